This design comes from an exercise in tuning for small area, a short achievable clock period and few clock cycles per item on the open sky130 flow, not from production work.
At most, simulation tests tie the RTL to the original design; equivalence was not proved.
Order is by start time. A run may have started before the one above it ended, and the first run may already hold edits.
The series may have gaps, and a smaller design here may also do less where the tests do not look.
For runs 2, 10, 12, 15, 17, 18, 22 and 24, only the layout was checked, not whether the RTL still works.
Power is estimated from default activity; no workload was simulated.

[run.sh]
#!/bin/bash
# synth_recipe.tcl (not shown) runs the flow's synth.tcl, then flattens the netlist and writes it again
# the make line also repeats each setting of config.mk as NAME=value (left out here)
make -C /OpenROAD-flow-scripts/flow DESIGN_CONFIG=/design/flow/config.mk WORK_HOME=/design/flow/orfs CLKGATE_MAP_FILE= SYNTH_SCRIPT=/design/flow/synth_recipe.tcl finish
[config.mk]
export PLATFORM = sky130hd
export DESIGN_NAME = cla_mp_add_seq
export DESIGN_NICKNAME = cla_mp_add_seq
export VERILOG_FILES = /design/flow/design.v
export SDC_FILE = /design/flow/constraint.sdc
export NUM_CORES = 4
export LEC_CHECK = 0
export CAP_MARGIN = 20
export CORE_MARGIN = 2
export CORE_UTILIZATION = 40
export SLEW_MARGIN = 20
[constraint.sdc]
create_clock -name core_clock -period 10.0 [get_ports {clk}]
set_input_delay 2.0000 -clock core_clock [delete_from_list [all_inputs] [get_ports {clk}]]
set_output_delay 2.0000 -clock core_clock [all_outputs]
set_load 0.01 [all_outputs]
[design.v]
package cla_pkg;
    localparam int WORD_W = 64;
    typedef enum logic [1:0] {IDLE, RUN, DONE} state_t;
    function automatic integer idx_w(input integer n);
        idx_w = n <= 1 ? 1 : $clog2(n);
    endfunction
endpackage
module carry_look_ahead_64bit (
    input  logic [63:0] a,
    input  logic [63:0] b,
    input  logic        cin,
    output logic [63:0] sum,
    output logic        cout
);
    assign {cout, sum} = {1'b0, a} + {1'b0, b} + {64'd0, cin};
endmodule
import cla_pkg::*;
module cla_mp_add_seq #(
    parameter int NUM_WORDS = 4
) (
    input  logic                                 clk,
    input  logic                                 rst,
    input  logic                                 in_valid,
    output logic                                 in_ready,
    input  logic [NUM_WORDS*cla_pkg::WORD_W-1:0] in_a,
    input  logic [NUM_WORDS*cla_pkg::WORD_W-1:0] in_b,
    input  logic                                 in_cin,
    input  logic                                 in_sub,
    output logic                                 out_valid,
    input  logic                                 out_ready,
    output logic [NUM_WORDS*cla_pkg::WORD_W-1:0] out_sum,
    output logic                                 out_cout,
    output logic                                 out_ovf,
    output logic                                 busy
);
    localparam int W = NUM_WORDS * WORD_W;
    logic [W-1:0] bb, sum_r;
    logic [W:0]   r;
    logic         c0, cout_r, ovf_r, valid_r, take;
    assign bb   = in_b ^ {W{in_sub}};
    assign c0   = in_cin ^ in_sub;
    assign r    = {1'b0, in_a} + {1'b0, bb} + {{W{1'b0}}, c0};
    assign take = ~valid_r | out_ready;
    always_ff @(posedge clk) begin
        if (rst) valid_r <= 1'b0;
        else if (take) valid_r <= in_valid;
    end
    always_ff @(posedge clk) begin
        if (take) begin
            sum_r  <= r[W-1:0];
            cout_r <= r[W];
            ovf_r  <= in_a[W-1] ^ bb[W-1] ^ r[W-1] ^ r[W];
        end
    end
    assign in_ready  = take;
    assign out_valid = valid_r;
    assign busy      = valid_r;
    assign out_sum   = sum_r;
    assign out_cout  = cout_r;
    assign out_ovf   = ovf_r;
endmodule
==> impl_metrics.json, run 1 <==
{
  "grt_max_degree": 123,
  "synth_top_area_frac": 0.264,
  "syn_avg_cell_area_sq_um": 8.00,
  "multiInputGateArea_sq_um": 20600,
  "grt_pass1_wl_mm": 206,
  "synth.distinct_cells": 95,
  "path_buf_inv": 3,
  "die_boundary_height_um": 275,
  "avgViaCountPerCell": 6.01,
  "synth_enable_flop_cells": 258,
  "postCtsSetupBuffers": 0,
  "routed_wirelength_mm": 146,
  "routedWlPerCell_um": 27.2,
  "setup_viol": 0,
  "nFillCells": 7098,
  "hpwl_mm": 124,
  "part_of_the_cycle_the_worst_path_needs": 0.737,
  "crit_path_end_kind": "register",
  "floorplan.die.width_um": 275,
  "drc": 0,
  "holdCritStartpoint": "valid_r",
  "critical_path.reg2reg.startpoint": "valid_r",
  "seq_area_frac_synth": 0.264,
  "synth.ff_latch_count": 259,
  "maxCapViolCount": 0,
  "grt-ovfl-total": 0,
  "holdCritPathClass": "reg2reg",
  "layout_overhead_on_the_synthesized_area_pct": 33.1,
  "placeableCoreArea_sq_um": 72800,
  "fraction_of_layout_cells_with_a_size_suffix_above_1": 0.0345,
  "report.final.slew_viol_count": 0,
  "cts.sink_count": 259,
  "cpPeakStageDelay_ns": 0.95,
  "synth_top_cells_by_area": "sky130_fd_sc_hd__edfxtp_1 (26%), sky130_fd_sc_hd__ha_1 (11%), sky130_fd_sc_hd__xor2_1 (10%)",
  "place_congestion": 1.09,
  "storage_element_area_sq_um": 7770,
  "tritoncts_clock_tree": "done",
  "maximum_vdd_drop_mv": 0.167,
  "vias": 32219,
  "maximum_fanout_along_the_worst_path": 75,
  "fmax_ghz": 0.136,
  "clk_latency_ns": 0.57,
  "htree_levels": 2,
  "unrepaired_setup_endpoints_after_global_routing": "false",
  "worst-setup-path-type": "in2reg",
  "initialDrtViolationCount": 3251,
  "post_cts.resized_instances": 0,
  "worst-r2r-setup-slack_ns": 7.33,
  "yosys_most_used_dff": "sky130_fd_sc_hd__edfxtp_1",
  "finalHoldViolCount": 0,
  "boundaryPins": 779,
  "postSynthCellCount": 3674,
  "outcome": "no timing/DRC/antenna violations",
  "postSynthNetCount": 4449,
  "synth.cell_area_sq_um": 29400,
  "tns_ns": 0,
  "ys_warn_count": 1,
  "rows": 99,
  "cp.required_ns": 10.30,
  "dieArea_sq_um": 75700,
  "antenna_found_initial": 25,
  "path_clk_slew_ns": 0.05,
  "port_buffers": 778,
  "synthArstFlopShare": 0,
  "clk_path_buf_depth": 3,
  "slowest_stage": "sky130_fd_sc_hd__a211oi_1",
  "min_period_ns": 7.37,
  "skew_ns": 0.0182,
  "cts-root-buf": "sky130_fd_sc_hd__clkbuf_16",
  "final_net_count": 5128,
  "critical_path.top_delay_family": "compound AO/OA/AOI/OAI gates",
  "crit_path_cell_trace": "buf_8, buf_4, buf_4, xor2_1, ha_1, a21oi_1, o21ai_0, a21oi_1, o21ai_0, a21oi_1, nor2_1, a211oi_1, o221ai_1, a21oi_1, nand3b_1, a21o_1, a21o_1, xnor2_1",
  "cts.hold.buffers_added": 0,
  "track_usage": 0.367,
  "power.leakage_nw": 14.6,
  "critical-path-top-cell-by-count": "sky130_fd_sc_hd__a21oi_1",
  "first_pass_iters": 7,
  "yosys.area.top_type": "sky130_fd_sc_hd__edfxtp_1",
  "cts_inserted_buffers": 36,
  "first_global_vias": 31399,
  "setup.worst_path.start_class": "input pin",
  "ant_nets": 0,
  "whs_ns": 0.866,
  "p_per_area_nw_per_um2": 172,
  "arrival_ns": 7.67,
  "crit_start": "in_sub",
  "timing.max_slew.rel_slack": 0.189,
  "floorplan.initialDensity": 0.403,
  "finish.utilization": 0.537,
  "tightest_slew_ns": 1.21
}
[layer usage]
layer / track usage / vias up / share of wire
met5: 0 / - / 0.00043
li1: - / 14905 / -
met2: 0.614 / 1696 / 0.47
met1: 0.451 / 15264 / 0.39
met4: 0.188 / 8 / 0.055
met3: 0.0676 / 346 / 0.083
[synthesized netlist by cell type (all sizes together) (23+ instances only)]
library cell,count
o21bai,96
clkbuf,102
nor3,88
o31ai,30
a21oi,523
ha,255
xor2,344
nand4,150
o21ai,313
a21o,62
edfxtp,258
nand2,391
xnor2,166
a31oi,25
o211ai,23
buf,48
o21a,38
inv,106
nor2,331
nand3,54
nor4,34
a21boi,25
[cell usage in the layout (no fill, tap or decap), types with 11 or more instances in the layout]
| master | n |
|---|---|
| sky130_fd_sc_hd__a211oi_1 | 18 |
| sky130_fd_sc_hd__a21boi_0 | 21 |
| sky130_fd_sc_hd__a21o_1 | 62 |
| sky130_fd_sc_hd__a21oi_1 | 517 |
| sky130_fd_sc_hd__a31oi_1 | 21 |
| sky130_fd_sc_hd__buf_4 | 12 |
| sky130_fd_sc_hd__clkbuf_16 | 37 |
| sky130_fd_sc_hd__clkdlybuf4s50_1 | 777 |
| sky130_fd_sc_hd__diode_2 | 22 |
| sky130_fd_sc_hd__edfxtp_1 | 258 |
| sky130_fd_sc_hd__ha_1 | 255 |
| sky130_fd_sc_hd__inv_1 | 106 |
| sky130_fd_sc_hd__nand2_1 | 391 |
| sky130_fd_sc_hd__nand2b_1 | 15 |
| sky130_fd_sc_hd__nand3_1 | 53 |
| sky130_fd_sc_hd__nand4_1 | 150 |
| sky130_fd_sc_hd__nor2_1 | 327 |
| sky130_fd_sc_hd__nor3_1 | 88 |
| sky130_fd_sc_hd__nor4_1 | 31 |
| sky130_fd_sc_hd__o211ai_1 | 22 |
| sky130_fd_sc_hd__o21a_1 | 38 |
| sky130_fd_sc_hd__o21ai_0 | 291 |
| sky130_fd_sc_hd__o21ai_1 | 18 |
| sky130_fd_sc_hd__o21bai_1 | 92 |
| sky130_fd_sc_hd__o221ai_1 | 11 |
| sky130_fd_sc_hd__o31ai_1 | 27 |
| sky130_fd_sc_hd__or2_2 | 21 |
| sky130_fd_sc_hd__xnor2_1 | 166 |
| sky130_fd_sc_hd__xor2_1 | 344 |
[final timing paths]
check        cells after the start         to
max                             18      ovf_r
min                              2    valid_r
max reg2reg                      3  sum_r[38]
min reg2reg                      2    valid_r
[worst register-to-register path, stage by stage (launching register included)]
cell                       delay (ns)
sky130_fd_sc_hd__dfxtp_1         0.34
sky130_fd_sc_hd__nand2b_4        0.36
sky130_fd_sc_hd__buf_12          0.58
sky130_fd_sc_hd__buf_4           0.99
[cells by family (layout without fill, tap and decap cells)]
| kind of cell | Yosys count | after routing | synth area share |
|---|---|---|---|
| fa+ha+maj | 257 | 257 | 0.110 |
| flops | 259 | 259 | 0.264 |
| buf+inv | 256 | 961 | 0.0341 |
| compound gates | 1249 | 1249 | 0.261 |
| other cells | 0 | 22 | 0 |
| simple gates | 1143 | 1143 | 0.179 |
| xor+xnor | 510 | 510 | 0.152 |
[stage by stage]
| stage | worst slack [ns] | area (sq um) | cells | total power [mW] |
|---|---|---|---|---|
| after floorplan | 2.71 | 29400 | 3674 | 3.56 |
| after global placement | 2.25 | 37900 | 5274 | 5.32 |
| after detailed placement | 2.21 | 37900 | 5274 | 5.30 |
| after CTS | 2.83 | 39100 | 5338 | 6.67 |
| after global routing | 2.44 | 39100 | 5356 | 6.99 |
| final | 2.63 | 39100 | 5360 | 6.71 |
[flip-flops by register name, indices dropped and copies added, names as in the netlist]
name and count:
valid_r 1, ovf_r 1, sum_r 256, cout_r 1
[layout make-up]
class,count,share of cell area
Tap cell,959,0.0307
Sequential cell,259,0.199
Clock buffer,44,0.0243
Antenna cell,22,0.00141
Multi-Input combinational cell,3159,0.527
Timing Repair Buffer,791,0.202
Clock inverter,20,0.00544
Inverter,106,0.0102
[power breakdown]
group          switching [mW]  internal, mW
Sequential              0.130          1.65
Clock                   0.564         0.783
Combinational            2.09          1.49
Total                    2.79          3.93
Testbench counts, summed over its fixed seeds: cycles 1,608, items 1,600.
==> inputs of run 2 (changes only) <==
--- a/design.v
+++ b/design.v
@@ -6,16 +6,83 @@
     endfunction
 endpackage
-module carry_look_ahead_64bit (
-    input  logic [63:0] a,
-    input  logic [63:0] b,
-    input  logic        cin,
-    output logic [63:0] sum,
-    output logic        cout
+module pfx_add #(
+    parameter int N    = 256,
+    parameter int ARCH = 0
+) (
+    input  logic [N-1:0] a,
+    input  logic [N-1:0] b,
+    input  logic         cin,
+    output logic [N-1:0] sum,
+    output logic         cout
 );
-    assign {cout, sum} = {1'b0, a} + {1'b0, b} + {64'd0, cin};
+    localparam int M = N + 1;              
+    localparam int L = $clog2(M);
+    logic [M-1:0] g [0:2*L];
+    logic [M-1:0] p [0:2*L];
+    logic [M-1:0] cg;                      
+    assign g[0] = {a & b, cin};
+    assign p[0] = {a ^ b, 1'b0};
+    generate
+        if (ARCH == 0) begin : g_skl
+            for (genvar l = 0; l < L; l++) begin : g_lvl
+                for (genvar i = 0; i < M; i++) begin : g_bit
+                    if ((i >> l) & 1) begin : g_op
+                        localparam int J = ((i >> l) << l) - 1;
+                        assign g[l+1][i] = g[l][i] | p[l][i] & g[l][J];
+                        assign p[l+1][i] = p[l][i] & p[l][J];
+                    end else begin : g_pass
+                        assign g[l+1][i] = g[l][i];
+                        assign p[l+1][i] = p[l][i];
+                    end
+                end
+            end
+            assign cg = g[L];
+        end else if (ARCH == 1) begin : g_ks
+            for (genvar l = 0; l < L; l++) begin : g_lvl
+                for (genvar i = 0; i < M; i++) begin : g_bit
+                    if (i >= (1 << l)) begin : g_op
+                        assign g[l+1][i] = g[l][i] | p[l][i] & g[l][i-(1<<l)];
+                        assign p[l+1][i] = p[l][i] & p[l][i-(1<<l)];
+                    end else begin : g_pass
+                        assign g[l+1][i] = g[l][i];
+                        assign p[l+1][i] = p[l][i];
+                    end
+                end
+            end
+            assign cg = g[L];
+        end else begin : g_bk
+            for (genvar l = 0; l < L; l++) begin : g_up
+                for (genvar i = 0; i < M; i++) begin : g_bit
+                    if (((i + 1) % (1 << (l + 1))) == 0) begin : g_op
+                        assign g[l+1][i] = g[l][i] | p[l][i] & g[l][i-(1<<l)];
+                        assign p[l+1][i] = p[l][i] & p[l][i-(1<<l)];
+                    end else begin : g_pass
+                        assign g[l+1][i] = g[l][i];
+                        assign p[l+1][i] = p[l][i];
+                    end
+                end
+            end
+            for (genvar k = 0; k < L; k++) begin : g_dn
+                localparam int S = 1 << (L - 1 - k);
+                for (genvar i = 0; i < M; i++) begin : g_bit
+                    if (((i + 1) % (2 * S)) == S && i >= 2 * S - 1 && (i + 1) > S) begin : g_op
+                        assign g[L+k+1][i] = g[L+k][i] | p[L+k][i] & g[L+k][i-S];
+                        assign p[L+k+1][i] = p[L+k][i] & p[L+k][i-S];
+                    end else begin : g_pass
+                        assign g[L+k+1][i] = g[L+k][i];
+                        assign p[L+k+1][i] = p[L+k][i];
+                    end
+                end
+            end
+            assign cg = g[2*L];
+        end
+    endgenerate
+    assign sum  = p[0][N:1] ^ cg[N-1:0];
+    assign cout = cg[N];
 endmodule
 import cla_pkg::*;
 module cla_mp_add_seq #(
-    parameter int NUM_WORDS = 4
+    parameter int NUM_WORDS = 4,
+    parameter int ARCH      = 0
 ) (
     input  logic                                 clk,
@@ -35,11 +102,10 @@
 );
     localparam int W = NUM_WORDS * WORD_W;
-    logic [W-1:0] bb, sum_r;
-    logic [W:0]   r;
-    logic         c0, cout_r, ovf_r, valid_r, take;
+    logic [W-1:0] bb, s, sum_r;
+    logic         c0, co, cout_r, ovf_r, valid_r, take;
     assign bb   = in_b ^ {W{in_sub}};
     assign c0   = in_cin ^ in_sub;
-    assign r    = {1'b0, in_a} + {1'b0, bb} + {{W{1'b0}}, c0};
     assign take = ~valid_r | out_ready;
+    pfx_add #(.N(W), .ARCH(ARCH)) u_add (.a(in_a), .b(bb), .cin(c0), .sum(s), .cout(co));
     always_ff @(posedge clk) begin
         if (rst) valid_r <= 1'b0;
@@ -48,7 +114,7 @@
     always_ff @(posedge clk) begin
         if (take) begin
-            sum_r  <= r[W-1:0];
-            cout_r <= r[W];
-            ovf_r  <= in_a[W-1] ^ bb[W-1] ^ r[W-1] ^ r[W];
+            sum_r  <= s;
+            cout_r <= co;
+            ovf_r  <= in_a[W-1] ^ bb[W-1] ^ s[W-1] ^ co;
         end
     end
--- a/config.mk
+++ b/config.mk
@@ -9,3 +9,4 @@
 export CORE_MARGIN = 2
 export CORE_UTILIZATION = 40
+export SETUP_SLACK_MARGIN = 5
 export SLEW_MARGIN = 20
==> run 2 against run 1 <==
Compared with the run above: power decreased by 10%; sequential power hardly changed; area after synthesis shrank 30%; combinational power down 16%; clock power is 6% lower; register-to-register slack lost 0.76 ns; via count decreased by 35%; routed wire length down 34%; clock-buffer cell count is the same; maximum frequency grew 27%; highest routed layer unchanged.
==> impl_metrics.json, run 2 <==
{
  "critical-path-top-cell-by-count": "sky130_fd_sc_hd__buf_6",
  "synth.cell_area_sq_um": 20700,
  "yosys-top-cells-count": "sky130_fd_sc_hd__xor2_1 (333), sky130_fd_sc_hd__edfxtp_1 (258), sky130_fd_sc_hd__ha_1 (255)",
  "yosys_most_used_dff": "sky130_fd_sc_hd__edfxtp_1",
  "crit-reg2reg-capture": "sum_r[197]",
  "routed_wirelength_mm": 96.1,
  "cp.required_ns": 10.29,
  "placed_cells_incl_taps": 3410,
  "finalHoldViolCount": 0,
  "ant_nets": 0,
  "synth_top_cells_by_area": "sky130_fd_sc_hd__edfxtp_1 (37%), sky130_fd_sc_hd__ha_1 (15%), sky130_fd_sc_hd__xor2_1 (14%)",
  "critical_path.reg2reg.startpoint": "valid_r",
  "crit_start": "in_sub",
  "slowest_stage": "sky130_fd_sc_hd__ha_1",
  "port_buffers": 778,
  "synthArstFlopShare": 0,
  "most_frequent_standard_cell_in_the_layout_excluding_fill_and_tap_cells": "sky130_fd_sc_hd__clkdlybuf4s50_1",
  "synth_enable_flop_cells": 258,
  "clk_latency_ns": 0.55,
  "synth.ff_latch_count": 259,
  "setup_viol": 0,
  "first_pass_iters": 5,
  "avgViaCountPerCell": 5.38,
  "power.leakage_nw": 15.2,
  "postSynthNetCount": 2752,
  "cpPeakStageDelay_ns": 0.32,
  "rows": 83,
  "p_int_mw": 3.96,
  "vias": 20784,
  "yosys.area.top_type": "sky130_fd_sc_hd__edfxtp_1",
  "skew_ns": 0.0154,
  "worst-setup-path-type": "in2reg",
  "timing.critical_path.to": "sum_r[70]",
  "maximum_fanout_along_the_worst_path": 6,
  "path_buf_inv": 15,
  "fmax_ghz": 0.172,
  "layout_overhead_on_the_synthesized_area_pct": 74.0,
  "min_period_ns": 5.82,
  "p_per_area_nw_per_um2": 167,
  "report.final.slew_viol_count": 0,
  "drc": 0,
  "whs_path_depth": 1,
  "boundaryPins": 779,
  "htree_levels": 2,
  "die_boundary_height_um": 231,
  "antenna_found_initial": 50,
  "post-synth-top-count-cell": "sky130_fd_sc_hd__xor2_1",
  "tns_ns": 0,
  "final_net_count": 3900,
  "cts-root-buf": "sky130_fd_sc_hd__clkbuf_16",
  "grt_pass1_wl_mm": 132,
  "timing.max_slew.rel_slack": 0.444,
  "synth.distinct_cells": 74,
  "crit_path_end_kind": "register",
  "tightest_slew_ns": 0.834,
  "clk_path_buf_depth": 3,
  "holdCritPathClass": "reg2reg",
  "initialDrtViolationCount": 1318,
  "maximum_vdd_drop_mv": 0.150,
  "ys_warn_count": 4,
  "outcome": "no timing/DRC/antenna violations",
  "placeableCoreArea_sq_um": 51200,
  "setup.worst_path.start_class": "input pin",
  "clock_power_share": 0.212,
  "routedWlPerCell_um": 24.9,
  "tritoncts_clock_tree": "done",
  "fraction_of_layout_cells_with_a_size_suffix_above_1": 0.241,
  "floorplan.initialDensity": 0.404,
  "hpwl_mm": 71.3,
  "largest_reg_flops": 256,
  "part_of_the_cycle_the_worst_path_needs": 0.582,
  "grt-ovfl-total": 0,
  "final_cell_mix": "sky130_fd_sc_hd__clkdlybuf4s50_1 (694), sky130_fd_sc_hd__xor2_1 (315), sky130_fd_sc_hd__edfxtp_1 (258)",
  "comb_power_share": 0.497,
  "layout.cells.non_filler": 3863,
  "first_global_vias": 20710,
  "worst-r2r-setup-slack_ns": 6.57,
  "cts.sink_count": 259,
  "postSynthCellCount": 1970,
  "power.share.sequential": 0.291,
  "seq_area_frac_synth": 0.375,
  "synth_top_area_frac": 0.374,
  "maxCapViolCount": 0,
  "postPlaceCellArea_sq_um": 29600,
  "place_congestion": 0.979,
  "arrival_ns": 6.10,
  "regMostFlops": "sum_r",
  "dieArea_sq_um": 53600,
  "switching_power_mw": 2.07,
  "critical_path.top_delay_family": "buffers and inverters",
  "r2r.worst_path.cells": 5,
  "cts_inserted_buffers": 36,
  "path_clk_slew_ns": 0.06,
  "finalInstanceArea_sq_um": 36000,
  "unrepaired_setup_endpoints_after_global_routing": "true",
  "switching_portion_of_total_power": 0.343,
  "syn_avg_cell_area_sq_um": 10.5,
  "whs_ns": 1.08,
  "critical_path_depth": 30,
  "floorplan.die.width_um": 231,
  "grt_max_degree": 70,
  "track_usage": 0.335
}
[run 2: per-stage QoR]
| stage | util | setup slack, ns | total power [mW] |
|---|---|---|---|
| 3_3_place_gp | 0.579 | 2.57 | 4.15 |
| 6_report | 0.704 | 4.18 | 6.03 |
| 2_1_floorplan | - | 3.94 | 2.91 |
| 4_1_cts | 0.665 | 4.34 | 5.76 |
| 3_5_place_dp | 0.579 | 2.43 | 4.17 |
| 5_1_grt | 0.703 | 4.07 | 6.26 |
[run 2: worst register-to-register path: cells and delay by family, from the launching register on]
kind | cells | cell delay [ns]
and+or+nand+nor | 1 | 0.20
DFF | 1 | 0.45
buffers and inverters | 4 | 2.35
[run 2: worst min path at each step]
stage / from / to / slack [ns]
5_1_grt: valid_r / sum_r[166] / 1.10
3_3_place_gp: valid_r / sum_r[215] / 0.99
2_1_floorplan: rst / valid_r / 2.07
4_1_cts: valid_r / sum_r[163] / 1.05
6_report: valid_r / sum_r[166] / 1.08
3_5_place_dp: valid_r / sum_r[215] / 0.98
[run 2: logic make-up (layout without fill, tap and decap cells)]
kind of cell             Yosys count  count (layout)  synth area share
buffers and inverters             95            1267            0.0174
flip-flops                       259             259             0.375
other                              0              40                 0
AO/OA/AOI/OAI                    439             439             0.138
multiplexers                       1               1          0.000484
adder cells (fa/ha/maj)          264             264             0.163
AND/OR/NAND/NOR                  439             440             0.106
XOR/XNOR                         473             473             0.200
[run 2: power by group through the flow]
stage          combinational (mW)  sequential (mW)  clock, mW
4_1_cts                      2.72             1.75       1.29
2_1_floorplan               0.995             1.92          0
6_report                     3.00             1.76       1.27
3_5_place_dp                 2.41             1.77          0
5_1_grt                      3.15             1.78       1.33
3_3_place_gp                 2.39             1.77          0
[run 2: per-layer routing]
metal	part of all wire	vias to the layer above	global-route usage
li1	-	9535	-
met1	0.36	10080	0.367
met2	0.50	897	0.590
met3	0.081	254	0.0924
met4	0.055	18	0.171
met5	0.0012	-	0
[run 2: final cells by class]
class	instances	area, sq um
clock buffer	44	952
tap	680	851
sequential	259	7770
fill	3798	15200
clock inverter	19	159
inverter	64	243
multi-input combinational	1617	14600
antenna	40	100
timing repair buffer	1140	11300
[run 2: repair_timing]
item,in CTS,in global routing
setup buffers,236,101
hold buffers,0,0
gates cloned,13,0
pin swaps,244,201
setup endpoints to repair,300,261
resized for setup,339,259
==> inputs of run 3 (changes only) <==
==> design.v (replaced) <==
package cla_pkg;
    localparam int WORD_W = 64;
    typedef enum logic [1:0] {IDLE, RUN, DONE} state_t;
    function automatic integer idx_w(input integer n);
        idx_w = n <= 1 ? 1 : $clog2(n);
    endfunction
endpackage
module add256 (
    input  logic [255:0] a,
    input  logic [255:0] b,
    input  logic         cin,
    output logic [255:0] sum,
    output logic         cout
);
    logic [255:0] p, g, c;
    logic [64:0] gg, gp;    
    assign p = a ^ b;
    assign g = a & b;
    assign gg[0] = cin;
    assign gp[0] = 1'b0;
    assign gg[1] = g[3] | g[2] & p[3] | g[1] & p[2] & p[3] | g[0] & p[1] & p[2] & p[3];
    assign gp[1] = p[0] & p[1] & p[2] & p[3];
    assign gg[2] = g[7] | g[6] & p[7] | g[5] & p[6] & p[7] | g[4] & p[5] & p[6] & p[7];
    assign gp[2] = p[4] & p[5] & p[6] & p[7];
    assign gg[3] = g[11] | g[10] & p[11] | g[9] & p[10] & p[11] | g[8] & p[9] & p[10] & p[11];
    assign gp[3] = p[8] & p[9] & p[10] & p[11];
    assign gg[4] = g[15] | g[14] & p[15] | g[13] & p[14] & p[15] | g[12] & p[13] & p[14] & p[15];
    assign gp[4] = p[12] & p[13] & p[14] & p[15];
    assign gg[5] = g[19] | g[18] & p[19] | g[17] & p[18] & p[19] | g[16] & p[17] & p[18] & p[19];
    assign gp[5] = p[16] & p[17] & p[18] & p[19];
    assign gg[6] = g[23] | g[22] & p[23] | g[21] & p[22] & p[23] | g[20] & p[21] & p[22] & p[23];
    assign gp[6] = p[20] & p[21] & p[22] & p[23];
    assign gg[7] = g[27] | g[26] & p[27] | g[25] & p[26] & p[27] | g[24] & p[25] & p[26] & p[27];
    assign gp[7] = p[24] & p[25] & p[26] & p[27];
    assign gg[8] = g[31] | g[30] & p[31] | g[29] & p[30] & p[31] | g[28] & p[29] & p[30] & p[31];
    assign gp[8] = p[28] & p[29] & p[30] & p[31];
    assign gg[9] = g[35] | g[34] & p[35] | g[33] & p[34] & p[35] | g[32] & p[33] & p[34] & p[35];
    assign gp[9] = p[32] & p[33] & p[34] & p[35];
    assign gg[10] = g[39] | g[38] & p[39] | g[37] & p[38] & p[39] | g[36] & p[37] & p[38] & p[39];
    assign gp[10] = p[36] & p[37] & p[38] & p[39];
    assign gg[11] = g[43] | g[42] & p[43] | g[41] & p[42] & p[43] | g[40] & p[41] & p[42] & p[43];
    assign gp[11] = p[40] & p[41] & p[42] & p[43];
    assign gg[12] = g[47] | g[46] & p[47] | g[45] & p[46] & p[47] | g[44] & p[45] & p[46] & p[47];
    assign gp[12] = p[44] & p[45] & p[46] & p[47];
    assign gg[13] = g[51] | g[50] & p[51] | g[49] & p[50] & p[51] | g[48] & p[49] & p[50] & p[51];
    assign gp[13] = p[48] & p[49] & p[50] & p[51];
    assign gg[14] = g[55] | g[54] & p[55] | g[53] & p[54] & p[55] | g[52] & p[53] & p[54] & p[55];
    assign gp[14] = p[52] & p[53] & p[54] & p[55];
    assign gg[15] = g[59] | g[58] & p[59] | g[57] & p[58] & p[59] | g[56] & p[57] & p[58] & p[59];
    assign gp[15] = p[56] & p[57] & p[58] & p[59];
    assign gg[16] = g[63] | g[62] & p[63] | g[61] & p[62] & p[63] | g[60] & p[61] & p[62] & p[63];
    assign gp[16] = p[60] & p[61] & p[62] & p[63];
    assign gg[17] = g[67] | g[66] & p[67] | g[65] & p[66] & p[67] | g[64] & p[65] & p[66] & p[67];
    assign gp[17] = p[64] & p[65] & p[66] & p[67];
    assign gg[18] = g[71] | g[70] & p[71] | g[69] & p[70] & p[71] | g[68] & p[69] & p[70] & p[71];
    assign gp[18] = p[68] & p[69] & p[70] & p[71];
    assign gg[19] = g[75] | g[74] & p[75] | g[73] & p[74] & p[75] | g[72] & p[73] & p[74] & p[75];
    assign gp[19] = p[72] & p[73] & p[74] & p[75];
    assign gg[20] = g[79] | g[78] & p[79] | g[77] & p[78] & p[79] | g[76] & p[77] & p[78] & p[79];
    assign gp[20] = p[76] & p[77] & p[78] & p[79];
    assign gg[21] = g[83] | g[82] & p[83] | g[81] & p[82] & p[83] | g[80] & p[81] & p[82] & p[83];
    assign gp[21] = p[80] & p[81] & p[82] & p[83];
    assign gg[22] = g[87] | g[86] & p[87] | g[85] & p[86] & p[87] | g[84] & p[85] & p[86] & p[87];
    assign gp[22] = p[84] & p[85] & p[86] & p[87];
    assign gg[23] = g[91] | g[90] & p[91] | g[89] & p[90] & p[91] | g[88] & p[89] & p[90] & p[91];
    assign gp[23] = p[88] & p[89] & p[90] & p[91];
    assign gg[24] = g[95] | g[94] & p[95] | g[93] & p[94] & p[95] | g[92] & p[93] & p[94] & p[95];
    assign gp[24] = p[92] & p[93] & p[94] & p[95];
    assign gg[25] = g[99] | g[98] & p[99] | g[97] & p[98] & p[99] | g[96] & p[97] & p[98] & p[99];
    assign gp[25] = p[96] & p[97] & p[98] & p[99];
    assign gg[26] = g[103] | g[102] & p[103] | g[101] & p[102] & p[103] | g[100] & p[101] & p[102] & p[103];
    assign gp[26] = p[100] & p[101] & p[102] & p[103];
    assign gg[27] = g[107] | g[106] & p[107] | g[105] & p[106] & p[107] | g[104] & p[105] & p[106] & p[107];
    assign gp[27] = p[104] & p[105] & p[106] & p[107];
    assign gg[28] = g[111] | g[110] & p[111] | g[109] & p[110] & p[111] | g[108] & p[109] & p[110] & p[111];
    assign gp[28] = p[108] & p[109] & p[110] & p[111];
    assign gg[29] = g[115] | g[114] & p[115] | g[113] & p[114] & p[115] | g[112] & p[113] & p[114] & p[115];
    assign gp[29] = p[112] & p[113] & p[114] & p[115];
    assign gg[30] = g[119] | g[118] & p[119] | g[117] & p[118] & p[119] | g[116] & p[117] & p[118] & p[119];
    assign gp[30] = p[116] & p[117] & p[118] & p[119];
    assign gg[31] = g[123] | g[122] & p[123] | g[121] & p[122] & p[123] | g[120] & p[121] & p[122] & p[123];
    assign gp[31] = p[120] & p[121] & p[122] & p[123];
    assign gg[32] = g[127] | g[126] & p[127] | g[125] & p[126] & p[127] | g[124] & p[125] & p[126] & p[127];
    assign gp[32] = p[124] & p[125] & p[126] & p[127];
    assign gg[33] = g[131] | g[130] & p[131] | g[129] & p[130] & p[131] | g[128] & p[129] & p[130] & p[131];
    assign gp[33] = p[128] & p[129] & p[130] & p[131];
    assign gg[34] = g[135] | g[134] & p[135] | g[133] & p[134] & p[135] | g[132] & p[133] & p[134] & p[135];
    assign gp[34] = p[132] & p[133] & p[134] & p[135];
    assign gg[35] = g[139] | g[138] & p[139] | g[137] & p[138] & p[139] | g[136] & p[137] & p[138] & p[139];
    assign gp[35] = p[136] & p[137] & p[138] & p[139];
    assign gg[36] = g[143] | g[142] & p[143] | g[141] & p[142] & p[143] | g[140] & p[141] & p[142] & p[143];
    assign gp[36] = p[140] & p[141] & p[142] & p[143];
    assign gg[37] = g[147] | g[146] & p[147] | g[145] & p[146] & p[147] | g[144] & p[145] & p[146] & p[147];
    assign gp[37] = p[144] & p[145] & p[146] & p[147];
    assign gg[38] = g[151] | g[150] & p[151] | g[149] & p[150] & p[151] | g[148] & p[149] & p[150] & p[151];
    assign gp[38] = p[148] & p[149] & p[150] & p[151];
    assign gg[39] = g[155] | g[154] & p[155] | g[153] & p[154] & p[155] | g[152] & p[153] & p[154] & p[155];
    assign gp[39] = p[152] & p[153] & p[154] & p[155];
    assign gg[40] = g[159] | g[158] & p[159] | g[157] & p[158] & p[159] | g[156] & p[157] & p[158] & p[159];
    assign gp[40] = p[156] & p[157] & p[158] & p[159];
    assign gg[41] = g[163] | g[162] & p[163] | g[161] & p[162] & p[163] | g[160] & p[161] & p[162] & p[163];
    assign gp[41] = p[160] & p[161] & p[162] & p[163];
    assign gg[42] = g[167] | g[166] & p[167] | g[165] & p[166] & p[167] | g[164] & p[165] & p[166] & p[167];
    assign gp[42] = p[164] & p[165] & p[166] & p[167];
    assign gg[43] = g[171] | g[170] & p[171] | g[169] & p[170] & p[171] | g[168] & p[169] & p[170] & p[171];
    assign gp[43] = p[168] & p[169] & p[170] & p[171];
    assign gg[44] = g[175] | g[174] & p[175] | g[173] & p[174] & p[175] | g[172] & p[173] & p[174] & p[175];
    assign gp[44] = p[172] & p[173] & p[174] & p[175];
    assign gg[45] = g[179] | g[178] & p[179] | g[177] & p[178] & p[179] | g[176] & p[177] & p[178] & p[179];
    assign gp[45] = p[176] & p[177] & p[178] & p[179];
    assign gg[46] = g[183] | g[182] & p[183] | g[181] & p[182] & p[183] | g[180] & p[181] & p[182] & p[183];
    assign gp[46] = p[180] & p[181] & p[182] & p[183];
    assign gg[47] = g[187] | g[186] & p[187] | g[185] & p[186] & p[187] | g[184] & p[185] & p[186] & p[187];
    assign gp[47] = p[184] & p[185] & p[186] & p[187];
    assign gg[48] = g[191] | g[190] & p[191] | g[189] & p[190] & p[191] | g[188] & p[189] & p[190] & p[191];
    assign gp[48] = p[188] & p[189] & p[190] & p[191];
    assign gg[49] = g[195] | g[194] & p[195] | g[193] & p[194] & p[195] | g[192] & p[193] & p[194] & p[195];
    assign gp[49] = p[192] & p[193] & p[194] & p[195];
    assign gg[50] = g[199] | g[198] & p[199] | g[197] & p[198] & p[199] | g[196] & p[197] & p[198] & p[199];
    assign gp[50] = p[196] & p[197] & p[198] & p[199];
    assign gg[51] = g[203] | g[202] & p[203] | g[201] & p[202] & p[203] | g[200] & p[201] & p[202] & p[203];
    assign gp[51] = p[200] & p[201] & p[202] & p[203];
    assign gg[52] = g[207] | g[206] & p[207] | g[205] & p[206] & p[207] | g[204] & p[205] & p[206] & p[207];
    assign gp[52] = p[204] & p[205] & p[206] & p[207];
    assign gg[53] = g[211] | g[210] & p[211] | g[209] & p[210] & p[211] | g[208] & p[209] & p[210] & p[211];
    assign gp[53] = p[208] & p[209] & p[210] & p[211];
    assign gg[54] = g[215] | g[214] & p[215] | g[213] & p[214] & p[215] | g[212] & p[213] & p[214] & p[215];
    assign gp[54] = p[212] & p[213] & p[214] & p[215];
    assign gg[55] = g[219] | g[218] & p[219] | g[217] & p[218] & p[219] | g[216] & p[217] & p[218] & p[219];
    assign gp[55] = p[216] & p[217] & p[218] & p[219];
    assign gg[56] = g[223] | g[222] & p[223] | g[221] & p[222] & p[223] | g[220] & p[221] & p[222] & p[223];
    assign gp[56] = p[220] & p[221] & p[222] & p[223];
    assign gg[57] = g[227] | g[226] & p[227] | g[225] & p[226] & p[227] | g[224] & p[225] & p[226] & p[227];
    assign gp[57] = p[224] & p[225] & p[226] & p[227];
    assign gg[58] = g[231] | g[230] & p[231] | g[229] & p[230] & p[231] | g[228] & p[229] & p[230] & p[231];
    assign gp[58] = p[228] & p[229] & p[230] & p[231];
    assign gg[59] = g[235] | g[234] & p[235] | g[233] & p[234] & p[235] | g[232] & p[233] & p[234] & p[235];
    assign gp[59] = p[232] & p[233] & p[234] & p[235];
    assign gg[60] = g[239] | g[238] & p[239] | g[237] & p[238] & p[239] | g[236] & p[237] & p[238] & p[239];
    assign gp[60] = p[236] & p[237] & p[238] & p[239];
    assign gg[61] = g[243] | g[242] & p[243] | g[241] & p[242] & p[243] | g[240] & p[241] & p[242] & p[243];
    assign gp[61] = p[240] & p[241] & p[242] & p[243];
    assign gg[62] = g[247] | g[246] & p[247] | g[245] & p[246] & p[247] | g[244] & p[245] & p[246] & p[247];
    assign gp[62] = p[244] & p[245] & p[246] & p[247];
    assign gg[63] = g[251] | g[250] & p[251] | g[249] & p[250] & p[251] | g[248] & p[249] & p[250] & p[251];
    assign gp[63] = p[248] & p[249] & p[250] & p[251];
    assign gg[64] = g[255] | g[254] & p[255] | g[253] & p[254] & p[255] | g[252] & p[253] & p[254] & p[255];
    assign gp[64] = p[252] & p[253] & p[254] & p[255];
    logic n1g, n1p;
    assign n1g = gg[1] | gp[1] & gg[0];
    assign n1p = gp[1] & gp[0];
    logic n2g, n2p;
    assign n2g = gg[3] | gp[3] & gg[2];
    assign n2p = gp[3] & gp[2];
    logic n3g, n3p;
    assign n3g = gg[5] | gp[5] & gg[4];
    assign n3p = gp[5] & gp[4];
    logic n4g, n4p;
    assign n4g = gg[7] | gp[7] & gg[6];
    assign n4p = gp[7] & gp[6];
    logic n5g, n5p;
    assign n5g = gg[9] | gp[9] & gg[8];
    assign n5p = gp[9] & gp[8];
    logic n6g, n6p;
    assign n6g = gg[11] | gp[11] & gg[10];
    assign n6p = gp[11] & gp[10];
    logic n7g, n7p;
    assign n7g = gg[13] | gp[13] & gg[12];
    assign n7p = gp[13] & gp[12];
    logic n8g, n8p;
    assign n8g = gg[15] | gp[15] & gg[14];
    assign n8p = gp[15] & gp[14];
    logic n9g, n9p;
    assign n9g = gg[17] | gp[17] & gg[16];
    assign n9p = gp[17] & gp[16];
    logic n10g, n10p;
    assign n10g = gg[19] | gp[19] & gg[18];
    assign n10p = gp[19] & gp[18];
    logic n11g, n11p;
    assign n11g = gg[21] | gp[21] & gg[20];
    assign n11p = gp[21] & gp[20];
    logic n12g, n12p;
    assign n12g = gg[23] | gp[23] & gg[22];
    assign n12p = gp[23] & gp[22];
    logic n13g, n13p;
    assign n13g = gg[25] | gp[25] & gg[24];
    assign n13p = gp[25] & gp[24];
    logic n14g, n14p;
    assign n14g = gg[27] | gp[27] & gg[26];
    assign n14p = gp[27] & gp[26];
    logic n15g, n15p;
    assign n15g = gg[29] | gp[29] & gg[28];
    assign n15p = gp[29] & gp[28];
    logic n16g, n16p;
    assign n16g = gg[31] | gp[31] & gg[30];
    assign n16p = gp[31] & gp[30];
    logic n17g, n17p;
    assign n17g = gg[33] | gp[33] & gg[32];
    assign n17p = gp[33] & gp[32];
    logic n18g, n18p;
    assign n18g = gg[35] | gp[35] & gg[34];
    assign n18p = gp[35] & gp[34];
    logic n19g, n19p;
    assign n19g = gg[37] | gp[37] & gg[36];
    assign n19p = gp[37] & gp[36];
    logic n20g, n20p;
    assign n20g = gg[39] | gp[39] & gg[38];
    assign n20p = gp[39] & gp[38];
    logic n21g, n21p;
    assign n21g = gg[41] | gp[41] & gg[40];
    assign n21p = gp[41] & gp[40];
    logic n22g, n22p;
    assign n22g = gg[43] | gp[43] & gg[42];
    assign n22p = gp[43] & gp[42];
    logic n23g, n23p;
    assign n23g = gg[45] | gp[45] & gg[44];
    assign n23p = gp[45] & gp[44];
    logic n24g, n24p;
    assign n24g = gg[47] | gp[47] & gg[46];
    assign n24p = gp[47] & gp[46];
    logic n25g, n25p;
    assign n25g = gg[49] | gp[49] & gg[48];
    assign n25p = gp[49] & gp[48];
    logic n26g, n26p;
    assign n26g = gg[51] | gp[51] & gg[50];
    assign n26p = gp[51] & gp[50];
    logic n27g, n27p;
    assign n27g = gg[53] | gp[53] & gg[52];
    assign n27p = gp[53] & gp[52];
    logic n28g, n28p;
    assign n28g = gg[55] | gp[55] & gg[54];
    assign n28p = gp[55] & gp[54];
    logic n29g, n29p;
    assign n29g = gg[57] | gp[57] & gg[56];
    assign n29p = gp[57] & gp[56];
    logic n30g, n30p;
    assign n30g = gg[59] | gp[59] & gg[58];
    assign n30p = gp[59] & gp[58];
    logic n31g, n31p;
    assign n31g = gg[61] | gp[61] & gg[60];
    assign n31p = gp[61] & gp[60];
    logic n32g, n32p;
    assign n32g = gg[63] | gp[63] & gg[62];
    assign n32p = gp[63] & gp[62];
    logic n33g, n33p;
    assign n33g = n2g | n2p & n1g;
    assign n33p = n2p & n1p;
    logic n34g, n34p;
    assign n34g = n4g | n4p & n3g;
    assign n34p = n4p & n3p;
    logic n35g, n35p;
    assign n35g = n6g | n6p & n5g;
    assign n35p = n6p & n5p;
    logic n36g, n36p;
    assign n36g = n8g | n8p & n7g;
    assign n36p = n8p & n7p;
    logic n37g, n37p;
    assign n37g = n10g | n10p & n9g;
    assign n37p = n10p & n9p;
    logic n38g, n38p;
    assign n38g = n12g | n12p & n11g;
    assign n38p = n12p & n11p;
    logic n39g, n39p;
    assign n39g = n14g | n14p & n13g;
    assign n39p = n14p & n13p;
    logic n40g, n40p;
    assign n40g = n16g | n16p & n15g;
    assign n40p = n16p & n15p;
    logic n41g, n41p;
    assign n41g = n18g | n18p & n17g;
    assign n41p = n18p & n17p;
    logic n42g, n42p;
    assign n42g = n20g | n20p & n19g;
    assign n42p = n20p & n19p;
    logic n43g, n43p;
    assign n43g = n22g | n22p & n21g;
    assign n43p = n22p & n21p;
    logic n44g, n44p;
    assign n44g = n24g | n24p & n23g;
    assign n44p = n24p & n23p;
    logic n45g, n45p;
    assign n45g = n26g | n26p & n25g;
    assign n45p = n26p & n25p;
    logic n46g, n46p;
    assign n46g = n28g | n28p & n27g;
    assign n46p = n28p & n27p;
    logic n47g, n47p;
    assign n47g = n30g | n30p & n29g;
    assign n47p = n30p & n29p;
    logic n48g, n48p;
    assign n48g = n32g | n32p & n31g;
    assign n48p = n32p & n31p;
    logic n49g, n49p;
    assign n49g = n34g | n34p & n33g;
    assign n49p = n34p & n33p;
    logic n50g, n50p;
    assign n50g = n36g | n36p & n35g;
    assign n50p = n36p & n35p;
    logic n51g, n51p;
    assign n51g = n38g | n38p & n37g;
    assign n51p = n38p & n37p;
    logic n52g, n52p;
    assign n52g = n40g | n40p & n39g;
    assign n52p = n40p & n39p;
    logic n53g, n53p;
    assign n53g = n42g | n42p & n41g;
    assign n53p = n42p & n41p;
    logic n54g, n54p;
    assign n54g = n44g | n44p & n43g;
    assign n54p = n44p & n43p;
    logic n55g, n55p;
    assign n55g = n46g | n46p & n45g;
    assign n55p = n46p & n45p;
    logic n56g, n56p;
    assign n56g = n48g | n48p & n47g;
    assign n56p = n48p & n47p;
    logic n57g, n57p;
    assign n57g = n50g | n50p & n49g;
    assign n57p = n50p & n49p;
    logic n58g, n58p;
    assign n58g = n52g | n52p & n51g;
    assign n58p = n52p & n51p;
    logic n59g, n59p;
    assign n59g = n54g | n54p & n53g;
    assign n59p = n54p & n53p;
    logic n60g, n60p;
    assign n60g = n56g | n56p & n55g;
    assign n60p = n56p & n55p;
    logic n61g, n61p;
    assign n61g = n58g | n58p & n57g;
    assign n61p = n58p & n57p;
    logic n62g, n62p;
    assign n62g = n60g | n60p & n59g;
    assign n62p = n60p & n59p;
    logic n63g, n63p;
    assign n63g = n62g | n62p & n61g;
    assign n63p = n62p & n61p;
    logic n64g, n64p;
    assign n64g = n59g | n59p & n61g;
    assign n64p = n59p & n61p;
    logic n65g, n65p;
    assign n65g = n51g | n51p & n57g;
    assign n65p = n51p & n57p;
    logic n66g, n66p;
    assign n66g = n53g | n53p & n61g;
    assign n66p = n53p & n61p;
    logic n67g, n67p;
    assign n67g = n55g | n55p & n64g;
    assign n67p = n55p & n64p;
    logic n68g, n68p;
    assign n68g = n35g | n35p & n49g;
    assign n68p = n35p & n49p;
    logic n69g, n69p;
    assign n69g = n37g | n37p & n57g;
    assign n69p = n37p & n57p;
    logic n70g, n70p;
    assign n70g = n39g | n39p & n65g;
    assign n70p = n39p & n65p;
    logic n71g, n71p;
    assign n71g = n41g | n41p & n61g;
    assign n71p = n41p & n61p;
    logic n72g, n72p;
    assign n72g = n43g | n43p & n66g;
    assign n72p = n43p & n66p;
    logic n73g, n73p;
    assign n73g = n45g | n45p & n64g;
    assign n73p = n45p & n64p;
    logic n74g, n74p;
    assign n74g = n47g | n47p & n67g;
    assign n74p = n47p & n67p;
    logic n75g, n75p;
    assign n75g = n3g | n3p & n33g;
    assign n75p = n3p & n33p;
    logic n76g, n76p;
    assign n76g = n5g | n5p & n49g;
    assign n76p = n5p & n49p;
    logic n77g, n77p;
    assign n77g = n7g | n7p & n68g;
    assign n77p = n7p & n68p;
    logic n78g, n78p;
    assign n78g = n9g | n9p & n57g;
    assign n78p = n9p & n57p;
    logic n79g, n79p;
    assign n79g = n11g | n11p & n69g;
    assign n79p = n11p & n69p;
    logic n80g, n80p;
    assign n80g = n13g | n13p & n65g;
    assign n80p = n13p & n65p;
    logic n81g, n81p;
    assign n81g = n15g | n15p & n70g;
    assign n81p = n15p & n70p;
    logic n82g, n82p;
    assign n82g = n17g | n17p & n61g;
    assign n82p = n17p & n61p;
    logic n83g, n83p;
    assign n83g = n19g | n19p & n71g;
    assign n83p = n19p & n71p;
    logic n84g, n84p;
    assign n84g = n21g | n21p & n66g;
    assign n84p = n21p & n66p;
    logic n85g, n85p;
    assign n85g = n23g | n23p & n72g;
    assign n85p = n23p & n72p;
    logic n86g, n86p;
    assign n86g = n25g | n25p & n64g;
    assign n86p = n25p & n64p;
    logic n87g, n87p;
    assign n87g = n27g | n27p & n73g;
    assign n87p = n27p & n73p;
    logic n88g, n88p;
    assign n88g = n29g | n29p & n67g;
    assign n88p = n29p & n67p;
    logic n89g, n89p;
    assign n89g = n31g | n31p & n74g;
    assign n89p = n31p & n74p;
    logic n90g, n90p;
    assign n90g = gg[2] | gp[2] & n1g;
    assign n90p = gp[2] & n1p;
    logic n91g, n91p;
    assign n91g = gg[4] | gp[4] & n33g;
    assign n91p = gp[4] & n33p;
    logic n92g, n92p;
    assign n92g = gg[6] | gp[6] & n75g;
    assign n92p = gp[6] & n75p;
    logic n93g, n93p;
    assign n93g = gg[8] | gp[8] & n49g;
    assign n93p = gp[8] & n49p;
    logic n94g, n94p;
    assign n94g = gg[10] | gp[10] & n76g;
    assign n94p = gp[10] & n76p;
    logic n95g, n95p;
    assign n95g = gg[12] | gp[12] & n68g;
    assign n95p = gp[12] & n68p;
    logic n96g, n96p;
    assign n96g = gg[14] | gp[14] & n77g;
    assign n96p = gp[14] & n77p;
    logic n97g, n97p;
    assign n97g = gg[16] | gp[16] & n57g;
    assign n97p = gp[16] & n57p;
    logic n98g, n98p;
    assign n98g = gg[18] | gp[18] & n78g;
    assign n98p = gp[18] & n78p;
    logic n99g, n99p;
    assign n99g = gg[20] | gp[20] & n69g;
    assign n99p = gp[20] & n69p;
    logic n100g, n100p;
    assign n100g = gg[22] | gp[22] & n79g;
    assign n100p = gp[22] & n79p;
    logic n101g, n101p;
    assign n101g = gg[24] | gp[24] & n65g;
    assign n101p = gp[24] & n65p;
    logic n102g, n102p;
    assign n102g = gg[26] | gp[26] & n80g;
    assign n102p = gp[26] & n80p;
    logic n103g, n103p;
    assign n103g = gg[28] | gp[28] & n70g;
    assign n103p = gp[28] & n70p;
    logic n104g, n104p;
    assign n104g = gg[30] | gp[30] & n81g;
    assign n104p = gp[30] & n81p;
    logic n105g, n105p;
    assign n105g = gg[32] | gp[32] & n61g;
    assign n105p = gp[32] & n61p;
    logic n106g, n106p;
    assign n106g = gg[34] | gp[34] & n82g;
    assign n106p = gp[34] & n82p;
    logic n107g, n107p;
    assign n107g = gg[36] | gp[36] & n71g;
    assign n107p = gp[36] & n71p;
    logic n108g, n108p;
    assign n108g = gg[38] | gp[38] & n83g;
    assign n108p = gp[38] & n83p;
    logic n109g, n109p;
    assign n109g = gg[40] | gp[40] & n66g;
    assign n109p = gp[40] & n66p;
    logic n110g, n110p;
    assign n110g = gg[42] | gp[42] & n84g;
    assign n110p = gp[42] & n84p;
    logic n111g, n111p;
    assign n111g = gg[44] | gp[44] & n72g;
    assign n111p = gp[44] & n72p;
    logic n112g, n112p;
    assign n112g = gg[46] | gp[46] & n85g;
    assign n112p = gp[46] & n85p;
    logic n113g, n113p;
    assign n113g = gg[48] | gp[48] & n64g;
    assign n113p = gp[48] & n64p;
    logic n114g, n114p;
    assign n114g = gg[50] | gp[50] & n86g;
    assign n114p = gp[50] & n86p;
    logic n115g, n115p;
    assign n115g = gg[52] | gp[52] & n73g;
    assign n115p = gp[52] & n73p;
    logic n116g, n116p;
    assign n116g = gg[54] | gp[54] & n87g;
    assign n116p = gp[54] & n87p;
    logic n117g, n117p;
    assign n117g = gg[56] | gp[56] & n67g;
    assign n117p = gp[56] & n67p;
    logic n118g, n118p;
    assign n118g = gg[58] | gp[58] & n88g;
    assign n118p = gp[58] & n88p;
    logic n119g, n119p;
    assign n119g = gg[60] | gp[60] & n74g;
    assign n119p = gp[60] & n74p;
    logic n120g, n120p;
    assign n120g = gg[62] | gp[62] & n89g;
    assign n120p = gp[62] & n89p;
    logic n121g, n121p;
    assign n121g = gg[64] | gp[64] & n63g;
    assign n121p = gp[64] & n63p;
    logic [64:0] gc;    
    assign gc[0] = gg[0];
    assign gc[1] = n1g;
    assign gc[2] = n90g;
    assign gc[3] = n33g;
    assign gc[4] = n91g;
    assign gc[5] = n75g;
    assign gc[6] = n92g;
    assign gc[7] = n49g;
    assign gc[8] = n93g;
    assign gc[9] = n76g;
    assign gc[10] = n94g;
    assign gc[11] = n68g;
    assign gc[12] = n95g;
    assign gc[13] = n77g;
    assign gc[14] = n96g;
    assign gc[15] = n57g;
    assign gc[16] = n97g;
    assign gc[17] = n78g;
    assign gc[18] = n98g;
    assign gc[19] = n69g;
    assign gc[20] = n99g;
    assign gc[21] = n79g;
    assign gc[22] = n100g;
    assign gc[23] = n65g;
    assign gc[24] = n101g;
    assign gc[25] = n80g;
    assign gc[26] = n102g;
    assign gc[27] = n70g;
    assign gc[28] = n103g;
    assign gc[29] = n81g;
    assign gc[30] = n104g;
    assign gc[31] = n61g;
    assign gc[32] = n105g;
    assign gc[33] = n82g;
    assign gc[34] = n106g;
    assign gc[35] = n71g;
    assign gc[36] = n107g;
    assign gc[37] = n83g;
    assign gc[38] = n108g;
    assign gc[39] = n66g;
    assign gc[40] = n109g;
    assign gc[41] = n84g;
    assign gc[42] = n110g;
    assign gc[43] = n72g;
    assign gc[44] = n111g;
    assign gc[45] = n85g;
    assign gc[46] = n112g;
    assign gc[47] = n64g;
    assign gc[48] = n113g;
    assign gc[49] = n86g;
    assign gc[50] = n114g;
    assign gc[51] = n73g;
    assign gc[52] = n115g;
    assign gc[53] = n87g;
    assign gc[54] = n116g;
    assign gc[55] = n67g;
    assign gc[56] = n117g;
    assign gc[57] = n88g;
    assign gc[58] = n118g;
    assign gc[59] = n74g;
    assign gc[60] = n119g;
    assign gc[61] = n89g;
    assign gc[62] = n120g;
    assign gc[63] = n63g;
    assign gc[64] = n121g;
    assign c[0] = gc[0];
    assign c[1] = g[0] | p[0] & gc[0];
    assign c[2] = g[1] | g[0] & p[1] | p[0] & p[1] & gc[0];
    assign c[3] = g[2] | g[1] & p[2] | g[0] & p[1] & p[2] | p[0] & p[1] & p[2] & gc[0];
    assign c[4] = gc[1];
    assign c[5] = g[4] | p[4] & gc[1];
    assign c[6] = g[5] | g[4] & p[5] | p[4] & p[5] & gc[1];
    assign c[7] = g[6] | g[5] & p[6] | g[4] & p[5] & p[6] | p[4] & p[5] & p[6] & gc[1];
    assign c[8] = gc[2];
    assign c[9] = g[8] | p[8] & gc[2];
    assign c[10] = g[9] | g[8] & p[9] | p[8] & p[9] & gc[2];
    assign c[11] = g[10] | g[9] & p[10] | g[8] & p[9] & p[10] | p[8] & p[9] & p[10] & gc[2];
    assign c[12] = gc[3];
    assign c[13] = g[12] | p[12] & gc[3];
    assign c[14] = g[13] | g[12] & p[13] | p[12] & p[13] & gc[3];
    assign c[15] = g[14] | g[13] & p[14] | g[12] & p[13] & p[14] | p[12] & p[13] & p[14] & gc[3];
    assign c[16] = gc[4];
    assign c[17] = g[16] | p[16] & gc[4];
    assign c[18] = g[17] | g[16] & p[17] | p[16] & p[17] & gc[4];
    assign c[19] = g[18] | g[17] & p[18] | g[16] & p[17] & p[18] | p[16] & p[17] & p[18] & gc[4];
    assign c[20] = gc[5];
    assign c[21] = g[20] | p[20] & gc[5];
    assign c[22] = g[21] | g[20] & p[21] | p[20] & p[21] & gc[5];
    assign c[23] = g[22] | g[21] & p[22] | g[20] & p[21] & p[22] | p[20] & p[21] & p[22] & gc[5];
    assign c[24] = gc[6];
    assign c[25] = g[24] | p[24] & gc[6];
    assign c[26] = g[25] | g[24] & p[25] | p[24] & p[25] & gc[6];
    assign c[27] = g[26] | g[25] & p[26] | g[24] & p[25] & p[26] | p[24] & p[25] & p[26] & gc[6];
    assign c[28] = gc[7];
    assign c[29] = g[28] | p[28] & gc[7];
    assign c[30] = g[29] | g[28] & p[29] | p[28] & p[29] & gc[7];
    assign c[31] = g[30] | g[29] & p[30] | g[28] & p[29] & p[30] | p[28] & p[29] & p[30] & gc[7];
    assign c[32] = gc[8];
    assign c[33] = g[32] | p[32] & gc[8];
    assign c[34] = g[33] | g[32] & p[33] | p[32] & p[33] & gc[8];
    assign c[35] = g[34] | g[33] & p[34] | g[32] & p[33] & p[34] | p[32] & p[33] & p[34] & gc[8];
    assign c[36] = gc[9];
    assign c[37] = g[36] | p[36] & gc[9];
    assign c[38] = g[37] | g[36] & p[37] | p[36] & p[37] & gc[9];
    assign c[39] = g[38] | g[37] & p[38] | g[36] & p[37] & p[38] | p[36] & p[37] & p[38] & gc[9];
    assign c[40] = gc[10];
    assign c[41] = g[40] | p[40] & gc[10];
    assign c[42] = g[41] | g[40] & p[41] | p[40] & p[41] & gc[10];
    assign c[43] = g[42] | g[41] & p[42] | g[40] & p[41] & p[42] | p[40] & p[41] & p[42] & gc[10];
    assign c[44] = gc[11];
    assign c[45] = g[44] | p[44] & gc[11];
    assign c[46] = g[45] | g[44] & p[45] | p[44] & p[45] & gc[11];
    assign c[47] = g[46] | g[45] & p[46] | g[44] & p[45] & p[46] | p[44] & p[45] & p[46] & gc[11];
    assign c[48] = gc[12];
    assign c[49] = g[48] | p[48] & gc[12];
    assign c[50] = g[49] | g[48] & p[49] | p[48] & p[49] & gc[12];
    assign c[51] = g[50] | g[49] & p[50] | g[48] & p[49] & p[50] | p[48] & p[49] & p[50] & gc[12];
    assign c[52] = gc[13];
    assign c[53] = g[52] | p[52] & gc[13];
    assign c[54] = g[53] | g[52] & p[53] | p[52] & p[53] & gc[13];
    assign c[55] = g[54] | g[53] & p[54] | g[52] & p[53] & p[54] | p[52] & p[53] & p[54] & gc[13];
    assign c[56] = gc[14];
    assign c[57] = g[56] | p[56] & gc[14];
    assign c[58] = g[57] | g[56] & p[57] | p[56] & p[57] & gc[14];
    assign c[59] = g[58] | g[57] & p[58] | g[56] & p[57] & p[58] | p[56] & p[57] & p[58] & gc[14];
    assign c[60] = gc[15];
    assign c[61] = g[60] | p[60] & gc[15];
    assign c[62] = g[61] | g[60] & p[61] | p[60] & p[61] & gc[15];
    assign c[63] = g[62] | g[61] & p[62] | g[60] & p[61] & p[62] | p[60] & p[61] & p[62] & gc[15];
    assign c[64] = gc[16];
    assign c[65] = g[64] | p[64] & gc[16];
    assign c[66] = g[65] | g[64] & p[65] | p[64] & p[65] & gc[16];
    assign c[67] = g[66] | g[65] & p[66] | g[64] & p[65] & p[66] | p[64] & p[65] & p[66] & gc[16];
    assign c[68] = gc[17];
    assign c[69] = g[68] | p[68] & gc[17];
    assign c[70] = g[69] | g[68] & p[69] | p[68] & p[69] & gc[17];
    assign c[71] = g[70] | g[69] & p[70] | g[68] & p[69] & p[70] | p[68] & p[69] & p[70] & gc[17];
    assign c[72] = gc[18];
    assign c[73] = g[72] | p[72] & gc[18];
    assign c[74] = g[73] | g[72] & p[73] | p[72] & p[73] & gc[18];
    assign c[75] = g[74] | g[73] & p[74] | g[72] & p[73] & p[74] | p[72] & p[73] & p[74] & gc[18];
    assign c[76] = gc[19];
    assign c[77] = g[76] | p[76] & gc[19];
    assign c[78] = g[77] | g[76] & p[77] | p[76] & p[77] & gc[19];
    assign c[79] = g[78] | g[77] & p[78] | g[76] & p[77] & p[78] | p[76] & p[77] & p[78] & gc[19];
    assign c[80] = gc[20];
    assign c[81] = g[80] | p[80] & gc[20];
    assign c[82] = g[81] | g[80] & p[81] | p[80] & p[81] & gc[20];
    assign c[83] = g[82] | g[81] & p[82] | g[80] & p[81] & p[82] | p[80] & p[81] & p[82] & gc[20];
    assign c[84] = gc[21];
    assign c[85] = g[84] | p[84] & gc[21];
    assign c[86] = g[85] | g[84] & p[85] | p[84] & p[85] & gc[21];
    assign c[87] = g[86] | g[85] & p[86] | g[84] & p[85] & p[86] | p[84] & p[85] & p[86] & gc[21];
    assign c[88] = gc[22];
    assign c[89] = g[88] | p[88] & gc[22];
    assign c[90] = g[89] | g[88] & p[89] | p[88] & p[89] & gc[22];
    assign c[91] = g[90] | g[89] & p[90] | g[88] & p[89] & p[90] | p[88] & p[89] & p[90] & gc[22];
    assign c[92] = gc[23];
    assign c[93] = g[92] | p[92] & gc[23];
    assign c[94] = g[93] | g[92] & p[93] | p[92] & p[93] & gc[23];
    assign c[95] = g[94] | g[93] & p[94] | g[92] & p[93] & p[94] | p[92] & p[93] & p[94] & gc[23];
    assign c[96] = gc[24];
    assign c[97] = g[96] | p[96] & gc[24];
    assign c[98] = g[97] | g[96] & p[97] | p[96] & p[97] & gc[24];
    assign c[99] = g[98] | g[97] & p[98] | g[96] & p[97] & p[98] | p[96] & p[97] & p[98] & gc[24];
    assign c[100] = gc[25];
    assign c[101] = g[100] | p[100] & gc[25];
    assign c[102] = g[101] | g[100] & p[101] | p[100] & p[101] & gc[25];
    assign c[103] = g[102] | g[101] & p[102] | g[100] & p[101] & p[102] | p[100] & p[101] & p[102] & gc[25];
    assign c[104] = gc[26];
    assign c[105] = g[104] | p[104] & gc[26];
    assign c[106] = g[105] | g[104] & p[105] | p[104] & p[105] & gc[26];
    assign c[107] = g[106] | g[105] & p[106] | g[104] & p[105] & p[106] | p[104] & p[105] & p[106] & gc[26];
    assign c[108] = gc[27];
    assign c[109] = g[108] | p[108] & gc[27];
    assign c[110] = g[109] | g[108] & p[109] | p[108] & p[109] & gc[27];
    assign c[111] = g[110] | g[109] & p[110] | g[108] & p[109] & p[110] | p[108] & p[109] & p[110] & gc[27];
    assign c[112] = gc[28];
    assign c[113] = g[112] | p[112] & gc[28];
    assign c[114] = g[113] | g[112] & p[113] | p[112] & p[113] & gc[28];
    assign c[115] = g[114] | g[113] & p[114] | g[112] & p[113] & p[114] | p[112] & p[113] & p[114] & gc[28];
    assign c[116] = gc[29];
    assign c[117] = g[116] | p[116] & gc[29];
    assign c[118] = g[117] | g[116] & p[117] | p[116] & p[117] & gc[29];
    assign c[119] = g[118] | g[117] & p[118] | g[116] & p[117] & p[118] | p[116] & p[117] & p[118] & gc[29];
    assign c[120] = gc[30];
    assign c[121] = g[120] | p[120] & gc[30];
    assign c[122] = g[121] | g[120] & p[121] | p[120] & p[121] & gc[30];
    assign c[123] = g[122] | g[121] & p[122] | g[120] & p[121] & p[122] | p[120] & p[121] & p[122] & gc[30];
    assign c[124] = gc[31];
    assign c[125] = g[124] | p[124] & gc[31];
    assign c[126] = g[125] | g[124] & p[125] | p[124] & p[125] & gc[31];
    assign c[127] = g[126] | g[125] & p[126] | g[124] & p[125] & p[126] | p[124] & p[125] & p[126] & gc[31];
    assign c[128] = gc[32];
    assign c[129] = g[128] | p[128] & gc[32];
    assign c[130] = g[129] | g[128] & p[129] | p[128] & p[129] & gc[32];
    assign c[131] = g[130] | g[129] & p[130] | g[128] & p[129] & p[130] | p[128] & p[129] & p[130] & gc[32];
    assign c[132] = gc[33];
    assign c[133] = g[132] | p[132] & gc[33];
    assign c[134] = g[133] | g[132] & p[133] | p[132] & p[133] & gc[33];
    assign c[135] = g[134] | g[133] & p[134] | g[132] & p[133] & p[134] | p[132] & p[133] & p[134] & gc[33];
    assign c[136] = gc[34];
    assign c[137] = g[136] | p[136] & gc[34];
    assign c[138] = g[137] | g[136] & p[137] | p[136] & p[137] & gc[34];
    assign c[139] = g[138] | g[137] & p[138] | g[136] & p[137] & p[138] | p[136] & p[137] & p[138] & gc[34];
    assign c[140] = gc[35];
    assign c[141] = g[140] | p[140] & gc[35];
    assign c[142] = g[141] | g[140] & p[141] | p[140] & p[141] & gc[35];
    assign c[143] = g[142] | g[141] & p[142] | g[140] & p[141] & p[142] | p[140] & p[141] & p[142] & gc[35];
    assign c[144] = gc[36];
    assign c[145] = g[144] | p[144] & gc[36];
    assign c[146] = g[145] | g[144] & p[145] | p[144] & p[145] & gc[36];
    assign c[147] = g[146] | g[145] & p[146] | g[144] & p[145] & p[146] | p[144] & p[145] & p[146] & gc[36];
    assign c[148] = gc[37];
    assign c[149] = g[148] | p[148] & gc[37];
    assign c[150] = g[149] | g[148] & p[149] | p[148] & p[149] & gc[37];
    assign c[151] = g[150] | g[149] & p[150] | g[148] & p[149] & p[150] | p[148] & p[149] & p[150] & gc[37];
    assign c[152] = gc[38];
    assign c[153] = g[152] | p[152] & gc[38];
    assign c[154] = g[153] | g[152] & p[153] | p[152] & p[153] & gc[38];
    assign c[155] = g[154] | g[153] & p[154] | g[152] & p[153] & p[154] | p[152] & p[153] & p[154] & gc[38];
    assign c[156] = gc[39];
    assign c[157] = g[156] | p[156] & gc[39];
    assign c[158] = g[157] | g[156] & p[157] | p[156] & p[157] & gc[39];
    assign c[159] = g[158] | g[157] & p[158] | g[156] & p[157] & p[158] | p[156] & p[157] & p[158] & gc[39];
    assign c[160] = gc[40];
    assign c[161] = g[160] | p[160] & gc[40];
    assign c[162] = g[161] | g[160] & p[161] | p[160] & p[161] & gc[40];
    assign c[163] = g[162] | g[161] & p[162] | g[160] & p[161] & p[162] | p[160] & p[161] & p[162] & gc[40];
    assign c[164] = gc[41];
    assign c[165] = g[164] | p[164] & gc[41];
    assign c[166] = g[165] | g[164] & p[165] | p[164] & p[165] & gc[41];
    assign c[167] = g[166] | g[165] & p[166] | g[164] & p[165] & p[166] | p[164] & p[165] & p[166] & gc[41];
    assign c[168] = gc[42];
    assign c[169] = g[168] | p[168] & gc[42];
    assign c[170] = g[169] | g[168] & p[169] | p[168] & p[169] & gc[42];
    assign c[171] = g[170] | g[169] & p[170] | g[168] & p[169] & p[170] | p[168] & p[169] & p[170] & gc[42];
    assign c[172] = gc[43];
    assign c[173] = g[172] | p[172] & gc[43];
    assign c[174] = g[173] | g[172] & p[173] | p[172] & p[173] & gc[43];
    assign c[175] = g[174] | g[173] & p[174] | g[172] & p[173] & p[174] | p[172] & p[173] & p[174] & gc[43];
    assign c[176] = gc[44];
    assign c[177] = g[176] | p[176] & gc[44];
    assign c[178] = g[177] | g[176] & p[177] | p[176] & p[177] & gc[44];
    assign c[179] = g[178] | g[177] & p[178] | g[176] & p[177] & p[178] | p[176] & p[177] & p[178] & gc[44];
    assign c[180] = gc[45];
    assign c[181] = g[180] | p[180] & gc[45];
    assign c[182] = g[181] | g[180] & p[181] | p[180] & p[181] & gc[45];
    assign c[183] = g[182] | g[181] & p[182] | g[180] & p[181] & p[182] | p[180] & p[181] & p[182] & gc[45];
    assign c[184] = gc[46];
    assign c[185] = g[184] | p[184] & gc[46];
    assign c[186] = g[185] | g[184] & p[185] | p[184] & p[185] & gc[46];
    assign c[187] = g[186] | g[185] & p[186] | g[184] & p[185] & p[186] | p[184] & p[185] & p[186] & gc[46];
    assign c[188] = gc[47];
    assign c[189] = g[188] | p[188] & gc[47];
    assign c[190] = g[189] | g[188] & p[189] | p[188] & p[189] & gc[47];
    assign c[191] = g[190] | g[189] & p[190] | g[188] & p[189] & p[190] | p[188] & p[189] & p[190] & gc[47];
    assign c[192] = gc[48];
    assign c[193] = g[192] | p[192] & gc[48];
    assign c[194] = g[193] | g[192] & p[193] | p[192] & p[193] & gc[48];
    assign c[195] = g[194] | g[193] & p[194] | g[192] & p[193] & p[194] | p[192] & p[193] & p[194] & gc[48];
    assign c[196] = gc[49];
    assign c[197] = g[196] | p[196] & gc[49];
    assign c[198] = g[197] | g[196] & p[197] | p[196] & p[197] & gc[49];
    assign c[199] = g[198] | g[197] & p[198] | g[196] & p[197] & p[198] | p[196] & p[197] & p[198] & gc[49];
    assign c[200] = gc[50];
    assign c[201] = g[200] | p[200] & gc[50];
    assign c[202] = g[201] | g[200] & p[201] | p[200] & p[201] & gc[50];
    assign c[203] = g[202] | g[201] & p[202] | g[200] & p[201] & p[202] | p[200] & p[201] & p[202] & gc[50];
    assign c[204] = gc[51];
    assign c[205] = g[204] | p[204] & gc[51];
    assign c[206] = g[205] | g[204] & p[205] | p[204] & p[205] & gc[51];
    assign c[207] = g[206] | g[205] & p[206] | g[204] & p[205] & p[206] | p[204] & p[205] & p[206] & gc[51];
    assign c[208] = gc[52];
    assign c[209] = g[208] | p[208] & gc[52];
    assign c[210] = g[209] | g[208] & p[209] | p[208] & p[209] & gc[52];
    assign c[211] = g[210] | g[209] & p[210] | g[208] & p[209] & p[210] | p[208] & p[209] & p[210] & gc[52];
    assign c[212] = gc[53];
    assign c[213] = g[212] | p[212] & gc[53];
    assign c[214] = g[213] | g[212] & p[213] | p[212] & p[213] & gc[53];
    assign c[215] = g[214] | g[213] & p[214] | g[212] & p[213] & p[214] | p[212] & p[213] & p[214] & gc[53];
    assign c[216] = gc[54];
    assign c[217] = g[216] | p[216] & gc[54];
    assign c[218] = g[217] | g[216] & p[217] | p[216] & p[217] & gc[54];
    assign c[219] = g[218] | g[217] & p[218] | g[216] & p[217] & p[218] | p[216] & p[217] & p[218] & gc[54];
    assign c[220] = gc[55];
    assign c[221] = g[220] | p[220] & gc[55];
    assign c[222] = g[221] | g[220] & p[221] | p[220] & p[221] & gc[55];
    assign c[223] = g[222] | g[221] & p[222] | g[220] & p[221] & p[222] | p[220] & p[221] & p[222] & gc[55];
    assign c[224] = gc[56];
    assign c[225] = g[224] | p[224] & gc[56];
    assign c[226] = g[225] | g[224] & p[225] | p[224] & p[225] & gc[56];
    assign c[227] = g[226] | g[225] & p[226] | g[224] & p[225] & p[226] | p[224] & p[225] & p[226] & gc[56];
    assign c[228] = gc[57];
    assign c[229] = g[228] | p[228] & gc[57];
    assign c[230] = g[229] | g[228] & p[229] | p[228] & p[229] & gc[57];
    assign c[231] = g[230] | g[229] & p[230] | g[228] & p[229] & p[230] | p[228] & p[229] & p[230] & gc[57];
    assign c[232] = gc[58];
    assign c[233] = g[232] | p[232] & gc[58];
    assign c[234] = g[233] | g[232] & p[233] | p[232] & p[233] & gc[58];
    assign c[235] = g[234] | g[233] & p[234] | g[232] & p[233] & p[234] | p[232] & p[233] & p[234] & gc[58];
    assign c[236] = gc[59];
    assign c[237] = g[236] | p[236] & gc[59];
    assign c[238] = g[237] | g[236] & p[237] | p[236] & p[237] & gc[59];
    assign c[239] = g[238] | g[237] & p[238] | g[236] & p[237] & p[238] | p[236] & p[237] & p[238] & gc[59];
    assign c[240] = gc[60];
    assign c[241] = g[240] | p[240] & gc[60];
    assign c[242] = g[241] | g[240] & p[241] | p[240] & p[241] & gc[60];
    assign c[243] = g[242] | g[241] & p[242] | g[240] & p[241] & p[242] | p[240] & p[241] & p[242] & gc[60];
    assign c[244] = gc[61];
    assign c[245] = g[244] | p[244] & gc[61];
    assign c[246] = g[245] | g[244] & p[245] | p[244] & p[245] & gc[61];
    assign c[247] = g[246] | g[245] & p[246] | g[244] & p[245] & p[246] | p[244] & p[245] & p[246] & gc[61];
    assign c[248] = gc[62];
    assign c[249] = g[248] | p[248] & gc[62];
    assign c[250] = g[249] | g[248] & p[249] | p[248] & p[249] & gc[62];
    assign c[251] = g[250] | g[249] & p[250] | g[248] & p[249] & p[250] | p[248] & p[249] & p[250] & gc[62];
    assign c[252] = gc[63];
    assign c[253] = g[252] | p[252] & gc[63];
    assign c[254] = g[253] | g[252] & p[253] | p[252] & p[253] & gc[63];
    assign c[255] = g[254] | g[253] & p[254] | g[252] & p[253] & p[254] | p[252] & p[253] & p[254] & gc[63];
    assign sum = p ^ c;
    assign cout = gc[64];
endmodule
import cla_pkg::*;
module cla_mp_add_seq #(
    parameter int NUM_WORDS = 4
) (
    input  logic                                 clk,
    input  logic                                 rst,
    input  logic                                 in_valid,
    output logic                                 in_ready,
    input  logic [NUM_WORDS*cla_pkg::WORD_W-1:0] in_a,
    input  logic [NUM_WORDS*cla_pkg::WORD_W-1:0] in_b,
    input  logic                                 in_cin,
    input  logic                                 in_sub,
    output logic                                 out_valid,
    input  logic                                 out_ready,
    output logic [NUM_WORDS*cla_pkg::WORD_W-1:0] out_sum,
    output logic                                 out_cout,
    output logic                                 out_ovf,
    output logic                                 busy
);
    localparam int W = NUM_WORDS * WORD_W;
    logic [W-1:0] bb, s, sum_r;
    logic         c0, co, cout_r, ovf_r, valid_r, take;
    assign bb   = in_b ^ {W{in_sub}};
    assign c0   = in_cin ^ in_sub;
    assign take = ~valid_r | out_ready;
    add256 u_add (.a(in_a), .b(bb), .cin(c0), .sum(s), .cout(co));
    always_ff @(posedge clk) begin
        if (rst) valid_r <= 1'b0;
        else if (take) valid_r <= in_valid;
    end
    always_ff @(posedge clk) begin
        if (take) begin
            sum_r  <= s;
            cout_r <= co;
            ovf_r  <= in_a[W-1] ^ bb[W-1] ^ s[W-1] ^ co;
        end
    end
    assign in_ready  = take;
    assign out_valid = valid_r;
    assign busy      = valid_r;
    assign out_sum   = sum_r;
    assign out_cout  = cout_r;
    assign out_ovf   = ovf_r;
endmodule
--- a/config.mk
+++ b/config.mk
@@ -6,7 +6,7 @@
 export NUM_CORES = 4
 export LEC_CHECK = 0
+export ABC_AREA = 1
 export CAP_MARGIN = 20
 export CORE_MARGIN = 2
 export CORE_UTILIZATION = 40
-export SETUP_SLACK_MARGIN = 5
 export SLEW_MARGIN = 20
==> run 3 against run 2 <==
Compared with the run above: worst setup slack got worse by 0.51 ns; clock power barely moved; first-iteration DRC count fell by 29%; highest routed layer unchanged.
==> impl_metrics.json, run 3 <==
{
  "outcome": "no timing/DRC/antenna violations",
  "unrepaired_setup_endpoints_after_global_routing": "false",
  "preCtsSetupSlack_ns": 3.15,
  "nFillCells": 4922,
  "layout.cells.non_filler": 4013,
  "postSynthCellCount": 2426,
  "final_net_count": 4054,
  "maximum_vdd_drop_mv": 0.102,
  "post_synth_xor_area_fraction": 0.168,
  "synth_compound_area_frac": 0.0763,
  "syn_avg_cell_area_sq_um": 9.17,
  "synth-adder-area-share": 0.202,
  "avgViaCountPerCell": 4.88,
  "timing.max_slew.rel_slack": 0.397,
  "tritoncts_clock_tree": "done",
  "postCtsSetupBuffers": 0,
  "setup_viol": 0,
  "cts_inserted_buffers": 38,
  "fmax_ghz": 0.158,
  "track_usage": 0.292,
  "post_synth_mux_area_share": 0,
  "cts.hold.buffers_added": 0,
  "yosys_most_used_dff": "sky130_fd_sc_hd__edfxtp_1",
  "cp.required_ns": 10.29,
  "synth_top_cells_by_area": "sky130_fd_sc_hd__edfxtp_1 (35%), sky130_fd_sc_hd__ha_1 (14%), sky130_fd_sc_hd__xor2_1 (11%)",
  "placeableCoreArea_sq_um": 55100,
  "finalHoldViolCount": 0,
  "grt-ovfl-total": 0,
  "cts-root-buf": "sky130_fd_sc_hd__clkbuf_16",
  "fraction_of_layout_cells_with_a_size_suffix_above_1": 0.0351,
  "synth.ff_latch_count": 259,
  "hpwl_mm": 73.2,
  "placed_cells_incl_taps": 3924,
  "rows": 86,
  "final_cell_mix": "sky130_fd_sc_hd__clkdlybuf4s50_1 (777), sky130_fd_sc_hd__inv_1 (408), sky130_fd_sc_hd__nand2_1 (380)",
  "ys_warn_count": 1,
  "initialDrtViolationCount": 939,
  "grt_max_degree": 72,
  "vias": 19577,
  "yosys.area.top_type": "sky130_fd_sc_hd__edfxtp_1",
  "multiInputGateArea_sq_um": 12800,
  "largest_reg_flops": 256,
  "routed_wirelength_mm": 86.3,
  "synthArstFlopShare": 0,
  "tightest_slew_ns": 0.905,
  "maximum_fanout_along_the_worst_path": 71,
  "yosys-top-cells-count": "sky130_fd_sc_hd__inv_1 (408), sky130_fd_sc_hd__nand2_1 (381), sky130_fd_sc_hd__xor2_1 (275)",
  "routedWlPerCell_um": 21.5,
  "whs_path_depth": 1,
  "layout_overhead_on_the_synthesized_area_pct": 44.5,
  "r2r.worst_path.cells": 3,
  "port_buffers": 778,
  "antenna_found_initial": 41,
  "floorplan.initialDensity": 0.404,
  "arrival_ns": 6.61,
  "total_power_mw": 5.50,
  "synth.cell_area_sq_um": 22200,
  "first_global_vias": 19823,
  "holdCritPathClass": "reg2reg",
  "p_per_area_nw_per_um2": 171,
  "ant_nets": 0,
  "finalWorstSetupSlack_ns": 3.68,
  "dieArea_sq_um": 57500,
  "die_boundary_height_um": 240,
  "post_synth_and_or_nand_nor_area_fraction": 0.128,
  "storage_element_area_sq_um": 7770,
  "report.final.slew_viol_count": 0,
  "cts.sink_count": 259,
  "most_frequent_standard_cell_in_the_layout_excluding_fill_and_tap_cells": "sky130_fd_sc_hd__clkdlybuf4s50_1",
  "maxCapViolCount": 0,
  "floorplan.die.width_um": 240,
  "post-synth-top-count-cell": "sky130_fd_sc_hd__inv_1",
  "htree_levels": 2,
  "synth_top_area_frac": 0.348,
  "path_clk_slew_ns": 0.06,
  "setup.worst_path.start_class": "input pin",
  "power.leakage_nw": 14.7,
  "seq_area_frac_synth": 0.349,
  "regMostFlops": "sum_r",
  "first_pass_iters": 5,
  "part_of_the_cycle_the_worst_path_needs": 0.632,
  "tns_ns": 0,
  "grt_pass1_wl_mm": 123,
  "postSynthNetCount": 3264,
  "synth_comb_area_leader": "adder cells",
  "clk_latency_ns": 0.55,
  "post_cts.resized_instances": 0,
  "clk_path_buf_depth": 3,
  "boundaryPins": 779,
  "skew_ns": 0.0112,
  "synth.distinct_cells": 50,
  "crit_path_end_kind": "register",
  "drc": 0,
  "place_congestion": 0.931,
  "synth_enable_flop_cells": 258,
  "worst-setup-path-type": "in2reg",
  "min_period_ns": 6.32
}
-- run 3: changes by cell type after synthesis, sizes merged, moves of 17 or more --
cell / previous run / this run
nor2b: 37 / 0
xor2: 333 / 276
nand2: 74 / 402
a21o: 72 / 17
o21a: 34 / 2
o21ai: 72 / 55
nor3: 46 / 12
and2: 17 / 0
nand3: 30 / 102
inv: 64 / 415
fa: 9 / 64
nand4: 40 / 14
-- run 3: logic make-up after synthesis --
group | after synthesis
adder cells (fa/ha/maj) | 320
XOR/XNOR | 426
AND/OR/NAND/NOR | 682
buffers and inverters | 451
flip-flops | 259
AO/OA/AOI/OAI | 288
-- run 3: layer usage --
metal	part of all wire	routed length (um)	global-route usage
met1	0.37	31700	0.314
met2	0.49	42500	0.516
met3	0.092	7910	0.110
met4	0.044	3840	0.115
met5	0.0030	258	0
-- run 3: metrics by stage --
step	hold slack (ns)	utilization	instance area, sq um
after floorplan	2.07	-	22200
after global placement	1.03	0.561	30900
after detailed placement	1.04	0.561	30900
after CTS	1.04	0.582	32100
after global routing	1.07	0.583	32100
final	1.03	0.583	32100
-- run 3: final timing paths --
check | slack [ns] | endpoint | start
setup / recovery | 3.68 | sum_r[249] | in_sub
hold reg to reg | 1.03 | sum_r[99] | valid_r
hold / removal | 1.03 | sum_r[99] | valid_r
setup reg to reg | 7.32 | sum_r[163] | valid_r
-- run 3: power breakdown --
part / leakage [nW] / switching, mW / internal (mW) / total (mW)
Sequential: 2.68 / 0.108 / 1.63 / 1.74
Clock: 0.590 / 0.526 / 0.776 / 1.30
Combinational: 11.4 / 1.25 / 1.20 / 2.46
Total: 14.7 / 1.89 / 3.61 / 5.50
-- run 3: worst max-delay path, stage by stage --
cell	delay, ns
sky130_fd_sc_hd__buf_8	0.49
sky130_fd_sc_hd__buf_4	0.77
sky130_fd_sc_hd__xnor2_1	0.26
sky130_fd_sc_hd__inv_1	0.08
sky130_fd_sc_hd__ha_1	0.32
sky130_fd_sc_hd__nand4_1	0.13
sky130_fd_sc_hd__nor3_1	0.15
sky130_fd_sc_hd__nand2_1	0.08
sky130_fd_sc_hd__nand2_2	0.13
sky130_fd_sc_hd__nand2_2	0.08
sky130_fd_sc_hd__nand2_4	0.12
sky130_fd_sc_hd__nand2_2	0.08
sky130_fd_sc_hd__nand2_4	0.14
sky130_fd_sc_hd__nand2_2	0.08
sky130_fd_sc_hd__nand2_4	0.10
sky130_fd_sc_hd__nand2_2	0.07
sky130_fd_sc_hd__nand2_4	0.13
sky130_fd_sc_hd__nand2_4	0.06
sky130_fd_sc_hd__nand2_4	0.10
sky130_fd_sc_hd__nand2_2	0.06
sky130_fd_sc_hd__nand2_2	0.09
sky130_fd_sc_hd__nand2_1	0.08
sky130_fd_sc_hd__nand2_2	0.07
sky130_fd_sc_hd__nand2_1	0.06
sky130_fd_sc_hd__nand2_2	0.09
sky130_fd_sc_hd__inv_1	0.06
sky130_fd_sc_hd__fa_1	0.38
sky130_fd_sc_hd__xnor2_1	0.14
-- run 3: cell type report --
type / count / share of cell area
well taps: 748 / 0.0291
repair buffers: 786 / 0.245
inverters: 415 / 0.0485
clock inverters: 16 / 0.00214
flip-flops and latches: 259 / 0.242
diodes: 21 / 0.00163
clock buffers: 52 / 0.0348
multi-input cells: 1716 / 0.398
Testbench counts for the RTL of run 3, summed over its fixed seeds: cycles 1,608, items 1,600.
==> inputs of run 4 (changes only) <==
--- a/config.mk
+++ b/config.mk
@@ -10,3 +10,4 @@
 export CORE_MARGIN = 2
 export CORE_UTILIZATION = 40
+export SETUP_SLACK_MARGIN = 5
 export SLEW_MARGIN = 20
==> run 4 against run 3 <==
Compared with the run above: die area is the same; cell count grew 3.9%; clock power increased by 7%; still clean on timing, DRC and antenna; first-iteration DRC count up 6.9%; final area up 10%.
==> impl_metrics.json, run 4 <==
{
  "first_pass_iters": 7,
  "report.final.slew_viol_count": 0,
  "floorplan.die.width_um": 240,
  "cpPeakStageDelay_ns": 0.51,
  "yosys.area.top_type": "sky130_fd_sc_hd__edfxtp_1",
  "hpwl_mm": 72.5,
  "placeableCoreArea_sq_um": 55100,
  "tns_ns": 0,
  "drc": 0,
  "postSynthCellCount": 2426,
  "layout_overhead_on_the_synthesized_area_pct": 59.4,
  "largest_reg_flops": 256,
  "holdCritPathClass": "reg2reg",
  "grt-ovfl-total": 0,
  "synth.ff_latch_count": 259,
  "dieArea_sq_um": 57500,
  "most_frequent_standard_cell_in_the_layout_excluding_fill_and_tap_cells": "sky130_fd_sc_hd__clkdlybuf4s50_1",
  "vias": 20650,
  "grt_max_degree": 73,
  "clk_latency_ns": 0.55,
  "htree_levels": 2,
  "track_usage": 0.303,
  "die_boundary_height_um": 240,
  "setup.worst_path.start_class": "input pin",
  "ant_nets": 0,
  "path_clk_slew_ns": 0.06,
  "cts-root-buf": "sky130_fd_sc_hd__clkbuf_16",
  "avgViaCountPerCell": 4.95,
  "initialDrtViolationCount": 1004,
  "grt.met1_usage": 0.318,
  "routedWlPerCell_um": 22.5,
  "total_power_mw": 5.88,
  "floorplan.initialDensity": 0.404,
  "globalRoute.busiestLayer": "met2",
  "first_global_vias": 20444,
  "maxCapViolCount": 0,
  "cts.hold.buffers_added": 0,
  "postSynthNetCount": 3264,
  "outcome": "no timing/DRC/antenna violations",
  "synth.cell_area_sq_um": 22200,
  "yosys-top-cells-count": "sky130_fd_sc_hd__inv_1 (408), sky130_fd_sc_hd__nand2_1 (381), sky130_fd_sc_hd__xor2_1 (275)",
  "critical_path_depth": 4,
  "min_period_ns": 4.99,
  "fmax_ghz": 0.200,
  "crit_path_cell_trace": "clkdlybuf4s50_1, clkinvlp_4, nand2_8, buf_4",
  "synth.distinct_cells": 50,
  "ys_warn_count": 1,
  "antenna_found_initial": 44,
  "part_of_the_cycle_the_worst_path_needs": 0.499,
  "post-synth-top-count-cell": "sky130_fd_sc_hd__inv_1",
  "power.leakage_nw": 16.4,
  "nFillCells": 4625,
  "crit_path_end_kind": "primary output",
  "critical_path.top_delay_family": "buffers and inverters",
  "arrival_ns": 2.99,
  "regMostFlops": "sum_r",
  "tightest_slew_ns": 1.03,
  "path_buf_inv": 3,
  "port_buffers": 778,
  "grt_use_met3": 0.103,
  "setup_viol": 0,
  "cts.sink_count": 259,
  "tritoncts_clock_tree": "done",
  "boundaryPins": 779,
  "p_per_area_nw_per_um2": 166,
  "seq_area_frac_synth": 0.349,
  "finalHoldViolCount": 0,
  "worst-setup-path-type": "in2out",
  "unrepaired_setup_endpoints_after_global_routing": "true",
  "yosys_most_used_dff": "sky130_fd_sc_hd__edfxtp_1",
  "synth_enable_flop_cells": 258,
  "global_route.usage.met2": 0.555,
  "routed_wirelength_mm": 93.7,
  "skew_ns": 0.0210,
  "maximum_fanout_along_the_worst_path": 2,
  "syn_avg_cell_area_sq_um": 9.17,
  "clk_path_buf_depth": 3,
  "rows": 86,
  "synth_top_area_frac": 0.348,
  "synthArstFlopShare": 0,
  "fraction_of_layout_cells_with_a_size_suffix_above_1": 0.158,
  "final_cell_mix": "sky130_fd_sc_hd__clkdlybuf4s50_1 (721), sky130_fd_sc_hd__inv_1 (383), sky130_fd_sc_hd__nand2_1 (322)",
  "timing.max_slew.rel_slack": 0.312,
  "grt_pass1_wl_mm": 127,
  "cp.required_ns": 8.00,
  "whs_path_depth": 1,
  "place_congestion": 0.952,
  "slowest_stage": "sky130_fd_sc_hd__clkdlybuf4s50_1",
  "final_net_count": 4200,
  "r2r.worst_path.cells": 4,
  "cts_inserted_buffers": 37,
  "finish.utilization": 0.644,
  "maximum_vdd_drop_mv": 0.0988,
  "synth_top_cells_by_area": "sky130_fd_sc_hd__edfxtp_1 (35%), sky130_fd_sc_hd__ha_1 (14%), sky130_fd_sc_hd__xor2_1 (11%)"
}
## run 4: what timing repair did
| action | 4_1_cts | 5_1_grt |
|---|---|---|
| endpoints found under the hold margin | 0 | 0 |
| pin swaps | 33 | 202 |
| endpoints found under the setup margin | 236 | 96 |
| cloned | 9 | 4 |
| setup buffers | 36 | 98 |
| gates resized for setup | 96 | 316 |
## run 4: final timing paths
| kind | start | slack [ns] | to |
|---|---|---|---|
| worst max-delay path | out_ready | 5.01 | in_ready |
| worst min-delay path | valid_r | 1.02 | sum_r[147] |
| worst max register to register | valid_r | 7.06 | sum_r[40] |
| worst min register to register | valid_r | 1.02 | sum_r[147] |
## run 4: kinds of logic after synthesis
group                      synth area share
AOI/OAI and AO/OA                    0.0763
xor gates and xnor gates              0.168
buffers and inverters                0.0767
and+or+nand+nor                       0.128
DFF                                   0.349
adders and majority gates             0.202
## run 4: through the flow
stage          worst slack, ns  cells  hold WS [ns]  area, sq um
2_1_floorplan             4.73   2426          1.60        22500
3_3_place_gp              3.10   3924         0.901        31100
3_5_place_dp              3.06   3924         0.911        31100
4_1_cts                   4.98   4035          1.04        33200
5_1_grt                   4.91   4161          1.06        35400
6_report                  5.01   4171          1.02        35500
## run 4: layout make-up
type                            count  area [sq um]  area share
Multi-Input combinational cell   1717         14400       0.407
Timing Repair Buffer              932          9440       0.266
Sequential cell                   259          7770       0.219
Inverter                          415          1570      0.0442
Clock buffer                       48          1030      0.0290
Tap cell                          748           936      0.0264
Clock inverter                     18           225     0.00635
Antenna cell                       34          85.1     0.00240
## run 4: report_power, final
group	leakage [nW]	internal (mW)	switching (mW)	total, mW
clock network	0.612	0.856	0.539	1.39
registers	2.68	1.63	0.113	1.75
logic	13.1	1.37	1.37	2.74
## run 4: routing by layer
| layer | share of wire | wire, um |
|---|---|---|
| met1 | 0.35 | 32800 |
| met2 | 0.52 | 48300 |
| met3 | 0.090 | 8400 |
| met4 | 0.043 | 4050 |
| met5 | 0.0018 | 168 |
==> inputs of run 5 (changes only) <==
--- a/config.mk
+++ b/config.mk
@@ -9,5 +9,6 @@
 export CAP_MARGIN = 20
 export CORE_MARGIN = 2
-export CORE_UTILIZATION = 40
+export CORE_UTILIZATION = 65
+export CTS_BUF_LIST = sky130_fd_sc_hd__clkbuf_4 sky130_fd_sc_hd__clkbuf_8
 export SETUP_SLACK_MARGIN = 5
 export SLEW_MARGIN = 20
==> run 5 against run 4 <==
Compared with the run above: the run now fails in I/O pin placement (3_2_place_iop); synthesized cell count is the same; area after synthesis is the same.
==> impl_metrics.json, run 5 <==
{
  "postSynthNetCount": 3264,
  "postSynthCellCount": 2426,
  "synth_compound_area_frac": 0.0763,
  "floorplan.die.width_um": 189,
  "seq_area_frac_synth": 0.349,
  "outcome": "stopped before the end",
  "syn_avg_cell_area_sq_um": 9.17,
  "synth.distinct_cells": 50,
  "die_boundary_height_um": 189,
  "post_synth_and_or_nand_nor_area_fraction": 0.128,
  "stage_at_which_the_flow_ended": "I/O pin placement (3_2_place_iop)",
  "floorplan.initialDensity": 0.662,
  "yosys-top-cells-count": "sky130_fd_sc_hd__inv_1 (408), sky130_fd_sc_hd__nand2_1 (381), sky130_fd_sc_hd__xor2_1 (275)",
  "toolErrorMsg": "[ERROR PPL-0024] Number of IO pins (779) exceeds maximum number of available positions (678). Increase the die perimeter from 755.98um to 1059.44um.",
  "yosys_most_used_dff": "sky130_fd_sc_hd__edfxtp_1",
  "synthArstFlopShare": 0,
  "synth_enable_flop_cells": 258,
  "ys_warn_count": 1,
  "synth_top_area_frac": 0.348,
  "synth-adder-area-share": 0.202,
  "rows": 67,
  "synth_comb_area_leader": "adder cells",
  "yosys.area.top_type": "sky130_fd_sc_hd__edfxtp_1",
  "synth.cell_area_sq_um": 22200,
  "synth_top_cells_by_area": "sky130_fd_sc_hd__edfxtp_1 (35%), sky130_fd_sc_hd__ha_1 (14%), sky130_fd_sc_hd__xor2_1 (11%)",
  "synth.ff_latch_count": 259,
  "post_synth_xor_area_fraction": 0.168,
  "post-synth-top-count-cell": "sky130_fd_sc_hd__inv_1",
  "post_synth_mux_area_share": 0
}
==> run 5: cells by family after synthesis <==
| logic type | Yosys count |
|---|---|
| xor gates and xnor gates | 426 |
| AOI/OAI and AO/OA | 288 |
| DFF | 259 |
| buffers and inverters | 451 |
| adders and majority gates | 320 |
| and+or+nand+nor | 682 |
==> inputs of run 6 (changes only) <==
==> flow/run.sh (new file) <==
#!/bin/bash
# Layout flow: the standard ORFS flow, with the port buffers inserted as the smallest buffer
# (repair_design and repair_timing still resize them where timing needs it).
set -euo pipefail
export BUFFER_PORTS_ARGS="-buffer_cell sky130_fd_sc_hd__buf_1"
bash standard.sh > standard_flow.log 2>&1
==> standard.sh (new file) <==
#!/bin/bash
# synth_recipe.tcl (not shown) runs the flow's synth.tcl, then flattens the netlist and writes it again
# the make line also repeats each setting of config.mk as NAME=value (left out here)
make -C /OpenROAD-flow-scripts/flow DESIGN_CONFIG=/design/flow/config.mk WORK_HOME=/design/flow/orfs CLKGATE_MAP_FILE= SYNTH_SCRIPT=/design/flow/synth_recipe.tcl "${@:-finish}"
removed: run.sh
==> run 6 against run 5 <==
Compared with the run above: the run again fails in I/O pin placement (3_2_place_iop); synthesized cell count unchanged; area after synthesis unchanged.
==> impl_metrics.json, run 6 <==
{
  "synth-adder-area-share": 0.202,
  "synth_compound_area_frac": 0.0763,
  "syn_avg_cell_area_sq_um": 9.17,
  "synth.distinct_cells": 50,
  "yosys.area.top_type": "sky130_fd_sc_hd__edfxtp_1",
  "ys_warn_count": 1,
  "synth_top_area_frac": 0.348,
  "synth_enable_flop_cells": 258,
  "floorplan.die.width_um": 189,
  "outcome": "stopped before the end",
  "post_synth_mux_area_share": 0,
  "synthArstFlopShare": 0,
  "synth.cell_area_sq_um": 22200,
  "synth.ff_latch_count": 259,
  "postSynthCellCount": 2426,
  "postSynthNetCount": 3264,
  "seq_area_frac_synth": 0.349,
  "synth_comb_area_leader": "adder cells",
  "rows": 67,
  "stage_at_which_the_flow_ended": "I/O pin placement (3_2_place_iop)",
  "floorplan.initialDensity": 0.662,
  "yosys_most_used_dff": "sky130_fd_sc_hd__edfxtp_1",
  "yosys-top-cells-count": "sky130_fd_sc_hd__inv_1 (408), sky130_fd_sc_hd__nand2_1 (381), sky130_fd_sc_hd__xor2_1 (275)",
  "synth_top_cells_by_area": "sky130_fd_sc_hd__edfxtp_1 (35%), sky130_fd_sc_hd__ha_1 (14%), sky130_fd_sc_hd__xor2_1 (11%)",
  "post_synth_and_or_nand_nor_area_fraction": 0.128,
  "post-synth-top-count-cell": "sky130_fd_sc_hd__inv_1",
  "die_boundary_height_um": 189,
  "post_synth_xor_area_fraction": 0.168,
  "toolErrorMsg": "[ERROR PPL-0024] Number of IO pins (779) exceeds maximum number of available positions (678). Increase the die perimeter from 755.98um to 1059.44um."
}
run 6: cell counts after synthesis:
No cell type changed its count.
run 6: cells by family after synthesis:
group / Yosys count
buffers and inverters: 451
AO/OA/AOI/OAI: 288
adder cells (fa/ha/maj): 320
flip-flops: 259
AND/OR/NAND/NOR: 682
XOR/XNOR: 426
==> inputs of run 7 (changes only) <==
==> run.sh (new file) <==
#!/bin/bash
# synth_recipe.tcl (not shown) runs the flow's synth.tcl, then flattens the netlist and writes it again
# the make line also repeats each setting of config.mk as NAME=value (left out here)
make -C /OpenROAD-flow-scripts/flow DESIGN_CONFIG=/design/flow/config.mk WORK_HOME=/design/flow/orfs CLKGATE_MAP_FILE= SYNTH_SCRIPT=/design/flow/synth_recipe.tcl finish
--- a/config.mk
+++ b/config.mk
@@ -9,5 +9,5 @@
 export CAP_MARGIN = 20
 export CORE_MARGIN = 2
-export CORE_UTILIZATION = 65
+export CORE_UTILIZATION = 40
 export CTS_BUF_LIST = sky130_fd_sc_hd__clkbuf_4 sky130_fd_sc_hd__clkbuf_8
 export SETUP_SLACK_MARGIN = 5
removed: flow/run.sh
removed: standard.sh
==> run 7 against run 6 <==
Compared with the run above: the run now finishes clean; area after synthesis is the same; synthesized cell count is the same.
==> impl_metrics.json, run 7 <==
{
  "whs_path_depth": 1,
  "min_period_ns": 4.99,
  "slowest_stage": "sky130_fd_sc_hd__clkdlybuf4s50_1",
  "routedWlPerCell_um": 22.2,
  "switching_power_mw": 1.98,
  "synthArstFlopShare": 0,
  "grt_use_met3": 0.106,
  "nFillCells": 4798,
  "maximum_fanout_along_the_worst_path": 2,
  "finalInstanceArea_sq_um": 34300,
  "globalRoute.busiestLayer": "met2",
  "yosys_most_used_dff": "sky130_fd_sc_hd__edfxtp_1",
  "tightest_slew_ns": 1.03,
  "timing.max_slew.rel_slack": 0.312,
  "rows": 86,
  "layout.cells.non_filler": 4141,
  "unrepaired_setup_endpoints_after_global_routing": "true",
  "power.leakage_nw": 15.8,
  "syn_avg_cell_area_sq_um": 9.17,
  "initialDrtViolationCount": 972,
  "layout_overhead_on_the_synthesized_area_pct": 54.0,
  "place_congestion": 0.952,
  "global_route.usage.met2": 0.557,
  "largest_reg_flops": 256,
  "path_clk_slew_ns": 0.06,
  "cp.required_ns": 8.00,
  "placed_cells_incl_taps": 3924,
  "regMostFlops": "sum_r",
  "grt_pass1_wl_mm": 127,
  "track_usage": 0.304,
  "clk_path_buf_depth": 3,
  "first_pass_iters": 8,
  "maxCapViolCount": 0,
  "routed_wirelength_mm": 92.1,
  "tritoncts_clock_tree": "done",
  "setup.worst_path.start_class": "input pin",
  "cts.sink_count": 259,
  "hpwl_mm": 72.5,
  "r2r.worst_path.cells": 4,
  "holdCritPathClass": "reg2reg",
  "postSynthNetCount": 3264,
  "yosys.area.top_type": "sky130_fd_sc_hd__edfxtp_1",
  "worst-r2r-setup-slack_ns": 7.04,
  "htree_levels": 2,
  "preCtsSetupSlack_ns": 3.06,
  "crit_path_cell_trace": "clkdlybuf4s50_1, clkinvlp_4, nand2_8, buf_4",
  "avgViaCountPerCell": 4.91,
  "postSynthCellCount": 2426,
  "floorplan.die.width_um": 240,
  "postPlaceCellArea_sq_um": 31100,
  "synth_enable_flop_cells": 258,
  "yosys-top-cells-count": "sky130_fd_sc_hd__inv_1 (408), sky130_fd_sc_hd__nand2_1 (381), sky130_fd_sc_hd__xor2_1 (275)",
  "crit_path_end_kind": "primary output",
  "fraction_of_layout_cells_with_a_size_suffix_above_1": 0.120,
  "floorplan.initialDensity": 0.404,
  "first_global_vias": 20455,
  "grt_max_degree": 73,
  "worst-setup-path-type": "in2out",
  "seq_area_frac_synth": 0.349,
  "post-synth-top-count-cell": "sky130_fd_sc_hd__inv_1",
  "tns_ns": 0,
  "synth_top_cells_by_area": "sky130_fd_sc_hd__edfxtp_1 (35%), sky130_fd_sc_hd__ha_1 (14%), sky130_fd_sc_hd__xor2_1 (11%)",
  "port_buffers": 778,
  "skew_ns": 0.0110,
  "synth.ff_latch_count": 259,
  "finalWorstSetupSlack_ns": 5.01,
  "p_int_mw": 3.55,
  "path_buf_inv": 3,
  "grt-ovfl-total": 0,
  "dieArea_sq_um": 57500,
  "outcome": "no timing/DRC/antenna violations",
  "antenna_found_initial": 36,
  "cts_inserted_buffers": 52,
  "power.share.sequential": 0.316,
  "final_cell_mix": "sky130_fd_sc_hd__clkdlybuf4s50_1 (748), sky130_fd_sc_hd__inv_1 (397), sky130_fd_sc_hd__nand2_1 (353)",
  "vias": 20319,
  "final_net_count": 4161,
  "die_boundary_height_um": 240,
  "finalHoldViolCount": 0,
  "grt.met1_usage": 0.315,
  "fmax_ghz": 0.200,
  "clock_power_share": 0.205,
  "crit-reg2reg-capture": "sum_r[28]",
  "comb_power_share": 0.479,
  "critical_path.top_delay_family": "buffers and inverters",
  "part_of_the_cycle_the_worst_path_needs": 0.499,
  "synth.cell_area_sq_um": 22200,
  "p_per_area_nw_per_um2": 161,
  "boundaryPins": 779,
  "clk_latency_ns": 0.65,
  "whs_endpoint": "sum_r[222]",
  "synth.distinct_cells": 50,
  "setup_viol": 0,
  "report.final.slew_viol_count": 0,
  "switching_portion_of_total_power": 0.358,
  "cpPeakStageDelay_ns": 0.51,
  "drc": 0,
  "cts-root-buf": "sky130_fd_sc_hd__clkbuf_8",
  "maximum_vdd_drop_mv": 0.102,
  "holdCritStartpoint": "valid_r",
  "ant_nets": 0,
  "synth_top_area_frac": 0.348,
  "most_frequent_standard_cell_in_the_layout_excluding_fill_and_tap_cells": "sky130_fd_sc_hd__clkdlybuf4s50_1",
  "placeableCoreArea_sq_um": 55100,
  "critical_path.reg2reg.startpoint": "valid_r",
  "arrival_ns": 2.99,
  "ys_warn_count": 1
}
-- run 7: cell counts after synthesis --
No cell type changed its count.
-- run 7: repair_timing --
item,4_1_cts,5_1_grt
gates cloned,8,1
setup endpoints to repair,230,68
hold buffers,0,0
pin swaps,12,96
setup buffers,22,62
gates resized for setup,44,218
-- run 7: through the flow --
step	util	hold slack, ns	total power, mW
after floorplan	-	1.60	2.92
final	0.622	1.03	5.52
after CTS	0.593	1.04	5.42
after global placement	0.564	0.901	4.19
after global routing	0.621	1.06	5.82
after detailed placement	0.564	0.911	4.22
-- run 7: metal layers --
layer,up-vias,routed length (um)
met3,182,8780
li1,9751,-
met2,757,47300
met5,-,152
met4,22,3820
met1,9607,32000
-- run 7: cell type report --
cell class              instances  area [sq um]  share of cell area
repair buffers                878          8910               0.260
clock inverters                34           220             0.00643
well taps                     748           936              0.0273
diodes                         29          72.6             0.00212
flip-flops and latches        259          7770               0.227
clock buffers                  61           790              0.0230
inverters                     415          1570              0.0457
multi-input cells            1717         14000               0.408
-- run 7: worst max-delay path by stage --
stage | from | endpoint | slack (ns) | depth (start not counted)
global placement | in_sub | sum_r[248] | 3.10 | 28
floorplan | in_sub | sum_r[248] | 4.73 | 30
finish | out_ready | in_ready | 5.01 | 4
global route | in_sub | sum_r[244] | 4.93 | 28
CTS | in_b[0] | sum_r[200] | 5.01 | 27
detailed placement | in_sub | sum_r[249] | 3.06 | 28
-- run 7: cell families (layout without fill, tap and decap cells) --
| logic type | after synthesis | after routing | share of synthesized area |
|---|---|---|---|
| AND/OR/NAND/NOR | 682 | 683 | 0.128 |
| buffers and inverters | 451 | 1388 | 0.0767 |
| XOR/XNOR | 426 | 426 | 0.168 |
| adder cells (fa/ha/maj) | 320 | 320 | 0.202 |
| AO/OA/AOI/OAI | 288 | 288 | 0.0763 |
| flip-flops | 259 | 259 | 0.349 |
| other | 0 | 29 | 0 |
-- run 7: power groups by stage --
stage,combinational (mW),clock (mW),sequential [mW]
final,2.65,1.13,1.75
after global routing,2.85,1.20,1.77
after CTS,2.51,1.16,1.75
after detailed placement,2.45,0,1.76
after global placement,2.42,0,1.76
after floorplan,1.00,0,1.93
==> inputs of run 8 (changes only) <==
==> flow/run.sh (new file) <==
#!/bin/bash
# Layout flow: the standard ORFS flow, with the port buffers inserted as the smallest buffer
# (repair_design and repair_timing still resize them where timing needs it).
set -euo pipefail
export BUFFER_PORTS_ARGS="-buffer_cell sky130_fd_sc_hd__buf_1"
bash standard.sh > standard_flow.log 2>&1
==> standard.sh (new file) <==
#!/bin/bash
# synth_recipe.tcl (not shown) runs the flow's synth.tcl, then flattens the netlist and writes it again
# the make line also repeats each setting of config.mk as NAME=value (left out here)
make -C /OpenROAD-flow-scripts/flow DESIGN_CONFIG=/design/flow/config.mk WORK_HOME=/design/flow/orfs CLKGATE_MAP_FILE= SYNTH_SCRIPT=/design/flow/synth_recipe.tcl "${@:-finish}"
removed: run.sh
==> run 8 against run 7 <==
Compared with the run above: utilization decreased by 8.3 points; global-route usage decreased by 4.1 points; largest cell class unchanged; sequential power about the same; non-clock buffer count increased by 6; critical path type is now in2reg; clock power about the same; worst hold slack got worse by 0.077 ns; flip-flop and latch count unchanged; still clean; combinational power decreased by 21%.
==> impl_metrics.json, run 8 <==
{
  "clk_latency_ns": 0.62,
  "post_synth_xor_area_fraction": 0.168,
  "fraction_of_layout_cells_with_a_size_suffix_above_1": 0.128,
  "postSynthNetCount": 3264,
  "floorplan.initialDensity": 0.404,
  "critical_path.reg2reg.startpoint": "valid_r",
  "hpwl_mm": 61.3,
  "synthArstFlopShare": 0,
  "finalHoldViolCount": 0,
  "worst-r2r-setup-slack_ns": 7.48,
  "yosys-top-cells-count": "sky130_fd_sc_hd__inv_1 (408), sky130_fd_sc_hd__nand2_1 (381), sky130_fd_sc_hd__xor2_1 (275)",
  "placeableCoreArea_sq_um": 55100,
  "holdCritStartpoint": "valid_r",
  "ys_warn_count": 1,
  "maxCapViolCount": 0,
  "maximum_vdd_drop_mv": 0.0885,
  "seq_area_frac_synth": 0.349,
  "synth_enable_flop_cells": 258,
  "unrepaired_setup_endpoints_after_global_routing": "true",
  "setup_viol": 0,
  "cts_inserted_buffers": 53,
  "cts.hold.buffers_added": 0,
  "boundaryPins": 779,
  "placed_cells_incl_taps": 3923,
  "post_synth_mux_area_share": 0,
  "setup.worst_path.start_class": "input pin",
  "finish.utilization": 0.538,
  "drc": 0,
  "postPlaceCellArea_sq_um": 26200,
  "crit_path_end_kind": "register",
  "crit-reg2reg-capture": "sum_r[36]",
  "final_net_count": 4167,
  "tightest_slew_ns": 1.11,
  "storage_element_area_sq_um": 7770,
  "grt_pass1_wl_mm": 113,
  "yosys.area.top_type": "sky130_fd_sc_hd__edfxtp_1",
  "most_frequent_standard_cell_in_the_layout_excluding_fill_and_tap_cells": "sky130_fd_sc_hd__buf_1",
  "synth_comb_area_leader": "adder cells",
  "holdCritPathClass": "reg2reg",
  "postSynthCellCount": 2426,
  "cts.sink_count": 259,
  "tritoncts_clock_tree": "done",
  "first_global_vias": 19127,
  "floorplan.die.width_um": 240,
  "tns_ns": 0,
  "preCtsSetupSlack_ns": 3.47,
  "place_congestion": 0.938,
  "rows": 86,
  "ant_nets": 0,
  "outcome": "no timing/DRC/antenna violations",
  "synth_top_area_frac": 0.348,
  "part_of_the_cycle_the_worst_path_needs": 0.499,
  "multiInputGateArea_sq_um": 14100,
  "slowest_stage": "sky130_fd_sc_hd__fa_2",
  "whs_endpoint": "sum_r[192]",
  "synth.distinct_cells": 50,
  "syn_avg_cell_area_sq_um": 9.17,
  "critical_path.top_delay_family": "simple AND/OR/NAND/NOR gates",
  "synth_compound_area_frac": 0.0763,
  "post-synth-top-count-cell": "sky130_fd_sc_hd__inv_1",
  "htree_levels": 2,
  "synth-adder-area-share": 0.202,
  "regMostFlops": "sum_r",
  "power.leakage_nw": 13.6,
  "worst-setup-path-type": "in2reg",
  "synth.cell_area_sq_um": 22200,
  "fmax_ghz": 0.201,
  "finalWorstSetupSlack_ns": 5.01,
  "path_clk_slew_ns": 0.06,
  "layout.cells.non_filler": 4124,
  "cts-root-buf": "sky130_fd_sc_hd__clkbuf_8",
  "routed_wirelength_mm": 81.7,
  "final_cell_mix": "sky130_fd_sc_hd__buf_1 (777), sky130_fd_sc_hd__inv_1 (393), sky130_fd_sc_hd__nand2_1 (343)",
  "first_pass_iters": 5,
  "antenna_found_initial": 12,
  "track_usage": 0.263,
  "synth_top_cells_by_area": "sky130_fd_sc_hd__edfxtp_1 (35%), sky130_fd_sc_hd__ha_1 (14%), sky130_fd_sc_hd__xor2_1 (11%)",
  "dieArea_sq_um": 57500,
  "p_per_area_nw_per_um2": 167,
  "skew_ns": 0.0247,
  "routedWlPerCell_um": 19.8,
  "port_buffers": 778,
  "report.final.slew_viol_count": 0,
  "clk_path_buf_depth": 3,
  "largest_reg_flops": 256,
  "nFillCells": 5229,
  "avgViaCountPerCell": 4.86,
  "cp.required_ns": 10.38,
  "finalInstanceArea_sq_um": 29700,
  "vias": 20058,
  "post_synth_and_or_nand_nor_area_fraction": 0.128,
  "critical-path-top-cell-by-count": "sky130_fd_sc_hd__nand2_2",
  "initialDrtViolationCount": 826,
  "synth.ff_latch_count": 259,
  "die_boundary_height_um": 240,
  "timing.max_slew.rel_slack": 0.260,
  "grt-ovfl-total": 0,
  "arrival_ns": 5.37,
  "grt_max_degree": 143,
  "yosys_most_used_dff": "sky130_fd_sc_hd__edfxtp_1",
  "min_period_ns": 4.99,
  "whs_path_depth": 1,
  "layout_overhead_on_the_synthesized_area_pct": 33.3,
  "cpPeakStageDelay_ns": 0.51,
  "r2r.worst_path.cells": 3,
  "maximum_fanout_along_the_worst_path": 6,
  "path_buf_inv": 7
}
## run 8: worst max-delay path by stage
| stage | to | start | cells past startpoint |
|---|---|---|---|
| floorplan | sum_r[248] | in_sub | 30 |
| global placement | sum_r[169] | in_sub | 26 |
| detailed placement | sum_r[168] | in_sub | 26 |
| CTS | sum_r[241] | in_sub | 26 |
| global route | sum_r[168] | in_sub | 26 |
| finish | sum_r[168] | in_sub | 25 |
## run 8: through the flow
step                      hold WS, ns  power (mW)
final                           0.948        4.95
after global routing            0.989        5.26
after CTS                       0.954        4.85
after detailed placement        0.947        3.62
after global placement          0.937        3.62
after floorplan                  1.60        2.92
## run 8: logic make-up (layout without fill, tap and decap cells)
kind of cell / count (synthesis) / in the layout
AO/OA/AOI/OAI: 288 / 288
XOR/XNOR: 426 / 426
adder cells (fa/ha/maj): 320 / 320
buffers and inverters: 451 / 1394
flip-flops: 259 / 259
other: 0 / 7
AND/OR/NAND/NOR: 682 / 682
## run 8: cell type report
| class | count | area share |
|---|---|---|
| well taps | 748 | 0.0316 |
| inverters | 415 | 0.0527 |
| flip-flops and latches | 259 | 0.262 |
| repair buffers | 884 | 0.145 |
| clock buffers | 71 | 0.0292 |
| diodes | 7 | 0.000591 |
| multi-input cells | 1716 | 0.474 |
| clock inverters | 24 | 0.00511 |
## run 8: report_power, final
group	switching [mW]	internal, mW
clock	0.517	0.608
sequential	0.105	1.63
combinational	1.29	0.798
total	1.91	3.04
## run 8: per-layer routing
metal,track usage,routed length [um]
met5,0,93
met4,0.0919,3530
met3,0.0725,6720
met2,0.473,40900
met1,0.299,30400
## run 8: timing repair
item | 4_1_cts | 5_1_grt
pin swaps | 31 | 103
setup endpoints to repair | 186 | 55
cloned | 15 | 12
setup buffers | 23 | 49
resized for setup | 70 | 185
==> inputs of run 9 (changes only) <==
==> flow/run.sh (replaced) <==
#!/bin/bash
# Layout flow: the standard ORFS flow, with the port buffers inserted as the smallest buffer
# (repair_design and repair_timing still resize them where timing needs it), and timing repair
# aimed at a setup slack of 5.35 ns.
set -euo pipefail
export BUFFER_PORTS_ARGS="-buffer_cell sky130_fd_sc_hd__buf_1"
export SETUP_SLACK_MARGIN=5.35
bash standard.sh > standard_flow.log 2>&1
--- a/config.mk
+++ b/config.mk
@@ -11,4 +11,3 @@
 export CORE_UTILIZATION = 40
 export CTS_BUF_LIST = sky130_fd_sc_hd__clkbuf_4 sky130_fd_sc_hd__clkbuf_8
-export SETUP_SLACK_MARGIN = 5
 export SLEW_MARGIN = 20
==> run 9 against run 8 <==
Compared with the run above: worst hold slack better by 0.15 ns; global-route usage is 2.6 points higher; first-iteration DRC count is 22% higher; synthesized cell count stayed put; utilization is 3.1 points higher; largest cell class unchanged.
==> impl_metrics.json, run 9 <==
{
  "tritoncts_clock_tree": "done",
  "place_congestion": 0.963,
  "fmax_ghz": 0.202,
  "rows": 86,
  "part_of_the_cycle_the_worst_path_needs": 0.495,
  "min_period_ns": 4.95,
  "path_clk_slew_ns": 0.06,
  "global_route.usage.met2": 0.519,
  "first_pass_iters": 5,
  "port_buffers": 778,
  "postSynthCellCount": 2426,
  "cts.sink_count": 259,
  "tns_ns": 0,
  "antenna_found_initial": 21,
  "worst-setup-path-type": "in2reg",
  "fraction_of_layout_cells_with_a_size_suffix_above_1": 0.201,
  "maxCapViolCount": 0,
  "largest_reg_flops": 256,
  "most_frequent_standard_cell_in_the_layout_excluding_fill_and_tap_cells": "sky130_fd_sc_hd__buf_1",
  "track_usage": 0.290,
  "storage_element_area_sq_um": 7770,
  "regMostFlops": "sum_r",
  "synthArstFlopShare": 0,
  "boundaryPins": 779,
  "unrepaired_setup_endpoints_after_global_routing": "true",
  "globalRoute.busiestLayer": "met2",
  "seq_area_frac_synth": 0.349,
  "vias": 21187,
  "clock_power_share": 0.211,
  "worst-r2r-setup-slack_ns": 7.05,
  "final_net_count": 4281,
  "finish.utilization": 0.569,
  "tightest_slew_ns": 1.03,
  "finalHoldViolCount": 0,
  "arrival_ns": 5.48,
  "hpwl_mm": 65.7,
  "clk_path_buf_depth": 3,
  "synth.ff_latch_count": 259,
  "post-synth-top-count-cell": "sky130_fd_sc_hd__inv_1",
  "drc": 0,
  "dieArea_sq_um": 57500,
  "comb_power_share": 0.451,
  "holdCritPathClass": "reg2reg",
  "outcome": "no timing/DRC/antenna violations",
  "layout_overhead_on_the_synthesized_area_pct": 40.9,
  "skew_ns": 0.0222,
  "yosys-top-cells-count": "sky130_fd_sc_hd__inv_1 (408), sky130_fd_sc_hd__nand2_1 (381), sky130_fd_sc_hd__xor2_1 (275)",
  "cp.required_ns": 10.53,
  "htree_levels": 2,
  "synth.cell_area_sq_um": 22200,
  "power.share.sequential": 0.337,
  "grt_use_met3": 0.0855,
  "timing.max_slew.rel_slack": 0.315,
  "report.final.slew_viol_count": 0,
  "ant_nets": 0,
  "final_cell_mix": "sky130_fd_sc_hd__buf_1 (777), sky130_fd_sc_hd__inv_1 (376), sky130_fd_sc_hd__nand2_1 (308)",
  "postSynthNetCount": 3264,
  "routed_wirelength_mm": 89.1,
  "initialDrtViolationCount": 1009,
  "placeableCoreArea_sq_um": 55100,
  "p_per_area_nw_per_um2": 166,
  "nFillCells": 5004,
  "switching_portion_of_total_power": 0.397,
  "maximum_vdd_drop_mv": 0.125,
  "synth_top_area_frac": 0.348,
  "cts_inserted_buffers": 54,
  "setup_viol": 0,
  "yosys_most_used_dff": "sky130_fd_sc_hd__edfxtp_1",
  "yosys.area.top_type": "sky130_fd_sc_hd__edfxtp_1",
  "power.leakage_nw": 14.3,
  "cts-root-buf": "sky130_fd_sc_hd__clkbuf_8",
  "switching_power_mw": 2.06,
  "synth_enable_flop_cells": 258,
  "p_int_mw": 3.13,
  "grt_pass1_wl_mm": 124,
  "floorplan.die.width_um": 240,
  "first_global_vias": 20994,
  "syn_avg_cell_area_sq_um": 9.17,
  "die_boundary_height_um": 240,
  "routedWlPerCell_um": 20.9,
  "multiInputGateArea_sq_um": 14700,
  "crit_path_end_kind": "register",
  "clk_latency_ns": 0.66,
  "grt_max_degree": 77,
  "grt-ovfl-total": 0,
  "floorplan.initialDensity": 0.404,
  "grt.met1_usage": 0.306,
  "synth_top_cells_by_area": "sky130_fd_sc_hd__edfxtp_1 (35%), sky130_fd_sc_hd__ha_1 (14%), sky130_fd_sc_hd__xor2_1 (11%)",
  "setup.worst_path.start_class": "input pin",
  "synth.distinct_cells": 50,
  "ys_warn_count": 1,
  "maximum_fanout_along_the_worst_path": 13,
  "avgViaCountPerCell": 4.98
}
-- run 9: through the flow --
step                std cells  power, mW  cell area (sq um)  hold slack (ns)  setup WS [ns]
floorplan                2426       2.94              22700             1.60           4.73
global placement         3922       3.64              26300             1.07           3.47
detailed placement       3922       3.67              26300             1.08           3.38
CTS                      4160       5.00              29800             1.09           5.21
global route             4248       5.48              31300             1.12           4.97
finish                   4253       5.20              31300             1.10           5.05
-- run 9: timing repair --
| item | CTS | global route |
|---|---|---|
| resized for setup | 200 | 225 |
| hold buffers | 0 | 0 |
| setup endpoints to repair | 236 | 156 |
| setup buffers | 119 | 69 |
| cloned | 21 | 4 |
| pin swaps | 100 | 101 |
-- run 9: area by class of cell --
| cell class | count | area share |
|---|---|---|
| multi-input combinational | 1718 | 0.470 |
| sequential | 259 | 0.248 |
| timing repair buffer | 995 | 0.169 |
| inverter | 415 | 0.0505 |
| tap | 748 | 0.0299 |
| clock buffer | 68 | 0.0273 |
| clock inverter | 30 | 0.00423 |
| antenna | 20 | 0.00160 |
-- run 9: layer usage --
layer,part of all wire,vias to the layer above
met3,0.077,235
met1,0.36,10152
met4,0.057,10
met2,0.51,796
li1,-,9994
met5,0.00066,-
-- run 9: critical path, stage by stage --
cell and delay, ns:
sky130_fd_sc_hd__clkbuf_16 0.17, sky130_fd_sc_hd__buf_12 0.17, sky130_fd_sc_hd__buf_16 0.17, sky130_fd_sc_hd__xor2_1 0.18
sky130_fd_sc_hd__ha_1 0.36, sky130_fd_sc_hd__a21oi_1 0.24, sky130_fd_sc_hd__nand3_1 0.13, sky130_fd_sc_hd__nor2_2 0.15
sky130_fd_sc_hd__nor2_2 0.06, sky130_fd_sc_hd__nor2_4 0.12, sky130_fd_sc_hd__nand2_2 0.08, sky130_fd_sc_hd__a21oi_4 0.18
sky130_fd_sc_hd__nand2_8 0.10, sky130_fd_sc_hd__nand2_4 0.09, sky130_fd_sc_hd__nand2_8 0.07, sky130_fd_sc_hd__nand2_4 0.09
sky130_fd_sc_hd__nand2_8 0.07, sky130_fd_sc_hd__buf_12 0.13, sky130_fd_sc_hd__a21oi_4 0.18, sky130_fd_sc_hd__buf_6 0.12
sky130_fd_sc_hd__buf_6 0.10, sky130_fd_sc_hd__fa_2 0.42, sky130_fd_sc_hd__inv_1 0.07
-- run 9: power groups by stage --
stage | clock network, mW | registers [mW] | logic (mW)
floorplan | 0 | 1.93 | 1.02
global placement | 0 | 1.77 | 1.87
detailed placement | 0 | 1.77 | 1.90
CTS | 1.12 | 1.75 | 2.13
global route | 1.16 | 1.78 | 2.54
finish | 1.10 | 1.75 | 2.35
-- run 9: logic make-up after synthesis --
kind of cell / Yosys count / share of synthesized area
adders and majority gates: 320 / 0.202
buffers and inverters: 451 / 0.0767
DFF: 259 / 0.349
and+or+nand+nor: 682 / 0.128
AOI/OAI and AO/OA: 288 / 0.0763
xor gates and xnor gates: 426 / 0.168
-- run 9: worst paths after layout --
| check | startpoint | end | depth (start not counted) |
|---|---|---|---|
| min reg2reg | valid_r | sum_r[121] | 1 |
| min | valid_r | sum_r[121] | 1 |
| max | in_sub | sum_r[228] | 23 |
| max reg2reg | valid_r | sum_r[25] | 4 |
## Run 10: large edit since run 9, in outline
design.v: 880 -> 2602 lines; modules unchanged: 1
  add256: edited, 829 -> 2551 lines, shown in part
==> module add256 as of run 10, first 69 of 2551 lines <==
module add256 (
    input  logic [255:0] a,
    input  logic [255:0] b,
    input  logic         cin,
    output logic [255:0] sum,
    output logic         cout
);
    logic [255:0] p, g, c;
    logic [256:0] gg, gp;    
    assign p = a ^ b;
    assign g = a & b;
    assign gg[0] = cin;
    assign gp[0] = 1'b0;
    assign gg[1] = g[0];
    assign gp[1] = p[0];
    assign gg[2] = g[1];
    assign gp[2] = p[1];
    assign gg[3] = g[2];
    assign gp[3] = p[2];
    assign gg[4] = g[3];
    assign gp[4] = p[3];
    assign gg[5] = g[4];
    assign gp[5] = p[4];
    assign gg[6] = g[5];
    assign gp[6] = p[5];
    assign gg[7] = g[6];
    assign gp[7] = p[6];
    assign gg[8] = g[7];
    assign gp[8] = p[7];
    assign gg[9] = g[8];
    assign gp[9] = p[8];
    assign gg[10] = g[9];
    assign gp[10] = p[9];
    assign gg[11] = g[10];
    assign gp[11] = p[10];
    assign gg[12] = g[11];
    assign gp[12] = p[11];
    assign gg[13] = g[12];
    assign gp[13] = p[12];
    assign gg[14] = g[13];
    assign gp[14] = p[13];
    assign gg[15] = g[14];
    assign gp[15] = p[14];
    assign gg[16] = g[15];
    assign gp[16] = p[15];
    assign gg[17] = g[16];
    assign gp[17] = p[16];
    assign gg[18] = g[17];
    assign gp[18] = p[17];
    assign gg[19] = g[18];
    assign gp[19] = p[18];
    assign gg[20] = g[19];
    assign gp[20] = p[19];
    assign gg[21] = g[20];
    assign gp[21] = p[20];
    assign gg[22] = g[21];
    assign gp[22] = p[21];
    assign gg[23] = g[22];
    assign gp[23] = p[22];
    assign gg[24] = g[23];
    assign gp[24] = p[23];
    assign gg[25] = g[24];
    assign gp[25] = p[24];
    assign gg[26] = g[25];
    assign gp[26] = p[25];
    assign gg[27] = g[26];
    assign gp[27] = p[26];
    assign gg[28] = g[27];
    assign gp[28] = p[27];
==> flow/run.sh (replaced) <==
#!/bin/bash
# Layout flow: the standard ORFS flow (standard.sh's make command), changed in two ways:
#  - synthesis maps the logic with ABC's area mapper (flow/area.abc, through flow/synth.tcl, which
#    is the standard flow's synthesis script with that one change) and without the full/half adder cells;
#  - the port buffers are inserted as the smallest buffer (repair still resizes them).
# Each tool's output stays in orfs/logs; make's own output goes to flow.log.
set -euo pipefail
here=$(pwd)
export BUFFER_PORTS_ARGS="-buffer_cell sky130_fd_sc_hd__buf_1"
export MY_ABC_SCRIPT=$here/flow/area.abc
sed "s|SYNTH_SCRIPT=[^ ]*|SYNTH_SCRIPT=$here/flow/synth.tcl ADDER_MAP_FILE=|" standard.sh > own_standard.sh
bash own_standard.sh > flow.log 2>&1
==> flow/area.abc (new file) <==
strash
dch
amap
topo
stime -c
buffer -c
upsize -c
dnsize -c
==> flow/synth.tcl (new file) <==
proc synth {args} { yosys synth -nofsm -noshare {*}$args }
proc abc {args} {
  set i [lsearch -exact $args -script]
  if { $i >= 0 && [info exists ::env(MY_ABC_SCRIPT)] } { lset args [expr {$i + 1}] $::env(MY_ABC_SCRIPT) }
  yosys abc {*}$args
}
source $::env(SCRIPTS_DIR)/synth.tcl
# left out here: clear keep_hierarchy, flatten, clean up, hide names made inside functions, write 1_2_yosys.v
--- a/config.mk
+++ b/config.mk
@@ -6,8 +6,8 @@
 export NUM_CORES = 4
 export LEC_CHECK = 0
-export ABC_AREA = 1
 export CAP_MARGIN = 20
 export CORE_MARGIN = 2
 export CORE_UTILIZATION = 40
 export CTS_BUF_LIST = sky130_fd_sc_hd__clkbuf_4 sky130_fd_sc_hd__clkbuf_8
+export SETUP_SLACK_MARGIN = 5
 export SLEW_MARGIN = 20
==> run 10 against run 9 <==
Compared with the run above: still clean on timing, DRC and antenna; combinational power is 17% lower; global-route usage increased by 6.7 points; critical path depth increased by 15; final area is 0.45% lower; non-clock buffer count increased by 206; sequential power decreased by 13%; cell count is 6.9% higher; first-iteration DRC count up 69%; sequential share of layout area rose by 0.11 points; worst setup slack got worse by 0.92 ns; critical path type unchanged; critical endpoint is now sum_r[102].
==> impl_metrics.json, run 10 <==
{
  "clk_path_buf_depth": 3,
  "outcome": "no timing/DRC/antenna violations",
  "finalHoldViolCount": 0,
  "grt_max_degree": 91,
  "setup.worst_path.start_class": "input pin",
  "rows": 80,
  "ant_nets": 0,
  "floorplan.initialDensity": 0.406,
  "yosys.area.top_type": "sky130_fd_sc_hd__edfxtp_1",
  "layout.cells.non_filler": 4548,
  "path_buf_inv": 31,
  "synth_top_area_frac": 0.398,
  "final_net_count": 4373,
  "fraction_of_layout_cells_with_a_size_suffix_above_1": 0.267,
  "unrepaired_setup_endpoints_after_global_routing": "true",
  "min_period_ns": 5.87,
  "preCtsSetupSlack_ns": 2.08,
  "cts_inserted_buffers": 51,
  "largest_reg_flops": 256,
  "die_boundary_height_um": 225,
  "routedWlPerCell_um": 21.8,
  "power.leakage_nw": 11.8,
  "grt-ovfl-total": 0,
  "placed_cells_incl_taps": 3987,
  "htree_levels": 2,
  "most_frequent_standard_cell_in_the_layout_excluding_fill_and_tap_cells": "sky130_fd_sc_hd__buf_1",
  "postSynthNetCount": 3162,
  "timing.max_slew.rel_slack": 0.218,
  "boundaryPins": 779,
  "path_clk_slew_ns": 0.06,
  "critical-path-top-cell-by-count": "sky130_fd_sc_hd__buf_6",
  "cts.sink_count": 259,
  "synth.cell_area_sq_um": 19500,
  "antenna_found_initial": 48,
  "floorplan.die.width_um": 225,
  "slowest_stage": "sky130_fd_sc_hd__a31oi_4",
  "layout_overhead_on_the_synthesized_area_pct": 60.1,
  "maximum_fanout_along_the_worst_path": 7,
  "cp.required_ns": 10.38,
  "synth_top_cells_by_area": "sky130_fd_sc_hd__edfxtp_1 (40%), sky130_fd_sc_hd__o21ai_0 (13%), sky130_fd_sc_hd__nand2_1 (12%)",
  "clk_latency_ns": 0.65,
  "p_per_area_nw_per_um2": 145,
  "track_usage": 0.357,
  "synth_enable_flop_cells": 258,
  "regMostFlops": "sum_r",
  "tritoncts_clock_tree": "done",
  "cpPeakStageDelay_ns": 0.24,
  "maximum_vdd_drop_mv": 0.0972,
  "final_cell_mix": "sky130_fd_sc_hd__buf_1 (777), sky130_fd_sc_hd__nand2_1 (548), sky130_fd_sc_hd__o21ai_0 (317)",
  "nFillCells": 4084,
  "placeableCoreArea_sq_um": 47900,
  "ys_warn_count": 1,
  "part_of_the_cycle_the_worst_path_needs": 0.587,
  "yosys_most_used_dff": "sky130_fd_sc_hd__edfxtp_1",
  "synthArstFlopShare": 0,
  "synth.ff_latch_count": 259,
  "setup_viol": 0,
  "post-synth-top-count-cell": "sky130_fd_sc_hd__nand2_1",
  "skew_ns": 0.0191,
  "place_congestion": 0.946,
  "whs_ns": 0.901,
  "syn_avg_cell_area_sq_um": 7.37,
  "hpwl_mm": 66.5,
  "tns_ns": 0,
  "worst-setup-path-type": "in2reg",
  "drc": 0,
  "fmax_ghz": 0.170,
  "seq_area_frac_synth": 0.399,
  "grt_pass1_wl_mm": 135,
  "first_pass_iters": 8,
  "critical_path.top_delay_family": "buffers and inverters",
  "report.final.slew_viol_count": 0,
  "routed_wirelength_mm": 99.3,
  "yosys-top-cells-count": "sky130_fd_sc_hd__nand2_1 (631), sky130_fd_sc_hd__o21ai_0 (508), sky130_fd_sc_hd__edfxtp_1 (258)",
  "avgViaCountPerCell": 5.58,
  "postSynthCellCount": 2644,
  "port_buffers": 778,
  "cts.hold.buffers_added": 0,
  "initialDrtViolationCount": 1702,
  "vias": 25388,
  "dieArea_sq_um": 50500,
  "finalWorstSetupSlack_ns": 4.13,
  "maxCapViolCount": 0,
  "tightest_slew_ns": 1.17,
  "crit_path_end_kind": "register",
  "arrival_ns": 6.25,
  "cts-root-buf": "sky130_fd_sc_hd__clkbuf_8",
  "finish.utilization": 0.651,
  "holdCritPathClass": "reg2reg",
  "first_global_vias": 23060,
  "synth.distinct_cells": 54
}
-- run 10: cell count changes after synthesis, moves of 150 or more --
cell / previous run / this run
sky130_fd_sc_hd__o21ai_0: 51 / 508
sky130_fd_sc_hd__xor2_1: 275 / 0
sky130_fd_sc_hd__xnor2_1: 150 / 0
sky130_fd_sc_hd__ha_1: 256 / 0
sky130_fd_sc_hd__nand2_1: 381 / 631
sky130_fd_sc_hd__inv_1: 408 / 165
sky130_fd_sc_hd__o21ai_1: 3 / 179
-- run 10: logic make-up (layout without fill, tap and decap cells) --
| logic type | after synthesis | count (layout) | synth area share |
|---|---|---|---|
| DFF | 259 | 259 | 0.399 |
| AOI/OAI and AO/OA | 1169 | 1169 | 0.338 |
| other | 0 | 40 | 0 |
| and+or+nand+nor | 980 | 980 | 0.203 |
| buffers and inverters | 236 | 1485 | 0.0606 |
-- run 10: layer usage --
layer	global-route usage	vias up	wire, um	part of all wire
li1	-	12135	-	-
met1	0.375	11463	34100	0.34
met5	0	-	138	0.0014
met4	0.270	22	8280	0.083
met2	0.598	1314	47400	0.48
met3	0.113	454	9380	0.095
-- run 10: timing repair --
| action | in CTS | in global routing |
|---|---|---|
| gates resized for setup | 395 | 432 |
| endpoints found under the setup margin | 237 | 210 |
| pin swaps | 119 | 149 |
| setup buffers | 277 | 124 |
| gates cloned | 27 | 2 |
-- run 10: cell type report --
type                    count  area, sq um  share of cell area
multi-input cells        2149        13500               0.433
flip-flops and latches    259         7770               0.249
repair buffers           1201         7160               0.229
clock buffers              72          872              0.0279
well taps                 615          769              0.0247
inverters                 179          707              0.0227
repair inverters           14          230             0.00738
diodes                     40          100             0.00321
clock inverters            19         78.8             0.00253
-- run 10: power breakdown --
group	internal [mW]	switching, mW	total (mW)
registers	1.45	0.0737	1.52
logic	0.783	1.16	1.94
clock network	0.556	0.507	1.06
total	2.79	1.74	4.53
-- run 10: stage by stage --
stage          power (mW)  cell area [sq um]
2_1_floorplan        2.34              20100
3_3_place_gp         2.79              23400
3_5_place_dp         2.81              23400
4_1_cts              4.21              28500
5_1_grt              4.73              31200
6_report             4.53              31200
-- run 10: path summary, 6_finish.rpt --
kind | slack [ns] | depth (start not counted) | end | start
max | 4.13 | 38 | sum_r[102] | in_sub
max reg2reg | 6.28 | 5 | sum_r[164] | valid_r
min reg2reg | 0.90 | 3 | valid_r | valid_r
min | 0.90 | 3 | valid_r | valid_r
-- run 10: worst reg2reg max path: cells and delay by family (launching register included) --
kind / cells / cell delay (ns)
flip-flops: 1 / 0.45
AND/OR/NAND/NOR: 1 / 0.22
buffers and inverters: 4 / 2.61
==> inputs of run 11 (changes only) <==
==> design.v (replaced) <==
package cla_pkg;
    localparam int WORD_W = 64;
    typedef enum logic [1:0] {IDLE, RUN, DONE} state_t;
    function automatic integer idx_w(input integer n);
        idx_w = n <= 1 ? 1 : $clog2(n);
    endfunction
endpackage
module add256 (
    input  logic [255:0] a,
    input  logic [255:0] b,
    input  logic         cin,
    output logic [255:0] sum,
    output logic         cout
);
    wire [255:0] p = a ^ b;
    wire [255:0] g = a & b;
    wire [255:0] c;
    wire n1g = g[1] | p[1] & g[0];
    wire n1p = p[1] & p[0];
    wire n2g = g[3] | p[3] & g[2];
    wire n2p = p[3] & p[2];
    wire n3g = g[2] | p[2] & n1g;
    wire n3p = p[2] & n1p;
    wire n4g = n2g | n2p & n1g;
    wire n4p = n2p & n1p;
    wire n5g = g[5] | p[5] & g[4];
    wire n5p = p[5] & p[4];
    wire n6g = g[7] | p[7] & g[6];
    wire n6p = p[7] & p[6];
    wire n7g = g[6] | p[6] & n5g;
    wire n7p = p[6] & n5p;
    wire n8g = n6g | n6p & n5g;
    wire n8p = n6p & n5p;
    wire n9g = g[9] | p[9] & g[8];
    wire n9p = p[9] & p[8];
    wire n10g = g[11] | p[11] & g[10];
    wire n10p = p[11] & p[10];
    wire n11g = g[10] | p[10] & n9g;
    wire n11p = p[10] & n9p;
    wire n12g = n10g | n10p & n9g;
    wire n12p = n10p & n9p;
    wire n13g = g[13] | p[13] & g[12];
    wire n13p = p[13] & p[12];
    wire n14g = g[15] | p[15] & g[14];
    wire n14p = p[15] & p[14];
    wire n15g = g[14] | p[14] & n13g;
    wire n15p = p[14] & n13p;
    wire n16g = n14g | n14p & n13g;
    wire n16p = n14p & n13p;
    wire n17g = g[17] | p[17] & g[16];
    wire n17p = p[17] & p[16];
    wire n18g = g[19] | p[19] & g[18];
    wire n18p = p[19] & p[18];
    wire n19g = g[18] | p[18] & n17g;
    wire n19p = p[18] & n17p;
    wire n20g = n18g | n18p & n17g;
    wire n20p = n18p & n17p;
    wire n21g = g[21] | p[21] & g[20];
    wire n21p = p[21] & p[20];
    wire n22g = g[23] | p[23] & g[22];
    wire n22p = p[23] & p[22];
    wire n23g = g[22] | p[22] & n21g;
    wire n23p = p[22] & n21p;
    wire n24g = n22g | n22p & n21g;
    wire n24p = n22p & n21p;
    wire n25g = g[25] | p[25] & g[24];
    wire n25p = p[25] & p[24];
    wire n26g = g[27] | p[27] & g[26];
    wire n26p = p[27] & p[26];
    wire n27g = g[26] | p[26] & n25g;
    wire n27p = p[26] & n25p;
    wire n28g = n26g | n26p & n25g;
    wire n28p = n26p & n25p;
    wire n29g = g[29] | p[29] & g[28];
    wire n29p = p[29] & p[28];
    wire n30g = g[31] | p[31] & g[30];
    wire n30p = p[31] & p[30];
    wire n31g = g[30] | p[30] & n29g;
    wire n31p = p[30] & n29p;
    wire n32g = n30g | n30p & n29g;
    wire n32p = n30p & n29p;
    wire n33g = g[33] | p[33] & g[32];
    wire n33p = p[33] & p[32];
    wire n34g = g[35] | p[35] & g[34];
    wire n34p = p[35] & p[34];
    wire n35g = g[34] | p[34] & n33g;
    wire n35p = p[34] & n33p;
    wire n36g = n34g | n34p & n33g;
    wire n36p = n34p & n33p;
    wire n37g = g[37] | p[37] & g[36];
    wire n37p = p[37] & p[36];
    wire n38g = g[39] | p[39] & g[38];
    wire n38p = p[39] & p[38];
    wire n39g = g[38] | p[38] & n37g;
    wire n39p = p[38] & n37p;
    wire n40g = n38g | n38p & n37g;
    wire n40p = n38p & n37p;
    wire n41g = g[41] | p[41] & g[40];
    wire n41p = p[41] & p[40];
    wire n42g = g[43] | p[43] & g[42];
    wire n42p = p[43] & p[42];
    wire n43g = g[42] | p[42] & n41g;
    wire n43p = p[42] & n41p;
    wire n44g = n42g | n42p & n41g;
    wire n44p = n42p & n41p;
    wire n45g = g[45] | p[45] & g[44];
    wire n45p = p[45] & p[44];
    wire n46g = g[47] | p[47] & g[46];
    wire n46p = p[47] & p[46];
    wire n47g = g[46] | p[46] & n45g;
    wire n47p = p[46] & n45p;
    wire n48g = n46g | n46p & n45g;
    wire n48p = n46p & n45p;
    wire n49g = g[49] | p[49] & g[48];
    wire n49p = p[49] & p[48];
    wire n50g = g[51] | p[51] & g[50];
    wire n50p = p[51] & p[50];
    wire n51g = g[50] | p[50] & n49g;
    wire n51p = p[50] & n49p;
    wire n52g = n50g | n50p & n49g;
    wire n52p = n50p & n49p;
    wire n53g = g[53] | p[53] & g[52];
    wire n53p = p[53] & p[52];
    wire n54g = g[55] | p[55] & g[54];
    wire n54p = p[55] & p[54];
    wire n55g = g[54] | p[54] & n53g;
    wire n55p = p[54] & n53p;
    wire n56g = n54g | n54p & n53g;
    wire n56p = n54p & n53p;
    wire n57g = g[57] | p[57] & g[56];
    wire n57p = p[57] & p[56];
    wire n58g = g[59] | p[59] & g[58];
    wire n58p = p[59] & p[58];
    wire n59g = g[58] | p[58] & n57g;
    wire n59p = p[58] & n57p;
    wire n60g = n58g | n58p & n57g;
    wire n60p = n58p & n57p;
    wire n61g = g[61] | p[61] & g[60];
    wire n61p = p[61] & p[60];
    wire n62g = g[63] | p[63] & g[62];
    wire n62p = p[63] & p[62];
    wire n63g = g[62] | p[62] & n61g;
    wire n63p = p[62] & n61p;
    wire n64g = n62g | n62p & n61g;
    wire n64p = n62p & n61p;
    wire n65g = g[65] | p[65] & g[64];
    wire n65p = p[65] & p[64];
    wire n66g = g[67] | p[67] & g[66];
    wire n66p = p[67] & p[66];
    wire n67g = g[66] | p[66] & n65g;
    wire n67p = p[66] & n65p;
    wire n68g = n66g | n66p & n65g;
    wire n68p = n66p & n65p;
    wire n69g = g[69] | p[69] & g[68];
    wire n69p = p[69] & p[68];
    wire n70g = g[71] | p[71] & g[70];
    wire n70p = p[71] & p[70];
    wire n71g = g[70] | p[70] & n69g;
    wire n71p = p[70] & n69p;
    wire n72g = n70g | n70p & n69g;
    wire n72p = n70p & n69p;
    wire n73g = g[73] | p[73] & g[72];
    wire n73p = p[73] & p[72];
    wire n74g = g[75] | p[75] & g[74];
    wire n74p = p[75] & p[74];
    wire n75g = g[74] | p[74] & n73g;
    wire n75p = p[74] & n73p;
    wire n76g = n74g | n74p & n73g;
    wire n76p = n74p & n73p;
    wire n77g = g[77] | p[77] & g[76];
    wire n77p = p[77] & p[76];
    wire n78g = g[79] | p[79] & g[78];
    wire n78p = p[79] & p[78];
    wire n79g = g[78] | p[78] & n77g;
    wire n79p = p[78] & n77p;
    wire n80g = n78g | n78p & n77g;
    wire n80p = n78p & n77p;
    wire n81g = g[81] | p[81] & g[80];
    wire n81p = p[81] & p[80];
    wire n82g = g[83] | p[83] & g[82];
    wire n82p = p[83] & p[82];
    wire n83g = g[82] | p[82] & n81g;
    wire n83p = p[82] & n81p;
    wire n84g = n82g | n82p & n81g;
    wire n84p = n82p & n81p;
    wire n85g = g[85] | p[85] & g[84];
    wire n85p = p[85] & p[84];
    wire n86g = g[87] | p[87] & g[86];
    wire n86p = p[87] & p[86];
    wire n87g = g[86] | p[86] & n85g;
    wire n87p = p[86] & n85p;
    wire n88g = n86g | n86p & n85g;
    wire n88p = n86p & n85p;
    wire n89g = g[89] | p[89] & g[88];
    wire n89p = p[89] & p[88];
    wire n90g = g[91] | p[91] & g[90];
    wire n90p = p[91] & p[90];
    wire n91g = g[90] | p[90] & n89g;
    wire n91p = p[90] & n89p;
    wire n92g = n90g | n90p & n89g;
    wire n92p = n90p & n89p;
    wire n93g = g[93] | p[93] & g[92];
    wire n93p = p[93] & p[92];
    wire n94g = g[95] | p[95] & g[94];
    wire n94p = p[95] & p[94];
    wire n95g = g[94] | p[94] & n93g;
    wire n95p = p[94] & n93p;
    wire n96g = n94g | n94p & n93g;
    wire n96p = n94p & n93p;
    wire n97g = g[97] | p[97] & g[96];
    wire n97p = p[97] & p[96];
    wire n98g = g[99] | p[99] & g[98];
    wire n98p = p[99] & p[98];
    wire n99g = g[98] | p[98] & n97g;
    wire n99p = p[98] & n97p;
    wire n100g = n98g | n98p & n97g;
    wire n100p = n98p & n97p;
    wire n101g = g[101] | p[101] & g[100];
    wire n101p = p[101] & p[100];
    wire n102g = g[103] | p[103] & g[102];
    wire n102p = p[103] & p[102];
    wire n103g = g[102] | p[102] & n101g;
    wire n103p = p[102] & n101p;
    wire n104g = n102g | n102p & n101g;
    wire n104p = n102p & n101p;
    wire n105g = g[105] | p[105] & g[104];
    wire n105p = p[105] & p[104];
    wire n106g = g[107] | p[107] & g[106];
    wire n106p = p[107] & p[106];
    wire n107g = g[106] | p[106] & n105g;
    wire n107p = p[106] & n105p;
    wire n108g = n106g | n106p & n105g;
    wire n108p = n106p & n105p;
    wire n109g = g[109] | p[109] & g[108];
    wire n109p = p[109] & p[108];
    wire n110g = g[111] | p[111] & g[110];
    wire n110p = p[111] & p[110];
    wire n111g = g[110] | p[110] & n109g;
    wire n111p = p[110] & n109p;
    wire n112g = n110g | n110p & n109g;
    wire n112p = n110p & n109p;
    wire n113g = g[113] | p[113] & g[112];
    wire n113p = p[113] & p[112];
    wire n114g = g[115] | p[115] & g[114];
    wire n114p = p[115] & p[114];
    wire n115g = g[114] | p[114] & n113g;
    wire n115p = p[114] & n113p;
    wire n116g = n114g | n114p & n113g;
    wire n116p = n114p & n113p;
    wire n117g = g[117] | p[117] & g[116];
    wire n117p = p[117] & p[116];
    wire n118g = g[119] | p[119] & g[118];
    wire n118p = p[119] & p[118];
    wire n119g = g[118] | p[118] & n117g;
    wire n119p = p[118] & n117p;
    wire n120g = n118g | n118p & n117g;
    wire n120p = n118p & n117p;
    wire n121g = g[121] | p[121] & g[120];
    wire n121p = p[121] & p[120];
    wire n122g = g[123] | p[123] & g[122];
    wire n122p = p[123] & p[122];
    wire n123g = g[122] | p[122] & n121g;
    wire n123p = p[122] & n121p;
    wire n124g = n122g | n122p & n121g;
    wire n124p = n122p & n121p;
    wire n125g = g[125] | p[125] & g[124];
    wire n125p = p[125] & p[124];
    wire n126g = g[127] | p[127] & g[126];
    wire n126p = p[127] & p[126];
    wire n127g = g[126] | p[126] & n125g;
    wire n127p = p[126] & n125p;
    wire n128g = n126g | n126p & n125g;
    wire n128p = n126p & n125p;
    wire n129g = g[129] | p[129] & g[128];
    wire n129p = p[129] & p[128];
    wire n130g = g[131] | p[131] & g[130];
    wire n130p = p[131] & p[130];
    wire n131g = g[130] | p[130] & n129g;
    wire n131p = p[130] & n129p;
    wire n132g = n130g | n130p & n129g;
    wire n132p = n130p & n129p;
    wire n133g = g[133] | p[133] & g[132];
    wire n133p = p[133] & p[132];
    wire n134g = g[135] | p[135] & g[134];
    wire n134p = p[135] & p[134];
    wire n135g = g[134] | p[134] & n133g;
    wire n135p = p[134] & n133p;
    wire n136g = n134g | n134p & n133g;
    wire n136p = n134p & n133p;
    wire n137g = g[137] | p[137] & g[136];
    wire n137p = p[137] & p[136];
    wire n138g = g[139] | p[139] & g[138];
    wire n138p = p[139] & p[138];
    wire n139g = g[138] | p[138] & n137g;
    wire n139p = p[138] & n137p;
    wire n140g = n138g | n138p & n137g;
    wire n140p = n138p & n137p;
    wire n141g = g[141] | p[141] & g[140];
    wire n141p = p[141] & p[140];
    wire n142g = g[143] | p[143] & g[142];
    wire n142p = p[143] & p[142];
    wire n143g = g[142] | p[142] & n141g;
    wire n143p = p[142] & n141p;
    wire n144g = n142g | n142p & n141g;
    wire n144p = n142p & n141p;
    wire n145g = g[145] | p[145] & g[144];
    wire n145p = p[145] & p[144];
    wire n146g = g[147] | p[147] & g[146];
    wire n146p = p[147] & p[146];
    wire n147g = g[146] | p[146] & n145g;
    wire n147p = p[146] & n145p;
    wire n148g = n146g | n146p & n145g;
    wire n148p = n146p & n145p;
    wire n149g = g[149] | p[149] & g[148];
    wire n149p = p[149] & p[148];
    wire n150g = g[151] | p[151] & g[150];
    wire n150p = p[151] & p[150];
    wire n151g = g[150] | p[150] & n149g;
    wire n151p = p[150] & n149p;
    wire n152g = n150g | n150p & n149g;
    wire n152p = n150p & n149p;
    wire n153g = g[153] | p[153] & g[152];
    wire n153p = p[153] & p[152];
    wire n154g = g[155] | p[155] & g[154];
    wire n154p = p[155] & p[154];
    wire n155g = g[154] | p[154] & n153g;
    wire n155p = p[154] & n153p;
    wire n156g = n154g | n154p & n153g;
    wire n156p = n154p & n153p;
    wire n157g = g[157] | p[157] & g[156];
    wire n157p = p[157] & p[156];
    wire n158g = g[159] | p[159] & g[158];
    wire n158p = p[159] & p[158];
    wire n159g = g[158] | p[158] & n157g;
    wire n159p = p[158] & n157p;
    wire n160g = n158g | n158p & n157g;
    wire n160p = n158p & n157p;
    wire n161g = g[161] | p[161] & g[160];
    wire n161p = p[161] & p[160];
    wire n162g = g[163] | p[163] & g[162];
    wire n162p = p[163] & p[162];
    wire n163g = g[162] | p[162] & n161g;
    wire n163p = p[162] & n161p;
    wire n164g = n162g | n162p & n161g;
    wire n164p = n162p & n161p;
    wire n165g = g[165] | p[165] & g[164];
    wire n165p = p[165] & p[164];
    wire n166g = g[167] | p[167] & g[166];
    wire n166p = p[167] & p[166];
    wire n167g = g[166] | p[166] & n165g;
    wire n167p = p[166] & n165p;
    wire n168g = n166g | n166p & n165g;
    wire n168p = n166p & n165p;
    wire n169g = g[169] | p[169] & g[168];
    wire n169p = p[169] & p[168];
    wire n170g = g[171] | p[171] & g[170];
    wire n170p = p[171] & p[170];
    wire n171g = g[170] | p[170] & n169g;
    wire n171p = p[170] & n169p;
    wire n172g = n170g | n170p & n169g;
    wire n172p = n170p & n169p;
    wire n173g = g[173] | p[173] & g[172];
    wire n173p = p[173] & p[172];
    wire n174g = g[175] | p[175] & g[174];
    wire n174p = p[175] & p[174];
    wire n175g = g[174] | p[174] & n173g;
    wire n175p = p[174] & n173p;
    wire n176g = n174g | n174p & n173g;
    wire n176p = n174p & n173p;
    wire n177g = g[177] | p[177] & g[176];
    wire n177p = p[177] & p[176];
    wire n178g = g[179] | p[179] & g[178];
    wire n178p = p[179] & p[178];
    wire n179g = g[178] | p[178] & n177g;
    wire n179p = p[178] & n177p;
    wire n180g = n178g | n178p & n177g;
    wire n180p = n178p & n177p;
    wire n181g = g[181] | p[181] & g[180];
    wire n181p = p[181] & p[180];
    wire n182g = g[183] | p[183] & g[182];
    wire n182p = p[183] & p[182];
    wire n183g = g[182] | p[182] & n181g;
    wire n183p = p[182] & n181p;
    wire n184g = n182g | n182p & n181g;
    wire n184p = n182p & n181p;
    wire n185g = g[185] | p[185] & g[184];
    wire n185p = p[185] & p[184];
    wire n186g = g[187] | p[187] & g[186];
    wire n186p = p[187] & p[186];
    wire n187g = g[186] | p[186] & n185g;
    wire n187p = p[186] & n185p;
    wire n188g = n186g | n186p & n185g;
    wire n188p = n186p & n185p;
    wire n189g = g[189] | p[189] & g[188];
    wire n189p = p[189] & p[188];
    wire n190g = g[191] | p[191] & g[190];
    wire n190p = p[191] & p[190];
    wire n191g = g[190] | p[190] & n189g;
    wire n191p = p[190] & n189p;
    wire n192g = n190g | n190p & n189g;
    wire n192p = n190p & n189p;
    wire n193g = g[193] | p[193] & g[192];
    wire n193p = p[193] & p[192];
    wire n194g = g[195] | p[195] & g[194];
    wire n194p = p[195] & p[194];
    wire n195g = g[194] | p[194] & n193g;
    wire n195p = p[194] & n193p;
    wire n196g = n194g | n194p & n193g;
    wire n196p = n194p & n193p;
    wire n197g = g[197] | p[197] & g[196];
    wire n197p = p[197] & p[196];
    wire n198g = g[199] | p[199] & g[198];
    wire n198p = p[199] & p[198];
    wire n199g = g[198] | p[198] & n197g;
    wire n199p = p[198] & n197p;
    wire n200g = n198g | n198p & n197g;
    wire n200p = n198p & n197p;
    wire n201g = g[201] | p[201] & g[200];
    wire n201p = p[201] & p[200];
    wire n202g = g[203] | p[203] & g[202];
    wire n202p = p[203] & p[202];
    wire n203g = g[202] | p[202] & n201g;
    wire n203p = p[202] & n201p;
    wire n204g = n202g | n202p & n201g;
    wire n204p = n202p & n201p;
    wire n205g = g[205] | p[205] & g[204];
    wire n205p = p[205] & p[204];
    wire n206g = g[207] | p[207] & g[206];
    wire n206p = p[207] & p[206];
    wire n207g = g[206] | p[206] & n205g;
    wire n207p = p[206] & n205p;
    wire n208g = n206g | n206p & n205g;
    wire n208p = n206p & n205p;
    wire n209g = g[209] | p[209] & g[208];
    wire n209p = p[209] & p[208];
    wire n210g = g[211] | p[211] & g[210];
    wire n210p = p[211] & p[210];
    wire n211g = g[210] | p[210] & n209g;
    wire n211p = p[210] & n209p;
    wire n212g = n210g | n210p & n209g;
    wire n212p = n210p & n209p;
    wire n213g = g[213] | p[213] & g[212];
    wire n213p = p[213] & p[212];
    wire n214g = g[215] | p[215] & g[214];
    wire n214p = p[215] & p[214];
    wire n215g = g[214] | p[214] & n213g;
    wire n215p = p[214] & n213p;
    wire n216g = n214g | n214p & n213g;
    wire n216p = n214p & n213p;
    wire n217g = g[217] | p[217] & g[216];
    wire n217p = p[217] & p[216];
    wire n218g = g[219] | p[219] & g[218];
    wire n218p = p[219] & p[218];
    wire n219g = g[218] | p[218] & n217g;
    wire n219p = p[218] & n217p;
    wire n220g = n218g | n218p & n217g;
    wire n220p = n218p & n217p;
    wire n221g = g[221] | p[221] & g[220];
    wire n221p = p[221] & p[220];
    wire n222g = g[223] | p[223] & g[222];
    wire n222p = p[223] & p[222];
    wire n223g = g[222] | p[222] & n221g;
    wire n223p = p[222] & n221p;
    wire n224g = n222g | n222p & n221g;
    wire n224p = n222p & n221p;
    wire n225g = g[225] | p[225] & g[224];
    wire n225p = p[225] & p[224];
    wire n226g = g[227] | p[227] & g[226];
    wire n226p = p[227] & p[226];
    wire n227g = g[226] | p[226] & n225g;
    wire n227p = p[226] & n225p;
    wire n228g = n226g | n226p & n225g;
    wire n228p = n226p & n225p;
    wire n229g = g[229] | p[229] & g[228];
    wire n229p = p[229] & p[228];
    wire n230g = g[231] | p[231] & g[230];
    wire n230p = p[231] & p[230];
    wire n231g = g[230] | p[230] & n229g;
    wire n231p = p[230] & n229p;
    wire n232g = n230g | n230p & n229g;
    wire n232p = n230p & n229p;
    wire n233g = g[233] | p[233] & g[232];
    wire n233p = p[233] & p[232];
    wire n234g = g[235] | p[235] & g[234];
    wire n234p = p[235] & p[234];
    wire n235g = g[234] | p[234] & n233g;
    wire n235p = p[234] & n233p;
    wire n236g = n234g | n234p & n233g;
    wire n236p = n234p & n233p;
    wire n237g = g[237] | p[237] & g[236];
    wire n237p = p[237] & p[236];
    wire n238g = g[239] | p[239] & g[238];
    wire n238p = p[239] & p[238];
    wire n239g = g[238] | p[238] & n237g;
    wire n239p = p[238] & n237p;
    wire n240g = n238g | n238p & n237g;
    wire n240p = n238p & n237p;
    wire n241g = g[241] | p[241] & g[240];
    wire n241p = p[241] & p[240];
    wire n242g = g[243] | p[243] & g[242];
    wire n242p = p[243] & p[242];
    wire n243g = g[242] | p[242] & n241g;
    wire n243p = p[242] & n241p;
    wire n244g = n242g | n242p & n241g;
    wire n244p = n242p & n241p;
    wire n245g = g[245] | p[245] & g[244];
    wire n245p = p[245] & p[244];
    wire n246g = g[247] | p[247] & g[246];
    wire n246p = p[247] & p[246];
    wire n247g = g[246] | p[246] & n245g;
    wire n247p = p[246] & n245p;
    wire n248g = n246g | n246p & n245g;
    wire n248p = n246p & n245p;
    wire n249g = g[249] | p[249] & g[248];
    wire n249p = p[249] & p[248];
    wire n250g = g[251] | p[251] & g[250];
    wire n250p = p[251] & p[250];
    wire n251g = g[250] | p[250] & n249g;
    wire n251p = p[250] & n249p;
    wire n252g = n250g | n250p & n249g;
    wire n252p = n250p & n249p;
    wire n253g = g[253] | p[253] & g[252];
    wire n253p = p[253] & p[252];
    wire n254g = g[255] | p[255] & g[254];
    wire n254p = p[255] & p[254];
    wire n255g = g[254] | p[254] & n253g;
    wire n255p = p[254] & n253p;
    wire n256g = n254g | n254p & n253g;
    wire n256p = n254p & n253p;
    wire n257g = n4g | n4p & cin;
    wire n258g = n12g | n12p & n8g;
    wire n258p = n12p & n8p;
    wire n259g = n20g | n20p & n16g;
    wire n259p = n20p & n16p;
    wire n260g = n28g | n28p & n24g;
    wire n260p = n28p & n24p;
    wire n261g = n36g | n36p & n32g;
    wire n261p = n36p & n32p;
    wire n262g = n44g | n44p & n40g;
    wire n262p = n44p & n40p;
    wire n263g = n52g | n52p & n48g;
    wire n263p = n52p & n48p;
    wire n264g = n60g | n60p & n56g;
    wire n264p = n60p & n56p;
    wire n265g = n68g | n68p & n64g;
    wire n265p = n68p & n64p;
    wire n266g = n76g | n76p & n72g;
    wire n266p = n76p & n72p;
    wire n267g = n84g | n84p & n80g;
    wire n267p = n84p & n80p;
    wire n268g = n92g | n92p & n88g;
    wire n268p = n92p & n88p;
    wire n269g = n100g | n100p & n96g;
    wire n269p = n100p & n96p;
    wire n270g = n108g | n108p & n104g;
    wire n270p = n108p & n104p;
    wire n271g = n116g | n116p & n112g;
    wire n271p = n116p & n112p;
    wire n272g = n124g | n124p & n120g;
    wire n272p = n124p & n120p;
    wire n273g = n132g | n132p & n128g;
    wire n273p = n132p & n128p;
    wire n274g = n140g | n140p & n136g;
    wire n274p = n140p & n136p;
    wire n275g = n148g | n148p & n144g;
    wire n275p = n148p & n144p;
    wire n276g = n156g | n156p & n152g;
    wire n276p = n156p & n152p;
    wire n277g = n164g | n164p & n160g;
    wire n277p = n164p & n160p;
    wire n278g = n172g | n172p & n168g;
    wire n278p = n172p & n168p;
    wire n279g = n180g | n180p & n176g;
    wire n279p = n180p & n176p;
    wire n280g = n188g | n188p & n184g;
    wire n280p = n188p & n184p;
    wire n281g = n196g | n196p & n192g;
    wire n281p = n196p & n192p;
    wire n282g = n204g | n204p & n200g;
    wire n282p = n204p & n200p;
    wire n283g = n212g | n212p & n208g;
    wire n283p = n212p & n208p;
    wire n284g = n220g | n220p & n216g;
    wire n284p = n220p & n216p;
    wire n285g = n228g | n228p & n224g;
    wire n285p = n228p & n224p;
    wire n286g = n236g | n236p & n232g;
    wire n286p = n236p & n232p;
    wire n287g = n244g | n244p & n240g;
    wire n287p = n244p & n240p;
    wire n288g = n252g | n252p & n248g;
    wire n288p = n252p & n248p;
    wire n289g = n258g | n258p & n257g;
    wire n290g = n260g | n260p & n259g;
    wire n290p = n260p & n259p;
    wire n291g = n262g | n262p & n261g;
    wire n291p = n262p & n261p;
    wire n292g = n264g | n264p & n263g;
    wire n292p = n264p & n263p;
    wire n293g = n266g | n266p & n265g;
    wire n293p = n266p & n265p;
    wire n294g = n268g | n268p & n267g;
    wire n294p = n268p & n267p;
    wire n295g = n270g | n270p & n269g;
    wire n295p = n270p & n269p;
    wire n296g = n272g | n272p & n271g;
    wire n296p = n272p & n271p;
    wire n297g = n274g | n274p & n273g;
    wire n297p = n274p & n273p;
    wire n298g = n276g | n276p & n275g;
    wire n298p = n276p & n275p;
    wire n299g = n278g | n278p & n277g;
    wire n299p = n278p & n277p;
    wire n300g = n280g | n280p & n279g;
    wire n300p = n280p & n279p;
    wire n301g = n282g | n282p & n281g;
    wire n301p = n282p & n281p;
    wire n302g = n284g | n284p & n283g;
    wire n302p = n284p & n283p;
    wire n303g = n286g | n286p & n285g;
    wire n303p = n286p & n285p;
    wire n304g = n288g | n288p & n287g;
    wire n304p = n288p & n287p;
    wire n305g = n290g | n290p & n289g;
    wire n306g = n292g | n292p & n291g;
    wire n306p = n292p & n291p;
    wire n307g = n294g | n294p & n293g;
    wire n307p = n294p & n293p;
    wire n308g = n296g | n296p & n295g;
    wire n308p = n296p & n295p;
    wire n309g = n298g | n298p & n297g;
    wire n309p = n298p & n297p;
    wire n310g = n300g | n300p & n299g;
    wire n310p = n300p & n299p;
    wire n311g = n302g | n302p & n301g;
    wire n311p = n302p & n301p;
    wire n312g = n304g | n304p & n303g;
    wire n312p = n304p & n303p;
    wire n313g = n306g | n306p & n305g;
    wire n314g = n308g | n308p & n307g;
    wire n314p = n308p & n307p;
    wire n315g = n310g | n310p & n309g;
    wire n315p = n310p & n309p;
    wire n316g = n312g | n312p & n311g;
    wire n316p = n312p & n311p;
    wire n317g = n314g | n314p & n313g;
    wire n318g = n316g | n316p & n315g;
    wire n318p = n316p & n315p;
    wire n319g = n318g | n318p & n317g;
    wire n320g = n315g | n315p & n317g;
    wire n321g = n307g | n307p & n313g;
    wire n322g = n309g | n309p & n317g;
    wire n323g = n311g | n311p & n320g;
    wire n324g = n291g | n291p & n305g;
    wire n325g = n293g | n293p & n313g;
    wire n326g = n295g | n295p & n321g;
    wire n327g = n297g | n297p & n317g;
    wire n328g = n299g | n299p & n322g;
    wire n329g = n301g | n301p & n320g;
    wire n330g = n303g | n303p & n323g;
    wire n331g = n259g | n259p & n289g;
    wire n332g = n261g | n261p & n305g;
    wire n333g = n263g | n263p & n324g;
    wire n334g = n265g | n265p & n313g;
    wire n335g = n267g | n267p & n325g;
    wire n336g = n269g | n269p & n321g;
    wire n337g = n271g | n271p & n326g;
    wire n338g = n273g | n273p & n317g;
    wire n339g = n275g | n275p & n327g;
    wire n340g = n277g | n277p & n322g;
    wire n341g = n279g | n279p & n328g;
    wire n342g = n281g | n281p & n320g;
    wire n343g = n283g | n283p & n329g;
    wire n344g = n285g | n285p & n323g;
    wire n345g = n287g | n287p & n330g;
    wire n346g = n8g | n8p & n257g;
    wire n347g = n16g | n16p & n289g;
    wire n348g = n24g | n24p & n331g;
    wire n349g = n32g | n32p & n305g;
    wire n350g = n40g | n40p & n332g;
    wire n351g = n48g | n48p & n324g;
    wire n352g = n56g | n56p & n333g;
    wire n353g = n64g | n64p & n313g;
    wire n354g = n72g | n72p & n334g;
    wire n355g = n80g | n80p & n325g;
    wire n356g = n88g | n88p & n335g;
    wire n357g = n96g | n96p & n321g;
    wire n358g = n104g | n104p & n336g;
    wire n359g = n112g | n112p & n326g;
    wire n360g = n120g | n120p & n337g;
    wire n361g = n128g | n128p & n317g;
    wire n362g = n136g | n136p & n338g;
    wire n363g = n144g | n144p & n327g;
    wire n364g = n152g | n152p & n339g;
    wire n365g = n160g | n160p & n322g;
    wire n366g = n168g | n168p & n340g;
    wire n367g = n176g | n176p & n328g;
    wire n368g = n184g | n184p & n341g;
    wire n369g = n192g | n192p & n320g;
    wire n370g = n200g | n200p & n342g;
    wire n371g = n208g | n208p & n329g;
    wire n372g = n216g | n216p & n343g;
    wire n373g = n224g | n224p & n323g;
    wire n374g = n232g | n232p & n344g;
    wire n375g = n240g | n240p & n330g;
    wire n376g = n248g | n248p & n345g;
    wire n377g = n256g | n256p & n319g;
    assign c[0] = cin;
    wire n378g = g[0] | p[0] & cin;
    assign c[1] = n378g;
    wire n379g = n1g | n1p & cin;
    assign c[2] = n379g;
    wire n380g = n3g | n3p & cin;
    assign c[3] = n380g;
    assign c[4] = n257g;
    wire n381g = g[4] | p[4] & n257g;
    assign c[5] = n381g;
    wire n382g = n5g | n5p & n257g;
    assign c[6] = n382g;
    wire n383g = n7g | n7p & n257g;
    assign c[7] = n383g;
    assign c[8] = n346g;
    wire n384g = g[8] | p[8] & n346g;
    assign c[9] = n384g;
    wire n385g = n9g | n9p & n346g;
    assign c[10] = n385g;
    wire n386g = n11g | n11p & n346g;
    assign c[11] = n386g;
    assign c[12] = n289g;
    wire n387g = g[12] | p[12] & n289g;
    assign c[13] = n387g;
    wire n388g = n13g | n13p & n289g;
    assign c[14] = n388g;
    wire n389g = n15g | n15p & n289g;
    assign c[15] = n389g;
    assign c[16] = n347g;
    wire n390g = g[16] | p[16] & n347g;
    assign c[17] = n390g;
    wire n391g = n17g | n17p & n347g;
    assign c[18] = n391g;
    wire n392g = n19g | n19p & n347g;
    assign c[19] = n392g;
    assign c[20] = n331g;
    wire n393g = g[20] | p[20] & n331g;
    assign c[21] = n393g;
    wire n394g = n21g | n21p & n331g;
    assign c[22] = n394g;
    wire n395g = n23g | n23p & n331g;
    assign c[23] = n395g;
    assign c[24] = n348g;
    wire n396g = g[24] | p[24] & n348g;
    assign c[25] = n396g;
    wire n397g = n25g | n25p & n348g;
    assign c[26] = n397g;
    wire n398g = n27g | n27p & n348g;
    assign c[27] = n398g;
    assign c[28] = n305g;
    wire n399g = g[28] | p[28] & n305g;
    assign c[29] = n399g;
    wire n400g = n29g | n29p & n305g;
    assign c[30] = n400g;
    wire n401g = n31g | n31p & n305g;
    assign c[31] = n401g;
    assign c[32] = n349g;
    wire n402g = g[32] | p[32] & n349g;
    assign c[33] = n402g;
    wire n403g = n33g | n33p & n349g;
    assign c[34] = n403g;
    wire n404g = n35g | n35p & n349g;
    assign c[35] = n404g;
    assign c[36] = n332g;
    wire n405g = g[36] | p[36] & n332g;
    assign c[37] = n405g;
    wire n406g = n37g | n37p & n332g;
    assign c[38] = n406g;
    wire n407g = n39g | n39p & n332g;
    assign c[39] = n407g;
    assign c[40] = n350g;
    wire n408g = g[40] | p[40] & n350g;
    assign c[41] = n408g;
    wire n409g = n41g | n41p & n350g;
    assign c[42] = n409g;
    wire n410g = n43g | n43p & n350g;
    assign c[43] = n410g;
    assign c[44] = n324g;
    wire n411g = g[44] | p[44] & n324g;
    assign c[45] = n411g;
    wire n412g = n45g | n45p & n324g;
    assign c[46] = n412g;
    wire n413g = n47g | n47p & n324g;
    assign c[47] = n413g;
    assign c[48] = n351g;
    wire n414g = g[48] | p[48] & n351g;
    assign c[49] = n414g;
    wire n415g = n49g | n49p & n351g;
    assign c[50] = n415g;
    wire n416g = n51g | n51p & n351g;
    assign c[51] = n416g;
    assign c[52] = n333g;
    wire n417g = g[52] | p[52] & n333g;
    assign c[53] = n417g;
    wire n418g = n53g | n53p & n333g;
    assign c[54] = n418g;
    wire n419g = n55g | n55p & n333g;
    assign c[55] = n419g;
    assign c[56] = n352g;
    wire n420g = g[56] | p[56] & n352g;
    assign c[57] = n420g;
    wire n421g = n57g | n57p & n352g;
    assign c[58] = n421g;
    wire n422g = n59g | n59p & n352g;
    assign c[59] = n422g;
    assign c[60] = n313g;
    wire n423g = g[60] | p[60] & n313g;
    assign c[61] = n423g;
    wire n424g = n61g | n61p & n313g;
    assign c[62] = n424g;
    wire n425g = n63g | n63p & n313g;
    assign c[63] = n425g;
    assign c[64] = n353g;
    wire n426g = g[64] | p[64] & n353g;
    assign c[65] = n426g;
    wire n427g = n65g | n65p & n353g;
    assign c[66] = n427g;
    wire n428g = n67g | n67p & n353g;
    assign c[67] = n428g;
    assign c[68] = n334g;
    wire n429g = g[68] | p[68] & n334g;
    assign c[69] = n429g;
    wire n430g = n69g | n69p & n334g;
    assign c[70] = n430g;
    wire n431g = n71g | n71p & n334g;
    assign c[71] = n431g;
    assign c[72] = n354g;
    wire n432g = g[72] | p[72] & n354g;
    assign c[73] = n432g;
    wire n433g = n73g | n73p & n354g;
    assign c[74] = n433g;
    wire n434g = n75g | n75p & n354g;
    assign c[75] = n434g;
    assign c[76] = n325g;
    wire n435g = g[76] | p[76] & n325g;
    assign c[77] = n435g;
    wire n436g = n77g | n77p & n325g;
    assign c[78] = n436g;
    wire n437g = n79g | n79p & n325g;
    assign c[79] = n437g;
    assign c[80] = n355g;
    wire n438g = g[80] | p[80] & n355g;
    assign c[81] = n438g;
    wire n439g = n81g | n81p & n355g;
    assign c[82] = n439g;
    wire n440g = n83g | n83p & n355g;
    assign c[83] = n440g;
    assign c[84] = n335g;
    wire n441g = g[84] | p[84] & n335g;
    assign c[85] = n441g;
    wire n442g = n85g | n85p & n335g;
    assign c[86] = n442g;
    wire n443g = n87g | n87p & n335g;
    assign c[87] = n443g;
    assign c[88] = n356g;
    wire n444g = g[88] | p[88] & n356g;
    assign c[89] = n444g;
    wire n445g = n89g | n89p & n356g;
    assign c[90] = n445g;
    wire n446g = n91g | n91p & n356g;
    assign c[91] = n446g;
    assign c[92] = n321g;
    wire n447g = g[92] | p[92] & n321g;
    assign c[93] = n447g;
    wire n448g = n93g | n93p & n321g;
    assign c[94] = n448g;
    wire n449g = n95g | n95p & n321g;
    assign c[95] = n449g;
    assign c[96] = n357g;
    wire n450g = g[96] | p[96] & n357g;
    assign c[97] = n450g;
    wire n451g = n97g | n97p & n357g;
    assign c[98] = n451g;
    wire n452g = n99g | n99p & n357g;
    assign c[99] = n452g;
    assign c[100] = n336g;
    wire n453g = g[100] | p[100] & n336g;
    assign c[101] = n453g;
    wire n454g = n101g | n101p & n336g;
    assign c[102] = n454g;
    wire n455g = n103g | n103p & n336g;
    assign c[103] = n455g;
    assign c[104] = n358g;
    wire n456g = g[104] | p[104] & n358g;
    assign c[105] = n456g;
    wire n457g = n105g | n105p & n358g;
    assign c[106] = n457g;
    wire n458g = n107g | n107p & n358g;
    assign c[107] = n458g;
    assign c[108] = n326g;
    wire n459g = g[108] | p[108] & n326g;
    assign c[109] = n459g;
    wire n460g = n109g | n109p & n326g;
    assign c[110] = n460g;
    wire n461g = n111g | n111p & n326g;
    assign c[111] = n461g;
    assign c[112] = n359g;
    wire n462g = g[112] | p[112] & n359g;
    assign c[113] = n462g;
    wire n463g = n113g | n113p & n359g;
    assign c[114] = n463g;
    wire n464g = n115g | n115p & n359g;
    assign c[115] = n464g;
    assign c[116] = n337g;
    wire n465g = g[116] | p[116] & n337g;
    assign c[117] = n465g;
    wire n466g = n117g | n117p & n337g;
    assign c[118] = n466g;
    wire n467g = n119g | n119p & n337g;
    assign c[119] = n467g;
    assign c[120] = n360g;
    wire n468g = g[120] | p[120] & n360g;
    assign c[121] = n468g;
    wire n469g = n121g | n121p & n360g;
    assign c[122] = n469g;
    wire n470g = n123g | n123p & n360g;
    assign c[123] = n470g;
    assign c[124] = n317g;
    wire n471g = g[124] | p[124] & n317g;
    assign c[125] = n471g;
    wire n472g = n125g | n125p & n317g;
    assign c[126] = n472g;
    wire n473g = n127g | n127p & n317g;
    assign c[127] = n473g;
    assign c[128] = n361g;
    wire n474g = g[128] | p[128] & n361g;
    assign c[129] = n474g;
    wire n475g = n129g | n129p & n361g;
    assign c[130] = n475g;
    wire n476g = n131g | n131p & n361g;
    assign c[131] = n476g;
    assign c[132] = n338g;
    wire n477g = g[132] | p[132] & n338g;
    assign c[133] = n477g;
    wire n478g = n133g | n133p & n338g;
    assign c[134] = n478g;
    wire n479g = n135g | n135p & n338g;
    assign c[135] = n479g;
    assign c[136] = n362g;
    wire n480g = g[136] | p[136] & n362g;
    assign c[137] = n480g;
    wire n481g = n137g | n137p & n362g;
    assign c[138] = n481g;
    wire n482g = n139g | n139p & n362g;
    assign c[139] = n482g;
    assign c[140] = n327g;
    wire n483g = g[140] | p[140] & n327g;
    assign c[141] = n483g;
    wire n484g = n141g | n141p & n327g;
    assign c[142] = n484g;
    wire n485g = n143g | n143p & n327g;
    assign c[143] = n485g;
    assign c[144] = n363g;
    wire n486g = g[144] | p[144] & n363g;
    assign c[145] = n486g;
    wire n487g = n145g | n145p & n363g;
    assign c[146] = n487g;
    wire n488g = n147g | n147p & n363g;
    assign c[147] = n488g;
    assign c[148] = n339g;
    wire n489g = g[148] | p[148] & n339g;
    assign c[149] = n489g;
    wire n490g = n149g | n149p & n339g;
    assign c[150] = n490g;
    wire n491g = n151g | n151p & n339g;
    assign c[151] = n491g;
    assign c[152] = n364g;
    wire n492g = g[152] | p[152] & n364g;
    assign c[153] = n492g;
    wire n493g = n153g | n153p & n364g;
    assign c[154] = n493g;
    wire n494g = n155g | n155p & n364g;
    assign c[155] = n494g;
    assign c[156] = n322g;
    wire n495g = g[156] | p[156] & n322g;
    assign c[157] = n495g;
    wire n496g = n157g | n157p & n322g;
    assign c[158] = n496g;
    wire n497g = n159g | n159p & n322g;
    assign c[159] = n497g;
    assign c[160] = n365g;
    wire n498g = g[160] | p[160] & n365g;
    assign c[161] = n498g;
    wire n499g = n161g | n161p & n365g;
    assign c[162] = n499g;
    wire n500g = n163g | n163p & n365g;
    assign c[163] = n500g;
    assign c[164] = n340g;
    wire n501g = g[164] | p[164] & n340g;
    assign c[165] = n501g;
    wire n502g = n165g | n165p & n340g;
    assign c[166] = n502g;
    wire n503g = n167g | n167p & n340g;
    assign c[167] = n503g;
    assign c[168] = n366g;
    wire n504g = g[168] | p[168] & n366g;
    assign c[169] = n504g;
    wire n505g = n169g | n169p & n366g;
    assign c[170] = n505g;
    wire n506g = n171g | n171p & n366g;
    assign c[171] = n506g;
    assign c[172] = n328g;
    wire n507g = g[172] | p[172] & n328g;
    assign c[173] = n507g;
    wire n508g = n173g | n173p & n328g;
    assign c[174] = n508g;
    wire n509g = n175g | n175p & n328g;
    assign c[175] = n509g;
    assign c[176] = n367g;
    wire n510g = g[176] | p[176] & n367g;
    assign c[177] = n510g;
    wire n511g = n177g | n177p & n367g;
    assign c[178] = n511g;
    wire n512g = n179g | n179p & n367g;
    assign c[179] = n512g;
    assign c[180] = n341g;
    wire n513g = g[180] | p[180] & n341g;
    assign c[181] = n513g;
    wire n514g = n181g | n181p & n341g;
    assign c[182] = n514g;
    wire n515g = n183g | n183p & n341g;
    assign c[183] = n515g;
    assign c[184] = n368g;
    wire n516g = g[184] | p[184] & n368g;
    assign c[185] = n516g;
    wire n517g = n185g | n185p & n368g;
    assign c[186] = n517g;
    wire n518g = n187g | n187p & n368g;
    assign c[187] = n518g;
    assign c[188] = n320g;
    wire n519g = g[188] | p[188] & n320g;
    assign c[189] = n519g;
    wire n520g = n189g | n189p & n320g;
    assign c[190] = n520g;
    wire n521g = n191g | n191p & n320g;
    assign c[191] = n521g;
    assign c[192] = n369g;
    wire n522g = g[192] | p[192] & n369g;
    assign c[193] = n522g;
    wire n523g = n193g | n193p & n369g;
    assign c[194] = n523g;
    wire n524g = n195g | n195p & n369g;
    assign c[195] = n524g;
    assign c[196] = n342g;
    wire n525g = g[196] | p[196] & n342g;
    assign c[197] = n525g;
    wire n526g = n197g | n197p & n342g;
    assign c[198] = n526g;
    wire n527g = n199g | n199p & n342g;
    assign c[199] = n527g;
    assign c[200] = n370g;
    wire n528g = g[200] | p[200] & n370g;
    assign c[201] = n528g;
    wire n529g = n201g | n201p & n370g;
    assign c[202] = n529g;
    wire n530g = n203g | n203p & n370g;
    assign c[203] = n530g;
    assign c[204] = n329g;
    wire n531g = g[204] | p[204] & n329g;
    assign c[205] = n531g;
    wire n532g = n205g | n205p & n329g;
    assign c[206] = n532g;
    wire n533g = n207g | n207p & n329g;
    assign c[207] = n533g;
    assign c[208] = n371g;
    wire n534g = g[208] | p[208] & n371g;
    assign c[209] = n534g;
    wire n535g = n209g | n209p & n371g;
    assign c[210] = n535g;
    wire n536g = n211g | n211p & n371g;
    assign c[211] = n536g;
    assign c[212] = n343g;
    wire n537g = g[212] | p[212] & n343g;
    assign c[213] = n537g;
    wire n538g = n213g | n213p & n343g;
    assign c[214] = n538g;
    wire n539g = n215g | n215p & n343g;
    assign c[215] = n539g;
    assign c[216] = n372g;
    wire n540g = g[216] | p[216] & n372g;
    assign c[217] = n540g;
    wire n541g = n217g | n217p & n372g;
    assign c[218] = n541g;
    wire n542g = n219g | n219p & n372g;
    assign c[219] = n542g;
    assign c[220] = n323g;
    wire n543g = g[220] | p[220] & n323g;
    assign c[221] = n543g;
    wire n544g = n221g | n221p & n323g;
    assign c[222] = n544g;
    wire n545g = n223g | n223p & n323g;
    assign c[223] = n545g;
    assign c[224] = n373g;
    wire n546g = g[224] | p[224] & n373g;
    assign c[225] = n546g;
    wire n547g = n225g | n225p & n373g;
    assign c[226] = n547g;
    wire n548g = n227g | n227p & n373g;
    assign c[227] = n548g;
    assign c[228] = n344g;
    wire n549g = g[228] | p[228] & n344g;
    assign c[229] = n549g;
    wire n550g = n229g | n229p & n344g;
    assign c[230] = n550g;
    wire n551g = n231g | n231p & n344g;
    assign c[231] = n551g;
    assign c[232] = n374g;
    wire n552g = g[232] | p[232] & n374g;
    assign c[233] = n552g;
    wire n553g = n233g | n233p & n374g;
    assign c[234] = n553g;
    wire n554g = n235g | n235p & n374g;
    assign c[235] = n554g;
    assign c[236] = n330g;
    wire n555g = g[236] | p[236] & n330g;
    assign c[237] = n555g;
    wire n556g = n237g | n237p & n330g;
    assign c[238] = n556g;
    wire n557g = n239g | n239p & n330g;
    assign c[239] = n557g;
    assign c[240] = n375g;
    wire n558g = g[240] | p[240] & n375g;
    assign c[241] = n558g;
    wire n559g = n241g | n241p & n375g;
    assign c[242] = n559g;
    wire n560g = n243g | n243p & n375g;
    assign c[243] = n560g;
    assign c[244] = n345g;
    wire n561g = g[244] | p[244] & n345g;
    assign c[245] = n561g;
    wire n562g = n245g | n245p & n345g;
    assign c[246] = n562g;
    wire n563g = n247g | n247p & n345g;
    assign c[247] = n563g;
    assign c[248] = n376g;
    wire n564g = g[248] | p[248] & n376g;
    assign c[249] = n564g;
    wire n565g = n249g | n249p & n376g;
    assign c[250] = n565g;
    wire n566g = n251g | n251p & n376g;
    assign c[251] = n566g;
    assign c[252] = n319g;
    wire n567g = g[252] | p[252] & n319g;
    assign c[253] = n567g;
    wire n568g = n253g | n253p & n319g;
    assign c[254] = n568g;
    wire n569g = n255g | n255p & n319g;
    assign c[255] = n569g;
    assign sum  = p ^ c;
    assign cout = n377g;
endmodule
import cla_pkg::*;
module cla_mp_add_seq #(
    parameter int NUM_WORDS = 4
) (
    input  logic                                 clk,
    input  logic                                 rst,
    input  logic                                 in_valid,
    output logic                                 in_ready,
    input  logic [NUM_WORDS*cla_pkg::WORD_W-1:0] in_a,
    input  logic [NUM_WORDS*cla_pkg::WORD_W-1:0] in_b,
    input  logic                                 in_cin,
    input  logic                                 in_sub,
    output logic                                 out_valid,
    input  logic                                 out_ready,
    output logic [NUM_WORDS*cla_pkg::WORD_W-1:0] out_sum,
    output logic                                 out_cout,
    output logic                                 out_ovf,
    output logic                                 busy
);
    localparam int W = NUM_WORDS * WORD_W;
    logic [W-1:0] bb, s, sum_r;
    logic         c0, co, cout_r, ovf_r, valid_r, take;
    assign bb   = in_b ^ {W{in_sub}};
    assign c0   = in_cin ^ in_sub;
    assign take = ~valid_r | out_ready;
    add256 u_add (.a(in_a), .b(bb), .cin(c0), .sum(s), .cout(co));
    always_ff @(posedge clk) begin
        if (rst) valid_r <= 1'b0;
        else if (take) valid_r <= in_valid;
    end
    always_ff @(posedge clk) begin
        if (take) begin
            sum_r  <= s;
            cout_r <= co;
            ovf_r  <= in_a[W-1] ^ bb[W-1] ^ s[W-1] ^ co;
        end
    end
    assign in_ready  = take;
    assign out_valid = valid_r;
    assign busy      = valid_r;
    assign out_sum   = sum_r;
    assign out_cout  = cout_r;
    assign out_ovf   = ovf_r;
endmodule
==> flow/run.sh (replaced) <==
#!/bin/bash
# Layout flow: the standard ORFS flow, with the port buffers inserted as the smallest buffer
# (repair_design and repair_timing still resize them where timing needs it).
set -euo pipefail
export BUFFER_PORTS_ARGS="-buffer_cell sky130_fd_sc_hd__buf_1"
bash standard.sh > standard_flow.log 2>&1
--- a/config.mk
+++ b/config.mk
@@ -6,4 +6,5 @@
 export NUM_CORES = 4
 export LEC_CHECK = 0
+export ABC_AREA = 1
 export CAP_MARGIN = 20
 export CORE_MARGIN = 2
removed: flow/area.abc
removed: flow/synth.tcl
==> run 11 against run 10 <==
Compared with the run above: still clean; maximum frequency is 19% higher; global-route usage shrank 8.0 points; non-clock buffer count fell by 367; cell count shrank 15%; die area up 11%; flip-flop and latch count stayed put; worst setup slack improved by 0.95 ns; via count decreased by 24%; power is 8.6% higher; combinational power about the same; critical path type unchanged; largest cell class unchanged.
==> impl_metrics.json, run 11 <==
{
  "tightest_slew_ns": 0.901,
  "yosys.area.top_type": "sky130_fd_sc_hd__edfxtp_1",
  "synth.cell_area_sq_um": 21600,
  "maximum_fanout_along_the_worst_path": 7,
  "regMostFlops": "sum_r",
  "postSynthNetCount": 3105,
  "arrival_ns": 5.30,
  "synth.distinct_cells": 43,
  "power.leakage_nw": 12.9,
  "tritoncts_clock_tree": "done",
  "timing.max_slew.rel_slack": 0.399,
  "unrepaired_setup_endpoints_after_global_routing": "true",
  "synth_comb_area_leader": "adder cells",
  "ys_warn_count": 1,
  "synth-adder-area-share": 0.207,
  "post_synth_xor_area_fraction": 0.177,
  "worst-r2r-setup-slack_ns": 7.53,
  "syn_avg_cell_area_sq_um": 9.54,
  "htree_levels": 2,
  "most_frequent_standard_cell_in_the_layout_excluding_fill_and_tap_cells": "sky130_fd_sc_hd__buf_1",
  "place_congestion": 0.974,
  "maxCapViolCount": 0,
  "final_net_count": 3963,
  "path_clk_slew_ns": 0.06,
  "drc": 0,
  "antenna_found_initial": 29,
  "final_cell_mix": "sky130_fd_sc_hd__buf_1 (777), sky130_fd_sc_hd__nand2_1 (389), sky130_fd_sc_hd__inv_1 (344)",
  "part_of_the_cycle_the_worst_path_needs": 0.492,
  "floorplan.die.width_um": 237,
  "routed_wirelength_mm": 81.5,
  "setup_viol": 0,
  "postSynthCellCount": 2267,
  "worst-setup-path-type": "in2reg",
  "postPlaceCellArea_sq_um": 25600,
  "skew_ns": 0.0286,
  "clk_path_buf_depth": 3,
  "rows": 85,
  "finish.utilization": 0.523,
  "crit_path_end_kind": "register",
  "synth_enable_flop_cells": 258,
  "layout_overhead_on_the_synthesized_area_pct": 29.5,
  "post_synth_and_or_nand_nor_area_fraction": 0.116,
  "synthArstFlopShare": 0,
  "grt_pass1_wl_mm": 116,
  "grt_max_degree": 68,
  "yosys-top-cells-count": "sky130_fd_sc_hd__nand2_1 (403), sky130_fd_sc_hd__inv_1 (349), sky130_fd_sc_hd__xor2_1 (296)",
  "vias": 19177,
  "track_usage": 0.277,
  "synth_top_cells_by_area": "sky130_fd_sc_hd__edfxtp_1 (36%), sky130_fd_sc_hd__ha_1 (15%), sky130_fd_sc_hd__xor2_1 (12%)",
  "holdCritPathClass": "reg2reg",
  "total_power_mw": 4.92,
  "setup.worst_path.start_class": "input pin",
  "boundaryPins": 779,
  "die_boundary_height_um": 237,
  "maximum_vdd_drop_mv": 0.0943,
  "floorplan.initialDensity": 0.404,
  "ant_nets": 0,
  "hpwl_mm": 63.2,
  "largest_reg_flops": 256,
  "finalInstanceArea_sq_um": 28000,
  "fmax_ghz": 0.203,
  "outcome": "no timing/DRC/antenna violations",
  "report.final.slew_viol_count": 0,
  "cp.required_ns": 10.38,
  "port_buffers": 778,
  "fraction_of_layout_cells_with_a_size_suffix_above_1": 0.0866,
  "tns_ns": 0,
  "synth_compound_area_frac": 0.0740,
  "clk_latency_ns": 0.66,
  "synth.ff_latch_count": 259,
  "post_synth_mux_area_share": 0,
  "p_per_area_nw_per_um2": 176,
  "min_period_ns": 4.92,
  "synth_top_area_frac": 0.358,
  "post-synth-top-count-cell": "sky130_fd_sc_hd__nand2_1",
  "seq_area_frac_synth": 0.359,
  "whs_ns": 0.768,
  "cts.sink_count": 259,
  "first_global_vias": 19450,
  "avgViaCountPerCell": 4.94,
  "finalHoldViolCount": 0,
  "yosys_most_used_dff": "sky130_fd_sc_hd__edfxtp_1",
  "routedWlPerCell_um": 21.0,
  "first_pass_iters": 5,
  "placeableCoreArea_sq_um": 53600,
  "dieArea_sq_um": 56000,
  "cts-root-buf": "sky130_fd_sc_hd__clkbuf_8",
  "grt-ovfl-total": 0,
  "initialDrtViolationCount": 1009,
  "cts_inserted_buffers": 52
}
==> run 11: metal layers <==
layer  routed length, um  vias to the layer above  global-route usage  share of wire
met5                 120                        -                   0         0.0015
met4                4080                       20               0.133          0.050
met3                6850                      205              0.0849          0.084
met2               39800                      761               0.480           0.49
met1               30600                     9033               0.309           0.38
li1                    -                     9158                   -              -
==> run 11: kinds of logic after synthesis <==
| kind of cell | after synthesis |
|---|---|
| and+or+nand+nor | 603 |
| xor gates and xnor gates | 437 |
| DFF | 259 |
| AOI/OAI and AO/OA | 265 |
| adders and majority gates | 320 |
| buffers and inverters | 383 |
==> run 11: power by group <==
group	leakage (nW)	internal [mW]	total [mW]	switching, mW
Combinational	9.67	0.721	1.95	1.22
Clock	0.591	0.707	1.23	0.519
Sequential	2.68	1.64	1.75	0.110
Total	12.9	3.06	4.92	1.85
==> run 11: area by class of cell <==
class | count | area (sq um)
diodes | 19 | 47.5
fillers | 5145 | 25600
clock inverters | 25 | 268
repair buffers | 834 | 3800
clock buffers | 68 | 848
flip-flops and latches | 259 | 7770
multi-input cells | 1625 | 13100
well taps | 696 | 871
inverters | 353 | 1330
==> run 11: path summary, 6_finish.rpt <==
path | depth (start not counted) | from | to
setup / recovery | 25 | in_sub | sum_r[248]
setup reg to reg | 3 | valid_r | sum_r[49]
hold reg to reg | 2 | valid_r | valid_r
hold / removal | 2 | valid_r | valid_r
==> run 11: repair_timing <==
| item | in CTS | in global routing |
|---|---|---|
| gates cloned | 11 | 11 |
| setup buffers | 9 | 17 |
| setup endpoints to repair | 182 | 57 |
| hold buffers | 0 | 0 |
| pin swaps | 10 | 29 |
| gates resized for setup | 38 | 69 |
==> run 11: per-stage QoR <==
stage	cells	setup WS, ns
floorplan	2267	4.76
global placement	3719	3.49
detailed placement	3719	3.39
CTS	3832	5.01
global route	3874	4.94
finish	3879	5.08
==> run 11: critical path, cell delays in order <==
cell and delay, ns:
sky130_fd_sc_hd__clkbuf_16 0.18, sky130_fd_sc_hd__buf_16 0.19, sky130_fd_sc_hd__xor2_1 0.17, sky130_fd_sc_hd__ha_1 0.37, sky130_fd_sc_hd__nand2_2 0.09, sky130_fd_sc_hd__nor2_4 0.13
sky130_fd_sc_hd__nand2_2 0.09, sky130_fd_sc_hd__nor4_4 0.29, sky130_fd_sc_hd__nand2_1 0.10, sky130_fd_sc_hd__nor2_1 0.12, sky130_fd_sc_hd__nand2_2 0.07, sky130_fd_sc_hd__nand2_4 0.11
sky130_fd_sc_hd__nand2_4 0.08, sky130_fd_sc_hd__nand2_8 0.10, sky130_fd_sc_hd__nand2_4 0.05, sky130_fd_sc_hd__nand2_4 0.10, sky130_fd_sc_hd__nand2_2 0.06, sky130_fd_sc_hd__nand2_2 0.07
sky130_fd_sc_hd__nand2_1 0.06, sky130_fd_sc_hd__nand2_2 0.08, sky130_fd_sc_hd__nand2_1 0.06, sky130_fd_sc_hd__nand2_2 0.09, sky130_fd_sc_hd__inv_2 0.04, sky130_fd_sc_hd__fa_2 0.51
sky130_fd_sc_hd__inv_1 0.04
Testbench counts for the RTL of run 11, summed over its fixed seeds: cycles 1,608, items 1,600.
==> inputs of run 12 (changes only) <==
==> design.v (replaced) <==
package cla_pkg;
    localparam int WORD_W = 64;
    typedef enum logic [1:0] {IDLE, RUN, DONE} state_t;
    function automatic integer idx_w(input integer n);
        idx_w = n <= 1 ? 1 : $clog2(n);
    endfunction
endpackage
module add256 (
    input  logic [255:0] a,
    input  logic [255:0] b,
    input  logic         cin,
    output logic [255:0] sum,
    output logic         cout
);
    wire [255:0] p = a ^ b;
    wire [255:0] g = a & b;
    wire [255:0] c;
    wire n1g = g[1] | p[1] & g[0];
    wire n1p = p[1] & p[0];
    wire n2g = g[3] | p[3] & g[2];
    wire n2p = p[3] & p[2];
    wire n3g = g[5] | p[5] & g[4];
    wire n3p = p[5] & p[4];
    wire n4g = g[7] | p[7] & g[6];
    wire n4p = p[7] & p[6];
    wire n5g = g[2] | p[2] & n1g;
    wire n5p = p[2] & n1p;
    wire n6g = n2g | n2p & n1g;
    wire n6p = n2p & n1p;
    wire n7g = g[6] | p[6] & n3g;
    wire n7p = p[6] & n3p;
    wire n8g = n4g | n4p & n3g;
    wire n8p = n4p & n3p;
    wire n9g = g[4] | p[4] & n6g;
    wire n9p = p[4] & n6p;
    wire n10g = n3g | n3p & n6g;
    wire n10p = n3p & n6p;
    wire n11g = n7g | n7p & n6g;
    wire n11p = n7p & n6p;
    wire n12g = n8g | n8p & n6g;
    wire n12p = n8p & n6p;
    wire n13g = g[9] | p[9] & g[8];
    wire n13p = p[9] & p[8];
    wire n14g = g[11] | p[11] & g[10];
    wire n14p = p[11] & p[10];
    wire n15g = g[13] | p[13] & g[12];
    wire n15p = p[13] & p[12];
    wire n16g = g[15] | p[15] & g[14];
    wire n16p = p[15] & p[14];
    wire n17g = g[10] | p[10] & n13g;
    wire n17p = p[10] & n13p;
    wire n18g = n14g | n14p & n13g;
    wire n18p = n14p & n13p;
    wire n19g = g[14] | p[14] & n15g;
    wire n19p = p[14] & n15p;
    wire n20g = n16g | n16p & n15g;
    wire n20p = n16p & n15p;
    wire n21g = g[12] | p[12] & n18g;
    wire n21p = p[12] & n18p;
    wire n22g = n15g | n15p & n18g;
    wire n22p = n15p & n18p;
    wire n23g = n19g | n19p & n18g;
    wire n23p = n19p & n18p;
    wire n24g = n20g | n20p & n18g;
    wire n24p = n20p & n18p;
    wire n25g = g[17] | p[17] & g[16];
    wire n25p = p[17] & p[16];
    wire n26g = g[19] | p[19] & g[18];
    wire n26p = p[19] & p[18];
    wire n27g = g[21] | p[21] & g[20];
    wire n27p = p[21] & p[20];
    wire n28g = g[23] | p[23] & g[22];
    wire n28p = p[23] & p[22];
    wire n29g = g[18] | p[18] & n25g;
    wire n29p = p[18] & n25p;
    wire n30g = n26g | n26p & n25g;
    wire n30p = n26p & n25p;
    wire n31g = g[22] | p[22] & n27g;
    wire n31p = p[22] & n27p;
    wire n32g = n28g | n28p & n27g;
    wire n32p = n28p & n27p;
    wire n33g = g[20] | p[20] & n30g;
    wire n33p = p[20] & n30p;
    wire n34g = n27g | n27p & n30g;
    wire n34p = n27p & n30p;
    wire n35g = n31g | n31p & n30g;
    wire n35p = n31p & n30p;
    wire n36g = n32g | n32p & n30g;
    wire n36p = n32p & n30p;
    wire n37g = g[25] | p[25] & g[24];
    wire n37p = p[25] & p[24];
    wire n38g = g[27] | p[27] & g[26];
    wire n38p = p[27] & p[26];
    wire n39g = g[29] | p[29] & g[28];
    wire n39p = p[29] & p[28];
    wire n40g = g[31] | p[31] & g[30];
    wire n40p = p[31] & p[30];
    wire n41g = g[26] | p[26] & n37g;
    wire n41p = p[26] & n37p;
    wire n42g = n38g | n38p & n37g;
    wire n42p = n38p & n37p;
    wire n43g = g[30] | p[30] & n39g;
    wire n43p = p[30] & n39p;
    wire n44g = n40g | n40p & n39g;
    wire n44p = n40p & n39p;
    wire n45g = g[28] | p[28] & n42g;
    wire n45p = p[28] & n42p;
    wire n46g = n39g | n39p & n42g;
    wire n46p = n39p & n42p;
    wire n47g = n43g | n43p & n42g;
    wire n47p = n43p & n42p;
    wire n48g = n44g | n44p & n42g;
    wire n48p = n44p & n42p;
    wire n49g = g[33] | p[33] & g[32];
    wire n49p = p[33] & p[32];
    wire n50g = g[35] | p[35] & g[34];
    wire n50p = p[35] & p[34];
    wire n51g = g[37] | p[37] & g[36];
    wire n51p = p[37] & p[36];
    wire n52g = g[39] | p[39] & g[38];
    wire n52p = p[39] & p[38];
    wire n53g = g[34] | p[34] & n49g;
    wire n53p = p[34] & n49p;
    wire n54g = n50g | n50p & n49g;
    wire n54p = n50p & n49p;
    wire n55g = g[38] | p[38] & n51g;
    wire n55p = p[38] & n51p;
    wire n56g = n52g | n52p & n51g;
    wire n56p = n52p & n51p;
    wire n57g = g[36] | p[36] & n54g;
    wire n57p = p[36] & n54p;
    wire n58g = n51g | n51p & n54g;
    wire n58p = n51p & n54p;
    wire n59g = n55g | n55p & n54g;
    wire n59p = n55p & n54p;
    wire n60g = n56g | n56p & n54g;
    wire n60p = n56p & n54p;
    wire n61g = g[41] | p[41] & g[40];
    wire n61p = p[41] & p[40];
    wire n62g = g[43] | p[43] & g[42];
    wire n62p = p[43] & p[42];
    wire n63g = g[45] | p[45] & g[44];
    wire n63p = p[45] & p[44];
    wire n64g = g[47] | p[47] & g[46];
    wire n64p = p[47] & p[46];
    wire n65g = g[42] | p[42] & n61g;
    wire n65p = p[42] & n61p;
    wire n66g = n62g | n62p & n61g;
    wire n66p = n62p & n61p;
    wire n67g = g[46] | p[46] & n63g;
    wire n67p = p[46] & n63p;
    wire n68g = n64g | n64p & n63g;
    wire n68p = n64p & n63p;
    wire n69g = g[44] | p[44] & n66g;
    wire n69p = p[44] & n66p;
    wire n70g = n63g | n63p & n66g;
    wire n70p = n63p & n66p;
    wire n71g = n67g | n67p & n66g;
    wire n71p = n67p & n66p;
    wire n72g = n68g | n68p & n66g;
    wire n72p = n68p & n66p;
    wire n73g = g[49] | p[49] & g[48];
    wire n73p = p[49] & p[48];
    wire n74g = g[51] | p[51] & g[50];
    wire n74p = p[51] & p[50];
    wire n75g = g[53] | p[53] & g[52];
    wire n75p = p[53] & p[52];
    wire n76g = g[55] | p[55] & g[54];
    wire n76p = p[55] & p[54];
    wire n77g = g[50] | p[50] & n73g;
    wire n77p = p[50] & n73p;
    wire n78g = n74g | n74p & n73g;
    wire n78p = n74p & n73p;
    wire n79g = g[54] | p[54] & n75g;
    wire n79p = p[54] & n75p;
    wire n80g = n76g | n76p & n75g;
    wire n80p = n76p & n75p;
    wire n81g = g[52] | p[52] & n78g;
    wire n81p = p[52] & n78p;
    wire n82g = n75g | n75p & n78g;
    wire n82p = n75p & n78p;
    wire n83g = n79g | n79p & n78g;
    wire n83p = n79p & n78p;
    wire n84g = n80g | n80p & n78g;
    wire n84p = n80p & n78p;
    wire n85g = g[57] | p[57] & g[56];
    wire n85p = p[57] & p[56];
    wire n86g = g[59] | p[59] & g[58];
    wire n86p = p[59] & p[58];
    wire n87g = g[61] | p[61] & g[60];
    wire n87p = p[61] & p[60];
    wire n88g = g[63] | p[63] & g[62];
    wire n88p = p[63] & p[62];
    wire n89g = g[58] | p[58] & n85g;
    wire n89p = p[58] & n85p;
    wire n90g = n86g | n86p & n85g;
    wire n90p = n86p & n85p;
    wire n91g = g[62] | p[62] & n87g;
    wire n91p = p[62] & n87p;
    wire n92g = n88g | n88p & n87g;
    wire n92p = n88p & n87p;
    wire n93g = g[60] | p[60] & n90g;
    wire n93p = p[60] & n90p;
    wire n94g = n87g | n87p & n90g;
    wire n94p = n87p & n90p;
    wire n95g = n91g | n91p & n90g;
    wire n95p = n91p & n90p;
    wire n96g = n92g | n92p & n90g;
    wire n96p = n92p & n90p;
    wire n97g = g[65] | p[65] & g[64];
    wire n97p = p[65] & p[64];
    wire n98g = g[67] | p[67] & g[66];
    wire n98p = p[67] & p[66];
    wire n99g = g[69] | p[69] & g[68];
    wire n99p = p[69] & p[68];
    wire n100g = g[71] | p[71] & g[70];
    wire n100p = p[71] & p[70];
    wire n101g = g[66] | p[66] & n97g;
    wire n101p = p[66] & n97p;
    wire n102g = n98g | n98p & n97g;
    wire n102p = n98p & n97p;
    wire n103g = g[70] | p[70] & n99g;
    wire n103p = p[70] & n99p;
    wire n104g = n100g | n100p & n99g;
    wire n104p = n100p & n99p;
    wire n105g = g[68] | p[68] & n102g;
    wire n105p = p[68] & n102p;
    wire n106g = n99g | n99p & n102g;
    wire n106p = n99p & n102p;
    wire n107g = n103g | n103p & n102g;
    wire n107p = n103p & n102p;
    wire n108g = n104g | n104p & n102g;
    wire n108p = n104p & n102p;
    wire n109g = g[73] | p[73] & g[72];
    wire n109p = p[73] & p[72];
    wire n110g = g[75] | p[75] & g[74];
    wire n110p = p[75] & p[74];
    wire n111g = g[77] | p[77] & g[76];
    wire n111p = p[77] & p[76];
    wire n112g = g[79] | p[79] & g[78];
    wire n112p = p[79] & p[78];
    wire n113g = g[74] | p[74] & n109g;
    wire n113p = p[74] & n109p;
    wire n114g = n110g | n110p & n109g;
    wire n114p = n110p & n109p;
    wire n115g = g[78] | p[78] & n111g;
    wire n115p = p[78] & n111p;
    wire n116g = n112g | n112p & n111g;
    wire n116p = n112p & n111p;
    wire n117g = g[76] | p[76] & n114g;
    wire n117p = p[76] & n114p;
    wire n118g = n111g | n111p & n114g;
    wire n118p = n111p & n114p;
    wire n119g = n115g | n115p & n114g;
    wire n119p = n115p & n114p;
    wire n120g = n116g | n116p & n114g;
    wire n120p = n116p & n114p;
    wire n121g = g[81] | p[81] & g[80];
    wire n121p = p[81] & p[80];
    wire n122g = g[83] | p[83] & g[82];
    wire n122p = p[83] & p[82];
    wire n123g = g[85] | p[85] & g[84];
    wire n123p = p[85] & p[84];
    wire n124g = g[87] | p[87] & g[86];
    wire n124p = p[87] & p[86];
    wire n125g = g[82] | p[82] & n121g;
    wire n125p = p[82] & n121p;
    wire n126g = n122g | n122p & n121g;
    wire n126p = n122p & n121p;
    wire n127g = g[86] | p[86] & n123g;
    wire n127p = p[86] & n123p;
    wire n128g = n124g | n124p & n123g;
    wire n128p = n124p & n123p;
    wire n129g = g[84] | p[84] & n126g;
    wire n129p = p[84] & n126p;
    wire n130g = n123g | n123p & n126g;
    wire n130p = n123p & n126p;
    wire n131g = n127g | n127p & n126g;
    wire n131p = n127p & n126p;
    wire n132g = n128g | n128p & n126g;
    wire n132p = n128p & n126p;
    wire n133g = g[89] | p[89] & g[88];
    wire n133p = p[89] & p[88];
    wire n134g = g[91] | p[91] & g[90];
    wire n134p = p[91] & p[90];
    wire n135g = g[93] | p[93] & g[92];
    wire n135p = p[93] & p[92];
    wire n136g = g[95] | p[95] & g[94];
    wire n136p = p[95] & p[94];
    wire n137g = g[90] | p[90] & n133g;
    wire n137p = p[90] & n133p;
    wire n138g = n134g | n134p & n133g;
    wire n138p = n134p & n133p;
    wire n139g = g[94] | p[94] & n135g;
    wire n139p = p[94] & n135p;
    wire n140g = n136g | n136p & n135g;
    wire n140p = n136p & n135p;
    wire n141g = g[92] | p[92] & n138g;
    wire n141p = p[92] & n138p;
    wire n142g = n135g | n135p & n138g;
    wire n142p = n135p & n138p;
    wire n143g = n139g | n139p & n138g;
    wire n143p = n139p & n138p;
    wire n144g = n140g | n140p & n138g;
    wire n144p = n140p & n138p;
    wire n145g = g[97] | p[97] & g[96];
    wire n145p = p[97] & p[96];
    wire n146g = g[99] | p[99] & g[98];
    wire n146p = p[99] & p[98];
    wire n147g = g[101] | p[101] & g[100];
    wire n147p = p[101] & p[100];
    wire n148g = g[103] | p[103] & g[102];
    wire n148p = p[103] & p[102];
    wire n149g = g[98] | p[98] & n145g;
    wire n149p = p[98] & n145p;
    wire n150g = n146g | n146p & n145g;
    wire n150p = n146p & n145p;
    wire n151g = g[102] | p[102] & n147g;
    wire n151p = p[102] & n147p;
    wire n152g = n148g | n148p & n147g;
    wire n152p = n148p & n147p;
    wire n153g = g[100] | p[100] & n150g;
    wire n153p = p[100] & n150p;
    wire n154g = n147g | n147p & n150g;
    wire n154p = n147p & n150p;
    wire n155g = n151g | n151p & n150g;
    wire n155p = n151p & n150p;
    wire n156g = n152g | n152p & n150g;
    wire n156p = n152p & n150p;
    wire n157g = g[105] | p[105] & g[104];
    wire n157p = p[105] & p[104];
    wire n158g = g[107] | p[107] & g[106];
    wire n158p = p[107] & p[106];
    wire n159g = g[109] | p[109] & g[108];
    wire n159p = p[109] & p[108];
    wire n160g = g[111] | p[111] & g[110];
    wire n160p = p[111] & p[110];
    wire n161g = g[106] | p[106] & n157g;
    wire n161p = p[106] & n157p;
    wire n162g = n158g | n158p & n157g;
    wire n162p = n158p & n157p;
    wire n163g = g[110] | p[110] & n159g;
    wire n163p = p[110] & n159p;
    wire n164g = n160g | n160p & n159g;
    wire n164p = n160p & n159p;
    wire n165g = g[108] | p[108] & n162g;
    wire n165p = p[108] & n162p;
    wire n166g = n159g | n159p & n162g;
    wire n166p = n159p & n162p;
    wire n167g = n163g | n163p & n162g;
    wire n167p = n163p & n162p;
    wire n168g = n164g | n164p & n162g;
    wire n168p = n164p & n162p;
    wire n169g = g[113] | p[113] & g[112];
    wire n169p = p[113] & p[112];
    wire n170g = g[115] | p[115] & g[114];
    wire n170p = p[115] & p[114];
    wire n171g = g[117] | p[117] & g[116];
    wire n171p = p[117] & p[116];
    wire n172g = g[119] | p[119] & g[118];
    wire n172p = p[119] & p[118];
    wire n173g = g[114] | p[114] & n169g;
    wire n173p = p[114] & n169p;
    wire n174g = n170g | n170p & n169g;
    wire n174p = n170p & n169p;
    wire n175g = g[118] | p[118] & n171g;
    wire n175p = p[118] & n171p;
    wire n176g = n172g | n172p & n171g;
    wire n176p = n172p & n171p;
    wire n177g = g[116] | p[116] & n174g;
    wire n177p = p[116] & n174p;
    wire n178g = n171g | n171p & n174g;
    wire n178p = n171p & n174p;
    wire n179g = n175g | n175p & n174g;
    wire n179p = n175p & n174p;
    wire n180g = n176g | n176p & n174g;
    wire n180p = n176p & n174p;
    wire n181g = g[121] | p[121] & g[120];
    wire n181p = p[121] & p[120];
    wire n182g = g[123] | p[123] & g[122];
    wire n182p = p[123] & p[122];
    wire n183g = g[125] | p[125] & g[124];
    wire n183p = p[125] & p[124];
    wire n184g = g[127] | p[127] & g[126];
    wire n184p = p[127] & p[126];
    wire n185g = g[122] | p[122] & n181g;
    wire n185p = p[122] & n181p;
    wire n186g = n182g | n182p & n181g;
    wire n186p = n182p & n181p;
    wire n187g = g[126] | p[126] & n183g;
    wire n187p = p[126] & n183p;
    wire n188g = n184g | n184p & n183g;
    wire n188p = n184p & n183p;
    wire n189g = g[124] | p[124] & n186g;
    wire n189p = p[124] & n186p;
    wire n190g = n183g | n183p & n186g;
    wire n190p = n183p & n186p;
    wire n191g = n187g | n187p & n186g;
    wire n191p = n187p & n186p;
    wire n192g = n188g | n188p & n186g;
    wire n192p = n188p & n186p;
    wire n193g = g[129] | p[129] & g[128];
    wire n193p = p[129] & p[128];
    wire n194g = g[131] | p[131] & g[130];
    wire n194p = p[131] & p[130];
    wire n195g = g[133] | p[133] & g[132];
    wire n195p = p[133] & p[132];
    wire n196g = g[135] | p[135] & g[134];
    wire n196p = p[135] & p[134];
    wire n197g = g[130] | p[130] & n193g;
    wire n197p = p[130] & n193p;
    wire n198g = n194g | n194p & n193g;
    wire n198p = n194p & n193p;
    wire n199g = g[134] | p[134] & n195g;
    wire n199p = p[134] & n195p;
    wire n200g = n196g | n196p & n195g;
    wire n200p = n196p & n195p;
    wire n201g = g[132] | p[132] & n198g;
    wire n201p = p[132] & n198p;
    wire n202g = n195g | n195p & n198g;
    wire n202p = n195p & n198p;
    wire n203g = n199g | n199p & n198g;
    wire n203p = n199p & n198p;
    wire n204g = n200g | n200p & n198g;
    wire n204p = n200p & n198p;
    wire n205g = g[137] | p[137] & g[136];
    wire n205p = p[137] & p[136];
    wire n206g = g[139] | p[139] & g[138];
    wire n206p = p[139] & p[138];
    wire n207g = g[141] | p[141] & g[140];
    wire n207p = p[141] & p[140];
    wire n208g = g[143] | p[143] & g[142];
    wire n208p = p[143] & p[142];
    wire n209g = g[138] | p[138] & n205g;
    wire n209p = p[138] & n205p;
    wire n210g = n206g | n206p & n205g;
    wire n210p = n206p & n205p;
    wire n211g = g[142] | p[142] & n207g;
    wire n211p = p[142] & n207p;
    wire n212g = n208g | n208p & n207g;
    wire n212p = n208p & n207p;
    wire n213g = g[140] | p[140] & n210g;
    wire n213p = p[140] & n210p;
    wire n214g = n207g | n207p & n210g;
    wire n214p = n207p & n210p;
    wire n215g = n211g | n211p & n210g;
    wire n215p = n211p & n210p;
    wire n216g = n212g | n212p & n210g;
    wire n216p = n212p & n210p;
    wire n217g = g[145] | p[145] & g[144];
    wire n217p = p[145] & p[144];
    wire n218g = g[147] | p[147] & g[146];
    wire n218p = p[147] & p[146];
    wire n219g = g[149] | p[149] & g[148];
    wire n219p = p[149] & p[148];
    wire n220g = g[151] | p[151] & g[150];
    wire n220p = p[151] & p[150];
    wire n221g = g[146] | p[146] & n217g;
    wire n221p = p[146] & n217p;
    wire n222g = n218g | n218p & n217g;
    wire n222p = n218p & n217p;
    wire n223g = g[150] | p[150] & n219g;
    wire n223p = p[150] & n219p;
    wire n224g = n220g | n220p & n219g;
    wire n224p = n220p & n219p;
    wire n225g = g[148] | p[148] & n222g;
    wire n225p = p[148] & n222p;
    wire n226g = n219g | n219p & n222g;
    wire n226p = n219p & n222p;
    wire n227g = n223g | n223p & n222g;
    wire n227p = n223p & n222p;
    wire n228g = n224g | n224p & n222g;
    wire n228p = n224p & n222p;
    wire n229g = g[153] | p[153] & g[152];
    wire n229p = p[153] & p[152];
    wire n230g = g[155] | p[155] & g[154];
    wire n230p = p[155] & p[154];
    wire n231g = g[157] | p[157] & g[156];
    wire n231p = p[157] & p[156];
    wire n232g = g[159] | p[159] & g[158];
    wire n232p = p[159] & p[158];
    wire n233g = g[154] | p[154] & n229g;
    wire n233p = p[154] & n229p;
    wire n234g = n230g | n230p & n229g;
    wire n234p = n230p & n229p;
    wire n235g = g[158] | p[158] & n231g;
    wire n235p = p[158] & n231p;
    wire n236g = n232g | n232p & n231g;
    wire n236p = n232p & n231p;
    wire n237g = g[156] | p[156] & n234g;
    wire n237p = p[156] & n234p;
    wire n238g = n231g | n231p & n234g;
    wire n238p = n231p & n234p;
    wire n239g = n235g | n235p & n234g;
    wire n239p = n235p & n234p;
    wire n240g = n236g | n236p & n234g;
    wire n240p = n236p & n234p;
    wire n241g = g[161] | p[161] & g[160];
    wire n241p = p[161] & p[160];
    wire n242g = g[163] | p[163] & g[162];
    wire n242p = p[163] & p[162];
    wire n243g = g[165] | p[165] & g[164];
    wire n243p = p[165] & p[164];
    wire n244g = g[167] | p[167] & g[166];
    wire n244p = p[167] & p[166];
    wire n245g = g[162] | p[162] & n241g;
    wire n245p = p[162] & n241p;
    wire n246g = n242g | n242p & n241g;
    wire n246p = n242p & n241p;
    wire n247g = g[166] | p[166] & n243g;
    wire n247p = p[166] & n243p;
    wire n248g = n244g | n244p & n243g;
    wire n248p = n244p & n243p;
    wire n249g = g[164] | p[164] & n246g;
    wire n249p = p[164] & n246p;
    wire n250g = n243g | n243p & n246g;
    wire n250p = n243p & n246p;
    wire n251g = n247g | n247p & n246g;
    wire n251p = n247p & n246p;
    wire n252g = n248g | n248p & n246g;
    wire n252p = n248p & n246p;
    wire n253g = g[169] | p[169] & g[168];
    wire n253p = p[169] & p[168];
    wire n254g = g[171] | p[171] & g[170];
    wire n254p = p[171] & p[170];
    wire n255g = g[173] | p[173] & g[172];
    wire n255p = p[173] & p[172];
    wire n256g = g[175] | p[175] & g[174];
    wire n256p = p[175] & p[174];
    wire n257g = g[170] | p[170] & n253g;
    wire n257p = p[170] & n253p;
    wire n258g = n254g | n254p & n253g;
    wire n258p = n254p & n253p;
    wire n259g = g[174] | p[174] & n255g;
    wire n259p = p[174] & n255p;
    wire n260g = n256g | n256p & n255g;
    wire n260p = n256p & n255p;
    wire n261g = g[172] | p[172] & n258g;
    wire n261p = p[172] & n258p;
    wire n262g = n255g | n255p & n258g;
    wire n262p = n255p & n258p;
    wire n263g = n259g | n259p & n258g;
    wire n263p = n259p & n258p;
    wire n264g = n260g | n260p & n258g;
    wire n264p = n260p & n258p;
    wire n265g = g[177] | p[177] & g[176];
    wire n265p = p[177] & p[176];
    wire n266g = g[179] | p[179] & g[178];
    wire n266p = p[179] & p[178];
    wire n267g = g[181] | p[181] & g[180];
    wire n267p = p[181] & p[180];
    wire n268g = g[183] | p[183] & g[182];
    wire n268p = p[183] & p[182];
    wire n269g = g[178] | p[178] & n265g;
    wire n269p = p[178] & n265p;
    wire n270g = n266g | n266p & n265g;
    wire n270p = n266p & n265p;
    wire n271g = g[182] | p[182] & n267g;
    wire n271p = p[182] & n267p;
    wire n272g = n268g | n268p & n267g;
    wire n272p = n268p & n267p;
    wire n273g = g[180] | p[180] & n270g;
    wire n273p = p[180] & n270p;
    wire n274g = n267g | n267p & n270g;
    wire n274p = n267p & n270p;
    wire n275g = n271g | n271p & n270g;
    wire n275p = n271p & n270p;
    wire n276g = n272g | n272p & n270g;
    wire n276p = n272p & n270p;
    wire n277g = g[185] | p[185] & g[184];
    wire n277p = p[185] & p[184];
    wire n278g = g[187] | p[187] & g[186];
    wire n278p = p[187] & p[186];
    wire n279g = g[189] | p[189] & g[188];
    wire n279p = p[189] & p[188];
    wire n280g = g[191] | p[191] & g[190];
    wire n280p = p[191] & p[190];
    wire n281g = g[186] | p[186] & n277g;
    wire n281p = p[186] & n277p;
    wire n282g = n278g | n278p & n277g;
    wire n282p = n278p & n277p;
    wire n283g = g[190] | p[190] & n279g;
    wire n283p = p[190] & n279p;
    wire n284g = n280g | n280p & n279g;
    wire n284p = n280p & n279p;
    wire n285g = g[188] | p[188] & n282g;
    wire n285p = p[188] & n282p;
    wire n286g = n279g | n279p & n282g;
    wire n286p = n279p & n282p;
    wire n287g = n283g | n283p & n282g;
    wire n287p = n283p & n282p;
    wire n288g = n284g | n284p & n282g;
    wire n288p = n284p & n282p;
    wire n289g = g[193] | p[193] & g[192];
    wire n289p = p[193] & p[192];
    wire n290g = g[195] | p[195] & g[194];
    wire n290p = p[195] & p[194];
    wire n291g = g[197] | p[197] & g[196];
    wire n291p = p[197] & p[196];
    wire n292g = g[199] | p[199] & g[198];
    wire n292p = p[199] & p[198];
    wire n293g = g[194] | p[194] & n289g;
    wire n293p = p[194] & n289p;
    wire n294g = n290g | n290p & n289g;
    wire n294p = n290p & n289p;
    wire n295g = g[198] | p[198] & n291g;
    wire n295p = p[198] & n291p;
    wire n296g = n292g | n292p & n291g;
    wire n296p = n292p & n291p;
    wire n297g = g[196] | p[196] & n294g;
    wire n297p = p[196] & n294p;
    wire n298g = n291g | n291p & n294g;
    wire n298p = n291p & n294p;
    wire n299g = n295g | n295p & n294g;
    wire n299p = n295p & n294p;
    wire n300g = n296g | n296p & n294g;
    wire n300p = n296p & n294p;
    wire n301g = g[201] | p[201] & g[200];
    wire n301p = p[201] & p[200];
    wire n302g = g[203] | p[203] & g[202];
    wire n302p = p[203] & p[202];
    wire n303g = g[205] | p[205] & g[204];
    wire n303p = p[205] & p[204];
    wire n304g = g[207] | p[207] & g[206];
    wire n304p = p[207] & p[206];
    wire n305g = g[202] | p[202] & n301g;
    wire n305p = p[202] & n301p;
    wire n306g = n302g | n302p & n301g;
    wire n306p = n302p & n301p;
    wire n307g = g[206] | p[206] & n303g;
    wire n307p = p[206] & n303p;
    wire n308g = n304g | n304p & n303g;
    wire n308p = n304p & n303p;
    wire n309g = g[204] | p[204] & n306g;
    wire n309p = p[204] & n306p;
    wire n310g = n303g | n303p & n306g;
    wire n310p = n303p & n306p;
    wire n311g = n307g | n307p & n306g;
    wire n311p = n307p & n306p;
    wire n312g = n308g | n308p & n306g;
    wire n312p = n308p & n306p;
    wire n313g = g[209] | p[209] & g[208];
    wire n313p = p[209] & p[208];
    wire n314g = g[211] | p[211] & g[210];
    wire n314p = p[211] & p[210];
    wire n315g = g[213] | p[213] & g[212];
    wire n315p = p[213] & p[212];
    wire n316g = g[215] | p[215] & g[214];
    wire n316p = p[215] & p[214];
    wire n317g = g[210] | p[210] & n313g;
    wire n317p = p[210] & n313p;
    wire n318g = n314g | n314p & n313g;
    wire n318p = n314p & n313p;
    wire n319g = g[214] | p[214] & n315g;
    wire n319p = p[214] & n315p;
    wire n320g = n316g | n316p & n315g;
    wire n320p = n316p & n315p;
    wire n321g = g[212] | p[212] & n318g;
    wire n321p = p[212] & n318p;
    wire n322g = n315g | n315p & n318g;
    wire n322p = n315p & n318p;
    wire n323g = n319g | n319p & n318g;
    wire n323p = n319p & n318p;
    wire n324g = n320g | n320p & n318g;
    wire n324p = n320p & n318p;
    wire n325g = g[217] | p[217] & g[216];
    wire n325p = p[217] & p[216];
    wire n326g = g[219] | p[219] & g[218];
    wire n326p = p[219] & p[218];
    wire n327g = g[221] | p[221] & g[220];
    wire n327p = p[221] & p[220];
    wire n328g = g[223] | p[223] & g[222];
    wire n328p = p[223] & p[222];
    wire n329g = g[218] | p[218] & n325g;
    wire n329p = p[218] & n325p;
    wire n330g = n326g | n326p & n325g;
    wire n330p = n326p & n325p;
    wire n331g = g[222] | p[222] & n327g;
    wire n331p = p[222] & n327p;
    wire n332g = n328g | n328p & n327g;
    wire n332p = n328p & n327p;
    wire n333g = g[220] | p[220] & n330g;
    wire n333p = p[220] & n330p;
    wire n334g = n327g | n327p & n330g;
    wire n334p = n327p & n330p;
    wire n335g = n331g | n331p & n330g;
    wire n335p = n331p & n330p;
    wire n336g = n332g | n332p & n330g;
    wire n336p = n332p & n330p;
    wire n337g = g[225] | p[225] & g[224];
    wire n337p = p[225] & p[224];
    wire n338g = g[227] | p[227] & g[226];
    wire n338p = p[227] & p[226];
    wire n339g = g[229] | p[229] & g[228];
    wire n339p = p[229] & p[228];
    wire n340g = g[231] | p[231] & g[230];
    wire n340p = p[231] & p[230];
    wire n341g = g[226] | p[226] & n337g;
    wire n341p = p[226] & n337p;
    wire n342g = n338g | n338p & n337g;
    wire n342p = n338p & n337p;
    wire n343g = g[230] | p[230] & n339g;
    wire n343p = p[230] & n339p;
    wire n344g = n340g | n340p & n339g;
    wire n344p = n340p & n339p;
    wire n345g = g[228] | p[228] & n342g;
    wire n345p = p[228] & n342p;
    wire n346g = n339g | n339p & n342g;
    wire n346p = n339p & n342p;
    wire n347g = n343g | n343p & n342g;
    wire n347p = n343p & n342p;
    wire n348g = n344g | n344p & n342g;
    wire n348p = n344p & n342p;
    wire n349g = g[233] | p[233] & g[232];
    wire n349p = p[233] & p[232];
    wire n350g = g[235] | p[235] & g[234];
    wire n350p = p[235] & p[234];
    wire n351g = g[237] | p[237] & g[236];
    wire n351p = p[237] & p[236];
    wire n352g = g[239] | p[239] & g[238];
    wire n352p = p[239] & p[238];
    wire n353g = g[234] | p[234] & n349g;
    wire n353p = p[234] & n349p;
    wire n354g = n350g | n350p & n349g;
    wire n354p = n350p & n349p;
    wire n355g = g[238] | p[238] & n351g;
    wire n355p = p[238] & n351p;
    wire n356g = n352g | n352p & n351g;
    wire n356p = n352p & n351p;
    wire n357g = g[236] | p[236] & n354g;
    wire n357p = p[236] & n354p;
    wire n358g = n351g | n351p & n354g;
    wire n358p = n351p & n354p;
    wire n359g = n355g | n355p & n354g;
    wire n359p = n355p & n354p;
    wire n360g = n356g | n356p & n354g;
    wire n360p = n356p & n354p;
    wire n361g = g[241] | p[241] & g[240];
    wire n361p = p[241] & p[240];
    wire n362g = g[243] | p[243] & g[242];
    wire n362p = p[243] & p[242];
    wire n363g = g[245] | p[245] & g[244];
    wire n363p = p[245] & p[244];
    wire n364g = g[247] | p[247] & g[246];
    wire n364p = p[247] & p[246];
    wire n365g = g[242] | p[242] & n361g;
    wire n365p = p[242] & n361p;
    wire n366g = n362g | n362p & n361g;
    wire n366p = n362p & n361p;
    wire n367g = g[246] | p[246] & n363g;
    wire n367p = p[246] & n363p;
    wire n368g = n364g | n364p & n363g;
    wire n368p = n364p & n363p;
    wire n369g = g[244] | p[244] & n366g;
    wire n369p = p[244] & n366p;
    wire n370g = n363g | n363p & n366g;
    wire n370p = n363p & n366p;
    wire n371g = n367g | n367p & n366g;
    wire n371p = n367p & n366p;
    wire n372g = n368g | n368p & n366g;
    wire n372p = n368p & n366p;
    wire n373g = g[249] | p[249] & g[248];
    wire n373p = p[249] & p[248];
    wire n374g = g[251] | p[251] & g[250];
    wire n374p = p[251] & p[250];
    wire n375g = g[253] | p[253] & g[252];
    wire n375p = p[253] & p[252];
    wire n376g = g[255] | p[255] & g[254];
    wire n376p = p[255] & p[254];
    wire n377g = g[250] | p[250] & n373g;
    wire n377p = p[250] & n373p;
    wire n378g = n374g | n374p & n373g;
    wire n378p = n374p & n373p;
    wire n379g = g[254] | p[254] & n375g;
    wire n379p = p[254] & n375p;
    wire n380g = n376g | n376p & n375g;
    wire n380p = n376p & n375p;
    wire n381g = g[252] | p[252] & n378g;
    wire n381p = p[252] & n378p;
    wire n382g = n375g | n375p & n378g;
    wire n382p = n375p & n378p;
    wire n383g = n379g | n379p & n378g;
    wire n383p = n379p & n378p;
    wire n384g = n380g | n380p & n378g;
    wire n384p = n380p & n378p;
    wire n385g = n12g | n12p & cin;
    wire n386g = n36g | n36p & n24g;
    wire n386p = n36p & n24p;
    wire n387g = n60g | n60p & n48g;
    wire n387p = n60p & n48p;
    wire n388g = n84g | n84p & n72g;
    wire n388p = n84p & n72p;
    wire n389g = n108g | n108p & n96g;
    wire n389p = n108p & n96p;
    wire n390g = n132g | n132p & n120g;
    wire n390p = n132p & n120p;
    wire n391g = n156g | n156p & n144g;
    wire n391p = n156p & n144p;
    wire n392g = n180g | n180p & n168g;
    wire n392p = n180p & n168p;
    wire n393g = n204g | n204p & n192g;
    wire n393p = n204p & n192p;
    wire n394g = n228g | n228p & n216g;
    wire n394p = n228p & n216p;
    wire n395g = n252g | n252p & n240g;
    wire n395p = n252p & n240p;
    wire n396g = n276g | n276p & n264g;
    wire n396p = n276p & n264p;
    wire n397g = n300g | n300p & n288g;
    wire n397p = n300p & n288p;
    wire n398g = n324g | n324p & n312g;
    wire n398p = n324p & n312p;
    wire n399g = n348g | n348p & n336g;
    wire n399p = n348p & n336p;
    wire n400g = n372g | n372p & n360g;
    wire n400p = n372p & n360p;
    wire n401g = n386g | n386p & n385g;
    wire n402g = n388g | n388p & n387g;
    wire n402p = n388p & n387p;
    wire n403g = n390g | n390p & n389g;
    wire n403p = n390p & n389p;
    wire n404g = n392g | n392p & n391g;
    wire n404p = n392p & n391p;
    wire n405g = n394g | n394p & n393g;
    wire n405p = n394p & n393p;
    wire n406g = n396g | n396p & n395g;
    wire n406p = n396p & n395p;
    wire n407g = n398g | n398p & n397g;
    wire n407p = n398p & n397p;
    wire n408g = n400g | n400p & n399g;
    wire n408p = n400p & n399p;
    wire n409g = n402g | n402p & n401g;
    wire n410g = n404g | n404p & n403g;
    wire n410p = n404p & n403p;
    wire n411g = n406g | n406p & n405g;
    wire n411p = n406p & n405p;
    wire n412g = n408g | n408p & n407g;
    wire n412p = n408p & n407p;
    wire n413g = n410g | n410p & n409g;
    wire n414g = n412g | n412p & n411g;
    wire n414p = n412p & n411p;
    wire n415g = n414g | n414p & n413g;
    wire n416g = n411g | n411p & n413g;
    wire n417g = n403g | n403p & n409g;
    wire n418g = n405g | n405p & n413g;
    wire n419g = n407g | n407p & n416g;
    wire n420g = n387g | n387p & n401g;
    wire n421g = n389g | n389p & n409g;
    wire n422g = n391g | n391p & n417g;
    wire n423g = n393g | n393p & n413g;
    wire n424g = n395g | n395p & n418g;
    wire n425g = n397g | n397p & n416g;
    wire n426g = n399g | n399p & n419g;
    wire n427g = n24g | n24p & n385g;
    wire n428g = n48g | n48p & n401g;
    wire n429g = n72g | n72p & n420g;
    wire n430g = n96g | n96p & n409g;
    wire n431g = n120g | n120p & n421g;
    wire n432g = n144g | n144p & n417g;
    wire n433g = n168g | n168p & n422g;
    wire n434g = n192g | n192p & n413g;
    wire n435g = n216g | n216p & n423g;
    wire n436g = n240g | n240p & n418g;
    wire n437g = n264g | n264p & n424g;
    wire n438g = n288g | n288p & n416g;
    wire n439g = n312g | n312p & n425g;
    wire n440g = n336g | n336p & n419g;
    wire n441g = n360g | n360p & n426g;
    wire n442g = n384g | n384p & n415g;
    assign c[0] = cin;
    wire n443g = g[0] | p[0] & cin;
    assign c[1] = n443g;
    wire n444g = n1g | n1p & cin;
    assign c[2] = n444g;
    wire n445g = n5g | n5p & cin;
    assign c[3] = n445g;
    wire n446g = n6g | n6p & cin;
    assign c[4] = n446g;
    wire n447g = n9g | n9p & cin;
    assign c[5] = n447g;
    wire n448g = n10g | n10p & cin;
    assign c[6] = n448g;
    wire n449g = n11g | n11p & cin;
    assign c[7] = n449g;
    assign c[8] = n385g;
    wire n450g = g[8] | p[8] & n12g | p[8] & n12p & cin;
    assign c[9] = n450g;
    wire n451g = n13g | n13p & n385g;
    assign c[10] = n451g;
    wire n452g = n17g | n17p & n385g;
    assign c[11] = n452g;
    wire n453g = n18g | n18p & n385g;
    assign c[12] = n453g;
    wire n454g = n21g | n21p & n385g;
    assign c[13] = n454g;
    wire n455g = n22g | n22p & n385g;
    assign c[14] = n455g;
    wire n456g = n23g | n23p & n385g;
    assign c[15] = n456g;
    assign c[16] = n427g;
    wire n457g = g[16] | p[16] & n24g | p[16] & n24p & n385g;
    assign c[17] = n457g;
    wire n458g = n25g | n25p & n427g;
    assign c[18] = n458g;
    wire n459g = n29g | n29p & n427g;
    assign c[19] = n459g;
    wire n460g = n30g | n30p & n427g;
    assign c[20] = n460g;
    wire n461g = n33g | n33p & n427g;
    assign c[21] = n461g;
    wire n462g = n34g | n34p & n427g;
    assign c[22] = n462g;
    wire n463g = n35g | n35p & n427g;
    assign c[23] = n463g;
    assign c[24] = n401g;
    wire n464g = g[24] | p[24] & n386g | p[24] & n386p & n385g;
    assign c[25] = n464g;
    wire n465g = n37g | n37p & n401g;
    assign c[26] = n465g;
    wire n466g = n41g | n41p & n401g;
    assign c[27] = n466g;
    wire n467g = n42g | n42p & n401g;
    assign c[28] = n467g;
    wire n468g = n45g | n45p & n401g;
    assign c[29] = n468g;
    wire n469g = n46g | n46p & n401g;
    assign c[30] = n469g;
    wire n470g = n47g | n47p & n401g;
    assign c[31] = n470g;
    assign c[32] = n428g;
    wire n471g = g[32] | p[32] & n48g | p[32] & n48p & n401g;
    assign c[33] = n471g;
    wire n472g = n49g | n49p & n428g;
    assign c[34] = n472g;
    wire n473g = n53g | n53p & n428g;
    assign c[35] = n473g;
    wire n474g = n54g | n54p & n428g;
    assign c[36] = n474g;
    wire n475g = n57g | n57p & n428g;
    assign c[37] = n475g;
    wire n476g = n58g | n58p & n428g;
    assign c[38] = n476g;
    wire n477g = n59g | n59p & n428g;
    assign c[39] = n477g;
    assign c[40] = n420g;
    wire n478g = g[40] | p[40] & n387g | p[40] & n387p & n401g;
    assign c[41] = n478g;
    wire n479g = n61g | n61p & n420g;
    assign c[42] = n479g;
    wire n480g = n65g | n65p & n420g;
    assign c[43] = n480g;
    wire n481g = n66g | n66p & n420g;
    assign c[44] = n481g;
    wire n482g = n69g | n69p & n420g;
    assign c[45] = n482g;
    wire n483g = n70g | n70p & n420g;
    assign c[46] = n483g;
    wire n484g = n71g | n71p & n420g;
    assign c[47] = n484g;
    assign c[48] = n429g;
    wire n485g = g[48] | p[48] & n72g | p[48] & n72p & n420g;
    assign c[49] = n485g;
    wire n486g = n73g | n73p & n429g;
    assign c[50] = n486g;
    wire n487g = n77g | n77p & n429g;
    assign c[51] = n487g;
    wire n488g = n78g | n78p & n429g;
    assign c[52] = n488g;
    wire n489g = n81g | n81p & n429g;
    assign c[53] = n489g;
    wire n490g = n82g | n82p & n429g;
    assign c[54] = n490g;
    wire n491g = n83g | n83p & n429g;
    assign c[55] = n491g;
    assign c[56] = n409g;
    wire n492g = g[56] | p[56] & n402g | p[56] & n402p & n401g;
    assign c[57] = n492g;
    wire n493g = n85g | n85p & n409g;
    assign c[58] = n493g;
    wire n494g = n89g | n89p & n409g;
    assign c[59] = n494g;
    wire n495g = n90g | n90p & n409g;
    assign c[60] = n495g;
    wire n496g = n93g | n93p & n409g;
    assign c[61] = n496g;
    wire n497g = n94g | n94p & n409g;
    assign c[62] = n497g;
    wire n498g = n95g | n95p & n409g;
    assign c[63] = n498g;
    assign c[64] = n430g;
    wire n499g = g[64] | p[64] & n96g | p[64] & n96p & n409g;
    assign c[65] = n499g;
    wire n500g = n97g | n97p & n430g;
    assign c[66] = n500g;
    wire n501g = n101g | n101p & n430g;
    assign c[67] = n501g;
    wire n502g = n102g | n102p & n430g;
    assign c[68] = n502g;
    wire n503g = n105g | n105p & n430g;
    assign c[69] = n503g;
    wire n504g = n106g | n106p & n430g;
    assign c[70] = n504g;
    wire n505g = n107g | n107p & n430g;
    assign c[71] = n505g;
    assign c[72] = n421g;
    wire n506g = g[72] | p[72] & n389g | p[72] & n389p & n409g;
    assign c[73] = n506g;
    wire n507g = n109g | n109p & n421g;
    assign c[74] = n507g;
    wire n508g = n113g | n113p & n421g;
    assign c[75] = n508g;
    wire n509g = n114g | n114p & n421g;
    assign c[76] = n509g;
    wire n510g = n117g | n117p & n421g;
    assign c[77] = n510g;
    wire n511g = n118g | n118p & n421g;
    assign c[78] = n511g;
    wire n512g = n119g | n119p & n421g;
    assign c[79] = n512g;
    assign c[80] = n431g;
    wire n513g = g[80] | p[80] & n120g | p[80] & n120p & n421g;
    assign c[81] = n513g;
    wire n514g = n121g | n121p & n431g;
    assign c[82] = n514g;
    wire n515g = n125g | n125p & n431g;
    assign c[83] = n515g;
    wire n516g = n126g | n126p & n431g;
    assign c[84] = n516g;
    wire n517g = n129g | n129p & n431g;
    assign c[85] = n517g;
    wire n518g = n130g | n130p & n431g;
    assign c[86] = n518g;
    wire n519g = n131g | n131p & n431g;
    assign c[87] = n519g;
    assign c[88] = n417g;
    wire n520g = g[88] | p[88] & n403g | p[88] & n403p & n409g;
    assign c[89] = n520g;
    wire n521g = n133g | n133p & n417g;
    assign c[90] = n521g;
    wire n522g = n137g | n137p & n417g;
    assign c[91] = n522g;
    wire n523g = n138g | n138p & n417g;
    assign c[92] = n523g;
    wire n524g = n141g | n141p & n417g;
    assign c[93] = n524g;
    wire n525g = n142g | n142p & n417g;
    assign c[94] = n525g;
    wire n526g = n143g | n143p & n417g;
    assign c[95] = n526g;
    assign c[96] = n432g;
    wire n527g = g[96] | p[96] & n144g | p[96] & n144p & n417g;
    assign c[97] = n527g;
    wire n528g = n145g | n145p & n432g;
    assign c[98] = n528g;
    wire n529g = n149g | n149p & n432g;
    assign c[99] = n529g;
    wire n530g = n150g | n150p & n432g;
    assign c[100] = n530g;
    wire n531g = n153g | n153p & n432g;
    assign c[101] = n531g;
    wire n532g = n154g | n154p & n432g;
    assign c[102] = n532g;
    wire n533g = n155g | n155p & n432g;
    assign c[103] = n533g;
    assign c[104] = n422g;
    wire n534g = g[104] | p[104] & n391g | p[104] & n391p & n417g;
    assign c[105] = n534g;
    wire n535g = n157g | n157p & n422g;
    assign c[106] = n535g;
    wire n536g = n161g | n161p & n422g;
    assign c[107] = n536g;
    wire n537g = n162g | n162p & n422g;
    assign c[108] = n537g;
    wire n538g = n165g | n165p & n422g;
    assign c[109] = n538g;
    wire n539g = n166g | n166p & n422g;
    assign c[110] = n539g;
    wire n540g = n167g | n167p & n422g;
    assign c[111] = n540g;
    assign c[112] = n433g;
    wire n541g = g[112] | p[112] & n168g | p[112] & n168p & n422g;
    assign c[113] = n541g;
    wire n542g = n169g | n169p & n433g;
    assign c[114] = n542g;
    wire n543g = n173g | n173p & n433g;
    assign c[115] = n543g;
    wire n544g = n174g | n174p & n433g;
    assign c[116] = n544g;
    wire n545g = n177g | n177p & n433g;
    assign c[117] = n545g;
    wire n546g = n178g | n178p & n433g;
    assign c[118] = n546g;
    wire n547g = n179g | n179p & n433g;
    assign c[119] = n547g;
    assign c[120] = n413g;
    wire n548g = g[120] | p[120] & n410g | p[120] & n410p & n409g;
    assign c[121] = n548g;
    wire n549g = n181g | n181p & n413g;
    assign c[122] = n549g;
    wire n550g = n185g | n185p & n413g;
    assign c[123] = n550g;
    wire n551g = n186g | n186p & n413g;
    assign c[124] = n551g;
    wire n552g = n189g | n189p & n413g;
    assign c[125] = n552g;
    wire n553g = n190g | n190p & n413g;
    assign c[126] = n553g;
    wire n554g = n191g | n191p & n413g;
    assign c[127] = n554g;
    assign c[128] = n434g;
    wire n555g = g[128] | p[128] & n192g | p[128] & n192p & n413g;
    assign c[129] = n555g;
    wire n556g = n193g | n193p & n434g;
    assign c[130] = n556g;
    wire n557g = n197g | n197p & n434g;
    assign c[131] = n557g;
    wire n558g = n198g | n198p & n434g;
    assign c[132] = n558g;
    wire n559g = n201g | n201p & n434g;
    assign c[133] = n559g;
    wire n560g = n202g | n202p & n434g;
    assign c[134] = n560g;
    wire n561g = n203g | n203p & n434g;
    assign c[135] = n561g;
    assign c[136] = n423g;
    wire n562g = g[136] | p[136] & n393g | p[136] & n393p & n413g;
    assign c[137] = n562g;
    wire n563g = n205g | n205p & n423g;
    assign c[138] = n563g;
    wire n564g = n209g | n209p & n423g;
    assign c[139] = n564g;
    wire n565g = n210g | n210p & n423g;
    assign c[140] = n565g;
    wire n566g = n213g | n213p & n423g;
    assign c[141] = n566g;
    wire n567g = n214g | n214p & n423g;
    assign c[142] = n567g;
    wire n568g = n215g | n215p & n423g;
    assign c[143] = n568g;
    assign c[144] = n435g;
    wire n569g = g[144] | p[144] & n216g | p[144] & n216p & n423g;
    assign c[145] = n569g;
    wire n570g = n217g | n217p & n435g;
    assign c[146] = n570g;
    wire n571g = n221g | n221p & n435g;
    assign c[147] = n571g;
    wire n572g = n222g | n222p & n435g;
    assign c[148] = n572g;
    wire n573g = n225g | n225p & n435g;
    assign c[149] = n573g;
    wire n574g = n226g | n226p & n435g;
    assign c[150] = n574g;
    wire n575g = n227g | n227p & n435g;
    assign c[151] = n575g;
    assign c[152] = n418g;
    wire n576g = g[152] | p[152] & n405g | p[152] & n405p & n413g;
    assign c[153] = n576g;
    wire n577g = n229g | n229p & n418g;
    assign c[154] = n577g;
    wire n578g = n233g | n233p & n418g;
    assign c[155] = n578g;
    wire n579g = n234g | n234p & n418g;
    assign c[156] = n579g;
    wire n580g = n237g | n237p & n418g;
    assign c[157] = n580g;
    wire n581g = n238g | n238p & n418g;
    assign c[158] = n581g;
    wire n582g = n239g | n239p & n418g;
    assign c[159] = n582g;
    assign c[160] = n436g;
    wire n583g = g[160] | p[160] & n240g | p[160] & n240p & n418g;
    assign c[161] = n583g;
    wire n584g = n241g | n241p & n436g;
    assign c[162] = n584g;
    wire n585g = n245g | n245p & n436g;
    assign c[163] = n585g;
    wire n586g = n246g | n246p & n436g;
    assign c[164] = n586g;
    wire n587g = n249g | n249p & n436g;
    assign c[165] = n587g;
    wire n588g = n250g | n250p & n436g;
    assign c[166] = n588g;
    wire n589g = n251g | n251p & n436g;
    assign c[167] = n589g;
    assign c[168] = n424g;
    wire n590g = g[168] | p[168] & n395g | p[168] & n395p & n418g;
    assign c[169] = n590g;
    wire n591g = n253g | n253p & n424g;
    assign c[170] = n591g;
    wire n592g = n257g | n257p & n424g;
    assign c[171] = n592g;
    wire n593g = n258g | n258p & n424g;
    assign c[172] = n593g;
    wire n594g = n261g | n261p & n424g;
    assign c[173] = n594g;
    wire n595g = n262g | n262p & n424g;
    assign c[174] = n595g;
    wire n596g = n263g | n263p & n424g;
    assign c[175] = n596g;
    assign c[176] = n437g;
    wire n597g = g[176] | p[176] & n264g | p[176] & n264p & n424g;
    assign c[177] = n597g;
    wire n598g = n265g | n265p & n437g;
    assign c[178] = n598g;
    wire n599g = n269g | n269p & n437g;
    assign c[179] = n599g;
    wire n600g = n270g | n270p & n437g;
    assign c[180] = n600g;
    wire n601g = n273g | n273p & n437g;
    assign c[181] = n601g;
    wire n602g = n274g | n274p & n437g;
    assign c[182] = n602g;
    wire n603g = n275g | n275p & n437g;
    assign c[183] = n603g;
    assign c[184] = n416g;
    wire n604g = g[184] | p[184] & n411g | p[184] & n411p & n413g;
    assign c[185] = n604g;
    wire n605g = n277g | n277p & n416g;
    assign c[186] = n605g;
    wire n606g = n281g | n281p & n416g;
    assign c[187] = n606g;
    wire n607g = n282g | n282p & n416g;
    assign c[188] = n607g;
    wire n608g = n285g | n285p & n416g;
    assign c[189] = n608g;
    wire n609g = n286g | n286p & n416g;
    assign c[190] = n609g;
    wire n610g = n287g | n287p & n416g;
    assign c[191] = n610g;
    assign c[192] = n438g;
    wire n611g = g[192] | p[192] & n288g | p[192] & n288p & n416g;
    assign c[193] = n611g;
    wire n612g = n289g | n289p & n438g;
    assign c[194] = n612g;
    wire n613g = n293g | n293p & n438g;
    assign c[195] = n613g;
    wire n614g = n294g | n294p & n438g;
    assign c[196] = n614g;
    wire n615g = n297g | n297p & n438g;
    assign c[197] = n615g;
    wire n616g = n298g | n298p & n438g;
    assign c[198] = n616g;
    wire n617g = n299g | n299p & n438g;
    assign c[199] = n617g;
    assign c[200] = n425g;
    wire n618g = g[200] | p[200] & n397g | p[200] & n397p & n416g;
    assign c[201] = n618g;
    wire n619g = n301g | n301p & n425g;
    assign c[202] = n619g;
    wire n620g = n305g | n305p & n425g;
    assign c[203] = n620g;
    wire n621g = n306g | n306p & n425g;
    assign c[204] = n621g;
    wire n622g = n309g | n309p & n425g;
    assign c[205] = n622g;
    wire n623g = n310g | n310p & n425g;
    assign c[206] = n623g;
    wire n624g = n311g | n311p & n425g;
    assign c[207] = n624g;
    assign c[208] = n439g;
    wire n625g = g[208] | p[208] & n312g | p[208] & n312p & n425g;
    assign c[209] = n625g;
    wire n626g = n313g | n313p & n439g;
    assign c[210] = n626g;
    wire n627g = n317g | n317p & n439g;
    assign c[211] = n627g;
    wire n628g = n318g | n318p & n439g;
    assign c[212] = n628g;
    wire n629g = n321g | n321p & n439g;
    assign c[213] = n629g;
    wire n630g = n322g | n322p & n439g;
    assign c[214] = n630g;
    wire n631g = n323g | n323p & n439g;
    assign c[215] = n631g;
    assign c[216] = n419g;
    wire n632g = g[216] | p[216] & n407g | p[216] & n407p & n416g;
    assign c[217] = n632g;
    wire n633g = n325g | n325p & n419g;
    assign c[218] = n633g;
    wire n634g = n329g | n329p & n419g;
    assign c[219] = n634g;
    wire n635g = n330g | n330p & n419g;
    assign c[220] = n635g;
    wire n636g = n333g | n333p & n419g;
    assign c[221] = n636g;
    wire n637g = n334g | n334p & n419g;
    assign c[222] = n637g;
    wire n638g = n335g | n335p & n419g;
    assign c[223] = n638g;
    assign c[224] = n440g;
    wire n639g = g[224] | p[224] & n336g | p[224] & n336p & n419g;
    assign c[225] = n639g;
    wire n640g = n337g | n337p & n440g;
    assign c[226] = n640g;
    wire n641g = n341g | n341p & n440g;
    assign c[227] = n641g;
    wire n642g = n342g | n342p & n440g;
    assign c[228] = n642g;
    wire n643g = n345g | n345p & n440g;
    assign c[229] = n643g;
    wire n644g = n346g | n346p & n440g;
    assign c[230] = n644g;
    wire n645g = n347g | n347p & n440g;
    assign c[231] = n645g;
    assign c[232] = n426g;
    wire n646g = g[232] | p[232] & n399g | p[232] & n399p & n419g;
    assign c[233] = n646g;
    wire n647g = n349g | n349p & n426g;
    assign c[234] = n647g;
    wire n648g = n353g | n353p & n426g;
    assign c[235] = n648g;
    wire n649g = n354g | n354p & n426g;
    assign c[236] = n649g;
    wire n650g = n357g | n357p & n426g;
    assign c[237] = n650g;
    wire n651g = n358g | n358p & n426g;
    assign c[238] = n651g;
    wire n652g = n359g | n359p & n426g;
    assign c[239] = n652g;
    assign c[240] = n441g;
    wire n653g = g[240] | p[240] & n360g | p[240] & n360p & n426g;
    assign c[241] = n653g;
    wire n654g = n361g | n361p & n441g;
    assign c[242] = n654g;
    wire n655g = n365g | n365p & n441g;
    assign c[243] = n655g;
    wire n656g = n366g | n366p & n441g;
    assign c[244] = n656g;
    wire n657g = n369g | n369p & n441g;
    assign c[245] = n657g;
    wire n658g = n370g | n370p & n441g;
    assign c[246] = n658g;
    wire n659g = n371g | n371p & n441g;
    assign c[247] = n659g;
    assign c[248] = n415g;
    wire n660g = g[248] | p[248] & n414g | p[248] & n414p & n413g;
    assign c[249] = n660g;
    wire n661g = n373g | n373p & n415g;
    assign c[250] = n661g;
    wire n662g = n377g | n377p & n415g;
    assign c[251] = n662g;
    wire n663g = n378g | n378p & n415g;
    assign c[252] = n663g;
    wire n664g = n381g | n381p & n415g;
    assign c[253] = n664g;
    wire n665g = n382g | n382p & n415g;
    assign c[254] = n665g;
    wire n666g = n383g | n383p & n415g;
    assign c[255] = n666g;
    assign sum  = p ^ c;
    assign cout = n442g;
endmodule
import cla_pkg::*;
module cla_mp_add_seq #(
    parameter int NUM_WORDS = 4
) (
    input  logic                                 clk,
    input  logic                                 rst,
    input  logic                                 in_valid,
    output logic                                 in_ready,
    input  logic [NUM_WORDS*cla_pkg::WORD_W-1:0] in_a,
    input  logic [NUM_WORDS*cla_pkg::WORD_W-1:0] in_b,
    input  logic                                 in_cin,
    input  logic                                 in_sub,
    output logic                                 out_valid,
    input  logic                                 out_ready,
    output logic [NUM_WORDS*cla_pkg::WORD_W-1:0] out_sum,
    output logic                                 out_cout,
    output logic                                 out_ovf,
    output logic                                 busy
);
    localparam int W = NUM_WORDS * WORD_W;
    logic [W-1:0] bb, s, sum_r;
    logic         c0, co, cout_r, ovf_r, valid_r, take;
    assign bb   = in_b ^ {W{in_sub}};
    assign c0   = in_cin ^ in_sub;
    assign take = ~valid_r | out_ready;
    add256 u_add (.a(in_a), .b(bb), .cin(c0), .sum(s), .cout(co));
    always_ff @(posedge clk) begin
        if (rst) valid_r <= 1'b0;
        else if (take) valid_r <= in_valid;
    end
    always_ff @(posedge clk) begin
        if (take) begin
            sum_r  <= s;
            cout_r <= co;
            ovf_r  <= in_a[W-1] ^ bb[W-1] ^ s[W-1] ^ co;
        end
    end
    assign in_ready  = take;
    assign out_valid = valid_r;
    assign busy      = valid_r;
    assign out_sum   = sum_r;
    assign out_cout  = cout_r;
    assign out_ovf   = ovf_r;
endmodule
==> run 12 against run 11 <==
Compared with the run above: still clean on timing, DRC and antenna; sequential power hardly changed; global-route usage is 1.5 points lower; area after synthesis is 1.2% lower; die area is 1.1% lower; non-clock buffer count is 29 lower; routed wire length is 5.9% lower; critical endpoint is now sum_r[242]; highest routed layer unchanged.
==> impl_metrics.json, run 12 <==
{
  "outcome": "no timing/DRC/antenna violations",
  "cts.sink_count": 259,
  "yosys_most_used_dff": "sky130_fd_sc_hd__edfxtp_1",
  "clk_path_buf_depth": 3,
  "syn_avg_cell_area_sq_um": 8.91,
  "report.final.slew_viol_count": 0,
  "maximum_vdd_drop_mv": 0.0999,
  "synthArstFlopShare": 0,
  "final_net_count": 4003,
  "most_frequent_standard_cell_in_the_layout_excluding_fill_and_tap_cells": "sky130_fd_sc_hd__buf_1",
  "floorplan.die.width_um": 235,
  "grt_max_degree": 71,
  "layout_overhead_on_the_synthesized_area_pct": 24.8,
  "initialDrtViolationCount": 928,
  "finalHoldViolCount": 0,
  "p_per_area_nw_per_um2": 175,
  "timing.max_slew.rel_slack": 0.347,
  "cts_inserted_buffers": 52,
  "finalInstanceArea_sq_um": 26700,
  "fraction_of_layout_cells_with_a_size_suffix_above_1": 0.0546,
  "setup.worst_path.start_class": "input pin",
  "post-synth-top-count-cell": "sky130_fd_sc_hd__nand2_1",
  "nFillCells": 5124,
  "drc": 0,
  "first_global_vias": 19744,
  "hpwl_mm": 61.6,
  "place_congestion": 0.996,
  "rows": 84,
  "clk_latency_ns": 0.63,
  "synth.ff_latch_count": 259,
  "placeableCoreArea_sq_um": 52700,
  "synth.cell_area_sq_um": 21400,
  "antenna_found_initial": 20,
  "boundaryPins": 779,
  "layout.cells.non_filler": 3963,
  "port_buffers": 778,
  "placed_cells_incl_taps": 3841,
  "regMostFlops": "sum_r",
  "yosys.area.top_type": "sky130_fd_sc_hd__edfxtp_1",
  "min_period_ns": 4.89,
  "part_of_the_cycle_the_worst_path_needs": 0.489,
  "seq_area_frac_synth": 0.363,
  "power.leakage_nw": 12.3,
  "critical-path-top-cell-by-count": "sky130_fd_sc_hd__nand2_4",
  "largest_reg_flops": 256,
  "htree_levels": 2,
  "crit_path_cell_trace": "clkbuf_16, buf_16, xor2_1, ha_1, nand2_1, nand2_1, nand3_1, nand2_1, a21oi_1, nand2_1, a21oi_2, nand2_8, nand2_4, nand2_8, nand2_2, nand2_4, nand2_2, nand2_4, nand2_4, nand2_4, nand2_2, nand2_2, a21oi_1, nor2_1",
  "tns_ns": 0,
  "dieArea_sq_um": 55300,
  "routedWlPerCell_um": 19.4,
  "tritoncts_clock_tree": "done",
  "worst-setup-path-type": "in2reg",
  "cp.required_ns": 10.38,
  "yosys-top-cells-count": "sky130_fd_sc_hd__nand2_1 (504), sky130_fd_sc_hd__xor2_1 (406), sky130_fd_sc_hd__inv_1 (270)",
  "grt-ovfl-total": 0,
  "synth.distinct_cells": 40,
  "postSynthNetCount": 3174,
  "floorplan.initialDensity": 0.406,
  "arrival_ns": 5.27,
  "fmax_ghz": 0.204,
  "setup_viol": 0,
  "die_boundary_height_um": 235,
  "ant_nets": 0,
  "vias": 19695,
  "slowest_stage": "sky130_fd_sc_hd__ha_1",
  "synth_top_cells_by_area": "sky130_fd_sc_hd__edfxtp_1 (36%), sky130_fd_sc_hd__xor2_1 (17%), sky130_fd_sc_hd__ha_1 (15%)",
  "finish.utilization": 0.507,
  "tightest_slew_ns": 0.980,
  "grt_pass1_wl_mm": 112,
  "skew_ns": 0.0172,
  "postPlaceCellArea_sq_um": 25100,
  "routed_wirelength_mm": 76.7,
  "unrepaired_setup_endpoints_after_global_routing": "true",
  "maximum_fanout_along_the_worst_path": 15,
  "first_pass_iters": 5,
  "synth_top_area_frac": 0.362,
  "postSynthCellCount": 2399,
  "ys_warn_count": 1,
  "synth_enable_flop_cells": 258,
  "maxCapViolCount": 0,
  "track_usage": 0.262,
  "holdCritPathClass": "reg2reg",
  "crit_path_end_kind": "register",
  "final_cell_mix": "sky130_fd_sc_hd__buf_1 (777), sky130_fd_sc_hd__nand2_1 (501), sky130_fd_sc_hd__xor2_1 (402)",
  "path_clk_slew_ns": 0.06,
  "cts-root-buf": "sky130_fd_sc_hd__clkbuf_8",
  "avgViaCountPerCell": 4.97,
  "cpPeakStageDelay_ns": 0.35
}
-- run 12: cell types whose count changed in the layout (fill, tap and decap cells not counted), moves of 14 or more --
cell,change
sky130_fd_sc_hd__nand3_1,+39
sky130_fd_sc_hd__xnor2_2,-14
sky130_fd_sc_hd__buf_4,-19
sky130_fd_sc_hd__nor2_1,+39
sky130_fd_sc_hd__xor2_1,+111
sky130_fd_sc_hd__xnor2_1,-53
sky130_fd_sc_hd__inv_1,-74
sky130_fd_sc_hd__fa_1,-53
sky130_fd_sc_hd__a21oi_1,+67
sky130_fd_sc_hd__a21o_1,-22
sky130_fd_sc_hd__nand2_1,+112
sky130_fd_sc_hd__o21ai_0,+16
sky130_fd_sc_hd__nand2_2,-14
-- run 12: power breakdown --
part           total, mW  switching (mW)  internal (mW)
Combinational       1.86            1.20          0.663
Sequential          1.74           0.110           1.63
Clock               1.07           0.502          0.566
Total               4.66            1.81           2.85
-- run 12: worst paths after layout --
path           start         end  slack [ns]  cells past startpoint
max           in_sub  sum_r[242]        5.11                     24
min          valid_r     valid_r        0.83                      2
max reg2reg  valid_r   sum_r[66]        7.37                      3
min reg2reg  valid_r     valid_r        0.83                      2
-- run 12: per-stage QoR --
stage          hold WS, ns  total power, mW  setup slack (ns)
6_report             0.826             4.66              5.11
5_1_grt              0.882             4.95              4.99
4_1_cts              0.847             4.66              5.01
3_5_place_dp         0.838             3.56              3.45
3_3_place_gp         0.812             3.53              3.54
2_1_floorplan         1.60             2.88              4.90
-- run 12: timing repair --
| item | in CTS | in global routing |
|---|---|---|
| setup buffers | 0 | 9 |
| hold buffers | 0 | 0 |
| endpoints found under the setup margin | 185 | 125 |
| cloned | 4 | 8 |
| pin swaps | 0 | 7 |
| resized for setup | 17 | 25 |
| hold endpoints to repair | 0 | 0 |
-- run 12: logic make-up after synthesis --
| kind of cell | after synthesis | share of synthesized area |
|---|---|---|
| and+or+nand+nor | 777 | 0.153 |
| DFF | 259 | 0.363 |
| adders and majority gates | 257 | 0.151 |
| buffers and inverters | 313 | 0.0558 |
| AOI/OAI and AO/OA | 323 | 0.0844 |
| xor gates and xnor gates | 470 | 0.193 |
-- run 12: area by class of cell --
cell class | count | area (sq um) | share of cell area
antenna | 15 | 37.5 | 0.00141
clock buffer | 61 | 790 | 0.0296
clock inverter | 25 | 156 | 0.00586
inverter | 282 | 1060 | 0.0397
multi-input combinational | 1828 | 12600 | 0.472
sequential | 259 | 7770 | 0.291
tap | 688 | 861 | 0.0323
timing repair buffer | 805 | 3410 | 0.128
-- run 12: critical path, delay by kind of cell --
family	cells	cell delay [ns]
xor gates and xnor gates	1	0.17
buffers and inverters	2	0.39
AOI/OAI and AO/OA	3	0.66
adders and majority gates	1	0.35
and+or+nand+nor	17	1.65
-- run 12: layer usage --
layer	wire length [um]	vias up	global-route usage
li1	-	9626	-
met1	29300	9153	0.294
met2	38000	734	0.467
met3	5920	170	0.0708
met4	3400	12	0.109
met5	82	-	0
==> inputs of run 13 (changes only) <==
==> design.v (replaced) <==
package cla_pkg;
    localparam int WORD_W = 64;
    typedef enum logic [1:0] {IDLE, RUN, DONE} state_t;
    function automatic integer idx_w(input integer n);
        idx_w = n <= 1 ? 1 : $clog2(n);
    endfunction
endpackage
module add256 (
    input  logic [255:0] a,
    input  logic [255:0] b,
    input  logic         cin,
    output logic [255:0] sum,
    output logic         cout
);
    wire [255:0] p = a ^ b;
    wire [255:0] g = a & b;
    wire [255:0] c;
    wire n1g = g[1] | p[1] & g[0];
    wire n1p = p[1] & p[0];
    wire n2g = g[3] | p[3] & g[2];
    wire n2p = p[3] & p[2];
    wire n3g = g[2] | p[2] & n1g;
    wire n3p = p[2] & n1p;
    wire n4g = n2g | n2p & n1g;
    wire n4p = n2p & n1p;
    wire n5g = g[5] | p[5] & g[4];
    wire n5p = p[5] & p[4];
    wire n6g = g[7] | p[7] & g[6];
    wire n6p = p[7] & p[6];
    wire n7g = g[6] | p[6] & n5g;
    wire n7p = p[6] & n5p;
    wire n8g = n6g | n6p & n5g;
    wire n8p = n6p & n5p;
    wire n9g = g[9] | p[9] & g[8];
    wire n9p = p[9] & p[8];
    wire n10g = g[11] | p[11] & g[10];
    wire n10p = p[11] & p[10];
    wire n11g = g[10] | p[10] & n9g;
    wire n11p = p[10] & n9p;
    wire n12g = n10g | n10p & n9g;
    wire n12p = n10p & n9p;
    wire n13g = g[13] | p[13] & g[12];
    wire n13p = p[13] & p[12];
    wire n14g = g[15] | p[15] & g[14];
    wire n14p = p[15] & p[14];
    wire n15g = g[14] | p[14] & n13g;
    wire n15p = p[14] & n13p;
    wire n16g = n14g | n14p & n13g;
    wire n16p = n14p & n13p;
    wire n17g = g[17] | p[17] & g[16];
    wire n17p = p[17] & p[16];
    wire n18g = g[19] | p[19] & g[18];
    wire n18p = p[19] & p[18];
    wire n19g = g[18] | p[18] & n17g;
    wire n19p = p[18] & n17p;
    wire n20g = n18g | n18p & n17g;
    wire n20p = n18p & n17p;
    wire n21g = g[21] | p[21] & g[20];
    wire n21p = p[21] & p[20];
    wire n22g = g[23] | p[23] & g[22];
    wire n22p = p[23] & p[22];
    wire n23g = g[22] | p[22] & n21g;
    wire n23p = p[22] & n21p;
    wire n24g = n22g | n22p & n21g;
    wire n24p = n22p & n21p;
    wire n25g = g[25] | p[25] & g[24];
    wire n25p = p[25] & p[24];
    wire n26g = g[27] | p[27] & g[26];
    wire n26p = p[27] & p[26];
    wire n27g = g[26] | p[26] & n25g;
    wire n27p = p[26] & n25p;
    wire n28g = n26g | n26p & n25g;
    wire n28p = n26p & n25p;
    wire n29g = g[29] | p[29] & g[28];
    wire n29p = p[29] & p[28];
    wire n30g = g[31] | p[31] & g[30];
    wire n30p = p[31] & p[30];
    wire n31g = g[30] | p[30] & n29g;
    wire n31p = p[30] & n29p;
    wire n32g = n30g | n30p & n29g;
    wire n32p = n30p & n29p;
    wire n33g = g[33] | p[33] & g[32];
    wire n33p = p[33] & p[32];
    wire n34g = g[35] | p[35] & g[34];
    wire n34p = p[35] & p[34];
    wire n35g = g[34] | p[34] & n33g;
    wire n35p = p[34] & n33p;
    wire n36g = n34g | n34p & n33g;
    wire n36p = n34p & n33p;
    wire n37g = g[37] | p[37] & g[36];
    wire n37p = p[37] & p[36];
    wire n38g = g[39] | p[39] & g[38];
    wire n38p = p[39] & p[38];
    wire n39g = g[38] | p[38] & n37g;
    wire n39p = p[38] & n37p;
    wire n40g = n38g | n38p & n37g;
    wire n40p = n38p & n37p;
    wire n41g = g[41] | p[41] & g[40];
    wire n41p = p[41] & p[40];
    wire n42g = g[43] | p[43] & g[42];
    wire n42p = p[43] & p[42];
    wire n43g = g[42] | p[42] & n41g;
    wire n43p = p[42] & n41p;
    wire n44g = n42g | n42p & n41g;
    wire n44p = n42p & n41p;
    wire n45g = g[45] | p[45] & g[44];
    wire n45p = p[45] & p[44];
    wire n46g = g[47] | p[47] & g[46];
    wire n46p = p[47] & p[46];
    wire n47g = g[46] | p[46] & n45g;
    wire n47p = p[46] & n45p;
    wire n48g = n46g | n46p & n45g;
    wire n48p = n46p & n45p;
    wire n49g = g[49] | p[49] & g[48];
    wire n49p = p[49] & p[48];
    wire n50g = g[51] | p[51] & g[50];
    wire n50p = p[51] & p[50];
    wire n51g = g[50] | p[50] & n49g;
    wire n51p = p[50] & n49p;
    wire n52g = n50g | n50p & n49g;
    wire n52p = n50p & n49p;
    wire n53g = g[53] | p[53] & g[52];
    wire n53p = p[53] & p[52];
    wire n54g = g[55] | p[55] & g[54];
    wire n54p = p[55] & p[54];
    wire n55g = g[54] | p[54] & n53g;
    wire n55p = p[54] & n53p;
    wire n56g = n54g | n54p & n53g;
    wire n56p = n54p & n53p;
    wire n57g = g[57] | p[57] & g[56];
    wire n57p = p[57] & p[56];
    wire n58g = g[59] | p[59] & g[58];
    wire n58p = p[59] & p[58];
    wire n59g = g[58] | p[58] & n57g;
    wire n59p = p[58] & n57p;
    wire n60g = n58g | n58p & n57g;
    wire n60p = n58p & n57p;
    wire n61g = g[61] | p[61] & g[60];
    wire n61p = p[61] & p[60];
    wire n62g = g[63] | p[63] & g[62];
    wire n62p = p[63] & p[62];
    wire n63g = g[62] | p[62] & n61g;
    wire n63p = p[62] & n61p;
    wire n64g = n62g | n62p & n61g;
    wire n64p = n62p & n61p;
    wire n65g = g[65] | p[65] & g[64];
    wire n65p = p[65] & p[64];
    wire n66g = g[67] | p[67] & g[66];
    wire n66p = p[67] & p[66];
    wire n67g = g[66] | p[66] & n65g;
    wire n67p = p[66] & n65p;
    wire n68g = n66g | n66p & n65g;
    wire n68p = n66p & n65p;
    wire n69g = g[69] | p[69] & g[68];
    wire n69p = p[69] & p[68];
    wire n70g = g[71] | p[71] & g[70];
    wire n70p = p[71] & p[70];
    wire n71g = g[70] | p[70] & n69g;
    wire n71p = p[70] & n69p;
    wire n72g = n70g | n70p & n69g;
    wire n72p = n70p & n69p;
    wire n73g = g[73] | p[73] & g[72];
    wire n73p = p[73] & p[72];
    wire n74g = g[75] | p[75] & g[74];
    wire n74p = p[75] & p[74];
    wire n75g = g[74] | p[74] & n73g;
    wire n75p = p[74] & n73p;
    wire n76g = n74g | n74p & n73g;
    wire n76p = n74p & n73p;
    wire n77g = g[77] | p[77] & g[76];
    wire n77p = p[77] & p[76];
    wire n78g = g[79] | p[79] & g[78];
    wire n78p = p[79] & p[78];
    wire n79g = g[78] | p[78] & n77g;
    wire n79p = p[78] & n77p;
    wire n80g = n78g | n78p & n77g;
    wire n80p = n78p & n77p;
    wire n81g = g[81] | p[81] & g[80];
    wire n81p = p[81] & p[80];
    wire n82g = g[83] | p[83] & g[82];
    wire n82p = p[83] & p[82];
    wire n83g = g[82] | p[82] & n81g;
    wire n83p = p[82] & n81p;
    wire n84g = n82g | n82p & n81g;
    wire n84p = n82p & n81p;
    wire n85g = g[85] | p[85] & g[84];
    wire n85p = p[85] & p[84];
    wire n86g = g[87] | p[87] & g[86];
    wire n86p = p[87] & p[86];
    wire n87g = g[86] | p[86] & n85g;
    wire n87p = p[86] & n85p;
    wire n88g = n86g | n86p & n85g;
    wire n88p = n86p & n85p;
    wire n89g = g[89] | p[89] & g[88];
    wire n89p = p[89] & p[88];
    wire n90g = g[91] | p[91] & g[90];
    wire n90p = p[91] & p[90];
    wire n91g = g[90] | p[90] & n89g;
    wire n91p = p[90] & n89p;
    wire n92g = n90g | n90p & n89g;
    wire n92p = n90p & n89p;
    wire n93g = g[93] | p[93] & g[92];
    wire n93p = p[93] & p[92];
    wire n94g = g[95] | p[95] & g[94];
    wire n94p = p[95] & p[94];
    wire n95g = g[94] | p[94] & n93g;
    wire n95p = p[94] & n93p;
    wire n96g = n94g | n94p & n93g;
    wire n96p = n94p & n93p;
    wire n97g = g[97] | p[97] & g[96];
    wire n97p = p[97] & p[96];
    wire n98g = g[99] | p[99] & g[98];
    wire n98p = p[99] & p[98];
    wire n99g = g[98] | p[98] & n97g;
    wire n99p = p[98] & n97p;
    wire n100g = n98g | n98p & n97g;
    wire n100p = n98p & n97p;
    wire n101g = g[101] | p[101] & g[100];
    wire n101p = p[101] & p[100];
    wire n102g = g[103] | p[103] & g[102];
    wire n102p = p[103] & p[102];
    wire n103g = g[102] | p[102] & n101g;
    wire n103p = p[102] & n101p;
    wire n104g = n102g | n102p & n101g;
    wire n104p = n102p & n101p;
    wire n105g = g[105] | p[105] & g[104];
    wire n105p = p[105] & p[104];
    wire n106g = g[107] | p[107] & g[106];
    wire n106p = p[107] & p[106];
    wire n107g = g[106] | p[106] & n105g;
    wire n107p = p[106] & n105p;
    wire n108g = n106g | n106p & n105g;
    wire n108p = n106p & n105p;
    wire n109g = g[109] | p[109] & g[108];
    wire n109p = p[109] & p[108];
    wire n110g = g[111] | p[111] & g[110];
    wire n110p = p[111] & p[110];
    wire n111g = g[110] | p[110] & n109g;
    wire n111p = p[110] & n109p;
    wire n112g = n110g | n110p & n109g;
    wire n112p = n110p & n109p;
    wire n113g = g[113] | p[113] & g[112];
    wire n113p = p[113] & p[112];
    wire n114g = g[115] | p[115] & g[114];
    wire n114p = p[115] & p[114];
    wire n115g = g[114] | p[114] & n113g;
    wire n115p = p[114] & n113p;
    wire n116g = n114g | n114p & n113g;
    wire n116p = n114p & n113p;
    wire n117g = g[117] | p[117] & g[116];
    wire n117p = p[117] & p[116];
    wire n118g = g[119] | p[119] & g[118];
    wire n118p = p[119] & p[118];
    wire n119g = g[118] | p[118] & n117g;
    wire n119p = p[118] & n117p;
    wire n120g = n118g | n118p & n117g;
    wire n120p = n118p & n117p;
    wire n121g = g[121] | p[121] & g[120];
    wire n121p = p[121] & p[120];
    wire n122g = g[123] | p[123] & g[122];
    wire n122p = p[123] & p[122];
    wire n123g = g[122] | p[122] & n121g;
    wire n123p = p[122] & n121p;
    wire n124g = n122g | n122p & n121g;
    wire n124p = n122p & n121p;
    wire n125g = g[125] | p[125] & g[124];
    wire n125p = p[125] & p[124];
    wire n126g = g[127] | p[127] & g[126];
    wire n126p = p[127] & p[126];
    wire n127g = g[126] | p[126] & n125g;
    wire n127p = p[126] & n125p;
    wire n128g = n126g | n126p & n125g;
    wire n128p = n126p & n125p;
    wire n129g = g[129] | p[129] & g[128];
    wire n129p = p[129] & p[128];
    wire n130g = g[131] | p[131] & g[130];
    wire n130p = p[131] & p[130];
    wire n131g = g[130] | p[130] & n129g;
    wire n131p = p[130] & n129p;
    wire n132g = n130g | n130p & n129g;
    wire n132p = n130p & n129p;
    wire n133g = g[133] | p[133] & g[132];
    wire n133p = p[133] & p[132];
    wire n134g = g[135] | p[135] & g[134];
    wire n134p = p[135] & p[134];
    wire n135g = g[134] | p[134] & n133g;
    wire n135p = p[134] & n133p;
    wire n136g = n134g | n134p & n133g;
    wire n136p = n134p & n133p;
    wire n137g = g[137] | p[137] & g[136];
    wire n137p = p[137] & p[136];
    wire n138g = g[139] | p[139] & g[138];
    wire n138p = p[139] & p[138];
    wire n139g = g[138] | p[138] & n137g;
    wire n139p = p[138] & n137p;
    wire n140g = n138g | n138p & n137g;
    wire n140p = n138p & n137p;
    wire n141g = g[141] | p[141] & g[140];
    wire n141p = p[141] & p[140];
    wire n142g = g[143] | p[143] & g[142];
    wire n142p = p[143] & p[142];
    wire n143g = g[142] | p[142] & n141g;
    wire n143p = p[142] & n141p;
    wire n144g = n142g | n142p & n141g;
    wire n144p = n142p & n141p;
    wire n145g = g[145] | p[145] & g[144];
    wire n145p = p[145] & p[144];
    wire n146g = g[147] | p[147] & g[146];
    wire n146p = p[147] & p[146];
    wire n147g = g[146] | p[146] & n145g;
    wire n147p = p[146] & n145p;
    wire n148g = n146g | n146p & n145g;
    wire n148p = n146p & n145p;
    wire n149g = g[149] | p[149] & g[148];
    wire n149p = p[149] & p[148];
    wire n150g = g[151] | p[151] & g[150];
    wire n150p = p[151] & p[150];
    wire n151g = g[150] | p[150] & n149g;
    wire n151p = p[150] & n149p;
    wire n152g = n150g | n150p & n149g;
    wire n152p = n150p & n149p;
    wire n153g = g[153] | p[153] & g[152];
    wire n153p = p[153] & p[152];
    wire n154g = g[155] | p[155] & g[154];
    wire n154p = p[155] & p[154];
    wire n155g = g[154] | p[154] & n153g;
    wire n155p = p[154] & n153p;
    wire n156g = n154g | n154p & n153g;
    wire n156p = n154p & n153p;
    wire n157g = g[157] | p[157] & g[156];
    wire n157p = p[157] & p[156];
    wire n158g = g[159] | p[159] & g[158];
    wire n158p = p[159] & p[158];
    wire n159g = g[158] | p[158] & n157g;
    wire n159p = p[158] & n157p;
    wire n160g = n158g | n158p & n157g;
    wire n160p = n158p & n157p;
    wire n161g = g[161] | p[161] & g[160];
    wire n161p = p[161] & p[160];
    wire n162g = g[163] | p[163] & g[162];
    wire n162p = p[163] & p[162];
    wire n163g = g[162] | p[162] & n161g;
    wire n163p = p[162] & n161p;
    wire n164g = n162g | n162p & n161g;
    wire n164p = n162p & n161p;
    wire n165g = g[165] | p[165] & g[164];
    wire n165p = p[165] & p[164];
    wire n166g = g[167] | p[167] & g[166];
    wire n166p = p[167] & p[166];
    wire n167g = g[166] | p[166] & n165g;
    wire n167p = p[166] & n165p;
    wire n168g = n166g | n166p & n165g;
    wire n168p = n166p & n165p;
    wire n169g = g[169] | p[169] & g[168];
    wire n169p = p[169] & p[168];
    wire n170g = g[171] | p[171] & g[170];
    wire n170p = p[171] & p[170];
    wire n171g = g[170] | p[170] & n169g;
    wire n171p = p[170] & n169p;
    wire n172g = n170g | n170p & n169g;
    wire n172p = n170p & n169p;
    wire n173g = g[173] | p[173] & g[172];
    wire n173p = p[173] & p[172];
    wire n174g = g[175] | p[175] & g[174];
    wire n174p = p[175] & p[174];
    wire n175g = g[174] | p[174] & n173g;
    wire n175p = p[174] & n173p;
    wire n176g = n174g | n174p & n173g;
    wire n176p = n174p & n173p;
    wire n177g = g[177] | p[177] & g[176];
    wire n177p = p[177] & p[176];
    wire n178g = g[179] | p[179] & g[178];
    wire n178p = p[179] & p[178];
    wire n179g = g[178] | p[178] & n177g;
    wire n179p = p[178] & n177p;
    wire n180g = n178g | n178p & n177g;
    wire n180p = n178p & n177p;
    wire n181g = g[181] | p[181] & g[180];
    wire n181p = p[181] & p[180];
    wire n182g = g[183] | p[183] & g[182];
    wire n182p = p[183] & p[182];
    wire n183g = g[182] | p[182] & n181g;
    wire n183p = p[182] & n181p;
    wire n184g = n182g | n182p & n181g;
    wire n184p = n182p & n181p;
    wire n185g = g[185] | p[185] & g[184];
    wire n185p = p[185] & p[184];
    wire n186g = g[187] | p[187] & g[186];
    wire n186p = p[187] & p[186];
    wire n187g = g[186] | p[186] & n185g;
    wire n187p = p[186] & n185p;
    wire n188g = n186g | n186p & n185g;
    wire n188p = n186p & n185p;
    wire n189g = g[189] | p[189] & g[188];
    wire n189p = p[189] & p[188];
    wire n190g = g[191] | p[191] & g[190];
    wire n190p = p[191] & p[190];
    wire n191g = g[190] | p[190] & n189g;
    wire n191p = p[190] & n189p;
    wire n192g = n190g | n190p & n189g;
    wire n192p = n190p & n189p;
    wire n193g = g[193] | p[193] & g[192];
    wire n193p = p[193] & p[192];
    wire n194g = g[195] | p[195] & g[194];
    wire n194p = p[195] & p[194];
    wire n195g = g[194] | p[194] & n193g;
    wire n195p = p[194] & n193p;
    wire n196g = n194g | n194p & n193g;
    wire n196p = n194p & n193p;
    wire n197g = g[197] | p[197] & g[196];
    wire n197p = p[197] & p[196];
    wire n198g = g[199] | p[199] & g[198];
    wire n198p = p[199] & p[198];
    wire n199g = g[198] | p[198] & n197g;
    wire n199p = p[198] & n197p;
    wire n200g = n198g | n198p & n197g;
    wire n200p = n198p & n197p;
    wire n201g = g[201] | p[201] & g[200];
    wire n201p = p[201] & p[200];
    wire n202g = g[203] | p[203] & g[202];
    wire n202p = p[203] & p[202];
    wire n203g = g[202] | p[202] & n201g;
    wire n203p = p[202] & n201p;
    wire n204g = n202g | n202p & n201g;
    wire n204p = n202p & n201p;
    wire n205g = g[205] | p[205] & g[204];
    wire n205p = p[205] & p[204];
    wire n206g = g[207] | p[207] & g[206];
    wire n206p = p[207] & p[206];
    wire n207g = g[206] | p[206] & n205g;
    wire n207p = p[206] & n205p;
    wire n208g = n206g | n206p & n205g;
    wire n208p = n206p & n205p;
    wire n209g = g[209] | p[209] & g[208];
    wire n209p = p[209] & p[208];
    wire n210g = g[211] | p[211] & g[210];
    wire n210p = p[211] & p[210];
    wire n211g = g[210] | p[210] & n209g;
    wire n211p = p[210] & n209p;
    wire n212g = n210g | n210p & n209g;
    wire n212p = n210p & n209p;
    wire n213g = g[213] | p[213] & g[212];
    wire n213p = p[213] & p[212];
    wire n214g = g[215] | p[215] & g[214];
    wire n214p = p[215] & p[214];
    wire n215g = g[214] | p[214] & n213g;
    wire n215p = p[214] & n213p;
    wire n216g = n214g | n214p & n213g;
    wire n216p = n214p & n213p;
    wire n217g = g[217] | p[217] & g[216];
    wire n217p = p[217] & p[216];
    wire n218g = g[219] | p[219] & g[218];
    wire n218p = p[219] & p[218];
    wire n219g = g[218] | p[218] & n217g;
    wire n219p = p[218] & n217p;
    wire n220g = n218g | n218p & n217g;
    wire n220p = n218p & n217p;
    wire n221g = g[221] | p[221] & g[220];
    wire n221p = p[221] & p[220];
    wire n222g = g[223] | p[223] & g[222];
    wire n222p = p[223] & p[222];
    wire n223g = g[222] | p[222] & n221g;
    wire n223p = p[222] & n221p;
    wire n224g = n222g | n222p & n221g;
    wire n224p = n222p & n221p;
    wire n225g = g[225] | p[225] & g[224];
    wire n225p = p[225] & p[224];
    wire n226g = g[227] | p[227] & g[226];
    wire n226p = p[227] & p[226];
    wire n227g = g[226] | p[226] & n225g;
    wire n227p = p[226] & n225p;
    wire n228g = n226g | n226p & n225g;
    wire n228p = n226p & n225p;
    wire n229g = g[229] | p[229] & g[228];
    wire n229p = p[229] & p[228];
    wire n230g = g[231] | p[231] & g[230];
    wire n230p = p[231] & p[230];
    wire n231g = g[230] | p[230] & n229g;
    wire n231p = p[230] & n229p;
    wire n232g = n230g | n230p & n229g;
    wire n232p = n230p & n229p;
    wire n233g = g[233] | p[233] & g[232];
    wire n233p = p[233] & p[232];
    wire n234g = g[235] | p[235] & g[234];
    wire n234p = p[235] & p[234];
    wire n235g = g[234] | p[234] & n233g;
    wire n235p = p[234] & n233p;
    wire n236g = n234g | n234p & n233g;
    wire n236p = n234p & n233p;
    wire n237g = g[237] | p[237] & g[236];
    wire n237p = p[237] & p[236];
    wire n238g = g[239] | p[239] & g[238];
    wire n238p = p[239] & p[238];
    wire n239g = g[238] | p[238] & n237g;
    wire n239p = p[238] & n237p;
    wire n240g = n238g | n238p & n237g;
    wire n240p = n238p & n237p;
    wire n241g = g[241] | p[241] & g[240];
    wire n241p = p[241] & p[240];
    wire n242g = g[243] | p[243] & g[242];
    wire n242p = p[243] & p[242];
    wire n243g = g[242] | p[242] & n241g;
    wire n243p = p[242] & n241p;
    wire n244g = n242g | n242p & n241g;
    wire n244p = n242p & n241p;
    wire n245g = g[245] | p[245] & g[244];
    wire n245p = p[245] & p[244];
    wire n246g = g[247] | p[247] & g[246];
    wire n246p = p[247] & p[246];
    wire n247g = g[246] | p[246] & n245g;
    wire n247p = p[246] & n245p;
    wire n248g = n246g | n246p & n245g;
    wire n248p = n246p & n245p;
    wire n249g = g[249] | p[249] & g[248];
    wire n249p = p[249] & p[248];
    wire n250g = g[251] | p[251] & g[250];
    wire n250p = p[251] & p[250];
    wire n251g = g[250] | p[250] & n249g;
    wire n251p = p[250] & n249p;
    wire n252g = n250g | n250p & n249g;
    wire n252p = n250p & n249p;
    wire n253g = g[253] | p[253] & g[252];
    wire n253p = p[253] & p[252];
    wire n254g = g[255] | p[255] & g[254];
    wire n254p = p[255] & p[254];
    wire n255g = g[254] | p[254] & n253g;
    wire n255p = p[254] & n253p;
    wire n256g = n254g | n254p & n253g;
    wire n256p = n254p & n253p;
    wire n257g = n4g | n4p & cin;
    wire n258g = n12g | n12p & n8g;
    wire n258p = n12p & n8p;
    wire n259g = n20g | n20p & n16g;
    wire n259p = n20p & n16p;
    wire n260g = n28g | n28p & n24g;
    wire n260p = n28p & n24p;
    wire n261g = n36g | n36p & n32g;
    wire n261p = n36p & n32p;
    wire n262g = n44g | n44p & n40g;
    wire n262p = n44p & n40p;
    wire n263g = n52g | n52p & n48g;
    wire n263p = n52p & n48p;
    wire n264g = n60g | n60p & n56g;
    wire n264p = n60p & n56p;
    wire n265g = n68g | n68p & n64g;
    wire n265p = n68p & n64p;
    wire n266g = n76g | n76p & n72g;
    wire n266p = n76p & n72p;
    wire n267g = n84g | n84p & n80g;
    wire n267p = n84p & n80p;
    wire n268g = n92g | n92p & n88g;
    wire n268p = n92p & n88p;
    wire n269g = n100g | n100p & n96g;
    wire n269p = n100p & n96p;
    wire n270g = n108g | n108p & n104g;
    wire n270p = n108p & n104p;
    wire n271g = n116g | n116p & n112g;
    wire n271p = n116p & n112p;
    wire n272g = n124g | n124p & n120g;
    wire n272p = n124p & n120p;
    wire n273g = n132g | n132p & n128g;
    wire n273p = n132p & n128p;
    wire n274g = n140g | n140p & n136g;
    wire n274p = n140p & n136p;
    wire n275g = n148g | n148p & n144g;
    wire n275p = n148p & n144p;
    wire n276g = n156g | n156p & n152g;
    wire n276p = n156p & n152p;
    wire n277g = n164g | n164p & n160g;
    wire n277p = n164p & n160p;
    wire n278g = n172g | n172p & n168g;
    wire n278p = n172p & n168p;
    wire n279g = n180g | n180p & n176g;
    wire n279p = n180p & n176p;
    wire n280g = n188g | n188p & n184g;
    wire n280p = n188p & n184p;
    wire n281g = n196g | n196p & n192g;
    wire n281p = n196p & n192p;
    wire n282g = n204g | n204p & n200g;
    wire n282p = n204p & n200p;
    wire n283g = n212g | n212p & n208g;
    wire n283p = n212p & n208p;
    wire n284g = n220g | n220p & n216g;
    wire n284p = n220p & n216p;
    wire n285g = n228g | n228p & n224g;
    wire n285p = n228p & n224p;
    wire n286g = n236g | n236p & n232g;
    wire n286p = n236p & n232p;
    wire n287g = n244g | n244p & n240g;
    wire n287p = n244p & n240p;
    wire n288g = n252g | n252p & n248g;
    wire n288p = n252p & n248p;
    wire n289g = n258g | n258p & n257g;
    wire n290g = n260g | n260p & n259g;
    wire n290p = n260p & n259p;
    wire n291g = n262g | n262p & n261g;
    wire n291p = n262p & n261p;
    wire n292g = n264g | n264p & n263g;
    wire n292p = n264p & n263p;
    wire n293g = n266g | n266p & n265g;
    wire n293p = n266p & n265p;
    wire n294g = n268g | n268p & n267g;
    wire n294p = n268p & n267p;
    wire n295g = n270g | n270p & n269g;
    wire n295p = n270p & n269p;
    wire n296g = n272g | n272p & n271g;
    wire n296p = n272p & n271p;
    wire n297g = n274g | n274p & n273g;
    wire n297p = n274p & n273p;
    wire n298g = n276g | n276p & n275g;
    wire n298p = n276p & n275p;
    wire n299g = n278g | n278p & n277g;
    wire n299p = n278p & n277p;
    wire n300g = n280g | n280p & n279g;
    wire n300p = n280p & n279p;
    wire n301g = n282g | n282p & n281g;
    wire n301p = n282p & n281p;
    wire n302g = n284g | n284p & n283g;
    wire n302p = n284p & n283p;
    wire n303g = n286g | n286p & n285g;
    wire n303p = n286p & n285p;
    wire n304g = n288g | n288p & n287g;
    wire n304p = n288p & n287p;
    wire n305g = n290g | n290p & n289g;
    wire n306g = n292g | n292p & n291g;
    wire n306p = n292p & n291p;
    wire n307g = n294g | n294p & n293g;
    wire n307p = n294p & n293p;
    wire n308g = n296g | n296p & n295g;
    wire n308p = n296p & n295p;
    wire n309g = n298g | n298p & n297g;
    wire n309p = n298p & n297p;
    wire n310g = n300g | n300p & n299g;
    wire n310p = n300p & n299p;
    wire n311g = n302g | n302p & n301g;
    wire n311p = n302p & n301p;
    wire n312g = n304g | n304p & n303g;
    wire n312p = n304p & n303p;
    wire n313g = n306g | n306p & n305g;
    wire n314g = n308g | n308p & n307g;
    wire n314p = n308p & n307p;
    wire n315g = n310g | n310p & n309g;
    wire n315p = n310p & n309p;
    wire n316g = n312g | n312p & n311g;
    wire n316p = n312p & n311p;
    wire n317g = n314g | n314p & n313g;
    wire n318g = n316g | n316p & n315g;
    wire n318p = n316p & n315p;
    wire n319g = n318g | n318p & n317g;
    wire n320g = n315g | n315p & n317g;
    wire n321g = n307g | n307p & n313g;
    wire n322g = n309g | n309p & n317g;
    wire n323g = n311g | n311p & n320g;
    wire n324g = n291g | n291p & n305g;
    wire n325g = n293g | n293p & n313g;
    wire n326g = n295g | n295p & n321g;
    wire n327g = n297g | n297p & n317g;
    wire n328g = n299g | n299p & n322g;
    wire n329g = n301g | n301p & n320g;
    wire n330g = n303g | n303p & n323g;
    wire n331g = n259g | n259p & n289g;
    wire n332g = n261g | n261p & n305g;
    wire n333g = n263g | n263p & n324g;
    wire n334g = n265g | n265p & n313g;
    wire n335g = n267g | n267p & n325g;
    wire n336g = n269g | n269p & n321g;
    wire n337g = n271g | n271p & n326g;
    wire n338g = n273g | n273p & n317g;
    wire n339g = n275g | n275p & n327g;
    wire n340g = n277g | n277p & n322g;
    wire n341g = n279g | n279p & n328g;
    wire n342g = n281g | n281p & n320g;
    wire n343g = n283g | n283p & n329g;
    wire n344g = n285g | n285p & n323g;
    wire n345g = n287g | n287p & n330g;
    wire n346g = n8g | n8p & n257g;
    wire n347g = n16g | n16p & n289g;
    wire n348g = n24g | n24p & n331g;
    wire n349g = n32g | n32p & n305g;
    wire n350g = n40g | n40p & n332g;
    wire n351g = n48g | n48p & n324g;
    wire n352g = n56g | n56p & n333g;
    wire n353g = n64g | n64p & n313g;
    wire n354g = n72g | n72p & n334g;
    wire n355g = n80g | n80p & n325g;
    wire n356g = n88g | n88p & n335g;
    wire n357g = n96g | n96p & n321g;
    wire n358g = n104g | n104p & n336g;
    wire n359g = n112g | n112p & n326g;
    wire n360g = n120g | n120p & n337g;
    wire n361g = n128g | n128p & n317g;
    wire n362g = n136g | n136p & n338g;
    wire n363g = n144g | n144p & n327g;
    wire n364g = n152g | n152p & n339g;
    wire n365g = n160g | n160p & n322g;
    wire n366g = n168g | n168p & n340g;
    wire n367g = n176g | n176p & n328g;
    wire n368g = n184g | n184p & n341g;
    wire n369g = n192g | n192p & n320g;
    wire n370g = n200g | n200p & n342g;
    wire n371g = n208g | n208p & n329g;
    wire n372g = n216g | n216p & n343g;
    wire n373g = n224g | n224p & n323g;
    wire n374g = n232g | n232p & n344g;
    wire n375g = n240g | n240p & n330g;
    wire n376g = n248g | n248p & n345g;
    wire n377g = n256g | n256p & n319g;
    assign c[0] = cin;
    wire n378g = g[0] | p[0] & cin;
    assign c[1] = n378g;
    wire n379g = n1g | n1p & cin;
    assign c[2] = n379g;
    wire n380g = n3g | n3p & cin;
    assign c[3] = n380g;
    assign c[4] = n257g;
    wire n381g = g[4] | p[4] & n4g | p[4] & n4p & cin;
    assign c[5] = n381g;
    wire n382g = n5g | n5p & n257g;
    assign c[6] = n382g;
    wire n383g = n7g | n7p & n257g;
    assign c[7] = n383g;
    assign c[8] = n346g;
    wire n384g = g[8] | p[8] & n8g | p[8] & n8p & n257g;
    assign c[9] = n384g;
    wire n385g = n9g | n9p & n346g;
    assign c[10] = n385g;
    wire n386g = n11g | n11p & n346g;
    assign c[11] = n386g;
    assign c[12] = n289g;
    wire n387g = g[12] | p[12] & n258g | p[12] & n258p & n257g;
    assign c[13] = n387g;
    wire n388g = n13g | n13p & n289g;
    assign c[14] = n388g;
    wire n389g = n15g | n15p & n289g;
    assign c[15] = n389g;
    assign c[16] = n347g;
    wire n390g = g[16] | p[16] & n16g | p[16] & n16p & n289g;
    assign c[17] = n390g;
    wire n391g = n17g | n17p & n347g;
    assign c[18] = n391g;
    wire n392g = n19g | n19p & n347g;
    assign c[19] = n392g;
    assign c[20] = n331g;
    wire n393g = g[20] | p[20] & n259g | p[20] & n259p & n289g;
    assign c[21] = n393g;
    wire n394g = n21g | n21p & n331g;
    assign c[22] = n394g;
    wire n395g = n23g | n23p & n331g;
    assign c[23] = n395g;
    assign c[24] = n348g;
    wire n396g = g[24] | p[24] & n24g | p[24] & n24p & n331g;
    assign c[25] = n396g;
    wire n397g = n25g | n25p & n348g;
    assign c[26] = n397g;
    wire n398g = n27g | n27p & n348g;
    assign c[27] = n398g;
    assign c[28] = n305g;
    wire n399g = g[28] | p[28] & n290g | p[28] & n290p & n289g;
    assign c[29] = n399g;
    wire n400g = n29g | n29p & n305g;
    assign c[30] = n400g;
    wire n401g = n31g | n31p & n305g;
    assign c[31] = n401g;
    assign c[32] = n349g;
    wire n402g = g[32] | p[32] & n32g | p[32] & n32p & n305g;
    assign c[33] = n402g;
    wire n403g = n33g | n33p & n349g;
    assign c[34] = n403g;
    wire n404g = n35g | n35p & n349g;
    assign c[35] = n404g;
    assign c[36] = n332g;
    wire n405g = g[36] | p[36] & n261g | p[36] & n261p & n305g;
    assign c[37] = n405g;
    wire n406g = n37g | n37p & n332g;
    assign c[38] = n406g;
    wire n407g = n39g | n39p & n332g;
    assign c[39] = n407g;
    assign c[40] = n350g;
    wire n408g = g[40] | p[40] & n40g | p[40] & n40p & n332g;
    assign c[41] = n408g;
    wire n409g = n41g | n41p & n350g;
    assign c[42] = n409g;
    wire n410g = n43g | n43p & n350g;
    assign c[43] = n410g;
    assign c[44] = n324g;
    wire n411g = g[44] | p[44] & n291g | p[44] & n291p & n305g;
    assign c[45] = n411g;
    wire n412g = n45g | n45p & n324g;
    assign c[46] = n412g;
    wire n413g = n47g | n47p & n324g;
    assign c[47] = n413g;
    assign c[48] = n351g;
    wire n414g = g[48] | p[48] & n48g | p[48] & n48p & n324g;
    assign c[49] = n414g;
    wire n415g = n49g | n49p & n351g;
    assign c[50] = n415g;
    wire n416g = n51g | n51p & n351g;
    assign c[51] = n416g;
    assign c[52] = n333g;
    wire n417g = g[52] | p[52] & n263g | p[52] & n263p & n324g;
    assign c[53] = n417g;
    wire n418g = n53g | n53p & n333g;
    assign c[54] = n418g;
    wire n419g = n55g | n55p & n333g;
    assign c[55] = n419g;
    assign c[56] = n352g;
    wire n420g = g[56] | p[56] & n56g | p[56] & n56p & n333g;
    assign c[57] = n420g;
    wire n421g = n57g | n57p & n352g;
    assign c[58] = n421g;
    wire n422g = n59g | n59p & n352g;
    assign c[59] = n422g;
    assign c[60] = n313g;
    wire n423g = g[60] | p[60] & n306g | p[60] & n306p & n305g;
    assign c[61] = n423g;
    wire n424g = n61g | n61p & n313g;
    assign c[62] = n424g;
    wire n425g = n63g | n63p & n313g;
    assign c[63] = n425g;
    assign c[64] = n353g;
    wire n426g = g[64] | p[64] & n64g | p[64] & n64p & n313g;
    assign c[65] = n426g;
    wire n427g = n65g | n65p & n353g;
    assign c[66] = n427g;
    wire n428g = n67g | n67p & n353g;
    assign c[67] = n428g;
    assign c[68] = n334g;
    wire n429g = g[68] | p[68] & n265g | p[68] & n265p & n313g;
    assign c[69] = n429g;
    wire n430g = n69g | n69p & n334g;
    assign c[70] = n430g;
    wire n431g = n71g | n71p & n334g;
    assign c[71] = n431g;
    assign c[72] = n354g;
    wire n432g = g[72] | p[72] & n72g | p[72] & n72p & n334g;
    assign c[73] = n432g;
    wire n433g = n73g | n73p & n354g;
    assign c[74] = n433g;
    wire n434g = n75g | n75p & n354g;
    assign c[75] = n434g;
    assign c[76] = n325g;
    wire n435g = g[76] | p[76] & n293g | p[76] & n293p & n313g;
    assign c[77] = n435g;
    wire n436g = n77g | n77p & n325g;
    assign c[78] = n436g;
    wire n437g = n79g | n79p & n325g;
    assign c[79] = n437g;
    assign c[80] = n355g;
    wire n438g = g[80] | p[80] & n80g | p[80] & n80p & n325g;
    assign c[81] = n438g;
    wire n439g = n81g | n81p & n355g;
    assign c[82] = n439g;
    wire n440g = n83g | n83p & n355g;
    assign c[83] = n440g;
    assign c[84] = n335g;
    wire n441g = g[84] | p[84] & n267g | p[84] & n267p & n325g;
    assign c[85] = n441g;
    wire n442g = n85g | n85p & n335g;
    assign c[86] = n442g;
    wire n443g = n87g | n87p & n335g;
    assign c[87] = n443g;
    assign c[88] = n356g;
    wire n444g = g[88] | p[88] & n88g | p[88] & n88p & n335g;
    assign c[89] = n444g;
    wire n445g = n89g | n89p & n356g;
    assign c[90] = n445g;
    wire n446g = n91g | n91p & n356g;
    assign c[91] = n446g;
    assign c[92] = n321g;
    wire n447g = g[92] | p[92] & n307g | p[92] & n307p & n313g;
    assign c[93] = n447g;
    wire n448g = n93g | n93p & n321g;
    assign c[94] = n448g;
    wire n449g = n95g | n95p & n321g;
    assign c[95] = n449g;
    assign c[96] = n357g;
    wire n450g = g[96] | p[96] & n96g | p[96] & n96p & n321g;
    assign c[97] = n450g;
    wire n451g = n97g | n97p & n357g;
    assign c[98] = n451g;
    wire n452g = n99g | n99p & n357g;
    assign c[99] = n452g;
    assign c[100] = n336g;
    wire n453g = g[100] | p[100] & n269g | p[100] & n269p & n321g;
    assign c[101] = n453g;
    wire n454g = n101g | n101p & n336g;
    assign c[102] = n454g;
    wire n455g = n103g | n103p & n336g;
    assign c[103] = n455g;
    assign c[104] = n358g;
    wire n456g = g[104] | p[104] & n104g | p[104] & n104p & n336g;
    assign c[105] = n456g;
    wire n457g = n105g | n105p & n358g;
    assign c[106] = n457g;
    wire n458g = n107g | n107p & n358g;
    assign c[107] = n458g;
    assign c[108] = n326g;
    wire n459g = g[108] | p[108] & n295g | p[108] & n295p & n321g;
    assign c[109] = n459g;
    wire n460g = n109g | n109p & n326g;
    assign c[110] = n460g;
    wire n461g = n111g | n111p & n326g;
    assign c[111] = n461g;
    assign c[112] = n359g;
    wire n462g = g[112] | p[112] & n112g | p[112] & n112p & n326g;
    assign c[113] = n462g;
    wire n463g = n113g | n113p & n359g;
    assign c[114] = n463g;
    wire n464g = n115g | n115p & n359g;
    assign c[115] = n464g;
    assign c[116] = n337g;
    wire n465g = g[116] | p[116] & n271g | p[116] & n271p & n326g;
    assign c[117] = n465g;
    wire n466g = n117g | n117p & n337g;
    assign c[118] = n466g;
    wire n467g = n119g | n119p & n337g;
    assign c[119] = n467g;
    assign c[120] = n360g;
    wire n468g = g[120] | p[120] & n120g | p[120] & n120p & n337g;
    assign c[121] = n468g;
    wire n469g = n121g | n121p & n360g;
    assign c[122] = n469g;
    wire n470g = n123g | n123p & n360g;
    assign c[123] = n470g;
    assign c[124] = n317g;
    wire n471g = g[124] | p[124] & n314g | p[124] & n314p & n313g;
    assign c[125] = n471g;
    wire n472g = n125g | n125p & n317g;
    assign c[126] = n472g;
    wire n473g = n127g | n127p & n317g;
    assign c[127] = n473g;
    assign c[128] = n361g;
    wire n474g = g[128] | p[128] & n128g | p[128] & n128p & n317g;
    assign c[129] = n474g;
    wire n475g = n129g | n129p & n361g;
    assign c[130] = n475g;
    wire n476g = n131g | n131p & n361g;
    assign c[131] = n476g;
    assign c[132] = n338g;
    wire n477g = g[132] | p[132] & n273g | p[132] & n273p & n317g;
    assign c[133] = n477g;
    wire n478g = n133g | n133p & n338g;
    assign c[134] = n478g;
    wire n479g = n135g | n135p & n338g;
    assign c[135] = n479g;
    assign c[136] = n362g;
    wire n480g = g[136] | p[136] & n136g | p[136] & n136p & n338g;
    assign c[137] = n480g;
    wire n481g = n137g | n137p & n362g;
    assign c[138] = n481g;
    wire n482g = n139g | n139p & n362g;
    assign c[139] = n482g;
    assign c[140] = n327g;
    wire n483g = g[140] | p[140] & n297g | p[140] & n297p & n317g;
    assign c[141] = n483g;
    wire n484g = n141g | n141p & n327g;
    assign c[142] = n484g;
    wire n485g = n143g | n143p & n327g;
    assign c[143] = n485g;
    assign c[144] = n363g;
    wire n486g = g[144] | p[144] & n144g | p[144] & n144p & n327g;
    assign c[145] = n486g;
    wire n487g = n145g | n145p & n363g;
    assign c[146] = n487g;
    wire n488g = n147g | n147p & n363g;
    assign c[147] = n488g;
    assign c[148] = n339g;
    wire n489g = g[148] | p[148] & n275g | p[148] & n275p & n327g;
    assign c[149] = n489g;
    wire n490g = n149g | n149p & n339g;
    assign c[150] = n490g;
    wire n491g = n151g | n151p & n339g;
    assign c[151] = n491g;
    assign c[152] = n364g;
    wire n492g = g[152] | p[152] & n152g | p[152] & n152p & n339g;
    assign c[153] = n492g;
    wire n493g = n153g | n153p & n364g;
    assign c[154] = n493g;
    wire n494g = n155g | n155p & n364g;
    assign c[155] = n494g;
    assign c[156] = n322g;
    wire n495g = g[156] | p[156] & n309g | p[156] & n309p & n317g;
    assign c[157] = n495g;
    wire n496g = n157g | n157p & n322g;
    assign c[158] = n496g;
    wire n497g = n159g | n159p & n322g;
    assign c[159] = n497g;
    assign c[160] = n365g;
    wire n498g = g[160] | p[160] & n160g | p[160] & n160p & n322g;
    assign c[161] = n498g;
    wire n499g = n161g | n161p & n365g;
    assign c[162] = n499g;
    wire n500g = n163g | n163p & n365g;
    assign c[163] = n500g;
    assign c[164] = n340g;
    wire n501g = g[164] | p[164] & n277g | p[164] & n277p & n322g;
    assign c[165] = n501g;
    wire n502g = n165g | n165p & n340g;
    assign c[166] = n502g;
    wire n503g = n167g | n167p & n340g;
    assign c[167] = n503g;
    assign c[168] = n366g;
    wire n504g = g[168] | p[168] & n168g | p[168] & n168p & n340g;
    assign c[169] = n504g;
    wire n505g = n169g | n169p & n366g;
    assign c[170] = n505g;
    wire n506g = n171g | n171p & n366g;
    assign c[171] = n506g;
    assign c[172] = n328g;
    wire n507g = g[172] | p[172] & n299g | p[172] & n299p & n322g;
    assign c[173] = n507g;
    wire n508g = n173g | n173p & n328g;
    assign c[174] = n508g;
    wire n509g = n175g | n175p & n328g;
    assign c[175] = n509g;
    assign c[176] = n367g;
    wire n510g = g[176] | p[176] & n176g | p[176] & n176p & n328g;
    assign c[177] = n510g;
    wire n511g = n177g | n177p & n367g;
    assign c[178] = n511g;
    wire n512g = n179g | n179p & n367g;
    assign c[179] = n512g;
    assign c[180] = n341g;
    wire n513g = g[180] | p[180] & n279g | p[180] & n279p & n328g;
    assign c[181] = n513g;
    wire n514g = n181g | n181p & n341g;
    assign c[182] = n514g;
    wire n515g = n183g | n183p & n341g;
    assign c[183] = n515g;
    assign c[184] = n368g;
    wire n516g = g[184] | p[184] & n184g | p[184] & n184p & n341g;
    assign c[185] = n516g;
    wire n517g = n185g | n185p & n368g;
    assign c[186] = n517g;
    wire n518g = n187g | n187p & n368g;
    assign c[187] = n518g;
    assign c[188] = n320g;
    wire n519g = g[188] | p[188] & n315g | p[188] & n315p & n317g;
    assign c[189] = n519g;
    wire n520g = n189g | n189p & n320g;
    assign c[190] = n520g;
    wire n521g = n191g | n191p & n320g;
    assign c[191] = n521g;
    assign c[192] = n369g;
    wire n522g = g[192] | p[192] & n192g | p[192] & n192p & n320g;
    assign c[193] = n522g;
    wire n523g = n193g | n193p & n369g;
    assign c[194] = n523g;
    wire n524g = n195g | n195p & n369g;
    assign c[195] = n524g;
    assign c[196] = n342g;
    wire n525g = g[196] | p[196] & n281g | p[196] & n281p & n320g;
    assign c[197] = n525g;
    wire n526g = n197g | n197p & n342g;
    assign c[198] = n526g;
    wire n527g = n199g | n199p & n342g;
    assign c[199] = n527g;
    assign c[200] = n370g;
    wire n528g = g[200] | p[200] & n200g | p[200] & n200p & n342g;
    assign c[201] = n528g;
    wire n529g = n201g | n201p & n370g;
    assign c[202] = n529g;
    wire n530g = n203g | n203p & n370g;
    assign c[203] = n530g;
    assign c[204] = n329g;
    wire n531g = g[204] | p[204] & n301g | p[204] & n301p & n320g;
    assign c[205] = n531g;
    wire n532g = n205g | n205p & n329g;
    assign c[206] = n532g;
    wire n533g = n207g | n207p & n329g;
    assign c[207] = n533g;
    assign c[208] = n371g;
    wire n534g = g[208] | p[208] & n208g | p[208] & n208p & n329g;
    assign c[209] = n534g;
    wire n535g = n209g | n209p & n371g;
    assign c[210] = n535g;
    wire n536g = n211g | n211p & n371g;
    assign c[211] = n536g;
    assign c[212] = n343g;
    wire n537g = g[212] | p[212] & n283g | p[212] & n283p & n329g;
    assign c[213] = n537g;
    wire n538g = n213g | n213p & n343g;
    assign c[214] = n538g;
    wire n539g = n215g | n215p & n343g;
    assign c[215] = n539g;
    assign c[216] = n372g;
    wire n540g = g[216] | p[216] & n216g | p[216] & n216p & n343g;
    assign c[217] = n540g;
    wire n541g = n217g | n217p & n372g;
    assign c[218] = n541g;
    wire n542g = n219g | n219p & n372g;
    assign c[219] = n542g;
    assign c[220] = n323g;
    wire n543g = g[220] | p[220] & n311g | p[220] & n311p & n320g;
    assign c[221] = n543g;
    wire n544g = n221g | n221p & n323g;
    assign c[222] = n544g;
    wire n545g = n223g | n223p & n323g;
    assign c[223] = n545g;
    assign c[224] = n373g;
    wire n546g = g[224] | p[224] & n224g | p[224] & n224p & n323g;
    assign c[225] = n546g;
    wire n547g = n225g | n225p & n373g;
    assign c[226] = n547g;
    wire n548g = n227g | n227p & n373g;
    assign c[227] = n548g;
    assign c[228] = n344g;
    wire n549g = g[228] | p[228] & n285g | p[228] & n285p & n323g;
    assign c[229] = n549g;
    wire n550g = n229g | n229p & n344g;
    assign c[230] = n550g;
    wire n551g = n231g | n231p & n344g;
    assign c[231] = n551g;
    assign c[232] = n374g;
    wire n552g = g[232] | p[232] & n232g | p[232] & n232p & n344g;
    assign c[233] = n552g;
    wire n553g = n233g | n233p & n374g;
    assign c[234] = n553g;
    wire n554g = n235g | n235p & n374g;
    assign c[235] = n554g;
    assign c[236] = n330g;
    wire n555g = g[236] | p[236] & n303g | p[236] & n303p & n323g;
    assign c[237] = n555g;
    wire n556g = n237g | n237p & n330g;
    assign c[238] = n556g;
    wire n557g = n239g | n239p & n330g;
    assign c[239] = n557g;
    assign c[240] = n375g;
    wire n558g = g[240] | p[240] & n240g | p[240] & n240p & n330g;
    assign c[241] = n558g;
    wire n559g = n241g | n241p & n375g;
    assign c[242] = n559g;
    wire n560g = n243g | n243p & n375g;
    assign c[243] = n560g;
    assign c[244] = n345g;
    wire n561g = g[244] | p[244] & n287g | p[244] & n287p & n330g;
    assign c[245] = n561g;
    wire n562g = n245g | n245p & n345g;
    assign c[246] = n562g;
    wire n563g = n247g | n247p & n345g;
    assign c[247] = n563g;
    assign c[248] = n376g;
    wire n564g = g[248] | p[248] & n248g | p[248] & n248p & n345g;
    assign c[249] = n564g;
    wire n565g = n249g | n249p & n376g;
    assign c[250] = n565g;
    wire n566g = n251g | n251p & n376g;
    assign c[251] = n566g;
    assign c[252] = n319g;
    wire n567g = g[252] | p[252] & n318g | p[252] & n318p & n317g;
    assign c[253] = n567g;
    wire n568g = n253g | n253p & n319g;
    assign c[254] = n568g;
    wire n569g = n255g | n255p & n319g;
    assign c[255] = n569g;
    assign sum  = p ^ c;
    assign cout = n377g;
endmodule
import cla_pkg::*;
module cla_mp_add_seq #(
    parameter int NUM_WORDS = 4
) (
    input  logic                                 clk,
    input  logic                                 rst,
    input  logic                                 in_valid,
    output logic                                 in_ready,
    input  logic [NUM_WORDS*cla_pkg::WORD_W-1:0] in_a,
    input  logic [NUM_WORDS*cla_pkg::WORD_W-1:0] in_b,
    input  logic                                 in_cin,
    input  logic                                 in_sub,
    output logic                                 out_valid,
    input  logic                                 out_ready,
    output logic [NUM_WORDS*cla_pkg::WORD_W-1:0] out_sum,
    output logic                                 out_cout,
    output logic                                 out_ovf,
    output logic                                 busy
);
    localparam int W = NUM_WORDS * WORD_W;
    logic [W-1:0] bb, s, sum_r;
    logic         c0, co, cout_r, ovf_r, valid_r, take;
    assign bb   = in_b ^ {W{in_sub}};
    assign c0   = in_cin ^ in_sub;
    assign take = ~valid_r | out_ready;
    add256 u_add (.a(in_a), .b(bb), .cin(c0), .sum(s), .cout(co));
    always_ff @(posedge clk) begin
        if (rst) valid_r <= 1'b0;
        else if (take) valid_r <= in_valid;
    end
    always_ff @(posedge clk) begin
        if (take) begin
            sum_r  <= s;
            cout_r <= co;
            ovf_r  <= in_a[W-1] ^ bb[W-1] ^ s[W-1] ^ co;
        end
    end
    assign in_ready  = take;
    assign out_valid = valid_r;
    assign busy      = valid_r;
    assign out_sum   = sum_r;
    assign out_cout  = cout_r;
    assign out_ovf   = ovf_r;
endmodule
==> run 13 against run 12 <==
Compared with the run above: still clean; clock-buffer cell count is 9 higher; sequential share of layout area grew 0.39 points; clock skew decreased by 0.0072 ns; sequential power about the same; worst hold slack better by 0.040 ns; worst setup slack worse by 0.0015 ns; global-route usage up 1.6 points; non-clock buffer count down 12; maximum frequency hardly changed; via count down 2.9%; largest cell class unchanged.
==> impl_metrics.json, run 13 <==
{
  "cp.required_ns": 10.37,
  "worst-setup-path-type": "in2reg",
  "maxCapViolCount": 0,
  "placed_cells_incl_taps": 3739,
  "ys_warn_count": 1,
  "cts_inserted_buffers": 52,
  "unrepaired_setup_endpoints_after_global_routing": "true",
  "seq_area_frac_synth": 0.367,
  "synth_top_area_frac": 0.366,
  "drc": 0,
  "synth_top_cells_by_area": "sky130_fd_sc_hd__edfxtp_1 (37%), sky130_fd_sc_hd__xor2_1 (17%), sky130_fd_sc_hd__ha_1 (15%)",
  "yosys_most_used_dff": "sky130_fd_sc_hd__edfxtp_1",
  "port_buffers": 778,
  "track_usage": 0.278,
  "initialDrtViolationCount": 1081,
  "routedWlPerCell_um": 20.6,
  "critical_path.top_delay_family": "simple AND/OR/NAND/NOR gates",
  "min_period_ns": 4.89,
  "dieArea_sq_um": 54700,
  "met2_length_mm": 38.1,
  "grt_pass1_wl_mm": 112,
  "synth.cell_area_sq_um": 21100,
  "slowest_stage": "sky130_fd_sc_hd__xor2_1",
  "preCtsSetupSlack_ns": 3.44,
  "grt_max_degree": 138,
  "part_of_the_cycle_the_worst_path_needs": 0.489,
  "floorplan.die.width_um": 234,
  "rows": 84,
  "syn_avg_cell_area_sq_um": 9.21,
  "die_boundary_height_um": 234,
  "arrival_ns": 5.26,
  "finish.utilization": 0.502,
  "antenna_found_initial": 13,
  "placeableCoreArea_sq_um": 52400,
  "p_per_area_nw_per_um2": 181,
  "holdCritPathClass": "reg2reg",
  "yosys-top-cells-count": "sky130_fd_sc_hd__nand2_1 (464), sky130_fd_sc_hd__xor2_1 (414), sky130_fd_sc_hd__inv_1 (262)",
  "yosys.area.top_type": "sky130_fd_sc_hd__edfxtp_1",
  "clk_path_buf_depth": 3,
  "maximum_vdd_drop_mv": 0.115,
  "total_power_mw": 4.76,
  "report.final.slew_viol_count": 0,
  "path_clk_slew_ns": 0.06,
  "first_global_vias": 18831,
  "tns_ns": 0,
  "highest-signal-layer": "met5",
  "first_pass_iters": 5,
  "wirelength_met1_mm": 31.9,
  "power.leakage_nw": 12.1,
  "boundaryPins": 779,
  "fmax_ghz": 0.204,
  "most_frequent_standard_cell_in_the_layout_excluding_fill_and_tap_cells": "sky130_fd_sc_hd__buf_1",
  "whs_ns": 0.866,
  "layout_overhead_on_the_synthesized_area_pct": 24.5,
  "skew_ns": 0.00998,
  "setup_viol": 0,
  "cts.sink_count": 259,
  "fraction_of_layout_cells_with_a_size_suffix_above_1": 0.0539,
  "cts-root-buf": "sky130_fd_sc_hd__clkbuf_8",
  "tritoncts_clock_tree": "done",
  "postSynthCellCount": 2297,
  "setup.worst_path.start_class": "input pin",
  "routed_wirelength_mm": 79.5,
  "avgViaCountPerCell": 4.96,
  "regMostFlops": "sum_r",
  "synth.ff_latch_count": 259,
  "timing.max_slew.rel_slack": 0.465,
  "finalHoldViolCount": 0,
  "final_cell_mix": "sky130_fd_sc_hd__buf_1 (777), sky130_fd_sc_hd__nand2_1 (462), sky130_fd_sc_hd__xor2_1 (412)",
  "floorplan.initialDensity": 0.403,
  "largest_reg_flops": 256,
  "htree_levels": 2,
  "postSynthNetCount": 3072,
  "clk_latency_ns": 0.62,
  "finalInstanceArea_sq_um": 26300,
  "hpwl_mm": 64.7,
  "vias": 19123,
  "cpPeakStageDelay_ns": 0.39,
  "postPlaceCellArea_sq_um": 24900,
  "layout.cells.non_filler": 3859,
  "grt-ovfl-total": 0,
  "crit_path_end_kind": "register",
  "synth.distinct_cells": 48,
  "outcome": "no timing/DRC/antenna violations",
  "final_net_count": 3889,
  "maximum_fanout_along_the_worst_path": 27,
  "synthArstFlopShare": 0,
  "tightest_slew_ns": 0.803,
  "ant_nets": 0,
  "critical-path-top-cell-by-count": "sky130_fd_sc_hd__nand2_1",
  "place_congestion": 0.993,
  "finalWorstSetupSlack_ns": 5.11,
  "synth_enable_flop_cells": 258,
  "post-synth-top-count-cell": "sky130_fd_sc_hd__nand2_1",
  "crit_path_cell_trace": "clkbuf_16, buf_16, xor2_1, ha_1, nand2_1, nor2_1, nand2_1, nand2_1, nand2_1, nand2_1, nand2_1, nand2_1, a21oi_2, nand2_4, nand2_4, nand2_8, nand2_4, nand2_8, a21o_4, nand2_2, nand2_2, nand2_1, nand2_1, xor2_1",
  "path_buf_inv": 2,
  "dr_wl_met3_mm": 6.17
}
run 13: worst paths after layout:
check | from | endpoint | slack, ns | depth (start not counted)
setup reg to reg | valid_r | sum_r[205] | 7.58 | 3
hold reg to reg | valid_r | valid_r | 0.87 | 2
hold / removal | valid_r | valid_r | 0.87 | 2
setup / recovery | in_sub | sum_r[234] | 5.11 | 24
run 13: per-layer routing:
layer | up-vias | track usage
li1 | 9304 | -
met1 | 8958 | 0.330
met2 | 703 | 0.468
met3 | 154 | 0.0756
met4 | 4 | 0.125
met5 | - | 0
run 13: power breakdown:
part           internal (mW)  switching [mW]  leakage, nW
Combinational          0.667            1.21         8.84
Clock                  0.606           0.514        0.543
Sequential              1.64           0.130         2.68
run 13: final cells by class:
cell class              count  area [sq um]
diodes                     16          40.0
clock buffers              70           857
clock inverters            25           160
fillers                  5065         26100
inverters                 265           995
multi-input cells        1743         12400
flip-flops and latches    259          7770
well taps                 688           861
repair buffers            793          3270
run 13: worst register-to-register path, cell delays in order (launching register included):
cell and delay, ns:
sky130_fd_sc_hd__dfxtp_1 0.39, sky130_fd_sc_hd__nand2_8 0.33, sky130_fd_sc_hd__buf_4 0.63, sky130_fd_sc_hd__buf_4 0.68
run 13: what timing repair did:
action | in CTS | in global routing
cloned | 6 | 2
pin swaps | 0 | 0
setup buffers | 0 | 1
gates resized for setup | 11 | 19
hold buffers | 0 | 0
endpoints found under the setup margin | 220 | 62
run 13: kinds of logic after synthesis:
kind of cell,Yosys count,share of synthesized area
AO/OA/AOI/OAI,290,0.0816
XOR/XNOR,494,0.205
AND/OR/NAND/NOR,702,0.141
flip-flops,259,0.367
adder cells (fa/ha/maj),257,0.152
buffers and inverters,295,0.0527
Testbench counts for the RTL of run 13, summed over its fixed seeds: cycles 1,608, items 1,600.
==> inputs of run 14 (changes only) <==
--- a/config.mk
+++ b/config.mk
@@ -10,5 +10,5 @@
 export CORE_MARGIN = 2
 export CORE_UTILIZATION = 40
-export CTS_BUF_LIST = sky130_fd_sc_hd__clkbuf_4 sky130_fd_sc_hd__clkbuf_8
+export CTS_BUF_LIST = sky130_fd_sc_hd__clkbuf_4
 export SETUP_SLACK_MARGIN = 5
 export SLEW_MARGIN = 20
==> run 14 against run 13 <==
Compared with the run above: routed wire length is 0.69% lower; worst hold slack worse by 0.0043 ns; clock-buffer cell count is 35 higher; die area stayed put; largest cell class unchanged; maximum frequency is 1.5% higher; utilization is 0.41 points lower.
==> impl_metrics.json, run 14 <==
{
  "outcome": "no timing/DRC/antenna violations",
  "cts_inserted_buffers": 78,
  "fmax_ghz": 0.208,
  "maximum_vdd_drop_mv": 0.102,
  "postCtsSetupBuffers": 0,
  "path_clk_slew_ns": 0.06,
  "routed_wirelength_mm": 79.0,
  "final_net_count": 3911,
  "vias": 19249,
  "track_usage": 0.275,
  "postSynthNetCount": 3072,
  "maximum_fanout_along_the_worst_path": 29,
  "crit_path_end_kind": "register",
  "yosys.area.top_type": "sky130_fd_sc_hd__edfxtp_1",
  "whs_path_depth": 2,
  "r2r.worst_path.cells": 3,
  "seq_area_frac_synth": 0.367,
  "cts-root-buf": "sky130_fd_sc_hd__clkbuf_4",
  "routedWlPerCell_um": 20.3,
  "worst-setup-path-type": "in2reg",
  "syn_avg_cell_area_sq_um": 9.21,
  "port_buffers": 778,
  "clk_path_buf_depth": 3,
  "post-synth-top-count-cell": "sky130_fd_sc_hd__nand2_1",
  "initialDrtViolationCount": 1106,
  "arrival_ns": 5.38,
  "die_boundary_height_um": 234,
  "finalHoldViolCount": 0,
  "most_frequent_standard_cell_in_the_layout_excluding_fill_and_tap_cells": "sky130_fd_sc_hd__buf_1",
  "report.final.slew_viol_count": 0,
  "timing.max_slew.rel_slack": 0.445,
  "largest_reg_flops": 256,
  "final_cell_mix": "sky130_fd_sc_hd__buf_1 (777), sky130_fd_sc_hd__nand2_1 (462), sky130_fd_sc_hd__xor2_1 (413)",
  "tns_ns": 0,
  "total_power_mw": 4.68,
  "grt_max_degree": 138,
  "cp.required_ns": 10.56,
  "antenna_found_initial": 12,
  "setup_viol": 0,
  "tritoncts_clock_tree": "done",
  "skew_ns": 0.0397,
  "grt_pass1_wl_mm": 111,
  "placeableCoreArea_sq_um": 52400,
  "finish.utilization": 0.498,
  "cts.sink_count": 259,
  "critical_path.reg2reg.startpoint": "valid_r",
  "tightest_slew_ns": 0.833,
  "synth_top_area_frac": 0.366,
  "yosys-top-cells-count": "sky130_fd_sc_hd__nand2_1 (464), sky130_fd_sc_hd__xor2_1 (414), sky130_fd_sc_hd__inv_1 (262)",
  "floorplan.die.width_um": 234,
  "clk_latency_ns": 0.82,
  "synth.cell_area_sq_um": 21100,
  "crit_start": "in_sub",
  "part_of_the_cycle_the_worst_path_needs": 0.482,
  "first_pass_iters": 5,
  "maxCapViolCount": 0,
  "synth_enable_flop_cells": 258,
  "worst-r2r-setup-slack_ns": 7.56,
  "power.leakage_nw": 12.1,
  "place_congestion": 0.993,
  "unrepaired_setup_endpoints_after_global_routing": "false",
  "synth_top_cells_by_area": "sky130_fd_sc_hd__edfxtp_1 (37%), sky130_fd_sc_hd__xor2_1 (17%), sky130_fd_sc_hd__ha_1 (15%)",
  "ant_nets": 0,
  "rows": 84,
  "crit-reg2reg-capture": "sum_r[208]",
  "fraction_of_layout_cells_with_a_size_suffix_above_1": 0.0601,
  "htree_levels": 3,
  "hpwl_mm": 64.7,
  "setup.worst_path.start_class": "input pin",
  "cts.hold.buffers_added": 0,
  "dieArea_sq_um": 54700,
  "p_per_area_nw_per_um2": 179,
  "holdCritPathClass": "reg2reg",
  "synth.ff_latch_count": 259,
  "boundaryPins": 779,
  "regMostFlops": "sum_r",
  "postSynthCellCount": 2297,
  "timing.critical_path.to": "sum_r[234]",
  "layout_overhead_on_the_synthesized_area_pct": 23.5,
  "avgViaCountPerCell": 4.94,
  "whs_ns": 0.861,
  "drc": 0,
  "floorplan.initialDensity": 0.403,
  "yosys_most_used_dff": "sky130_fd_sc_hd__edfxtp_1",
  "grt-ovfl-total": 0,
  "min_period_ns": 4.82,
  "first_global_vias": 18872,
  "synthArstFlopShare": 0,
  "synth.distinct_cells": 48,
  "ys_warn_count": 1
}
[run 14: worst max-delay path, cell delays in order]
cell and delay (ns):
sky130_fd_sc_hd__clkbuf_16 0.23, sky130_fd_sc_hd__buf_16 0.24, sky130_fd_sc_hd__xor2_1 0.24, sky130_fd_sc_hd__ha_1 0.31, sky130_fd_sc_hd__a21o_1 0.19, sky130_fd_sc_hd__nor2_1 0.18
sky130_fd_sc_hd__nand2_1 0.12, sky130_fd_sc_hd__a21oi_2 0.19, sky130_fd_sc_hd__nand2_4 0.10, sky130_fd_sc_hd__nand2_2 0.09, sky130_fd_sc_hd__nand2_4 0.10, sky130_fd_sc_hd__nand2_4 0.10
sky130_fd_sc_hd__nand2_4 0.11, sky130_fd_sc_hd__nand2_4 0.11, sky130_fd_sc_hd__nand2_8 0.09, sky130_fd_sc_hd__nand2_4 0.10, sky130_fd_sc_hd__nand2_8 0.09, sky130_fd_sc_hd__a21o_4 0.26
sky130_fd_sc_hd__nand2_2 0.06, sky130_fd_sc_hd__nand2_2 0.07, sky130_fd_sc_hd__nand2_1 0.09, sky130_fd_sc_hd__nand2_1 0.06, sky130_fd_sc_hd__xor2_1 0.14
[run 14: worst min-delay path by stage]
stage / to / startpoint / slack (ns)
global route: valid_r / valid_r / 0.94
CTS: valid_r / valid_r / 0.90
detailed placement: valid_r / valid_r / 0.89
global placement: valid_r / valid_r / 0.88
floorplan: valid_r / valid_r / 1.60
finish: valid_r / valid_r / 0.86
[run 14: cell type report]
type                       count  area (sq um)
inverter                     265           995
clock inverter                33           159
antenna                       11          27.5
multi-input combinational   1743         12300
tap                          688           861
fill                        5111         26300
timing repair buffer         789          3190
clock buffer                 105           788
sequential                   259          7770
[run 14: kinds of logic after synthesis]
family,Yosys count,synth area share
simple gates,702,0.141
flops,259,0.367
compound gates,290,0.0816
xor+xnor,494,0.205
fa+ha+maj,257,0.152
buf+inv,295,0.0527
[run 14: routing by layer]
| layer | global-route usage | up-vias | routed length, um |
|---|---|---|---|
| li1 | - | 9379 | - |
| met1 | 0.322 | 8979 | 31300 |
| met2 | 0.473 | 738 | 38000 |
| met3 | 0.0736 | 149 | 6480 |
| met4 | 0.123 | 4 | 3180 |
| met5 | 0 | - | 26 |
[run 14: where the power goes]
group | leakage, nW | switching [mW] | total (mW) | internal, mW
registers | 2.68 | 0.130 | 1.76 | 1.64
clock network | 0.569 | 0.532 | 1.05 | 0.515
logic | 8.80 | 1.20 | 1.86 | 0.662
total | 12.1 | 1.86 | 4.68 | 2.81
[run 14: through the flow]
step	cells	worst slack [ns]	instance area, sq um
5_1_grt	3891	5.00	26100
3_3_place_gp	3739	3.46	24900
3_5_place_dp	3739	3.44	24900
6_report	3893	5.18	26100
4_1_cts	3880	5.13	26000
2_1_floorplan	2297	4.90	21300
[run 14: repair_timing]
action,4_1_cts,5_1_grt
hold endpoints to repair,0,0
cloned,3,2
endpoints found under the setup margin,196,51
resized for setup,11,4
==> inputs of run 15 (changes only) <==
==> design.v (replaced) <==
package cla_pkg;
    localparam int WORD_W = 64;
    typedef enum logic [1:0] {IDLE, RUN, DONE} state_t;
    function automatic integer idx_w(input integer n);
        idx_w = n <= 1 ? 1 : $clog2(n);
    endfunction
endpackage
module add256 (
    input  logic [255:0] a,
    input  logic [255:0] b,
    input  logic         cin,
    output logic [255:0] sum,
    output logic         cout
);
    wire [255:0] p = a ^ b;
    wire [255:0] g = a & b;
    wire [255:0] c;
    wire n1g = g[1] | p[1] & g[0];
    wire n1p = p[1] & p[0];
    wire n2g = g[3] | p[3] & g[2];
    wire n2p = p[3] & p[2];
    wire n3g = g[5] | p[5] & g[4];
    wire n3p = p[5] & p[4];
    wire n4g = g[7] | p[7] & g[6];
    wire n4p = p[7] & p[6];
    wire n5g = g[9] | p[9] & g[8];
    wire n5p = p[9] & p[8];
    wire n6g = g[11] | p[11] & g[10];
    wire n6p = p[11] & p[10];
    wire n7g = g[13] | p[13] & g[12];
    wire n7p = p[13] & p[12];
    wire n8g = g[15] | p[15] & g[14];
    wire n8p = p[15] & p[14];
    wire n9g = g[17] | p[17] & g[16];
    wire n9p = p[17] & p[16];
    wire n10g = g[19] | p[19] & g[18];
    wire n10p = p[19] & p[18];
    wire n11g = g[21] | p[21] & g[20];
    wire n11p = p[21] & p[20];
    wire n12g = g[23] | p[23] & g[22];
    wire n12p = p[23] & p[22];
    wire n13g = g[25] | p[25] & g[24];
    wire n13p = p[25] & p[24];
    wire n14g = g[27] | p[27] & g[26];
    wire n14p = p[27] & p[26];
    wire n15g = g[29] | p[29] & g[28];
    wire n15p = p[29] & p[28];
    wire n16g = g[31] | p[31] & g[30];
    wire n16p = p[31] & p[30];
    wire n17g = g[33] | p[33] & g[32];
    wire n17p = p[33] & p[32];
    wire n18g = g[35] | p[35] & g[34];
    wire n18p = p[35] & p[34];
    wire n19g = g[37] | p[37] & g[36];
    wire n19p = p[37] & p[36];
    wire n20g = g[39] | p[39] & g[38];
    wire n20p = p[39] & p[38];
    wire n21g = g[41] | p[41] & g[40];
    wire n21p = p[41] & p[40];
    wire n22g = g[43] | p[43] & g[42];
    wire n22p = p[43] & p[42];
    wire n23g = g[45] | p[45] & g[44];
    wire n23p = p[45] & p[44];
    wire n24g = g[47] | p[47] & g[46];
    wire n24p = p[47] & p[46];
    wire n25g = g[49] | p[49] & g[48];
    wire n25p = p[49] & p[48];
    wire n26g = g[51] | p[51] & g[50];
    wire n26p = p[51] & p[50];
    wire n27g = g[53] | p[53] & g[52];
    wire n27p = p[53] & p[52];
    wire n28g = g[55] | p[55] & g[54];
    wire n28p = p[55] & p[54];
    wire n29g = g[57] | p[57] & g[56];
    wire n29p = p[57] & p[56];
    wire n30g = g[59] | p[59] & g[58];
    wire n30p = p[59] & p[58];
    wire n31g = g[61] | p[61] & g[60];
    wire n31p = p[61] & p[60];
    wire n32g = g[63] | p[63] & g[62];
    wire n32p = p[63] & p[62];
    wire n33g = g[65] | p[65] & g[64];
    wire n33p = p[65] & p[64];
    wire n34g = g[67] | p[67] & g[66];
    wire n34p = p[67] & p[66];
    wire n35g = g[69] | p[69] & g[68];
    wire n35p = p[69] & p[68];
    wire n36g = g[71] | p[71] & g[70];
    wire n36p = p[71] & p[70];
    wire n37g = g[73] | p[73] & g[72];
    wire n37p = p[73] & p[72];
    wire n38g = g[75] | p[75] & g[74];
    wire n38p = p[75] & p[74];
    wire n39g = g[77] | p[77] & g[76];
    wire n39p = p[77] & p[76];
    wire n40g = g[79] | p[79] & g[78];
    wire n40p = p[79] & p[78];
    wire n41g = g[81] | p[81] & g[80];
    wire n41p = p[81] & p[80];
    wire n42g = g[83] | p[83] & g[82];
    wire n42p = p[83] & p[82];
    wire n43g = g[85] | p[85] & g[84];
    wire n43p = p[85] & p[84];
    wire n44g = g[87] | p[87] & g[86];
    wire n44p = p[87] & p[86];
    wire n45g = g[89] | p[89] & g[88];
    wire n45p = p[89] & p[88];
    wire n46g = g[91] | p[91] & g[90];
    wire n46p = p[91] & p[90];
    wire n47g = g[93] | p[93] & g[92];
    wire n47p = p[93] & p[92];
    wire n48g = g[95] | p[95] & g[94];
    wire n48p = p[95] & p[94];
    wire n49g = g[97] | p[97] & g[96];
    wire n49p = p[97] & p[96];
    wire n50g = g[99] | p[99] & g[98];
    wire n50p = p[99] & p[98];
    wire n51g = g[101] | p[101] & g[100];
    wire n51p = p[101] & p[100];
    wire n52g = g[103] | p[103] & g[102];
    wire n52p = p[103] & p[102];
    wire n53g = g[105] | p[105] & g[104];
    wire n53p = p[105] & p[104];
    wire n54g = g[107] | p[107] & g[106];
    wire n54p = p[107] & p[106];
    wire n55g = g[109] | p[109] & g[108];
    wire n55p = p[109] & p[108];
    wire n56g = g[111] | p[111] & g[110];
    wire n56p = p[111] & p[110];
    wire n57g = g[113] | p[113] & g[112];
    wire n57p = p[113] & p[112];
    wire n58g = g[115] | p[115] & g[114];
    wire n58p = p[115] & p[114];
    wire n59g = g[117] | p[117] & g[116];
    wire n59p = p[117] & p[116];
    wire n60g = g[119] | p[119] & g[118];
    wire n60p = p[119] & p[118];
    wire n61g = g[121] | p[121] & g[120];
    wire n61p = p[121] & p[120];
    wire n62g = g[123] | p[123] & g[122];
    wire n62p = p[123] & p[122];
    wire n63g = g[125] | p[125] & g[124];
    wire n63p = p[125] & p[124];
    wire n64g = g[127] | p[127] & g[126];
    wire n64p = p[127] & p[126];
    wire n65g = g[129] | p[129] & g[128];
    wire n65p = p[129] & p[128];
    wire n66g = g[131] | p[131] & g[130];
    wire n66p = p[131] & p[130];
    wire n67g = g[133] | p[133] & g[132];
    wire n67p = p[133] & p[132];
    wire n68g = g[135] | p[135] & g[134];
    wire n68p = p[135] & p[134];
    wire n69g = g[137] | p[137] & g[136];
    wire n69p = p[137] & p[136];
    wire n70g = g[139] | p[139] & g[138];
    wire n70p = p[139] & p[138];
    wire n71g = g[141] | p[141] & g[140];
    wire n71p = p[141] & p[140];
    wire n72g = g[143] | p[143] & g[142];
    wire n72p = p[143] & p[142];
    wire n73g = g[145] | p[145] & g[144];
    wire n73p = p[145] & p[144];
    wire n74g = g[147] | p[147] & g[146];
    wire n74p = p[147] & p[146];
    wire n75g = g[149] | p[149] & g[148];
    wire n75p = p[149] & p[148];
    wire n76g = g[151] | p[151] & g[150];
    wire n76p = p[151] & p[150];
    wire n77g = g[153] | p[153] & g[152];
    wire n77p = p[153] & p[152];
    wire n78g = g[155] | p[155] & g[154];
    wire n78p = p[155] & p[154];
    wire n79g = g[157] | p[157] & g[156];
    wire n79p = p[157] & p[156];
    wire n80g = g[159] | p[159] & g[158];
    wire n80p = p[159] & p[158];
    wire n81g = g[161] | p[161] & g[160];
    wire n81p = p[161] & p[160];
    wire n82g = g[163] | p[163] & g[162];
    wire n82p = p[163] & p[162];
    wire n83g = g[165] | p[165] & g[164];
    wire n83p = p[165] & p[164];
    wire n84g = g[167] | p[167] & g[166];
    wire n84p = p[167] & p[166];
    wire n85g = g[169] | p[169] & g[168];
    wire n85p = p[169] & p[168];
    wire n86g = g[171] | p[171] & g[170];
    wire n86p = p[171] & p[170];
    wire n87g = g[173] | p[173] & g[172];
    wire n87p = p[173] & p[172];
    wire n88g = g[175] | p[175] & g[174];
    wire n88p = p[175] & p[174];
    wire n89g = g[177] | p[177] & g[176];
    wire n89p = p[177] & p[176];
    wire n90g = g[179] | p[179] & g[178];
    wire n90p = p[179] & p[178];
    wire n91g = g[181] | p[181] & g[180];
    wire n91p = p[181] & p[180];
    wire n92g = g[183] | p[183] & g[182];
    wire n92p = p[183] & p[182];
    wire n93g = g[185] | p[185] & g[184];
    wire n93p = p[185] & p[184];
    wire n94g = g[187] | p[187] & g[186];
    wire n94p = p[187] & p[186];
    wire n95g = g[189] | p[189] & g[188];
    wire n95p = p[189] & p[188];
    wire n96g = g[191] | p[191] & g[190];
    wire n96p = p[191] & p[190];
    wire n97g = g[193] | p[193] & g[192];
    wire n97p = p[193] & p[192];
    wire n98g = g[195] | p[195] & g[194];
    wire n98p = p[195] & p[194];
    wire n99g = g[197] | p[197] & g[196];
    wire n99p = p[197] & p[196];
    wire n100g = g[199] | p[199] & g[198];
    wire n100p = p[199] & p[198];
    wire n101g = g[201] | p[201] & g[200];
    wire n101p = p[201] & p[200];
    wire n102g = g[203] | p[203] & g[202];
    wire n102p = p[203] & p[202];
    wire n103g = g[205] | p[205] & g[204];
    wire n103p = p[205] & p[204];
    wire n104g = g[207] | p[207] & g[206];
    wire n104p = p[207] & p[206];
    wire n105g = g[209] | p[209] & g[208];
    wire n105p = p[209] & p[208];
    wire n106g = g[211] | p[211] & g[210];
    wire n106p = p[211] & p[210];
    wire n107g = g[213] | p[213] & g[212];
    wire n107p = p[213] & p[212];
    wire n108g = g[215] | p[215] & g[214];
    wire n108p = p[215] & p[214];
    wire n109g = g[217] | p[217] & g[216];
    wire n109p = p[217] & p[216];
    wire n110g = g[219] | p[219] & g[218];
    wire n110p = p[219] & p[218];
    wire n111g = g[221] | p[221] & g[220];
    wire n111p = p[221] & p[220];
    wire n112g = g[223] | p[223] & g[222];
    wire n112p = p[223] & p[222];
    wire n113g = g[225] | p[225] & g[224];
    wire n113p = p[225] & p[224];
    wire n114g = g[227] | p[227] & g[226];
    wire n114p = p[227] & p[226];
    wire n115g = g[229] | p[229] & g[228];
    wire n115p = p[229] & p[228];
    wire n116g = g[231] | p[231] & g[230];
    wire n116p = p[231] & p[230];
    wire n117g = g[233] | p[233] & g[232];
    wire n117p = p[233] & p[232];
    wire n118g = g[235] | p[235] & g[234];
    wire n118p = p[235] & p[234];
    wire n119g = g[237] | p[237] & g[236];
    wire n119p = p[237] & p[236];
    wire n120g = g[239] | p[239] & g[238];
    wire n120p = p[239] & p[238];
    wire n121g = g[241] | p[241] & g[240];
    wire n121p = p[241] & p[240];
    wire n122g = g[243] | p[243] & g[242];
    wire n122p = p[243] & p[242];
    wire n123g = g[245] | p[245] & g[244];
    wire n123p = p[245] & p[244];
    wire n124g = g[247] | p[247] & g[246];
    wire n124p = p[247] & p[246];
    wire n125g = g[249] | p[249] & g[248];
    wire n125p = p[249] & p[248];
    wire n126g = g[251] | p[251] & g[250];
    wire n126p = p[251] & p[250];
    wire n127g = g[253] | p[253] & g[252];
    wire n127p = p[253] & p[252];
    wire n128g = g[255] | p[255] & g[254];
    wire n128p = p[255] & p[254];
    wire n129g = n1g | n1p & cin;
    wire n130g = n3g | n3p & n2g;
    wire n130p = n3p & n2p;
    wire n131g = n5g | n5p & n4g;
    wire n131p = n5p & n4p;
    wire n132g = n7g | n7p & n6g;
    wire n132p = n7p & n6p;
    wire n133g = n9g | n9p & n8g;
    wire n133p = n9p & n8p;
    wire n134g = n11g | n11p & n10g;
    wire n134p = n11p & n10p;
    wire n135g = n13g | n13p & n12g;
    wire n135p = n13p & n12p;
    wire n136g = n15g | n15p & n14g;
    wire n136p = n15p & n14p;
    wire n137g = n17g | n17p & n16g;
    wire n137p = n17p & n16p;
    wire n138g = n19g | n19p & n18g;
    wire n138p = n19p & n18p;
    wire n139g = n21g | n21p & n20g;
    wire n139p = n21p & n20p;
    wire n140g = n23g | n23p & n22g;
    wire n140p = n23p & n22p;
    wire n141g = n25g | n25p & n24g;
    wire n141p = n25p & n24p;
    wire n142g = n27g | n27p & n26g;
    wire n142p = n27p & n26p;
    wire n143g = n29g | n29p & n28g;
    wire n143p = n29p & n28p;
    wire n144g = n31g | n31p & n30g;
    wire n144p = n31p & n30p;
    wire n145g = n33g | n33p & n32g;
    wire n145p = n33p & n32p;
    wire n146g = n35g | n35p & n34g;
    wire n146p = n35p & n34p;
    wire n147g = n37g | n37p & n36g;
    wire n147p = n37p & n36p;
    wire n148g = n39g | n39p & n38g;
    wire n148p = n39p & n38p;
    wire n149g = n41g | n41p & n40g;
    wire n149p = n41p & n40p;
    wire n150g = n43g | n43p & n42g;
    wire n150p = n43p & n42p;
    wire n151g = n45g | n45p & n44g;
    wire n151p = n45p & n44p;
    wire n152g = n47g | n47p & n46g;
    wire n152p = n47p & n46p;
    wire n153g = n49g | n49p & n48g;
    wire n153p = n49p & n48p;
    wire n154g = n51g | n51p & n50g;
    wire n154p = n51p & n50p;
    wire n155g = n53g | n53p & n52g;
    wire n155p = n53p & n52p;
    wire n156g = n55g | n55p & n54g;
    wire n156p = n55p & n54p;
    wire n157g = n57g | n57p & n56g;
    wire n157p = n57p & n56p;
    wire n158g = n59g | n59p & n58g;
    wire n158p = n59p & n58p;
    wire n159g = n61g | n61p & n60g;
    wire n159p = n61p & n60p;
    wire n160g = n63g | n63p & n62g;
    wire n160p = n63p & n62p;
    wire n161g = n65g | n65p & n64g;
    wire n161p = n65p & n64p;
    wire n162g = n67g | n67p & n66g;
    wire n162p = n67p & n66p;
    wire n163g = n69g | n69p & n68g;
    wire n163p = n69p & n68p;
    wire n164g = n71g | n71p & n70g;
    wire n164p = n71p & n70p;
    wire n165g = n73g | n73p & n72g;
    wire n165p = n73p & n72p;
    wire n166g = n75g | n75p & n74g;
    wire n166p = n75p & n74p;
    wire n167g = n77g | n77p & n76g;
    wire n167p = n77p & n76p;
    wire n168g = n79g | n79p & n78g;
    wire n168p = n79p & n78p;
    wire n169g = n81g | n81p & n80g;
    wire n169p = n81p & n80p;
    wire n170g = n83g | n83p & n82g;
    wire n170p = n83p & n82p;
    wire n171g = n85g | n85p & n84g;
    wire n171p = n85p & n84p;
    wire n172g = n87g | n87p & n86g;
    wire n172p = n87p & n86p;
    wire n173g = n89g | n89p & n88g;
    wire n173p = n89p & n88p;
    wire n174g = n91g | n91p & n90g;
    wire n174p = n91p & n90p;
    wire n175g = n93g | n93p & n92g;
    wire n175p = n93p & n92p;
    wire n176g = n95g | n95p & n94g;
    wire n176p = n95p & n94p;
    wire n177g = n97g | n97p & n96g;
    wire n177p = n97p & n96p;
    wire n178g = n99g | n99p & n98g;
    wire n178p = n99p & n98p;
    wire n179g = n101g | n101p & n100g;
    wire n179p = n101p & n100p;
    wire n180g = n103g | n103p & n102g;
    wire n180p = n103p & n102p;
    wire n181g = n105g | n105p & n104g;
    wire n181p = n105p & n104p;
    wire n182g = n107g | n107p & n106g;
    wire n182p = n107p & n106p;
    wire n183g = n109g | n109p & n108g;
    wire n183p = n109p & n108p;
    wire n184g = n111g | n111p & n110g;
    wire n184p = n111p & n110p;
    wire n185g = n113g | n113p & n112g;
    wire n185p = n113p & n112p;
    wire n186g = n115g | n115p & n114g;
    wire n186p = n115p & n114p;
    wire n187g = n117g | n117p & n116g;
    wire n187p = n117p & n116p;
    wire n188g = n119g | n119p & n118g;
    wire n188p = n119p & n118p;
    wire n189g = n121g | n121p & n120g;
    wire n189p = n121p & n120p;
    wire n190g = n123g | n123p & n122g;
    wire n190p = n123p & n122p;
    wire n191g = n125g | n125p & n124g;
    wire n191p = n125p & n124p;
    wire n192g = n127g | n127p & n126g;
    wire n192p = n127p & n126p;
    wire n193g = n130g | n130p & n129g;
    wire n194g = n132g | n132p & n131g;
    wire n194p = n132p & n131p;
    wire n195g = n134g | n134p & n133g;
    wire n195p = n134p & n133p;
    wire n196g = n136g | n136p & n135g;
    wire n196p = n136p & n135p;
    wire n197g = n138g | n138p & n137g;
    wire n197p = n138p & n137p;
    wire n198g = n140g | n140p & n139g;
    wire n198p = n140p & n139p;
    wire n199g = n142g | n142p & n141g;
    wire n199p = n142p & n141p;
    wire n200g = n144g | n144p & n143g;
    wire n200p = n144p & n143p;
    wire n201g = n146g | n146p & n145g;
    wire n201p = n146p & n145p;
    wire n202g = n148g | n148p & n147g;
    wire n202p = n148p & n147p;
    wire n203g = n150g | n150p & n149g;
    wire n203p = n150p & n149p;
    wire n204g = n152g | n152p & n151g;
    wire n204p = n152p & n151p;
    wire n205g = n154g | n154p & n153g;
    wire n205p = n154p & n153p;
    wire n206g = n156g | n156p & n155g;
    wire n206p = n156p & n155p;
    wire n207g = n158g | n158p & n157g;
    wire n207p = n158p & n157p;
    wire n208g = n160g | n160p & n159g;
    wire n208p = n160p & n159p;
    wire n209g = n162g | n162p & n161g;
    wire n209p = n162p & n161p;
    wire n210g = n164g | n164p & n163g;
    wire n210p = n164p & n163p;
    wire n211g = n166g | n166p & n165g;
    wire n211p = n166p & n165p;
    wire n212g = n168g | n168p & n167g;
    wire n212p = n168p & n167p;
    wire n213g = n170g | n170p & n169g;
    wire n213p = n170p & n169p;
    wire n214g = n172g | n172p & n171g;
    wire n214p = n172p & n171p;
    wire n215g = n174g | n174p & n173g;
    wire n215p = n174p & n173p;
    wire n216g = n176g | n176p & n175g;
    wire n216p = n176p & n175p;
    wire n217g = n178g | n178p & n177g;
    wire n217p = n178p & n177p;
    wire n218g = n180g | n180p & n179g;
    wire n218p = n180p & n179p;
    wire n219g = n182g | n182p & n181g;
    wire n219p = n182p & n181p;
    wire n220g = n184g | n184p & n183g;
    wire n220p = n184p & n183p;
    wire n221g = n186g | n186p & n185g;
    wire n221p = n186p & n185p;
    wire n222g = n188g | n188p & n187g;
    wire n222p = n188p & n187p;
    wire n223g = n190g | n190p & n189g;
    wire n223p = n190p & n189p;
    wire n224g = n192g | n192p & n191g;
    wire n224p = n192p & n191p;
    wire n225g = n194g | n194p & n193g;
    wire n226g = n196g | n196p & n195g;
    wire n226p = n196p & n195p;
    wire n227g = n198g | n198p & n197g;
    wire n227p = n198p & n197p;
    wire n228g = n200g | n200p & n199g;
    wire n228p = n200p & n199p;
    wire n229g = n202g | n202p & n201g;
    wire n229p = n202p & n201p;
    wire n230g = n204g | n204p & n203g;
    wire n230p = n204p & n203p;
    wire n231g = n206g | n206p & n205g;
    wire n231p = n206p & n205p;
    wire n232g = n208g | n208p & n207g;
    wire n232p = n208p & n207p;
    wire n233g = n210g | n210p & n209g;
    wire n233p = n210p & n209p;
    wire n234g = n212g | n212p & n211g;
    wire n234p = n212p & n211p;
    wire n235g = n214g | n214p & n213g;
    wire n235p = n214p & n213p;
    wire n236g = n216g | n216p & n215g;
    wire n236p = n216p & n215p;
    wire n237g = n218g | n218p & n217g;
    wire n237p = n218p & n217p;
    wire n238g = n220g | n220p & n219g;
    wire n238p = n220p & n219p;
    wire n239g = n222g | n222p & n221g;
    wire n239p = n222p & n221p;
    wire n240g = n224g | n224p & n223g;
    wire n240p = n224p & n223p;
    wire n241g = n226g | n226p & n225g;
    wire n242g = n228g | n228p & n227g;
    wire n242p = n228p & n227p;
    wire n243g = n230g | n230p & n229g;
    wire n243p = n230p & n229p;
    wire n244g = n232g | n232p & n231g;
    wire n244p = n232p & n231p;
    wire n245g = n234g | n234p & n233g;
    wire n245p = n234p & n233p;
    wire n246g = n236g | n236p & n235g;
    wire n246p = n236p & n235p;
    wire n247g = n238g | n238p & n237g;
    wire n247p = n238p & n237p;
    wire n248g = n240g | n240p & n239g;
    wire n248p = n240p & n239p;
    wire n249g = n242g | n242p & n241g;
    wire n250g = n244g | n244p & n243g;
    wire n250p = n244p & n243p;
    wire n251g = n246g | n246p & n245g;
    wire n251p = n246p & n245p;
    wire n252g = n248g | n248p & n247g;
    wire n252p = n248p & n247p;
    wire n253g = n250g | n250p & n249g;
    wire n254g = n252g | n252p & n251g;
    wire n254p = n252p & n251p;
    wire n255g = n254g | n254p & n253g;
    wire n256g = n251g | n251p & n253g;
    wire n257g = n243g | n243p & n249g;
    wire n258g = n245g | n245p & n253g;
    wire n259g = n247g | n247p & n256g;
    wire n260g = n227g | n227p & n241g;
    wire n261g = n229g | n229p & n249g;
    wire n262g = n231g | n231p & n257g;
    wire n263g = n233g | n233p & n253g;
    wire n264g = n235g | n235p & n258g;
    wire n265g = n237g | n237p & n256g;
    wire n266g = n239g | n239p & n259g;
    wire n267g = n195g | n195p & n225g;
    wire n268g = n197g | n197p & n241g;
    wire n269g = n199g | n199p & n260g;
    wire n270g = n201g | n201p & n249g;
    wire n271g = n203g | n203p & n261g;
    wire n272g = n205g | n205p & n257g;
    wire n273g = n207g | n207p & n262g;
    wire n274g = n209g | n209p & n253g;
    wire n275g = n211g | n211p & n263g;
    wire n276g = n213g | n213p & n258g;
    wire n277g = n215g | n215p & n264g;
    wire n278g = n217g | n217p & n256g;
    wire n279g = n219g | n219p & n265g;
    wire n280g = n221g | n221p & n259g;
    wire n281g = n223g | n223p & n266g;
    wire n282g = n131g | n131p & n193g;
    wire n283g = n133g | n133p & n225g;
    wire n284g = n135g | n135p & n267g;
    wire n285g = n137g | n137p & n241g;
    wire n286g = n139g | n139p & n268g;
    wire n287g = n141g | n141p & n260g;
    wire n288g = n143g | n143p & n269g;
    wire n289g = n145g | n145p & n249g;
    wire n290g = n147g | n147p & n270g;
    wire n291g = n149g | n149p & n261g;
    wire n292g = n151g | n151p & n271g;
    wire n293g = n153g | n153p & n257g;
    wire n294g = n155g | n155p & n272g;
    wire n295g = n157g | n157p & n262g;
    wire n296g = n159g | n159p & n273g;
    wire n297g = n161g | n161p & n253g;
    wire n298g = n163g | n163p & n274g;
    wire n299g = n165g | n165p & n263g;
    wire n300g = n167g | n167p & n275g;
    wire n301g = n169g | n169p & n258g;
    wire n302g = n171g | n171p & n276g;
    wire n303g = n173g | n173p & n264g;
    wire n304g = n175g | n175p & n277g;
    wire n305g = n177g | n177p & n256g;
    wire n306g = n179g | n179p & n278g;
    wire n307g = n181g | n181p & n265g;
    wire n308g = n183g | n183p & n279g;
    wire n309g = n185g | n185p & n259g;
    wire n310g = n187g | n187p & n280g;
    wire n311g = n189g | n189p & n266g;
    wire n312g = n191g | n191p & n281g;
    wire n313g = n2g | n2p & n129g;
    wire n314g = n4g | n4p & n193g;
    wire n315g = n6g | n6p & n282g;
    wire n316g = n8g | n8p & n225g;
    wire n317g = n10g | n10p & n283g;
    wire n318g = n12g | n12p & n267g;
    wire n319g = n14g | n14p & n284g;
    wire n320g = n16g | n16p & n241g;
    wire n321g = n18g | n18p & n285g;
    wire n322g = n20g | n20p & n268g;
    wire n323g = n22g | n22p & n286g;
    wire n324g = n24g | n24p & n260g;
    wire n325g = n26g | n26p & n287g;
    wire n326g = n28g | n28p & n269g;
    wire n327g = n30g | n30p & n288g;
    wire n328g = n32g | n32p & n249g;
    wire n329g = n34g | n34p & n289g;
    wire n330g = n36g | n36p & n270g;
    wire n331g = n38g | n38p & n290g;
    wire n332g = n40g | n40p & n261g;
    wire n333g = n42g | n42p & n291g;
    wire n334g = n44g | n44p & n271g;
    wire n335g = n46g | n46p & n292g;
    wire n336g = n48g | n48p & n257g;
    wire n337g = n50g | n50p & n293g;
    wire n338g = n52g | n52p & n272g;
    wire n339g = n54g | n54p & n294g;
    wire n340g = n56g | n56p & n262g;
    wire n341g = n58g | n58p & n295g;
    wire n342g = n60g | n60p & n273g;
    wire n343g = n62g | n62p & n296g;
    wire n344g = n64g | n64p & n253g;
    wire n345g = n66g | n66p & n297g;
    wire n346g = n68g | n68p & n274g;
    wire n347g = n70g | n70p & n298g;
    wire n348g = n72g | n72p & n263g;
    wire n349g = n74g | n74p & n299g;
    wire n350g = n76g | n76p & n275g;
    wire n351g = n78g | n78p & n300g;
    wire n352g = n80g | n80p & n258g;
    wire n353g = n82g | n82p & n301g;
    wire n354g = n84g | n84p & n276g;
    wire n355g = n86g | n86p & n302g;
    wire n356g = n88g | n88p & n264g;
    wire n357g = n90g | n90p & n303g;
    wire n358g = n92g | n92p & n277g;
    wire n359g = n94g | n94p & n304g;
    wire n360g = n96g | n96p & n256g;
    wire n361g = n98g | n98p & n305g;
    wire n362g = n100g | n100p & n278g;
    wire n363g = n102g | n102p & n306g;
    wire n364g = n104g | n104p & n265g;
    wire n365g = n106g | n106p & n307g;
    wire n366g = n108g | n108p & n279g;
    wire n367g = n110g | n110p & n308g;
    wire n368g = n112g | n112p & n259g;
    wire n369g = n114g | n114p & n309g;
    wire n370g = n116g | n116p & n280g;
    wire n371g = n118g | n118p & n310g;
    wire n372g = n120g | n120p & n266g;
    wire n373g = n122g | n122p & n311g;
    wire n374g = n124g | n124p & n281g;
    wire n375g = n126g | n126p & n312g;
    wire n376g = n128g | n128p & n255g;
    assign c[0] = cin;
    wire n377g = g[0] | p[0] & cin;
    assign c[1] = n377g;
    assign c[2] = n129g;
    wire n378g = g[2] | p[2] & n1g | p[2] & n1p & cin;
    assign c[3] = n378g;
    assign c[4] = n313g;
    wire n379g = g[4] | p[4] & n2g | p[4] & n2p & n129g;
    assign c[5] = n379g;
    assign c[6] = n193g;
    wire n380g = g[6] | p[6] & n130g | p[6] & n130p & n129g;
    assign c[7] = n380g;
    assign c[8] = n314g;
    wire n381g = g[8] | p[8] & n4g | p[8] & n4p & n193g;
    assign c[9] = n381g;
    assign c[10] = n282g;
    wire n382g = g[10] | p[10] & n131g | p[10] & n131p & n193g;
    assign c[11] = n382g;
    assign c[12] = n315g;
    wire n383g = g[12] | p[12] & n6g | p[12] & n6p & n282g;
    assign c[13] = n383g;
    assign c[14] = n225g;
    wire n384g = g[14] | p[14] & n194g | p[14] & n194p & n193g;
    assign c[15] = n384g;
    assign c[16] = n316g;
    wire n385g = g[16] | p[16] & n8g | p[16] & n8p & n225g;
    assign c[17] = n385g;
    assign c[18] = n283g;
    wire n386g = g[18] | p[18] & n133g | p[18] & n133p & n225g;
    assign c[19] = n386g;
    assign c[20] = n317g;
    wire n387g = g[20] | p[20] & n10g | p[20] & n10p & n283g;
    assign c[21] = n387g;
    assign c[22] = n267g;
    wire n388g = g[22] | p[22] & n195g | p[22] & n195p & n225g;
    assign c[23] = n388g;
    assign c[24] = n318g;
    wire n389g = g[24] | p[24] & n12g | p[24] & n12p & n267g;
    assign c[25] = n389g;
    assign c[26] = n284g;
    wire n390g = g[26] | p[26] & n135g | p[26] & n135p & n267g;
    assign c[27] = n390g;
    assign c[28] = n319g;
    wire n391g = g[28] | p[28] & n14g | p[28] & n14p & n284g;
    assign c[29] = n391g;
    assign c[30] = n241g;
    wire n392g = g[30] | p[30] & n226g | p[30] & n226p & n225g;
    assign c[31] = n392g;
    assign c[32] = n320g;
    wire n393g = g[32] | p[32] & n16g | p[32] & n16p & n241g;
    assign c[33] = n393g;
    assign c[34] = n285g;
    wire n394g = g[34] | p[34] & n137g | p[34] & n137p & n241g;
    assign c[35] = n394g;
    assign c[36] = n321g;
    wire n395g = g[36] | p[36] & n18g | p[36] & n18p & n285g;
    assign c[37] = n395g;
    assign c[38] = n268g;
    wire n396g = g[38] | p[38] & n197g | p[38] & n197p & n241g;
    assign c[39] = n396g;
    assign c[40] = n322g;
    wire n397g = g[40] | p[40] & n20g | p[40] & n20p & n268g;
    assign c[41] = n397g;
    assign c[42] = n286g;
    wire n398g = g[42] | p[42] & n139g | p[42] & n139p & n268g;
    assign c[43] = n398g;
    assign c[44] = n323g;
    wire n399g = g[44] | p[44] & n22g | p[44] & n22p & n286g;
    assign c[45] = n399g;
    assign c[46] = n260g;
    wire n400g = g[46] | p[46] & n227g | p[46] & n227p & n241g;
    assign c[47] = n400g;
    assign c[48] = n324g;
    wire n401g = g[48] | p[48] & n24g | p[48] & n24p & n260g;
    assign c[49] = n401g;
    assign c[50] = n287g;
    wire n402g = g[50] | p[50] & n141g | p[50] & n141p & n260g;
    assign c[51] = n402g;
    assign c[52] = n325g;
    wire n403g = g[52] | p[52] & n26g | p[52] & n26p & n287g;
    assign c[53] = n403g;
    assign c[54] = n269g;
    wire n404g = g[54] | p[54] & n199g | p[54] & n199p & n260g;
    assign c[55] = n404g;
    assign c[56] = n326g;
    wire n405g = g[56] | p[56] & n28g | p[56] & n28p & n269g;
    assign c[57] = n405g;
    assign c[58] = n288g;
    wire n406g = g[58] | p[58] & n143g | p[58] & n143p & n269g;
    assign c[59] = n406g;
    assign c[60] = n327g;
    wire n407g = g[60] | p[60] & n30g | p[60] & n30p & n288g;
    assign c[61] = n407g;
    assign c[62] = n249g;
    wire n408g = g[62] | p[62] & n242g | p[62] & n242p & n241g;
    assign c[63] = n408g;
    assign c[64] = n328g;
    wire n409g = g[64] | p[64] & n32g | p[64] & n32p & n249g;
    assign c[65] = n409g;
    assign c[66] = n289g;
    wire n410g = g[66] | p[66] & n145g | p[66] & n145p & n249g;
    assign c[67] = n410g;
    assign c[68] = n329g;
    wire n411g = g[68] | p[68] & n34g | p[68] & n34p & n289g;
    assign c[69] = n411g;
    assign c[70] = n270g;
    wire n412g = g[70] | p[70] & n201g | p[70] & n201p & n249g;
    assign c[71] = n412g;
    assign c[72] = n330g;
    wire n413g = g[72] | p[72] & n36g | p[72] & n36p & n270g;
    assign c[73] = n413g;
    assign c[74] = n290g;
    wire n414g = g[74] | p[74] & n147g | p[74] & n147p & n270g;
    assign c[75] = n414g;
    assign c[76] = n331g;
    wire n415g = g[76] | p[76] & n38g | p[76] & n38p & n290g;
    assign c[77] = n415g;
    assign c[78] = n261g;
    wire n416g = g[78] | p[78] & n229g | p[78] & n229p & n249g;
    assign c[79] = n416g;
    assign c[80] = n332g;
    wire n417g = g[80] | p[80] & n40g | p[80] & n40p & n261g;
    assign c[81] = n417g;
    assign c[82] = n291g;
    wire n418g = g[82] | p[82] & n149g | p[82] & n149p & n261g;
    assign c[83] = n418g;
    assign c[84] = n333g;
    wire n419g = g[84] | p[84] & n42g | p[84] & n42p & n291g;
    assign c[85] = n419g;
    assign c[86] = n271g;
    wire n420g = g[86] | p[86] & n203g | p[86] & n203p & n261g;
    assign c[87] = n420g;
    assign c[88] = n334g;
    wire n421g = g[88] | p[88] & n44g | p[88] & n44p & n271g;
    assign c[89] = n421g;
    assign c[90] = n292g;
    wire n422g = g[90] | p[90] & n151g | p[90] & n151p & n271g;
    assign c[91] = n422g;
    assign c[92] = n335g;
    wire n423g = g[92] | p[92] & n46g | p[92] & n46p & n292g;
    assign c[93] = n423g;
    assign c[94] = n257g;
    wire n424g = g[94] | p[94] & n243g | p[94] & n243p & n249g;
    assign c[95] = n424g;
    assign c[96] = n336g;
    wire n425g = g[96] | p[96] & n48g | p[96] & n48p & n257g;
    assign c[97] = n425g;
    assign c[98] = n293g;
    wire n426g = g[98] | p[98] & n153g | p[98] & n153p & n257g;
    assign c[99] = n426g;
    assign c[100] = n337g;
    wire n427g = g[100] | p[100] & n50g | p[100] & n50p & n293g;
    assign c[101] = n427g;
    assign c[102] = n272g;
    wire n428g = g[102] | p[102] & n205g | p[102] & n205p & n257g;
    assign c[103] = n428g;
    assign c[104] = n338g;
    wire n429g = g[104] | p[104] & n52g | p[104] & n52p & n272g;
    assign c[105] = n429g;
    assign c[106] = n294g;
    wire n430g = g[106] | p[106] & n155g | p[106] & n155p & n272g;
    assign c[107] = n430g;
    assign c[108] = n339g;
    wire n431g = g[108] | p[108] & n54g | p[108] & n54p & n294g;
    assign c[109] = n431g;
    assign c[110] = n262g;
    wire n432g = g[110] | p[110] & n231g | p[110] & n231p & n257g;
    assign c[111] = n432g;
    assign c[112] = n340g;
    wire n433g = g[112] | p[112] & n56g | p[112] & n56p & n262g;
    assign c[113] = n433g;
    assign c[114] = n295g;
    wire n434g = g[114] | p[114] & n157g | p[114] & n157p & n262g;
    assign c[115] = n434g;
    assign c[116] = n341g;
    wire n435g = g[116] | p[116] & n58g | p[116] & n58p & n295g;
    assign c[117] = n435g;
    assign c[118] = n273g;
    wire n436g = g[118] | p[118] & n207g | p[118] & n207p & n262g;
    assign c[119] = n436g;
    assign c[120] = n342g;
    wire n437g = g[120] | p[120] & n60g | p[120] & n60p & n273g;
    assign c[121] = n437g;
    assign c[122] = n296g;
    wire n438g = g[122] | p[122] & n159g | p[122] & n159p & n273g;
    assign c[123] = n438g;
    assign c[124] = n343g;
    wire n439g = g[124] | p[124] & n62g | p[124] & n62p & n296g;
    assign c[125] = n439g;
    assign c[126] = n253g;
    wire n440g = g[126] | p[126] & n250g | p[126] & n250p & n249g;
    assign c[127] = n440g;
    assign c[128] = n344g;
    wire n441g = g[128] | p[128] & n64g | p[128] & n64p & n253g;
    assign c[129] = n441g;
    assign c[130] = n297g;
    wire n442g = g[130] | p[130] & n161g | p[130] & n161p & n253g;
    assign c[131] = n442g;
    assign c[132] = n345g;
    wire n443g = g[132] | p[132] & n66g | p[132] & n66p & n297g;
    assign c[133] = n443g;
    assign c[134] = n274g;
    wire n444g = g[134] | p[134] & n209g | p[134] & n209p & n253g;
    assign c[135] = n444g;
    assign c[136] = n346g;
    wire n445g = g[136] | p[136] & n68g | p[136] & n68p & n274g;
    assign c[137] = n445g;
    assign c[138] = n298g;
    wire n446g = g[138] | p[138] & n163g | p[138] & n163p & n274g;
    assign c[139] = n446g;
    assign c[140] = n347g;
    wire n447g = g[140] | p[140] & n70g | p[140] & n70p & n298g;
    assign c[141] = n447g;
    assign c[142] = n263g;
    wire n448g = g[142] | p[142] & n233g | p[142] & n233p & n253g;
    assign c[143] = n448g;
    assign c[144] = n348g;
    wire n449g = g[144] | p[144] & n72g | p[144] & n72p & n263g;
    assign c[145] = n449g;
    assign c[146] = n299g;
    wire n450g = g[146] | p[146] & n165g | p[146] & n165p & n263g;
    assign c[147] = n450g;
    assign c[148] = n349g;
    wire n451g = g[148] | p[148] & n74g | p[148] & n74p & n299g;
    assign c[149] = n451g;
    assign c[150] = n275g;
    wire n452g = g[150] | p[150] & n211g | p[150] & n211p & n263g;
    assign c[151] = n452g;
    assign c[152] = n350g;
    wire n453g = g[152] | p[152] & n76g | p[152] & n76p & n275g;
    assign c[153] = n453g;
    assign c[154] = n300g;
    wire n454g = g[154] | p[154] & n167g | p[154] & n167p & n275g;
    assign c[155] = n454g;
    assign c[156] = n351g;
    wire n455g = g[156] | p[156] & n78g | p[156] & n78p & n300g;
    assign c[157] = n455g;
    assign c[158] = n258g;
    wire n456g = g[158] | p[158] & n245g | p[158] & n245p & n253g;
    assign c[159] = n456g;
    assign c[160] = n352g;
    wire n457g = g[160] | p[160] & n80g | p[160] & n80p & n258g;
    assign c[161] = n457g;
    assign c[162] = n301g;
    wire n458g = g[162] | p[162] & n169g | p[162] & n169p & n258g;
    assign c[163] = n458g;
    assign c[164] = n353g;
    wire n459g = g[164] | p[164] & n82g | p[164] & n82p & n301g;
    assign c[165] = n459g;
    assign c[166] = n276g;
    wire n460g = g[166] | p[166] & n213g | p[166] & n213p & n258g;
    assign c[167] = n460g;
    assign c[168] = n354g;
    wire n461g = g[168] | p[168] & n84g | p[168] & n84p & n276g;
    assign c[169] = n461g;
    assign c[170] = n302g;
    wire n462g = g[170] | p[170] & n171g | p[170] & n171p & n276g;
    assign c[171] = n462g;
    assign c[172] = n355g;
    wire n463g = g[172] | p[172] & n86g | p[172] & n86p & n302g;
    assign c[173] = n463g;
    assign c[174] = n264g;
    wire n464g = g[174] | p[174] & n235g | p[174] & n235p & n258g;
    assign c[175] = n464g;
    assign c[176] = n356g;
    wire n465g = g[176] | p[176] & n88g | p[176] & n88p & n264g;
    assign c[177] = n465g;
    assign c[178] = n303g;
    wire n466g = g[178] | p[178] & n173g | p[178] & n173p & n264g;
    assign c[179] = n466g;
    assign c[180] = n357g;
    wire n467g = g[180] | p[180] & n90g | p[180] & n90p & n303g;
    assign c[181] = n467g;
    assign c[182] = n277g;
    wire n468g = g[182] | p[182] & n215g | p[182] & n215p & n264g;
    assign c[183] = n468g;
    assign c[184] = n358g;
    wire n469g = g[184] | p[184] & n92g | p[184] & n92p & n277g;
    assign c[185] = n469g;
    assign c[186] = n304g;
    wire n470g = g[186] | p[186] & n175g | p[186] & n175p & n277g;
    assign c[187] = n470g;
    assign c[188] = n359g;
    wire n471g = g[188] | p[188] & n94g | p[188] & n94p & n304g;
    assign c[189] = n471g;
    assign c[190] = n256g;
    wire n472g = g[190] | p[190] & n251g | p[190] & n251p & n253g;
    assign c[191] = n472g;
    assign c[192] = n360g;
    wire n473g = g[192] | p[192] & n96g | p[192] & n96p & n256g;
    assign c[193] = n473g;
    assign c[194] = n305g;
    wire n474g = g[194] | p[194] & n177g | p[194] & n177p & n256g;
    assign c[195] = n474g;
    assign c[196] = n361g;
    wire n475g = g[196] | p[196] & n98g | p[196] & n98p & n305g;
    assign c[197] = n475g;
    assign c[198] = n278g;
    wire n476g = g[198] | p[198] & n217g | p[198] & n217p & n256g;
    assign c[199] = n476g;
    assign c[200] = n362g;
    wire n477g = g[200] | p[200] & n100g | p[200] & n100p & n278g;
    assign c[201] = n477g;
    assign c[202] = n306g;
    wire n478g = g[202] | p[202] & n179g | p[202] & n179p & n278g;
    assign c[203] = n478g;
    assign c[204] = n363g;
    wire n479g = g[204] | p[204] & n102g | p[204] & n102p & n306g;
    assign c[205] = n479g;
    assign c[206] = n265g;
    wire n480g = g[206] | p[206] & n237g | p[206] & n237p & n256g;
    assign c[207] = n480g;
    assign c[208] = n364g;
    wire n481g = g[208] | p[208] & n104g | p[208] & n104p & n265g;
    assign c[209] = n481g;
    assign c[210] = n307g;
    wire n482g = g[210] | p[210] & n181g | p[210] & n181p & n265g;
    assign c[211] = n482g;
    assign c[212] = n365g;
    wire n483g = g[212] | p[212] & n106g | p[212] & n106p & n307g;
    assign c[213] = n483g;
    assign c[214] = n279g;
    wire n484g = g[214] | p[214] & n219g | p[214] & n219p & n265g;
    assign c[215] = n484g;
    assign c[216] = n366g;
    wire n485g = g[216] | p[216] & n108g | p[216] & n108p & n279g;
    assign c[217] = n485g;
    assign c[218] = n308g;
    wire n486g = g[218] | p[218] & n183g | p[218] & n183p & n279g;
    assign c[219] = n486g;
    assign c[220] = n367g;
    wire n487g = g[220] | p[220] & n110g | p[220] & n110p & n308g;
    assign c[221] = n487g;
    assign c[222] = n259g;
    wire n488g = g[222] | p[222] & n247g | p[222] & n247p & n256g;
    assign c[223] = n488g;
    assign c[224] = n368g;
    wire n489g = g[224] | p[224] & n112g | p[224] & n112p & n259g;
    assign c[225] = n489g;
    assign c[226] = n309g;
    wire n490g = g[226] | p[226] & n185g | p[226] & n185p & n259g;
    assign c[227] = n490g;
    assign c[228] = n369g;
    wire n491g = g[228] | p[228] & n114g | p[228] & n114p & n309g;
    assign c[229] = n491g;
    assign c[230] = n280g;
    wire n492g = g[230] | p[230] & n221g | p[230] & n221p & n259g;
    assign c[231] = n492g;
    assign c[232] = n370g;
    wire n493g = g[232] | p[232] & n116g | p[232] & n116p & n280g;
    assign c[233] = n493g;
    assign c[234] = n310g;
    wire n494g = g[234] | p[234] & n187g | p[234] & n187p & n280g;
    assign c[235] = n494g;
    assign c[236] = n371g;
    wire n495g = g[236] | p[236] & n118g | p[236] & n118p & n310g;
    assign c[237] = n495g;
    assign c[238] = n266g;
    wire n496g = g[238] | p[238] & n239g | p[238] & n239p & n259g;
    assign c[239] = n496g;
    assign c[240] = n372g;
    wire n497g = g[240] | p[240] & n120g | p[240] & n120p & n266g;
    assign c[241] = n497g;
    assign c[242] = n311g;
    wire n498g = g[242] | p[242] & n189g | p[242] & n189p & n266g;
    assign c[243] = n498g;
    assign c[244] = n373g;
    wire n499g = g[244] | p[244] & n122g | p[244] & n122p & n311g;
    assign c[245] = n499g;
    assign c[246] = n281g;
    wire n500g = g[246] | p[246] & n223g | p[246] & n223p & n266g;
    assign c[247] = n500g;
    assign c[248] = n374g;
    wire n501g = g[248] | p[248] & n124g | p[248] & n124p & n281g;
    assign c[249] = n501g;
    assign c[250] = n312g;
    wire n502g = g[250] | p[250] & n191g | p[250] & n191p & n281g;
    assign c[251] = n502g;
    assign c[252] = n375g;
    wire n503g = g[252] | p[252] & n126g | p[252] & n126p & n312g;
    assign c[253] = n503g;
    assign c[254] = n255g;
    wire n504g = g[254] | p[254] & n254g | p[254] & n254p & n253g;
    assign c[255] = n504g;
    assign sum  = p ^ c;
    assign cout = n376g;
endmodule
import cla_pkg::*;
module cla_mp_add_seq #(
    parameter int NUM_WORDS = 4
) (
    input  logic                                 clk,
    input  logic                                 rst,
    input  logic                                 in_valid,
    output logic                                 in_ready,
    input  logic [NUM_WORDS*cla_pkg::WORD_W-1:0] in_a,
    input  logic [NUM_WORDS*cla_pkg::WORD_W-1:0] in_b,
    input  logic                                 in_cin,
    input  logic                                 in_sub,
    output logic                                 out_valid,
    input  logic                                 out_ready,
    output logic [NUM_WORDS*cla_pkg::WORD_W-1:0] out_sum,
    output logic                                 out_cout,
    output logic                                 out_ovf,
    output logic                                 busy
);
    localparam int W = NUM_WORDS * WORD_W;
    logic [W-1:0] bb, s, sum_r;
    logic         c0, co, cout_r, ovf_r, valid_r, take;
    assign bb   = in_b ^ {W{in_sub}};
    assign c0   = in_cin ^ in_sub;
    assign take = ~valid_r | out_ready;
    add256 u_add (.a(in_a), .b(bb), .cin(c0), .sum(s), .cout(co));
    always_ff @(posedge clk) begin
        if (rst) valid_r <= 1'b0;
        else if (take) valid_r <= in_valid;
    end
    always_ff @(posedge clk) begin
        if (take) begin
            sum_r  <= s;
            cout_r <= co;
            ovf_r  <= in_a[W-1] ^ bb[W-1] ^ s[W-1] ^ co;
        end
    end
    assign in_ready  = take;
    assign out_valid = valid_r;
    assign busy      = valid_r;
    assign out_sum   = sum_r;
    assign out_cout  = cout_r;
    assign out_ovf   = ovf_r;
endmodule
==> run 15 against run 14 <==
Compared with the run above: register-to-register slack improved by 0.36 ns; final area is 0.61% lower; cell count shrank 1.4%; largest power group unchanged; highest routed layer unchanged.
==> impl_metrics.json, run 15 <==
{
  "outcome": "no timing/DRC/antenna violations",
  "ant_nets": 0,
  "grt_max_degree": 149,
  "die_boundary_height_um": 232,
  "report.final.slew_viol_count": 0,
  "postSynthCellCount": 2246,
  "yosys-top-cells-count": "sky130_fd_sc_hd__xor2_1 (407), sky130_fd_sc_hd__nand2_1 (389), sky130_fd_sc_hd__edfxtp_1 (258), sky130_fd_sc_hd__inv_1 (258), sky130_fd_sc_hd__ha_1 (256)",
  "tightest_slew_ns": 0.893,
  "power.leakage_nw": 11.8,
  "finish.utilization": 0.505,
  "finalHoldViolCount": 0,
  "vias": 19073,
  "synth.distinct_cells": 41,
  "yosys.area.top_type": "sky130_fd_sc_hd__edfxtp_1",
  "place_congestion": 1.01,
  "setup_viol": 0,
  "setup.worst_path.start_class": "input pin",
  "fraction_of_layout_cells_with_a_size_suffix_above_1": 0.0630,
  "part_of_the_cycle_the_worst_path_needs": 0.479,
  "final_net_count": 3868,
  "maximum_fanout_along_the_worst_path": 49,
  "fmax_ghz": 0.209,
  "tritoncts_clock_tree": "done",
  "synth_top_area_frac": 0.371,
  "boundaryPins": 779,
  "clk_path_buf_depth": 3,
  "cts-root-buf": "sky130_fd_sc_hd__clkbuf_4",
  "final_cell_mix": "sky130_fd_sc_hd__buf_1 (777), sky130_fd_sc_hd__xor2_1 (405), sky130_fd_sc_hd__nand2_1 (386)",
  "p_per_area_nw_per_um2": 178,
  "floorplan.initialDensity": 0.406,
  "grt_pass1_wl_mm": 110,
  "most_frequent_standard_cell_in_the_layout_excluding_fill_and_tap_cells": "sky130_fd_sc_hd__buf_1",
  "grt-ovfl-total": 0,
  "htree_levels": 3,
  "port_buffers": 778,
  "cts_inserted_buffers": 81,
  "timing.max_slew.rel_slack": 0.405,
  "drc": 0,
  "post-synth-top-count-cell": "sky130_fd_sc_hd__xor2_1",
  "cts.sink_count": 259,
  "crit_path_end_kind": "primary output",
  "first_pass_iters": 5,
  "min_period_ns": 4.79,
  "rows": 83,
  "avgViaCountPerCell": 4.97,
  "floorplan.die.width_um": 232,
  "synth.ff_latch_count": 259,
  "skew_ns": 0.0556,
  "placeableCoreArea_sq_um": 51400,
  "arrival_ns": 2.79,
  "syn_avg_cell_area_sq_um": 9.29,
  "clk_latency_ns": 0.82,
  "ys_warn_count": 1,
  "seq_area_frac_synth": 0.372,
  "routedWlPerCell_um": 20.2,
  "postSynthNetCount": 3021,
  "routed_wirelength_mm": 77.7,
  "track_usage": 0.273,
  "hpwl_mm": 62.6,
  "yosys_most_used_dff": "sky130_fd_sc_hd__edfxtp_1",
  "worst-setup-path-type": "in2out",
  "synth.cell_area_sq_um": 20900,
  "path_clk_slew_ns": 0.05,
  "synth_top_cells_by_area": "sky130_fd_sc_hd__edfxtp_1 (37%), sky130_fd_sc_hd__xor2_1 (17%), sky130_fd_sc_hd__ha_1 (15%)",
  "largest_reg_flops": 256,
  "cp.required_ns": 8.00,
  "maximum_vdd_drop_mv": 0.0843,
  "initialDrtViolationCount": 944,
  "antenna_found_initial": 20,
  "first_global_vias": 18777,
  "synth_enable_flop_cells": 258,
  "maxCapViolCount": 0,
  "dieArea_sq_um": 54000,
  "tns_ns": 0,
  "layout_overhead_on_the_synthesized_area_pct": 24.5,
  "holdCritPathClass": "reg2reg",
  "synthArstFlopShare": 0,
  "regMostFlops": "sum_r",
  "unrepaired_setup_endpoints_after_global_routing": "true"
}
-- run 15: cell types whose count changed in the layout (fill, tap and decap cells not counted), sizes merged, moves of 11 or more --
cell / previous run / this run
a21oi: 198 / 220
clkbuf: 107 / 122
a21o: 27 / 16
nand2: 490 / 414
clkinv: 30 / 11
o21ai: 20 / 33
-- run 15: through the flow --
step / power [mW] / hold slack (ns) / std cells / instance area (sq um) / setup slack (ns)
after floorplan: 2.87 / 1.60 / 2246 / 21100 / 4.90
after global placement: 3.54 / 0.936 / 3678 / 24700 / 3.63
after detailed placement: 3.57 / 0.951 / 3678 / 24700 / 3.56
after CTS: 4.65 / 0.958 / 3813 / 25700 / 5.02
after global routing: 4.92 / 1.01 / 3834 / 26000 / 5.00
final: 4.63 / 0.936 / 3838 / 26000 / 5.21
-- run 15: critical path, stage by stage --
cell and delay [ns]:
sky130_fd_sc_hd__buf_1 0.07, sky130_fd_sc_hd__inv_1 0.13, sky130_fd_sc_hd__nand2_8 0.28, sky130_fd_sc_hd__buf_1 0.24
-- run 15: cell type report --
type                    count  area, sq um
multi-input cells        1697        12100
repair buffers            794         3270
clock inverters            13         48.8
flip-flops and latches    259         7770
well taps                 680          851
diodes                     17         42.5
clock buffers             118          886
fillers                  4989        25400
inverters                 260          976
-- run 15: final timing paths --
path                                start        end  slack [ns]  cells past startpoint
worst max-delay path            out_ready   in_ready        5.21                      4
worst min-delay path              valid_r    valid_r        0.94                      2
worst max register to register    valid_r  sum_r[79]        7.92                      2
worst min register to register    valid_r    valid_r        0.94                      2
-- run 15: kinds of logic (layout without fill, tap and decap cells) --
kind of cell    after synthesis  in the layout  synth area share
compound gates              313            313            0.0840
xor+xnor                    491            491             0.206
fa+ha+maj                   257            257             0.155
buf+inv                     290           1185            0.0526
flops                       259            259             0.372
other cells                   0             17                 0
simple gates                636            636             0.130
-- run 15: power breakdown --
group          internal (mW)  total [mW]  switching, mW
Clock                  0.530        1.04          0.513
Combinational          0.655        1.84           1.18
Sequential              1.63        1.75          0.116
Total                   2.82        4.63           1.81
-- run 15: metal layers --
| layer | up-vias | track usage | share of wire |
|---|---|---|---|
| li1 | 9282 | - | - |
| met3 | 178 | 0.0829 | 0.083 |
| met2 | 675 | 0.484 | 0.50 |
| met4 | 8 | 0.139 | 0.046 |
| met1 | 8930 | 0.294 | 0.37 |
| met5 | - | 0 | 0.00067 |
-- run 15: repair_timing --
item                                    in CTS  in global routing
endpoints found under the setup margin     143                 97
cloned                                       4                  4
pin swaps                                    0                  2
resized for setup                            3                 16
setup buffers                                0                  4
hold buffers                                 0                  0
==> inputs of run 16 (changes only) <==
==> design.v: back to that of run 13 <==
--- a/config.mk
+++ b/config.mk
@@ -8,6 +8,7 @@
 export ABC_AREA = 1
 export CAP_MARGIN = 20
+export CORE_ASPECT_RATIO = 0.3
 export CORE_MARGIN = 2
-export CORE_UTILIZATION = 40
+export CORE_UTILIZATION = 60
 export CTS_BUF_LIST = sky130_fd_sc_hd__clkbuf_4
 export SETUP_SLACK_MARGIN = 5
==> run 16 against run 15 <==
Compared with the run above: still clean on timing, DRC and antenna; register-to-register slack lost 0.49 ns; sequential share of layout area increased by 0.45 points; global-route usage is 3.5 points higher; critical endpoint is now sum_r[154]; largest cell class unchanged; highest routed layer unchanged.
==> impl_metrics.json, run 16 <==
{
  "port_buffers": 778,
  "vias": 18414,
  "boundaryPins": 779,
  "crit_start": "in_sub",
  "path_buf_inv": 3,
  "timing.max_slew.rel_slack": 0.395,
  "grt_pass1_wl_mm": 89.3,
  "first_pass_iters": 7,
  "finish.utilization": 0.743,
  "arrival_ns": 5.34,
  "drc": 0,
  "fmax_ghz": 0.207,
  "multiInputGateArea_sq_um": 12300,
  "synth_top_cells_by_area": "sky130_fd_sc_hd__edfxtp_1 (37%), sky130_fd_sc_hd__xor2_1 (17%), sky130_fd_sc_hd__ha_1 (15%)",
  "outcome": "no timing/DRC/antenna violations",
  "synthArstFlopShare": 0,
  "cts-root-buf": "sky130_fd_sc_hd__clkbuf_4",
  "r2r.worst_path.cells": 3,
  "report.final.slew_viol_count": 0,
  "ys_warn_count": 1,
  "p_per_area_nw_per_um2": 172,
  "globalRoute.busiestLayer": "met2",
  "most_frequent_standard_cell_in_the_layout_excluding_fill_and_tap_cells": "sky130_fd_sc_hd__buf_1",
  "synth.cell_area_sq_um": 21100,
  "yosys-top-cells-count": "sky130_fd_sc_hd__nand2_1 (464), sky130_fd_sc_hd__xor2_1 (414), sky130_fd_sc_hd__inv_1 (262)",
  "storage_element_area_sq_um": 7770,
  "total_power_mw": 4.39,
  "regMostFlops": "sum_r",
  "placeableCoreArea_sq_um": 34400,
  "layout_overhead_on_the_synthesized_area_pct": 20.9,
  "rows": 37,
  "fraction_of_layout_cells_with_a_size_suffix_above_1": 0.0538,
  "cts.sink_count": 259,
  "critical_path_depth": 22,
  "grt-ovfl-total": 0,
  "setup.worst_path.start_class": "input pin",
  "initialDrtViolationCount": 1343,
  "yosys.area.top_type": "sky130_fd_sc_hd__edfxtp_1",
  "ant_nets": 0,
  "path_clk_slew_ns": 0.08,
  "worst-setup-path-type": "in2reg",
  "finalInstanceArea_sq_um": 25600,
  "cp.required_ns": 10.51,
  "critical-path-top-cell-by-count": "sky130_fd_sc_hd__nand2_1",
  "grt_use_met3": 0.0652,
  "place_congestion": 0.917,
  "cts.hold.buffers_added": 0,
  "nFillCells": 2767,
  "unrepaired_setup_endpoints_after_global_routing": "false",
  "first_global_vias": 17519,
  "postSynthCellCount": 2297,
  "antenna_found_initial": 3,
  "dieArea_sq_um": 37000,
  "critical_path.reg2reg.startpoint": "valid_r",
  "final_cell_mix": "sky130_fd_sc_hd__buf_1 (777), sky130_fd_sc_hd__nand2_1 (462), sky130_fd_sc_hd__xor2_1 (414)",
  "seq_area_frac_synth": 0.367,
  "routedWlPerCell_um": 16.6,
  "crit_path_cell_trace": "clkbuf_16, buf_16, xor2_1, ha_1, nand2_1, nor2_1, nand2_1, nor2_1, nand2_1, nor2_1, nand2_4, nand2_4, nand2_1, nand2_2, nand2_1, nand2_1, inv_1, o21bai_2, a21o_1, nand2_1, nand3_1, nand2_1",
  "grt_max_degree": 67,
  "postPlaceCellArea_sq_um": 24700,
  "synth_top_area_frac": 0.366,
  "htree_levels": 2,
  "syn_avg_cell_area_sq_um": 9.21,
  "routed_wirelength_mm": 60.3,
  "clk_path_buf_depth": 3,
  "largest_reg_flops": 256,
  "floorplan.die.width_um": 347,
  "setup_viol": 0,
  "holdCritPathClass": "reg2reg",
  "cpPeakStageDelay_ns": 0.38,
  "maximum_vdd_drop_mv": 0.105,
  "finalHoldViolCount": 0,
  "min_period_ns": 4.83,
  "floorplan.initialDensity": 0.614,
  "tritoncts_clock_tree": "done",
  "worst-r2r-setup-slack_ns": 7.43,
  "yosys_most_used_dff": "sky130_fd_sc_hd__edfxtp_1",
  "power.leakage_nw": 11.9,
  "maximum_fanout_along_the_worst_path": 23,
  "postCtsSetupBuffers": 0,
  "crit_path_end_kind": "register",
  "track_usage": 0.309,
  "post-synth-top-count-cell": "sky130_fd_sc_hd__nand2_1",
  "skew_ns": 0.0391,
  "synth.ff_latch_count": 259,
  "die_boundary_height_um": 107,
  "timing.critical_path.to": "sum_r[154]",
  "finalWorstSetupSlack_ns": 5.17,
  "tns_ns": 0,
  "synth_enable_flop_cells": 258,
  "clk_latency_ns": 0.75,
  "maxCapViolCount": 0,
  "crit-reg2reg-capture": "sum_r[122]",
  "postSynthNetCount": 3072,
  "final_net_count": 3891,
  "critical_path.top_delay_family": "simple AND/OR/NAND/NOR gates",
  "preCtsSetupSlack_ns": 3.64,
  "grt.met1_usage": 0.382,
  "synth.distinct_cells": 48,
  "hpwl_mm": 46.9,
  "global_route.usage.met2": 0.534,
  "avgViaCountPerCell": 5.07,
  "part_of_the_cycle_the_worst_path_needs": 0.483,
  "cts_inserted_buffers": 57,
  "slowest_stage": "sky130_fd_sc_hd__nor2_1",
  "tightest_slew_ns": 0.908
}
## run 16: cell count changes after synthesis, sizes merged, moves of 5 or more
cell / delta
xor2: +7
a21o: +11
o21a: -7
o21ai: -13
o21bai: +8
nand4: -6
nand2: +76
inv: +5
nor2: +6
nor3: -5
a21oi: -22
## run 16: cell families after synthesis
logic type	after synthesis	share of synthesized area
AND/OR/NAND/NOR	702	0.141
flip-flops	259	0.367
adder cells (fa/ha/maj)	257	0.152
XOR/XNOR	494	0.205
buffers and inverters	295	0.0527
AO/OA/AOI/OAI	290	0.0816
## run 16: layout make-up
class / count / share of cell area
antenna: 2 / 0.000196
clock buffer: 94 / 0.0276
clock inverter: 8 / 0.00117
inverter: 265 / 0.0389
multi-input combinational: 1743 / 0.481
sequential: 259 / 0.304
tap: 468 / 0.0229
timing repair buffer: 790 / 0.124
## run 16: worst min-delay path by stage
| stage | cells after the start | from | slack, ns | to |
|---|---|---|---|---|
| floorplan | 2 | valid_r | 1.60 | valid_r |
| global placement | 2 | valid_r | 0.89 | valid_r |
| detailed placement | 2 | valid_r | 0.88 | valid_r |
| CTS | 2 | valid_r | 0.89 | valid_r |
| global route | 2 | valid_r | 0.91 | valid_r |
| finish | 2 | valid_r | 0.87 | valid_r |
## run 16: power by group
| group | switching, mW | internal [mW] | total, mW |
|---|---|---|---|
| Combinational | 1.11 | 0.660 | 1.77 |
| Sequential | 0.0963 | 1.63 | 1.73 |
| Clock | 0.478 | 0.420 | 0.898 |
## run 16: routing by layer
layer	vias up	part of all wire	routed length (um)
met2	648	0.48	29200
li1	9307	-	-
met4	4	0.041	2450
met5	-	0.00056	34
met3	167	0.066	4000
met1	8288	0.41	24700
## run 16: repair_timing
item	CTS	global route
setup endpoints to repair	174	75
gates cloned	2	4
resized for setup	4	2
endpoints found under the hold margin	0	0
## run 16: stage by stage
step | hold slack [ns] | instances
5_1_grt | 0.912 | 3627
3_5_place_dp | 0.877 | 3519
3_3_place_gp | 0.892 | 3519
2_1_floorplan | 1.60 | 2297
6_report | 0.870 | 3629
4_1_cts | 0.886 | 3623
## run 16: tightest hold or removal path, stage by stage (launching register included)
cell and delay (ns):
sky130_fd_sc_hd__dfxtp_1 0.37, sky130_fd_sc_hd__nand2_8 0.35, sky130_fd_sc_hd__a21oi_1 0.11
Testbench counts for the RTL of run 16, summed over its fixed seeds: cycles 1,608, items 1,600.
==> inputs of run 17 (changes only) <==
==> design.v: back to that of run 15 <==
--- a/config.mk
+++ b/config.mk
@@ -8,7 +8,7 @@
 export ABC_AREA = 1
 export CAP_MARGIN = 20
-export CORE_ASPECT_RATIO = 0.3
+export CORE_ASPECT_RATIO = 0.4
 export CORE_MARGIN = 2
-export CORE_UTILIZATION = 60
+export CORE_UTILIZATION = 50
 export CTS_BUF_LIST = sky130_fd_sc_hd__clkbuf_4
 export SETUP_SLACK_MARGIN = 5
==> run 17 against run 16 <==
Compared with the run above: global-route usage is 1.6 points lower; register-to-register slack worse by 0.97 ns; sequential power hardly changed; via count is 0.73% lower; critical path depth is 4 higher; area after synthesis is 1.4% lower; maximum frequency is 0.34% higher; critical endpoint is now sum_r[252]; largest power group unchanged.
==> impl_metrics.json, run 17 <==
{
  "finalWorstSetupSlack_ns": 5.19,
  "floorplan.initialDensity": 0.506,
  "finalInstanceArea_sq_um": 25700,
  "worst-setup-path-type": "in2reg",
  "synth.distinct_cells": 41,
  "synth_enable_flop_cells": 258,
  "final_net_count": 3864,
  "path_buf_inv": 3,
  "fmax_ghz": 0.208,
  "syn_avg_cell_area_sq_um": 9.29,
  "postPlaceCellArea_sq_um": 24500,
  "drc": 0,
  "grt-ovfl-total": 0,
  "die_boundary_height_um": 133,
  "antenna_found_initial": 10,
  "first_pass_iters": 5,
  "placed_cells_incl_taps": 3565,
  "layout_overhead_on_the_synthesized_area_pct": 23.4,
  "tns_ns": 0,
  "fraction_of_layout_cells_with_a_size_suffix_above_1": 0.0621,
  "yosys-top-cells-count": "sky130_fd_sc_hd__xor2_1 (407), sky130_fd_sc_hd__nand2_1 (389), sky130_fd_sc_hd__edfxtp_1 (258), sky130_fd_sc_hd__inv_1 (258), sky130_fd_sc_hd__ha_1 (256)",
  "regMostFlops": "sum_r",
  "holdCritPathClass": "reg2reg",
  "cp.required_ns": 10.53,
  "cts_inserted_buffers": 67,
  "ys_warn_count": 1,
  "seq_area_frac_synth": 0.372,
  "setup_viol": 0,
  "track_usage": 0.293,
  "report.final.slew_viol_count": 0,
  "boundaryPins": 779,
  "most_frequent_standard_cell_in_the_layout_excluding_fill_and_tap_cells": "sky130_fd_sc_hd__buf_1",
  "maximum_fanout_along_the_worst_path": 25,
  "initialDrtViolationCount": 955,
  "finalHoldViolCount": 0,
  "synth.cell_area_sq_um": 20900,
  "p_per_area_nw_per_um2": 173,
  "dieArea_sq_um": 43500,
  "postSynthCellCount": 2246,
  "skew_ns": 0.0311,
  "placeableCoreArea_sq_um": 41200,
  "power.leakage_nw": 11.8,
  "setup.worst_path.start_class": "input pin",
  "crit_path_end_kind": "register",
  "port_buffers": 778,
  "slowest_stage": "sky130_fd_sc_hd__ha_1",
  "largest_reg_flops": 256,
  "avgViaCountPerCell": 4.94,
  "synth_top_area_frac": 0.371,
  "path_clk_slew_ns": 0.07,
  "tritoncts_clock_tree": "done",
  "min_period_ns": 4.81,
  "hpwl_mm": 53.0,
  "preCtsSetupSlack_ns": 3.25,
  "maxCapViolCount": 0,
  "outcome": "no timing/DRC/antenna violations",
  "grt_pass1_wl_mm": 96.3,
  "final_cell_mix": "sky130_fd_sc_hd__buf_1 (777), sky130_fd_sc_hd__xor2_1 (406), sky130_fd_sc_hd__nand2_1 (386)",
  "first_global_vias": 17472,
  "part_of_the_cycle_the_worst_path_needs": 0.481,
  "grt_max_degree": 68,
  "critical-path-top-cell-by-count": "sky130_fd_sc_hd__nand2_2",
  "yosys_most_used_dff": "sky130_fd_sc_hd__edfxtp_1",
  "cts.sink_count": 259,
  "unrepaired_setup_endpoints_after_global_routing": "true",
  "clk_latency_ns": 0.79,
  "cts-root-buf": "sky130_fd_sc_hd__clkbuf_4",
  "vias": 18280,
  "floorplan.die.width_um": 327,
  "synth_top_cells_by_area": "sky130_fd_sc_hd__edfxtp_1 (37%), sky130_fd_sc_hd__xor2_1 (17%), sky130_fd_sc_hd__ha_1 (15%)",
  "synthArstFlopShare": 0,
  "post-synth-top-count-cell": "sky130_fd_sc_hd__xor2_1",
  "cts.hold.buffers_added": 0,
  "clk_path_buf_depth": 3,
  "routed_wirelength_mm": 65.8,
  "place_congestion": 0.938,
  "ant_nets": 0,
  "synth.ff_latch_count": 259,
  "tightest_slew_ns": 0.943,
  "htree_levels": 3,
  "arrival_ns": 5.34,
  "layout.cells.non_filler": 3701,
  "maximum_vdd_drop_mv": 0.0778,
  "yosys.area.top_type": "sky130_fd_sc_hd__edfxtp_1",
  "rows": 47,
  "timing.max_slew.rel_slack": 0.371,
  "postSynthNetCount": 3021,
  "cpPeakStageDelay_ns": 0.34,
  "critical_path.top_delay_family": "simple AND/OR/NAND/NOR gates",
  "routedWlPerCell_um": 17.8
}
==> run 17: cell types whose count changed in the layout (fill, tap and decap cells not counted), moves of 6 or more <==
cell and delta:
sky130_fd_sc_hd__a21o_1 -10, sky130_fd_sc_hd__xor2_1 -8, sky130_fd_sc_hd__buf_4 +12, sky130_fd_sc_hd__o21ai_0 +7, sky130_fd_sc_hd__diode_2 +10, sky130_fd_sc_hd__nand2_1 -76, sky130_fd_sc_hd__nor2_1 -7, sky130_fd_sc_hd__nand4_1 +6
sky130_fd_sc_hd__clkbuf_4 +8, sky130_fd_sc_hd__o21a_1 +7, sky130_fd_sc_hd__a21oi_1 +21
==> run 17: what timing repair did <==
item,CTS,global route
setup buffers,0,12
endpoints found under the setup margin,198,87
resized for setup,12,22
gates cloned,4,2
pin swaps,0,4
==> run 17: report_power, final <==
group / total [mW] / internal [mW] / switching, mW / leakage [nW]
combinational: 1.79 / 0.660 / 1.13 / 8.61
sequential: 1.73 / 1.63 / 0.0974 / 2.68
clock: 0.939 / 0.458 / 0.481 / 0.481
==> run 17: path summary, 6_finish.rpt <==
path	slack, ns	from	endpoint	cells after the start
max	5.19	in_sub	sum_r[252]	26
min	0.91	valid_r	valid_r	2
max reg2reg	6.46	valid_r	sum_r[41]	4
min reg2reg	0.91	valid_r	valid_r	2
==> run 17: cell families (layout without fill, tap and decap cells) <==
kind of cell | after synthesis | count (layout) | synth area share
AND/OR/NAND/NOR | 636 | 636 | 0.130
XOR/XNOR | 491 | 491 | 0.206
buffers and inverters | 290 | 1170 | 0.0526
other | 0 | 12 | 0
AO/OA/AOI/OAI | 313 | 313 | 0.0840
flip-flops | 259 | 259 | 0.372
adder cells (fa/ha/maj) | 257 | 257 | 0.155
==> run 17: cell type report <==
cell class              instances  area (sq um)
clock inverters                 4          16.3
clock buffers                 102           766
fillers                      3761         15500
multi-input cells            1697         12100
repair buffers                804          3340
inverters                     260           976
well taps                     563           704
flip-flops and latches        259          7770
diodes                         12          30.0
==> run 17: per-layer routing <==
layer,routed length [um],global-route usage,up-vias
li1,-,-,9254
met1,27400,0.356,8313
met2,31500,0.493,552
met3,4160,0.0753,157
met4,2740,0.132,4
met5,21,0,-
==> run 17: stage by stage <==
| step | total power [mW] | hold slack (ns) | utilization |
|---|---|---|---|
| 2_1_floorplan | 2.87 | 1.60 | - |
| 3_3_place_gp | 3.48 | 0.913 | 0.595 |
| 5_1_grt | 4.73 | 0.980 | 0.624 |
| 4_1_cts | 4.46 | 0.931 | 0.618 |
| 6_report | 4.46 | 0.905 | 0.624 |
| 3_5_place_dp | 3.50 | 0.917 | 0.595 |
==> run 17: worst min-delay path, stage by stage, from the launching register on <==
cell	delay, ns
sky130_fd_sc_hd__dfxtp_1	0.37
sky130_fd_sc_hd__nand2_8	0.37
sky130_fd_sc_hd__a21oi_1	0.11
==> inputs of run 18 (changes only) <==
--- a/config.mk
+++ b/config.mk
@@ -12,4 +12,5 @@
 export CORE_UTILIZATION = 50
 export CTS_BUF_LIST = sky130_fd_sc_hd__clkbuf_4
+export PLACE_DENSITY = 0.75
 export SETUP_SLACK_MARGIN = 5
 export SLEW_MARGIN = 20
==> run 18 against run 17 <==
Compared with the run above: critical path depth decreased by 1; clock-buffer cell count decreased by 3; utilization increased by 0.36 points; routed wire length increased by 14%; global-route usage increased by 3.5 points; highest routed layer is now met4.
==> impl_metrics.json, run 18 <==
{
  "synth_enable_flop_cells": 258,
  "post-synth-top-count-cell": "sky130_fd_sc_hd__xor2_1",
  "grt_max_degree": 74,
  "setup_viol": 0,
  "synth_top_area_frac": 0.371,
  "ys_warn_count": 1,
  "routed_wirelength_mm": 74.7,
  "synth.cell_area_sq_um": 20900,
  "yosys-top-cells-count": "sky130_fd_sc_hd__xor2_1 (407), sky130_fd_sc_hd__nand2_1 (389), sky130_fd_sc_hd__edfxtp_1 (258), sky130_fd_sc_hd__inv_1 (258), sky130_fd_sc_hd__ha_1 (256)",
  "outcome": "no timing/DRC/antenna violations",
  "global_route.usage.met2": 0.518,
  "boundaryPins": 779,
  "avgViaCountPerCell": 5.17,
  "power.leakage_nw": 11.9,
  "cts-root-buf": "sky130_fd_sc_hd__clkbuf_4",
  "critical_path.top_delay_family": "simple AND/OR/NAND/NOR gates",
  "tightest_slew_ns": 1.05,
  "largest_reg_flops": 256,
  "postSynthNetCount": 3021,
  "first_pass_iters": 5,
  "synth.distinct_cells": 41,
  "whs_endpoint": "valid_r",
  "yosys.area.top_type": "sky130_fd_sc_hd__edfxtp_1",
  "maximum_fanout_along_the_worst_path": 17,
  "drc": 0,
  "critical-path-top-cell-by-count": "sky130_fd_sc_hd__nand2_1",
  "preCtsSetupSlack_ns": 3.44,
  "fmax_ghz": 0.204,
  "crit-reg2reg-capture": "sum_r[229]",
  "r2r.worst_path.cells": 3,
  "floorplan.die.width_um": 327,
  "cts.sink_count": 259,
  "hpwl_mm": 60.3,
  "grt_pass1_wl_mm": 106,
  "crit_path_end_kind": "register",
  "layout_overhead_on_the_synthesized_area_pct": 24.1,
  "slowest_stage": "sky130_fd_sc_hd__ha_1",
  "ant_nets": 0,
  "yosys_most_used_dff": "sky130_fd_sc_hd__edfxtp_1",
  "p_per_area_nw_per_um2": 176,
  "placeableCoreArea_sq_um": 41200,
  "dieArea_sq_um": 43500,
  "grt.met1_usage": 0.452,
  "track_usage": 0.328,
  "cts_inserted_buffers": 67,
  "holdCritPathClass": "reg2reg",
  "cpPeakStageDelay_ns": 0.32,
  "die_boundary_height_um": 133,
  "whs_path_depth": 2,
  "unrepaired_setup_endpoints_after_global_routing": "true",
  "postSynthCellCount": 2246,
  "final_net_count": 3879,
  "rows": 47,
  "grt-ovfl-total": 0,
  "htree_levels": 3,
  "seq_area_frac_synth": 0.372,
  "routedWlPerCell_um": 20.1,
  "globalRoute.busiestLayer": "met2",
  "fraction_of_layout_cells_with_a_size_suffix_above_1": 0.0668,
  "clk_latency_ns": 0.78,
  "port_buffers": 778,
  "cts.hold.buffers_added": 0,
  "holdCritStartpoint": "valid_r",
  "syn_avg_cell_area_sq_um": 9.29,
  "path_clk_slew_ns": 0.08,
  "initialDrtViolationCount": 1509,
  "skew_ns": 0.0477,
  "maxCapViolCount": 0,
  "min_period_ns": 4.90,
  "report.final.slew_viol_count": 0,
  "part_of_the_cycle_the_worst_path_needs": 0.490,
  "final_cell_mix": "sky130_fd_sc_hd__buf_1 (777), sky130_fd_sc_hd__xor2_1 (405), sky130_fd_sc_hd__nand2_1 (384)",
  "clk_path_buf_depth": 3,
  "grt_use_met3": 0.0765,
  "antenna_found_initial": 3,
  "maximum_vdd_drop_mv": 0.108,
  "finalHoldViolCount": 0,
  "finalWorstSetupSlack_ns": 5.10,
  "vias": 19214,
  "path_buf_inv": 5,
  "timing.max_slew.rel_slack": 0.298,
  "synthArstFlopShare": 0,
  "place_congestion": 1.06,
  "synth_top_cells_by_area": "sky130_fd_sc_hd__edfxtp_1 (37%), sky130_fd_sc_hd__xor2_1 (17%), sky130_fd_sc_hd__ha_1 (15%)",
  "most_frequent_standard_cell_in_the_layout_excluding_fill_and_tap_cells": "sky130_fd_sc_hd__buf_1",
  "arrival_ns": 5.40,
  "critical_path.reg2reg.startpoint": "valid_r",
  "synth.ff_latch_count": 259,
  "worst-r2r-setup-slack_ns": 6.89,
  "floorplan.initialDensity": 0.506,
  "setup.worst_path.start_class": "input pin",
  "regMostFlops": "sum_r",
  "worst-setup-path-type": "in2reg",
  "first_global_vias": 17703,
  "tritoncts_clock_tree": "done",
  "cp.required_ns": 10.50,
  "tns_ns": 0
}
==> run 18: final cells by class <==
type                       count  area, sq um
antenna                        6         15.0
clock buffer                  99          743
clock inverter                12         47.5
fill                        3659        15300
inverter                     260          976
multi-input combinational   1697        12100
sequential                   259         7770
tap                          563          704
timing repair buffer         819         3490
==> run 18: how the worst max path moves through the flow <==
| stage | slack, ns | depth (start not counted) | startpoint | endpoint |
|---|---|---|---|---|
| floorplan | 4.90 | 2 | out_ready | in_ready |
| finish | 5.10 | 25 | in_sub | sum_r[220] |
| global placement | 3.53 | 31 | in_sub | sum_r[252] |
| detailed placement | 3.44 | 31 | in_sub | sum_r[249] |
| global route | 4.94 | 27 | in_sub | sum_r[209] |
| CTS | 5.01 | 29 | in_sub | sum_r[249] |
==> run 18: per-layer routing <==
| metal | vias up | wire length [um] |
|---|---|---|
| met1 | 8978 | 32300 |
| met3 | 138 | 6360 |
| met5 | - | 0 |
| li1 | 9291 | - |
| met4 | 0 | 2050 |
| met2 | 807 | 34000 |
==> run 18: stage by stage <==
stage | cell area, sq um | util | hold slack [ns] | cells | power, mW
5_1_grt | 25900 | 0.628 | 1.00 | 3712 | 4.80
6_report | 25900 | 0.628 | 0.940 | 3715 | 4.54
4_1_cts | 25400 | 0.617 | 0.950 | 3678 | 4.50
3_5_place_dp | 24500 | 0.595 | 0.941 | 3565 | 3.55
3_3_place_gp | 24500 | 0.595 | 0.901 | 3565 | 3.51
2_1_floorplan | 21100 | - | 1.60 | 2246 | 2.87
==> run 18: power breakdown <==
| group | switching [mW] | internal [mW] |
|---|---|---|
| Clock | 0.492 | 0.450 |
| Sequential | 0.109 | 1.63 |
| Combinational | 1.19 | 0.672 |
==> run 18: kinds of logic after synthesis <==
| kind of cell | synth area share |
|---|---|
| XOR/XNOR | 0.206 |
| flip-flops | 0.372 |
| AND/OR/NAND/NOR | 0.130 |
| buffers and inverters | 0.0526 |
| AO/OA/AOI/OAI | 0.0840 |
| adder cells (fa/ha/maj) | 0.155 |
==> run 18: worst reg2reg max path, stage by stage, from the launching register on <==
cell and delay (ns):
sky130_fd_sc_hd__dfxtp_1 0.39, sky130_fd_sc_hd__nand2_8 0.39, sky130_fd_sc_hd__buf_4 0.88, sky130_fd_sc_hd__buf_4 0.94
==> run 18: timing repair <==
action / 4_1_cts / 5_1_grt
setup buffers: 0 / 25
pin swaps: 0 / 11
resized for setup: 14 / 21
gates cloned: 2 / 6
endpoints found under the setup margin: 182 / 54
==> inputs of run 19 (changes only) <==
==> design.v: back to that of run 13 <==
--- a/config.mk
+++ b/config.mk
@@ -12,5 +12,4 @@
 export CORE_UTILIZATION = 50
 export CTS_BUF_LIST = sky130_fd_sc_hd__clkbuf_4
-export PLACE_DENSITY = 0.75
 export SETUP_SLACK_MARGIN = 5
 export SLEW_MARGIN = 20
==> run 19 against run 18 <==
Compared with the run above: still clean on timing, DRC and antenna; register-to-register slack better by 0.67 ns; flip-flop and latch count is the same; worst hold slack improved by 0.11 ns; sequential power about the same; combinational power shrank 4%; largest power group unchanged.
==> impl_metrics.json, run 19 <==
{
  "grt_pass1_wl_mm": 94.3,
  "part_of_the_cycle_the_worst_path_needs": 0.477,
  "tritoncts_clock_tree": "done",
  "boundaryPins": 779,
  "switching_power_mw": 1.71,
  "unrepaired_setup_endpoints_after_global_routing": "false",
  "routedWlPerCell_um": 17.3,
  "skew_ns": 0.0209,
  "path_clk_slew_ns": 0.08,
  "tightest_slew_ns": 0.926,
  "cpPeakStageDelay_ns": 0.28,
  "report.final.slew_viol_count": 0,
  "yosys_most_used_dff": "sky130_fd_sc_hd__edfxtp_1",
  "placeableCoreArea_sq_um": 41500,
  "finish.utilization": 0.620,
  "yosys.area.top_type": "sky130_fd_sc_hd__edfxtp_1",
  "maximum_vdd_drop_mv": 0.0918,
  "crit_path_end_kind": "primary output",
  "power.leakage_nw": 11.9,
  "port_buffers": 778,
  "switching_portion_of_total_power": 0.384,
  "synthArstFlopShare": 0,
  "clk_path_buf_depth": 3,
  "clock_power_share": 0.212,
  "finalWorstSetupSlack_ns": 5.23,
  "comb_power_share": 0.399,
  "finalHoldViolCount": 0,
  "p_per_area_nw_per_um2": 173,
  "drc": 0,
  "layout_overhead_on_the_synthesized_area_pct": 21.8,
  "cts-root-buf": "sky130_fd_sc_hd__clkbuf_4",
  "crit_path_cell_trace": "buf_1, inv_1, nand2_8, buf_1",
  "ant_nets": 0,
  "synth_enable_flop_cells": 258,
  "grt_max_degree": 119,
  "setup.worst_path.start_class": "input pin",
  "regMostFlops": "sum_r",
  "p_int_mw": 2.74,
  "floorplan.die.width_um": 329,
  "finalInstanceArea_sq_um": 25700,
  "cts.hold.buffers_added": 0,
  "die_boundary_height_um": 134,
  "critical_path.top_delay_family": "buffers and inverters",
  "worst-setup-path-type": "in2out",
  "floorplan.initialDensity": 0.509,
  "post-synth-top-count-cell": "sky130_fd_sc_hd__nand2_1",
  "multiInputGateArea_sq_um": 12300,
  "place_congestion": 0.928,
  "setup_viol": 0,
  "power.share.sequential": 0.389,
  "fraction_of_layout_cells_with_a_size_suffix_above_1": 0.0550,
  "preCtsSetupSlack_ns": 3.65,
  "synth_top_cells_by_area": "sky130_fd_sc_hd__edfxtp_1 (37%), sky130_fd_sc_hd__xor2_1 (17%), sky130_fd_sc_hd__ha_1 (15%)",
  "min_period_ns": 4.77,
  "layout.cells.non_filler": 3739,
  "first_global_vias": 17600,
  "syn_avg_cell_area_sq_um": 9.21,
  "cp.required_ns": 8.00,
  "most_frequent_standard_cell_in_the_layout_excluding_fill_and_tap_cells": "sky130_fd_sc_hd__buf_1",
  "antenna_found_initial": 11,
  "whs_ns": 1.05,
  "critical-path-top-cell-by-count": "sky130_fd_sc_hd__buf_1",
  "placed_cells_incl_taps": 3613,
  "cts_inserted_buffers": 67,
  "synth.cell_area_sq_um": 21100,
  "postSynthNetCount": 3072,
  "fmax_ghz": 0.209,
  "initialDrtViolationCount": 783,
  "clk_latency_ns": 0.78,
  "dieArea_sq_um": 44100,
  "seq_area_frac_synth": 0.367,
  "largest_reg_flops": 256,
  "final_net_count": 3899,
  "htree_levels": 3,
  "outcome": "no timing/DRC/antenna violations",
  "nFillCells": 3851,
  "slowest_stage": "sky130_fd_sc_hd__nand2_8",
  "storage_element_area_sq_um": 7770,
  "timing.max_slew.rel_slack": 0.383,
  "postSynthCellCount": 2297,
  "yosys-top-cells-count": "sky130_fd_sc_hd__nand2_1 (464), sky130_fd_sc_hd__xor2_1 (414), sky130_fd_sc_hd__inv_1 (262)",
  "synth.ff_latch_count": 259,
  "avgViaCountPerCell": 4.89,
  "synth.distinct_cells": 48,
  "path_buf_inv": 3,
  "final_cell_mix": "sky130_fd_sc_hd__buf_1 (777), sky130_fd_sc_hd__nand2_1 (462), sky130_fd_sc_hd__xor2_1 (414)",
  "grt-ovfl-total": 0,
  "first_pass_iters": 6,
  "rows": 47,
  "cts.sink_count": 259,
  "track_usage": 0.282,
  "tns_ns": 0,
  "vias": 18294,
  "hpwl_mm": 51.4,
  "maximum_fanout_along_the_worst_path": 50,
  "postPlaceCellArea_sq_um": 24800,
  "routed_wirelength_mm": 64.8,
  "ys_warn_count": 1,
  "arrival_ns": 2.77,
  "holdCritPathClass": "reg2reg",
  "maxCapViolCount": 0,
  "total_power_mw": 4.45,
  "synth_top_area_frac": 0.366
}
## run 19: cell count changes after synthesis, sizes merged, moves of 6 or more
| cell | before | now |
|---|---|---|
| a21o | 16 | 27 |
| a21oi | 220 | 198 |
| nand2 | 414 | 490 |
| nand4 | 23 | 17 |
| nor2 | 88 | 94 |
| o21a | 10 | 3 |
| o21ai | 33 | 20 |
| o21bai | 13 | 21 |
| xor2 | 407 | 414 |
## run 19: power groups by stage
stage	clock network [mW]	registers (mW)	logic [mW]
finish	0.943	1.73	1.78
global route	1.03	1.76	1.96
CTS	0.973	1.74	1.77
detailed placement	0	1.75	1.76
global placement	0	1.75	1.75
floorplan	0	1.93	0.970
## run 19: cell type report
| type | count | area share |
|---|---|---|
| clock inverter | 9 | 0.00136 |
| clock buffer | 100 | 0.0292 |
| timing repair buffer | 788 | 0.122 |
| antenna | 12 | 0.00117 |
| multi-input combinational | 1743 | 0.478 |
| sequential | 259 | 0.302 |
| inverter | 265 | 0.0386 |
| tap | 563 | 0.0274 |
## run 19: path summary, 6_finish.rpt
| check | start | to | slack, ns | cells past startpoint |
|---|---|---|---|---|
| min reg2reg | valid_r | sum_r[55] | 1.05 | 1 |
| max reg2reg | valid_r | sum_r[28] | 7.56 | 3 |
| min | valid_r | sum_r[55] | 1.05 | 1 |
| max | out_ready | in_ready | 5.23 | 4 |
## run 19: timing repair
item,in CTS,in global routing
setup buffers,0,0
setup endpoints to repair,169,60
gates cloned,2,3
resized for setup,4,2
## run 19: cell families after synthesis
family / Yosys count / share of synthesized area
AOI/OAI and AO/OA: 290 / 0.0816
xor gates and xnor gates: 494 / 0.205
adders and majority gates: 257 / 0.152
buffers and inverters: 295 / 0.0527
DFF: 259 / 0.367
and+or+nand+nor: 702 / 0.141
## run 19: worst reg2reg max path: cells and delay by family (launching register included)
kind          cells  cell delay [ns]
simple gates      1             0.39
flops             1             0.42
buf+inv           2             1.01
## run 19: per-layer routing
layer,wire [um],GRT usage,vias up,share of wire
li1,-,-,9325,-
met1,26400,0.333,8222,0.41
met2,30900,0.474,549,0.48
met3,4210,0.0688,194,0.065
met4,3280,0.158,4,0.051
met5,22,0,-,0.00034
Testbench counts for the RTL of run 19, summed over its fixed seeds: cycles 1,608, items 1,600.
==> inputs of run 20 (changes only) <==
--- a/flow/run.sh
+++ b/flow/run.sh
@@ -4,3 +4,4 @@
 set -euo pipefail
 export BUFFER_PORTS_ARGS="-buffer_cell sky130_fd_sc_hd__buf_1"
+export SETUP_SLACK_MARGIN=5.4
 bash standard.sh > standard_flow.log 2>&1
--- a/config.mk
+++ b/config.mk
@@ -12,4 +12,3 @@
 export CORE_UTILIZATION = 50
 export CTS_BUF_LIST = sky130_fd_sc_hd__clkbuf_4
-export SETUP_SLACK_MARGIN = 5
 export SLEW_MARGIN = 20
==> run 20 against run 19 <==
Compared with the run above: non-clock buffer count grew 90; cell count up 2.5%; register-to-register slack worse by 0.07 ns; critical path depth increased by 19; first-iteration DRC count increased by 39%; synthesized cell count stayed put; critical path type is now in2reg; largest cell class unchanged; largest power group unchanged; highest routed layer is now met4.
==> impl_metrics.json, run 20 <==
{
  "largest_reg_flops": 256,
  "avgViaCountPerCell": 4.99,
  "crit_path_cell_trace": "clkbuf_16, buf_16, buf_16, xor2_1, ha_1, nand2_1, inv_1, o21ai_0, nand2_1, a21oi_2, nand2_2, nand2_1, nand2_2, a21oi_4, nand2_8, nand2_4, nand2_8, buf_12, a21oi_4, o21ai_4, nand2_2, nand2_2, xor2_1",
  "yosys.area.top_type": "sky130_fd_sc_hd__edfxtp_1",
  "power.leakage_nw": 12.8,
  "rows": 47,
  "port_buffers": 778,
  "maximum_fanout_along_the_worst_path": 8,
  "grt_max_degree": 65,
  "cts-root-buf": "sky130_fd_sc_hd__clkbuf_4",
  "yosys-top-cells-count": "sky130_fd_sc_hd__nand2_1 (464), sky130_fd_sc_hd__xor2_1 (414), sky130_fd_sc_hd__inv_1 (262)",
  "critical-path-top-cell-by-count": "sky130_fd_sc_hd__nand2_2",
  "layout.cells.non_filler": 3831,
  "worst-setup-path-type": "in2reg",
  "die_boundary_height_um": 134,
  "routed_wirelength_mm": 71.7,
  "synth.distinct_cells": 48,
  "syn_avg_cell_area_sq_um": 9.21,
  "first_global_vias": 17737,
  "synth_top_area_frac": 0.366,
  "globalRoute.busiestLayer": "met2",
  "drc": 0,
  "grt-ovfl-total": 0,
  "total_power_mw": 4.68,
  "min_period_ns": 4.72,
  "ant_nets": 0,
  "synthArstFlopShare": 0,
  "regMostFlops": "sum_r",
  "path_clk_slew_ns": 0.08,
  "placeableCoreArea_sq_um": 41500,
  "arrival_ns": 5.22,
  "grt.met1_usage": 0.372,
  "cts_inserted_buffers": 68,
  "slowest_stage": "sky130_fd_sc_hd__ha_1",
  "cp.required_ns": 10.50,
  "postSynthCellCount": 2297,
  "track_usage": 0.299,
  "tightest_slew_ns": 0.933,
  "synth_enable_flop_cells": 258,
  "boundaryPins": 779,
  "final_net_count": 3993,
  "routedWlPerCell_um": 18.7,
  "final_cell_mix": "sky130_fd_sc_hd__buf_1 (776), sky130_fd_sc_hd__xor2_1 (407), sky130_fd_sc_hd__nand2_1 (391)",
  "setup.worst_path.start_class": "input pin",
  "synth_top_cells_by_area": "sky130_fd_sc_hd__edfxtp_1 (37%), sky130_fd_sc_hd__xor2_1 (17%), sky130_fd_sc_hd__ha_1 (15%)",
  "report.final.slew_viol_count": 0,
  "finish.utilization": 0.673,
  "synth.ff_latch_count": 259,
  "dieArea_sq_um": 44100,
  "grt_pass1_wl_mm": 99.3,
  "postSynthNetCount": 3072,
  "worst-r2r-setup-slack_ns": 7.49,
  "critical_path.reg2reg.startpoint": "valid_r",
  "clk_path_buf_depth": 3,
  "most_frequent_standard_cell_in_the_layout_excluding_fill_and_tap_cells": "sky130_fd_sc_hd__buf_1",
  "cts.sink_count": 259,
  "htree_levels": 3,
  "cpPeakStageDelay_ns": 0.34,
  "setup_viol": 0,
  "first_pass_iters": 5,
  "holdCritPathClass": "reg2reg",
  "unrepaired_setup_endpoints_after_global_routing": "true",
  "tns_ns": 0,
  "crit_start": "in_sub",
  "antenna_found_initial": 8,
  "maximum_vdd_drop_mv": 0.0907,
  "initialDrtViolationCount": 1091,
  "post-synth-top-count-cell": "sky130_fd_sc_hd__nand2_1",
  "crit_path_end_kind": "register",
  "global_route.usage.met2": 0.517,
  "holdCritStartpoint": "valid_r",
  "hpwl_mm": 51.2,
  "yosys_most_used_dff": "sky130_fd_sc_hd__edfxtp_1",
  "synth.cell_area_sq_um": 21100,
  "cts.hold.buffers_added": 0,
  "placed_cells_incl_taps": 3613,
  "place_congestion": 0.935,
  "clk_latency_ns": 0.79,
  "p_per_area_nw_per_um2": 168,
  "seq_area_frac_synth": 0.367,
  "grt_use_met3": 0.0630,
  "ys_warn_count": 1,
  "skew_ns": 0.0403,
  "fraction_of_layout_cells_with_a_size_suffix_above_1": 0.150,
  "vias": 19101,
  "part_of_the_cycle_the_worst_path_needs": 0.472,
  "fmax_ghz": 0.212,
  "floorplan.initialDensity": 0.509,
  "layout_overhead_on_the_synthesized_area_pct": 32.1,
  "whs_ns": 1.12,
  "floorplan.die.width_um": 329,
  "maxCapViolCount": 0,
  "tritoncts_clock_tree": "done",
  "outcome": "no timing/DRC/antenna violations",
  "timing.max_slew.rel_slack": 0.377,
  "finalHoldViolCount": 0
}
-- run 20: cell counts after synthesis --
Identical to the previous run, type by type.
-- run 20: layout make-up --
| type | count | area (sq um) |
|---|---|---|
| Timing Repair Buffer | 878 | 4230 |
| Multi-Input combinational cell | 1746 | 13400 |
| Inverter | 265 | 1000 |
| Clock buffer | 97 | 728 |
| Clock inverter | 13 | 48.8 |
| Antenna cell | 10 | 25.0 |
| Fill cell | 3604 | 13600 |
| Sequential cell | 259 | 7770 |
| Tap cell | 563 | 704 |
-- run 20: report_power, final --
part           switching, mW  internal [mW]
combinational           1.24          0.781
sequential            0.0983           1.63
clock                  0.496          0.441
-- run 20: cells by family after synthesis --
kind of cell	synth area share
xor gates and xnor gates	0.205
DFF	0.367
AOI/OAI and AO/OA	0.0816
adders and majority gates	0.152
buffers and inverters	0.0527
and+or+nand+nor	0.141
-- run 20: per-stage QoR --
stage | setup WS, ns | cell area (sq um)
after floorplan | 4.90 | 22000
after CTS | 5.41 | 26600
after detailed placement | 3.43 | 25300
final | 5.28 | 27900
after global placement | 3.50 | 25300
after global routing | 5.24 | 27900
-- run 20: worst paths after layout --
check | endpoint | cells after the start
worst max-delay path | sum_r[242] | 23
worst min-delay path | sum_r[181] | 1
worst max register to register | sum_r[173] | 4
worst min register to register | sum_r[181] | 1
-- run 20: what timing repair did --
item,in CTS,in global routing
resized for setup,24,123
setup buffers,6,68
pin swaps,5,96
cloned,15,9
setup endpoints to repair,221,46
endpoints found under the hold margin,0,0
-- run 20: critical path, delay by kind of cell --
family                   cells  cell delay, ns
AO/OA/AOI/OAI                5            0.83
adder cells (fa/ha/maj)      1            0.34
AND/OR/NAND/NOR             10            0.98
XOR/XNOR                     2            0.31
buffers and inverters        5            0.74
-- run 20: per-layer routing --
| layer | vias to the layer above | wire, um |
|---|---|---|
| li1 | 9521 | - |
| met1 | 8811 | 29100 |
| met2 | 625 | 35300 |
| met3 | 144 | 5030 |
| met4 | 0 | 2290 |
| met5 | - | 0 |
==> inputs of run 21 (changes only) <==
--- a/flow/run.sh
+++ b/flow/run.sh
@@ -4,4 +4,3 @@
 set -euo pipefail
 export BUFFER_PORTS_ARGS="-buffer_cell sky130_fd_sc_hd__buf_1"
-export SETUP_SLACK_MARGIN=5.4
 bash standard.sh > standard_flow.log 2>&1
--- a/config.mk
+++ b/config.mk
@@ -11,4 +11,7 @@
 export CORE_MARGIN = 2
 export CORE_UTILIZATION = 50
-export CTS_BUF_LIST = sky130_fd_sc_hd__clkbuf_4
+export CTS_BUF_LIST = sky130_fd_sc_hd__clkbuf_4 sky130_fd_sc_hd__clkbuf_8
+export CTS_CLUSTER_DIAMETER = 60
+export CTS_CLUSTER_SIZE = 12
+export SETUP_SLACK_MARGIN = 5
 export SLEW_MARGIN = 20
==> run 21 against run 20 <==
Compared with the run above: still clean on timing, DRC and antenna; global-route usage down 2.2 points; maximum frequency down 2.0%; area after synthesis unchanged; via count shrank 5.6%; non-clock buffer count fell by 87; clock power decreased by 29%; power fell by 11%; worst hold slack got worse by 0.069 ns; utilization shrank 5.9 points; worst setup slack worse by 0.098 ns; clock-buffer cell count is 62 lower; sequential power about the same; largest cell class unchanged; largest power group unchanged; highest routed layer unchanged.
==> impl_metrics.json, run 21 <==
{
  "timing.max_slew.rel_slack": 0.386,
  "placed_cells_incl_taps": 3613,
  "floorplan.initialDensity": 0.509,
  "clk_latency_ns": 0.60,
  "cts-root-buf": "sky130_fd_sc_hd__clkbuf_8",
  "power.leakage_nw": 11.7,
  "synth_compound_area_frac": 0.0816,
  "routedWlPerCell_um": 17.6,
  "synth.cell_area_sq_um": 21100,
  "unrepaired_setup_endpoints_after_global_routing": "true",
  "finalHoldViolCount": 0,
  "crit_path_end_kind": "register",
  "maxCapViolCount": 0,
  "syn_avg_cell_area_sq_um": 9.21,
  "grt_max_degree": 119,
  "dieArea_sq_um": 44100,
  "min_period_ns": 4.82,
  "first_pass_iters": 5,
  "place_congestion": 0.928,
  "tritoncts_clock_tree": "done",
  "maximum_vdd_drop_mv": 0.0908,
  "synth-adder-area-share": 0.152,
  "drc": 0,
  "fmax_ghz": 0.208,
  "regMostFlops": "sum_r",
  "report.final.slew_viol_count": 0,
  "placeableCoreArea_sq_um": 41500,
  "hpwl_mm": 51.4,
  "p_per_area_nw_per_um2": 164,
  "fraction_of_layout_cells_with_a_size_suffix_above_1": 0.0388,
  "post_synth_xor_area_fraction": 0.205,
  "track_usage": 0.277,
  "synth_enable_flop_cells": 258,
  "synth_top_area_frac": 0.366,
  "cts_inserted_buffers": 25,
  "postSynthNetCount": 3072,
  "setup.worst_path.start_class": "input pin",
  "post-synth-top-count-cell": "sky130_fd_sc_hd__nand2_1",
  "cp.required_ns": 10.33,
  "synth_top_cells_by_area": "sky130_fd_sc_hd__edfxtp_1 (37%), sky130_fd_sc_hd__xor2_1 (17%), sky130_fd_sc_hd__ha_1 (15%)",
  "outcome": "no timing/DRC/antenna violations",
  "first_global_vias": 17159,
  "avgViaCountPerCell": 4.92,
  "cts.hold.buffers_added": 0,
  "initialDrtViolationCount": 817,
  "final_net_count": 3860,
  "antenna_found_initial": 8,
  "layout_overhead_on_the_synthesized_area_pct": 20.6,
  "post_synth_mux_area_share": 0,
  "final_cell_mix": "sky130_fd_sc_hd__buf_1 (777), sky130_fd_sc_hd__nand2_1 (461), sky130_fd_sc_hd__xor2_1 (413)",
  "nFillCells": 3845,
  "setup_viol": 0,
  "synth.ff_latch_count": 259,
  "r2r.worst_path.cells": 3,
  "postSynthCellCount": 2297,
  "skew_ns": 0.0316,
  "most_frequent_standard_cell_in_the_layout_excluding_fill_and_tap_cells": "sky130_fd_sc_hd__buf_1",
  "rows": 47,
  "seq_area_frac_synth": 0.367,
  "tightest_slew_ns": 0.921,
  "holdCritPathClass": "reg2reg",
  "synthArstFlopShare": 0,
  "ant_nets": 0,
  "boundaryPins": 779,
  "whs_path_depth": 1,
  "floorplan.die.width_um": 329,
  "htree_levels": 1,
  "vias": 18025,
  "worst-setup-path-type": "in2reg",
  "die_boundary_height_um": 134,
  "cts.sink_count": 259,
  "grt_pass1_wl_mm": 94.2,
  "synth_comb_area_leader": "XOR/XNOR gates",
  "yosys_most_used_dff": "sky130_fd_sc_hd__edfxtp_1",
  "post_synth_and_or_nand_nor_area_fraction": 0.141,
  "maximum_fanout_along_the_worst_path": 24,
  "yosys-top-cells-count": "sky130_fd_sc_hd__nand2_1 (464), sky130_fd_sc_hd__xor2_1 (414), sky130_fd_sc_hd__inv_1 (262)",
  "synth.distinct_cells": 48,
  "arrival_ns": 5.15,
  "layout.cells.non_filler": 3666,
  "part_of_the_cycle_the_worst_path_needs": 0.482,
  "clk_path_buf_depth": 3,
  "path_clk_slew_ns": 0.10,
  "tns_ns": 0,
  "routed_wirelength_mm": 64.4,
  "largest_reg_flops": 256,
  "port_buffers": 778,
  "grt-ovfl-total": 0,
  "postCtsSetupBuffers": 0,
  "yosys.area.top_type": "sky130_fd_sc_hd__edfxtp_1",
  "ys_warn_count": 1
}
run 21: repair_timing:
action,CTS,global route
gates cloned,4,4
endpoints found under the setup margin,205,100
gates resized for setup,5,12
pin swaps,0,0
run 21: kinds of logic (layout without fill, tap and decap cells):
kind of cell / after synthesis / in the layout
simple gates: 702 / 702
fa+ha+maj: 257 / 257
buf+inv: 295 / 1092
xor+xnor: 494 / 494
compound gates: 290 / 290
other cells: 0 / 9
flops: 259 / 259
run 21: area by class of cell:
class	count	area (sq um)	area share
diodes	9	22.5	0.000883
well taps	563	704	0.0276
multi-input cells	1743	12400	0.485
inverters	265	995	0.0390
repair buffers	791	3220	0.126
flip-flops and latches	259	7770	0.305
clock buffers	35	419	0.0164
clock inverters	1	7.51	0.000294
run 21: worst paths after layout:
| path | to | startpoint | slack, ns |
|---|---|---|---|
| min | sum_r[55] | valid_r | 1.05 |
| max reg2reg | sum_r[132] | valid_r | 7.54 |
| max | sum_r[234] | in_sub | 5.18 |
| min reg2reg | sum_r[55] | valid_r | 1.05 |
run 21: power by group:
group          total (mW)  switching, mW  internal, mW
clock network       0.669          0.402         0.267
logic                1.78           1.12         0.662
registers            1.73          0.101          1.63
run 21: per-layer routing:
metal	up-vias	track usage	wire (um)
met4	0	0.0876	1930
met1	8243	0.343	26700
met2	493	0.499	32200
li1	9183	-	-
met3	106	0.0429	3510
met5	-	0	0
run 21: critical path: stages:
cell and delay, ns:
sky130_fd_sc_hd__clkbuf_16 0.20, sky130_fd_sc_hd__buf_16 0.20, sky130_fd_sc_hd__xor2_1 0.19, sky130_fd_sc_hd__ha_1 0.34
sky130_fd_sc_hd__a21oi_1 0.22, sky130_fd_sc_hd__nand2_1 0.10, sky130_fd_sc_hd__a21oi_2 0.19, sky130_fd_sc_hd__nand2_1 0.11
sky130_fd_sc_hd__a21oi_2 0.18, sky130_fd_sc_hd__nand2_4 0.14, sky130_fd_sc_hd__nand2_4 0.10, sky130_fd_sc_hd__nand2_4 0.09
sky130_fd_sc_hd__nand2_4 0.10, sky130_fd_sc_hd__nand2_8 0.08, sky130_fd_sc_hd__nand2_4 0.09, sky130_fd_sc_hd__nand2_8 0.08
sky130_fd_sc_hd__a21o_4 0.25, sky130_fd_sc_hd__nand2_2 0.06, sky130_fd_sc_hd__nand2_2 0.07, sky130_fd_sc_hd__nand2_1 0.09
sky130_fd_sc_hd__nand2_1 0.06, sky130_fd_sc_hd__xor2_1 0.15
run 21: per-stage QoR:
step / setup slack (ns) / power, mW / area [sq um] / hold WS, ns / utilization
after floorplan: 4.90 / 2.90 / 21300 / 1.60 / -
after global placement: 3.69 / 3.50 / 24800 / 1.06 / 0.597
after detailed placement: 3.65 / 3.51 / 24800 / 1.07 / 0.597
after CTS: 5.04 / 4.19 / 25300 / 1.09 / 0.610
after global routing: 4.99 / 4.45 / 25500 / 1.11 / 0.614
final: 5.18 / 4.18 / 25500 / 1.05 / 0.614
==> inputs of run 22 (changes only) <==
==> design.v: back to that of run 15 <==
==> run 22 against run 21 <==
Compared with the run above: still clean; via count is 0.73% higher; sequential power hardly changed; clock skew is 0.0070 ns lower; critical endpoint is now sum_r[252]; largest cell class unchanged; highest routed layer is now met5.
==> impl_metrics.json, run 22 <==
{
  "first_pass_iters": 5,
  "synth.ff_latch_count": 259,
  "synth_top_area_frac": 0.371,
  "maximum_vdd_drop_mv": 0.0945,
  "whs_ns": 0.918,
  "multiInputGateArea_sq_um": 12300,
  "boundaryPins": 779,
  "switching_portion_of_total_power": 0.392,
  "path_clk_slew_ns": 0.09,
  "skew_ns": 0.0246,
  "hpwl_mm": 53.0,
  "postSynthCellCount": 2246,
  "setup.worst_path.start_class": "input pin",
  "setup_viol": 0,
  "crit_start": "in_sub",
  "ys_warn_count": 1,
  "crit-reg2reg-capture": "sum_r[203]",
  "report.final.slew_viol_count": 0,
  "yosys-top-cells-count": "sky130_fd_sc_hd__xor2_1 (407), sky130_fd_sc_hd__nand2_1 (389), sky130_fd_sc_hd__edfxtp_1 (258), sky130_fd_sc_hd__inv_1 (258), sky130_fd_sc_hd__ha_1 (256)",
  "tns_ns": 0,
  "cts.sink_count": 259,
  "dieArea_sq_um": 43500,
  "worst-setup-path-type": "in2reg",
  "track_usage": 0.292,
  "crit_path_end_kind": "register",
  "p_int_mw": 2.57,
  "unrepaired_setup_endpoints_after_global_routing": "true",
  "routed_wirelength_mm": 66.9,
  "grt-ovfl-total": 0,
  "drc": 0,
  "finalHoldViolCount": 0,
  "grt_max_degree": 68,
  "clk_latency_ns": 0.59,
  "most_frequent_standard_cell_in_the_layout_excluding_fill_and_tap_cells": "sky130_fd_sc_hd__buf_1",
  "maxCapViolCount": 0,
  "postSynthNetCount": 3021,
  "p_per_area_nw_per_um2": 164,
  "seq_area_frac_synth": 0.372,
  "yosys.area.top_type": "sky130_fd_sc_hd__edfxtp_1",
  "floorplan.initialDensity": 0.506,
  "cp.required_ns": 10.34,
  "antenna_found_initial": 10,
  "synth_top_cells_by_area": "sky130_fd_sc_hd__edfxtp_1 (37%), sky130_fd_sc_hd__xor2_1 (17%), sky130_fd_sc_hd__ha_1 (15%)",
  "cpPeakStageDelay_ns": 0.38,
  "tightest_slew_ns": 0.948,
  "power.share.sequential": 0.407,
  "ant_nets": 0,
  "switching_power_mw": 1.66,
  "synth.cell_area_sq_um": 20900,
  "timing.critical_path.to": "sum_r[252]",
  "maximum_fanout_along_the_worst_path": 12,
  "routedWlPerCell_um": 18.4,
  "avgViaCountPerCell": 4.98,
  "nFillCells": 3735,
  "min_period_ns": 4.87,
  "rows": 47,
  "tritoncts_clock_tree": "done",
  "cts-root-buf": "sky130_fd_sc_hd__clkbuf_8",
  "initialDrtViolationCount": 927,
  "largest_reg_flops": 256,
  "power.leakage_nw": 11.7,
  "place_congestion": 0.938,
  "grt_pass1_wl_mm": 96.6,
  "outcome": "no timing/DRC/antenna violations",
  "port_buffers": 778,
  "arrival_ns": 5.21,
  "synthArstFlopShare": 0,
  "yosys_most_used_dff": "sky130_fd_sc_hd__edfxtp_1",
  "synth_enable_flop_cells": 258,
  "placeableCoreArea_sq_um": 41200,
  "post-synth-top-count-cell": "sky130_fd_sc_hd__xor2_1",
  "holdCritPathClass": "reg2reg",
  "floorplan.die.width_um": 327,
  "vias": 18156,
  "cts_inserted_buffers": 25,
  "r2r.worst_path.cells": 4,
  "critical_path.reg2reg.startpoint": "valid_r",
  "clk_path_buf_depth": 3,
  "first_global_vias": 17285,
  "final_cell_mix": "sky130_fd_sc_hd__buf_1 (777), sky130_fd_sc_hd__xor2_1 (405), sky130_fd_sc_hd__nand2_1 (381)",
  "regMostFlops": "sum_r",
  "storage_element_area_sq_um": 7770,
  "synth.distinct_cells": 41,
  "clock_power_share": 0.160,
  "syn_avg_cell_area_sq_um": 9.29,
  "fraction_of_layout_cells_with_a_size_suffix_above_1": 0.0554,
  "final_net_count": 3836,
  "fmax_ghz": 0.205,
  "whs_path_depth": 2,
  "critical-path-top-cell-by-count": "sky130_fd_sc_hd__nand2_4",
  "die_boundary_height_um": 133,
  "worst-r2r-setup-slack_ns": 6.44,
  "slowest_stage": "sky130_fd_sc_hd__ha_1",
  "htree_levels": 1,
  "part_of_the_cycle_the_worst_path_needs": 0.487,
  "comb_power_share": 0.433,
  "timing.max_slew.rel_slack": 0.368,
  "layout_overhead_on_the_synthesized_area_pct": 23.4
}
[run 22: power by group through the flow]
stage | logic [mW] | registers (mW) | clock network [mW]
final | 1.83 | 1.72 | 0.678
after detailed placement | 1.75 | 1.75 | 0
after CTS | 1.79 | 1.72 | 0.692
after global routing | 2.01 | 1.75 | 0.724
after floorplan | 0.950 | 1.92 | 0
after global placement | 1.74 | 1.74 | 0
[run 22: area by class of cell]
class / count / share of cell area
Antenna cell: 10 / 0.000972
Clock buffer: 35 / 0.0163
Multi-Input combinational cell: 1697 / 0.478
Clock inverter: 1 / 0.000292
Tap cell: 563 / 0.0274
Timing Repair Buffer: 818 / 0.137
Sequential cell: 259 / 0.302
Inverter: 260 / 0.0379
[run 22: cell families after synthesis]
| logic type | Yosys count | synth area share |
|---|---|---|
| adders and majority gates | 257 | 0.155 |
| buffers and inverters | 290 | 0.0526 |
| xor gates and xnor gates | 491 | 0.206 |
| and+or+nand+nor | 636 | 0.130 |
| AOI/OAI and AO/OA | 313 | 0.0840 |
| DFF | 259 | 0.372 |
[run 22: through the flow]
step                worst slack (ns)  std cells  power (mW)  cell area (sq um)   util
floorplan                       4.90       2246        2.87              21100      -
CTS                             5.02       3613        4.20              25300  0.614
global route                    4.95       3640        4.48              25700  0.624
finish                          5.13       3643        4.23              25700  0.624
detailed placement              3.25       3565        3.50              24500  0.595
global placement                3.34       3565        3.48              24500  0.595
[run 22: metal layers]
layer	wire [um]	up-vias	track usage
met5	22	-	0
met4	3040	4	0.125
met3	3990	159	0.0590
met2	32200	543	0.502
met1	27700	8306	0.360
li1	-	9144	-
[run 22: how the worst min path moves through the flow]
stage / startpoint / end / slack (ns)
after floorplan: valid_r / valid_r / 1.60
after global placement: valid_r / valid_r / 0.91
after detailed placement: valid_r / valid_r / 0.92
after CTS: valid_r / valid_r / 0.93
after global routing: valid_r / valid_r / 0.98
final: valid_r / valid_r / 0.92
[run 22: worst max-delay path: cells and delay by family]
family                     cells  cell delay [ns]
and+or+nand+nor               21             2.05
buffers and inverters          3             0.55
xor gates and xnor gates       1             0.18
adders and majority gates      1             0.38
[run 22: timing repair]
action                     4_1_cts  5_1_grt
cloned                           7        3
hold buffers                     0        0
pin swaps                        2       19
setup buffers                    5       17
setup endpoints to repair      209       85
resized for setup               24       49
==> inputs of run 23 (changes only) <==
==> design.v: back to that of run 13 <==
--- a/config.mk
+++ b/config.mk
@@ -7,5 +7,5 @@
 export LEC_CHECK = 0
 export ABC_AREA = 1
-export CAP_MARGIN = 20
+export CAP_MARGIN = 5
 export CORE_ASPECT_RATIO = 0.4
 export CORE_MARGIN = 2
@@ -15,3 +15,3 @@
 export CTS_CLUSTER_SIZE = 12
 export SETUP_SLACK_MARGIN = 5
-export SLEW_MARGIN = 20
+export SLEW_MARGIN = 5
==> run 23 against run 22 <==
Compared with the run above: clock skew is 0.0070 ns higher; synthesized cell count up 2.3%; critical path type unchanged; sequential share of layout area up 0.28 points; power fell by 1.2%; via count is 0.72% lower; global-route usage fell by 1.5 points; sequential power hardly changed; clock-buffer cell count did not move; utilization decreased by 1.0 points; cell count increased by 0.63%; flip-flop and latch count unchanged; first-iteration DRC count is 12% lower; largest power group unchanged; largest cell class unchanged.
==> impl_metrics.json, run 23 <==
{
  "avgViaCountPerCell": 4.92,
  "largest_reg_flops": 256,
  "cp.required_ns": 10.33,
  "finalHoldViolCount": 0,
  "layout_overhead_on_the_synthesized_area_pct": 20.6,
  "cts_inserted_buffers": 25,
  "rows": 47,
  "setup_viol": 0,
  "switching_power_mw": 1.62,
  "grt_pass1_wl_mm": 94.2,
  "postSynthNetCount": 3072,
  "p_per_area_nw_per_um2": 164,
  "floorplan.die.width_um": 329,
  "unrepaired_setup_endpoints_after_global_routing": "true",
  "synth.distinct_cells": 48,
  "postSynthCellCount": 2297,
  "crit_path_end_kind": "register",
  "fraction_of_layout_cells_with_a_size_suffix_above_1": 0.0388,
  "clk_latency_ns": 0.60,
  "first_pass_iters": 5,
  "ant_nets": 0,
  "post-synth-top-count-cell": "sky130_fd_sc_hd__nand2_1",
  "nFillCells": 3845,
  "die_boundary_height_um": 134,
  "comb_power_share": 0.426,
  "placeableCoreArea_sq_um": 41500,
  "fmax_ghz": 0.208,
  "maximum_vdd_drop_mv": 0.0908,
  "final_net_count": 3860,
  "most_frequent_standard_cell_in_the_layout_excluding_fill_and_tap_cells": "sky130_fd_sc_hd__buf_1",
  "drc": 0,
  "power.leakage_nw": 11.7,
  "skew_ns": 0.0316,
  "yosys-top-cells-count": "sky130_fd_sc_hd__nand2_1 (464), sky130_fd_sc_hd__xor2_1 (414), sky130_fd_sc_hd__inv_1 (262)",
  "power.share.sequential": 0.414,
  "clk_path_buf_depth": 3,
  "tightest_slew_ns": 0.921,
  "preCtsSetupSlack_ns": 3.65,
  "track_usage": 0.277,
  "initialDrtViolationCount": 817,
  "postCtsSetupBuffers": 0,
  "synth_top_area_frac": 0.366,
  "boundaryPins": 779,
  "regMostFlops": "sum_r",
  "synth_top_cells_by_area": "sky130_fd_sc_hd__edfxtp_1 (37%), sky130_fd_sc_hd__xor2_1 (17%), sky130_fd_sc_hd__ha_1 (15%)",
  "clock_power_share": 0.160,
  "arrival_ns": 5.15,
  "vias": 18025,
  "cts.sink_count": 259,
  "antenna_found_initial": 8,
  "htree_levels": 1,
  "synthArstFlopShare": 0,
  "switching_portion_of_total_power": 0.388,
  "holdCritPathClass": "reg2reg",
  "timing.max_slew.rel_slack": 0.386,
  "floorplan.initialDensity": 0.509,
  "yosys.area.top_type": "sky130_fd_sc_hd__edfxtp_1",
  "place_congestion": 0.928,
  "first_global_vias": 17159,
  "storage_element_area_sq_um": 7770,
  "setup.worst_path.start_class": "input pin",
  "yosys_most_used_dff": "sky130_fd_sc_hd__edfxtp_1",
  "outcome": "no timing/DRC/antenna violations",
  "port_buffers": 778,
  "worst-setup-path-type": "in2reg",
  "routed_wirelength_mm": 64.4,
  "synth_enable_flop_cells": 258,
  "hpwl_mm": 51.4,
  "tritoncts_clock_tree": "done",
  "report.final.slew_viol_count": 0,
  "grt-ovfl-total": 0,
  "dieArea_sq_um": 44100,
  "path_clk_slew_ns": 0.10,
  "part_of_the_cycle_the_worst_path_needs": 0.482,
  "final_cell_mix": "sky130_fd_sc_hd__buf_1 (777), sky130_fd_sc_hd__nand2_1 (461), sky130_fd_sc_hd__xor2_1 (413)",
  "min_period_ns": 4.82,
  "maxCapViolCount": 0,
  "syn_avg_cell_area_sq_um": 9.21,
  "multiInputGateArea_sq_um": 12400,
  "maximum_fanout_along_the_worst_path": 24,
  "grt_max_degree": 119,
  "synth.cell_area_sq_um": 21100,
  "p_int_mw": 2.56,
  "seq_area_frac_synth": 0.367,
  "routedWlPerCell_um": 17.6,
  "synth.ff_latch_count": 259,
  "ys_warn_count": 1,
  "cts-root-buf": "sky130_fd_sc_hd__clkbuf_8",
  "finalWorstSetupSlack_ns": 5.18,
  "finish.utilization": 0.614,
  "tns_ns": 0
}
## run 23: changes by cell type in the layout (fill, tap and decap cells not counted), moves of 7 or more
cell / previous run / this run
sky130_fd_sc_hd__nor2_1: 84 / 91
sky130_fd_sc_hd__a21oi_1: 199 / 186
sky130_fd_sc_hd__a21o_1: 16 / 26
sky130_fd_sc_hd__o21a_1: 10 / 3
sky130_fd_sc_hd__buf_4: 25 / 2
sky130_fd_sc_hd__nand2_1: 381 / 461
sky130_fd_sc_hd__xor2_1: 405 / 413
sky130_fd_sc_hd__a21oi_2: 16 / 8
## run 23: cell type report
type | count | share of cell area
multi-input combinational | 1743 | 0.485
timing repair buffer | 791 | 0.126
clock inverter | 1 | 0.000294
sequential | 259 | 0.305
clock buffer | 35 | 0.0164
antenna | 9 | 0.000883
tap | 563 | 0.0276
inverter | 265 | 0.0390
## run 23: routing by layer
metal  GRT usage  vias to the layer above  share of wire
li1            -                     9183              -
met1       0.343                     8243           0.42
met2       0.499                      493           0.50
met3      0.0429                      106          0.055
met4      0.0876                        0          0.030
met5           0                        -              0
## run 23: final timing paths
kind	startpoint	endpoint	slack, ns	cells after the start
hold reg to reg	valid_r	sum_r[55]	1.05	1
setup / recovery	in_sub	sum_r[234]	5.18	22
hold / removal	valid_r	sum_r[55]	1.05	1
setup reg to reg	valid_r	sum_r[132]	7.54	3
## run 23: what timing repair did
| item | 4_1_cts | 5_1_grt |
|---|---|---|
| gates cloned | 4 | 4 |
| endpoints found under the setup margin | 205 | 100 |
| hold buffers | 0 | 0 |
| gates resized for setup | 5 | 12 |
## run 23: cell families after synthesis
kind of cell    share of synthesized area
fa+ha+maj                           0.152
xor+xnor                            0.205
buf+inv                            0.0527
compound gates                     0.0816
simple gates                        0.141
flops                               0.367
## run 23: worst max-delay path: stages
cell	delay, ns
sky130_fd_sc_hd__clkbuf_16	0.20
sky130_fd_sc_hd__buf_16	0.20
sky130_fd_sc_hd__xor2_1	0.19
sky130_fd_sc_hd__ha_1	0.34
sky130_fd_sc_hd__a21oi_1	0.22
sky130_fd_sc_hd__nand2_1	0.10
sky130_fd_sc_hd__a21oi_2	0.19
sky130_fd_sc_hd__nand2_1	0.11
sky130_fd_sc_hd__a21oi_2	0.18
sky130_fd_sc_hd__nand2_4	0.14
sky130_fd_sc_hd__nand2_4	0.10
sky130_fd_sc_hd__nand2_4	0.09
sky130_fd_sc_hd__nand2_4	0.10
sky130_fd_sc_hd__nand2_8	0.08
sky130_fd_sc_hd__nand2_4	0.09
sky130_fd_sc_hd__nand2_8	0.08
sky130_fd_sc_hd__a21o_4	0.25
sky130_fd_sc_hd__nand2_2	0.06
sky130_fd_sc_hd__nand2_2	0.07
sky130_fd_sc_hd__nand2_1	0.09
sky130_fd_sc_hd__nand2_1	0.06
sky130_fd_sc_hd__xor2_1	0.15
## run 23: per-stage QoR
step | area [sq um] | hold WS [ns] | power [mW] | instances
3_3_place_gp | 24800 | 1.06 | 3.50 | 3613
2_1_floorplan | 21300 | 1.60 | 2.90 | 2297
3_5_place_dp | 24800 | 1.07 | 3.51 | 3613
6_report | 25500 | 1.05 | 4.18 | 3666
5_1_grt | 25500 | 1.11 | 4.45 | 3665
4_1_cts | 25300 | 1.09 | 4.19 | 3653
## run 23: power groups by stage
stage | clock [mW] | sequential (mW) | combinational, mW
2_1_floorplan | 0 | 1.93 | 0.970
4_1_cts | 0.685 | 1.73 | 1.78
6_report | 0.669 | 1.73 | 1.78
3_5_place_dp | 0 | 1.75 | 1.76
5_1_grt | 0.725 | 1.76 | 1.96
3_3_place_gp | 0 | 1.75 | 1.75
Testbench counts for the RTL of run 23, summed over its fixed seeds: cycles 1,608, items 1,600.
==> inputs of run 24 (changes only) <==
--- a/design.v
+++ b/design.v
@@ -1178,12 +1178,12 @@
     localparam int W = NUM_WORDS * WORD_W;
     logic [W-1:0] bb, s, sum_r;
-    logic         c0, co, cout_r, ovf_r, valid_r, take;
+    logic         c0, co, cout_r, ovf_r, empty_r, take;
     assign bb   = in_b ^ {W{in_sub}};
     assign c0   = in_cin ^ in_sub;
-    assign take = ~valid_r | out_ready;
+    assign take = empty_r | out_ready;
     add256 u_add (.a(in_a), .b(bb), .cin(c0), .sum(s), .cout(co));
     always_ff @(posedge clk) begin
-        if (rst) valid_r <= 1'b0;
-        else if (take) valid_r <= in_valid;
+        if (rst) empty_r <= 1'b1;
+        else if (take) empty_r <= ~in_valid;
     end
     always_ff @(posedge clk) begin
@@ -1195,6 +1195,6 @@
     end
     assign in_ready  = take;
-    assign out_valid = valid_r;
-    assign busy      = valid_r;
+    assign out_valid = ~empty_r;
+    assign busy      = ~empty_r;
     assign out_sum   = sum_r;
     assign out_cout  = cout_r;
--- a/config.mk
+++ b/config.mk
@@ -7,5 +7,5 @@
 export LEC_CHECK = 0
 export ABC_AREA = 1
-export CAP_MARGIN = 5
+export CAP_MARGIN = 20
 export CORE_ASPECT_RATIO = 0.4
 export CORE_MARGIN = 2
@@ -15,3 +15,3 @@
 export CTS_CLUSTER_SIZE = 12
 export SETUP_SLACK_MARGIN = 5
-export SLEW_MARGIN = 5
+export SLEW_MARGIN = 20
==> run 24 against run 23 <==
Compared with the run above: maximum frequency down 1.4%; sequential power about the same; worst hold slack worse by 0.47 ns; worst setup slack worse by 0.069 ns; synthesized cell count down 0.35%; cell count about the same; final area about the same; via count up 0.41%; clock skew up 0.0044 ns; highest routed layer is now met5; area after synthesis down 0.47%; utilization up 0.21 points; clock power about the same.
==> impl_metrics.json, run 24 <==
{
  "unrepaired_setup_endpoints_after_global_routing": "false",
  "grt-ovfl-total": 0,
  "syn_avg_cell_area_sq_um": 9.20,
  "finalHoldViolCount": 0,
  "die_boundary_height_um": 134,
  "worst-r2r-setup-slack_ns": 7.23,
  "arrival_ns": 2.89,
  "synth_compound_area_frac": 0.0785,
  "yosys-top-cells-count": "sky130_fd_sc_hd__nand2_1 (466), sky130_fd_sc_hd__xor2_1 (413), sky130_fd_sc_hd__edfxtp_1 (258)",
  "crit-reg2reg-capture": "sum_r[241]",
  "path_clk_slew_ns": 0.08,
  "clk_latency_ns": 0.64,
  "crit_path_end_kind": "primary output",
  "synth.cell_area_sq_um": 21000,
  "clk_path_buf_depth": 3,
  "port_buffers": 778,
  "placed_cells_incl_taps": 3608,
  "routedWlPerCell_um": 17.9,
  "place_congestion": 0.950,
  "initialDrtViolationCount": 963,
  "postSynthNetCount": 3064,
  "p_per_area_nw_per_um2": 164,
  "tritoncts_clock_tree": "done",
  "synth-adder-area-share": 0.153,
  "yosys_most_used_dff": "sky130_fd_sc_hd__edfxtp_1",
  "timing.max_slew.rel_slack": 0.347,
  "synth_enable_flop_cells": 258,
  "routed_wirelength_mm": 65.5,
  "multiInputGateArea_sq_um": 12200,
  "holdCritStartpoint": "empty_r",
  "fmax_ghz": 0.205,
  "post-synth-top-count-cell": "sky130_fd_sc_hd__nand2_1",
  "tightest_slew_ns": 0.980,
  "synth_comb_area_leader": "XOR/XNOR gates",
  "htree_levels": 1,
  "ant_nets": 0,
  "final_net_count": 3864,
  "hpwl_mm": 52.5,
  "part_of_the_cycle_the_worst_path_needs": 0.489,
  "maximum_vdd_drop_mv": 0.0907,
  "cts_inserted_buffers": 25,
  "report.final.slew_viol_count": 0,
  "largest_reg_flops": 256,
  "setup_viol": 0,
  "setup.worst_path.start_class": "input pin",
  "avgViaCountPerCell": 4.93,
  "first_pass_iters": 7,
  "floorplan.initialDensity": 0.508,
  "cts-root-buf": "sky130_fd_sc_hd__clkbuf_8",
  "synth.ff_latch_count": 259,
  "power.leakage_nw": 11.7,
  "skew_ns": 0.0360,
  "critical_path.reg2reg.startpoint": "empty_r",
  "layout.cells.non_filler": 3668,
  "synth_top_cells_by_area": "sky130_fd_sc_hd__edfxtp_1 (37%), sky130_fd_sc_hd__xor2_1 (17%), sky130_fd_sc_hd__ha_1 (15%)",
  "synth.distinct_cells": 46,
  "drc": 0,
  "antenna_found_initial": 10,
  "yosys.area.top_type": "sky130_fd_sc_hd__edfxtp_1",
  "maxCapViolCount": 0,
  "floorplan.die.width_um": 328,
  "storage_element_area_sq_um": 7770,
  "post_synth_mux_area_share": 0,
  "grt_pass1_wl_mm": 93.8,
  "grt_max_degree": 121,
  "min_period_ns": 4.89,
  "post_synth_xor_area_fraction": 0.206,
  "holdCritPathClass": "reg2reg",
  "regMostFlops": "sum_r",
  "first_global_vias": 16842,
  "r2r.worst_path.cells": 5,
  "track_usage": 0.280,
  "fraction_of_layout_cells_with_a_size_suffix_above_1": 0.0374,
  "outcome": "no timing/DRC/antenna violations",
  "whs_path_depth": 2,
  "cts.sink_count": 259,
  "postSynthCellCount": 2289,
  "final_cell_mix": "sky130_fd_sc_hd__buf_1 (777), sky130_fd_sc_hd__nand2_1 (465), sky130_fd_sc_hd__xor2_1 (413)",
  "boundaryPins": 779,
  "cts.hold.buffers_added": 0,
  "synthArstFlopShare": 0,
  "vias": 18099,
  "post_synth_and_or_nand_nor_area_fraction": 0.141,
  "placeableCoreArea_sq_um": 41400,
  "layout_overhead_on_the_synthesized_area_pct": 21.2,
  "most_frequent_standard_cell_in_the_layout_excluding_fill_and_tap_cells": "sky130_fd_sc_hd__buf_1",
  "whs_endpoint": "empty_r",
  "maximum_fanout_along_the_worst_path": 28,
  "ys_warn_count": 1,
  "worst-setup-path-type": "in2out",
  "rows": 47,
  "cp.required_ns": 8.00,
  "dieArea_sq_um": 43900,
  "nFillCells": 3863,
  "seq_area_frac_synth": 0.369,
  "tns_ns": 0,
  "synth_top_area_frac": 0.368
}
## run 24: cell count changes in the layout (fill, tap and decap cells not counted), moves of 3 or more
cell	previous run	this run
sky130_fd_sc_hd__buf_4	2	10
sky130_fd_sc_hd__inv_1	262	256
sky130_fd_sc_hd__a21oi_4	4	0
sky130_fd_sc_hd__nand2_1	461	465
sky130_fd_sc_hd__nand3_1	64	68
sky130_fd_sc_hd__clkbuf_16	4	7
sky130_fd_sc_hd__nand4_1	17	20
## run 24: critical path, stage by stage
cell	delay [ns]
sky130_fd_sc_hd__buf_1	0.13
sky130_fd_sc_hd__nor2_4	0.06
sky130_fd_sc_hd__clkinvlp_4	0.05
sky130_fd_sc_hd__buf_4	0.37
sky130_fd_sc_hd__buf_1	0.21
## run 24: layer usage
metal  vias up  share of wire  global-route usage
met5         -        0.00043                   0
met4         6          0.029              0.0776
met3       111          0.048              0.0482
met2       452           0.50               0.499
met1      8330           0.42               0.351
li1       9200              -                   -
## run 24: final cells by class
cell class              instances  area share
well taps                     563      0.0276
diodes                          7    0.000687
clock buffers                  35      0.0164
repair buffers                803       0.133
inverters                     259      0.0383
multi-input cells            1741       0.480
flip-flops and latches        259       0.304
clock inverters                 1    0.000294
## run 24: kinds of logic (layout without fill, tap and decap cells)
group                    Yosys count  after routing
AO/OA/AOI/OAI                    285            285
XOR/XNOR                         495            495
adder cells (fa/ha/maj)          257            257
buffers and inverters            289           1098
flip-flops                       259            259
other                              0              7
AND/OR/NAND/NOR                  704            704
## run 24: what timing repair did
| action | CTS | global route |
|---|---|---|
| resized for setup | 14 | 6 |
| cloned | 3 | 7 |
| endpoints found under the setup margin | 233 | 70 |
| setup buffers | 0 | 7 |
| pin swaps | 0 | 1 |
## run 24: how the worst max path moves through the flow
stage / startpoint / endpoint / slack, ns / depth (start not counted)
2_1_floorplan: out_ready / in_ready / 3.04 / 2
3_3_place_gp: in_sub / sum_r[249] / 3.38 / 29
3_5_place_dp: in_sub / sum_r[249] / 3.28 / 29
4_1_cts: out_ready / in_ready / 5.11 / 5
5_1_grt: in_sub / sum_r[251] / 4.99 / 28
6_report: out_ready / in_ready / 5.11 / 5
## run 24: where the power goes
group	switching (mW)	total, mW	internal [mW]
clock network	0.403	0.670	0.267
logic	1.12	1.78	0.661
registers	0.0982	1.73	1.63
total	1.62	4.18	2.56
## run 24: through the flow
step                      area, sq um  hold slack (ns)   util  power [mW]  setup slack, ns
after global routing            25500            0.628  0.616        4.44             4.99
after CTS                       25300            0.579  0.610        4.19             5.11
after floorplan                 21200            0.527      -        2.89             3.04
after global placement          24700            0.561  0.596        3.48             3.38
after detailed placement        24700            0.556  0.596        3.50             3.28
final                           25500            0.582  0.616        4.18             5.11

==> what the ideal ports hide <==
The results above use ideal ports. As a check the final layouts listed here were re-extracted and re-timed, cells and wires unchanged. Step 1 sets driving cells, clkbuf_16 on the clock port and buf_2 on the other inputs (assumed; they add their load-dependent delay and slew). Step 2 moves the port delays by t, midway between the first and last clock arrival at a register: inputs arrive t later, outputs are due t later. That takes back most of the time a late clock gives input paths. a / b / c = ideal ports / drivers / drivers and shift; a / b = the first two.
run | t, ns | slack for setup (ns) | pins driven straight from the clock port
run 1 | 0.629 | 2.626 / 2.646 / 2.016 | 1
run 2 | 0.595 | 4.182 / 3.769 / 3.174 | 1
run 3 | 0.599 | 3.676 / 3.684 / 3.085 | 1
run 4 | 0.602 | 5.006 / 4.677 / 4.075 | 1
run 7 | 0.702 | 5.009 / 4.854 / 4.152 | 1
run 8 | 0.674 | 5.013 / 4.826 / 4.152 | 1
run 9 | 0.710 | 5.051 / 4.829 / 4.118 | 1
run 10 | 0.694 | 4.132 / 3.964 / 3.271 | 1
run 11 | 0.691 | 5.079 / 4.883 / 4.192 | 1
run 12 | 0.671 | 5.109 / 5.027 / 4.355 | 1
run 13 | 0.673 | 5.108 / 5.034 / 4.361 | 1
run 14 | 0.831 | 5.182 / 5.141 / 4.310 | 1
run 15 | 0.850 | 5.215 / 5.179 / 4.329 | 1
run 16 | 0.795 | 5.170 / 5.115 / 4.320 | 1
run 17 | 0.817 | 5.186 / 5.184 / 4.367 | 1
run 18 | 0.820 | 5.102 / 5.083 / 4.263 | 1
run 19 | 0.808 | 5.225 / 5.152 / 4.344 | 1
run 20 | 0.822 | 5.282 / 5.180 / 4.358 | 1
run 21 | 0.637 | 5.183 / 5.057 / 4.420 | 1
run 22 | 0.647 | 5.134 / 5.068 / 4.421 | 1
run 23 | 0.637 | 5.183 / 5.057 / 4.420 | 1
run 24 | 0.665 | 5.115 / 5.056 / 4.392 | 1
After both steps setup and hold are still met in every run listed. For run 2, which loses most, drivers alone change the setup slack by -0.413 ns; drivers and shift together by -1.008 ns.
